This design comes from an exercise in tuning for small area, a short achievable clock period and few clock cycles per item on the open sky130 flow, not from production work. RTL that was checked went through simulation tests only; none was proved equivalent to the original. Runs are listed by start time; runs that overlapped did not see each other's results, and the first one shown may already differ from the original design. Some runs may be left out. An edit can pass the tests and still lose a function that they never use. Function not checked in runs 5 to 7, 11, 12, 15 and 21: the RTL went through the layout flow alone.

$ cat flow/run.sh
#!/bin/bash
# synth_recipe.tcl (not shown) runs the flow's synth.tcl, then flattens the netlist and writes it again
# the make line also repeats each setting of config.mk as NAME=value (left out here)
make -C /OpenROAD-flow-scripts/flow DESIGN_CONFIG=/design/flow/config.mk WORK_HOME=/design/flow/orfs CLKGATE_MAP_FILE= SYNTH_SCRIPT=/design/flow/synth_recipe.tcl finish
$ cat flow/constraint.sdc
create_clock -name core_clock -period 24.0 [get_ports {clk_i}]
set_input_delay 4.8000 -clock core_clock [delete_from_list [all_inputs] [get_ports {clk_i}]]
set_output_delay 4.8000 -clock core_clock [all_outputs]
set_load 0.01 [all_outputs]
$ cat flow/config.mk
export PLATFORM = sky130hd
export DESIGN_NAME = subtitle_pixel_src_over_blend_unit
export DESIGN_NICKNAME = subtitle_pixel_src_over_blend_unit
export VERILOG_FILES = /design/flow/design.v
export SDC_FILE = /design/flow/constraint.sdc
export NUM_CORES = 4
export LEC_CHECK = 0
export CAP_MARGIN = 20
export CORE_MARGIN = 2
export CORE_UTILIZATION = 40
export SLEW_MARGIN = 20
$ cat flow/design.v
`default_nettype none
package spsob_pkg;
  localparam int unsigned MaxCanvasDim = 4096;
  localparam int unsigned DimW = 13;
  localparam int unsigned NumW = 17;
  localparam int unsigned QuoW = 10;
  localparam logic [0:0] CfgIdxWidth  = 1'b0;
  localparam logic [0:0] CfgIdxHeight = 1'b1;
  typedef struct packed {
    logic signed [15:0] pos_x;
    logic signed [15:0] pos_y;
    logic [7:0]         coverage;
    logic [31:0]        source_color;
    logic [31:0]        dest_pixel;
  } req_t;
  typedef struct packed {
    logic        write_enable;
    logic [23:0] pixel_index;
    logic [31:0] new_pixel;
  } res_t;
  localparam int unsigned LaneW = NumW + QuoW;
  function automatic logic [7:0] div255(input logic [15:0] v);
    logic [16:0] t;
    t = {1'b0, v} + 17'd1 + {9'd0, v[15:8]};
    div255 = t[15:8];
  endfunction
endpackage
`default_nettype wire
`default_nettype none
module spsob_div_cell #(
  parameter int unsigned Bit = 0
) (
  input  wire logic                      clk_i,
  input  wire logic                      rst_ni,
  input  wire logic                      vld_i,
  input  wire logic [7:0]                oa_i,
  input  wire logic [3*spsob_pkg::LaneW-1:0] lane_i,
  input  wire logic [31:0]               side_i,
  input  wire logic                      we_i,
  input  wire logic [23:0]               idx_i,
  output logic                           vld_o,
  output logic [7:0]                     oa_o,
  output logic [3*spsob_pkg::LaneW-1:0]  lane_o,
  output logic [31:0]                    side_o,
  output logic                           we_o,
  output logic [23:0]                    idx_o
);
  logic [3*spsob_pkg::LaneW-1:0] lane_d, lane_q;
  logic [7:0]  oa_q;
  logic [31:0] side_q;
  logic        we_q, vld_q;
  logic [23:0] idx_q;
  always_comb begin
    logic [spsob_pkg::NumW+spsob_pkg::QuoW-1:0] dsh;
    logic [spsob_pkg::NumW-1:0] rem;
    dsh = {{(spsob_pkg::NumW+spsob_pkg::QuoW-8){1'b0}}, oa_i} << Bit;
    lane_d = lane_i;
    for (int l = 0; l < 3; l++) begin
      rem = lane_i[spsob_pkg::LaneW*l+spsob_pkg::QuoW +: spsob_pkg::NumW];
      if ({{spsob_pkg::QuoW{1'b0}}, rem} >= dsh) begin
        lane_d[spsob_pkg::LaneW*l+spsob_pkg::QuoW +: spsob_pkg::NumW] = rem - dsh[spsob_pkg::NumW-1:0];
        lane_d[spsob_pkg::LaneW*l+Bit] = 1'b1;
      end
    end
  end
  always_ff @(posedge clk_i) begin
    lane_q <= lane_d;
    oa_q   <= oa_i;
    side_q <= side_i;
    we_q   <= we_i;
    idx_q  <= idx_i;
  end
  always_ff @(posedge clk_i or negedge rst_ni) begin
    if (!rst_ni) vld_q <= 1'b0;
    else         vld_q <= vld_i;
  end
  assign vld_o  = vld_q;
  assign oa_o   = oa_q;
  assign lane_o = lane_q;
  assign side_o = side_q;
  assign we_o   = we_q;
  assign idx_o  = idx_q;
endmodule
`default_nettype wire
`default_nettype none
module subtitle_pixel_src_over_blend_unit #(
  parameter int unsigned MaxCanvasDim = spsob_pkg::MaxCanvasDim
) (
  input  wire logic              clk_i,
  input  wire logic              rst_ni,
  input  wire logic              start,
  output logic                   busy,
  input  wire logic [103:0]      req_i,
  output logic                   done_o,
  output logic [56:0]            res_o,
  input  wire logic              cfg_valid_i,
  output logic                   cfg_ready_o,
  input  wire logic              cfg_index_i,
  input  wire logic [12:0]       cfg_data_i
);
  localparam int unsigned QuoW = spsob_pkg::QuoW;
  spsob_pkg::req_t req;
  spsob_pkg::res_t res;
  assign req   = spsob_pkg::req_t'(req_i);
  assign res_o = res;
  logic [12:0] wid_q, hgt_q;
  logic [2:0]  vld_q;
  assign busy = 1'b0;
  assign cfg_ready_o = 1'b1;
  always_ff @(posedge clk_i or negedge rst_ni) begin
    if (!rst_ni) begin
      wid_q <= '0;
      hgt_q <= '0;
    end else if (cfg_valid_i) begin
      if (cfg_index_i == spsob_pkg::CfgIdxWidth) wid_q <= cfg_data_i;
      else                                      hgt_q <= cfg_data_i;
    end
  end
  logic [12:0] w_eff, h_eff;
  assign w_eff = ({2'b00, wid_q} > 15'(MaxCanvasDim)) ? 13'(MaxCanvasDim) : wid_q;
  assign h_eff = ({2'b00, hgt_q} > 15'(MaxCanvasDim)) ? 13'(MaxCanvasDim) : hgt_q;
  logic        on1_q;
  logic [15:0] cf1_q;
  logic [15:0] px1_q, py1_q;
  logic [31:0] col1_q, dst1_q;
  logic [12:0] w1_q;
  logic        on1_d;
  assign on1_d = !req.pos_x[15] && !req.pos_y[15] &&
                 (req.pos_x < $signed({3'b0, w_eff})) &&
                 (req.pos_y < $signed({3'b0, h_eff})) && (req.coverage != 8'd0);
  always_ff @(posedge clk_i) begin
    on1_q  <= on1_d;
    cf1_q  <= req.coverage * (8'd255 - req.source_color[7:0]);
    px1_q  <= req.pos_x;
    py1_q  <= req.pos_y;
    col1_q <= req.source_color;
    dst1_q <= req.dest_pixel;
    w1_q   <= w_eff;
  end
  logic [7:0]  fa2_q;
  logic [15:0] dai2_q;
  logic        we2_q;
  logic [23:0] idx2_q;
  logic [31:0] col2_q, dst2_q;
  logic [7:0]  fa1;
  assign fa1 = spsob_pkg::div255(cf1_q);
  always_ff @(posedge clk_i) begin
    fa2_q  <= fa1;
    dai2_q <= dst1_q[31:24] * (8'd255 - fa1);
    we2_q  <= on1_q && (fa1 != 8'd0);
    idx2_q <= {8'd0, py1_q} * {11'd0, w1_q} + {8'd0, px1_q};
    col2_q <= col1_q;
    dst2_q <= dst1_q;
  end
  logic [15:0] scterm [3];
  logic [16:0] dcterm [3];
  always_comb begin
    for (int l = 0; l < 3; l++) begin
      logic [23:0] p;
      logic [47:0] m;
      scterm[l] = col2_q[31-8*l -: 8] * fa2_q;
      p = dst2_q[23-8*l -: 8] * dai2_q;
      m = p * 48'd65793;
      dcterm[l] = m[40:24];
      if ((25'(dcterm[l]) + 25'd1) * 25'd255 <= 25'(p)) dcterm[l] = dcterm[l] + 17'd1;
    end
  end
  logic [7:0] dai255;
  assign dai255 = spsob_pkg::div255(dai2_q);
  logic [7:0] oa3_q;
  logic [3*spsob_pkg::LaneW-1:0] ln3_q;
  logic [31:0] dst3_q;
  logic        we3_q;
  logic [23:0] idx3_q;
  always_ff @(posedge clk_i) begin
    oa3_q <= fa2_q + dai255;
    for (int l = 0; l < 3; l++) begin
      ln3_q[spsob_pkg::LaneW*l +: spsob_pkg::LaneW] <= {{1'b0, scterm[l]} + dcterm[l], {QuoW{1'b0}}};
    end
    dst3_q <= dst2_q;
    we3_q  <= we2_q;
    idx3_q <= idx2_q;
  end
  logic                   cv [QuoW+1];
  logic [7:0]             coa [QuoW+1];
  logic [3*spsob_pkg::LaneW-1:0] cln [QuoW+1];
  logic [31:0]            csd [QuoW+1];
  logic                   cwe [QuoW+1];
  logic [23:0]            cix [QuoW+1];
  always_ff @(posedge clk_i or negedge rst_ni) begin
    if (!rst_ni) vld_q <= '0;
    else         vld_q <= {vld_q[1:0], start};
  end
  assign cv[0]  = vld_q[2];
  assign coa[0] = oa3_q;
  assign cln[0] = ln3_q;
  assign csd[0] = dst3_q;
  assign cwe[0] = we3_q;
  assign cix[0] = idx3_q;
  for (genvar g = 0; g < QuoW; g++) begin : g_cell
    spsob_div_cell #(.Bit(QuoW-1-g)) u_cell (
      .clk_i  (clk_i),  .rst_ni (rst_ni),
      .vld_i  (cv[g]),  .oa_i (coa[g]), .lane_i (cln[g]), .side_i (csd[g]),
      .we_i   (cwe[g]), .idx_i (cix[g]),
      .vld_o  (cv[g+1]), .oa_o (coa[g+1]), .lane_o (cln[g+1]), .side_o (csd[g+1]),
      .we_o   (cwe[g+1]), .idx_o (cix[g+1])
    );
  end
  assign done_o = cv[QuoW];
  always_comb begin
    res.write_enable = cwe[QuoW];
    res.pixel_index  = cwe[QuoW] ? cix[QuoW] : 24'd0;
    res.new_pixel    = cwe[QuoW] ?
      {coa[QuoW], cln[QuoW][7:0], cln[QuoW][spsob_pkg::LaneW +: 8],
       cln[QuoW][2*spsob_pkg::LaneW +: 8]} :
      csd[QuoW];
  end
endmodule
`default_nettype wire
==> flow_summary_export.csv, run 1 <==
group,metric,value,unit
grt,first_global_vias,68400,
floorplanning,rows,181,
synth,ys_warn_count,27,
floorplanning,die_h,498,um
drt,via_per_inst,4.90,
synth,avgSynthCellArea,10.1,um2
grt,grt_max_degree,58,
timing,drv_slew,0,
hold_path,min_from,"dst1_q[15]$_DFF_P_",
worst_setup_path,crit_slowest_cell,"dfxtp_1",
drt,dr.pass1.iters,5,
floorplanning,core_area,243000,um2
synth,ys_top_cells_by_area,"dfxtp_1 (32%), fa_1 (18%), ha_1 (14%)",
floorplanning,dieArea,248000,um2
worst_setup_path,cp.required,24730,ps
synth,synth-async-reset-ratio,2.45,%
placement,place_hpwl,192,mm
clock_tree,cts_tree,"built",
grt,grt_use_total,19.1,%
synth,synth_comb_area_leader,"adder cells",
synth,synth_common_cells,"dfxtp_1 (1556), inv_1 (1532), ha_1 (1123), fa_1 (900), nand2_1 (642)",
synth,syn-cell-area,97500,um2
synth,yosysUniqueCellTypes,104,
worst_setup_path,path_common_cell,"inv_1",
cells_and_area,drive_gt1_share,4.42,%
clock_tree,clock_latency,840,ps
timing,fin_worst_skew,58.8,ps
worst_setup_path,max_stage_delay,990,ps
worst_setup_path,cp_max_fo,25,
cells_and_area,syn2layout_area_growth,11.4,%
worst_setup_path,cp.arrival,22750,ps
synth,synth_compound_area_share,8.37,%
clock_tree,cts-buffers-inserted,166,
drt,drc,0,
cells_and_area,fillCellCount,22900,
timing,setup_tns,0,ps
grt,antenna_found_initial,9,
clock_tree,ctsHoldBuffers,0,
timing,fin_crit,22020,ps
floorplanning,initial_core_util,40.2,%
floorplanning,top_level_ports,182,
clock_tree,cts_resized,0,
synth,synth_most_common_cell,"dfxtp_1",
synth,synth_top_area_share,31.9,%
timing,setup_viol,0,
timing,hold_viol,0,
synth,yosysSeqAreaShare,32.9,%
synth,synthSimpleGateAreaFrac,12.6,%
synth,synth_top_area_cell,"dfxtp_1",
placement,gp_congestion,0.910,
placement,portBuffers,179,
synth,synth.area.mux_share,1.00,%
clock_tree,clockBufferDepth,3,
drt,num_vias,64900,
worst_setup_path,crit_start,"dai2_q[2]$_DFF_P_",
clock_tree,clk_pin_slew,70,ps
drt,ant_nets,0,
synth,synth_ff_type,"dfxtp_1",
worst_setup_path,end_kind,"register",
worst_setup_path,r2r-start,"dai2_q[2]$_DFF_P_",
timing,min_period_over_period,91.7,%
synth,synth_edf_count,0,
timing,fmax,45.4,MHz
worst_setup_path,cp-start-kind,"register",
floorplanning,die_w,498,um
run,cap_violations,0,
worst_setup_path,crit_type,"register to register",
synth,syn_inst,9689,
grt,grt_first_pass_wirelength,375,mm
cells_and_area,nNetsFinal,12100,
synth,synth_xor_area_share,5.48,%
synth,ys_seq_elements,1595,
grt,grt-ovfl-total,0,
clock_tree,cts_sinks,1595,
clock_tree,post-cts-setup-buffers,0,
drt,drtIter0Drc,3115,
timing,rsz0062_at_grt,"false",
status,status,"timing/DRC/antenna clean",
cells_and_area,final_util,44.7,%
clock_tree,htreeDepth,4,
timing,slew_headroom,27.9,%
drt,wire_per_inst,17.7,um
hold_path,hold_class,"register to register",
timing,tightest_slew,1080,ps
synth,synthAdderAreaFrac,33.0,%
drt,wl,235,mm
clock_tree,clock-root-buffer,"clkbuf_16",
## cell usage in the layout, fill, tap and decap left out, drive strengths merged, types with 38 or more instances in the layout
master / instances
dfxtp: 1556
inv: 1548
ha: 1123
fa: 900
nand2: 642
and2: 538
a21oi: 414
xnor2: 407
nor2: 398
o21ai: 289
clkbuf: 218
a21o: 202
xor2: 198
clkdlybuf4s50: 178
nand2b: 160
nor2b: 145
nor3: 111
nand3: 86
mux2: 67
nand4: 62
nor4: 61
o21a: 56
a21boi: 40
dfrtp: 39
a211oi: 38
clkinv: 38
## per-layer routing
layer / vias to the layer above / share of wire [%] / global-route usage [%]
li1: 31700 / - / -
met1: 31700 / 43 / 24.0
met2: 1203 / 50 / 33.8
met3: 356 / 3.9 / 2.36
met4: 0 / 2.9 / 5.89
met5: - / 0 / 0
## sequential cells by signal, summed over array words and instances, names as in the netlist, 8 cells and up
name,cells
w1_q,13
col1_q,24
g_cell.u_cell.we_q,10
dst1_q,32
g_cell.u_cell.vld_q,10
cf1_q,16
dai2_q,16
g_cell.u_cell.side_q,320
oa3_q,8
g_cell.u_cell.idx_q,240
dst2_q,32
idx3_q,24
py1_q,16
fa2_q,8
wid_q,13
idx2_q,24
col2_q,24
px1_q,16
ln3_q,51
hgt_q,13
g_cell.u_cell.oa_q,80
g_cell.u_cell.lane_q,567
dst3_q,32
## final cells by class
cell class / count / area [um2] / area share, %
diodes: 5 / 12.5 / 0.0115
clock buffers: 218 / 4670 / 4.30
clock inverters: 76 / 957 / 0.881
inverters: 1533 / 5750 / 5.30
multi-input cells: 6412 / 59100 / 54.4
flip-flops and latches: 1595 / 32100 / 29.6
well taps: 3202 / 4010 / 3.69
repair buffers: 206 / 1990 / 1.83
## worst max-delay path, delay by kind of cell, from the launching register on
kind            cells  cell delay [ps]
xor+xnor            6             1480
simple gates       16             4530
compound gates     21             4650
flops               1              990
buf+inv            13             1180
fa+ha+maj          22             9050
## path summary, 6_finish.rpt
path                                         to  slack, ps  cells after the start
setup reg to reg              ln3_q[80]$_DFF_P_       1980                     78
hold / removal               dst2_q[15]$_DFF_P_        290                      0
min in group asynchronous  hgt_q[9]$_DFFE_PN0P_       4080                      1
setup / recovery              ln3_q[80]$_DFF_P_       1980                     78
hold reg to reg              dst2_q[15]$_DFF_P_        290                      0
max in group asynchronous  wid_q[3]$_DFFE_PN0P_      19390                      1
## per-stage QoR
step,setup slack (ps),hold WS (ps),cell area [um2],instances
3_5_place_dp,2040,312,103000,12900
6_report,1980,293,109000,13200
3_3_place_gp,2250,310,103000,12900
5_1_grt,617,313,109000,13200
4_1_cts,2030,298,109000,13200
2_1_floorplan,4750,310,97600,9710
## kinds of logic after synthesis
kind of cell	count (synthesis)
fa+ha+maj	2032
buf+inv	1703
compound gates	1288
other cells	2
mux	89
simple gates	2375
flops	1595
xor+xnor	605
Testbench counts, summed over its fixed seeds: cycles 12,104, items 12,000.
Power of run 1 is not shown: default switching activity piles up to over one toggle a cycle in this logic, so the estimate is an artifact.
==> run 2: changes to the inputs <==
==> flow/design.v (replaced) <==
`default_nettype none
package spsob_pkg;
  localparam int unsigned MaxCanvasDim = 4096;
  localparam int unsigned DimW = 13;
  localparam logic [0:0] CfgIdxWidth  = 1'b0;
  localparam logic [0:0] CfgIdxHeight = 1'b1;
  function automatic logic [7:0] div255(input logic [15:0] v);
    logic [16:0] t;
    t = {1'b0, v} + 17'd1 + {9'd0, v[15:8]};
    div255 = t[15:8];
  endfunction
endpackage
`default_nettype wire
`default_nettype none
module spsob_div_cell #(
  parameter int unsigned Bit = 0
) (
  input  wire logic [15:0] r_i,
  input  wire logic [7:0]  d_i,
  output logic [15:0]      r_o,
  output logic             q_o
);
  logic [9:0] diff;
  assign diff = {1'b0, r_i[Bit+8:Bit]} - {2'b00, d_i};
  assign q_o  = !diff[9];
  always_comb begin
    r_o = r_i;
    r_o[Bit+8] = 1'b0;
    if (q_o) r_o[Bit+7:Bit] = diff[7:0];
  end
endmodule
module spsob_mul8x8 (
  input  wire logic [7:0] a,
  input  wire logic [7:0] b,
  output logic [15:0] p
);
  logic t_w1;
  logic t_w2;
  logic t_w3;
  logic t_w4;
  logic t_w5;
  logic t_w6;
  logic t_w7;
  logic t_w8;
  logic t_w9;
  logic t_w10;
  logic t_w11;
  logic t_w12;
  logic t_w13;
  logic t_w14;
  logic t_w15;
  logic t_w16;
  logic t_w17;
  logic t_w18;
  logic t_w19;
  logic t_w20;
  logic t_w21;
  logic t_w22;
  logic t_w23;
  logic t_w24;
  logic t_w25;
  logic t_w26;
  logic t_w27;
  logic t_w28;
  logic t_w29;
  logic t_w30;
  logic t_w31;
  logic t_w32;
  logic t_w33;
  logic t_w34;
  logic t_w35;
  logic t_w36;
  logic t_w37;
  logic t_w38;
  logic t_w39;
  logic t_w40;
  logic t_w41;
  logic t_w42;
  logic t_w43;
  logic t_w44;
  logic t_w45;
  logic t_w46;
  logic t_w47;
  logic t_w48;
  logic t_w49;
  logic t_w50;
  logic t_w51;
  logic t_w52;
  logic t_w53;
  logic t_w54;
  logic t_w55;
  logic t_w56;
  logic t_w57;
  logic t_w58;
  logic t_w59;
  logic t_w60;
  logic t_w61;
  logic t_w62;
  logic t_w63;
  logic t_w64;
  logic t_w65;
  logic t_w66;
  logic t_w67;
  logic t_w68;
  logic t_w69;
  logic t_w70;
  logic t_w71;
  logic t_w72;
  logic t_w73;
  logic t_w74;
  logic t_w75;
  logic t_w76;
  logic t_w77;
  logic t_w78;
  logic t_w79;
  logic t_w80;
  logic t_w81;
  logic t_w82;
  logic t_w83;
  logic t_w84;
  assign t_w1 = (a[0] & b[6]) ^ (a[1] & b[5]);
  assign t_w2 = (a[0] & b[6]) & (a[1] & b[5]);
  assign t_w3 = (a[0] & b[7]) ^ (a[1] & b[6]) ^ (a[2] & b[5]);
  assign t_w4 = ((a[0] & b[7]) & (a[1] & b[6])) | ((a[0] & b[7]) & (a[2] & b[5])) | ((a[1] & b[6]) & (a[2] & b[5]));
  assign t_w5 = (a[3] & b[4]) ^ (a[4] & b[3]);
  assign t_w6 = (a[3] & b[4]) & (a[4] & b[3]);
  assign t_w7 = (a[1] & b[7]) ^ (a[2] & b[6]) ^ (a[3] & b[5]);
  assign t_w8 = ((a[1] & b[7]) & (a[2] & b[6])) | ((a[1] & b[7]) & (a[3] & b[5])) | ((a[2] & b[6]) & (a[3] & b[5]));
  assign t_w9 = (a[4] & b[4]) ^ (a[5] & b[3]);
  assign t_w10 = (a[4] & b[4]) & (a[5] & b[3]);
  assign t_w11 = (a[2] & b[7]) ^ (a[3] & b[6]) ^ (a[4] & b[5]);
  assign t_w12 = ((a[2] & b[7]) & (a[3] & b[6])) | ((a[2] & b[7]) & (a[4] & b[5])) | ((a[3] & b[6]) & (a[4] & b[5]));
  assign t_w13 = (a[0] & b[4]) ^ (a[1] & b[3]);
  assign t_w14 = (a[0] & b[4]) & (a[1] & b[3]);
  assign t_w15 = (a[0] & b[5]) ^ (a[1] & b[4]) ^ (a[2] & b[3]);
  assign t_w16 = ((a[0] & b[5]) & (a[1] & b[4])) | ((a[0] & b[5]) & (a[2] & b[3])) | ((a[1] & b[4]) & (a[2] & b[3]));
  assign t_w17 = (a[3] & b[2]) ^ (a[4] & b[1]);
  assign t_w18 = (a[3] & b[2]) & (a[4] & b[1]);
  assign t_w19 = t_w1 ^ (a[2] & b[4]) ^ (a[3] & b[3]);
  assign t_w20 = (t_w1 & (a[2] & b[4])) | (t_w1 & (a[3] & b[3])) | ((a[2] & b[4]) & (a[3] & b[3]));
  assign t_w21 = (a[4] & b[2]) ^ (a[5] & b[1]) ^ (a[6] & b[0]);
  assign t_w22 = ((a[4] & b[2]) & (a[5] & b[1])) | ((a[4] & b[2]) & (a[6] & b[0])) | ((a[5] & b[1]) & (a[6] & b[0]));
  assign t_w23 = t_w2 ^ t_w3 ^ t_w5;
  assign t_w24 = (t_w2 & t_w3) | (t_w2 & t_w5) | (t_w3 & t_w5);
  assign t_w25 = (a[5] & b[2]) ^ (a[6] & b[1]) ^ (a[7] & b[0]);
  assign t_w26 = ((a[5] & b[2]) & (a[6] & b[1])) | ((a[5] & b[2]) & (a[7] & b[0])) | ((a[6] & b[1]) & (a[7] & b[0]));
  assign t_w27 = t_w4 ^ t_w6 ^ t_w7;
  assign t_w28 = (t_w4 & t_w6) | (t_w4 & t_w7) | (t_w6 & t_w7);
  assign t_w29 = t_w9 ^ (a[6] & b[2]) ^ (a[7] & b[1]);
  assign t_w30 = (t_w9 & (a[6] & b[2])) | (t_w9 & (a[7] & b[1])) | ((a[6] & b[2]) & (a[7] & b[1]));
  assign t_w31 = t_w8 ^ t_w10 ^ t_w11;
  assign t_w32 = (t_w8 & t_w10) | (t_w8 & t_w11) | (t_w10 & t_w11);
  assign t_w33 = (a[5] & b[4]) ^ (a[6] & b[3]) ^ (a[7] & b[2]);
  assign t_w34 = ((a[5] & b[4]) & (a[6] & b[3])) | ((a[5] & b[4]) & (a[7] & b[2])) | ((a[6] & b[3]) & (a[7] & b[2]));
  assign t_w35 = t_w12 ^ (a[3] & b[7]) ^ (a[4] & b[6]);
  assign t_w36 = (t_w12 & (a[3] & b[7])) | (t_w12 & (a[4] & b[6])) | ((a[3] & b[7]) & (a[4] & b[6]));
  assign t_w37 = (a[5] & b[5]) ^ (a[6] & b[4]) ^ (a[7] & b[3]);
  assign t_w38 = ((a[5] & b[5]) & (a[6] & b[4])) | ((a[5] & b[5]) & (a[7] & b[3])) | ((a[6] & b[4]) & (a[7] & b[3]));
  assign t_w39 = (a[4] & b[7]) ^ (a[5] & b[6]) ^ (a[6] & b[5]);
  assign t_w40 = ((a[4] & b[7]) & (a[5] & b[6])) | ((a[4] & b[7]) & (a[6] & b[5])) | ((a[5] & b[6]) & (a[6] & b[5]));
  assign t_w41 = (a[0] & b[3]) ^ (a[1] & b[2]);
  assign t_w42 = (a[0] & b[3]) & (a[1] & b[2]);
  assign t_w43 = t_w13 ^ (a[2] & b[2]) ^ (a[3] & b[1]);
  assign t_w44 = (t_w13 & (a[2] & b[2])) | (t_w13 & (a[3] & b[1])) | ((a[2] & b[2]) & (a[3] & b[1]));
  assign t_w45 = t_w14 ^ t_w15 ^ t_w17;
  assign t_w46 = (t_w14 & t_w15) | (t_w14 & t_w17) | (t_w15 & t_w17);
  assign t_w47 = t_w16 ^ t_w18 ^ t_w19;
  assign t_w48 = (t_w16 & t_w18) | (t_w16 & t_w19) | (t_w18 & t_w19);
  assign t_w49 = t_w20 ^ t_w22 ^ t_w23;
  assign t_w50 = (t_w20 & t_w22) | (t_w20 & t_w23) | (t_w22 & t_w23);
  assign t_w51 = t_w24 ^ t_w26 ^ t_w27;
  assign t_w52 = (t_w24 & t_w26) | (t_w24 & t_w27) | (t_w26 & t_w27);
  assign t_w53 = t_w28 ^ t_w30 ^ t_w31;
  assign t_w54 = (t_w28 & t_w30) | (t_w28 & t_w31) | (t_w30 & t_w31);
  assign t_w55 = t_w32 ^ t_w34 ^ t_w35;
  assign t_w56 = (t_w32 & t_w34) | (t_w32 & t_w35) | (t_w34 & t_w35);
  assign t_w57 = t_w36 ^ t_w38 ^ t_w39;
  assign t_w58 = (t_w36 & t_w38) | (t_w36 & t_w39) | (t_w38 & t_w39);
  assign t_w59 = t_w40 ^ (a[5] & b[7]) ^ (a[6] & b[6]);
  assign t_w60 = (t_w40 & (a[5] & b[7])) | (t_w40 & (a[6] & b[6])) | ((a[5] & b[7]) & (a[6] & b[6]));
  assign t_w61 = (a[0] & b[2]) ^ (a[1] & b[1]);
  assign t_w62 = (a[0] & b[2]) & (a[1] & b[1]);
  assign t_w63 = t_w41 ^ (a[2] & b[1]) ^ (a[3] & b[0]);
  assign t_w64 = (t_w41 & (a[2] & b[1])) | (t_w41 & (a[3] & b[0])) | ((a[2] & b[1]) & (a[3] & b[0]));
  assign t_w65 = t_w42 ^ t_w43 ^ (a[4] & b[0]);
  assign t_w66 = (t_w42 & t_w43) | (t_w42 & (a[4] & b[0])) | (t_w43 & (a[4] & b[0]));
  assign t_w67 = t_w44 ^ t_w45 ^ (a[5] & b[0]);
  assign t_w68 = (t_w44 & t_w45) | (t_w44 & (a[5] & b[0])) | (t_w45 & (a[5] & b[0]));
  assign t_w69 = t_w46 ^ t_w47 ^ t_w21;
  assign t_w70 = (t_w46 & t_w47) | (t_w46 & t_w21) | (t_w47 & t_w21);
  assign t_w71 = t_w48 ^ t_w49 ^ t_w25;
  assign t_w72 = (t_w48 & t_w49) | (t_w48 & t_w25) | (t_w49 & t_w25);
  assign t_w73 = t_w50 ^ t_w51 ^ t_w29;
  assign t_w74 = (t_w50 & t_w51) | (t_w50 & t_w29) | (t_w51 & t_w29);
  assign t_w75 = t_w52 ^ t_w53 ^ t_w33;
  assign t_w76 = (t_w52 & t_w53) | (t_w52 & t_w33) | (t_w53 & t_w33);
  assign t_w77 = t_w54 ^ t_w55 ^ t_w37;
  assign t_w78 = (t_w54 & t_w55) | (t_w54 & t_w37) | (t_w55 & t_w37);
  assign t_w79 = t_w56 ^ t_w57 ^ (a[7] & b[4]);
  assign t_w80 = (t_w56 & t_w57) | (t_w56 & (a[7] & b[4])) | (t_w57 & (a[7] & b[4]));
  assign t_w81 = t_w58 ^ t_w59 ^ (a[7] & b[5]);
  assign t_w82 = (t_w58 & t_w59) | (t_w58 & (a[7] & b[5])) | (t_w59 & (a[7] & b[5]));
  assign t_w83 = t_w60 ^ (a[6] & b[7]) ^ (a[7] & b[6]);
  assign t_w84 = (t_w60 & (a[6] & b[7])) | (t_w60 & (a[7] & b[6])) | ((a[6] & b[7]) & (a[7] & b[6]));
  assign p = {1'b0, t_w84, t_w82, t_w80, t_w78, t_w76, t_w74, t_w72, t_w70, t_w68, t_w66, t_w64, t_w62, t_w61, (a[0] & b[1]), (a[0] & b[0])} + {1'b0, (a[7] & b[7]), t_w83, t_w81, t_w79, t_w77, t_w75, t_w73, t_w71, t_w69, t_w67, t_w65, t_w63, (a[2] & b[0]), (a[1] & b[0]), 1'b0};
endmodule
module spsob_mul_idx (
  input  wire logic [11:0] a,
  input  wire logic [12:0] b,
  input  wire logic [11:0] c,
  output logic [23:0] p
);
  logic t_w1;
  logic t_w2;
  logic t_w3;
  logic t_w4;
  logic t_w5;
  logic t_w6;
  logic t_w7;
  logic t_w8;
  logic t_w9;
  logic t_w10;
  logic t_w11;
  logic t_w12;
  logic t_w13;
  logic t_w14;
  logic t_w15;
  logic t_w16;
  logic t_w17;
  logic t_w18;
  logic t_w19;
  logic t_w20;
  logic t_w21;
  logic t_w22;
  logic t_w23;
  logic t_w24;
  logic t_w25;
  logic t_w26;
  logic t_w27;
  logic t_w28;
  logic t_w29;
  logic t_w30;
  logic t_w31;
  logic t_w32;
  logic t_w33;
  logic t_w34;
  logic t_w35;
  logic t_w36;
  logic t_w37;
  logic t_w38;
  logic t_w39;
  logic t_w40;
  logic t_w41;
  logic t_w42;
  logic t_w43;
  logic t_w44;
  logic t_w45;
  logic t_w46;
  logic t_w47;
  logic t_w48;
  logic t_w49;
  logic t_w50;
  logic t_w51;
  logic t_w52;
  logic t_w53;
  logic t_w54;
  logic t_w55;
  logic t_w56;
  logic t_w57;
  logic t_w58;
  logic t_w59;
  logic t_w60;
  logic t_w61;
  logic t_w62;
  logic t_w63;
  logic t_w64;
  logic t_w65;
  logic t_w66;
  logic t_w67;
  logic t_w68;
  logic t_w69;
  logic t_w70;
  logic t_w71;
  logic t_w72;
  logic t_w73;
  logic t_w74;
  logic t_w75;
  logic t_w76;
  logic t_w77;
  logic t_w78;
  logic t_w79;
  logic t_w80;
  logic t_w81;
  logic t_w82;
  logic t_w83;
  logic t_w84;
  logic t_w85;
  logic t_w86;
  logic t_w87;
  logic t_w88;
  logic t_w89;
  logic t_w90;
  logic t_w91;
  logic t_w92;
  logic t_w93;
  logic t_w94;
  logic t_w95;
  logic t_w96;
  logic t_w97;
  logic t_w98;
  logic t_w99;
  logic t_w100;
  logic t_w101;
  logic t_w102;
  logic t_w103;
  logic t_w104;
  logic t_w105;
  logic t_w106;
  logic t_w107;
  logic t_w108;
  logic t_w109;
  logic t_w110;
  logic t_w111;
  logic t_w112;
  logic t_w113;
  logic t_w114;
  logic t_w115;
  logic t_w116;
  logic t_w117;
  logic t_w118;
  logic t_w119;
  logic t_w120;
  logic t_w121;
  logic t_w122;
  logic t_w123;
  logic t_w124;
  logic t_w125;
  logic t_w126;
  logic t_w127;
  logic t_w128;
  logic t_w129;
  logic t_w130;
  logic t_w131;
  logic t_w132;
  logic t_w133;
  logic t_w134;
  logic t_w135;
  logic t_w136;
  logic t_w137;
  logic t_w138;
  logic t_w139;
  logic t_w140;
  logic t_w141;
  logic t_w142;
  logic t_w143;
  logic t_w144;
  logic t_w145;
  logic t_w146;
  logic t_w147;
  logic t_w148;
  logic t_w149;
  logic t_w150;
  logic t_w151;
  logic t_w152;
  logic t_w153;
  logic t_w154;
  logic t_w155;
  logic t_w156;
  logic t_w157;
  logic t_w158;
  logic t_w159;
  logic t_w160;
  logic t_w161;
  logic t_w162;
  logic t_w163;
  logic t_w164;
  logic t_w165;
  logic t_w166;
  logic t_w167;
  logic t_w168;
  logic t_w169;
  logic t_w170;
  logic t_w171;
  logic t_w172;
  logic t_w173;
  logic t_w174;
  logic t_w175;
  logic t_w176;
  logic t_w177;
  logic t_w178;
  logic t_w179;
  logic t_w180;
  logic t_w181;
  logic t_w182;
  logic t_w183;
  logic t_w184;
  logic t_w185;
  logic t_w186;
  logic t_w187;
  logic t_w188;
  logic t_w189;
  logic t_w190;
  logic t_w191;
  logic t_w192;
  logic t_w193;
  logic t_w194;
  logic t_w195;
  logic t_w196;
  logic t_w197;
  logic t_w198;
  logic t_w199;
  logic t_w200;
  logic t_w201;
  logic t_w202;
  logic t_w203;
  logic t_w204;
  logic t_w205;
  logic t_w206;
  logic t_w207;
  logic t_w208;
  logic t_w209;
  logic t_w210;
  logic t_w211;
  logic t_w212;
  logic t_w213;
  logic t_w214;
  logic t_w215;
  logic t_w216;
  logic t_w217;
  logic t_w218;
  logic t_w219;
  logic t_w220;
  logic t_w221;
  logic t_w222;
  logic t_w223;
  logic t_w224;
  logic t_w225;
  logic t_w226;
  logic t_w227;
  logic t_w228;
  logic t_w229;
  logic t_w230;
  logic t_w231;
  logic t_w232;
  logic t_w233;
  logic t_w234;
  logic t_w235;
  logic t_w236;
  logic t_w237;
  logic t_w238;
  logic t_w239;
  logic t_w240;
  logic t_w241;
  logic t_w242;
  logic t_w243;
  logic t_w244;
  logic t_w245;
  logic t_w246;
  logic t_w247;
  logic t_w248;
  logic t_w249;
  logic t_w250;
  logic t_w251;
  logic t_w252;
  logic t_w253;
  logic t_w254;
  logic t_w255;
  logic t_w256;
  logic t_w257;
  logic t_w258;
  logic t_w259;
  logic t_w260;
  logic t_w261;
  logic t_w262;
  logic t_w263;
  logic t_w264;
  assign t_w1 = (a[0] & b[8]) ^ (a[1] & b[7]);
  assign t_w2 = (a[0] & b[8]) & (a[1] & b[7]);
  assign t_w3 = (a[0] & b[9]) ^ (a[1] & b[8]) ^ (a[2] & b[7]);
  assign t_w4 = ((a[0] & b[9]) & (a[1] & b[8])) | ((a[0] & b[9]) & (a[2] & b[7])) | ((a[1] & b[8]) & (a[2] & b[7]));
  assign t_w5 = (a[3] & b[6]) ^ (a[4] & b[5]);
  assign t_w6 = (a[3] & b[6]) & (a[4] & b[5]);
  assign t_w7 = (a[0] & b[10]) ^ (a[1] & b[9]) ^ (a[2] & b[8]);
  assign t_w8 = ((a[0] & b[10]) & (a[1] & b[9])) | ((a[0] & b[10]) & (a[2] & b[8])) | ((a[1] & b[9]) & (a[2] & b[8]));
  assign t_w9 = (a[3] & b[7]) ^ (a[4] & b[6]) ^ (a[5] & b[5]);
  assign t_w10 = ((a[3] & b[7]) & (a[4] & b[6])) | ((a[3] & b[7]) & (a[5] & b[5])) | ((a[4] & b[6]) & (a[5] & b[5]));
  assign t_w11 = (a[6] & b[4]) ^ (a[7] & b[3]);
  assign t_w12 = (a[6] & b[4]) & (a[7] & b[3]);
  assign t_w13 = (a[0] & b[11]) ^ (a[1] & b[10]) ^ (a[2] & b[9]);
  assign t_w14 = ((a[0] & b[11]) & (a[1] & b[10])) | ((a[0] & b[11]) & (a[2] & b[9])) | ((a[1] & b[10]) & (a[2] & b[9]));
  assign t_w15 = (a[3] & b[8]) ^ (a[4] & b[7]) ^ (a[5] & b[6]);
  assign t_w16 = ((a[3] & b[8]) & (a[4] & b[7])) | ((a[3] & b[8]) & (a[5] & b[6])) | ((a[4] & b[7]) & (a[5] & b[6]));
  assign t_w17 = (a[6] & b[5]) ^ (a[7] & b[4]) ^ (a[8] & b[3]);
  assign t_w18 = ((a[6] & b[5]) & (a[7] & b[4])) | ((a[6] & b[5]) & (a[8] & b[3])) | ((a[7] & b[4]) & (a[8] & b[3]));
  assign t_w19 = (a[9] & b[2]) ^ (a[10] & b[1]);
  assign t_w20 = (a[9] & b[2]) & (a[10] & b[1]);
  assign t_w21 = (a[0] & b[12]) ^ (a[1] & b[11]) ^ (a[2] & b[10]);
  assign t_w22 = ((a[0] & b[12]) & (a[1] & b[11])) | ((a[0] & b[12]) & (a[2] & b[10])) | ((a[1] & b[11]) & (a[2] & b[10]));
  assign t_w23 = (a[3] & b[9]) ^ (a[4] & b[8]) ^ (a[5] & b[7]);
  assign t_w24 = ((a[3] & b[9]) & (a[4] & b[8])) | ((a[3] & b[9]) & (a[5] & b[7])) | ((a[4] & b[8]) & (a[5] & b[7]));
  assign t_w25 = (a[6] & b[6]) ^ (a[7] & b[5]) ^ (a[8] & b[4]);
  assign t_w26 = ((a[6] & b[6]) & (a[7] & b[5])) | ((a[6] & b[6]) & (a[8] & b[4])) | ((a[7] & b[5]) & (a[8] & b[4]));
  assign t_w27 = (a[9] & b[3]) ^ (a[10] & b[2]);
  assign t_w28 = (a[9] & b[3]) & (a[10] & b[2]);
  assign t_w29 = (a[1] & b[12]) ^ (a[2] & b[11]) ^ (a[3] & b[10]);
  assign t_w30 = ((a[1] & b[12]) & (a[2] & b[11])) | ((a[1] & b[12]) & (a[3] & b[10])) | ((a[2] & b[11]) & (a[3] & b[10]));
  assign t_w31 = (a[4] & b[9]) ^ (a[5] & b[8]) ^ (a[6] & b[7]);
  assign t_w32 = ((a[4] & b[9]) & (a[5] & b[8])) | ((a[4] & b[9]) & (a[6] & b[7])) | ((a[5] & b[8]) & (a[6] & b[7]));
  assign t_w33 = (a[7] & b[6]) ^ (a[8] & b[5]) ^ (a[9] & b[4]);
  assign t_w34 = ((a[7] & b[6]) & (a[8] & b[5])) | ((a[7] & b[6]) & (a[9] & b[4])) | ((a[8] & b[5]) & (a[9] & b[4]));
  assign t_w35 = (a[2] & b[12]) ^ (a[3] & b[11]) ^ (a[4] & b[10]);
  assign t_w36 = ((a[2] & b[12]) & (a[3] & b[11])) | ((a[2] & b[12]) & (a[4] & b[10])) | ((a[3] & b[11]) & (a[4] & b[10]));
  assign t_w37 = (a[5] & b[9]) ^ (a[6] & b[8]) ^ (a[7] & b[7]);
  assign t_w38 = ((a[5] & b[9]) & (a[6] & b[8])) | ((a[5] & b[9]) & (a[7] & b[7])) | ((a[6] & b[8]) & (a[7] & b[7]));
  assign t_w39 = (a[3] & b[12]) ^ (a[4] & b[11]) ^ (a[5] & b[10]);
  assign t_w40 = ((a[3] & b[12]) & (a[4] & b[11])) | ((a[3] & b[12]) & (a[5] & b[10])) | ((a[4] & b[11]) & (a[5] & b[10]));
  assign t_w41 = (a[0] & b[5]) ^ (a[1] & b[4]);
  assign t_w42 = (a[0] & b[5]) & (a[1] & b[4]);
  assign t_w43 = (a[0] & b[6]) ^ (a[1] & b[5]) ^ (a[2] & b[4]);
  assign t_w44 = ((a[0] & b[6]) & (a[1] & b[5])) | ((a[0] & b[6]) & (a[2] & b[4])) | ((a[1] & b[5]) & (a[2] & b[4]));
  assign t_w45 = (a[3] & b[3]) ^ (a[4] & b[2]);
  assign t_w46 = (a[3] & b[3]) & (a[4] & b[2]);
  assign t_w47 = (a[0] & b[7]) ^ (a[1] & b[6]) ^ (a[2] & b[5]);
  assign t_w48 = ((a[0] & b[7]) & (a[1] & b[6])) | ((a[0] & b[7]) & (a[2] & b[5])) | ((a[1] & b[6]) & (a[2] & b[5]));
  assign t_w49 = (a[3] & b[4]) ^ (a[4] & b[3]) ^ (a[5] & b[2]);
  assign t_w50 = ((a[3] & b[4]) & (a[4] & b[3])) | ((a[3] & b[4]) & (a[5] & b[2])) | ((a[4] & b[3]) & (a[5] & b[2]));
  assign t_w51 = (a[6] & b[1]) ^ (a[7] & b[0]);
  assign t_w52 = (a[6] & b[1]) & (a[7] & b[0]);
  assign t_w53 = t_w1 ^ (a[2] & b[6]) ^ (a[3] & b[5]);
  assign t_w54 = (t_w1 & (a[2] & b[6])) | (t_w1 & (a[3] & b[5])) | ((a[2] & b[6]) & (a[3] & b[5]));
  assign t_w55 = (a[4] & b[4]) ^ (a[5] & b[3]) ^ (a[6] & b[2]);
  assign t_w56 = ((a[4] & b[4]) & (a[5] & b[3])) | ((a[4] & b[4]) & (a[6] & b[2])) | ((a[5] & b[3]) & (a[6] & b[2]));
  assign t_w57 = (a[7] & b[1]) ^ (a[8] & b[0]) ^ c[8];
  assign t_w58 = ((a[7] & b[1]) & (a[8] & b[0])) | ((a[7] & b[1]) & c[8]) | ((a[8] & b[0]) & c[8]);
  assign t_w59 = t_w2 ^ t_w3 ^ t_w5;
  assign t_w60 = (t_w2 & t_w3) | (t_w2 & t_w5) | (t_w3 & t_w5);
  assign t_w61 = (a[5] & b[4]) ^ (a[6] & b[3]) ^ (a[7] & b[2]);
  assign t_w62 = ((a[5] & b[4]) & (a[6] & b[3])) | ((a[5] & b[4]) & (a[7] & b[2])) | ((a[6] & b[3]) & (a[7] & b[2]));
  assign t_w63 = (a[8] & b[1]) ^ (a[9] & b[0]) ^ c[9];
  assign t_w64 = ((a[8] & b[1]) & (a[9] & b[0])) | ((a[8] & b[1]) & c[9]) | ((a[9] & b[0]) & c[9]);
  assign t_w65 = t_w4 ^ t_w6 ^ t_w7;
  assign t_w66 = (t_w4 & t_w6) | (t_w4 & t_w7) | (t_w6 & t_w7);
  assign t_w67 = t_w9 ^ t_w11 ^ (a[8] & b[2]);
  assign t_w68 = (t_w9 & t_w11) | (t_w9 & (a[8] & b[2])) | (t_w11 & (a[8] & b[2]));
  assign t_w69 = (a[9] & b[1]) ^ (a[10] & b[0]) ^ c[10];
  assign t_w70 = ((a[9] & b[1]) & (a[10] & b[0])) | ((a[9] & b[1]) & c[10]) | ((a[10] & b[0]) & c[10]);
  assign t_w71 = t_w8 ^ t_w10 ^ t_w12;
  assign t_w72 = (t_w8 & t_w10) | (t_w8 & t_w12) | (t_w10 & t_w12);
  assign t_w73 = t_w13 ^ t_w15 ^ t_w17;
  assign t_w74 = (t_w13 & t_w15) | (t_w13 & t_w17) | (t_w15 & t_w17);
  assign t_w75 = t_w19 ^ (a[11] & b[0]) ^ c[11];
  assign t_w76 = (t_w19 & (a[11] & b[0])) | (t_w19 & c[11]) | ((a[11] & b[0]) & c[11]);
  assign t_w77 = t_w14 ^ t_w16 ^ t_w18;
  assign t_w78 = (t_w14 & t_w16) | (t_w14 & t_w18) | (t_w16 & t_w18);
  assign t_w79 = t_w20 ^ t_w21 ^ t_w23;
  assign t_w80 = (t_w20 & t_w21) | (t_w20 & t_w23) | (t_w21 & t_w23);
  assign t_w81 = t_w25 ^ t_w27 ^ (a[11] & b[1]);
  assign t_w82 = (t_w25 & t_w27) | (t_w25 & (a[11] & b[1])) | (t_w27 & (a[11] & b[1]));
  assign t_w83 = t_w22 ^ t_w24 ^ t_w26;
  assign t_w84 = (t_w22 & t_w24) | (t_w22 & t_w26) | (t_w24 & t_w26);
  assign t_w85 = t_w28 ^ t_w29 ^ t_w31;
  assign t_w86 = (t_w28 & t_w29) | (t_w28 & t_w31) | (t_w29 & t_w31);
  assign t_w87 = t_w33 ^ (a[10] & b[3]) ^ (a[11] & b[2]);
  assign t_w88 = (t_w33 & (a[10] & b[3])) | (t_w33 & (a[11] & b[2])) | ((a[10] & b[3]) & (a[11] & b[2]));
  assign t_w89 = t_w30 ^ t_w32 ^ t_w34;
  assign t_w90 = (t_w30 & t_w32) | (t_w30 & t_w34) | (t_w32 & t_w34);
  assign t_w91 = t_w35 ^ t_w37 ^ (a[8] & b[6]);
  assign t_w92 = (t_w35 & t_w37) | (t_w35 & (a[8] & b[6])) | (t_w37 & (a[8] & b[6]));
  assign t_w93 = (a[9] & b[5]) ^ (a[10] & b[4]) ^ (a[11] & b[3]);
  assign t_w94 = ((a[9] & b[5]) & (a[10] & b[4])) | ((a[9] & b[5]) & (a[11] & b[3])) | ((a[10] & b[4]) & (a[11] & b[3]));
  assign t_w95 = t_w36 ^ t_w38 ^ t_w39;
  assign t_w96 = (t_w36 & t_w38) | (t_w36 & t_w39) | (t_w38 & t_w39);
  assign t_w97 = (a[6] & b[9]) ^ (a[7] & b[8]) ^ (a[8] & b[7]);
  assign t_w98 = ((a[6] & b[9]) & (a[7] & b[8])) | ((a[6] & b[9]) & (a[8] & b[7])) | ((a[7] & b[8]) & (a[8] & b[7]));
  assign t_w99 = (a[9] & b[6]) ^ (a[10] & b[5]) ^ (a[11] & b[4]);
  assign t_w100 = ((a[9] & b[6]) & (a[10] & b[5])) | ((a[9] & b[6]) & (a[11] & b[4])) | ((a[10] & b[5]) & (a[11] & b[4]));
  assign t_w101 = t_w40 ^ (a[4] & b[12]) ^ (a[5] & b[11]);
  assign t_w102 = (t_w40 & (a[4] & b[12])) | (t_w40 & (a[5] & b[11])) | ((a[4] & b[12]) & (a[5] & b[11]));
  assign t_w103 = (a[6] & b[10]) ^ (a[7] & b[9]) ^ (a[8] & b[8]);
  assign t_w104 = ((a[6] & b[10]) & (a[7] & b[9])) | ((a[6] & b[10]) & (a[8] & b[8])) | ((a[7] & b[9]) & (a[8] & b[8]));
  assign t_w105 = (a[9] & b[7]) ^ (a[10] & b[6]) ^ (a[11] & b[5]);
  assign t_w106 = ((a[9] & b[7]) & (a[10] & b[6])) | ((a[9] & b[7]) & (a[11] & b[5])) | ((a[10] & b[6]) & (a[11] & b[5]));
  assign t_w107 = (a[5] & b[12]) ^ (a[6] & b[11]) ^ (a[7] & b[10]);
  assign t_w108 = ((a[5] & b[12]) & (a[6] & b[11])) | ((a[5] & b[12]) & (a[7] & b[10])) | ((a[6] & b[11]) & (a[7] & b[10]));
  assign t_w109 = (a[8] & b[9]) ^ (a[9] & b[8]) ^ (a[10] & b[7]);
  assign t_w110 = ((a[8] & b[9]) & (a[9] & b[8])) | ((a[8] & b[9]) & (a[10] & b[7])) | ((a[9] & b[8]) & (a[10] & b[7]));
  assign t_w111 = (a[6] & b[12]) ^ (a[7] & b[11]) ^ (a[8] & b[10]);
  assign t_w112 = ((a[6] & b[12]) & (a[7] & b[11])) | ((a[6] & b[12]) & (a[8] & b[10])) | ((a[7] & b[11]) & (a[8] & b[10]));
  assign t_w113 = (a[0] & b[3]) ^ (a[1] & b[2]);
  assign t_w114 = (a[0] & b[3]) & (a[1] & b[2]);
  assign t_w115 = (a[0] & b[4]) ^ (a[1] & b[3]) ^ (a[2] & b[2]);
  assign t_w116 = ((a[0] & b[4]) & (a[1] & b[3])) | ((a[0] & b[4]) & (a[2] & b[2])) | ((a[1] & b[3]) & (a[2] & b[2]));
  assign t_w117 = (a[3] & b[1]) ^ (a[4] & b[0]);
  assign t_w118 = (a[3] & b[1]) & (a[4] & b[0]);
  assign t_w119 = t_w41 ^ (a[2] & b[3]) ^ (a[3] & b[2]);
  assign t_w120 = (t_w41 & (a[2] & b[3])) | (t_w41 & (a[3] & b[2])) | ((a[2] & b[3]) & (a[3] & b[2]));
  assign t_w121 = (a[4] & b[1]) ^ (a[5] & b[0]) ^ c[5];
  assign t_w122 = ((a[4] & b[1]) & (a[5] & b[0])) | ((a[4] & b[1]) & c[5]) | ((a[5] & b[0]) & c[5]);
  assign t_w123 = t_w42 ^ t_w43 ^ t_w45;
  assign t_w124 = (t_w42 & t_w43) | (t_w42 & t_w45) | (t_w43 & t_w45);
  assign t_w125 = (a[5] & b[1]) ^ (a[6] & b[0]) ^ c[6];
  assign t_w126 = ((a[5] & b[1]) & (a[6] & b[0])) | ((a[5] & b[1]) & c[6]) | ((a[6] & b[0]) & c[6]);
  assign t_w127 = t_w44 ^ t_w46 ^ t_w47;
  assign t_w128 = (t_w44 & t_w46) | (t_w44 & t_w47) | (t_w46 & t_w47);
  assign t_w129 = t_w49 ^ t_w51 ^ c[7];
  assign t_w130 = (t_w49 & t_w51) | (t_w49 & c[7]) | (t_w51 & c[7]);
  assign t_w131 = t_w48 ^ t_w50 ^ t_w52;
  assign t_w132 = (t_w48 & t_w50) | (t_w48 & t_w52) | (t_w50 & t_w52);
  assign t_w133 = t_w53 ^ t_w55 ^ t_w57;
  assign t_w134 = (t_w53 & t_w55) | (t_w53 & t_w57) | (t_w55 & t_w57);
  assign t_w135 = t_w54 ^ t_w56 ^ t_w58;
  assign t_w136 = (t_w54 & t_w56) | (t_w54 & t_w58) | (t_w56 & t_w58);
  assign t_w137 = t_w59 ^ t_w61 ^ t_w63;
  assign t_w138 = (t_w59 & t_w61) | (t_w59 & t_w63) | (t_w61 & t_w63);
  assign t_w139 = t_w60 ^ t_w62 ^ t_w64;
  assign t_w140 = (t_w60 & t_w62) | (t_w60 & t_w64) | (t_w62 & t_w64);
  assign t_w141 = t_w65 ^ t_w67 ^ t_w69;
  assign t_w142 = (t_w65 & t_w67) | (t_w65 & t_w69) | (t_w67 & t_w69);
  assign t_w143 = t_w66 ^ t_w68 ^ t_w70;
  assign t_w144 = (t_w66 & t_w68) | (t_w66 & t_w70) | (t_w68 & t_w70);
  assign t_w145 = t_w71 ^ t_w73 ^ t_w75;
  assign t_w146 = (t_w71 & t_w73) | (t_w71 & t_w75) | (t_w73 & t_w75);
  assign t_w147 = t_w72 ^ t_w74 ^ t_w76;
  assign t_w148 = (t_w72 & t_w74) | (t_w72 & t_w76) | (t_w74 & t_w76);
  assign t_w149 = t_w77 ^ t_w79 ^ t_w81;
  assign t_w150 = (t_w77 & t_w79) | (t_w77 & t_w81) | (t_w79 & t_w81);
  assign t_w151 = t_w78 ^ t_w80 ^ t_w82;
  assign t_w152 = (t_w78 & t_w80) | (t_w78 & t_w82) | (t_w80 & t_w82);
  assign t_w153 = t_w83 ^ t_w85 ^ t_w87;
  assign t_w154 = (t_w83 & t_w85) | (t_w83 & t_w87) | (t_w85 & t_w87);
  assign t_w155 = t_w84 ^ t_w86 ^ t_w88;
  assign t_w156 = (t_w84 & t_w86) | (t_w84 & t_w88) | (t_w86 & t_w88);
  assign t_w157 = t_w89 ^ t_w91 ^ t_w93;
  assign t_w158 = (t_w89 & t_w91) | (t_w89 & t_w93) | (t_w91 & t_w93);
  assign t_w159 = t_w90 ^ t_w92 ^ t_w94;
  assign t_w160 = (t_w90 & t_w92) | (t_w90 & t_w94) | (t_w92 & t_w94);
  assign t_w161 = t_w95 ^ t_w97 ^ t_w99;
  assign t_w162 = (t_w95 & t_w97) | (t_w95 & t_w99) | (t_w97 & t_w99);
  assign t_w163 = t_w96 ^ t_w98 ^ t_w100;
  assign t_w164 = (t_w96 & t_w98) | (t_w96 & t_w100) | (t_w98 & t_w100);
  assign t_w165 = t_w101 ^ t_w103 ^ t_w105;
  assign t_w166 = (t_w101 & t_w103) | (t_w101 & t_w105) | (t_w103 & t_w105);
  assign t_w167 = t_w102 ^ t_w104 ^ t_w106;
  assign t_w168 = (t_w102 & t_w104) | (t_w102 & t_w106) | (t_w104 & t_w106);
  assign t_w169 = t_w107 ^ t_w109 ^ (a[11] & b[6]);
  assign t_w170 = (t_w107 & t_w109) | (t_w107 & (a[11] & b[6])) | (t_w109 & (a[11] & b[6]));
  assign t_w171 = t_w108 ^ t_w110 ^ t_w111;
  assign t_w172 = (t_w108 & t_w110) | (t_w108 & t_w111) | (t_w110 & t_w111);
  assign t_w173 = (a[9] & b[9]) ^ (a[10] & b[8]) ^ (a[11] & b[7]);
  assign t_w174 = ((a[9] & b[9]) & (a[10] & b[8])) | ((a[9] & b[9]) & (a[11] & b[7])) | ((a[10] & b[8]) & (a[11] & b[7]));
  assign t_w175 = t_w112 ^ (a[7] & b[12]) ^ (a[8] & b[11]);
  assign t_w176 = (t_w112 & (a[7] & b[12])) | (t_w112 & (a[8] & b[11])) | ((a[7] & b[12]) & (a[8] & b[11]));
  assign t_w177 = (a[9] & b[10]) ^ (a[10] & b[9]) ^ (a[11] & b[8]);
  assign t_w178 = ((a[9] & b[10]) & (a[10] & b[9])) | ((a[9] & b[10]) & (a[11] & b[8])) | ((a[10] & b[9]) & (a[11] & b[8]));
  assign t_w179 = (a[8] & b[12]) ^ (a[9] & b[11]) ^ (a[10] & b[10]);
  assign t_w180 = ((a[8] & b[12]) & (a[9] & b[11])) | ((a[8] & b[12]) & (a[10] & b[10])) | ((a[9] & b[11]) & (a[10] & b[10]));
  assign t_w181 = (a[0] & b[2]) ^ (a[1] & b[1]);
  assign t_w182 = (a[0] & b[2]) & (a[1] & b[1]);
  assign t_w183 = t_w113 ^ (a[2] & b[1]) ^ (a[3] & b[0]);
  assign t_w184 = (t_w113 & (a[2] & b[1])) | (t_w113 & (a[3] & b[0])) | ((a[2] & b[1]) & (a[3] & b[0]));
  assign t_w185 = t_w114 ^ t_w115 ^ t_w117;
  assign t_w186 = (t_w114 & t_w115) | (t_w114 & t_w117) | (t_w115 & t_w117);
  assign t_w187 = t_w116 ^ t_w118 ^ t_w119;
  assign t_w188 = (t_w116 & t_w118) | (t_w116 & t_w119) | (t_w118 & t_w119);
  assign t_w189 = t_w120 ^ t_w122 ^ t_w123;
  assign t_w190 = (t_w120 & t_w122) | (t_w120 & t_w123) | (t_w122 & t_w123);
  assign t_w191 = t_w124 ^ t_w126 ^ t_w127;
  assign t_w192 = (t_w124 & t_w126) | (t_w124 & t_w127) | (t_w126 & t_w127);
  assign t_w193 = t_w128 ^ t_w130 ^ t_w131;
  assign t_w194 = (t_w128 & t_w130) | (t_w128 & t_w131) | (t_w130 & t_w131);
  assign t_w195 = t_w132 ^ t_w134 ^ t_w135;
  assign t_w196 = (t_w132 & t_w134) | (t_w132 & t_w135) | (t_w134 & t_w135);
  assign t_w197 = t_w136 ^ t_w138 ^ t_w139;
  assign t_w198 = (t_w136 & t_w138) | (t_w136 & t_w139) | (t_w138 & t_w139);
  assign t_w199 = t_w140 ^ t_w142 ^ t_w143;
  assign t_w200 = (t_w140 & t_w142) | (t_w140 & t_w143) | (t_w142 & t_w143);
  assign t_w201 = t_w144 ^ t_w146 ^ t_w147;
  assign t_w202 = (t_w144 & t_w146) | (t_w144 & t_w147) | (t_w146 & t_w147);
  assign t_w203 = t_w148 ^ t_w150 ^ t_w151;
  assign t_w204 = (t_w148 & t_w150) | (t_w148 & t_w151) | (t_w150 & t_w151);
  assign t_w205 = t_w152 ^ t_w154 ^ t_w155;
  assign t_w206 = (t_w152 & t_w154) | (t_w152 & t_w155) | (t_w154 & t_w155);
  assign t_w207 = t_w156 ^ t_w158 ^ t_w159;
  assign t_w208 = (t_w156 & t_w158) | (t_w156 & t_w159) | (t_w158 & t_w159);
  assign t_w209 = t_w160 ^ t_w162 ^ t_w163;
  assign t_w210 = (t_w160 & t_w162) | (t_w160 & t_w163) | (t_w162 & t_w163);
  assign t_w211 = t_w164 ^ t_w166 ^ t_w167;
  assign t_w212 = (t_w164 & t_w166) | (t_w164 & t_w167) | (t_w166 & t_w167);
  assign t_w213 = t_w168 ^ t_w170 ^ t_w171;
  assign t_w214 = (t_w168 & t_w170) | (t_w168 & t_w171) | (t_w170 & t_w171);
  assign t_w215 = t_w172 ^ t_w174 ^ t_w175;
  assign t_w216 = (t_w172 & t_w174) | (t_w172 & t_w175) | (t_w174 & t_w175);
  assign t_w217 = t_w176 ^ t_w178 ^ t_w179;
  assign t_w218 = (t_w176 & t_w178) | (t_w176 & t_w179) | (t_w178 & t_w179);
  assign t_w219 = t_w180 ^ (a[9] & b[12]) ^ (a[10] & b[11]);
  assign t_w220 = (t_w180 & (a[9] & b[12])) | (t_w180 & (a[10] & b[11])) | ((a[9] & b[12]) & (a[10] & b[11]));
  assign t_w221 = (a[0] & b[1]) ^ (a[1] & b[0]);
  assign t_w222 = (a[0] & b[1]) & (a[1] & b[0]);
  assign t_w223 = t_w181 ^ (a[2] & b[0]) ^ c[2];
  assign t_w224 = (t_w181 & (a[2] & b[0])) | (t_w181 & c[2]) | ((a[2] & b[0]) & c[2]);
  assign t_w225 = t_w182 ^ t_w183 ^ c[3];
  assign t_w226 = (t_w182 & t_w183) | (t_w182 & c[3]) | (t_w183 & c[3]);
  assign t_w227 = t_w184 ^ t_w185 ^ c[4];
  assign t_w228 = (t_w184 & t_w185) | (t_w184 & c[4]) | (t_w185 & c[4]);
  assign t_w229 = t_w186 ^ t_w187 ^ t_w121;
  assign t_w230 = (t_w186 & t_w187) | (t_w186 & t_w121) | (t_w187 & t_w121);
  assign t_w231 = t_w188 ^ t_w189 ^ t_w125;
  assign t_w232 = (t_w188 & t_w189) | (t_w188 & t_w125) | (t_w189 & t_w125);
  assign t_w233 = t_w190 ^ t_w191 ^ t_w129;
  assign t_w234 = (t_w190 & t_w191) | (t_w190 & t_w129) | (t_w191 & t_w129);
  assign t_w235 = t_w192 ^ t_w193 ^ t_w133;
  assign t_w236 = (t_w192 & t_w193) | (t_w192 & t_w133) | (t_w193 & t_w133);
  assign t_w237 = t_w194 ^ t_w195 ^ t_w137;
  assign t_w238 = (t_w194 & t_w195) | (t_w194 & t_w137) | (t_w195 & t_w137);
  assign t_w239 = t_w196 ^ t_w197 ^ t_w141;
  assign t_w240 = (t_w196 & t_w197) | (t_w196 & t_w141) | (t_w197 & t_w141);
  assign t_w241 = t_w198 ^ t_w199 ^ t_w145;
  assign t_w242 = (t_w198 & t_w199) | (t_w198 & t_w145) | (t_w199 & t_w145);
  assign t_w243 = t_w200 ^ t_w201 ^ t_w149;
  assign t_w244 = (t_w200 & t_w201) | (t_w200 & t_w149) | (t_w201 & t_w149);
  assign t_w245 = t_w202 ^ t_w203 ^ t_w153;
  assign t_w246 = (t_w202 & t_w203) | (t_w202 & t_w153) | (t_w203 & t_w153);
  assign t_w247 = t_w204 ^ t_w205 ^ t_w157;
  assign t_w248 = (t_w204 & t_w205) | (t_w204 & t_w157) | (t_w205 & t_w157);
  assign t_w249 = t_w206 ^ t_w207 ^ t_w161;
  assign t_w250 = (t_w206 & t_w207) | (t_w206 & t_w161) | (t_w207 & t_w161);
  assign t_w251 = t_w208 ^ t_w209 ^ t_w165;
  assign t_w252 = (t_w208 & t_w209) | (t_w208 & t_w165) | (t_w209 & t_w165);
  assign t_w253 = t_w210 ^ t_w211 ^ t_w169;
  assign t_w254 = (t_w210 & t_w211) | (t_w210 & t_w169) | (t_w211 & t_w169);
  assign t_w255 = t_w212 ^ t_w213 ^ t_w173;
  assign t_w256 = (t_w212 & t_w213) | (t_w212 & t_w173) | (t_w213 & t_w173);
  assign t_w257 = t_w214 ^ t_w215 ^ t_w177;
  assign t_w258 = (t_w214 & t_w215) | (t_w214 & t_w177) | (t_w215 & t_w177);
  assign t_w259 = t_w216 ^ t_w217 ^ (a[11] & b[9]);
  assign t_w260 = (t_w216 & t_w217) | (t_w216 & (a[11] & b[9])) | (t_w217 & (a[11] & b[9]));
  assign t_w261 = t_w218 ^ t_w219 ^ (a[11] & b[10]);
  assign t_w262 = (t_w218 & t_w219) | (t_w218 & (a[11] & b[10])) | (t_w219 & (a[11] & b[10]));
  assign t_w263 = t_w220 ^ (a[10] & b[12]) ^ (a[11] & b[11]);
  assign t_w264 = (t_w220 & (a[10] & b[12])) | (t_w220 & (a[11] & b[11])) | ((a[10] & b[12]) & (a[11] & b[11]));
  assign p = {t_w264, t_w262, t_w260, t_w258, t_w256, t_w254, t_w252, t_w250, t_w248, t_w246, t_w244, t_w242, t_w240, t_w238, t_w236, t_w234, t_w232, t_w230, t_w228, t_w226, t_w224, t_w222, t_w221, (a[0] & b[0])} + {(a[11] & b[12]), t_w263, t_w261, t_w259, t_w257, t_w255, t_w253, t_w251, t_w249, t_w247, t_w245, t_w243, t_w241, t_w239, t_w237, t_w235, t_w233, t_w231, t_w229, t_w227, t_w225, t_w223, c[1], c[0]};
endmodule
`default_nettype wire
`default_nettype none
module subtitle_pixel_src_over_blend_unit #(
  parameter int unsigned MaxCanvasDim = spsob_pkg::MaxCanvasDim
) (
  input  wire logic              clk_i,
  input  wire logic              rst_ni,
  input  wire logic              start,
  output logic                   busy,
  input  wire logic [103:0]      req_i,
  output logic                   done_o,
  output logic [56:0]            res_o,
  input  wire logic              cfg_valid_i,
  output logic                   cfg_ready_o,
  input  wire logic              cfg_index_i,
  input  wire logic [12:0]       cfg_data_i
);
  localparam int unsigned NStg = 7;
  logic [15:0] pos_x, pos_y;
  logic [7:0]  cov, src_t, dst_a;
  logic [23:0] src_c, dst_c;
  assign pos_x = req_i[103:88];
  assign pos_y = req_i[87:72];
  assign cov   = req_i[71:64];
  assign src_c = req_i[63:40];
  assign src_t = req_i[39:32];
  assign dst_a = req_i[31:24];
  assign dst_c = req_i[23:0];
  assign busy        = 1'b0;
  assign cfg_ready_o = 1'b1;
  logic [12:0] wid_q, hgt_q, cfg_clamped;
  assign cfg_clamped = (cfg_data_i > 13'(MaxCanvasDim)) ? 13'(MaxCanvasDim) : cfg_data_i;
  always_ff @(posedge clk_i or negedge rst_ni) begin
    if (!rst_ni) begin
      wid_q <= '0;
      hgt_q <= '0;
    end else if (cfg_valid_i) begin
      if (cfg_index_i == spsob_pkg::CfgIdxWidth) wid_q <= cfg_clamped;
      else                                      hgt_q <= cfg_clamped;
    end
  end
  logic [NStg-1:0] vld_q;
  always_ff @(posedge clk_i or negedge rst_ni) begin
    if (!rst_ni) vld_q <= '0;
    else         vld_q <= {vld_q[NStg-2:0], start};
  end
  assign done_o = vld_q[NStg-1];
  logic        on1_q;
  logic [11:0] px1_q, py1_q;
  logic [12:0] w1_q;
  logic [7:0]  cov1_q, it1_q, da1_q;
  logic [23:0] s1_q, d1_q;
  logic        on1_d;
  assign on1_d = (pos_x[15:12] == 4'd0) && (pos_y[15:12] == 4'd0) &&
                 ({1'b0, pos_x[11:0]} < wid_q) && ({1'b0, pos_y[11:0]} < hgt_q) &&
                 (cov != 8'd0);
  always_ff @(posedge clk_i) begin
    on1_q  <= on1_d;
    px1_q  <= pos_x[11:0];
    py1_q  <= pos_y[11:0];
    w1_q   <= wid_q;
    cov1_q <= cov;
    it1_q  <= ~src_t;
    da1_q  <= dst_a;
    s1_q   <= src_c;
    d1_q   <= dst_c;
  end
  logic [15:0] cf1;
  logic [8:0]  cs1;
  logic [7:0]  fa1;
  logic        we1;
  logic [23:0] idx1;
  spsob_mul8x8 u_cf (.a(cov1_q), .b(it1_q), .p(cf1));
  assign cs1 = {1'b0, cf1[7:0]} + {1'b0, cf1[15:8]};
  assign fa1 = cf1[15:8] + {7'd0, (cs1 >= 9'd255)};
  assign we1 = on1_q && ((cf1[15:8] != 8'd0) || (cs1 >= 9'd255));
  spsob_mul_idx u_idx (.a(py1_q), .b(w1_q), .c(px1_q), .p(idx1));
  logic [7:0]  fa2_q, da2_q;
  logic        we2_q;
  logic [23:0] idx2_q, s2_q, d2_q;
  always_ff @(posedge clk_i) begin
    fa2_q  <= we1 ? fa1 : 8'd0;
    we2_q  <= we1;
    idx2_q <= we1 ? idx1 : 24'd0;
    da2_q  <= da1_q;
    s2_q   <= s1_q;
    d2_q   <= d1_q;
  end
  logic [15:0] x2;
  logic [7:0]  xq2, xr2;
  logic [8:0]  xs2;
  logic [7:0]  ia2;
  logic        xc2;
  assign ia2 = ~fa2_q;
  spsob_mul8x8 u_x (.a(da2_q), .b(ia2), .p(x2));
  assign xs2 = {1'b0, x2[7:0]} + {1'b0, x2[15:8]};
  assign xc2 = (xs2 >= 9'd255);
  assign xq2 = x2[15:8] + {7'd0, xc2};
  assign xr2 = xs2[7:0] + {7'd0, xc2};
  logic [7:0]  fa3_q, xq3_q, xr3_q;
  logic        we3_q;
  logic [23:0] idx3_q, m3_q, df3_q, d3_q;
  logic [2:0]  ge3_q;
  always_ff @(posedge clk_i) begin
    fa3_q  <= fa2_q;
    xq3_q  <= xq2;
    xr3_q  <= xr2;
    we3_q  <= we2_q;
    idx3_q <= idx2_q;
    d3_q   <= d2_q;
    for (int l = 0; l < 3; l++) begin
      logic [7:0] s, d;
      logic       ge;
      s  = s2_q[8*l +: 8];
      d  = d2_q[8*l +: 8];
      ge = (s >= d) || !we2_q;
      ge3_q[l]        <= ge;
      m3_q[8*l +: 8]  <= ge ? d : s;
      df3_q[8*l +: 8] <= ge ? s - d : d - s;
    end
  end
  logic [7:0]  w3  [3];
  logic [15:0] p3  [3];
  logic [15:0] v3  [3];
  logic [8:0]  vs3 [3];
  logic [7:0]  e3  [3];
  for (genvar l = 0; l < 3; l++) begin : g_s4
    assign w3[l] = ge3_q[l] ? fa3_q : xq3_q;
    spsob_mul8x8 u_p (.a(w3[l]), .b(df3_q[8*l +: 8]), .p(p3[l]));
    spsob_mul8x8 u_v (.a(d3_q[8*l +: 8]), .b(xr3_q), .p(v3[l]));
    assign vs3[l] = {1'b0, v3[l][7:0]} + {1'b0, v3[l][15:8]};
    assign e3[l]  = v3[l][15:8] + {7'd0, (vs3[l] >= 9'd255)};
  end
  logic [7:0]  oa4_q;
  logic        we4_q;
  logic [23:0] idx4_q, m4_q, e4_q;
  logic [47:0] p4_q;
  always_ff @(posedge clk_i) begin
    oa4_q  <= fa3_q + xq3_q;
    we4_q  <= we3_q;
    idx4_q <= idx3_q;
    m4_q   <= m3_q;
    for (int l = 0; l < 3; l++) begin
      p4_q[16*l +: 16] <= p3[l];
      e4_q[8*l +: 8]   <= e3[l];
    end
  end
  logic [15:0] t4   [3];
  logic [15:0] r4_7 [3];
  logic [15:0] r4_6 [3];
  logic [1:0]  q4   [3];
  for (genvar l = 0; l < 3; l++) begin : g_s5
    assign t4[l] = p4_q[16*l +: 16] + {8'd0, e4_q[8*l +: 8]};
    spsob_div_cell #(.Bit(7)) u_b7 (.r_i(t4[l]),   .d_i(oa4_q), .r_o(r4_7[l]), .q_o(q4[l][1]));
    spsob_div_cell #(.Bit(6)) u_b6 (.r_i(r4_7[l]), .d_i(oa4_q), .r_o(r4_6[l]), .q_o(q4[l][0]));
  end
  logic [7:0]  oa5_q;
  logic        we5_q;
  logic [23:0] idx5_q, m5_q;
  logic [13:0] r5_q [3];
  logic [1:0]  q5_q [3];
  always_ff @(posedge clk_i) begin
    oa5_q  <= oa4_q;
    we5_q  <= we4_q;
    idx5_q <= idx4_q;
    m5_q   <= m4_q;
    for (int l = 0; l < 3; l++) begin
      r5_q[l] <= r4_6[l][13:0];
      q5_q[l] <= q4[l];
    end
  end
  logic [15:0] r5_5 [3];
  logic [15:0] r5_4 [3];
  logic [15:0] r5_3 [3];
  logic [2:0]  q5   [3];
  for (genvar l = 0; l < 3; l++) begin : g_s6
    spsob_div_cell #(.Bit(5)) u_b5 (.r_i({2'b00, r5_q[l]}), .d_i(oa5_q), .r_o(r5_5[l]), .q_o(q5[l][2]));
    spsob_div_cell #(.Bit(4)) u_b4 (.r_i(r5_5[l]), .d_i(oa5_q), .r_o(r5_4[l]), .q_o(q5[l][1]));
    spsob_div_cell #(.Bit(3)) u_b3 (.r_i(r5_4[l]), .d_i(oa5_q), .r_o(r5_3[l]), .q_o(q5[l][0]));
  end
  logic [7:0]  oa6_q;
  logic        we6_q;
  logic [23:0] idx6_q, m6_q;
  logic [10:0] r6_q [3];
  logic [4:0]  q6_q [3];
  always_ff @(posedge clk_i) begin
    oa6_q  <= oa5_q;
    we6_q  <= we5_q;
    idx6_q <= idx5_q;
    m6_q   <= m5_q;
    for (int l = 0; l < 3; l++) begin
      r6_q[l] <= r5_3[l][10:0];
      q6_q[l] <= {q5_q[l], q5[l]};
    end
  end
  logic [15:0] r6_2 [3];
  logic [15:0] r6_1 [3];
  logic [15:0] r6_0 [3];
  logic [2:0]  q6   [3];
  logic [23:0] ch6;
  for (genvar l = 0; l < 3; l++) begin : g_s7
    spsob_div_cell #(.Bit(2)) u_b2 (.r_i({5'd0, r6_q[l]}), .d_i(oa6_q), .r_o(r6_2[l]), .q_o(q6[l][2]));
    spsob_div_cell #(.Bit(1)) u_b1 (.r_i(r6_2[l]), .d_i(oa6_q), .r_o(r6_1[l]), .q_o(q6[l][1]));
    spsob_div_cell #(.Bit(0)) u_b0 (.r_i(r6_1[l]), .d_i(oa6_q), .r_o(r6_0[l]), .q_o(q6[l][0]));
    assign ch6[8*l +: 8] = m6_q[8*l +: 8] + ({q6_q[l], q6[l]} & {8{we6_q}});
  end
  logic [56:0] res7_q;
  always_ff @(posedge clk_i) begin
    res7_q <= {we6_q, idx6_q, oa6_q, ch6};
  end
  assign res_o = res7_q;
endmodule
`default_nettype wire
==> flow/flow/run.sh (new file) <==
#!/bin/bash
# Standard layout, with timing repair aimed below the clock period.
set -euo pipefail
bash standard.sh SETUP_SLACK_MARGIN=17 finish > make_finish.log 2>&1
==> flow/standard.sh (new file) <==
#!/bin/bash
# synth_recipe.tcl (not shown) runs the flow's synth.tcl, then flattens the netlist and writes it again
# the make line also repeats each setting of config.mk as NAME=value (left out here)
make -C /OpenROAD-flow-scripts/flow DESIGN_CONFIG=/design/flow/config.mk WORK_HOME=/design/flow/orfs CLKGATE_MAP_FILE= SYNTH_SCRIPT=/design/flow/synth_recipe.tcl "${@:-finish}"
removed: flow/run.sh
==> run 2 against run 1 <==
Core utilization increased by 2.2 points. Hold slack improved by 14 ps. Die area decreased by 47%. Sequential share of layout area decreased by 4.4 points. First-iteration DRC count decreased by 60%. Global-route usage decreased by 1.6 points. Critical path depth decreased by 51. Clock skew increased by 2.7 ps.
==> flow_summary_export.csv, run 2 <==
group,metric,value,unit
cells_and_area,fillCellCount,12200,
cells_and_area,drive_gt1_share,10.7,%
synth,synth_ff_type,"dfxtp_1",
cells_and_area,mostFrequentLayoutCells,"inv_1 (762), dfxtp_1 (691), ha_1 (535)",
worst_setup_path,r2r_end,"e4_q[23]$_DFF_P_",
grt,grt-ovfl-total,0,
cells_and_area,largest_register_ffs,57,
drt,via_per_inst,4.78,
synth,ys_warn_count,38,
grt,first_global_vias,36500,
worst_setup_path,r2r-start,"xr3_q[7]$_DFF_P_",
worst_setup_path,r2r_slack,17220,ps
drt,ant_nets,0,
clock_tree,cts-buffers-inserted,83,
worst_setup_path,cp.arrival,7380,ps
clock_tree,clockBufferDepth,3,
placement,portBuffers,179,
synth,ys_seq_elements,752,
timing,rsz0062_at_grt,"true",
floorplanning,top_level_ports,182,
hold_path,holdPathEnd,"s2_q[13]$_DFF_P_",
timing,drv_slew,0,
grt,grt_max_degree,34,
grt,grt_use_total,17.5,%
clock_tree,htreeDepth,3,
floorplanning,dieArea,133000,um2
drt,wire_per_inst,15.4,um
hold_path,whs_path_depth,0,
hold_path,hold_class,"register to register",
worst_setup_path,end_kind,"register",
cells_and_area,nNetsFinal,6781,
timing,fmax,148,MHz
floorplanning,die_h,364,um
synth,syn-cell-area,51900,um2
status,status,"timing/DRC/antenna clean",
drt,drtIter0Drc,1239,
floorplanning,initial_core_util,40.1,%
synth,yosysUniqueCellTypes,88,
clock_tree,cts_tree,"built",
synth,yosysSeqAreaShare,29.4,%
worst_setup_path,reg2reg_depth,27,
drt,wl,115,mm
timing,fin_crit,6780,ps
floorplanning,core_area,129000,um2
drt,num_vias,35600,
drt,dr.pass1.iters,6,
cells_and_area,largest-register,"res7_q",
synth,synth-async-reset-ratio,4.39,%
drt,dr_wl_met2,52.9,mm
timing,tightest_slew,1040,ps
cells_and_area,syn2layout_area_growth,17.0,%
drt,dr_wl_met3,4.52,mm
synth,synth_edf_count,0,
clock_tree,ctsHoldBuffers,0,
run,cap_violations,0,
drt,routedLengthMet1,54.6,mm
synth,ys_top_cells_by_area,"dfxtp_1 (28%), fa_1 (17%), ha_1 (14%)",
floorplanning,die_w,364,um
placement,gp_congestion,0.851,
floorplanning,rows,132,
grt,antenna_found_initial,16,
placement,place_hpwl,89.6,mm
grt,grt_first_pass_wirelength,188,mm
synth,avgSynthCellArea,9.74,um2
clock_tree,clock_latency,710,ps
synth,synth_common_cells,"inv_1 (768), dfxtp_1 (719), ha_1 (563), fa_1 (448), nand2_1 (370)",
synth,synth_top_area_cell,"dfxtp_1",
placement,dp_cells,7191,
worst_setup_path,cp.required,24600,ps
worst_setup_path,cp-start-kind,"register",
cells_and_area,fin_cells,7461,
worst_setup_path,crit_type,"register to register",
clock_tree,clock-root-buffer,"clkbuf_16",
synth,synth_top_area_share,27.8,%
timing,slew_headroom,29.1,%
hold_path,min_from,"s1_q[13]$_DFF_P_",
worst_setup_path,cp_max_fo,5,
timing,whs,307,ps
cells_and_area,reg.largest.list,"res7_q (57), p4_q (48), r5_q (42)",
synth,syn_inst,5326,
clock_tree,cts_sinks,752,
timing,setup_tns,0,ps
timing,setup_viol,0,
drt,drc,0,
timing,min_period_over_period,28.2,%
clock_tree,clk_pin_slew,60,ps
drt,top_layer,"met5",
cells_and_area,layout_commonest_cell,"inv_1",
synth,synth_most_common_cell,"inv_1",
timing,fin_worst_skew,61.5,ps
timing,hold_viol,0,
-- run 2: metrics by stage --
step / setup slack [ps] / cell area, um2 / util (%)
after floorplan: 16970 / 51900 / -
after global placement: 15640 / 55700 / 43.1
after detailed placement: 15520 / 55700 / 43.1
after CTS: 16910 / 59100 / 45.8
after global routing: 16920 / 60600 / 47.0
final: 17220 / 60600 / 47.0
-- run 2: cell type report --
class	instances	area, um2	area share, %
well taps	1742	2180	3.59
repair buffers	310	2890	4.76
clock buffers	113	2350	3.88
clock inverters	42	523	0.862
inverters	772	2910	4.80
diodes	1	2.50	0.00413
flip-flops and latches	752	15300	25.2
multi-input cells	3729	34500	56.9
-- run 2: worst max-delay path by stage --
stage                           from                 end  slack [ps]  cells past startpoint
detailed placement  oa6_q[1]$_DFF_P_   res7_q[6]$_DFF_P_       15520                     38
global route        xr3_q[7]$_DFF_P_    e4_q[23]$_DFF_P_       16920                     27
floorplan           oa6_q[1]$_DFF_P_  res7_q[14]$_DFF_P_       16970                     39
global placement    oa6_q[1]$_DFF_P_   res7_q[6]$_DFF_P_       15640                     38
CTS                 oa6_q[1]$_DFF_P_   res7_q[6]$_DFF_P_       16910                     39
finish              xr3_q[7]$_DFF_P_    e4_q[23]$_DFF_P_       17220                     27
-- run 2: routing by layer --
layer | vias up | track usage (%)
li1 | 17900 | -
met1 | 17100 | 23.1
met2 | 471 | 29.3
met3 | 157 | 2.99
met4 | 20 | 4.76
met5 | - | 0
-- run 2: cells by family after synthesis --
family / after synthesis / share of synthesized area, %
buffers and inverters: 845 / 6.16
multiplexers: 182 / 3.77
flip-flops: 752 / 29.4
other: 2 / 0.0145
AND/OR/NAND/NOR: 1408 / 14.2
adder cells (fa/ha/maj): 1011 / 30.9
AO/OA/AOI/OAI: 798 / 10.0
XOR/XNOR: 328 / 5.54
-- run 2: critical path: stages (launching register included) --
cell and delay, ps:
dfxtp_4 370, buf_4 160, and2_1 150, fa_1 570, fa_1 450, fa_1 490
inv_1 50, fa_1 490, inv_1 40, ha_2 410, o2111ai_1 170, o21ai_2 240
o31ai_2 90, buf_4 150, xnor2_4 240, inv_1 80, ha_1 230, a21o_1 230
or4_1 520, a211oi_2 250, a211o_1 120, a211oi_1 40, o211ai_1 220, ha_2 240
nand3_2 120, nor4b_4 280, nand2_1 100, xnor2_1 150
-- run 2: timing repair --
action | 4_1_cts | 5_1_grt
gates cloned | 1 | 0
resized for setup | 84 | 217
setup buffers | 30 | 83
pin swaps | 18 | 92
setup endpoints to repair | 114 | 124
Testbench counts for the RTL of run 2, summed over its fixed seeds: cycles 12,056, items 12,000.
Power of run 2 is left out for the same reason.
==> run 3: changes to the inputs <==
==> flow/flow/run.sh (replaced) <==
#!/bin/bash
# Standard layout flow with two changes:
#  - synthesis runs Yosys's synth with -noabc (the final ABC mapping still runs), so the
#    hand-built adder trees reach the full-adder extraction as written;
#  - timing repair aims for SETUP_SLACK_MARGIN ns of setup slack.
set -euo pipefail
sed '1s/yosys synth -nofsm -noshare /yosys synth -nofsm -noshare -noabc /' synth_recipe.tcl > synth_noabc.tcl
grep -q -- '-noabc' synth_noabc.tcl
bash standard.sh SYNTH_SCRIPT="$PWD/synth_noabc.tcl" SETUP_SLACK_MARGIN=17 finish > make_finish.log 2>&1
==> run 3 against run 2 <==
First-iteration DRC count rose by 12%. Sequential cell count is the same. Count of clock-buffer cells in the layout is 5 lower. Area after synthesis shrank 1.7%. Global-route usage up 0.28 points. Cell count shrank 7.0%. Fmax is 0.41% lower. Via count shrank 2.9%. Non-clock buffer count shrank 49. Register-to-register slack lost 30 ps. Hold slack lost 22 ps. Clock skew down 6.8 ps.
==> flow_summary_export.csv, run 3 <==
group,metric,value,unit
hold_path,hold_class,"register to register",
timing,fin_crit,6810,ps
timing,slew_headroom,29.5,%
floorplanning,initial_core_util,40.4,%
worst_setup_path,crit_slowest_cell,"fa_2",
grt,grt_first_pass_wirelength,187,mm
cells_and_area,mostFrequentLayoutCells,"dfxtp_1 (697), ha_1 (591), fa_1 (446)",
synth,yosysSeqAreaShare,29.9,%
drt,via_per_inst,4.99,
floorplanning,core_area,126000,um2
synth,synth_top_area_cell,"dfxtp_1",
synth,synth_edf_count,0,
drt,drc,0,
synth,synth-async-reset-ratio,4.39,%
floorplanning,top_level_ports,182,
floorplanning,die_w,361,um
worst_setup_path,max_stage_delay,590,ps
floorplanning,die_h,361,um
floorplanning,rows,130,
synth,yosysUniqueCellTypes,77,
synth,synth_top_area_share,28.2,%
grt,grt_use_total,17.7,%
clock_tree,cts-buffers-inserted,84,
drt,wire_per_inst,16.5,um
timing,fmax,147,MHz
status,status,"timing/DRC/antenna clean",
synth,synth_most_common_cell,"dfxtp_1",
worst_setup_path,cp.required,24580,ps
timing,fin_worst_skew,54.7,ps
timing,drv_slew,0,
timing,tightest_slew,1030,ps
drt,ant_nets,0,
cells_and_area,seq_area,15300,um2
timing,rsz0062_at_grt,"false",
cells_and_area,largest-register,"res7_q",
synth,avgSynthCellArea,10.3,um2
placement,portBuffers,179,
synth,ys_warn_count,38,
clock_tree,clockBufferDepth,3,
cells_and_area,multi_input_area,34900,um2
worst_setup_path,cp-start-kind,"register",
grt,grt-ovfl-total,0,
drt,drtIter0Drc,1383,
worst_setup_path,crit_buf_inv,2,
synth,synth_common_cells,"dfxtp_1 (719), ha_1 (595), fa_1 (448), and2_1 (440), nor2b_1 (341)",
drt,dr.pass1.iters,7,
synth,synth_ff_type,"dfxtp_1",
worst_setup_path,cp_top_family,"adder cells",
cells_and_area,nNetsFinal,6383,
timing,hold_viol,0,
grt,grt_max_degree,34,
timing,setup_tns,0,ps
clock_tree,clock-root-buffer,"clkbuf_16",
timing,setup_viol,0,
clock_tree,clock_latency,720,ps
grt,first_global_vias,35500,
cells_and_area,largest_register_ffs,57,
cells_and_area,drive_gt1_share,8.29,%
placement,gp_congestion,0.846,
cells_and_area,reg.largest.list,"res7_q (57), p4_q (48), r5_q (42)",
worst_setup_path,cp.arrival,7390,ps
timing,min_period_over_period,28.4,%
worst_setup_path,crit_type,"register to register",
floorplanning,dieArea,130000,um2
run,cap_violations,0,
cells_and_area,fillCellCount,11700,
drt,wl,115,mm
placement,place_hpwl,90.1,mm
worst_setup_path,path_common_cell,"fa_1",
clock_tree,clk_pin_slew,70,ps
clock_tree,cts_tree,"built",
worst_setup_path,cp_max_fo,8,
clock_tree,htreeDepth,3,
cells_and_area,layout_commonest_cell,"dfxtp_1",
grt,antenna_found_initial,10,
clock_tree,cts_sinks,752,
worst_setup_path,path_cells,"and2_1 > fa_1 > fa_1 > fa_2 > fa_1 > ha_4 > o21ai_1 > nand2_1 > o221ai_1 > o21a_1 > xnor2_2 > ha_1 > o21ai_0 > o21ai_1 > a21o_1 > a221o_1 > a211o_1 > or4_4 > o41ai_4 > buf_12 > buf_12 > a221o_1 > a211oi_1",
drt,num_vias,34600,
synth,ys_seq_elements,752,
cells_and_area,syn2layout_area_growth,15.2,%
worst_setup_path,end_kind,"register",
synth,syn_inst,4946,
synth,syn-cell-area,51000,um2
synth,ys_top_cells_by_area,"dfxtp_1 (28%), fa_1 (18%), ha_1 (15%)",
run 3: final cells by class:
cell class              instances  area share, %
clock inverters                46           1.02
well taps                    1650           3.52
inverters                     273           1.79
repair buffers                261           4.20
flip-flops and latches        752           26.0
repair inverters                1        0.00852
diodes                          1        0.00426
multi-input cells            3845           59.5
clock buffers                 108           4.03
run 3: kinds of logic after synthesis:
logic type / synth area share, %
buffers and inverters: 2.61
other: 0.0147
adder cells (fa/ha/maj): 32.2
AND/OR/NAND/NOR: 15.9
XOR/XNOR: 5.64
multiplexers: 2.73
flip-flops: 29.9
AO/OA/AOI/OAI: 11.0
run 3: timing repair:
| item | 4_1_cts | 5_1_grt |
|---|---|---|
| hold buffers | 0 | 0 |
| gates resized for setup | 60 | 96 |
| setup buffers | 21 | 43 |
| gates cloned | 1 | 2 |
| setup endpoints to repair | 91 | 132 |
| pin swaps | 20 | 21 |
run 3: path summary, 6_finish.rpt:
check | startpoint | to | slack (ps) | depth (start not counted)
setup / recovery | cov1_q[2]$_DFF_P_ | idx2_q[22]$_SDFF_PN0_ | 17190 | 23
hold / removal | idx2_q[14]$_SDFF_PN0_ | idx3_q[14]$_DFF_P_ | 280 | 0
setup reg to reg | cov1_q[2]$_DFF_P_ | idx2_q[22]$_SDFF_PN0_ | 17190 | 23
hold reg to reg | idx2_q[14]$_SDFF_PN0_ | idx3_q[14]$_DFF_P_ | 280 | 0
max in group asynchronous | rst_ni | vld_q[6]$_DFF_PN0_ | 19210 | 2
min in group asynchronous | rst_ni | hgt_q[9]$_DFFE_PN0P_ | 4490 | 2
run 3: metal layers:
metal	wire length, um	global-route usage (%)	vias to the layer above
li1	-	-	17300
met1	55400	24.1	16700
met2	51800	29.0	488
met3	4830	3.27	135
met4	2410	4.55	12
met5	67	0	-
run 3: through the flow:
step	util, %	hold WS (ps)	area [um2]	worst slack [ps]	cells
floorplan	-	310	51000	17080	4946
global placement	43.4	310	54700	16070	6715
detailed placement	43.4	312	54700	15870	6715
CTS	46.0	280	58000	17000	6891
global route	46.6	290	58700	16940	6936
finish	46.6	285	58700	17190	6937
Power of run 3 is not shown: the default activity estimate is doubtful for this run.
==> run 4: changes to the inputs <==
==> flow/flow/run.sh (replaced) <==
#!/bin/bash
# Standard layout flow with these changes:
#  - synthesis runs Yosys's synth with -noabc (the final ABC mapping still runs), so the
#    hand-built adder trees reach the full-adder extraction as written;
#  - port buffers are sky130_fd_sc_hd__buf_2 (every port is still buffered);
#  - clock tree built from clkbuf_4 / clkbuf_8;
#  - timing repair aims for SETUP_SLACK_MARGIN ns of setup slack.
set -euo pipefail
sed '1s/yosys synth -nofsm -noshare /yosys synth -nofsm -noshare -noabc /' synth_recipe.tcl > synth_noabc.tcl
grep -q -- '-noabc' synth_noabc.tcl
bash standard.sh SYNTH_SCRIPT="$PWD/synth_noabc.tcl" SETUP_SLACK_MARGIN=17 \
  "BUFFER_PORTS_ARGS=-buffer_cell sky130_fd_sc_hd__buf_2" \
  "CTS_BUF_LIST=sky130_fd_sc_hd__clkbuf_4 sky130_fd_sc_hd__clkbuf_8" \
  finish > make_finish.log 2>&1
==> run 4 against run 3 <==
Wire length down 0.64%. Critical endpoint unchanged. Die area unchanged. Core utilization down 0.62 points. Register-to-register slack better by 30 ps. Global-route usage hardly changed.
==> flow_summary_export.csv, run 4 <==
group,metric,value,unit
synth,yosysSeqAreaShare,29.9,%
drt,drc,0,
worst_setup_path,reg2reg_depth,23,
clock_tree,clock_latency,860,ps
floorplanning,core_area,126000,um2
floorplanning,initial_core_util,40.4,%
clock_tree,clk_pin_slew,60,ps
floorplanning,top_level_ports,182,
clock_tree,cts_tree,"built",
cells_and_area,nNetsFinal,6440,
synth,synth_edf_count,0,
synth,synth_top_area_share,28.2,%
grt,grt_use_total,17.7,%
floorplanning,die_w,361,um
synth,synth_common_cells,"dfxtp_1 (719), ha_1 (595), fa_1 (448), and2_1 (440), nor2b_1 (341)",
cells_and_area,layout_commonest_cell,"dfxtp_1",
worst_setup_path,cp.required,24720,ps
drt,dr_wl_met2,51.1,mm
grt,grt_first_pass_wirelength,187,mm
synth,ys_warn_count,38,
hold_path,holdPathEnd,"m5_q[17]$_DFF_P_",
drt,routedLengthMet1,54.9,mm
synth,yosysUniqueCellTypes,77,
synth,synth_ff_type,"dfxtp_1",
cells_and_area,reg.largest.list,"res7_q (57), p4_q (48), r5_q (42)",
timing,fin_crit,6780,ps
worst_setup_path,r2r_end,"idx2_q[22]$_SDFF_PN0_",
worst_setup_path,r2r-start,"it1_q[7]$_DFF_P_",
clock_tree,clock-root-buffer,"clkbuf_8",
worst_setup_path,crit_type,"register to register",
cells_and_area,fin_cells,7036,
cells_and_area,mostFrequentLayoutCells,"dfxtp_1 (696), ha_1 (591), fa_1 (446)",
floorplanning,die_h,361,um
drt,top_layer,"met5",
clock_tree,cts-buffers-inserted,135,
drt,dr_wl_met3,5.31,mm
synth,ys_seq_elements,752,
timing,min_period_over_period,28.2,%
synth,ys_top_cells_by_area,"dfxtp_1 (28%), fa_1 (18%), ha_1 (15%)",
timing,fmax,148,MHz
grt,first_global_vias,35900,
timing,hold_viol,0,
placement,portBuffers,179,
synth,syn-cell-area,51000,um2
cells_and_area,largest_register_ffs,57,
drt,wl,114,mm
placement,dp_cells,6710,
status,status,"timing/DRC/antenna clean",
timing,setup_viol,0,
clock_tree,ctsHoldBuffers,0,
timing,rsz0062_at_grt,"true",
synth,synth-async-reset-ratio,4.39,%
run,cap_violations,0,
cells_and_area,largest-register,"res7_q",
worst_setup_path,cp-start-kind,"register",
synth,syn_inst,4946,
clock_tree,htreeDepth,4,
worst_setup_path,cp_max_fo,11,
drt,via_per_inst,4.96,
placement,gp_congestion,0.841,
timing,fin_worst_skew,48.4,ps
grt,antenna_found_initial,16,
synth,avgSynthCellArea,10.3,um2
hold_path,min_from,"m4_q[17]$_DFF_P_",
synth,synth_most_common_cell,"dfxtp_1",
worst_setup_path,r2r_slack,17220,ps
timing,slew_headroom,24.8,%
timing,tightest_slew,1100,ps
placement,place_hpwl,89.7,mm
timing,setup_tns,0,ps
grt,grt-ovfl-total,0,
cells_and_area,syn2layout_area_growth,13.7,%
drt,dr.pass1.iters,5,
timing,drv_slew,0,
clock_tree,clockBufferDepth,3,
drt,ant_nets,0,
drt,wire_per_inst,16.2,um
synth,synth_top_area_cell,"dfxtp_1",
worst_setup_path,end_kind,"register",
floorplanning,rows,130,
grt,grt_max_degree,34,
worst_setup_path,cp.arrival,7490,ps
hold_path,hold_class,"register to register",
hold_path,whs_path_depth,0,
clock_tree,cts_sinks,752,
drt,drtIter0Drc,1386,
drt,num_vias,34900,
cells_and_area,drive_gt1_share,13.6,%
floorplanning,dieArea,130000,um2
[run 4: cell counts after synthesis]
Identical to the previous run, type by type.
[run 4: worst max-delay path: stages, from the launching register on]
cell      delay [ps]
dfxtp_2          350
and2_1           180
fa_1             560
fa_1             440
fa_1             550
fa_1             460
ha_4             320
o21ai_1           80
nand2_1           60
o221ai_1         280
o21a_1           310
xnor2_2          370
ha_1             350
o21ai_0          220
o21ai_1          100
a21o_1           160
a221o_1          370
a211o_1          280
or4_4            430
o41ai_4          300
buf_6            180
buf_12           140
a221o_1          110
a211oi_1          40
[run 4: kinds of logic (layout without fill, tap and decap cells)]
family          Yosys count  after routing  synth area share, %
compound gates          876            876                 11.0
xor+xnor                328            328                 5.64
fa+ha+maj              1043           1043                 32.2
buf+inv                 350            785                 2.61
flops                   752            752                 29.9
mux                     130            130                 2.73
other cells               2              6               0.0147
simple gates           1465           1466                 15.9
[run 4: cell type report]
class / count / area, um2
tap: 1650 / 2060
antenna: 4 / 10.0
sequential: 752 / 15300
clock buffer: 198 / 2520
clock inverter: 46 / 518
multi-input combinational: 3845 / 34900
inverter: 273 / 1060
fill: 11900 / 68100
timing repair buffer: 268 / 1600
[run 4: what timing repair did]
item	CTS	global route
endpoints found under the setup margin	90	135
setup buffers	26	49
resized for setup	46	120
gates cloned	1	2
pin swaps	9	50
[run 4: layer usage]
layer  track usage, %  vias to the layer above
met3             3.93                      171
li1                 -                    17400
met4             4.90                       20
met2             28.6                      564
met5                0                        -
met1             23.8                    16700
[run 4: how the worst max path moves through the flow]
| stage | startpoint | to | slack (ps) | cells past startpoint |
|---|---|---|---|---|
| 2_1_floorplan | oa6_q[1]$_DFF_P_ | res7_q[6]$_DFF_P_ | 17080 | 38 |
| 3_3_place_gp | oa5_q[1]$_DFF_P_ | r6_q[2][5]$_DFF_P_ | 15970 | 29 |
| 6_report | it1_q[7]$_DFF_P_ | idx2_q[22]$_SDFF_PN0_ | 17220 | 23 |
| 3_5_place_dp | oa5_q[1]$_DFF_P_ | r6_q[0][9]$_DFF_P_ | 15820 | 29 |
| 4_1_cts | oa6_q[0]$_DFF_P_ | res7_q[6]$_DFF_P_ | 17010 | 36 |
| 5_1_grt | oa6_q[1]$_DFF_P_ | res7_q[22]$_DFF_P_ | 16920 | 38 |
[run 4: stage by stage]
step | hold slack (ps) | instance area, um2 | setup slack (ps) | util (%)
6_report | 312 | 57900 | 17220 | 46.0
2_1_floorplan | 310 | 51000 | 17080 | -
3_5_place_dp | 312 | 53700 | 15820 | 42.6
4_1_cts | 309 | 57200 | 17010 | 45.3
5_1_grt | 311 | 57900 | 16920 | 46.0
3_3_place_gp | 310 | 53700 | 15970 | 42.6
Power of run 4 is not shown: default switching activity piles up to over one toggle a cycle in this logic, so the estimate is an artifact.
==> run 5: changes to the inputs <==
--- a/flow/design.v
+++ b/flow/design.v
@@ -16,12 +16,12 @@
   parameter int unsigned Bit = 0
 ) (
   input  wire logic [15:0] r_i,
-  input  wire logic [7:0]  d_i,
+  input  wire logic [7:0]  dn_i,    
   output logic [15:0]      r_o,
   output logic             q_o
 );
   logic [9:0] diff;
-  assign diff = {1'b0, r_i[Bit+8:Bit]} - {2'b00, d_i};
+  assign diff = {1'b0, r_i[Bit+8:Bit]} + {2'b11, dn_i} + 10'd1;
   assign q_o  = !diff[9];
   always_comb begin
     r_o = r_i;
@@ -873,12 +873,12 @@
     assign vs3[l] = {1'b0, v3[l][7:0]} + {1'b0, v3[l][15:8]};
     assign e3[l]  = v3[l][15:8] + {7'd0, (vs3[l] >= 9'd255)};
   end
-  logic [7:0]  oa4_q;
+  logic [7:0]  oan4_q;
   logic        we4_q;
   logic [23:0] idx4_q, m4_q, e4_q;
   logic [47:0] p4_q;
   always_ff @(posedge clk_i) begin
-    oa4_q  <= fa3_q + xq3_q;
+    oan4_q <= ~(fa3_q + xq3_q);
     we4_q  <= we3_q;
     idx4_q <= idx3_q;
     m4_q   <= m3_q;
@@ -893,16 +893,16 @@
   logic [1:0]  q4   [3];
   for (genvar l = 0; l < 3; l++) begin : g_s5
     assign t4[l] = p4_q[16*l +: 16] + {8'd0, e4_q[8*l +: 8]};
-    spsob_div_cell #(.Bit(7)) u_b7 (.r_i(t4[l]),   .d_i(oa4_q), .r_o(r4_7[l]), .q_o(q4[l][1]));
-    spsob_div_cell #(.Bit(6)) u_b6 (.r_i(r4_7[l]), .d_i(oa4_q), .r_o(r4_6[l]), .q_o(q4[l][0]));
+    spsob_div_cell #(.Bit(7)) u_b7 (.r_i(t4[l]),   .dn_i(oan4_q), .r_o(r4_7[l]), .q_o(q4[l][1]));
+    spsob_div_cell #(.Bit(6)) u_b6 (.r_i(r4_7[l]), .dn_i(oan4_q), .r_o(r4_6[l]), .q_o(q4[l][0]));
   end
-  logic [7:0]  oa5_q;
+  logic [7:0]  oan5_q;
   logic        we5_q;
   logic [23:0] idx5_q, m5_q;
   logic [13:0] r5_q [3];
   logic [1:0]  q5_q [3];
   always_ff @(posedge clk_i) begin
-    oa5_q  <= oa4_q;
+    oan5_q <= oan4_q;
     we5_q  <= we4_q;
     idx5_q <= idx4_q;
     m5_q   <= m4_q;
@@ -916,17 +916,17 @@
   logic [15:0] r5_3 [3];
   logic [2:0]  q5   [3];
   for (genvar l = 0; l < 3; l++) begin : g_s6
-    spsob_div_cell #(.Bit(5)) u_b5 (.r_i({2'b00, r5_q[l]}), .d_i(oa5_q), .r_o(r5_5[l]), .q_o(q5[l][2]));
-    spsob_div_cell #(.Bit(4)) u_b4 (.r_i(r5_5[l]), .d_i(oa5_q), .r_o(r5_4[l]), .q_o(q5[l][1]));
-    spsob_div_cell #(.Bit(3)) u_b3 (.r_i(r5_4[l]), .d_i(oa5_q), .r_o(r5_3[l]), .q_o(q5[l][0]));
+    spsob_div_cell #(.Bit(5)) u_b5 (.r_i({2'b00, r5_q[l]}), .dn_i(oan5_q), .r_o(r5_5[l]), .q_o(q5[l][2]));
+    spsob_div_cell #(.Bit(4)) u_b4 (.r_i(r5_5[l]), .dn_i(oan5_q), .r_o(r5_4[l]), .q_o(q5[l][1]));
+    spsob_div_cell #(.Bit(3)) u_b3 (.r_i(r5_4[l]), .dn_i(oan5_q), .r_o(r5_3[l]), .q_o(q5[l][0]));
   end
-  logic [7:0]  oa6_q;
+  logic [7:0]  oan6_q;
   logic        we6_q;
   logic [23:0] idx6_q, m6_q;
   logic [10:0] r6_q [3];
   logic [4:0]  q6_q [3];
   always_ff @(posedge clk_i) begin
-    oa6_q  <= oa5_q;
+    oan6_q <= oan5_q;
     we6_q  <= we5_q;
     idx6_q <= idx5_q;
     m6_q   <= m5_q;
@@ -941,14 +941,14 @@
   logic [2:0]  q6   [3];
   logic [23:0] ch6;
   for (genvar l = 0; l < 3; l++) begin : g_s7
-    spsob_div_cell #(.Bit(2)) u_b2 (.r_i({5'd0, r6_q[l]}), .d_i(oa6_q), .r_o(r6_2[l]), .q_o(q6[l][2]));
-    spsob_div_cell #(.Bit(1)) u_b1 (.r_i(r6_2[l]), .d_i(oa6_q), .r_o(r6_1[l]), .q_o(q6[l][1]));
-    spsob_div_cell #(.Bit(0)) u_b0 (.r_i(r6_1[l]), .d_i(oa6_q), .r_o(r6_0[l]), .q_o(q6[l][0]));
+    spsob_div_cell #(.Bit(2)) u_b2 (.r_i({5'd0, r6_q[l]}), .dn_i(oan6_q), .r_o(r6_2[l]), .q_o(q6[l][2]));
+    spsob_div_cell #(.Bit(1)) u_b1 (.r_i(r6_2[l]), .dn_i(oan6_q), .r_o(r6_1[l]), .q_o(q6[l][1]));
+    spsob_div_cell #(.Bit(0)) u_b0 (.r_i(r6_1[l]), .dn_i(oan6_q), .r_o(r6_0[l]), .q_o(q6[l][0]));
     assign ch6[8*l +: 8] = m6_q[8*l +: 8] + ({q6_q[l], q6[l]} & {8{we6_q}});
   end
   logic [56:0] res7_q;
   always_ff @(posedge clk_i) begin
-    res7_q <= {we6_q, idx6_q, oa6_q, ch6};
+    res7_q <= {we6_q, idx6_q, ~oan6_q, ch6};
   end
   assign res_o = res7_q;
 endmodule
==> flow/flow/run.sh (replaced) <==
#!/bin/bash
# Standard layout flow with these changes:
#  - synthesis runs Yosys's synth with -noabc (the final ABC mapping still runs), so the
#    hand-built adder trees reach the full-adder extraction as written;
#  - port buffers are sky130_fd_sc_hd__buf_2 (every port is still buffered);
#  - larger clock-tree sink clusters;
#  - timing repair aims for SETUP_SLACK_MARGIN ns of setup slack.
set -euo pipefail
sed '1s/yosys synth -nofsm -noshare /yosys synth -nofsm -noshare -noabc /' synth_recipe.tcl > synth_noabc.tcl
grep -q -- '-noabc' synth_noabc.tcl
bash standard.sh SYNTH_SCRIPT="$PWD/synth_noabc.tcl" SETUP_SLACK_MARGIN=17 \
  "BUFFER_PORTS_ARGS=-buffer_cell sky130_fd_sc_hd__buf_2" \
  CTS_CLUSTER_SIZE=30 CTS_CLUSTER_DIAMETER=150 \
  finish > make_finish.log 2>&1
==> run 5 against run 4 <==
Cell count fell by 5.0%. Highest routed layer unchanged. Critical path type unchanged. Largest cell class unchanged. Critical path depth down 2. Worst setup slack improved by 3.9 ps. Sequential share of layout area grew 1.5 points. Area after synthesis fell by 0.97%. Wire length is 5.3% lower.
==> flow_summary_export.csv, run 5 <==
group,metric,value,unit
cells_and_area,drive_gt1_share,9.49,%
drt,wire_per_inst,16.1,um
grt,first_global_vias,33800,
timing,setup_viol,0,
synth,synth_top_area_share,28.5,%
timing,min_period_over_period,28.2,%
timing,tightest_slew,1110,ps
drt,num_vias,33100,
cells_and_area,largest_register_ffs,57,
synth,ys_seq_elements,752,
timing,fin_crit,6770,ps
floorplanning,die_h,359,um
synth,synth-async-reset-ratio,4.39,%
clock_tree,htreeDepth,1,
cells_and_area,final_cell_area,54800,um2
synth,yosysUniqueCellTypes,80,
grt,grt-ovfl-total,0,
cells_and_area,syn2layout_area_growth,8.57,%
clock_tree,clk_pin_slew,110,ps
synth,synth_xor_area_share,5.95,%
synth,synth_edf_count,0,
cells_and_area,nNetsFinal,6165,
placement,post-place-ws,16510,ps
drt,via_per_inst,4.95,
floorplanning,top_level_ports,182,
placement,gp_congestion,0.841,
synth,synth_top_area_cell,"dfxtp_1",
floorplanning,core_area,125000,um2
timing,slew_headroom,24.1,%
cells_and_area,reg.largest.list,"res7_q (57), p4_q (48), r5_q (42)",
clock_tree,ctsHoldBuffers,0,
drt,drc,0,
clock_tree,cts-buffers-inserted,30,
grt,grt_use_total,16.5,%
grt,grt_first_pass_wirelength,176,mm
synth,synth.area.mux_share,3.74,%
timing,fin_ws,17230,ps
timing,drv_slew,0,
synth,synth_comb_area_leader,"adder cells",
timing,fin_worst_skew,36.1,ps
drt,wl,108,mm
placement,postPlaceCellArea,53300,um2
worst_setup_path,cp_max_fo,31,
clock_tree,cts_sinks,752,
timing,rsz0062_at_grt,"true",
worst_setup_path,cp-start-kind,"register",
synth,synthSimpleGateAreaFrac,15.0,%
cells_and_area,layout_commonest_cell,"dfxtp_1",
floorplanning,die_w,359,um
timing,hold_viol,0,
placement,dp_cells,6604,
placement,portBuffers,179,
synth,syn-cell-area,50500,um2
synth,synth_most_common_cell,"dfxtp_1",
timing,setup_tns,0,ps
synth,synth_compound_area_share,10.5,%
synth,avgSynthCellArea,10.4,um2
status,status,"timing/DRC/antenna clean",
worst_setup_path,end_kind,"register",
floorplanning,dieArea,129000,um2
clock_tree,cts_tree,"built",
drt,ant_nets,0,
worst_setup_path,cp.required,24570,ps
worst_setup_path,crit_type,"register to register",
drt,dr.pass1.iters,5,
synth,synthAdderAreaFrac,32.1,%
grt,grt_max_degree,34,
cells_and_area,mostFrequentLayoutCells,"dfxtp_1 (697), ha_1 (576), fa_1 (448)",
synth,synth_common_cells,"dfxtp_1 (719), ha_1 (578), fa_1 (448), and2_1 (438), nor2b_1 (322)",
floorplanning,initial_core_util,40.3,%
clock_tree,clock-root-buffer,"clkbuf_16",
cells_and_area,largest-register,"res7_q",
grt,antenna_found_initial,11,
synth,yosysSeqAreaShare,30.1,%
run,cap_violations,0,
clock_tree,clockBufferDepth,3,
synth,synth_ff_type,"dfxtp_1",
synth,syn_inst,4833,
floorplanning,rows,130,
worst_setup_path,cp.arrival,7350,ps
hold_path,hold_class,"register to register",
clock_tree,clock_latency,670,ps
cells_and_area,fin_cells,6681,
drt,drtIter0Drc,1404,
synth,ys_warn_count,38,
placement,place_hpwl,86.6,mm
synth,ys_top_cells_by_area,"dfxtp_1 (29%), fa_1 (18%), ha_1 (14%)",
timing,fmax,148,MHz
==> run 5: cell count changes in the layout (fill, tap and decap cells not counted), moves of 22 or more <==
cell / before / now
a21o_1: 87 / 109
buf_4: 83 / 44
clkbuf_16: 0 / 30
clkbuf_4: 33 / 0
clkbuf_8: 165 / 3
mux2_2: 69 / 99
nor3_1: 63 / 36
==> run 5: layout make-up <==
cell class                      count  area, um2
Multi-Input combinational cell   3745      34300
Tap cell                         1650       2060
Inverter                          259        980
Timing Repair Buffer              229       1320
Antenna cell                        3       7.51
Fill cell                       11900      70600
Clock buffer                       37        807
Clock inverter                      6       92.6
Sequential cell                   752      15200
==> run 5: routing by layer <==
| layer | GRT usage [%] | part of all wire [%] |
|---|---|---|
| met2 | 27.5 | 45 |
| met1 | 23.4 | 49 |
| met4 | 3.41 | 2.0 |
| met3 | 1.66 | 3.3 |
| met5 | 0 | 0.069 |
==> run 5: through the flow <==
stage,utilization (%),hold slack [ps]
5_1_grt,43.7,301
4_1_cts,43.3,302
3_5_place_dp,42.5,312
6_report,43.7,299
3_3_place_gp,42.5,310
2_1_floorplan,-,310
==> run 5: cells by family after synthesis <==
group                    after synthesis
buffers and inverters                336
other                                  2
multiplexers                         176
flip-flops                           752
XOR/XNOR                             343
adder cells (fa/ha/maj)             1026
AO/OA/AOI/OAI                        833
AND/OR/NAND/NOR                     1365
==> run 5: path summary, 6_finish.rpt <==
check,start,to,slack [ps],depth (start not counted)
worst min-delay path,d1_q[7]$_DFF_P_,d2_q[7]$_DFF_P_,300,0
worst max-delay path,cov1_q[2]$_DFF_P_,idx2_q[20]$_SDFF_PN0_,17230,21
min in group asynchronous,rst_ni,hgt_q[11]$_DFFE_PN0P_,4160,1
worst min register to register,d1_q[7]$_DFF_P_,d2_q[7]$_DFF_P_,300,0
max in group asynchronous,rst_ni,vld_q[3]$_DFF_PN0_,19360,1
worst max register to register,cov1_q[2]$_DFF_P_,idx2_q[20]$_SDFF_PN0_,17230,21
==> run 5: what timing repair did <==
item	4_1_cts	5_1_grt
resized for setup	20	92
endpoints found under the setup margin	57	130
pin swaps	1	19
setup buffers	1	29
==> run 5: critical path, stage by stage (launching register included) <==
cell and delay [ps]:
dfxtp_2 380, and2_1 180, fa_1 570, fa_1 440, fa_1 490, fa_1 490
ha_1 240, or3_4 410, o31a_1 330, xor2_1 190, ha_1 240, fa_1 420
a21o_1 190, a21oi_1 220, o21bai_1 80, a21o_1 170, a21o_1 170, a221o_1 320
or4_4 510, o41ai_4 270, buf_12 240, nor3b_1 80
Power of run 5 is left out for the same reason.
==> run 6: changes to the inputs <==
--- a/flow/flow/run.sh
+++ b/flow/flow/run.sh
@@ -10,5 +10,5 @@
 grep -q -- '-noabc' synth_noabc.tcl
 bash standard.sh SYNTH_SCRIPT="$PWD/synth_noabc.tcl" SETUP_SLACK_MARGIN=17 \
   "BUFFER_PORTS_ARGS=-buffer_cell sky130_fd_sc_hd__buf_2" \
-  CTS_CLUSTER_SIZE=30 CTS_CLUSTER_DIAMETER=150 \
+  CTS_CLUSTER_SIZE=30 CTS_CLUSTER_DIAMETER=150 CORE_UTILIZATION=60 \
   finish > make_finish.log 2>&1
==> run 6 against run 5 <==
Fmax up 0.23%. Count of clock-buffer cells in the layout decreased by 5. Critical path depth is 2 higher. Cell count shrank 8.5%. Critical endpoint is now idx2_q[16]$_SDFF_PN0_. Sequential cell count unchanged. Still clean. Synthesized cell count did not move. Sequential share of layout area grew 0.42 points. Area after synthesis is the same. Via count increased by 0.12%. Global-route usage up 8.4 points. Die area shrank 33%.
==> flow_summary_export.csv, run 6 <==
group,metric,value,unit
synth,synth_xor_area_share,5.95,%
synth,synth_most_common_cell,"dfxtp_1",
worst_setup_path,cp.required,24540,ps
timing,fin_crit,6760,ps
floorplanning,core_area,83400,um2
synth,synth-async-reset-ratio,4.39,%
synth,synth_comb_area_leader,"adder cells",
clock_tree,clk_pin_slew,110,ps
timing,min_period_over_period,28.2,%
run,cap_violations,0,
grt,first_global_vias,34200,
synth,ys_top_cells_by_area,"dfxtp_1 (29%), fa_1 (18%), ha_1 (14%)",
timing,setup_tns,0,ps
clock_tree,clock-root-buffer,"clkbuf_16",
drt,num_vias,33100,
synth,yosysUniqueCellTypes,80,
floorplanning,top_level_ports,182,
cells_and_area,largest-register,"res7_q",
placement,portBuffers,179,
clock_tree,clockBufferDepth,3,
cells_and_area,largest_register_ffs,57,
grt,antenna_found_initial,8,
cells_and_area,syn2layout_area_growth,7.06,%
drt,drc,0,
grt,grt-ovfl-total,0,
timing,drv_slew,0,
synth,synth_top_area_share,28.5,%
synth,synth_edf_count,0,
timing,fin_worst_skew,36.6,ps
clock_tree,ctsHoldBuffers,0,
drt,wire_per_inst,17.3,um
floorplanning,die_h,294,um
cells_and_area,reg.largest.list,"res7_q (57), p4_q (48), r5_q (42)",
timing,tightest_slew,1030,ps
cells_and_area,mostFrequentLayoutCells,"dfxtp_1 (694), ha_1 (577), fa_1 (447)",
timing,fmax,148,MHz
synth,synth_ff_type,"dfxtp_1",
synth,synthSimpleGateAreaFrac,15.0,%
clock_tree,cts_tree,"built",
synth,synth_compound_area_share,10.5,%
grt,grt_use_total,24.9,%
worst_setup_path,crit_slowest_cell,"fa_1",
timing,slew_headroom,29.2,%
clock_tree,cts_sinks,752,
worst_setup_path,cp.arrival,7300,ps
drt,via_per_inst,5.42,
synth,synth_top_area_cell,"dfxtp_1",
cells_and_area,drive_gt1_share,9.40,%
synth,yosysSeqAreaShare,30.1,%
placement,gp_congestion,0.863,
floorplanning,dieArea,86500,um2
drt,ant_nets,0,
worst_setup_path,path_common_cell,"fa_1",
floorplanning,rows,106,
worst_setup_path,crit_type,"register to register",
worst_setup_path,end_kind,"register",
placement,place_hpwl,84.9,mm
synth,syn-cell-area,50500,um2
grt,grt_first_pass_wirelength,174,mm
clock_tree,cts-buffers-inserted,29,
drt,wl,106,mm
floorplanning,initial_core_util,60.5,%
synth,synth.area.mux_share,3.74,%
synth,syn_inst,4833,
worst_setup_path,max_stage_delay,570,ps
synth,ys_warn_count,38,
worst_setup_path,cp-start-kind,"register",
worst_setup_path,path_cells,"and2_1 > fa_1 > fa_1 > fa_1 > fa_1 > ha_1 > or3_4 > o21a_1 > o31a_1 > xor2_1 > ha_2 > fa_2 > a21o_1 > a21oi_2 > o21bai_1 > a21o_1 > a21o_1 > a221o_1 > or4_4 > o41ai_4 > buf_6 > clkbuf_16 > nor2_1",
worst_setup_path,cp_max_fo,15,
synth,ys_seq_elements,752,
drt,drtIter0Drc,1044,
cells_and_area,diodes,0,
drt,dr.pass1.iters,7,
synth,synth_common_cells,"dfxtp_1 (719), ha_1 (578), fa_1 (448), and2_1 (438), nor2b_1 (322)",
synth,synthAdderAreaFrac,32.1,%
synth,avgSynthCellArea,10.4,um2
status,status,"timing/DRC/antenna clean",
cells_and_area,fillCellCount,6854,
grt,grt_max_degree,34,
hold_path,hold_class,"register to register",
cells_and_area,layout_commonest_cell,"dfxtp_1",
floorplanning,die_w,294,um
timing,hold_viol,0,
clock_tree,clock_latency,650,ps
timing,setup_viol,0,
cells_and_area,nNetsFinal,6173,
clock_tree,htreeDepth,1,
timing,rsz0062_at_grt,"true",
==> run 6: cell counts after synthesis <==
No cell type changed its count.
==> run 6: stage by stage <==
stage | setup WS (ps) | cell area, um2 | std cells | utilization, % | hold slack, ps
after global placement | 16330 | 52600 | 6034 | 63.0 | 310
after detailed placement | 16270 | 52600 | 6034 | 63.0 | 312
after floorplan | 17070 | 50500 | 4833 | - | 310
after global routing | 16920 | 54000 | 6110 | 64.8 | 323
final | 17240 | 54000 | 6110 | 64.8 | 321
after CTS | 17010 | 53500 | 6074 | 64.1 | 309
==> run 6: worst paths after layout <==
check | from | endpoint | slack [ps] | depth (start not counted)
max in group asynchronous | rst_ni | wid_q[2]$_DFFE_PN0P_ | 19320 | 1
hold / removal | idx6_q[4]$_DFF_P_ | res7_q[36]$_DFF_P_ | 320 | 0
hold reg to reg | idx6_q[4]$_DFF_P_ | res7_q[36]$_DFF_P_ | 320 | 0
setup / recovery | cov1_q[2]$_DFF_P_ | idx2_q[16]$_SDFF_PN0_ | 17240 | 23
min in group asynchronous | rst_ni | hgt_q[10]$_DFFE_PN0P_ | 4200 | 1
setup reg to reg | cov1_q[2]$_DFF_P_ | idx2_q[16]$_SDFF_PN0_ | 17240 | 23
==> run 6: cell type report <==
class	count	area [um2]	share of cell area, %
clock buffers	32	737	1.36
clock inverters	4	73.8	0.137
multi-input cells	3745	34200	63.4
flip-flops and latches	752	15300	28.2
inverters	259	980	1.81
well taps	1080	1350	2.50
repair buffers	238	1400	2.58
==> run 6: logic make-up after synthesis <==
| logic type | after synthesis |
|---|---|
| AO/OA/AOI/OAI | 833 |
| XOR/XNOR | 343 |
| adder cells (fa/ha/maj) | 1026 |
| buffers and inverters | 336 |
| flip-flops | 752 |
| multiplexers | 176 |
| other | 2 |
| AND/OR/NAND/NOR | 1365 |
==> run 6: worst max-delay path, delay by kind of cell, from the launching register on <==
kind / cells / cell delay (ps)
adders and majority gates: 7 / 2810
and+or+nand+nor: 4 / 1150
buffers and inverters: 2 / 370
xor gates and xnor gates: 1 / 200
DFF: 1 / 360
AOI/OAI and AO/OA: 9 / 1790
==> run 6: timing repair <==
action	CTS	global route
resized for setup	22	93
endpoints found under the setup margin	54	125
cloned	0	1
setup buffers	4	34
pin swaps	0	22
==> run 6: metal layers <==
| layer | GRT usage (%) | vias to the layer above | share of wire, % |
|---|---|---|---|
| li1 | - | 16600 | - |
| met1 | 31.5 | 15800 | 44 |
| met2 | 44.2 | 439 | 48 |
| met3 | 3.33 | 154 | 3.7 |
| met4 | 7.65 | 14 | 3.3 |
| met5 | 0 | - | 0.086 |
Power of run 6 is left out for the same reason.
==> run 7: changes to the inputs <==
--- a/flow/design.v
+++ b/flow/design.v
@@ -740,6 +740,570 @@
   assign t_w264 = (t_w220 & (a[10] & b[12])) | (t_w220 & (a[11] & b[11])) | ((a[10] & b[12]) & (a[11] & b[11]));
   assign p = {t_w264, t_w262, t_w260, t_w258, t_w256, t_w254, t_w252, t_w250, t_w248, t_w246, t_w244, t_w242, t_w240, t_w238, t_w236, t_w234, t_w232, t_w230, t_w228, t_w226, t_w224, t_w222, t_w221, (a[0] & b[0])} + {(a[11] & b[12]), t_w263, t_w261, t_w259, t_w257, t_w255, t_w253, t_w251, t_w249, t_w247, t_w245, t_w243, t_w241, t_w239, t_w237, t_w235, t_w233, t_w231, t_w229, t_w227, t_w225, t_w223, c[1], c[0]};
 endmodule
+module spsob_mac8 (
+  input  wire logic [7:0] a,
+  input  wire logic [7:0] b,
+  input  wire logic [7:0] c,
+  input  wire logic ci,
+  output logic [15:0] p
+);
+  logic t_w1;
+  logic t_w2;
+  logic t_w3;
+  logic t_w4;
+  logic t_w5;
+  logic t_w6;
+  logic t_w7;
+  logic t_w8;
+  logic t_w9;
+  logic t_w10;
+  logic t_w11;
+  logic t_w12;
+  logic t_w13;
+  logic t_w14;
+  logic t_w15;
+  logic t_w16;
+  logic t_w17;
+  logic t_w18;
+  logic t_w19;
+  logic t_w20;
+  logic t_w21;
+  logic t_w22;
+  logic t_w23;
+  logic t_w24;
+  logic t_w25;
+  logic t_w26;
+  logic t_w27;
+  logic t_w28;
+  logic t_w29;
+  logic t_w30;
+  logic t_w31;
+  logic t_w32;
+  logic t_w33;
+  logic t_w34;
+  logic t_w35;
+  logic t_w36;
+  logic t_w37;
+  logic t_w38;
+  logic t_w39;
+  logic t_w40;
+  logic t_w41;
+  logic t_w42;
+  logic t_w43;
+  logic t_w44;
+  logic t_w45;
+  logic t_w46;
+  logic t_w47;
+  logic t_w48;
+  logic t_w49;
+  logic t_w50;
+  logic t_w51;
+  logic t_w52;
+  logic t_w53;
+  logic t_w54;
+  logic t_w55;
+  logic t_w56;
+  logic t_w57;
+  logic t_w58;
+  logic t_w59;
+  logic t_w60;
+  logic t_w61;
+  logic t_w62;
+  logic t_w63;
+  logic t_w64;
+  logic t_w65;
+  logic t_w66;
+  logic t_w67;
+  logic t_w68;
+  logic t_w69;
+  logic t_w70;
+  logic t_w71;
+  logic t_w72;
+  logic t_w73;
+  logic t_w74;
+  logic t_w75;
+  logic t_w76;
+  logic t_w77;
+  logic t_w78;
+  logic t_w79;
+  logic t_w80;
+  logic t_w81;
+  logic t_w82;
+  logic t_w83;
+  logic t_w84;
+  logic u_w1;
+  logic u_w2;
+  logic u_w3;
+  logic u_w4;
+  logic u_w5;
+  logic u_w6;
+  logic u_w7;
+  logic u_w8;
+  logic u_w9;
+  logic u_w10;
+  logic u_w11;
+  logic u_w12;
+  logic u_w13;
+  logic u_w14;
+  logic u_w15;
+  logic u_w16;
+  logic u_w17;
+  logic u_w18;
+  logic u_w19;
+  logic u_w20;
+  logic u_w21;
+  logic u_w22;
+  logic u_w23;
+  logic u_w24;
+  logic u_w25;
+  logic u_w26;
+  logic u_w27;
+  logic u_w28;
+  assign t_w1 = (a[0] & b[6]) ^ (a[1] & b[5]);
+  assign t_w2 = (a[0] & b[6]) & (a[1] & b[5]);
+  assign t_w3 = (a[0] & b[7]) ^ (a[1] & b[6]) ^ (a[2] & b[5]);
+  assign t_w4 = ((a[0] & b[7]) & (a[1] & b[6])) | ((a[0] & b[7]) & (a[2] & b[5])) | ((a[1] & b[6]) & (a[2] & b[5]));
+  assign t_w5 = (a[3] & b[4]) ^ (a[4] & b[3]);
+  assign t_w6 = (a[3] & b[4]) & (a[4] & b[3]);
+  assign t_w7 = (a[1] & b[7]) ^ (a[2] & b[6]) ^ (a[3] & b[5]);
+  assign t_w8 = ((a[1] & b[7]) & (a[2] & b[6])) | ((a[1] & b[7]) & (a[3] & b[5])) | ((a[2] & b[6]) & (a[3] & b[5]));
+  assign t_w9 = (a[4] & b[4]) ^ (a[5] & b[3]);
+  assign t_w10 = (a[4] & b[4]) & (a[5] & b[3]);
+  assign t_w11 = (a[2] & b[7]) ^ (a[3] & b[6]) ^ (a[4] & b[5]);
+  assign t_w12 = ((a[2] & b[7]) & (a[3] & b[6])) | ((a[2] & b[7]) & (a[4] & b[5])) | ((a[3] & b[6]) & (a[4] & b[5]));
+  assign t_w13 = (a[0] & b[4]) ^ (a[1] & b[3]);
+  assign t_w14 = (a[0] & b[4]) & (a[1] & b[3]);
+  assign t_w15 = (a[0] & b[5]) ^ (a[1] & b[4]) ^ (a[2] & b[3]);
+  assign t_w16 = ((a[0] & b[5]) & (a[1] & b[4])) | ((a[0] & b[5]) & (a[2] & b[3])) | ((a[1] & b[4]) & (a[2] & b[3]));
+  assign t_w17 = (a[3] & b[2]) ^ (a[4] & b[1]);
+  assign t_w18 = (a[3] & b[2]) & (a[4] & b[1]);
+  assign t_w19 = t_w1 ^ (a[2] & b[4]) ^ (a[3] & b[3]);
+  assign t_w20 = (t_w1 & (a[2] & b[4])) | (t_w1 & (a[3] & b[3])) | ((a[2] & b[4]) & (a[3] & b[3]));
+  assign t_w21 = (a[4] & b[2]) ^ (a[5] & b[1]) ^ (a[6] & b[0]);
+  assign t_w22 = ((a[4] & b[2]) & (a[5] & b[1])) | ((a[4] & b[2]) & (a[6] & b[0])) | ((a[5] & b[1]) & (a[6] & b[0]));
+  assign t_w23 = t_w2 ^ t_w3 ^ t_w5;
+  assign t_w24 = (t_w2 & t_w3) | (t_w2 & t_w5) | (t_w3 & t_w5);
+  assign t_w25 = (a[5] & b[2]) ^ (a[6] & b[1]) ^ (a[7] & b[0]);
+  assign t_w26 = ((a[5] & b[2]) & (a[6] & b[1])) | ((a[5] & b[2]) & (a[7] & b[0])) | ((a[6] & b[1]) & (a[7] & b[0]));
+  assign t_w27 = t_w4 ^ t_w6 ^ t_w7;
+  assign t_w28 = (t_w4 & t_w6) | (t_w4 & t_w7) | (t_w6 & t_w7);
+  assign t_w29 = t_w9 ^ (a[6] & b[2]) ^ (a[7] & b[1]);
+  assign t_w30 = (t_w9 & (a[6] & b[2])) | (t_w9 & (a[7] & b[1])) | ((a[6] & b[2]) & (a[7] & b[1]));
+  assign t_w31 = t_w8 ^ t_w10 ^ t_w11;
+  assign t_w32 = (t_w8 & t_w10) | (t_w8 & t_w11) | (t_w10 & t_w11);
+  assign t_w33 = (a[5] & b[4]) ^ (a[6] & b[3]) ^ (a[7] & b[2]);
+  assign t_w34 = ((a[5] & b[4]) & (a[6] & b[3])) | ((a[5] & b[4]) & (a[7] & b[2])) | ((a[6] & b[3]) & (a[7] & b[2]));
+  assign t_w35 = t_w12 ^ (a[3] & b[7]) ^ (a[4] & b[6]);
+  assign t_w36 = (t_w12 & (a[3] & b[7])) | (t_w12 & (a[4] & b[6])) | ((a[3] & b[7]) & (a[4] & b[6]));
+  assign t_w37 = (a[5] & b[5]) ^ (a[6] & b[4]) ^ (a[7] & b[3]);
+  assign t_w38 = ((a[5] & b[5]) & (a[6] & b[4])) | ((a[5] & b[5]) & (a[7] & b[3])) | ((a[6] & b[4]) & (a[7] & b[3]));
+  assign t_w39 = (a[4] & b[7]) ^ (a[5] & b[6]) ^ (a[6] & b[5]);
+  assign t_w40 = ((a[4] & b[7]) & (a[5] & b[6])) | ((a[4] & b[7]) & (a[6] & b[5])) | ((a[5] & b[6]) & (a[6] & b[5]));
+  assign t_w41 = (a[0] & b[3]) ^ (a[1] & b[2]);
+  assign t_w42 = (a[0] & b[3]) & (a[1] & b[2]);
+  assign t_w43 = t_w13 ^ (a[2] & b[2]) ^ (a[3] & b[1]);
+  assign t_w44 = (t_w13 & (a[2] & b[2])) | (t_w13 & (a[3] & b[1])) | ((a[2] & b[2]) & (a[3] & b[1]));
+  assign t_w45 = t_w14 ^ t_w15 ^ t_w17;
+  assign t_w46 = (t_w14 & t_w15) | (t_w14 & t_w17) | (t_w15 & t_w17);
+  assign t_w47 = t_w16 ^ t_w18 ^ t_w19;
+  assign t_w48 = (t_w16 & t_w18) | (t_w16 & t_w19) | (t_w18 & t_w19);
+  assign t_w49 = t_w20 ^ t_w22 ^ t_w23;
+  assign t_w50 = (t_w20 & t_w22) | (t_w20 & t_w23) | (t_w22 & t_w23);
+  assign t_w51 = t_w24 ^ t_w26 ^ t_w27;
+  assign t_w52 = (t_w24 & t_w26) | (t_w24 & t_w27) | (t_w26 & t_w27);
+  assign t_w53 = t_w28 ^ t_w30 ^ t_w31;
+  assign t_w54 = (t_w28 & t_w30) | (t_w28 & t_w31) | (t_w30 & t_w31);
+  assign t_w55 = t_w32 ^ t_w34 ^ t_w35;
+  assign t_w56 = (t_w32 & t_w34) | (t_w32 & t_w35) | (t_w34 & t_w35);
+  assign t_w57 = t_w36 ^ t_w38 ^ t_w39;
+  assign t_w58 = (t_w36 & t_w38) | (t_w36 & t_w39) | (t_w38 & t_w39);
+  assign t_w59 = t_w40 ^ (a[5] & b[7]) ^ (a[6] & b[6]);
+  assign t_w60 = (t_w40 & (a[5] & b[7])) | (t_w40 & (a[6] & b[6])) | ((a[5] & b[7]) & (a[6] & b[6]));
+  assign t_w61 = (a[0] & b[2]) ^ (a[1] & b[1]);
+  assign t_w62 = (a[0] & b[2]) & (a[1] & b[1]);
+  assign t_w63 = t_w41 ^ (a[2] & b[1]) ^ (a[3] & b[0]);
+  assign t_w64 = (t_w41 & (a[2] & b[1])) | (t_w41 & (a[3] & b[0])) | ((a[2] & b[1]) & (a[3] & b[0]));
+  assign t_w65 = t_w42 ^ t_w43 ^ (a[4] & b[0]);
+  assign t_w66 = (t_w42 & t_w43) | (t_w42 & (a[4] & b[0])) | (t_w43 & (a[4] & b[0]));
+  assign t_w67 = t_w44 ^ t_w45 ^ (a[5] & b[0]);
+  assign t_w68 = (t_w44 & t_w45) | (t_w44 & (a[5] & b[0])) | (t_w45 & (a[5] & b[0]));
+  assign t_w69 = t_w46 ^ t_w47 ^ t_w21;
+  assign t_w70 = (t_w46 & t_w47) | (t_w46 & t_w21) | (t_w47 & t_w21);
+  assign t_w71 = t_w48 ^ t_w49 ^ t_w25;
+  assign t_w72 = (t_w48 & t_w49) | (t_w48 & t_w25) | (t_w49 & t_w25);
+  assign t_w73 = t_w50 ^ t_w51 ^ t_w29;
+  assign t_w74 = (t_w50 & t_w51) | (t_w50 & t_w29) | (t_w51 & t_w29);
+  assign t_w75 = t_w52 ^ t_w53 ^ t_w33;
+  assign t_w76 = (t_w52 & t_w53) | (t_w52 & t_w33) | (t_w53 & t_w33);
+  assign t_w77 = t_w54 ^ t_w55 ^ t_w37;
+  assign t_w78 = (t_w54 & t_w55) | (t_w54 & t_w37) | (t_w55 & t_w37);
+  assign t_w79 = t_w56 ^ t_w57 ^ (a[7] & b[4]);
+  assign t_w80 = (t_w56 & t_w57) | (t_w56 & (a[7] & b[4])) | (t_w57 & (a[7] & b[4]));
+  assign t_w81 = t_w58 ^ t_w59 ^ (a[7] & b[5]);
+  assign t_w82 = (t_w58 & t_w59) | (t_w58 & (a[7] & b[5])) | (t_w59 & (a[7] & b[5]));
+  assign t_w83 = t_w60 ^ (a[6] & b[7]) ^ (a[7] & b[6]);
+  assign t_w84 = (t_w60 & (a[6] & b[7])) | (t_w60 & (a[7] & b[6])) | ((a[6] & b[7]) & (a[7] & b[6]));
+  assign u_w1 = (a[0] & b[1]) ^ (a[1] & b[0]);
+  assign u_w2 = (a[0] & b[1]) & (a[1] & b[0]);
+  assign u_w3 = t_w61 ^ (a[2] & b[0]) ^ c[2];
+  assign u_w4 = (t_w61 & (a[2] & b[0])) | (t_w61 & c[2]) | ((a[2] & b[0]) & c[2]);
+  assign u_w5 = t_w62 ^ t_w63 ^ c[3];
+  assign u_w6 = (t_w62 & t_w63) | (t_w62 & c[3]) | (t_w63 & c[3]);
+  assign u_w7 = t_w64 ^ t_w65 ^ c[4];
+  assign u_w8 = (t_w64 & t_w65) | (t_w64 & c[4]) | (t_w65 & c[4]);
+  assign u_w9 = t_w66 ^ t_w67 ^ c[5];
+  assign u_w10 = (t_w66 & t_w67) | (t_w66 & c[5]) | (t_w67 & c[5]);
+  assign u_w11 = t_w68 ^ t_w69 ^ c[6];
+  assign u_w12 = (t_w68 & t_w69) | (t_w68 & c[6]) | (t_w69 & c[6]);
+  assign u_w13 = t_w70 ^ t_w71 ^ c[7];
+  assign u_w14 = (t_w70 & t_w71) | (t_w70 & c[7]) | (t_w71 & c[7]);
+  assign u_w15 = t_w72 ^ t_w73;
+  assign u_w16 = t_w72 & t_w73;
+  assign u_w17 = t_w74 ^ t_w75;
+  assign u_w18 = t_w74 & t_w75;
+  assign u_w19 = t_w76 ^ t_w77;
+  assign u_w20 = t_w76 & t_w77;
+  assign u_w21 = t_w78 ^ t_w79;
+  assign u_w22 = t_w78 & t_w79;
+  assign u_w23 = t_w80 ^ t_w81;
+  assign u_w24 = t_w80 & t_w81;
+  assign u_w25 = t_w82 ^ t_w83;
+  assign u_w26 = t_w82 & t_w83;
+  assign u_w27 = t_w84 ^ (a[7] & b[7]);
+  assign u_w28 = t_w84 & (a[7] & b[7]);
+  logic x_g0_0, x_p0_0, x_h_0;
+  assign x_h_0 = (a[0] & b[0]) ^ c[0];
+  assign x_g0_0 = (a[0] & b[0]) & c[0];
+  assign x_p0_0 = x_h_0;
+  logic x_g0_1, x_p0_1, x_h_1;
+  assign x_h_1 = u_w1 ^ c[1];
+  assign x_g0_1 = u_w1 & c[1];
+  assign x_p0_1 = x_h_1;
+  logic x_g0_2, x_p0_2, x_h_2;
+  assign x_h_2 = u_w2 ^ u_w3;
+  assign x_g0_2 = u_w2 & u_w3;
+  assign x_p0_2 = x_h_2;
+  logic x_g0_3, x_p0_3, x_h_3;
+  assign x_h_3 = u_w4 ^ u_w5;
+  assign x_g0_3 = u_w4 & u_w5;
+  assign x_p0_3 = x_h_3;
+  logic x_g0_4, x_p0_4, x_h_4;
+  assign x_h_4 = u_w6 ^ u_w7;
+  assign x_g0_4 = u_w6 & u_w7;
+  assign x_p0_4 = x_h_4;
+  logic x_g0_5, x_p0_5, x_h_5;
+  assign x_h_5 = u_w8 ^ u_w9;
+  assign x_g0_5 = u_w8 & u_w9;
+  assign x_p0_5 = x_h_5;
+  logic x_g0_6, x_p0_6, x_h_6;
+  assign x_h_6 = u_w10 ^ u_w11;
+  assign x_g0_6 = u_w10 & u_w11;
+  assign x_p0_6 = x_h_6;
+  logic x_g0_7, x_p0_7, x_h_7;
+  assign x_h_7 = u_w12 ^ u_w13;
+  assign x_g0_7 = u_w12 & u_w13;
+  assign x_p0_7 = x_h_7;
+  logic x_g0_8, x_p0_8, x_h_8;
+  assign x_h_8 = u_w14 ^ u_w15;
+  assign x_g0_8 = u_w14 & u_w15;
+  assign x_p0_8 = x_h_8;
+  logic x_g0_9, x_p0_9, x_h_9;
+  assign x_h_9 = u_w16 ^ u_w17;
+  assign x_g0_9 = u_w16 & u_w17;
+  assign x_p0_9 = x_h_9;
+  logic x_g0_10, x_p0_10, x_h_10;
+  assign x_h_10 = u_w18 ^ u_w19;
+  assign x_g0_10 = u_w18 & u_w19;
+  assign x_p0_10 = x_h_10;
+  logic x_g0_11, x_p0_11, x_h_11;
+  assign x_h_11 = u_w20 ^ u_w21;
+  assign x_g0_11 = u_w20 & u_w21;
+  assign x_p0_11 = x_h_11;
+  logic x_g0_12, x_p0_12, x_h_12;
+  assign x_h_12 = u_w22 ^ u_w23;
+  assign x_g0_12 = u_w22 & u_w23;
+  assign x_p0_12 = x_h_12;
+  logic x_g0_13, x_p0_13, x_h_13;
+  assign x_h_13 = u_w24 ^ u_w25;
+  assign x_g0_13 = u_w24 & u_w25;
+  assign x_p0_13 = x_h_13;
+  logic x_g0_14, x_p0_14, x_h_14;
+  assign x_h_14 = u_w26 ^ u_w27;
+  assign x_g0_14 = u_w26 & u_w27;
+  assign x_p0_14 = x_h_14;
+  logic x_g0_15, x_p0_15, x_h_15;
+  assign x_h_15 = u_w28 ^ 1'b0;
+  assign x_g0_15 = u_w28 & 1'b0;
+  assign x_p0_15 = x_h_15;
+  logic x_G1_1, x_P1_1;
+  assign x_G1_1 = x_g0_1 | (x_p0_1 & x_g0_0);
+  assign x_P1_1 = x_p0_1 & x_p0_0;
+  logic x_G1_3, x_P1_3;
+  assign x_G1_3 = x_g0_3 | (x_p0_3 & x_g0_2);
+  assign x_P1_3 = x_p0_3 & x_p0_2;
+  logic x_G1_5, x_P1_5;
+  assign x_G1_5 = x_g0_5 | (x_p0_5 & x_g0_4);
+  assign x_P1_5 = x_p0_5 & x_p0_4;
+  logic x_G1_7, x_P1_7;
+  assign x_G1_7 = x_g0_7 | (x_p0_7 & x_g0_6);
+  assign x_P1_7 = x_p0_7 & x_p0_6;
+  logic x_G1_9, x_P1_9;
+  assign x_G1_9 = x_g0_9 | (x_p0_9 & x_g0_8);
+  assign x_P1_9 = x_p0_9 & x_p0_8;
+  logic x_G1_11, x_P1_11;
+  assign x_G1_11 = x_g0_11 | (x_p0_11 & x_g0_10);
+  assign x_P1_11 = x_p0_11 & x_p0_10;
+  logic x_G1_13, x_P1_13;
+  assign x_G1_13 = x_g0_13 | (x_p0_13 & x_g0_12);
+  assign x_P1_13 = x_p0_13 & x_p0_12;
+  logic x_G1_15, x_P1_15;
+  assign x_G1_15 = x_g0_15 | (x_p0_15 & x_g0_14);
+  assign x_P1_15 = x_p0_15 & x_p0_14;
+  logic x_G2_2, x_P2_2;
+  assign x_G2_2 = x_g0_2 | (x_p0_2 & x_G1_1);
+  assign x_P2_2 = x_p0_2 & x_P1_1;
+  logic x_G2_3, x_P2_3;
+  assign x_G2_3 = x_G1_3 | (x_P1_3 & x_G1_1);
+  assign x_P2_3 = x_P1_3 & x_P1_1;
+  logic x_G2_6, x_P2_6;
+  assign x_G2_6 = x_g0_6 | (x_p0_6 & x_G1_5);
+  assign x_P2_6 = x_p0_6 & x_P1_5;
+  logic x_G2_7, x_P2_7;
+  assign x_G2_7 = x_G1_7 | (x_P1_7 & x_G1_5);
+  assign x_P2_7 = x_P1_7 & x_P1_5;
+  logic x_G2_10, x_P2_10;
+  assign x_G2_10 = x_g0_10 | (x_p0_10 & x_G1_9);
+  assign x_P2_10 = x_p0_10 & x_P1_9;
+  logic x_G2_11, x_P2_11;
+  assign x_G2_11 = x_G1_11 | (x_P1_11 & x_G1_9);
+  assign x_P2_11 = x_P1_11 & x_P1_9;
+  logic x_G2_14, x_P2_14;
+  assign x_G2_14 = x_g0_14 | (x_p0_14 & x_G1_13);
+  assign x_P2_14 = x_p0_14 & x_P1_13;
+  logic x_G2_15, x_P2_15;
+  assign x_G2_15 = x_G1_15 | (x_P1_15 & x_G1_13);
+  assign x_P2_15 = x_P1_15 & x_P1_13;
+  logic x_G3_4, x_P3_4;
+  assign x_G3_4 = x_g0_4 | (x_p0_4 & x_G2_3);
+  assign x_P3_4 = x_p0_4 & x_P2_3;
+  logic x_G3_5, x_P3_5;
+  assign x_G3_5 = x_G1_5 | (x_P1_5 & x_G2_3);
+  assign x_P3_5 = x_P1_5 & x_P2_3;
+  logic x_G3_6, x_P3_6;
+  assign x_G3_6 = x_G2_6 | (x_P2_6 & x_G2_3);
+  assign x_P3_6 = x_P2_6 & x_P2_3;
+  logic x_G3_7, x_P3_7;
+  assign x_G3_7 = x_G2_7 | (x_P2_7 & x_G2_3);
+  assign x_P3_7 = x_P2_7 & x_P2_3;
+  logic x_G3_12, x_P3_12;
+  assign x_G3_12 = x_g0_12 | (x_p0_12 & x_G2_11);
+  assign x_P3_12 = x_p0_12 & x_P2_11;
+  logic x_G3_13, x_P3_13;
+  assign x_G3_13 = x_G1_13 | (x_P1_13 & x_G2_11);
+  assign x_P3_13 = x_P1_13 & x_P2_11;
+  logic x_G3_14, x_P3_14;
+  assign x_G3_14 = x_G2_14 | (x_P2_14 & x_G2_11);
+  assign x_P3_14 = x_P2_14 & x_P2_11;
+  logic x_G3_15, x_P3_15;
+  assign x_G3_15 = x_G2_15 | (x_P2_15 & x_G2_11);
+  assign x_P3_15 = x_P2_15 & x_P2_11;
+  logic x_G4_8, x_P4_8;
+  assign x_G4_8 = x_g0_8 | (x_p0_8 & x_G3_7);
+  assign x_P4_8 = x_p0_8 & x_P3_7;
+  logic x_G4_9, x_P4_9;
+  assign x_G4_9 = x_G1_9 | (x_P1_9 & x_G3_7);
+  assign x_P4_9 = x_P1_9 & x_P3_7;
+  logic x_G4_10, x_P4_10;
+  assign x_G4_10 = x_G2_10 | (x_P2_10 & x_G3_7);
+  assign x_P4_10 = x_P2_10 & x_P3_7;
+  logic x_G4_11, x_P4_11;
+  assign x_G4_11 = x_G2_11 | (x_P2_11 & x_G3_7);
+  assign x_P4_11 = x_P2_11 & x_P3_7;
+  logic x_G4_12, x_P4_12;
+  assign x_G4_12 = x_G3_12 | (x_P3_12 & x_G3_7);
+  assign x_P4_12 = x_P3_12 & x_P3_7;
+  logic x_G4_13, x_P4_13;
+  assign x_G4_13 = x_G3_13 | (x_P3_13 & x_G3_7);
+  assign x_P4_13 = x_P3_13 & x_P3_7;
+  logic x_G4_14, x_P4_14;
+  assign x_G4_14 = x_G3_14 | (x_P3_14 & x_G3_7);
+  assign x_P4_14 = x_P3_14 & x_P3_7;
+  logic x_G4_15, x_P4_15;
+  assign x_G4_15 = x_G3_15 | (x_P3_15 & x_G3_7);
+  assign x_P4_15 = x_P3_15 & x_P3_7;
+  logic x_c_1;
+  assign x_c_1 = x_g0_0 | (x_p0_0 & ci);
+  logic x_c_2;
+  assign x_c_2 = x_G1_1 | (x_P1_1 & ci);
+  logic x_c_3;
+  assign x_c_3 = x_G2_2 | (x_P2_2 & ci);
+  logic x_c_4;
+  assign x_c_4 = x_G2_3 | (x_P2_3 & ci);
+  logic x_c_5;
+  assign x_c_5 = x_G3_4 | (x_P3_4 & ci);
+  logic x_c_6;
+  assign x_c_6 = x_G3_5 | (x_P3_5 & ci);
+  logic x_c_7;
+  assign x_c_7 = x_G3_6 | (x_P3_6 & ci);
+  logic x_c_8;
+  assign x_c_8 = x_G3_7 | (x_P3_7 & ci);
+  logic x_c_9;
+  assign x_c_9 = x_G4_8 | (x_P4_8 & ci);
+  logic x_c_10;
+  assign x_c_10 = x_G4_9 | (x_P4_9 & ci);
+  logic x_c_11;
+  assign x_c_11 = x_G4_10 | (x_P4_10 & ci);
+  logic x_c_12;
+  assign x_c_12 = x_G4_11 | (x_P4_11 & ci);
+  logic x_c_13;
+  assign x_c_13 = x_G4_12 | (x_P4_12 & ci);
+  logic x_c_14;
+  assign x_c_14 = x_G4_13 | (x_P4_13 & ci);
+  logic x_c_15;
+  assign x_c_15 = x_G4_14 | (x_P4_14 & ci);
+  logic x_c_16;
+  assign x_c_16 = x_G4_15 | (x_P4_15 & ci);
+  logic x_s_0;
+  assign x_s_0 = x_h_0 ^ ci;
+  logic x_s_1;
+  assign x_s_1 = x_h_1 ^ x_c_1;
+  logic x_s_2;
+  assign x_s_2 = x_h_2 ^ x_c_2;
+  logic x_s_3;
+  assign x_s_3 = x_h_3 ^ x_c_3;
+  logic x_s_4;
+  assign x_s_4 = x_h_4 ^ x_c_4;
+  logic x_s_5;
+  assign x_s_5 = x_h_5 ^ x_c_5;
+  logic x_s_6;
+  assign x_s_6 = x_h_6 ^ x_c_6;
+  logic x_s_7;
+  assign x_s_7 = x_h_7 ^ x_c_7;
+  logic x_s_8;
+  assign x_s_8 = x_h_8 ^ x_c_8;
+  logic x_s_9;
+  assign x_s_9 = x_h_9 ^ x_c_9;
+  logic x_s_10;
+  assign x_s_10 = x_h_10 ^ x_c_10;
+  logic x_s_11;
+  assign x_s_11 = x_h_11 ^ x_c_11;
+  logic x_s_12;
+  assign x_s_12 = x_h_12 ^ x_c_12;
+  logic x_s_13;
+  assign x_s_13 = x_h_13 ^ x_c_13;
+  logic x_s_14;
+  assign x_s_14 = x_h_14 ^ x_c_14;
+  logic x_s_15;
+  assign x_s_15 = x_h_15 ^ x_c_15;
+  assign p = {x_s_15, x_s_14, x_s_13, x_s_12, x_s_11, x_s_10, x_s_9, x_s_8, x_s_7, x_s_6, x_s_5, x_s_4, x_s_3, x_s_2, x_s_1, x_s_0};
+endmodule
+module spsob_c255 (
+  input  wire logic [7:0] l,
+  input  wire logic [7:0] h,
+  output logic c
+);
+  logic y_g0_0, y_p0_0, y_h_0;
+  assign y_h_0 = l[0] ^ h[0];
+  assign y_g0_0 = l[0] & h[0];
+  assign y_p0_0 = y_h_0;
+  logic y_g0_1, y_p0_1, y_h_1;
+  assign y_h_1 = l[1] ^ h[1];
+  assign y_g0_1 = l[1] & h[1];
+  assign y_p0_1 = y_h_1;
+  logic y_g0_2, y_p0_2, y_h_2;
+  assign y_h_2 = l[2] ^ h[2];
+  assign y_g0_2 = l[2] & h[2];
+  assign y_p0_2 = y_h_2;
+  logic y_g0_3, y_p0_3, y_h_3;
+  assign y_h_3 = l[3] ^ h[3];
+  assign y_g0_3 = l[3] & h[3];
+  assign y_p0_3 = y_h_3;
+  logic y_g0_4, y_p0_4, y_h_4;
+  assign y_h_4 = l[4] ^ h[4];
+  assign y_g0_4 = l[4] & h[4];
+  assign y_p0_4 = y_h_4;
+  logic y_g0_5, y_p0_5, y_h_5;
+  assign y_h_5 = l[5] ^ h[5];
+  assign y_g0_5 = l[5] & h[5];
+  assign y_p0_5 = y_h_5;
+  logic y_g0_6, y_p0_6, y_h_6;
+  assign y_h_6 = l[6] ^ h[6];
+  assign y_g0_6 = l[6] & h[6];
+  assign y_p0_6 = y_h_6;
+  logic y_g0_7, y_p0_7, y_h_7;
+  assign y_h_7 = l[7] ^ h[7];
+  assign y_g0_7 = l[7] & h[7];
+  assign y_p0_7 = y_h_7;
+  logic y_G1_1, y_P1_1;
+  assign y_G1_1 = y_g0_1 | (y_p0_1 & y_g0_0);
+  assign y_P1_1 = y_p0_1 & y_p0_0;
+  logic y_G1_3, y_P1_3;
+  assign y_G1_3 = y_g0_3 | (y_p0_3 & y_g0_2);
+  assign y_P1_3 = y_p0_3 & y_p0_2;
+  logic y_G1_5, y_P1_5;
+  assign y_G1_5 = y_g0_5 | (y_p0_5 & y_g0_4);
+  assign y_P1_5 = y_p0_5 & y_p0_4;
+  logic y_G1_7, y_P1_7;
+  assign y_G1_7 = y_g0_7 | (y_p0_7 & y_g0_6);
+  assign y_P1_7 = y_p0_7 & y_p0_6;
+  logic y_G2_2, y_P2_2;
+  assign y_G2_2 = y_g0_2 | (y_p0_2 & y_G1_1);
+  assign y_P2_2 = y_p0_2 & y_P1_1;
+  logic y_G2_3, y_P2_3;
+  assign y_G2_3 = y_G1_3 | (y_P1_3 & y_G1_1);
+  assign y_P2_3 = y_P1_3 & y_P1_1;
+  logic y_G2_6, y_P2_6;
+  assign y_G2_6 = y_g0_6 | (y_p0_6 & y_G1_5);
+  assign y_P2_6 = y_p0_6 & y_P1_5;
+  logic y_G2_7, y_P2_7;
+  assign y_G2_7 = y_G1_7 | (y_P1_7 & y_G1_5);
+  assign y_P2_7 = y_P1_7 & y_P1_5;
+  logic y_G3_4, y_P3_4;
+  assign y_G3_4 = y_g0_4 | (y_p0_4 & y_G2_3);
+  assign y_P3_4 = y_p0_4 & y_P2_3;
+  logic y_G3_5, y_P3_5;
+  assign y_G3_5 = y_G1_5 | (y_P1_5 & y_G2_3);
+  assign y_P3_5 = y_P1_5 & y_P2_3;
+  logic y_G3_6, y_P3_6;
+  assign y_G3_6 = y_G2_6 | (y_P2_6 & y_G2_3);
+  assign y_P3_6 = y_P2_6 & y_P2_3;
+  logic y_G3_7, y_P3_7;
+  assign y_G3_7 = y_G2_7 | (y_P2_7 & y_G2_3);
+  assign y_P3_7 = y_P2_7 & y_P2_3;
+  logic y_c_1;
+  assign y_c_1 = y_g0_0 | y_p0_0;
+  logic y_c_2;
+  assign y_c_2 = y_G1_1 | y_P1_1;
+  logic y_c_3;
+  assign y_c_3 = y_G2_2 | y_P2_2;
+  logic y_c_4;
+  assign y_c_4 = y_G2_3 | y_P2_3;
+  logic y_c_5;
+  assign y_c_5 = y_G3_4 | y_P3_4;
+  logic y_c_6;
+  assign y_c_6 = y_G3_5 | y_P3_5;
+  logic y_c_7;
+  assign y_c_7 = y_G3_6 | y_P3_6;
+  logic y_c_8;
+  assign y_c_8 = y_G3_7 | y_P3_7;
+  logic y_s_0;
+  assign y_s_0 = y_h_0 ^ 1'b1;
+  logic y_s_1;
+  assign y_s_1 = y_h_1 ^ y_c_1;
+  logic y_s_2;
+  assign y_s_2 = y_h_2 ^ y_c_2;
+  logic y_s_3;
+  assign y_s_3 = y_h_3 ^ y_c_3;
+  logic y_s_4;
+  assign y_s_4 = y_h_4 ^ y_c_4;
+  logic y_s_5;
+  assign y_s_5 = y_h_5 ^ y_c_5;
+  logic y_s_6;
+  assign y_s_6 = y_h_6 ^ y_c_6;
+  logic y_s_7;
+  assign y_s_7 = y_h_7 ^ y_c_7;
+  assign c = y_c_8;
+endmodule
 `default_nettype wire
 `default_nettype none
 module subtitle_pixel_src_over_blend_unit #(
@@ -862,87 +1426,81 @@
     end
   end
   logic [7:0]  w3  [3];
-  logic [15:0] p3  [3];
   logic [15:0] v3  [3];
   logic [8:0]  vs3 [3];
-  logic [7:0]  e3  [3];
+  logic [15:0] t3  [3];
   for (genvar l = 0; l < 3; l++) begin : g_s4
     assign w3[l] = ge3_q[l] ? fa3_q : xq3_q;
-    spsob_mul8x8 u_p (.a(w3[l]), .b(df3_q[8*l +: 8]), .p(p3[l]));
     spsob_mul8x8 u_v (.a(d3_q[8*l +: 8]), .b(xr3_q), .p(v3[l]));
-    assign vs3[l] = {1'b0, v3[l][7:0]} + {1'b0, v3[l][15:8]};
-    assign e3[l]  = v3[l][15:8] + {7'd0, (vs3[l] >= 9'd255)};
+    spsob_c255 u_c (.l(v3[l][7:0]), .h(v3[l][15:8]), .c(vs3[l][8]));
+    assign vs3[l][7:0] = '0;
+    spsob_mac8 u_t (.a(w3[l]), .b(df3_q[8*l +: 8]), .c(v3[l][15:8]), .ci(vs3[l][8]), .p(t3[l]));
   end
   logic [7:0]  oan4_q;
   logic        we4_q;
-  logic [23:0] idx4_q, m4_q, e4_q;
-  logic [47:0] p4_q;
+  logic [23:0] idx4_q, m4_q;
+  logic [47:0] t4_q;
   always_ff @(posedge clk_i) begin
     oan4_q <= ~(fa3_q + xq3_q);
     we4_q  <= we3_q;
     idx4_q <= idx3_q;
     m4_q   <= m3_q;
-    for (int l = 0; l < 3; l++) begin
-      p4_q[16*l +: 16] <= p3[l];
-      e4_q[8*l +: 8]   <= e3[l];
-    end
+    for (int l = 0; l < 3; l++) t4_q[16*l +: 16] <= t3[l];
   end
-  logic [15:0] t4   [3];
   logic [15:0] r4_7 [3];
   logic [15:0] r4_6 [3];
-  logic [1:0]  q4   [3];
+  logic [15:0] r4_5 [3];
+  logic [2:0]  q4   [3];
   for (genvar l = 0; l < 3; l++) begin : g_s5
-    assign t4[l] = p4_q[16*l +: 16] + {8'd0, e4_q[8*l +: 8]};
-    spsob_div_cell #(.Bit(7)) u_b7 (.r_i(t4[l]),   .dn_i(oan4_q), .r_o(r4_7[l]), .q_o(q4[l][1]));
-    spsob_div_cell #(.Bit(6)) u_b6 (.r_i(r4_7[l]), .dn_i(oan4_q), .r_o(r4_6[l]), .q_o(q4[l][0]));
+    spsob_div_cell #(.Bit(7)) u_b7 (.r_i(t4_q[16*l +: 16]), .dn_i(oan4_q), .r_o(r4_7[l]), .q_o(q4[l][2]));
+    spsob_div_cell #(.Bit(6)) u_b6 (.r_i(r4_7[l]), .dn_i(oan4_q), .r_o(r4_6[l]), .q_o(q4[l][1]));
+    spsob_div_cell #(.Bit(5)) u_b5 (.r_i(r4_6[l]), .dn_i(oan4_q), .r_o(r4_5[l]), .q_o(q4[l][0]));
   end
   logic [7:0]  oan5_q;
   logic        we5_q;
   logic [23:0] idx5_q, m5_q;
-  logic [13:0] r5_q [3];
-  logic [1:0]  q5_q [3];
+  logic [12:0] r5_q [3];
+  logic [2:0]  q5_q [3];
   always_ff @(posedge clk_i) begin
     oan5_q <= oan4_q;
     we5_q  <= we4_q;
     idx5_q <= idx4_q;
     m5_q   <= m4_q;
     for (int l = 0; l < 3; l++) begin
-      r5_q[l] <= r4_6[l][13:0];
+      r5_q[l] <= r4_5[l][12:0];
       q5_q[l] <= q4[l];
     end
   end
-  logic [15:0] r5_5 [3];
   logic [15:0] r5_4 [3];
   logic [15:0] r5_3 [3];
+  logic [15:0] r5_2 [3];
   logic [2:0]  q5   [3];
   for (genvar l = 0; l < 3; l++) begin : g_s6
-    spsob_div_cell #(.Bit(5)) u_b5 (.r_i({2'b00, r5_q[l]}), .dn_i(oan5_q), .r_o(r5_5[l]), .q_o(q5[l][2]));
-    spsob_div_cell #(.Bit(4)) u_b4 (.r_i(r5_5[l]), .dn_i(oan5_q), .r_o(r5_4[l]), .q_o(q5[l][1]));
-    spsob_div_cell #(.Bit(3)) u_b3 (.r_i(r5_4[l]), .dn_i(oan5_q), .r_o(r5_3[l]), .q_o(q5[l][0]));
+    spsob_div_cell #(.Bit(4)) u_b4 (.r_i({3'd0, r5_q[l]}), .dn_i(oan5_q), .r_o(r5_4[l]), .q_o(q5[l][2]));
+    spsob_div_cell #(.Bit(3)) u_b3 (.r_i(r5_4[l]), .dn_i(oan5_q), .r_o(r5_3[l]), .q_o(q5[l][1]));
+    spsob_div_cell #(.Bit(2)) u_b2 (.r_i(r5_3[l]), .dn_i(oan5_q), .r_o(r5_2[l]), .q_o(q5[l][0]));
   end
   logic [7:0]  oan6_q;
   logic        we6_q;
   logic [23:0] idx6_q, m6_q;
-  logic [10:0] r6_q [3];
-  logic [4:0]  q6_q [3];
+  logic [9:0]  r6_q [3];
+  logic [5:0]  q6_q [3];
   always_ff @(posedge clk_i) begin
     oan6_q <= oan5_q;
     we6_q  <= we5_q;
     idx6_q <= idx5_q;
     m6_q   <= m5_q;
     for (int l = 0; l < 3; l++) begin
-      r6_q[l] <= r5_3[l][10:0];
+      r6_q[l] <= r5_2[l][9:0];
       q6_q[l] <= {q5_q[l], q5[l]};
     end
   end
-  logic [15:0] r6_2 [3];
   logic [15:0] r6_1 [3];
   logic [15:0] r6_0 [3];
-  logic [2:0]  q6   [3];
+  logic [1:0]  q6   [3];
   logic [23:0] ch6;
   for (genvar l = 0; l < 3; l++) begin : g_s7
-    spsob_div_cell #(.Bit(2)) u_b2 (.r_i({5'd0, r6_q[l]}), .dn_i(oan6_q), .r_o(r6_2[l]), .q_o(q6[l][2]));
-    spsob_div_cell #(.Bit(1)) u_b1 (.r_i(r6_2[l]), .dn_i(oan6_q), .r_o(r6_1[l]), .q_o(q6[l][1]));
+    spsob_div_cell #(.Bit(1)) u_b1 (.r_i({6'd0, r6_q[l]}), .dn_i(oan6_q), .r_o(r6_1[l]), .q_o(q6[l][1]));
     spsob_div_cell #(.Bit(0)) u_b0 (.r_i(r6_1[l]), .dn_i(oan6_q), .r_o(r6_0[l]), .q_o(q6[l][0]));
     assign ch6[8*l +: 8] = m6_q[8*l +: 8] + ({q6_q[l], q6[l]} & {8{we6_q}});
   end
--- a/flow/flow/run.sh
+++ b/flow/flow/run.sh
@@ -10,5 +10,5 @@
 grep -q -- '-noabc' synth_noabc.tcl
 bash standard.sh SYNTH_SCRIPT="$PWD/synth_noabc.tcl" SETUP_SLACK_MARGIN=17 \
   "BUFFER_PORTS_ARGS=-buffer_cell sky130_fd_sc_hd__buf_2" \
-  CTS_CLUSTER_SIZE=30 CTS_CLUSTER_DIAMETER=150 CORE_UTILIZATION=60 \
+  CTS_CLUSTER_SIZE=24 CTS_CLUSTER_DIAMETER=120 CORE_UTILIZATION=60 \
   finish > make_finish.log 2>&1
==> run 7 against run 6 <==
Fmax is 1.9% higher. Still clean. Critical path type unchanged. Synthesized cell count decreased by 6.1%. Via count shrank 6.6%.
==> flow_summary_export.csv, run 7 <==
group,metric,value,unit
floorplanning,rows,104,
drt,via_per_inst,5.31,
synth,synth-async-reset-ratio,4.53,%
worst_setup_path,r2r-start,"cov1_q[2]$_DFF_P_",
grt,grt_use_total,24.4,%
synth,synth_ff_type,"dfxtp_1",
grt,grt-ovfl-total,0,
timing,fmax,151,MHz
worst_setup_path,r2r_end,"idx2_q[21]$_SDFF_PN0_",
worst_setup_path,r2r_slack,17370,ps
clock_tree,ctsHoldBuffers,0,
clock_tree,cts_sinks,728,
worst_setup_path,crit_type,"register to register",
synth,synth_top_area_cell,"dfxtp_1",
cells_and_area,largest-register,"res7_q",
grt,grt_max_degree,34,
timing,drv_slew,0,
drt,wire_per_inst,16.9,um
drt,ant_nets,0,
synth,ys_seq_elements,728,
worst_setup_path,crit_end,"idx2_q[21]$_SDFF_PN0_",
timing,rsz0062_at_grt,"false",
floorplanning,initial_core_util,60.5,%
floorplanning,die_h,289,um
clock_tree,cts_tree,"built",
cells_and_area,final_cell_area,52500,um2
cells_and_area,reg.largest.list,"res7_q (57), t4_q (48), r5_q (39)",
clock_tree,cts-buffers-inserted,38,
worst_setup_path,cp-start-kind,"register",
synth,syn-cell-area,48700,um2
worst_setup_path,end_kind,"register",
placement,postPlaceCellArea,50800,um2
clock_tree,clock-root-buffer,"clkbuf_16",
timing,setup_tns,0,ps
clock_tree,htreeDepth,2,
synth,ys_top_cells_by_area,"dfxtp_1 (29%), fa_1 (19%), ha_1 (15%)",
clock_tree,clockBufferDepth,3,
timing,slew_headroom,25.9,%
clock_tree,clk_pin_slew,100,ps
cells_and_area,layout_commonest_cell,"dfxtp_1",
cells_and_area,nNetsFinal,5904,
worst_setup_path,crit_buf_inv,1,
cells_and_area,drive_gt1_share,10.3,%
drt,drtIter0Drc,1149,
worst_setup_path,cp_top_family,"adder cells",
placement,gp_congestion,0.844,
timing,fin_crit,6630,ps
clock_tree,clock_latency,600,ps
placement,portBuffers,179,
worst_setup_path,crit_start,"cov1_q[2]$_DFF_P_",
synth,synth_common_cells,"dfxtp_1 (695), ha_1 (578), fa_1 (460), and2_1 (441), nor2b_1 (303)",
timing,whs,316,ps
worst_setup_path,reg2reg_depth,21,
worst_setup_path,cp_max_fo,30,
drt,dr.pass1.iters,5,
cells_and_area,largest_register_ffs,57,
hold_path,min_from,"m4_q[2]$_DFF_P_",
worst_setup_path,crit_slowest_cell,"fa_1",
drt,wl,98.5,mm
synth,synth_most_common_cell,"dfxtp_1",
worst_setup_path,cp.arrival,7100,ps
grt,grt_first_pass_wirelength,163,mm
floorplanning,die_w,289,um
status,status,"timing/DRC/antenna clean",
timing,tightest_slew,1080,ps
placement,place_hpwl,79.2,mm
synth,ys_warn_count,34,
worst_setup_path,max_stage_delay,570,ps
drt,drc,0,
timing,setup_viol,0,
worst_setup_path,cp.required,24460,ps
synth,yosysSeqAreaShare,30.3,%
floorplanning,core_area,80400,um2
floorplanning,top_level_ports,182,
grt,first_global_vias,31900,
synth,avgSynthCellArea,10.7,um2
cells_and_area,final_util,65.3,%
worst_setup_path,path_common_cell,"fa_1",
timing,hold_viol,0,
worst_setup_path,cp.depth,21,
hold_path,hold_class,"register to register",
synth,synth_edf_count,0,
timing,min_period_over_period,27.6,%
cells_and_area,mostFrequentLayoutCells,"dfxtp_1 (683), ha_1 (578), fa_1 (460)",
floorplanning,dieArea,83400,um2
cells_and_area,syn2layout_area_growth,7.84,%
worst_setup_path,path_cells,"and2_1 > fa_1 > fa_1 > fa_1 > fa_1 > ha_1 > a2111oi_4 > o21ai_0 > a41oi_1 > xnor2_2 > ha_1 > a21o_1 > a21oi_1 > nor2b_1 > o21a_1 > o211ai_1 > nand3_1 > or3_4 > o41ai_4 > buf_6 > nor2_1",
drt,num_vias,30900,
grt,antenna_found_initial,11,
run,cap_violations,0,
synth,synth_top_area_share,28.6,%
synth,syn_inst,4540,
timing,fin_worst_skew,28.3,ps
synth,yosysUniqueCellTypes,79,
run 7: how the worst min path moves through the flow:
stage,to,slack [ps],depth (start not counted)
5_1_grt,m4_q[1]$_DFF_P_,320,0
2_1_floorplan,d2_q[0]$_DFF_P_,310,0
4_1_cts,m5_q[2]$_DFF_P_,320,0
3_5_place_dp,idx5_q[4]$_DFF_P_,310,0
3_3_place_gp,da2_q[0]$_DFF_P_,310,0
6_report,m5_q[2]$_DFF_P_,320,0
run 7: cell families (layout without fill, tap and decap cells):
| family | Yosys count | count (layout) | synth area share [%] |
|---|---|---|---|
| simple gates | 1276 | 1276 | 14.6 |
| fa+ha+maj | 1038 | 1038 | 33.8 |
| flops | 728 | 728 | 30.3 |
| compound gates | 695 | 695 | 9.21 |
| buf+inv | 312 | 532 | 2.49 |
| xor+xnor | 290 | 290 | 5.22 |
| mux | 199 | 199 | 4.40 |
| other cells | 2 | 5 | 0.0154 |
run 7: layout make-up:
| class | count | area [um2] |
|---|---|---|
| sequential | 728 | 14800 |
| timing repair buffer | 233 | 1370 |
| tap | 1060 | 1330 |
| antenna | 3 | 7.51 |
| fill | 6535 | 27900 |
| clock inverter | 11 | 141 |
| multi-input combinational | 3500 | 33000 |
| clock buffer | 45 | 987 |
| inverter | 243 | 920 |
run 7: worst reg2reg max path, delay by kind of cell, from the launching register on:
family	cells	cell delay, ps
xor gates and xnor gates	1	240
adders and majority gates	6	2640
and+or+nand+nor	5	1050
DFF	1	400
AOI/OAI and AO/OA	8	1890
buffers and inverters	1	300
run 7: layer usage:
metal	up-vias	global-route usage, %	wire (um)
met3	114	4.05	4390
met1	14800	32.4	45100
li1	15600	-	-
met2	419	41.9	46700
met5	-	0	103
met4	14	5.57	2200
run 7: per-stage QoR:
step                      std cells  setup WS [ps]
after floorplan                4540          17180
after global routing           5820          16940
after CTS                      5795          17000
after detailed placement       5735          16160
final                          5823          17370
after global placement         5735          16320
run 7: repair_timing:
action | CTS | global route
gates resized for setup | 14 | 59
pin swaps | 3 | 7
setup endpoints to repair | 50 | 117
setup buffers | 4 | 24
hold endpoints to repair | 0 | 0
Power of run 7 is left out for the same reason.
==> run 8: changes to the inputs <==
--- a/flow/design.v
+++ b/flow/design.v
@@ -1372,37 +1372,36 @@
     d1_q   <= dst_c;
   end
   logic [15:0] cf1;
-  logic [8:0]  cs1;
-  logic [7:0]  fa1;
+  logic        cc1;
+  logic [7:0]  fa1, fh1p;
   logic        we1;
   logic [23:0] idx1;
   spsob_mul8x8 u_cf (.a(cov1_q), .b(it1_q), .p(cf1));
-  assign cs1 = {1'b0, cf1[7:0]} + {1'b0, cf1[15:8]};
-  assign fa1 = cf1[15:8] + {7'd0, (cs1 >= 9'd255)};
-  assign we1 = on1_q && ((cf1[15:8] != 8'd0) || (cs1 >= 9'd255));
+  spsob_c255   u_cc (.l(cf1[7:0]), .h(cf1[15:8]), .c(cc1));
+  assign fh1p = cf1[15:8] + 8'd1;
+  assign fa1  = cc1 ? fh1p : cf1[15:8];
+  assign we1  = on1_q && ((cf1[15:8] != 8'd0) || cc1);
   spsob_mul_idx u_idx (.a(py1_q), .b(w1_q), .c(px1_q), .p(idx1));
   logic [7:0]  fa2_q, da2_q;
   logic        we2_q;
   logic [23:0] idx2_q, s2_q, d2_q;
   always_ff @(posedge clk_i) begin
-    fa2_q  <= we1 ? fa1 : 8'd0;
+    fa2_q  <= on1_q ? fa1 : 8'd0;
     we2_q  <= we1;
-    idx2_q <= we1 ? idx1 : 24'd0;
+    idx2_q <= idx1;
     da2_q  <= da1_q;
     s2_q   <= s1_q;
     d2_q   <= d1_q;
   end
   logic [15:0] x2;
-  logic [7:0]  xq2, xr2;
-  logic [8:0]  xs2;
-  logic [7:0]  ia2;
+  logic [7:0]  xq2, xr2, xs2, ia2;
   logic        xc2;
   assign ia2 = ~fa2_q;
   spsob_mul8x8 u_x (.a(da2_q), .b(ia2), .p(x2));
-  assign xs2 = {1'b0, x2[7:0]} + {1'b0, x2[15:8]};
-  assign xc2 = (xs2 >= 9'd255);
-  assign xq2 = x2[15:8] + {7'd0, xc2};
-  assign xr2 = xs2[7:0] + {7'd0, xc2};
+  spsob_c255   u_xc (.l(x2[7:0]), .h(x2[15:8]), .c(xc2));
+  assign xs2 = x2[7:0] + x2[15:8];
+  assign xq2 = xc2 ? x2[15:8] + 8'd1 : x2[15:8];
+  assign xr2 = xc2 ? xs2 + 8'd1 : xs2;
   logic [7:0]  fa3_q, xq3_q, xr3_q;
   logic        we3_q;
   logic [23:0] idx3_q, m3_q, df3_q, d3_q;
@@ -1412,7 +1411,7 @@
     xq3_q  <= xq2;
     xr3_q  <= xr2;
     we3_q  <= we2_q;
-    idx3_q <= idx2_q;
+    idx3_q <= we2_q ? idx2_q : 24'd0;
     d3_q   <= d2_q;
     for (int l = 0; l < 3; l++) begin
       logic [7:0] s, d;
--- a/flow/flow/run.sh
+++ b/flow/flow/run.sh
@@ -8,7 +8,7 @@
 set -euo pipefail
 sed '1s/yosys synth -nofsm -noshare /yosys synth -nofsm -noshare -noabc /' synth_recipe.tcl > synth_noabc.tcl
 grep -q -- '-noabc' synth_noabc.tcl
-bash standard.sh SYNTH_SCRIPT="$PWD/synth_noabc.tcl" SETUP_SLACK_MARGIN=17 \
+bash standard.sh SYNTH_SCRIPT="$PWD/synth_noabc.tcl" SETUP_SLACK_MARGIN=17.4 \
   "BUFFER_PORTS_ARGS=-buffer_cell sky130_fd_sc_hd__buf_2" \
   CTS_CLUSTER_SIZE=24 CTS_CLUSTER_DIAMETER=120 CORE_UTILIZATION=60 \
   finish > make_finish.log 2>&1
==> run 8 against run 7 <==
Worst setup slack improved by 190 ps. Wire length fell by 1.5%. Register-to-register slack improved by 190 ps. Core utilization grew 0.26 points. Clock skew increased by 7.6 ps. Count of clock-buffer cells in the layout is 2 lower. Largest cell class unchanged. Area after synthesis is 0.34% higher. Cell count is essentially flat. Critical path type unchanged. Critical endpoint is now t4_q[31]$_DFF_P_. Sequential cell count is the same. Critical path depth increased by 2. Fmax is 2.9% higher. Non-clock buffer count is 2 lower.
==> flow_summary_export.csv, run 8 <==
group,metric,value,unit
grt,grt_max_degree,34,
clock_tree,clk_pin_slew,100,ps
drt,wl,97.0,mm
cells_and_area,layout_commonest_cell,"dfxtp_1",
clock_tree,htreeDepth,2,
worst_setup_path,max_stage_delay,570,ps
synth,syn-cell-area,48800,um2
synth,avgSynthCellArea,10.7,um2
drt,drc,0,
floorplanning,top_level_ports,182,
drt,dr_wl_met2,45.7,mm
cells_and_area,largest-register,"res7_q",
worst_setup_path,cp_top_family,"adder cells",
worst_setup_path,crit_type,"register to register",
worst_setup_path,cp.required,24480,ps
synth,yosysUniqueCellTypes,69,
worst_setup_path,path_common_cell,"fa_2",
clock_tree,clockBufferDepth,3,
clock_tree,clock-root-buffer,"clkbuf_16",
placement,portBuffers,179,
cells_and_area,mostFrequentLayoutCells,"dfxtp_1 (675), ha_1 (567), and2_1 (465)",
worst_setup_path,crit_slowest_cell,"fa_2",
synth,synth_top_area_share,28.5,%
timing,rsz0062_at_grt,"true",
worst_setup_path,cp-start-kind,"register",
grt,grt_first_pass_wirelength,160,mm
timing,fin_worst_skew,36.0,ps
grt,antenna_found_initial,13,
run,cap_violations,0,
floorplanning,die_w,289,um
cells_and_area,reg.largest.list,"res7_q (57), t4_q (48), r5_q (39)",
worst_setup_path,cp.arrival,6920,ps
clock_tree,cts-buffers-inserted,38,
timing,fmax,155,MHz
grt,grt-ovfl-total,0,
drt,top_layer,"met5",
synth,synth_most_common_cell,"dfxtp_1",
cells_and_area,largest_register_ffs,57,
placement,place_hpwl,78.2,mm
timing,drv_slew,0,
synth,ys_warn_count,34,
timing,setup_tns,0,ps
timing,slew_headroom,26.7,%
worst_setup_path,end_kind,"register",
synth,synth-async-reset-ratio,4.53,%
cells_and_area,nNetsFinal,5903,
cells_and_area,drive_gt1_share,11.3,%
timing,fin_crit,6440,ps
synth,yosysSeqAreaShare,30.2,%
worst_setup_path,path_cells,"buf_12 > and2_1 > fa_2 > fa_1 > fa_2 > fa_2 > ha_2 > and2_1 > o21ai_1 > o31ai_1 > or4_1 > a41o_1 > a21oi_2 > xnor2_2 > fa_1 > ha_4 > nand4_1 > a211oi_2 > o21a_1 > o41ai_4 > o21ba_4 > o21ba_2 > xnor2_1",
drt,dr.pass1.iters,5,
drt,ant_nets,0,
grt,first_global_vias,31900,
clock_tree,cts_tree,"built",
drt,dr_wl_met3,4.54,mm
status,status,"timing/DRC/antenna clean",
clock_tree,clock_latency,600,ps
timing,min_period_over_period,26.8,%
synth,ys_seq_elements,728,
drt,via_per_inst,5.35,
synth,syn_inst,4546,
synth,synth_ff_type,"dfxtp_1",
clock_tree,cts_sinks,728,
grt,grt_use_total,23.7,%
timing,tightest_slew,1070,ps
clock_tree,ctsHoldBuffers,0,
placement,gp_congestion,0.854,
floorplanning,dieArea,83700,um2
floorplanning,die_h,289,um
floorplanning,core_area,80500,um2
floorplanning,rows,104,
worst_setup_path,crit_buf_inv,1,
synth,synth_top_area_cell,"dfxtp_1",
drt,num_vias,31200,
synth,synth_common_cells,"dfxtp_1 (695), ha_1 (573), and2_1 (467), fa_1 (459), nor2b_1 (324)",
drt,drtIter0Drc,1075,
worst_setup_path,cp_max_fo,24,
timing,hold_viol,0,
drt,routedLengthMet1,45.0,mm
drt,wire_per_inst,16.6,um
cells_and_area,fillCellCount,6591,
synth,synth_edf_count,0,
cells_and_area,syn2layout_area_growth,8.08,%
timing,setup_viol,0,
hold_path,hold_class,"register to register",
synth,ys_top_cells_by_area,"dfxtp_1 (28%), fa_1 (19%), ha_1 (15%)",
floorplanning,initial_core_util,60.6,%
## run 8: changes by cell type after synthesis, sizes merged, moves of 13 or more
cell | before | now
a21oi | 185 | 199
nor2b | 304 | 324
and2 | 442 | 467
mux2 | 113 | 126
nand2 | 158 | 105
o21ai | 186 | 166
mux2i | 86 | 72
## run 8: routing by layer
metal / global-route usage, % / up-vias
li1: - / 15600
met1: 31.8 / 15000
met2: 40.2 / 398
met3: 4.52 / 106
met4: 4.37 / 14
met5: 0 / -
## run 8: worst paths after layout
check                            startpoint              endpoint  slack [ps]  cells past startpoint
min                         t4_q[3]$_DFF_P_    r5_q[0][3]$_DFF_P_         320                      0
max                        xr3_q[5]$_DFF_P_      t4_q[31]$_DFF_P_       17560                     23
max reg2reg                xr3_q[5]$_DFF_P_      t4_q[31]$_DFF_P_       17560                     23
min reg2reg                 t4_q[3]$_DFF_P_    r5_q[0][3]$_DFF_P_         320                      0
min in group asynchronous            rst_ni  hgt_q[8]$_DFFE_PN0P_        4260                      1
max in group asynchronous            rst_ni    vld_q[6]$_DFF_PN0_       19240                      1
## run 8: timing repair
action,CTS,global route
setup endpoints to repair,40,92
pin swaps,5,26
resized for setup,16,84
setup buffers,3,29
## run 8: worst register-to-register path, stage by stage (launching register included)
cell and delay (ps):
dfxtp_2 340, buf_12 150, and2_1 180, fa_2 570, fa_1 440, fa_2 570
fa_2 420, ha_2 200, and2_1 130, o21ai_1 120, o31ai_1 90, or4_1 500
a41o_1 240, a21oi_2 170, xnor2_2 170, fa_1 490, ha_4 290, nand4_1 100
a211oi_2 280, o21a_1 260, o41ai_4 90, o21ba_4 210, o21ba_2 200, xnor2_1 110
## run 8: cell type report
cell class,instances,area (um2),share of cell area [%]
flip-flops and latches,728,14800,28.0
repair buffers,231,1350,2.55
diodes,6,15.0,0.0284
inverters,239,901,1.71
clock buffers,43,970,1.84
multi-input cells,3511,33300,63.1
well taps,1060,1330,2.51
clock inverters,10,141,0.268
## run 8: per-stage QoR
step	hold slack (ps)	utilization (%)	cells	setup WS, ps	instance area [um2]
finish	318	65.5	5828	17560	52800
global route	306	65.5	5825	17300	52800
CTS	307	64.8	5793	17270	52200
detailed placement	312	63.3	5737	16780	51000
global placement	309	63.3	5737	16910	51000
floorplan	310	-	4546	17490	48800
## run 8: cell families after synthesis
logic type | Yosys count | synth area share [%]
and+or+nand+nor | 1292 | 15.0
adders and majority gates | 1032 | 33.5
DFF | 728 | 30.2
AOI/OAI and AO/OA | 699 | 9.34
buffers and inverters | 307 | 2.38
xor gates and xnor gates | 288 | 5.18
muxes | 198 | 4.38
other | 2 | 0.0154
Testbench counts for the RTL of run 8, summed over its fixed seeds: cycles 12,056, items 12,000.
Power of run 8 is left out for the same reason.
==> run 9: changes to the inputs <==
--- a/flow/flow/run.sh
+++ b/flow/flow/run.sh
@@ -8,7 +8,7 @@
 set -euo pipefail
 sed '1s/yosys synth -nofsm -noshare /yosys synth -nofsm -noshare -noabc /' synth_recipe.tcl > synth_noabc.tcl
 grep -q -- '-noabc' synth_noabc.tcl
-bash standard.sh SYNTH_SCRIPT="$PWD/synth_noabc.tcl" SETUP_SLACK_MARGIN=17.4 \
+bash standard.sh SYNTH_SCRIPT="$PWD/synth_noabc.tcl" SETUP_SLACK_MARGIN=17 \
   "BUFFER_PORTS_ARGS=-buffer_cell sky130_fd_sc_hd__buf_2" \
   CTS_CLUSTER_SIZE=24 CTS_CLUSTER_DIAMETER=120 CORE_UTILIZATION=60 \
   finish > make_finish.log 2>&1
==> run 9 against run 8 <==
Still clean on timing, DRC and antenna. Critical path depth fell by 2. Global-route usage about the same. Core utilization shrank 0.75 points. Die area stayed put. Wire length decreased by 0.79%. Cell area shrank 1.1%. Synthesized cell count did not move. Largest cell class unchanged.
==> flow_summary_export.csv, run 9 <==
group,metric,value,unit
floorplanning,rows,104,
drt,drtIter0Drc,1093,
cells_and_area,largest-register,"res7_q",
cells_and_area,layout_commonest_cell,"dfxtp_1",
worst_setup_path,r2r_slack,17360,ps
worst_setup_path,crit_slowest_cell,"dfxtp_1",
clock_tree,clk_pin_slew,100,ps
hold_path,whs_path_depth,0,
grt,grt_first_pass_wirelength,160,mm
grt,grt-ovfl-total,0,
cells_and_area,mostFrequentLayoutCells,"dfxtp_1 (692), ha_1 (572), and2_1 (467)",
timing,rsz0062_at_grt,"false",
drt,wire_per_inst,16.6,um
floorplanning,core_area,80500,um2
cells_and_area,reg.largest.list,"res7_q (57), t4_q (48), r5_q (39)",
timing,fin_crit,6640,ps
worst_setup_path,crit_end,"xr3_q[7]$_DFF_P_",
clock_tree,htreeDepth,2,
synth,synth_most_common_cell,"dfxtp_1",
worst_setup_path,cp.arrival,7130,ps
worst_setup_path,r2r_end,"xr3_q[7]$_DFF_P_",
timing,setup_viol,0,
cells_and_area,largest_register_ffs,57,
synth,syn_inst,4546,
worst_setup_path,cp.depth,21,
status,status,"timing/DRC/antenna clean",
grt,first_global_vias,31900,
timing,fmax,151,MHz
synth,synth_edf_count,0,
clock_tree,clock_latency,600,ps
worst_setup_path,cp_top_family,"adder cells",
clock_tree,cts_sinks,728,
clock_tree,cts_tree,"built",
synth,yosysSeqAreaShare,30.2,%
grt,grt_max_degree,34,
cells_and_area,fillCellCount,6665,
synth,synth_ff_type,"dfxtp_1",
hold_path,hold_class,"register to register",
timing,drv_slew,0,
worst_setup_path,path_cells,"nor2b_1 > fa_1 > fa_1 > fa_1 > fa_1 > ha_1 > or3_1 > a311oi_1 > o31ai_1 > or2_2 > xnor2_1 > inv_1 > ha_1 > a21oi_1 > o21ai_0 > a211o_1 > a21oi_2 > nor2_1 > nand3_1 > nor2_1 > xnor2_1",
synth,ys_warn_count,34,
timing,min_period_over_period,27.7,%
grt,grt_use_total,23.7,%
synth,synth_common_cells,"dfxtp_1 (695), ha_1 (573), and2_1 (467), fa_1 (459), nor2b_1 (324)",
timing,setup_tns,0,ps
placement,gp_congestion,0.854,
synth,synth-async-reset-ratio,4.53,%
worst_setup_path,crit_start,"fa2_q[6]$_SDFF_PN0_",
floorplanning,initial_core_util,60.6,%
drt,dr.pass1.iters,7,
floorplanning,die_h,289,um
synth,ys_seq_elements,728,
synth,synth_top_area_cell,"dfxtp_1",
synth,avgSynthCellArea,10.7,um2
worst_setup_path,cp_max_fo,9,
drt,wl,96.2,mm
timing,fin_worst_skew,36.5,ps
cells_and_area,nNetsFinal,5871,
grt,antenna_found_initial,13,
worst_setup_path,cp-start-kind,"register",
cells_and_area,syn2layout_area_growth,6.83,%
drt,num_vias,31000,
drt,via_per_inst,5.35,
worst_setup_path,reg2reg_depth,21,
run,cap_violations,0,
synth,yosysUniqueCellTypes,69,
timing,slew_headroom,24.4,%
worst_setup_path,r2r-start,"fa2_q[6]$_SDFF_PN0_",
worst_setup_path,crit_type,"register to register",
floorplanning,dieArea,83700,um2
clock_tree,clockBufferDepth,3,
synth,ys_top_cells_by_area,"dfxtp_1 (28%), fa_1 (19%), ha_1 (15%)",
floorplanning,die_w,289,um
timing,tightest_slew,1100,ps
worst_setup_path,end_kind,"register",
timing,hold_viol,0,
clock_tree,clock-root-buffer,"clkbuf_16",
floorplanning,top_level_ports,182,
synth,syn-cell-area,48800,um2
worst_setup_path,crit_buf_inv,1,
drt,drc,0,
worst_setup_path,max_stage_delay,560,ps
clock_tree,ctsHoldBuffers,0,
worst_setup_path,path_common_cell,"fa_1",
cells_and_area,drive_gt1_share,9.45,%
timing,whs,314,ps
clock_tree,cts-buffers-inserted,38,
drt,ant_nets,0,
placement,place_hpwl,78.2,mm
placement,portBuffers,179,
clock_tree,post-cts-setup-buffers,0,
synth,synth_top_area_share,28.5,%
worst_setup_path,cp.required,24490,ps
-- run 9: layer usage --
layer,wire (um),global-route usage (%)
met5,74,0
met4,1590,4.38
met3,4340,4.52
met2,45200,40.2
met1,45100,31.8
-- run 9: through the flow --
step / utilization, % / worst slack (ps) / cells / cell area [um2]
floorplan: - / 17490 / 4546 / 48800
global placement: 63.3 / 16910 / 5737 / 51000
detailed placement: 63.3 / 16780 / 5737 / 51000
CTS: 64.6 / 17010 / 5790 / 52100
global route: 64.8 / 17000 / 5793 / 52200
finish: 64.8 / 17360 / 5795 / 52200
-- run 9: cell families after synthesis --
family	synth area share, %
flip-flops	30.2
AND/OR/NAND/NOR	15.0
multiplexers	4.38
other	0.0154
buffers and inverters	2.38
adder cells (fa/ha/maj)	33.5
XOR/XNOR	5.18
AO/OA/AOI/OAI	9.34
-- run 9: cell type report --
class	instances	area (um2)	share of cell area [%]
Antenna cell	5	12.5	0.0240
Clock buffer	43	970	1.86
Clock inverter	10	141	0.271
Inverter	239	897	1.72
Multi-Input combinational cell	3511	33000	63.3
Sequential cell	728	14700	28.3
Tap cell	1060	1330	2.54
Timing Repair Buffer	199	1050	2.02
-- run 9: timing repair --
action | in CTS | in global routing
pin swaps | 0 | 2
resized for setup | 2 | 18
setup endpoints to repair | 6 | 41
cloned | 0 | 0
-- run 9: how the worst min path moves through the flow --
stage,startpoint,endpoint,slack (ps)
floorplan,d1_q[0]$_DFF_P_,d2_q[0]$_DFF_P_,310
global placement,idx6_q[18]$_DFF_P_,res7_q[50]$_DFF_P_,310
detailed placement,d1_q[13]$_DFF_P_,d2_q[13]$_DFF_P_,310
CTS,t4_q[1]$_DFF_P_,r5_q[0][1]$_DFF_P_,310
global route,t4_q[1]$_DFF_P_,r5_q[0][1]$_DFF_P_,310
finish,t4_q[1]$_DFF_P_,r5_q[0][1]$_DFF_P_,310
-- run 9: worst register-to-register path, stage by stage (launching register included) --
cell and delay (ps):
dfxtp_1 560, nor2b_1 120, fa_1 550, fa_1 450, fa_1 530, fa_1 510
ha_1 250, or3_1 380, a311oi_1 320, o31ai_1 150, or2_2 300, xnor2_1 250
inv_1 130, ha_1 360, a21oi_1 280, o21ai_0 130, a211o_1 280, a21oi_2 400
nor2_1 130, nand3_1 170, nor2_1 80, xnor2_1 220
Power of run 9 is left out for the same reason.
==> run 10: changes to the inputs <==
--- a/flow/flow/run.sh
+++ b/flow/flow/run.sh
@@ -8,7 +8,7 @@
 set -euo pipefail
 sed '1s/yosys synth -nofsm -noshare /yosys synth -nofsm -noshare -noabc /' synth_recipe.tcl > synth_noabc.tcl
 grep -q -- '-noabc' synth_noabc.tcl
-bash standard.sh SYNTH_SCRIPT="$PWD/synth_noabc.tcl" SETUP_SLACK_MARGIN=17 \
+bash standard.sh SYNTH_SCRIPT="$PWD/synth_noabc.tcl" SETUP_SLACK_MARGIN=17.6 \
   "BUFFER_PORTS_ARGS=-buffer_cell sky130_fd_sc_hd__buf_2" \
-  CTS_CLUSTER_SIZE=24 CTS_CLUSTER_DIAMETER=120 CORE_UTILIZATION=60 \
+  CTS_CLUSTER_SIZE=24 CTS_CLUSTER_DIAMETER=120 CORE_UTILIZATION=75 \
   finish > make_finish.log 2>&1
==> run 10 against run 9 <==
Wire length up 4.5%. Sequential cell count unchanged. Hold slack better by 2.8 ps. Core utilization is 17 points higher. Clock skew shrank 2.0 ps. Die area shrank 20%. Largest cell class unchanged. Highest routed layer unchanged.
==> flow_summary_export.csv, run 10 <==
group,metric,value,unit
floorplanning,rows,93,
drt,dr_wl_met2,50.5,mm
hold_path,min_from,"idx3_q[4]$_SDFF_PN0_",
synth,avgSynthCellArea,10.7,um2
cells_and_area,seq_area,14800,um2
clock_tree,cts_sinks,728,
timing,hold_viol,0,
clock_tree,clock-root-buffer,"clkbuf_16",
synth,syn-cell-area,48800,um2
drt,top_layer,"met5",
synth,synth_most_common_cell,"dfxtp_1",
grt,antenna_found_initial,13,
timing,rsz0062_at_grt,"true",
synth,syn_inst,4546,
floorplanning,die_w,259,um
placement,post-place-ws,16890,ps
drt,drc,0,
clock_tree,clockBufferDepth,3,
cells_and_area,reg.largest.list,"res7_q (57), t4_q (48), r5_q (39)",
worst_setup_path,reg2reg_depth,23,
grt,grt_use_total,30.0,%
synth,synth-async-reset-ratio,4.53,%
clock_tree,clock_latency,600,ps
cells_and_area,layout_commonest_cell,"dfxtp_1",
worst_setup_path,cp.arrival,6990,ps
placement,portBuffers,179,
timing,fin_worst_skew,34.5,ps
synth,synth_ff_type,"dfxtp_1",
drt,wire_per_inst,17.9,um
timing,setup_tns,0,ps
drt,via_per_inst,5.76,
worst_setup_path,r2r_slack,17500,ps
drt,ant_nets,0,
hold_path,hold_class,"register to register",
synth,synth_top_area_share,28.5,%
worst_setup_path,cp-start-kind,"register",
drt,drtIter0Drc,1481,
timing,setup_viol,0,
worst_setup_path,r2r_end,"t4_q[31]$_DFF_P_",
cells_and_area,multi_input_area,33600,um2
drt,num_vias,32400,
placement,place_hpwl,77.8,mm
timing,drv_slew,0,
drt,dr.pass1.iters,6,
synth,ys_top_cells_by_area,"dfxtp_1 (28%), fa_1 (19%), ha_1 (15%)",
clock_tree,cts_tree,"built",
timing,tightest_slew,1130,ps
worst_setup_path,cp_max_fo,6,
placement,gp_congestion,0.902,
drt,routedLengthMet1,42.9,mm
drt,wl,101,mm
synth,ys_seq_elements,728,
floorplanning,top_level_ports,182,
timing,slew_headroom,22.5,%
cells_and_area,fillCellCount,3957,
hold_path,holdPathEnd,"idx4_q[4]$_DFF_P_",
cells_and_area,drive_gt1_share,12.4,%
clock_tree,htreeDepth,2,
synth,synth_edf_count,0,
cells_and_area,nNetsFinal,5906,
clock_tree,clk_pin_slew,100,ps
cells_and_area,final_util,82.0,%
worst_setup_path,r2r-start,"xr3_q[7]$_DFF_P_",
status,status,"timing/DRC/antenna clean",
grt,grt_max_degree,34,
synth,ys_warn_count,34,
synth,yosysSeqAreaShare,30.2,%
synth,synth_top_area_cell,"dfxtp_1",
clock_tree,ctsHoldBuffers,0,
floorplanning,initial_core_util,75.8,%
worst_setup_path,cp.required,24490,ps
timing,fmax,154,MHz
worst_setup_path,end_kind,"register",
floorplanning,dieArea,67200,um2
grt,grt_first_pass_wirelength,164,mm
cells_and_area,mostFrequentLayoutCells,"dfxtp_1 (658), ha_1 (558), and2_1 (465)",
grt,grt-ovfl-total,0,
timing,min_period_over_period,27.1,%
worst_setup_path,crit_type,"register to register",
cells_and_area,largest_register_ffs,57,
run,cap_violations,0,
synth,yosysUniqueCellTypes,69,
grt,first_global_vias,33800,
hold_path,whs_path_depth,0,
synth,synth_common_cells,"dfxtp_1 (695), ha_1 (573), and2_1 (467), fa_1 (459), nor2b_1 (324)",
drt,dr_wl_met3,4.58,mm
clock_tree,cts-buffers-inserted,36,
timing,fin_ws,17500,ps
cells_and_area,largest-register,"res7_q",
floorplanning,die_h,259,um
floorplanning,core_area,64500,um2
cells_and_area,syn2layout_area_growth,8.25,%
timing,fin_crit,6500,ps
run 10: cell types whose count changed in the layout (fill, tap and decap cells not counted), moves of 6 or more:
cell     change
buf_4       +28
o21ai_0      -9
ha_4        +13
ha_1        -14
nand3_1      -6
xnor2_1      -7
dfxtp_2     +29
a21oi_1     -10
xnor2_2      +7
a21oi_2      +8
dfxtp_1     -34
run 10: routing by layer:
metal	track usage, %	vias up
met5	0	-
met4	8.05	16
met3	4.39	157
met2	54.0	655
met1	37.8	15900
li1	-	15700
run 10: worst max-delay path, stage by stage, from the launching register on:
cell and delay (ps):
dfxtp_4 360, buf_8 130, and2_4 130, fa_1 490, fa_1 540, fa_1 440
fa_1 560, ha_4 230, and2_4 140, o21ai_2 150, o31ai_2 90, or4_4 500
a41o_1 240, a21oi_2 170, xnor2_2 160, fa_1 490, ha_4 300, nand4_1 130
a211oi_2 270, o21a_2 230, o41ai_4 80, o21ba_4 250, o21ba_4 190, xnor2_1 110
run 10: layout make-up:
type	count	area share, %
tap	855	2.02
timing repair buffer	236	2.74
clock buffer	43	1.83
antenna	5	0.0237
multi-input combinational	3511	63.6
sequential	728	28.0
inverter	239	1.70
clock inverter	4	0.0734
run 10: cell families after synthesis:
family / count (synthesis) / synth area share, %
XOR/XNOR: 288 / 5.18
other: 2 / 0.0154
multiplexers: 198 / 4.38
AO/OA/AOI/OAI: 699 / 9.34
buffers and inverters: 307 / 2.38
AND/OR/NAND/NOR: 1292 / 15.0
adder cells (fa/ha/maj): 1032 / 33.5
flip-flops: 728 / 30.2
run 10: worst max-delay path by stage:
stage,from,endpoint,cells past startpoint
finish,xr3_q[7]$_DFF_P_,t4_q[31]$_DFF_P_,23
global route,xr3_q[5]$_DFF_P_,t4_q[31]$_DFF_P_,21
CTS,xr3_q[7]$_DFF_P_,t4_q[31]$_DFF_P_,23
detailed placement,xr3_q[6]$_DFF_P_,t4_q[31]$_DFF_P_,22
global placement,xr3_q[6]$_DFF_P_,t4_q[31]$_DFF_P_,22
floorplan,req_i[89],on1_q$_DFF_P_,10
run 10: through the flow:
stage                     hold WS [ps]  area (um2)  std cells
final                              317       52900       5621
after global routing               324       52900       5617
after CTS                          319       52000       5584
after detailed placement           312       50700       5530
after global placement             310       50700       5530
after floorplan                    310       48900       4546
run 10: repair_timing:
action / CTS / global route
gates resized for setup: 46 / 123
gates cloned: 1 / 1
setup endpoints to repair: 70 / 103
setup buffers: 6 / 31
pin swaps: 9 / 43
endpoints found under the hold margin: 0 / 0
Power of run 10 is left out for the same reason.
==> run 11: changes to the inputs <==
--- a/flow/design.v
+++ b/flow/design.v
@@ -202,7 +202,199 @@
   assign t_w82 = (t_w58 & t_w59) | (t_w58 & (a[7] & b[5])) | (t_w59 & (a[7] & b[5]));
   assign t_w83 = t_w60 ^ (a[6] & b[7]) ^ (a[7] & b[6]);
   assign t_w84 = (t_w60 & (a[6] & b[7])) | (t_w60 & (a[7] & b[6])) | ((a[6] & b[7]) & (a[7] & b[6]));
-  assign p = {1'b0, t_w84, t_w82, t_w80, t_w78, t_w76, t_w74, t_w72, t_w70, t_w68, t_w66, t_w64, t_w62, t_w61, (a[0] & b[1]), (a[0] & b[0])} + {1'b0, (a[7] & b[7]), t_w83, t_w81, t_w79, t_w77, t_w75, t_w73, t_w71, t_w69, t_w67, t_w65, t_w63, (a[2] & b[0]), (a[1] & b[0]), 1'b0};
+  logic x_g0_0, x_p0_0, x_h_0;
+  assign x_h_0 = (a[0] & b[0]) ^ 1'b0;
+  assign x_g0_0 = (a[0] & b[0]) & 1'b0;
+  assign x_p0_0 = x_h_0;
+  logic x_g0_1, x_p0_1, x_h_1;
+  assign x_h_1 = (a[0] & b[1]) ^ (a[1] & b[0]);
+  assign x_g0_1 = (a[0] & b[1]) & (a[1] & b[0]);
+  assign x_p0_1 = x_h_1;
+  logic x_g0_2, x_p0_2, x_h_2;
+  assign x_h_2 = t_w61 ^ (a[2] & b[0]);
+  assign x_g0_2 = t_w61 & (a[2] & b[0]);
+  assign x_p0_2 = x_h_2;
+  logic x_g0_3, x_p0_3, x_h_3;
+  assign x_h_3 = t_w62 ^ t_w63;
+  assign x_g0_3 = t_w62 & t_w63;
+  assign x_p0_3 = x_h_3;
+  logic x_g0_4, x_p0_4, x_h_4;
+  assign x_h_4 = t_w64 ^ t_w65;
+  assign x_g0_4 = t_w64 & t_w65;
+  assign x_p0_4 = x_h_4;
+  logic x_g0_5, x_p0_5, x_h_5;
+  assign x_h_5 = t_w66 ^ t_w67;
+  assign x_g0_5 = t_w66 & t_w67;
+  assign x_p0_5 = x_h_5;
+  logic x_g0_6, x_p0_6, x_h_6;
+  assign x_h_6 = t_w68 ^ t_w69;
+  assign x_g0_6 = t_w68 & t_w69;
+  assign x_p0_6 = x_h_6;
+  logic x_g0_7, x_p0_7, x_h_7;
+  assign x_h_7 = t_w70 ^ t_w71;
+  assign x_g0_7 = t_w70 & t_w71;
+  assign x_p0_7 = x_h_7;
+  logic x_g0_8, x_p0_8, x_h_8;
+  assign x_h_8 = t_w72 ^ t_w73;
+  assign x_g0_8 = t_w72 & t_w73;
+  assign x_p0_8 = x_h_8;
+  logic x_g0_9, x_p0_9, x_h_9;
+  assign x_h_9 = t_w74 ^ t_w75;
+  assign x_g0_9 = t_w74 & t_w75;
+  assign x_p0_9 = x_h_9;
+  logic x_g0_10, x_p0_10, x_h_10;
+  assign x_h_10 = t_w76 ^ t_w77;
+  assign x_g0_10 = t_w76 & t_w77;
+  assign x_p0_10 = x_h_10;
+  logic x_g0_11, x_p0_11, x_h_11;
+  assign x_h_11 = t_w78 ^ t_w79;
+  assign x_g0_11 = t_w78 & t_w79;
+  assign x_p0_11 = x_h_11;
+  logic x_g0_12, x_p0_12, x_h_12;
+  assign x_h_12 = t_w80 ^ t_w81;
+  assign x_g0_12 = t_w80 & t_w81;
+  assign x_p0_12 = x_h_12;
+  logic x_g0_13, x_p0_13, x_h_13;
+  assign x_h_13 = t_w82 ^ t_w83;
+  assign x_g0_13 = t_w82 & t_w83;
+  assign x_p0_13 = x_h_13;
+  logic x_g0_14, x_p0_14, x_h_14;
+  assign x_h_14 = t_w84 ^ (a[7] & b[7]);
+  assign x_g0_14 = t_w84 & (a[7] & b[7]);
+  assign x_p0_14 = x_h_14;
+  logic x_g0_15, x_p0_15, x_h_15;
+  assign x_h_15 = 1'b0 ^ 1'b0;
+  assign x_g0_15 = 1'b0 & 1'b0;
+  assign x_p0_15 = x_h_15;
+  logic x_G1_1, x_P1_1;
+  assign x_G1_1 = x_g0_1 | (x_p0_1 & x_g0_0);
+  assign x_P1_1 = x_p0_1 & x_p0_0;
+  logic x_G1_3, x_P1_3;
+  assign x_G1_3 = x_g0_3 | (x_p0_3 & x_g0_2);
+  assign x_P1_3 = x_p0_3 & x_p0_2;
+  logic x_G1_5, x_P1_5;
+  assign x_G1_5 = x_g0_5 | (x_p0_5 & x_g0_4);
+  assign x_P1_5 = x_p0_5 & x_p0_4;
+  logic x_G1_7, x_P1_7;
+  assign x_G1_7 = x_g0_7 | (x_p0_7 & x_g0_6);
+  assign x_P1_7 = x_p0_7 & x_p0_6;
+  logic x_G1_9, x_P1_9;
+  assign x_G1_9 = x_g0_9 | (x_p0_9 & x_g0_8);
+  assign x_P1_9 = x_p0_9 & x_p0_8;
+  logic x_G1_11, x_P1_11;
+  assign x_G1_11 = x_g0_11 | (x_p0_11 & x_g0_10);
+  assign x_P1_11 = x_p0_11 & x_p0_10;
+  logic x_G1_13, x_P1_13;
+  assign x_G1_13 = x_g0_13 | (x_p0_13 & x_g0_12);
+  assign x_P1_13 = x_p0_13 & x_p0_12;
+  logic x_G1_15, x_P1_15;
+  assign x_G1_15 = x_g0_15 | (x_p0_15 & x_g0_14);
+  assign x_P1_15 = x_p0_15 & x_p0_14;
+  logic x_G2_2, x_P2_2;
+  assign x_G2_2 = x_g0_2 | (x_p0_2 & x_G1_1);
+  assign x_P2_2 = x_p0_2 & x_P1_1;
+  logic x_G2_3, x_P2_3;
+  assign x_G2_3 = x_G1_3 | (x_P1_3 & x_G1_1);
+  assign x_P2_3 = x_P1_3 & x_P1_1;
+  logic x_G2_6, x_P2_6;
+  assign x_G2_6 = x_g0_6 | (x_p0_6 & x_G1_5);
+  assign x_P2_6 = x_p0_6 & x_P1_5;
+  logic x_G2_7, x_P2_7;
+  assign x_G2_7 = x_G1_7 | (x_P1_7 & x_G1_5);
+  assign x_P2_7 = x_P1_7 & x_P1_5;
+  logic x_G2_10, x_P2_10;
+  assign x_G2_10 = x_g0_10 | (x_p0_10 & x_G1_9);
+  assign x_P2_10 = x_p0_10 & x_P1_9;
+  logic x_G2_11, x_P2_11;
+  assign x_G2_11 = x_G1_11 | (x_P1_11 & x_G1_9);
+  assign x_P2_11 = x_P1_11 & x_P1_9;
+  logic x_G2_14, x_P2_14;
+  assign x_G2_14 = x_g0_14 | (x_p0_14 & x_G1_13);
+  assign x_P2_14 = x_p0_14 & x_P1_13;
+  logic x_G2_15, x_P2_15;
+  assign x_G2_15 = x_G1_15 | (x_P1_15 & x_G1_13);
+  assign x_P2_15 = x_P1_15 & x_P1_13;
+  logic x_G3_4, x_P3_4;
+  assign x_G3_4 = x_g0_4 | (x_p0_4 & x_G2_3);
+  assign x_P3_4 = x_p0_4 & x_P2_3;
+  logic x_G3_5, x_P3_5;
+  assign x_G3_5 = x_G1_5 | (x_P1_5 & x_G2_3);
+  assign x_P3_5 = x_P1_5 & x_P2_3;
+  logic x_G3_6, x_P3_6;
+  assign x_G3_6 = x_G2_6 | (x_P2_6 & x_G2_3);
+  assign x_P3_6 = x_P2_6 & x_P2_3;
+  logic x_G3_7, x_P3_7;
+  assign x_G3_7 = x_G2_7 | (x_P2_7 & x_G2_3);
+  assign x_P3_7 = x_P2_7 & x_P2_3;
+  logic x_G3_12, x_P3_12;
+  assign x_G3_12 = x_g0_12 | (x_p0_12 & x_G2_11);
+  assign x_P3_12 = x_p0_12 & x_P2_11;
+  logic x_G3_13, x_P3_13;
+  assign x_G3_13 = x_G1_13 | (x_P1_13 & x_G2_11);
+  assign x_P3_13 = x_P1_13 & x_P2_11;
+  logic x_G3_14, x_P3_14;
+  assign x_G3_14 = x_G2_14 | (x_P2_14 & x_G2_11);
+  assign x_P3_14 = x_P2_14 & x_P2_11;
+  logic x_G3_15, x_P3_15;
+  assign x_G3_15 = x_G2_15 | (x_P2_15 & x_G2_11);
+  assign x_P3_15 = x_P2_15 & x_P2_11;
+  logic x_G4_8, x_P4_8;
+  assign x_G4_8 = x_g0_8 | (x_p0_8 & x_G3_7);
+  assign x_P4_8 = x_p0_8 & x_P3_7;
+  logic x_G4_9, x_P4_9;
+  assign x_G4_9 = x_G1_9 | (x_P1_9 & x_G3_7);
+  assign x_P4_9 = x_P1_9 & x_P3_7;
+  logic x_G4_10, x_P4_10;
+  assign x_G4_10 = x_G2_10 | (x_P2_10 & x_G3_7);
+  assign x_P4_10 = x_P2_10 & x_P3_7;
+  logic x_G4_11, x_P4_11;
+  assign x_G4_11 = x_G2_11 | (x_P2_11 & x_G3_7);
+  assign x_P4_11 = x_P2_11 & x_P3_7;
+  logic x_G4_12, x_P4_12;
+  assign x_G4_12 = x_G3_12 | (x_P3_12 & x_G3_7);
+  assign x_P4_12 = x_P3_12 & x_P3_7;
+  logic x_G4_13, x_P4_13;
+  assign x_G4_13 = x_G3_13 | (x_P3_13 & x_G3_7);
+  assign x_P4_13 = x_P3_13 & x_P3_7;
+  logic x_G4_14, x_P4_14;
+  assign x_G4_14 = x_G3_14 | (x_P3_14 & x_G3_7);
+  assign x_P4_14 = x_P3_14 & x_P3_7;
+  logic x_G4_15, x_P4_15;
+  assign x_G4_15 = x_G3_15 | (x_P3_15 & x_G3_7);
+  assign x_P4_15 = x_P3_15 & x_P3_7;
+  logic x_s_0;
+  assign x_s_0 = x_h_0 ^ 1'b0;
+  logic x_s_1;
+  assign x_s_1 = x_h_1 ^ x_g0_0;
+  logic x_s_2;
+  assign x_s_2 = x_h_2 ^ x_G1_1;
+  logic x_s_3;
+  assign x_s_3 = x_h_3 ^ x_G2_2;
+  logic x_s_4;
+  assign x_s_4 = x_h_4 ^ x_G2_3;
+  logic x_s_5;
+  assign x_s_5 = x_h_5 ^ x_G3_4;
+  logic x_s_6;
+  assign x_s_6 = x_h_6 ^ x_G3_5;
+  logic x_s_7;
+  assign x_s_7 = x_h_7 ^ x_G3_6;
+  logic x_s_8;
+  assign x_s_8 = x_h_8 ^ x_G3_7;
+  logic x_s_9;
+  assign x_s_9 = x_h_9 ^ x_G4_8;
+  logic x_s_10;
+  assign x_s_10 = x_h_10 ^ x_G4_9;
+  logic x_s_11;
+  assign x_s_11 = x_h_11 ^ x_G4_10;
+  logic x_s_12;
+  assign x_s_12 = x_h_12 ^ x_G4_11;
+  logic x_s_13;
+  assign x_s_13 = x_h_13 ^ x_G4_12;
+  logic x_s_14;
+  assign x_s_14 = x_h_14 ^ x_G4_13;
+  logic x_s_15;
+  assign x_s_15 = x_h_15 ^ x_G4_14;
+  assign p = {x_s_15, x_s_14, x_s_13, x_s_12, x_s_11, x_s_10, x_s_9, x_s_8, x_s_7, x_s_6, x_s_5, x_s_4, x_s_3, x_s_2, x_s_1, x_s_0};
 endmodule
 module spsob_mul_idx (
   input  wire logic [11:0] a,
@@ -738,7 +930,307 @@
   assign t_w262 = (t_w218 & t_w219) | (t_w218 & (a[11] & b[10])) | (t_w219 & (a[11] & b[10]));
   assign t_w263 = t_w220 ^ (a[10] & b[12]) ^ (a[11] & b[11]);
   assign t_w264 = (t_w220 & (a[10] & b[12])) | (t_w220 & (a[11] & b[11])) | ((a[10] & b[12]) & (a[11] & b[11]));
-  assign p = {t_w264, t_w262, t_w260, t_w258, t_w256, t_w254, t_w252, t_w250, t_w248, t_w246, t_w244, t_w242, t_w240, t_w238, t_w236, t_w234, t_w232, t_w230, t_w228, t_w226, t_w224, t_w222, t_w221, (a[0] & b[0])} + {(a[11] & b[12]), t_w263, t_w261, t_w259, t_w257, t_w255, t_w253, t_w251, t_w249, t_w247, t_w245, t_w243, t_w241, t_w239, t_w237, t_w235, t_w233, t_w231, t_w229, t_w227, t_w225, t_w223, c[1], c[0]};
+  logic x_g0_0, x_p0_0, x_h_0;
+  assign x_h_0 = (a[0] & b[0]) ^ c[0];
+  assign x_g0_0 = (a[0] & b[0]) & c[0];
+  assign x_p0_0 = x_h_0;
+  logic x_g0_1, x_p0_1, x_h_1;
+  assign x_h_1 = t_w221 ^ c[1];
+  assign x_g0_1 = t_w221 & c[1];
+  assign x_p0_1 = x_h_1;
+  logic x_g0_2, x_p0_2, x_h_2;
+  assign x_h_2 = t_w222 ^ t_w223;
+  assign x_g0_2 = t_w222 & t_w223;
+  assign x_p0_2 = x_h_2;
+  logic x_g0_3, x_p0_3, x_h_3;
+  assign x_h_3 = t_w224 ^ t_w225;
+  assign x_g0_3 = t_w224 & t_w225;
+  assign x_p0_3 = x_h_3;
+  logic x_g0_4, x_p0_4, x_h_4;
+  assign x_h_4 = t_w226 ^ t_w227;
+  assign x_g0_4 = t_w226 & t_w227;
+  assign x_p0_4 = x_h_4;
+  logic x_g0_5, x_p0_5, x_h_5;
+  assign x_h_5 = t_w228 ^ t_w229;
+  assign x_g0_5 = t_w228 & t_w229;
+  assign x_p0_5 = x_h_5;
+  logic x_g0_6, x_p0_6, x_h_6;
+  assign x_h_6 = t_w230 ^ t_w231;
+  assign x_g0_6 = t_w230 & t_w231;
+  assign x_p0_6 = x_h_6;
+  logic x_g0_7, x_p0_7, x_h_7;
+  assign x_h_7 = t_w232 ^ t_w233;
+  assign x_g0_7 = t_w232 & t_w233;
+  assign x_p0_7 = x_h_7;
+  logic x_g0_8, x_p0_8, x_h_8;
+  assign x_h_8 = t_w234 ^ t_w235;
+  assign x_g0_8 = t_w234 & t_w235;
+  assign x_p0_8 = x_h_8;
+  logic x_g0_9, x_p0_9, x_h_9;
+  assign x_h_9 = t_w236 ^ t_w237;
+  assign x_g0_9 = t_w236 & t_w237;
+  assign x_p0_9 = x_h_9;
+  logic x_g0_10, x_p0_10, x_h_10;
+  assign x_h_10 = t_w238 ^ t_w239;
+  assign x_g0_10 = t_w238 & t_w239;
+  assign x_p0_10 = x_h_10;
+  logic x_g0_11, x_p0_11, x_h_11;
+  assign x_h_11 = t_w240 ^ t_w241;
+  assign x_g0_11 = t_w240 & t_w241;
+  assign x_p0_11 = x_h_11;
+  logic x_g0_12, x_p0_12, x_h_12;
+  assign x_h_12 = t_w242 ^ t_w243;
+  assign x_g0_12 = t_w242 & t_w243;
+  assign x_p0_12 = x_h_12;
+  logic x_g0_13, x_p0_13, x_h_13;
+  assign x_h_13 = t_w244 ^ t_w245;
+  assign x_g0_13 = t_w244 & t_w245;
+  assign x_p0_13 = x_h_13;
+  logic x_g0_14, x_p0_14, x_h_14;
+  assign x_h_14 = t_w246 ^ t_w247;
+  assign x_g0_14 = t_w246 & t_w247;
+  assign x_p0_14 = x_h_14;
+  logic x_g0_15, x_p0_15, x_h_15;
+  assign x_h_15 = t_w248 ^ t_w249;
+  assign x_g0_15 = t_w248 & t_w249;
+  assign x_p0_15 = x_h_15;
+  logic x_g0_16, x_p0_16, x_h_16;
+  assign x_h_16 = t_w250 ^ t_w251;
+  assign x_g0_16 = t_w250 & t_w251;
+  assign x_p0_16 = x_h_16;
+  logic x_g0_17, x_p0_17, x_h_17;
+  assign x_h_17 = t_w252 ^ t_w253;
+  assign x_g0_17 = t_w252 & t_w253;
+  assign x_p0_17 = x_h_17;
+  logic x_g0_18, x_p0_18, x_h_18;
+  assign x_h_18 = t_w254 ^ t_w255;
+  assign x_g0_18 = t_w254 & t_w255;
+  assign x_p0_18 = x_h_18;
+  logic x_g0_19, x_p0_19, x_h_19;
+  assign x_h_19 = t_w256 ^ t_w257;
+  assign x_g0_19 = t_w256 & t_w257;
+  assign x_p0_19 = x_h_19;
+  logic x_g0_20, x_p0_20, x_h_20;
+  assign x_h_20 = t_w258 ^ t_w259;
+  assign x_g0_20 = t_w258 & t_w259;
+  assign x_p0_20 = x_h_20;
+  logic x_g0_21, x_p0_21, x_h_21;
+  assign x_h_21 = t_w260 ^ t_w261;
+  assign x_g0_21 = t_w260 & t_w261;
+  assign x_p0_21 = x_h_21;
+  logic x_g0_22, x_p0_22, x_h_22;
+  assign x_h_22 = t_w262 ^ t_w263;
+  assign x_g0_22 = t_w262 & t_w263;
+  assign x_p0_22 = x_h_22;
+  logic x_g0_23, x_p0_23, x_h_23;
+  assign x_h_23 = t_w264 ^ (a[11] & b[12]);
+  assign x_g0_23 = t_w264 & (a[11] & b[12]);
+  assign x_p0_23 = x_h_23;
+  logic x_G1_1, x_P1_1;
+  assign x_G1_1 = x_g0_1 | (x_p0_1 & x_g0_0);
+  assign x_P1_1 = x_p0_1 & x_p0_0;
+  logic x_G1_3, x_P1_3;
+  assign x_G1_3 = x_g0_3 | (x_p0_3 & x_g0_2);
+  assign x_P1_3 = x_p0_3 & x_p0_2;
+  logic x_G1_5, x_P1_5;
+  assign x_G1_5 = x_g0_5 | (x_p0_5 & x_g0_4);
+  assign x_P1_5 = x_p0_5 & x_p0_4;
+  logic x_G1_7, x_P1_7;
+  assign x_G1_7 = x_g0_7 | (x_p0_7 & x_g0_6);
+  assign x_P1_7 = x_p0_7 & x_p0_6;
+  logic x_G1_9, x_P1_9;
+  assign x_G1_9 = x_g0_9 | (x_p0_9 & x_g0_8);
+  assign x_P1_9 = x_p0_9 & x_p0_8;
+  logic x_G1_11, x_P1_11;
+  assign x_G1_11 = x_g0_11 | (x_p0_11 & x_g0_10);
+  assign x_P1_11 = x_p0_11 & x_p0_10;
+  logic x_G1_13, x_P1_13;
+  assign x_G1_13 = x_g0_13 | (x_p0_13 & x_g0_12);
+  assign x_P1_13 = x_p0_13 & x_p0_12;
+  logic x_G1_15, x_P1_15;
+  assign x_G1_15 = x_g0_15 | (x_p0_15 & x_g0_14);
+  assign x_P1_15 = x_p0_15 & x_p0_14;
+  logic x_G1_17, x_P1_17;
+  assign x_G1_17 = x_g0_17 | (x_p0_17 & x_g0_16);
+  assign x_P1_17 = x_p0_17 & x_p0_16;
+  logic x_G1_19, x_P1_19;
+  assign x_G1_19 = x_g0_19 | (x_p0_19 & x_g0_18);
+  assign x_P1_19 = x_p0_19 & x_p0_18;
+  logic x_G1_21, x_P1_21;
+  assign x_G1_21 = x_g0_21 | (x_p0_21 & x_g0_20);
+  assign x_P1_21 = x_p0_21 & x_p0_20;
+  logic x_G1_23, x_P1_23;
+  assign x_G1_23 = x_g0_23 | (x_p0_23 & x_g0_22);
+  assign x_P1_23 = x_p0_23 & x_p0_22;
+  logic x_G2_2, x_P2_2;
+  assign x_G2_2 = x_g0_2 | (x_p0_2 & x_G1_1);
+  assign x_P2_2 = x_p0_2 & x_P1_1;
+  logic x_G2_3, x_P2_3;
+  assign x_G2_3 = x_G1_3 | (x_P1_3 & x_G1_1);
+  assign x_P2_3 = x_P1_3 & x_P1_1;
+  logic x_G2_6, x_P2_6;
+  assign x_G2_6 = x_g0_6 | (x_p0_6 & x_G1_5);
+  assign x_P2_6 = x_p0_6 & x_P1_5;
+  logic x_G2_7, x_P2_7;
+  assign x_G2_7 = x_G1_7 | (x_P1_7 & x_G1_5);
+  assign x_P2_7 = x_P1_7 & x_P1_5;
+  logic x_G2_10, x_P2_10;
+  assign x_G2_10 = x_g0_10 | (x_p0_10 & x_G1_9);
+  assign x_P2_10 = x_p0_10 & x_P1_9;
+  logic x_G2_11, x_P2_11;
+  assign x_G2_11 = x_G1_11 | (x_P1_11 & x_G1_9);
+  assign x_P2_11 = x_P1_11 & x_P1_9;
+  logic x_G2_14, x_P2_14;
+  assign x_G2_14 = x_g0_14 | (x_p0_14 & x_G1_13);
+  assign x_P2_14 = x_p0_14 & x_P1_13;
+  logic x_G2_15, x_P2_15;
+  assign x_G2_15 = x_G1_15 | (x_P1_15 & x_G1_13);
+  assign x_P2_15 = x_P1_15 & x_P1_13;
+  logic x_G2_18, x_P2_18;
+  assign x_G2_18 = x_g0_18 | (x_p0_18 & x_G1_17);
+  assign x_P2_18 = x_p0_18 & x_P1_17;
+  logic x_G2_19, x_P2_19;
+  assign x_G2_19 = x_G1_19 | (x_P1_19 & x_G1_17);
+  assign x_P2_19 = x_P1_19 & x_P1_17;
+  logic x_G2_22, x_P2_22;
+  assign x_G2_22 = x_g0_22 | (x_p0_22 & x_G1_21);
+  assign x_P2_22 = x_p0_22 & x_P1_21;
+  logic x_G2_23, x_P2_23;
+  assign x_G2_23 = x_G1_23 | (x_P1_23 & x_G1_21);
+  assign x_P2_23 = x_P1_23 & x_P1_21;
+  logic x_G3_4, x_P3_4;
+  assign x_G3_4 = x_g0_4 | (x_p0_4 & x_G2_3);
+  assign x_P3_4 = x_p0_4 & x_P2_3;
+  logic x_G3_5, x_P3_5;
+  assign x_G3_5 = x_G1_5 | (x_P1_5 & x_G2_3);
+  assign x_P3_5 = x_P1_5 & x_P2_3;
+  logic x_G3_6, x_P3_6;
+  assign x_G3_6 = x_G2_6 | (x_P2_6 & x_G2_3);
+  assign x_P3_6 = x_P2_6 & x_P2_3;
+  logic x_G3_7, x_P3_7;
+  assign x_G3_7 = x_G2_7 | (x_P2_7 & x_G2_3);
+  assign x_P3_7 = x_P2_7 & x_P2_3;
+  logic x_G3_12, x_P3_12;
+  assign x_G3_12 = x_g0_12 | (x_p0_12 & x_G2_11);
+  assign x_P3_12 = x_p0_12 & x_P2_11;
+  logic x_G3_13, x_P3_13;
+  assign x_G3_13 = x_G1_13 | (x_P1_13 & x_G2_11);
+  assign x_P3_13 = x_P1_13 & x_P2_11;
+  logic x_G3_14, x_P3_14;
+  assign x_G3_14 = x_G2_14 | (x_P2_14 & x_G2_11);
+  assign x_P3_14 = x_P2_14 & x_P2_11;
+  logic x_G3_15, x_P3_15;
+  assign x_G3_15 = x_G2_15 | (x_P2_15 & x_G2_11);
+  assign x_P3_15 = x_P2_15 & x_P2_11;
+  logic x_G3_20, x_P3_20;
+  assign x_G3_20 = x_g0_20 | (x_p0_20 & x_G2_19);
+  assign x_P3_20 = x_p0_20 & x_P2_19;
+  logic x_G3_21, x_P3_21;
+  assign x_G3_21 = x_G1_21 | (x_P1_21 & x_G2_19);
+  assign x_P3_21 = x_P1_21 & x_P2_19;
+  logic x_G3_22, x_P3_22;
+  assign x_G3_22 = x_G2_22 | (x_P2_22 & x_G2_19);
+  assign x_P3_22 = x_P2_22 & x_P2_19;
+  logic x_G3_23, x_P3_23;
+  assign x_G3_23 = x_G2_23 | (x_P2_23 & x_G2_19);
+  assign x_P3_23 = x_P2_23 & x_P2_19;
+  logic x_G4_8, x_P4_8;
+  assign x_G4_8 = x_g0_8 | (x_p0_8 & x_G3_7);
+  assign x_P4_8 = x_p0_8 & x_P3_7;
+  logic x_G4_9, x_P4_9;
+  assign x_G4_9 = x_G1_9 | (x_P1_9 & x_G3_7);
+  assign x_P4_9 = x_P1_9 & x_P3_7;
+  logic x_G4_10, x_P4_10;
+  assign x_G4_10 = x_G2_10 | (x_P2_10 & x_G3_7);
+  assign x_P4_10 = x_P2_10 & x_P3_7;
+  logic x_G4_11, x_P4_11;
+  assign x_G4_11 = x_G2_11 | (x_P2_11 & x_G3_7);
+  assign x_P4_11 = x_P2_11 & x_P3_7;
+  logic x_G4_12, x_P4_12;
+  assign x_G4_12 = x_G3_12 | (x_P3_12 & x_G3_7);
+  assign x_P4_12 = x_P3_12 & x_P3_7;
+  logic x_G4_13, x_P4_13;
+  assign x_G4_13 = x_G3_13 | (x_P3_13 & x_G3_7);
+  assign x_P4_13 = x_P3_13 & x_P3_7;
+  logic x_G4_14, x_P4_14;
+  assign x_G4_14 = x_G3_14 | (x_P3_14 & x_G3_7);
+  assign x_P4_14 = x_P3_14 & x_P3_7;
+  logic x_G4_15, x_P4_15;
+  assign x_G4_15 = x_G3_15 | (x_P3_15 & x_G3_7);
+  assign x_P4_15 = x_P3_15 & x_P3_7;
+  logic x_G5_16, x_P5_16;
+  assign x_G5_16 = x_g0_16 | (x_p0_16 & x_G4_15);
+  assign x_P5_16 = x_p0_16 & x_P4_15;
+  logic x_G5_17, x_P5_17;
+  assign x_G5_17 = x_G1_17 | (x_P1_17 & x_G4_15);
+  assign x_P5_17 = x_P1_17 & x_P4_15;
+  logic x_G5_18, x_P5_18;
+  assign x_G5_18 = x_G2_18 | (x_P2_18 & x_G4_15);
+  assign x_P5_18 = x_P2_18 & x_P4_15;
+  logic x_G5_19, x_P5_19;
+  assign x_G5_19 = x_G2_19 | (x_P2_19 & x_G4_15);
+  assign x_P5_19 = x_P2_19 & x_P4_15;
+  logic x_G5_20, x_P5_20;
+  assign x_G5_20 = x_G3_20 | (x_P3_20 & x_G4_15);
+  assign x_P5_20 = x_P3_20 & x_P4_15;
+  logic x_G5_21, x_P5_21;
+  assign x_G5_21 = x_G3_21 | (x_P3_21 & x_G4_15);
+  assign x_P5_21 = x_P3_21 & x_P4_15;
+  logic x_G5_22, x_P5_22;
+  assign x_G5_22 = x_G3_22 | (x_P3_22 & x_G4_15);
+  assign x_P5_22 = x_P3_22 & x_P4_15;
+  logic x_G5_23, x_P5_23;
+  assign x_G5_23 = x_G3_23 | (x_P3_23 & x_G4_15);
+  assign x_P5_23 = x_P3_23 & x_P4_15;
+  logic x_s_0;
+  assign x_s_0 = x_h_0 ^ 1'b0;
+  logic x_s_1;
+  assign x_s_1 = x_h_1 ^ x_g0_0;
+  logic x_s_2;
+  assign x_s_2 = x_h_2 ^ x_G1_1;
+  logic x_s_3;
+  assign x_s_3 = x_h_3 ^ x_G2_2;
+  logic x_s_4;
+  assign x_s_4 = x_h_4 ^ x_G2_3;
+  logic x_s_5;
+  assign x_s_5 = x_h_5 ^ x_G3_4;
+  logic x_s_6;
+  assign x_s_6 = x_h_6 ^ x_G3_5;
+  logic x_s_7;
+  assign x_s_7 = x_h_7 ^ x_G3_6;
+  logic x_s_8;
+  assign x_s_8 = x_h_8 ^ x_G3_7;
+  logic x_s_9;
+  assign x_s_9 = x_h_9 ^ x_G4_8;
+  logic x_s_10;
+  assign x_s_10 = x_h_10 ^ x_G4_9;
+  logic x_s_11;
+  assign x_s_11 = x_h_11 ^ x_G4_10;
+  logic x_s_12;
+  assign x_s_12 = x_h_12 ^ x_G4_11;
+  logic x_s_13;
+  assign x_s_13 = x_h_13 ^ x_G4_12;
+  logic x_s_14;
+  assign x_s_14 = x_h_14 ^ x_G4_13;
+  logic x_s_15;
+  assign x_s_15 = x_h_15 ^ x_G4_14;
+  logic x_s_16;
+  assign x_s_16 = x_h_16 ^ x_G4_15;
+  logic x_s_17;
+  assign x_s_17 = x_h_17 ^ x_G5_16;
+  logic x_s_18;
+  assign x_s_18 = x_h_18 ^ x_G5_17;
+  logic x_s_19;
+  assign x_s_19 = x_h_19 ^ x_G5_18;
+  logic x_s_20;
+  assign x_s_20 = x_h_20 ^ x_G5_19;
+  logic x_s_21;
+  assign x_s_21 = x_h_21 ^ x_G5_20;
+  logic x_s_22;
+  assign x_s_22 = x_h_22 ^ x_G5_21;
+  logic x_s_23;
+  assign x_s_23 = x_h_23 ^ x_G5_22;
+  assign p = {x_s_23, x_s_22, x_s_21, x_s_20, x_s_19, x_s_18, x_s_17, x_s_16, x_s_15, x_s_14, x_s_13, x_s_12, x_s_11, x_s_10, x_s_9, x_s_8, x_s_7, x_s_6, x_s_5, x_s_4, x_s_3, x_s_2, x_s_1, x_s_0};
 endmodule
 module spsob_mac8 (
   input  wire logic [7:0] a,
@@ -1404,36 +1896,35 @@
   assign xr2 = xc2 ? xs2 + 8'd1 : xs2;
   logic [7:0]  fa3_q, xq3_q, xr3_q;
   logic        we3_q;
-  logic [23:0] idx3_q, m3_q, df3_q, d3_q;
-  logic [2:0]  ge3_q;
+  logic [23:0] idx3_q, s3_q, d3_q;
   always_ff @(posedge clk_i) begin
     fa3_q  <= fa2_q;
     xq3_q  <= xq2;
     xr3_q  <= xr2;
     we3_q  <= we2_q;
     idx3_q <= we2_q ? idx2_q : 24'd0;
+    s3_q   <= s2_q;
     d3_q   <= d2_q;
-    for (int l = 0; l < 3; l++) begin
-      logic [7:0] s, d;
-      logic       ge;
-      s  = s2_q[8*l +: 8];
-      d  = d2_q[8*l +: 8];
-      ge = (s >= d) || !we2_q;
-      ge3_q[l]        <= ge;
-      m3_q[8*l +: 8]  <= ge ? d : s;
-      df3_q[8*l +: 8] <= ge ? s - d : d - s;
-    end
   end
   logic [7:0]  w3  [3];
+  logic [7:0]  df3 [3];
+  logic [7:0]  m3  [3];
+  logic [8:0]  sd3 [3];
+  logic [7:0]  ds3 [3];
+  logic [2:0]  ge3;
   logic [15:0] v3  [3];
-  logic [8:0]  vs3 [3];
+  logic        vc3 [3];
   logic [15:0] t3  [3];
   for (genvar l = 0; l < 3; l++) begin : g_s4
-    assign w3[l] = ge3_q[l] ? fa3_q : xq3_q;
+    assign sd3[l] = {1'b0, s3_q[8*l +: 8]} - {1'b0, d3_q[8*l +: 8]};
+    assign ds3[l] = d3_q[8*l +: 8] - s3_q[8*l +: 8];
+    assign ge3[l] = !sd3[l][8] || !we3_q;
+    assign m3[l]  = ge3[l] ? d3_q[8*l +: 8] : s3_q[8*l +: 8];
+    assign df3[l] = sd3[l][8] ? ds3[l] : sd3[l][7:0];
+    assign w3[l]  = ge3[l] ? fa3_q : xq3_q;
     spsob_mul8x8 u_v (.a(d3_q[8*l +: 8]), .b(xr3_q), .p(v3[l]));
-    spsob_c255 u_c (.l(v3[l][7:0]), .h(v3[l][15:8]), .c(vs3[l][8]));
-    assign vs3[l][7:0] = '0;
-    spsob_mac8 u_t (.a(w3[l]), .b(df3_q[8*l +: 8]), .c(v3[l][15:8]), .ci(vs3[l][8]), .p(t3[l]));
+    spsob_c255 u_c (.l(v3[l][7:0]), .h(v3[l][15:8]), .c(vc3[l]));
+    spsob_mac8 u_t (.a(w3[l]), .b(df3[l]), .c(v3[l][15:8]), .ci(vc3[l]), .p(t3[l]));
   end
   logic [7:0]  oan4_q;
   logic        we4_q;
@@ -1443,7 +1934,7 @@
     oan4_q <= ~(fa3_q + xq3_q);
     we4_q  <= we3_q;
     idx4_q <= idx3_q;
-    m4_q   <= m3_q;
+    for (int l = 0; l < 3; l++) m4_q[8*l +: 8] <= m3[l];
     for (int l = 0; l < 3; l++) t4_q[16*l +: 16] <= t3[l];
   end
   logic [15:0] r4_7 [3];
--- a/flow/flow/run.sh
+++ b/flow/flow/run.sh
@@ -8,7 +8,7 @@
 set -euo pipefail
 sed '1s/yosys synth -nofsm -noshare /yosys synth -nofsm -noshare -noabc /' synth_recipe.tcl > synth_noabc.tcl
 grep -q -- '-noabc' synth_noabc.tcl
-bash standard.sh SYNTH_SCRIPT="$PWD/synth_noabc.tcl" SETUP_SLACK_MARGIN=17.6 \
+bash standard.sh SYNTH_SCRIPT="$PWD/synth_noabc.tcl" SETUP_SLACK_MARGIN=17.8 \
   "BUFFER_PORTS_ARGS=-buffer_cell sky130_fd_sc_hd__buf_2" \
-  CTS_CLUSTER_SIZE=24 CTS_CLUSTER_DIAMETER=120 CORE_UTILIZATION=75 \
+  CTS_CLUSTER_SIZE=24 CTS_CLUSTER_DIAMETER=120 CORE_UTILIZATION=60 \
   finish > make_finish.log 2>&1
==> run 11 against run 10 <==
Core utilization decreased by 12 points. Synthesized cell count decreased by 3.2%. Wire length grew 3.8%. Count of clock-buffer cells in the layout increased by 2. Critical path depth fell by 1. Hold slack improved by 7.8 ps. Die area up 20%. Via count is 2.8% lower. Cell area grew 2.2%. First-iteration DRC count is 21% lower. Sequential share of layout area is 1.5 points lower. Largest cell class unchanged.
==> flow_summary_export.csv, run 11 <==
group,metric,value,unit
synth,synth-async-reset-ratio,4.71,%
cells_and_area,seq_area,14300,um2
grt,grt_max_degree,34,
worst_setup_path,r2r-start,"xr3_q[6]$_DFF_P_",
floorplanning,core_area,77600,um2
grt,first_global_vias,32700,
worst_setup_path,cp_max_fo,6,
worst_setup_path,end_kind,"register",
drt,dr.pass1.iters,5,
grt,grt_first_pass_wirelength,169,mm
placement,place_hpwl,79.9,mm
synth,ys_seq_elements,701,
worst_setup_path,max_stage_delay,590,ps
cells_and_area,largest-register,"res7_q",
floorplanning,top_level_ports,182,
cells_and_area,nNetsFinal,5918,
cells_and_area,syn2layout_area_growth,14.8,%
synth,synth_edf_count,0,
synth,synth_top_area_share,28.4,%
hold_path,holdPathEnd,"s3_q[22]$_DFF_P_",
drt,via_per_inst,5.42,
timing,rsz0062_at_grt,"true",
clock_tree,cts-buffers-inserted,37,
clock_tree,clock_latency,600,ps
worst_setup_path,cp.arrival,7120,ps
floorplanning,die_w,284,um
worst_setup_path,path_cells,"buf_12 > and2_1 > fa_1 > fa_1 > fa_1 > fa_1 > ha_4 > o21a_1 > a21o_1 > and2_4 > or4_4 > a31o_4 > xor2_4 > fa_1 > ha_4 > and3_4 > a221o_1 > a221oi_4 > o41ai_4 > a21o_1 > a21oi_2 > xnor2_1",
cells_and_area,multi_input_area,33900,um2
hold_path,min_from,"s2_q[22]$_DFF_P_",
drt,wl,104,mm
cells_and_area,mostFrequentLayoutCells,"dfxtp_1 (610), ha_1 (530), fa_1 (463)",
synth,avgSynthCellArea,10.7,um2
worst_setup_path,path_common_cell,"fa_1",
cells_and_area,final_cell_area,54000,um2
worst_setup_path,crit_type,"register to register",
worst_setup_path,r2r_end,"t4_q[31]$_DFF_P_",
synth,synth_top_area_cell,"dfxtp_1",
synth,syn-cell-area,47100,um2
clock_tree,clk_pin_slew,90,ps
synth,synth_most_common_cell,"dfxtp_1",
cells_and_area,reg.largest.list,"res7_q (57), t4_q (48), r5_q (39)",
run,cap_violations,0,
cells_and_area,fillCellCount,5983,
synth,yosysSeqAreaShare,30.2,%
floorplanning,initial_core_util,60.6,%
grt,antenna_found_initial,6,
timing,fin_crit,6590,ps
drt,wire_per_inst,18.0,um
clock_tree,cts_tree,"built",
timing,hold_viol,0,
timing,min_period_over_period,27.5,%
floorplanning,die_h,284,um
grt,grt-ovfl-total,0,
timing,fmax,152,MHz
placement,gp_congestion,0.901,
clock_tree,cts_sinks,701,
placement,portBuffers,179,
worst_setup_path,crit_slowest_cell,"fa_1",
timing,fin_worst_skew,27.9,ps
synth,yosysUniqueCellTypes,70,
clock_tree,htreeDepth,2,
placement,dp_cells,5562,
timing,drv_slew,0,
placement,postPlaceCellArea,49700,um2
synth,ys_top_cells_by_area,"dfxtp_1 (28%), fa_1 (20%), ha_1 (15%)",
hold_path,hold_class,"register to register",
timing,tightest_slew,932,ps
worst_setup_path,cp.required,24540,ps
worst_setup_path,reg2reg_depth,22,
synth,synth_ff_type,"dfxtp_1",
drt,num_vias,31500,
floorplanning,rows,102,
worst_setup_path,cp-start-kind,"register",
floorplanning,dieArea,80700,um2
timing,setup_tns,0,ps
drt,drc,0,
cells_and_area,fin_cells,5803,
clock_tree,clockBufferDepth,3,
timing,slew_headroom,37.8,%
synth,ys_warn_count,41,
grt,grt_use_total,26.1,%
hold_path,whs_path_depth,0,
clock_tree,ctsHoldBuffers,0,
clock_tree,clock-root-buffer,"clkbuf_16",
cells_and_area,layout_commonest_cell,"dfxtp_1",
worst_setup_path,r2r_slack,17410,ps
status,status,"timing/DRC/antenna clean",
drt,drtIter0Drc,1174,
synth,synth_common_cells,"dfxtp_1 (668), ha_1 (576), fa_1 (473), and2_1 (469), nor2_1 (355)",
synth,syn_inst,4402,
drt,ant_nets,0,
cells_and_area,largest_register_ffs,57,
timing,setup_viol,0,
cells_and_area,drive_gt1_share,18.9,%
==> run 11: kinds of logic after synthesis <==
group,share of synthesized area [%]
simple gates,13.8
flops,30.2
buf+inv,2.41
other cells,0.0160
mux,4.35
compound gates,8.64
fa+ha+maj,35.4
xor+xnor,5.16
==> run 11: worst max-delay path: cells and delay by family (launching register included) <==
family	cells	cell delay, ps
buf+inv	1	150
xor+xnor	2	280
fa+ha+maj	7	3030
compound gates	8	1760
simple gates	4	930
flops	1	380
==> run 11: worst max path at each step <==
| stage | startpoint | end | slack, ps |
|---|---|---|---|
| CTS | xr3_q[5]$_DFF_P_ | t4_q[31]$_DFF_P_ | 17410 |
| global route | s3_q[0]$_DFF_P_ | t4_q[15]$_DFF_P_ | 17160 |
| finish | xr3_q[6]$_DFF_P_ | t4_q[31]$_DFF_P_ | 17410 |
| global placement | oan5_q[1]$_DFF_P_ | r6_q[0][4]$_DFF_P_ | 16970 |
| floorplan | xr3_q[7]$_DFF_P_ | t4_q[31]$_DFF_P_ | 17610 |
| detailed placement | d3_q[16]$_DFF_P_ | t4_q[47]$_DFF_P_ | 16880 |
==> run 11: stage by stage <==
stage	utilization (%)	setup WS, ps	hold WS [ps]
floorplan	-	17610	310
CTS	67.5	17410	324
global route	69.6	17160	328
global placement	64.1	16970	310
detailed placement	64.1	16880	312
finish	69.6	17410	324
==> run 11: final cells by class <==
cell class,instances,share of cell area [%]
Clock buffer,45,1.81
Clock inverter,6,0.181
Sequential cell,701,26.5
Inverter,221,1.56
Timing Repair Buffer,379,4.85
Antenna cell,4,0.0185
Multi-Input combinational cell,3407,62.7
Tap cell,1040,2.41
==> run 11: what timing repair did <==
action / CTS / global route
cloned: 2 / 5
gates resized for setup: 167 / 214
pin swaps: 37 / 72
endpoints found under the setup margin: 110 / 116
setup buffers: 97 / 82
==> run 11: layer usage <==
metal  up-vias  part of all wire (%)  GRT usage (%)
met5         -                 0.011              0
met4         2                   3.5           8.30
met3       158                   4.0           3.12
met2       553                    49           45.5
met1     15400                    44           33.9
li1      15400                     -              -
Power of run 11 is left out for the same reason.
==> run 12: changes to the inputs <==
--- a/flow/design.v
+++ b/flow/design.v
@@ -1896,35 +1896,36 @@
   assign xr2 = xc2 ? xs2 + 8'd1 : xs2;
   logic [7:0]  fa3_q, xq3_q, xr3_q;
   logic        we3_q;
-  logic [23:0] idx3_q, s3_q, d3_q;
+  logic [23:0] idx3_q, df3_q, d3_q;
+  logic [2:0]  ge3_q;
   always_ff @(posedge clk_i) begin
     fa3_q  <= fa2_q;
     xq3_q  <= xq2;
     xr3_q  <= xr2;
     we3_q  <= we2_q;
     idx3_q <= we2_q ? idx2_q : 24'd0;
-    s3_q   <= s2_q;
     d3_q   <= d2_q;
+    for (int l = 0; l < 3; l++) begin
+      logic [7:0] s, d;
+      logic [8:0] sd;
+      s  = s2_q[8*l +: 8];
+      d  = d2_q[8*l +: 8];
+      sd = {1'b0, s} - {1'b0, d};
+      ge3_q[l]        <= !sd[8] || !we2_q;
+      df3_q[8*l +: 8] <= sd[8] ? d - s : sd[7:0];
+    end
   end
   logic [7:0]  w3  [3];
-  logic [7:0]  df3 [3];
   logic [7:0]  m3  [3];
-  logic [8:0]  sd3 [3];
-  logic [7:0]  ds3 [3];
-  logic [2:0]  ge3;
   logic [15:0] v3  [3];
   logic        vc3 [3];
   logic [15:0] t3  [3];
   for (genvar l = 0; l < 3; l++) begin : g_s4
-    assign sd3[l] = {1'b0, s3_q[8*l +: 8]} - {1'b0, d3_q[8*l +: 8]};
-    assign ds3[l] = d3_q[8*l +: 8] - s3_q[8*l +: 8];
-    assign ge3[l] = !sd3[l][8] || !we3_q;
-    assign m3[l]  = ge3[l] ? d3_q[8*l +: 8] : s3_q[8*l +: 8];
-    assign df3[l] = sd3[l][8] ? ds3[l] : sd3[l][7:0];
-    assign w3[l]  = ge3[l] ? fa3_q : xq3_q;
+    assign m3[l]  = ge3_q[l] ? d3_q[8*l +: 8] : d3_q[8*l +: 8] - df3_q[8*l +: 8];
+    assign w3[l]  = ge3_q[l] ? fa3_q : xq3_q;
     spsob_mul8x8 u_v (.a(d3_q[8*l +: 8]), .b(xr3_q), .p(v3[l]));
     spsob_c255 u_c (.l(v3[l][7:0]), .h(v3[l][15:8]), .c(vc3[l]));
-    spsob_mac8 u_t (.a(w3[l]), .b(df3[l]), .c(v3[l][15:8]), .ci(vc3[l]), .p(t3[l]));
+    spsob_mac8 u_t (.a(w3[l]), .b(df3_q[8*l +: 8]), .c(v3[l][15:8]), .ci(vc3[l]), .p(t3[l]));
   end
   logic [7:0]  oan4_q;
   logic        we4_q;
==> run 12 against run 11 <==
Still clean. Global-route usage is 0.21 points lower. Cell area down 1.1%. Worst setup slack improved by 310 ps. Cell count grew 2.7%. Critical endpoint is now t4_q[47]$_DFF_P_. Largest cell class unchanged.
==> flow_summary_export.csv, run 12 <==
group,metric,value,unit
timing,min_period_over_period,26.2,%
worst_setup_path,crit_type,"register to register",
timing,fmax,159,MHz
drt,wire_per_inst,17.4,um
synth,ys_warn_count,35,
worst_setup_path,cp-start-kind,"register",
clock_tree,clk_pin_slew,100,ps
grt,first_global_vias,33600,
worst_setup_path,crit_start,"xr3_q[5]$_DFF_P_",
cells_and_area,fillCellCount,6437,
worst_setup_path,cp_max_fo,8,
timing,fin_worst_skew,23.0,ps
synth,synth_top_area_share,27.8,%
placement,dp_cells,5813,
cells_and_area,final_cell_area,53400,um2
synth,syn-cell-area,48300,um2
cells_and_area,syn2layout_area_growth,10.7,%
grt,grt_first_pass_wirelength,172,mm
synth,avgSynthCellArea,10.4,um2
placement,portBuffers,179,
worst_setup_path,reg2reg_depth,24,
drt,drc,0,
synth,synth_edf_count,0,
synth,syn_inst,4623,
synth,synth-async-reset-ratio,4.69,%
drt,dr.pass1.iters,5,
timing,setup_viol,0,
cells_and_area,largest_register_ffs,57,
cells_and_area,reg.largest.list,"res7_q (57), t4_q (48), r5_q (39)",
timing,rsz0062_at_grt,"true",
floorplanning,die_h,288,um
clock_tree,cts-buffers-inserted,36,
worst_setup_path,cp.required,24470,ps
worst_setup_path,end_kind,"register",
clock_tree,clockBufferDepth,3,
timing,whs,320,ps
clock_tree,ctsHoldBuffers,0,
timing,drv_slew,0,
timing,setup_tns,0,ps
synth,ys_seq_elements,704,
run,cap_violations,0,
synth,synth_ff_type,"dfxtp_1",
cells_and_area,layout_commonest_cell,"dfxtp_1",
synth,ys_top_cells_by_area,"dfxtp_1 (28%), fa_1 (20%), ha_1 (16%)",
synth,yosysUniqueCellTypes,74,
worst_setup_path,r2r_end,"t4_q[47]$_DFF_P_",
placement,place_hpwl,80.6,mm
synth,synth_common_cells,"dfxtp_1 (671), ha_1 (600), fa_1 (476), and2_1 (466), nor2_1 (366)",
drt,via_per_inst,5.40,
floorplanning,core_area,80200,um2
drt,ant_nets,0,
timing,hold_viol,0,
grt,grt_max_degree,34,
clock_tree,cts_sinks,704,
cells_and_area,nNetsFinal,6087,
timing,fin_crit,6280,ps
floorplanning,dieArea,82800,um2
synth,yosysSeqAreaShare,29.5,%
cells_and_area,fin_cells,5962,
floorplanning,rows,104,
clock_tree,clock-root-buffer,"clkbuf_16",
floorplanning,die_w,288,um
worst_setup_path,r2r-start,"xr3_q[5]$_DFF_P_",
grt,grt_use_total,25.9,%
hold_path,hold_class,"register to register",
placement,postPlaceCellArea,50400,um2
worst_setup_path,cp.arrival,6750,ps
cells_and_area,largest-register,"res7_q",
grt,antenna_found_initial,1,
floorplanning,initial_core_util,60.2,%
grt,grt-ovfl-total,0,
clock_tree,clock_latency,590,ps
worst_setup_path,r2r_slack,17720,ps
drt,num_vias,32200,
drt,wl,104,mm
floorplanning,top_level_ports,182,
synth,synth_most_common_cell,"dfxtp_1",
clock_tree,cts_tree,"built",
drt,drtIter0Drc,1246,
worst_setup_path,crit_end,"t4_q[47]$_DFF_P_",
clock_tree,htreeDepth,2,
synth,synth_top_area_cell,"dfxtp_1",
status,status,"timing/DRC/antenna clean",
cells_and_area,mostFrequentLayoutCells,"dfxtp_1 (623), ha_1 (576), fa_1 (463)",
timing,tightest_slew,1100,ps
cells_and_area,drive_gt1_share,13.8,%
placement,gp_congestion,0.871,
timing,slew_headroom,24.3,%
run 12: changes by cell type after synthesis, moves of 18 or more:
cell / delta
inv_1: +39
nor2b_1: +36
nand3_1: +30
a21oi_1: +29
ha_1: +24
clkinv_1: +21
o21ai_0: +21
a21boi_0: +18
run 12: cells by family after synthesis:
family | after synthesis | share of synthesized area, %
AO/OA/AOI/OAI | 715 | 9.26
XOR/XNOR | 275 | 4.99
adder cells (fa/ha/maj) | 1076 | 35.3
buffers and inverters | 354 | 2.79
flip-flops | 704 | 29.5
multiplexers | 162 | 3.65
other | 2 | 0.0156
AND/OR/NAND/NOR | 1335 | 14.5
run 12: worst min-delay path by stage:
| stage | from | cells past startpoint | slack, ps | end |
|---|---|---|---|---|
| floorplan | d1_q[0]$_DFF_P_ | 0 | 310 | d2_q[0]$_DFF_P_ |
| global placement | da1_q[0]$_DFF_P_ | 0 | 310 | da2_q[0]$_DFF_P_ |
| detailed placement | idx3_q[12]$_SDFF_PN0_ | 0 | 310 | idx4_q[12]$_DFF_P_ |
| CTS | s1_q[16]$_DFF_P_ | 0 | 320 | s2_q[16]$_DFF_P_ |
| global route | m5_q[14]$_DFF_P_ | 0 | 330 | m6_q[14]$_DFF_P_ |
| finish | m5_q[15]$_DFF_P_ | 0 | 320 | m6_q[15]$_DFF_P_ |
run 12: area by class of cell:
class | instances | area [um2] | area share, %
antenna | 1 | 2.50 | 0.00468
multi-input combinational | 3565 | 33700 | 63.0
sequential | 704 | 14400 | 26.9
clock inverter | 6 | 83.8 | 0.157
inverter | 280 | 1060 | 1.99
clock buffer | 44 | 1000 | 1.88
tap | 1060 | 1330 | 2.48
timing repair buffer | 302 | 1930 | 3.61
run 12: layer usage:
| metal | vias up | global-route usage, % | wire length, um |
|---|---|---|---|
| met1 | 15700 | 33.8 | 46700 |
| met5 | - | 0 | 0 |
| met2 | 492 | 45.9 | 51200 |
| met4 | 0 | 7.12 | 2930 |
| met3 | 132 | 2.42 | 3110 |
| li1 | 15900 | - | - |
run 12: timing repair:
action	CTS	global route
gates resized for setup	148	164
setup endpoints to repair	118	116
setup buffers	44	54
pin swaps	65	95
run 12: through the flow:
step                      util, %  setup WS [ps]
final                        66.7          17720
after global routing         66.7          17530
after CTS                    65.4          17770
after detailed placement     62.9          16680
after global placement       62.9          16920
after floorplan                 -          17620
run 12: worst max-delay path: stages, from the launching register on:
cell,delay (ps)
dfxtp_4,410
buf_8,160
and2_4,160
fa_1,540
fa_1,440
fa_1,550
fa_2,470
ha_4,300
nand4_1,160
nor3_4,260
o31ai_4,110
a21boi_2,210
o21a_1,210
nor2_2,60
fa_1,530
ha_4,230
a21o_1,150
a21o_1,200
a21oi_2,150
nor2_1,60
a31oi_1,190
nand4_1,170
a31oi_2,190
o21bai_1,90
xor2_1,140
Power of run 12 is left out for the same reason.
==> run 13: changes to the inputs <==
--- a/flow/design.v
+++ b/flow/design.v
@@ -1896,7 +1896,7 @@
   assign xr2 = xc2 ? xs2 + 8'd1 : xs2;
   logic [7:0]  fa3_q, xq3_q, xr3_q;
   logic        we3_q;
-  logic [23:0] idx3_q, df3_q, d3_q;
+  logic [23:0] idx3_q, m3_q, df3_q, d3_q;
   logic [2:0]  ge3_q;
   always_ff @(posedge clk_i) begin
     fa3_q  <= fa2_q;
@@ -1907,25 +1907,25 @@
     d3_q   <= d2_q;
     for (int l = 0; l < 3; l++) begin
       logic [7:0] s, d;
-      logic [8:0] sd;
+      logic       ge;
       s  = s2_q[8*l +: 8];
       d  = d2_q[8*l +: 8];
-      sd = {1'b0, s} - {1'b0, d};
-      ge3_q[l]        <= !sd[8] || !we2_q;
-      df3_q[8*l +: 8] <= sd[8] ? d - s : sd[7:0];
+      ge = (s >= d) || !we2_q;
+      ge3_q[l]        <= ge;
+      m3_q[8*l +: 8]  <= ge ? d : s;
+      df3_q[8*l +: 8] <= ge ? s - d : d - s;
     end
   end
   logic [7:0]  w3  [3];
-  logic [7:0]  m3  [3];
   logic [15:0] v3  [3];
-  logic        vc3 [3];
+  logic [8:0]  vs3 [3];
   logic [15:0] t3  [3];
   for (genvar l = 0; l < 3; l++) begin : g_s4
-    assign m3[l]  = ge3_q[l] ? d3_q[8*l +: 8] : d3_q[8*l +: 8] - df3_q[8*l +: 8];
-    assign w3[l]  = ge3_q[l] ? fa3_q : xq3_q;
+    assign w3[l] = ge3_q[l] ? fa3_q : xq3_q;
     spsob_mul8x8 u_v (.a(d3_q[8*l +: 8]), .b(xr3_q), .p(v3[l]));
-    spsob_c255 u_c (.l(v3[l][7:0]), .h(v3[l][15:8]), .c(vc3[l]));
-    spsob_mac8 u_t (.a(w3[l]), .b(df3_q[8*l +: 8]), .c(v3[l][15:8]), .ci(vc3[l]), .p(t3[l]));
+    spsob_c255 u_c (.l(v3[l][7:0]), .h(v3[l][15:8]), .c(vs3[l][8]));
+    assign vs3[l][7:0] = '0;
+    spsob_mac8 u_t (.a(w3[l]), .b(df3_q[8*l +: 8]), .c(v3[l][15:8]), .ci(vs3[l][8]), .p(t3[l]));
   end
   logic [7:0]  oan4_q;
   logic        we4_q;
@@ -1935,7 +1935,7 @@
     oan4_q <= ~(fa3_q + xq3_q);
     we4_q  <= we3_q;
     idx4_q <= idx3_q;
-    for (int l = 0; l < 3; l++) m4_q[8*l +: 8] <= m3[l];
+    m4_q   <= m3_q;
     for (int l = 0; l < 3; l++) t4_q[16*l +: 16] <= t3[l];
   end
   logic [15:0] r4_7 [3];
--- a/flow/flow/run.sh
+++ b/flow/flow/run.sh
@@ -8,7 +8,7 @@
 set -euo pipefail
 sed '1s/yosys synth -nofsm -noshare /yosys synth -nofsm -noshare -noabc /' synth_recipe.tcl > synth_noabc.tcl
 grep -q -- '-noabc' synth_noabc.tcl
-bash standard.sh SYNTH_SCRIPT="$PWD/synth_noabc.tcl" SETUP_SLACK_MARGIN=17.8 \
+bash standard.sh SYNTH_SCRIPT="$PWD/synth_noabc.tcl" SETUP_SLACK_MARGIN=17.9 \
   "BUFFER_PORTS_ARGS=-buffer_cell sky130_fd_sc_hd__buf_2" \
   CTS_CLUSTER_SIZE=24 CTS_CLUSTER_DIAMETER=120 CORE_UTILIZATION=60 \
   finish > make_finish.log 2>&1
==> run 13 against run 12 <==
Non-clock buffer count is 76 higher. Area after synthesis down 0.37%. Via count is 3.1% lower. Clock skew increased by 0.53 ps. Wire length fell by 0.80%. Hold slack lost 13 ps. Core utilization up 2.0 points. Cell count is 1.5% lower. Critical path depth up 2. Highest routed layer is now met5.
==> flow_summary_export.csv, run 13 <==
group,metric,value,unit
floorplanning,core_area,79100,um2
placement,gp_congestion,0.844,
clock_tree,cts_tree,"built",
synth,synth_most_common_cell,"dfxtp_1",
cells_and_area,nNetsFinal,5978,
clock_tree,cts-buffers-inserted,38,
clock_tree,htreeDepth,2,
run,cap_violations,0,
floorplanning,top_level_ports,182,
synth,ys_top_cells_by_area,"dfxtp_1 (29%), fa_1 (20%), ha_1 (15%)",
cells_and_area,syn2layout_area_growth,13.0,%
hold_path,hold_class,"register to register",
synth,synth_ff_type,"dfxtp_1",
clock_tree,clk_pin_slew,100,ps
synth,syn-cell-area,48100,um2
cells_and_area,fillCellCount,6224,
worst_setup_path,max_stage_delay,560,ps
cells_and_area,reg.largest.list,"res7_q (57), t4_q (48), r5_q (39)",
timing,fmax,162,MHz
timing,rsz0062_at_grt,"true",
synth,syn_inst,4458,
worst_setup_path,cp.required,24490,ps
timing,tightest_slew,1060,ps
drt,dr_wl_met2,48.7,mm
grt,grt_max_degree,34,
clock_tree,clock-root-buffer,"clkbuf_16",
drt,dr.pass1.iters,4,
synth,ys_seq_elements,728,
floorplanning,dieArea,82500,um2
grt,grt_use_total,25.3,%
timing,setup_tns,0,ps
drt,drc,0,
grt,first_global_vias,32700,
clock_tree,clock_latency,600,ps
clock_tree,ctsHoldBuffers,0,
timing,slew_headroom,29.4,%
placement,portBuffers,179,
timing,min_period_over_period,25.8,%
timing,setup_viol,0,
drt,via_per_inst,5.31,
synth,synth_top_area_share,28.9,%
drt,wire_per_inst,17.6,um
timing,fin_worst_skew,23.6,ps
cells_and_area,layout_commonest_cell,"dfxtp_1",
cells_and_area,seq_area,14800,um2
placement,place_hpwl,78.6,mm
cells_and_area,largest_register_ffs,57,
drt,dr_wl_met3,4.28,mm
worst_setup_path,end_kind,"register",
drt,ant_nets,0,
synth,synth_common_cells,"dfxtp_1 (695), ha_1 (580), fa_1 (473), and2_1 (472), nor2b_1 (304)",
grt,grt_first_pass_wirelength,167,mm
worst_setup_path,crit_slowest_cell,"fa_1",
timing,drv_slew,0,
drt,num_vias,31200,
synth,synth_edf_count,0,
synth,ys_warn_count,34,
synth,synth_top_area_cell,"dfxtp_1",
timing,fin_crit,6190,ps
drt,wl,103,mm
floorplanning,die_h,287,um
synth,avgSynthCellArea,10.8,um2
floorplanning,die_w,287,um
worst_setup_path,cp_max_fo,8,
cells_and_area,drive_gt1_share,17.6,%
grt,grt-ovfl-total,0,
grt,antenna_found_initial,8,
drt,top_layer,"met5",
cells_and_area,largest-register,"res7_q",
floorplanning,initial_core_util,60.8,%
synth,synth-async-reset-ratio,4.53,%
worst_setup_path,cp-start-kind,"register",
synth,yosysSeqAreaShare,30.6,%
cells_and_area,mostFrequentLayoutCells,"dfxtp_1 (649), ha_1 (537), fa_1 (469)",
drt,routedLengthMet1,47.0,mm
clock_tree,cts_sinks,728,
worst_setup_path,path_common_cell,"fa_1",
timing,hold_viol,0,
status,status,"timing/DRC/antenna clean",
drt,drtIter0Drc,1199,
clock_tree,clockBufferDepth,3,
worst_setup_path,crit_type,"register to register",
cells_and_area,multi_input_area,33500,um2
floorplanning,rows,103,
synth,yosysUniqueCellTypes,69,
worst_setup_path,cp.arrival,6680,ps
==> run 13: cells by family after synthesis <==
kind of cell | after synthesis | share of synthesized area, %
fa+ha+maj | 1053 | 34.8
compound gates | 610 | 7.99
xor+xnor | 264 | 4.81
flops | 728 | 30.6
mux | 183 | 4.14
simple gates | 1293 | 15.1
other cells | 2 | 0.0156
buf+inv | 325 | 2.56
==> run 13: path summary, 6_finish.rpt <==
path / startpoint / endpoint / slack (ps) / depth (start not counted)
worst max register to register: xr3_q[6]$_DFF_P_ / t4_q[31]$_DFF_P_ / 17810 / 26
worst min-delay path: s1_q[21]$_DFF_P_ / s2_q[21]$_DFF_P_ / 310 / 0
worst max-delay path: xr3_q[6]$_DFF_P_ / t4_q[31]$_DFF_P_ / 17810 / 26
worst min register to register: s1_q[21]$_DFF_P_ / s2_q[21]$_DFF_P_ / 310 / 0
min in group asynchronous: rst_ni / vld_q[6]$_DFF_PN0_ / 4270 / 1
max in group asynchronous: rst_ni / vld_q[5]$_DFF_PN0_ / 19240 / 1
==> run 13: through the flow <==
stage / hold WS (ps) / util (%) / cell area [um2] / instances / worst slack (ps)
floorplan: 310 / - / 48300 / 4458 / 17630
global placement: 310 / 63.6 / 50400 / 5636 / 16990
detailed placement: 312 / 63.6 / 50400 / 5636 / 16850
CTS: 303 / 66.6 / 52700 / 5761 / 17780
global route: 320 / 68.7 / 54400 / 5870 / 17570
finish: 307 / 68.7 / 54400 / 5873 / 17810
==> run 13: cell type report <==
class                   instances  area share (%)
repair buffers                378            4.79
clock inverters                 9           0.209
flip-flops and latches        728            27.3
inverters                     252            1.76
clock buffers                  47            1.85
multi-input cells            3405            61.7
well taps                    1050            2.42
diodes                          4          0.0184
==> run 13: metal layers <==
layer,vias to the layer above,GRT usage [%]
li1,15500,-
met1,15100,33.8
met2,452,42.4
met3,145,4.29
met4,10,7.08
met5,-,0
==> run 13: what timing repair did <==
item,4_1_cts,5_1_grt
pin swaps,91,149
gates resized for setup,149,197
setup buffers,68,104
gates cloned,1,3
endpoints found under the setup margin,95,118
==> run 13: critical path, delay by kind of cell (launching register included) <==
family                     cells  cell delay (ps)
xor gates and xnor gates       2              360
and+or+nand+nor                4              540
adders and majority gates      7             3020
buffers and inverters          2              250
DFF                            1              360
AOI/OAI and AO/OA             11             1550
Testbench counts for the RTL of run 13, summed over its fixed seeds: cycles 12,056, items 12,000.
Power of run 13 is left out for the same reason.
==> run 14: changes to the inputs <==
--- a/flow/flow/run.sh
+++ b/flow/flow/run.sh
@@ -8,7 +8,7 @@
 set -euo pipefail
 sed '1s/yosys synth -nofsm -noshare /yosys synth -nofsm -noshare -noabc /' synth_recipe.tcl > synth_noabc.tcl
 grep -q -- '-noabc' synth_noabc.tcl
-bash standard.sh SYNTH_SCRIPT="$PWD/synth_noabc.tcl" SETUP_SLACK_MARGIN=17.9 \
+bash standard.sh SYNTH_SCRIPT="$PWD/synth_noabc.tcl" SETUP_SLACK_MARGIN=17.6 \
   "BUFFER_PORTS_ARGS=-buffer_cell sky130_fd_sc_hd__buf_2" \
   CTS_CLUSTER_SIZE=24 CTS_CLUSTER_DIAMETER=120 CORE_UTILIZATION=60 \
   finish > make_finish.log 2>&1
==> run 14 against run 13 <==
Wire length is 3.6% lower. Cell count fell by 1.9%. Critical endpoint unchanged. Area after synthesis stayed put. Non-clock buffer count fell by 104. Register-to-register slack about the same. Cell area down 2.9%. Sequential share of layout area up 0.80 points.
==> flow_summary_export.csv, run 14 <==
group,metric,value,unit
status,status,"timing/DRC/antenna clean",
synth,yosysSeqAreaShare,30.6,%
timing,fmax,162,MHz
timing,setup_tns,0,ps
synth,synth_top_area_share,28.9,%
timing,drv_slew,0,
drt,drtIter0Drc,1115,
worst_setup_path,crit_type,"register to register",
cells_and_area,final_util,66.7,%
cells_and_area,fillCellCount,6338,
grt,grt_use_total,24.5,%
worst_setup_path,path_cells,"buf_4 > and2_1 > fa_2 > fa_1 > fa_2 > fa_1 > ha_2 > nand3_1 > nand2_1 > a41o_1 > o211ai_1 > nand2_1 > a21o_1 > a21o_1 > fa_1 > ha_4 > and3_1 > and4_1 > nand3_2 > a311oi_2 > o21ai_1 > nand2b_1 > a21oi_2 > xnor2_1",
drt,ant_nets,0,
worst_setup_path,max_stage_delay,570,ps
cells_and_area,final_cell_area,52800,um2
timing,rsz0062_at_grt,"true",
worst_setup_path,crit_slowest_cell,"fa_2",
clock_tree,clock_latency,600,ps
floorplanning,die_w,287,um
cells_and_area,drive_gt1_share,13.8,%
clock_tree,cts_sinks,728,
clock_tree,clock-root-buffer,"clkbuf_16",
synth,ys_seq_elements,728,
cells_and_area,multi_input_area,32900,um2
cells_and_area,largest-register,"res7_q",
placement,portBuffers,179,
drt,dr.pass1.iters,5,
cells_and_area,mostFrequentLayoutCells,"dfxtp_1 (651), ha_1 (555), and2_1 (469)",
cells_and_area,largest_register_ffs,57,
floorplanning,top_level_ports,182,
worst_setup_path,cp-start-kind,"register",
floorplanning,dieArea,82500,um2
placement,postPlaceCellArea,50200,um2
hold_path,holdPathEnd,"s2_q[4]$_DFF_P_",
worst_setup_path,reg2reg_depth,24,
grt,antenna_found_initial,6,
worst_setup_path,r2r_slack,17820,ps
synth,syn_inst,4458,
drt,num_vias,30600,
cells_and_area,syn2layout_area_growth,9.76,%
worst_setup_path,path_common_cell,"fa_1",
floorplanning,die_h,287,um
synth,synth_top_area_cell,"dfxtp_1",
cells_and_area,reg.largest.list,"res7_q (57), t4_q (48), r5_q (39)",
synth,ys_warn_count,34,
synth,synth_most_common_cell,"dfxtp_1",
synth,avgSynthCellArea,10.8,um2
worst_setup_path,end_kind,"register",
placement,place_hpwl,77.9,mm
synth,yosysUniqueCellTypes,69,
synth,syn-cell-area,48100,um2
grt,grt-ovfl-total,0,
worst_setup_path,r2r-start,"xr3_q[5]$_DFF_P_",
synth,synth_ff_type,"dfxtp_1",
timing,tightest_slew,972,ps
worst_setup_path,cp.required,24490,ps
timing,slew_headroom,35.0,%
clock_tree,cts-buffers-inserted,38,
floorplanning,core_area,79100,um2
cells_and_area,seq_area,14800,um2
worst_setup_path,cp.arrival,6660,ps
floorplanning,initial_core_util,60.8,%
placement,gp_congestion,0.855,
worst_setup_path,r2r_end,"t4_q[31]$_DFF_P_",
synth,synth-async-reset-ratio,4.53,%
clock_tree,cts_tree,"built",
timing,fin_worst_skew,39.4,ps
grt,grt_first_pass_wirelength,162,mm
drt,via_per_inst,5.30,
clock_tree,htreeDepth,2,
hold_path,whs_path_depth,0,
drt,wire_per_inst,17.3,um
synth,synth_edf_count,0,
timing,fin_crit,6180,ps
hold_path,min_from,"s1_q[4]$_DFF_P_",
grt,grt_max_degree,34,
drt,wl,99.5,mm
grt,first_global_vias,31600,
run,cap_violations,0,
timing,setup_viol,0,
clock_tree,clockBufferDepth,3,
synth,synth_common_cells,"dfxtp_1 (695), ha_1 (580), fa_1 (473), and2_1 (472), nor2b_1 (304)",
timing,whs,305,ps
synth,ys_top_cells_by_area,"dfxtp_1 (29%), fa_1 (20%), ha_1 (15%)",
timing,min_period_over_period,25.7,%
cells_and_area,layout_commonest_cell,"dfxtp_1",
floorplanning,rows,103,
drt,drc,0,
hold_path,hold_class,"register to register",
clock_tree,clk_pin_slew,100,ps
timing,hold_viol,0,
cells_and_area,nNetsFinal,5875,
worst_setup_path,cp_max_fo,8,
-- run 14: repair_timing --
action,CTS,global route
endpoints found under the setup margin,95,93
hold buffers,0,0
setup buffers,26,47
gates resized for setup,98,133
gates cloned,0,1
pin swaps,17,97
-- run 14: routing by layer --
layer  part of all wire [%]  global-route usage (%)
met5                  0.057                       0
met1                     46                    32.9
met4                    2.9                    6.91
met3                    4.6                    4.25
met2                     46                    40.8
-- run 14: cell families (layout without fill, tap and decap cells) --
| group | count (synthesis) | count (layout) | synth area share, % |
|---|---|---|---|
| compound gates | 610 | 610 | 7.99 |
| buf+inv | 325 | 579 | 2.56 |
| xor+xnor | 264 | 264 | 4.81 |
| flops | 728 | 728 | 30.6 |
| mux | 183 | 183 | 4.14 |
| fa+ha+maj | 1053 | 1053 | 34.8 |
| simple gates | 1293 | 1294 | 15.1 |
| other cells | 2 | 3 | 0.0156 |
-- run 14: area by class of cell --
cell class | instances | share of cell area [%]
diodes | 1 | 0.00474
clock buffers | 47 | 1.94
clock inverters | 6 | 0.149
inverters | 252 | 1.81
multi-input cells | 3406 | 62.3
flip-flops and latches | 728 | 28.1
well taps | 1050 | 2.49
repair buffers | 274 | 3.18
-- run 14: worst max-delay path: cells and delay by family (launching register included) --
kind                       cells  cell delay (ps)
adders and majority gates      7             3050
AOI/OAI and AO/OA              7             1270
buffers and inverters          1              180
xor gates and xnor gates       1              120
DFF                            1              400
and+or+nand+nor                8             1030
-- run 14: worst max path at each step --
stage | start | endpoint | slack, ps | depth (start not counted)
global route | d3_q[10]$_DFF_P_ | t4_q[31]$_DFF_P_ | 17520 | 23
finish | xr3_q[5]$_DFF_P_ | t4_q[31]$_DFF_P_ | 17820 | 24
floorplan | req_i[89] | on1_q$_DFF_P_ | 17610 | 11
global placement | xr3_q[7]$_DFF_P_ | t4_q[15]$_DFF_P_ | 16880 | 24
detailed placement | xr3_q[6]$_DFF_P_ | t4_q[15]$_DFF_P_ | 16760 | 24
CTS | oan5_q[0]$_DFF_P_ | r6_q[1][4]$_DFF_P_ | 17530 | 30
-- run 14: stage by stage --
step           cells  worst slack (ps)
2_1_floorplan   4458             17610
3_3_place_gp    5634             16880
3_5_place_dp    5634             16760
4_1_cts         5713             17530
5_1_grt         5763             17520
6_report        5764             17820
Power of run 14 is left out for the same reason.
==> run 15: changes to the inputs <==
--- a/flow/design.v
+++ b/flow/design.v
@@ -1896,7 +1896,7 @@
   assign xr2 = xc2 ? xs2 + 8'd1 : xs2;
   logic [7:0]  fa3_q, xq3_q, xr3_q;
   logic        we3_q;
-  logic [23:0] idx3_q, m3_q, df3_q, d3_q;
+  logic [23:0] idx3_q, df3_q, d3_q;
   logic [2:0]  ge3_q;
   always_ff @(posedge clk_i) begin
     fa3_q  <= fa2_q;
@@ -1907,25 +1907,25 @@
     d3_q   <= d2_q;
     for (int l = 0; l < 3; l++) begin
       logic [7:0] s, d;
-      logic       ge;
+      logic [8:0] sd;
       s  = s2_q[8*l +: 8];
       d  = d2_q[8*l +: 8];
-      ge = (s >= d) || !we2_q;
-      ge3_q[l]        <= ge;
-      m3_q[8*l +: 8]  <= ge ? d : s;
-      df3_q[8*l +: 8] <= ge ? s - d : d - s;
+      sd = {1'b0, s} - {1'b0, d};
+      ge3_q[l]        <= !sd[8] || !we2_q;
+      df3_q[8*l +: 8] <= sd[8] ? d - s : sd[7:0];
     end
   end
   logic [7:0]  w3  [3];
+  logic [7:0]  m3  [3];
   logic [15:0] v3  [3];
-  logic [8:0]  vs3 [3];
+  logic        vc3 [3];
   logic [15:0] t3  [3];
   for (genvar l = 0; l < 3; l++) begin : g_s4
-    assign w3[l] = ge3_q[l] ? fa3_q : xq3_q;
+    assign m3[l]  = ge3_q[l] ? d3_q[8*l +: 8] : d3_q[8*l +: 8] - df3_q[8*l +: 8];
+    assign w3[l]  = ge3_q[l] ? fa3_q : xq3_q;
     spsob_mul8x8 u_v (.a(d3_q[8*l +: 8]), .b(xr3_q), .p(v3[l]));
-    spsob_c255 u_c (.l(v3[l][7:0]), .h(v3[l][15:8]), .c(vs3[l][8]));
-    assign vs3[l][7:0] = '0;
-    spsob_mac8 u_t (.a(w3[l]), .b(df3_q[8*l +: 8]), .c(v3[l][15:8]), .ci(vs3[l][8]), .p(t3[l]));
+    spsob_c255 u_c (.l(v3[l][7:0]), .h(v3[l][15:8]), .c(vc3[l]));
+    spsob_mac8 u_t (.a(w3[l]), .b(df3_q[8*l +: 8]), .c(v3[l][15:8]), .ci(vc3[l]), .p(t3[l]));
   end
   logic [7:0]  oan4_q;
   logic        we4_q;
@@ -1935,7 +1935,7 @@
     oan4_q <= ~(fa3_q + xq3_q);
     we4_q  <= we3_q;
     idx4_q <= idx3_q;
-    m4_q   <= m3_q;
+    for (int l = 0; l < 3; l++) m4_q[8*l +: 8] <= m3[l];
     for (int l = 0; l < 3; l++) t4_q[16*l +: 16] <= t3[l];
   end
   logic [15:0] r4_7 [3];
==> run 15 against run 14 <==
Cell area grew 0.39%. Hold slack improved by 21 ps. Non-clock buffer count is 12 higher. Global-route usage up 0.23 points. Sequential share of layout area shrank 1.0 points. Critical endpoint is now t4_q[47]$_DFF_P_. Register-to-register slack worse by 180 ps. Sequential cell count down 24. Clock skew decreased by 3.3 ps. Via count increased by 5.1%.
==> flow_summary_export.csv, run 15 <==
group,metric,value,unit
synth,synth_ff_type,"dfxtp_1",
worst_setup_path,cp.required,24470,ps
drt,ant_nets,0,
worst_setup_path,path_common_cell,"fa_2",
synth,synth-async-reset-ratio,4.69,%
drt,wire_per_inst,17.0,um
synth,syn_inst,4623,
worst_setup_path,end_kind,"register",
synth,synth_edf_count,0,
synth,avgSynthCellArea,10.4,um2
floorplanning,dieArea,82800,um2
grt,antenna_found_initial,1,
timing,tightest_slew,1100,ps
worst_setup_path,cp.arrival,6830,ps
timing,setup_tns,0,ps
floorplanning,core_area,80200,um2
worst_setup_path,path_cells,"buf_6 > and2_1 > fa_1 > fa_2 > fa_2 > fa_2 > ha_4 > nand4_1 > nor3_2 > o31ai_2 > a21boi_2 > o21a_2 > nor2_4 > xnor2_2 > fa_1 > ha_4 > a21o_1 > a21oi_2 > nor2_1 > a31oi_1 > nand4_1 > a31oi_2 > o21bai_1 > xor2_1",
synth,yosysUniqueCellTypes,74,
drt,num_vias,32100,
worst_setup_path,crit_slowest_cell,"fa_2",
drt,wl,101,mm
synth,synthSimpleGateAreaFrac,14.5,%
hold_path,hold_class,"register to register",
clock_tree,cts-buffers-inserted,37,
worst_setup_path,crit_start,"xr3_q[5]$_DFF_P_",
clock_tree,clock_latency,600,ps
floorplanning,die_h,288,um
floorplanning,die_w,288,um
synth,ys_top_cells_by_area,"dfxtp_1 (28%), fa_1 (20%), ha_1 (16%)",
synth,synth_xor_area_share,4.99,%
worst_setup_path,max_stage_delay,620,ps
cells_and_area,syn2layout_area_growth,9.78,%
worst_setup_path,r2r-start,"xr3_q[5]$_DFF_P_",
timing,fin_ws,17640,ps
synth,synth_top_area_share,27.8,%
synth,syn-cell-area,48300,um2
worst_setup_path,crit_type,"register to register",
timing,fin_crit,6360,ps
timing,hold_viol,0,
timing,fmax,157,MHz
cells_and_area,multi_input_area,33400,um2
worst_setup_path,cp-start-kind,"register",
worst_setup_path,cp_max_fo,7,
clock_tree,clock-root-buffer,"clkbuf_16",
synth,synth_comb_area_leader,"adder cells",
grt,grt_max_degree,34,
synth,synth.area.mux_share,3.65,%
cells_and_area,largest_register_ffs,57,
drt,dr.pass1.iters,5,
synth,ys_warn_count,35,
cells_and_area,reg.largest.list,"res7_q (57), t4_q (48), r5_q (39)",
cells_and_area,diodes,0,
run,cap_violations,0,
floorplanning,rows,104,
clock_tree,clockBufferDepth,3,
clock_tree,htreeDepth,2,
clock_tree,ctsHoldBuffers,0,
clock_tree,cts_tree,"built",
timing,slew_headroom,24.5,%
worst_setup_path,r2r_end,"t4_q[47]$_DFF_P_",
drt,drc,0,
placement,postPlaceCellArea,50400,um2
synth,synth_most_common_cell,"dfxtp_1",
clock_tree,clk_pin_slew,100,ps
cells_and_area,seq_area,14300,um2
placement,place_hpwl,79.4,mm
synth,yosysSeqAreaShare,29.5,%
synth,synth_common_cells,"dfxtp_1 (671), ha_1 (600), fa_1 (476), and2_1 (466), nor2_1 (366)",
timing,drv_slew,0,
grt,first_global_vias,33000,
timing,rsz0062_at_grt,"true",
worst_setup_path,r2r_slack,17640,ps
grt,grt_first_pass_wirelength,165,mm
timing,min_period_over_period,26.5,%
cells_and_area,drive_gt1_share,12.7,%
floorplanning,top_level_ports,182,
cells_and_area,final_cell_area,53000,um2
cells_and_area,largest-register,"res7_q",
drt,drtIter0Drc,1313,
worst_setup_path,crit_end,"t4_q[47]$_DFF_P_",
cells_and_area,layout_commonest_cell,"dfxtp_1",
synth,synthAdderAreaFrac,35.3,%
cells_and_area,fillCellCount,6496,
floorplanning,initial_core_util,60.2,%
placement,post-place-ws,16720,ps
synth,ys_seq_elements,704,
hold_path,whs_path_depth,0,
synth,synth_compound_area_share,9.26,%
grt,grt_use_total,24.7,%
synth,synth_top_area_cell,"dfxtp_1",
worst_setup_path,reg2reg_depth,24,
status,status,"timing/DRC/antenna clean",
cells_and_area,mostFrequentLayoutCells,"dfxtp_1 (629), ha_1 (583), fa_1 (463)",
drt,via_per_inst,5.40,
timing,setup_viol,0,
timing,fin_worst_skew,36.2,ps
placement,gp_congestion,0.860,
cells_and_area,nNetsFinal,6072,
grt,grt-ovfl-total,0,
placement,portBuffers,179,
clock_tree,cts_sinks,704,
## run 15: cell count changes after synthesis, moves of 24 or more
cell     delta
nand2_1    -30
dfxtp_1    -24
nor3_1     +28
nor2b_1   -159
nor2_1    +211
a21oi_1    +56
mux2_2     -28
## run 15: metrics by stage
step	cells	util (%)	hold WS (ps)
3_5_place_dp	5814	62.9	312
6_report	5948	66.1	326
2_1_floorplan	4623	-	310
3_3_place_gp	5814	62.9	310
5_1_grt	5948	66.1	325
4_1_cts	5894	65.0	319
## run 15: cell families after synthesis
group	after synthesis
AND/OR/NAND/NOR	1335
adder cells (fa/ha/maj)	1076
AO/OA/AOI/OAI	715
flip-flops	704
buffers and inverters	354
XOR/XNOR	275
multiplexers	162
other	2
## run 15: how the worst min path moves through the flow
stage,to,slack [ps],start
floorplan,d2_q[0]$_DFF_P_,310,d1_q[0]$_DFF_P_
global placement,we5_q$_DFF_P_,310,we4_q$_DFF_P_
detailed placement,d2_q[4]$_DFF_P_,310,d1_q[4]$_DFF_P_
CTS,m6_q[3]$_DFF_P_,320,m5_q[3]$_DFF_P_
global route,m6_q[5]$_DFF_P_,320,m5_q[5]$_DFF_P_
finish,m6_q[14]$_DFF_P_,330,m5_q[14]$_DFF_P_
## run 15: repair_timing
item,in CTS,in global routing
setup buffers,27,54
resized for setup,90,154
pin swaps,23,102
endpoints found under the setup margin,104,99
## run 15: metal layers
metal / vias up / part of all wire [%] / track usage [%]
met3: 164 / 3.9 / 3.03
met1: 15500 / 44 / 31.8
li1: 15900 / - / -
met2: 547 / 49 / 43.4
met5: - / 0.0040 / 0
met4: 2 / 3.4 / 7.75
## run 15: critical path: cells and delay by family (launching register included)
kind	cells	cell delay, ps
adders and majority gates	7	3020
AOI/OAI and AO/OA	8	1630
and+or+nand+nor	6	680
DFF	1	440
xor gates and xnor gates	2	280
buffers and inverters	1	160
## run 15: layout make-up
type                       instances  area share, %
multi-input combinational       3565           63.1
sequential                       704           27.0
timing repair buffer             286           3.40
tap                             1060           2.50
inverter                         280           2.00
clock buffer                      43           1.81
clock inverter                    10          0.189
Power of run 15 is left out for the same reason.
==> run 16: changes to the inputs <==
--- a/flow/design.v
+++ b/flow/design.v
@@ -1896,7 +1896,7 @@
   assign xr2 = xc2 ? xs2 + 8'd1 : xs2;
   logic [7:0]  fa3_q, xq3_q, xr3_q;
   logic        we3_q;
-  logic [23:0] idx3_q, df3_q, d3_q;
+  logic [23:0] idx3_q, m3_q, df3_q, d3_q;
   logic [2:0]  ge3_q;
   always_ff @(posedge clk_i) begin
     fa3_q  <= fa2_q;
@@ -1907,25 +1907,25 @@
     d3_q   <= d2_q;
     for (int l = 0; l < 3; l++) begin
       logic [7:0] s, d;
-      logic [8:0] sd;
+      logic       ge;
       s  = s2_q[8*l +: 8];
       d  = d2_q[8*l +: 8];
-      sd = {1'b0, s} - {1'b0, d};
-      ge3_q[l]        <= !sd[8] || !we2_q;
-      df3_q[8*l +: 8] <= sd[8] ? d - s : sd[7:0];
+      ge = (s >= d) || !we2_q;
+      ge3_q[l]        <= ge;
+      m3_q[8*l +: 8]  <= ge ? d : s;
+      df3_q[8*l +: 8] <= ge ? s - d : d - s;
     end
   end
   logic [7:0]  w3  [3];
-  logic [7:0]  m3  [3];
   logic [15:0] v3  [3];
-  logic        vc3 [3];
+  logic [8:0]  vs3 [3];
   logic [15:0] t3  [3];
   for (genvar l = 0; l < 3; l++) begin : g_s4
-    assign m3[l]  = ge3_q[l] ? d3_q[8*l +: 8] : d3_q[8*l +: 8] - df3_q[8*l +: 8];
-    assign w3[l]  = ge3_q[l] ? fa3_q : xq3_q;
+    assign w3[l] = ge3_q[l] ? fa3_q : xq3_q;
     spsob_mul8x8 u_v (.a(d3_q[8*l +: 8]), .b(xr3_q), .p(v3[l]));
-    spsob_c255 u_c (.l(v3[l][7:0]), .h(v3[l][15:8]), .c(vc3[l]));
-    spsob_mac8 u_t (.a(w3[l]), .b(df3_q[8*l +: 8]), .c(v3[l][15:8]), .ci(vc3[l]), .p(t3[l]));
+    spsob_c255 u_c (.l(v3[l][7:0]), .h(v3[l][15:8]), .c(vs3[l][8]));
+    assign vs3[l][7:0] = '0;
+    spsob_mac8 u_t (.a(w3[l]), .b(df3_q[8*l +: 8]), .c(v3[l][15:8]), .ci(vs3[l][8]), .p(t3[l]));
   end
   logic [7:0]  oan4_q;
   logic        we4_q;
@@ -1935,7 +1935,7 @@
     oan4_q <= ~(fa3_q + xq3_q);
     we4_q  <= we3_q;
     idx4_q <= idx3_q;
-    for (int l = 0; l < 3; l++) m4_q[8*l +: 8] <= m3[l];
+    m4_q   <= m3_q;
     for (int l = 0; l < 3; l++) t4_q[16*l +: 16] <= t3[l];
   end
   logic [15:0] r4_7 [3];
--- a/flow/flow/run.sh
+++ b/flow/flow/run.sh
@@ -10,5 +10,5 @@
 grep -q -- '-noabc' synth_noabc.tcl
 bash standard.sh SYNTH_SCRIPT="$PWD/synth_noabc.tcl" SETUP_SLACK_MARGIN=17.6 \
   "BUFFER_PORTS_ARGS=-buffer_cell sky130_fd_sc_hd__buf_2" \
-  CTS_CLUSTER_SIZE=24 CTS_CLUSTER_DIAMETER=120 CORE_UTILIZATION=60 \
+  CTS_CLUSTER_SIZE=24 CTS_CLUSTER_DIAMETER=120 CORE_UTILIZATION=50 \
   finish > make_finish.log 2>&1
==> run 16 against run 15 <==
Critical path depth unchanged. Critical endpoint is now t4_q[15]$_DFF_P_. Sequential share of layout area is 0.78 points higher. Register-to-register slack gained 210 ps.
==> flow_summary_export.csv, run 16 <==
group,metric,value,unit
synth,synth_top_area_cell,"dfxtp_1",
synth,synth_ff_type,"dfxtp_1",
drt,num_vias,30600,
worst_setup_path,cp-start-kind,"register",
floorplanning,dieArea,98700,um2
floorplanning,die_w,314,um
worst_setup_path,crit_start,"xr3_q[5]$_DFF_P_",
synth,synth_edf_count,0,
synth,yosysSeqAreaShare,30.6,%
run,cap_violations,0,
synth,avgSynthCellArea,10.8,um2
cells_and_area,fillCellCount,8283,
hold_path,hold_class,"register to register",
timing,hold_viol,0,
cells_and_area,mostFrequentLayoutCells,"dfxtp_1 (650), ha_1 (560), and2_1 (471)",
floorplanning,rows,113,
grt,antenna_found_initial,11,
synth,ys_top_cells_by_area,"dfxtp_1 (29%), fa_1 (20%), ha_1 (15%)",
grt,grt_max_degree,34,
hold_path,min_from,"da1_q[1]$_DFF_P_",
cells_and_area,layout_commonest_cell,"dfxtp_1",
status,status,"timing/DRC/antenna clean",
clock_tree,ctsHoldBuffers,0,
hold_path,whs_path_depth,0,
drt,dr.pass1.iters,6,
clock_tree,cts_sinks,728,
grt,grt_use_total,20.9,%
worst_setup_path,cp_max_fo,8,
timing,rsz0062_at_grt,"true",
placement,portBuffers,179,
timing,fmax,162,MHz
drt,wire_per_inst,16.9,um
clock_tree,cts-buffers-inserted,39,
clock_tree,clock_latency,620,ps
synth,synth-async-reset-ratio,4.53,%
worst_setup_path,reg2reg_depth,24,
drt,ant_nets,0,
timing,whs,330,ps
grt,grt-ovfl-total,0,
timing,fin_worst_skew,18.5,ps
synth,syn_inst,4458,
placement,gp_congestion,0.862,
floorplanning,top_level_ports,182,
worst_setup_path,cp.depth,24,
drt,via_per_inst,5.10,
floorplanning,initial_core_util,50.6,%
clock_tree,clock-root-buffer,"clkbuf_16",
worst_setup_path,end_kind,"register",
worst_setup_path,path_cells,"buf_6 > and2_1 > fa_1 > fa_1 > fa_1 > fa_1 > ha_4 > nand3_1 > nand2_1 > a41o_1 > o211ai_1 > nand2_1 > a21o_1 > a21o_1 > fa_1 > ha_4 > and3_1 > and4_1 > nand3_2 > a311oi_2 > o21ai_1 > nand2b_1 > a21oi_2 > xnor2_1",
grt,first_global_vias,31700,
synth,syn-cell-area,48100,um2
timing,setup_tns,0,ps
cells_and_area,largest_register_ffs,57,
worst_setup_path,cp.required,24500,ps
timing,slew_headroom,29.7,%
worst_setup_path,crit_buf_inv,1,
timing,drv_slew,0,
cells_and_area,largest-register,"res7_q",
synth,synth_most_common_cell,"dfxtp_1",
worst_setup_path,cp.arrival,6650,ps
grt,grt_first_pass_wirelength,167,mm
clock_tree,clockBufferDepth,3,
synth,yosysUniqueCellTypes,69,
worst_setup_path,cp_top_family,"adder cells",
synth,synth_top_area_share,28.9,%
timing,setup_viol,0,
floorplanning,die_h,314,um
floorplanning,core_area,95200,um2
clock_tree,clk_pin_slew,90,ps
clock_tree,htreeDepth,2,
timing,fin_crit,6150,ps
timing,tightest_slew,1050,ps
drt,drc,0,
worst_setup_path,crit_slowest_cell,"fa_1",
synth,synth_common_cells,"dfxtp_1 (695), ha_1 (580), fa_1 (473), and2_1 (472), nor2b_1 (304)",
synth,ys_warn_count,34,
cells_and_area,reg.largest.list,"res7_q (57), t4_q (48), r5_q (39)",
worst_setup_path,r2r-start,"xr3_q[5]$_DFF_P_",
synth,ys_seq_elements,728,
worst_setup_path,max_stage_delay,590,ps
drt,drtIter0Drc,1003,
timing,min_period_over_period,25.6,%
cells_and_area,drive_gt1_share,14.3,%
cells_and_area,syn2layout_area_growth,10.8,%
cells_and_area,nNetsFinal,5893,
worst_setup_path,crit_type,"register to register",
worst_setup_path,path_common_cell,"fa_1",
drt,wl,101,mm
placement,place_hpwl,79.9,mm
clock_tree,cts_tree,"built",
-- run 16: cell types whose count changed after synthesis, moves of 20 or more --
| cell | change |
|---|---|
| nor2_1 | -211 |
| mux2_2 | +28 |
| nand2_1 | +30 |
| nor3_1 | -28 |
| ha_1 | -20 |
| clkinv_1 | -21 |
| nor2b_1 | +159 |
| a21oi_1 | -56 |
| dfxtp_1 | +24 |
-- run 16: per-stage QoR --
step / util (%) / cell area [um2] / setup WS, ps / cells
floorplan: - / 48100 / 17610 / 4458
global placement: 53.0 / 50400 / 16890 / 5847
detailed placement: 53.0 / 50400 / 16770 / 5847
CTS: 54.9 / 52200 / 17540 / 5924
global route: 56.0 / 53300 / 17540 / 6000
finish: 56.0 / 53300 / 17850 / 6002
-- run 16: metal layers --
| layer | track usage [%] | share of wire (%) | wire length (um) |
|---|---|---|---|
| met1 | 28.5 | 47 | 48100 |
| met2 | 35.4 | 47 | 47900 |
| met3 | 2.71 | 3.2 | 3230 |
| met4 | 4.46 | 2.1 | 2140 |
| met5 | 0 | 0.10 | 106 |
-- run 16: kinds of logic after synthesis --
group	count (synthesis)	share of synthesized area (%)
simple gates	1293	15.1
buf+inv	325	2.56
flops	728	30.6
fa+ha+maj	1053	34.8
other cells	2	0.0156
xor+xnor	264	4.81
mux	183	4.14
compound gates	610	7.99
-- run 16: layout make-up --
| class | count | area [um2] | area share [%] |
|---|---|---|---|
| Inverter | 252 | 953 | 1.79 |
| Clock inverter | 11 | 155 | 0.291 |
| Tap cell | 1265 | 1580 | 2.97 |
| Sequential cell | 728 | 14800 | 27.8 |
| Antenna cell | 3 | 7.51 | 0.0141 |
| Multi-Input combinational cell | 3408 | 33000 | 61.8 |
| Clock buffer | 46 | 1020 | 1.92 |
| Timing Repair Buffer | 289 | 1800 | 3.37 |
-- run 16: final timing paths --
path / endpoint / slack (ps)
worst max-delay path: t4_q[15]$_DFF_P_ / 17850
worst min-delay path: da2_q[1]$_DFF_P_ / 330
worst max register to register: t4_q[15]$_DFF_P_ / 17850
worst min register to register: da2_q[1]$_DFF_P_ / 330
max in group asynchronous: hgt_q[9]$_DFFE_PN0P_ / 19260
min in group asynchronous: wid_q[11]$_DFFE_PN0P_ / 4240
-- run 16: what timing repair did --
item / CTS / global route
pin swaps: 10 / 96
gates resized for setup: 99 / 147
setup buffers: 20 / 72
cloned: 0 / 3
setup endpoints to repair: 91 / 85
Testbench counts for the RTL of run 16, summed over its fixed seeds: cycles 12,056, items 12,000.
Power of run 16 is left out for the same reason.
==> run 17: changes to the inputs <==
--- a/flow/flow/run.sh
+++ b/flow/flow/run.sh
@@ -8,7 +8,7 @@
 set -euo pipefail
 sed '1s/yosys synth -nofsm -noshare /yosys synth -nofsm -noshare -noabc /' synth_recipe.tcl > synth_noabc.tcl
 grep -q -- '-noabc' synth_noabc.tcl
-bash standard.sh SYNTH_SCRIPT="$PWD/synth_noabc.tcl" SETUP_SLACK_MARGIN=17.6 \
+bash standard.sh SYNTH_SCRIPT="$PWD/synth_noabc.tcl" SETUP_SLACK_MARGIN=17.5 \
   "BUFFER_PORTS_ARGS=-buffer_cell sky130_fd_sc_hd__buf_2" \
-  CTS_CLUSTER_SIZE=24 CTS_CLUSTER_DIAMETER=120 CORE_UTILIZATION=50 \
+  CTS_CLUSTER_SIZE=24 CTS_CLUSTER_DIAMETER=120 CORE_UTILIZATION=60 \
   finish > make_finish.log 2>&1
==> run 17 against run 16 <==
Synthesized cell count stayed put. Cell area is 1.3% lower. Register-to-register slack got worse by 100 ps. Wire length decreased by 0.72%. Hold slack lost 15 ps. First-iteration DRC count is 17% higher. Die area decreased by 16%. Largest cell class unchanged. Highest routed layer unchanged.
==> flow_summary_export.csv, run 17 <==
group,metric,value,unit
placement,gp_congestion,0.881,
worst_setup_path,max_stage_delay,560,ps
worst_setup_path,crit_buf_inv,0,
synth,synth_common_cells,"dfxtp_1 (695), ha_1 (580), fa_1 (473), and2_1 (472), nor2b_1 (304)",
synth,synth_ff_type,"dfxtp_1",
worst_setup_path,path_common_cell,"fa_1",
timing,fmax,160,MHz
drt,wl,101,mm
synth,ys_warn_count,34,
synth,synth-async-reset-ratio,4.53,%
floorplanning,core_area,79100,um2
cells_and_area,multi_input_area,32800,um2
worst_setup_path,crit_slowest_cell,"fa_1",
worst_setup_path,cp.required,24530,ps
drt,dr.pass1.iters,5,
clock_tree,clockBufferDepth,3,
floorplanning,die_h,287,um
grt,antenna_found_initial,6,
grt,grt-ovfl-total,0,
cells_and_area,syn2layout_area_growth,9.43,%
clock_tree,clock_latency,610,ps
drt,drc,0,
synth,synth_top_area_share,28.9,%
clock_tree,clock-root-buffer,"clkbuf_16",
synth,synth_top_area_cell,"dfxtp_1",
cells_and_area,layout_commonest_cell,"dfxtp_1",
cells_and_area,fillCellCount,6320,
drt,via_per_inst,5.31,
timing,setup_tns,0,ps
drt,wire_per_inst,17.5,um
floorplanning,die_w,287,um
synth,syn-cell-area,48100,um2
cells_and_area,reg.largest.list,"res7_q (57), t4_q (48), r5_q (39)",
cells_and_area,seq_area,14800,um2
timing,fin_crit,6250,ps
grt,grt_max_degree,34,
worst_setup_path,cp_top_family,"adder cells",
timing,drv_slew,0,
grt,grt_first_pass_wirelength,165,mm
floorplanning,top_level_ports,182,
placement,portBuffers,179,
cells_and_area,largest_register_ffs,57,
worst_setup_path,path_cells,"and2_1 > fa_1 > fa_1 > fa_1 > fa_1 > ha_4 > a21oi_1 > o21ai_2 > a41o_1 > or2_2 > a21oi_2 > xnor2_2 > fa_1 > ha_1 > a21o_1 > a21o_1 > a21oi_2 > nor2b_1 > o21ai_2 > a311oi_2 > o21ai_1 > nand2b_1 > a21oi_2 > xnor2_1",
worst_setup_path,end_kind,"register",
timing,tightest_slew,1150,ps
clock_tree,htreeDepth,2,
grt,first_global_vias,31600,
timing,slew_headroom,21.3,%
floorplanning,rows,103,
synth,yosysUniqueCellTypes,69,
floorplanning,dieArea,82500,um2
timing,min_period_over_period,26.1,%
cells_and_area,nNetsFinal,5867,
status,status,"timing/DRC/antenna clean",
cells_and_area,mostFrequentLayoutCells,"dfxtp_1 (651), ha_1 (559), and2_1 (471), fa_1 (471), nor2b_1 (304)",
clock_tree,cts_tree,"built",
timing,hold_viol,0,
hold_path,hold_class,"register to register",
cells_and_area,drive_gt1_share,13.4,%
synth,yosysSeqAreaShare,30.6,%
grt,grt_use_total,25.0,%
timing,whs,315,ps
drt,num_vias,30600,
worst_setup_path,cp.arrival,6790,ps
synth,ys_seq_elements,728,
worst_setup_path,crit_type,"register to register",
worst_setup_path,cp-start-kind,"register",
clock_tree,ctsHoldBuffers,0,
clock_tree,cts_sinks,728,
drt,drtIter0Drc,1174,
worst_setup_path,cp_max_fo,8,
clock_tree,cts-buffers-inserted,38,
placement,postPlaceCellArea,50200,um2
cells_and_area,final_cell_area,52700,um2
synth,synth_edf_count,0,
timing,rsz0062_at_grt,"true",
run,cap_violations,0,
floorplanning,initial_core_util,60.8,%
synth,synth_most_common_cell,"dfxtp_1",
placement,place_hpwl,78.8,mm
timing,setup_viol,0,
synth,ys_top_cells_by_area,"dfxtp_1 (29%), fa_1 (20%), ha_1 (15%)",
synth,syn_inst,4458,
timing,fin_worst_skew,24.5,ps
synth,avgSynthCellArea,10.8,um2
drt,ant_nets,0,
clock_tree,clk_pin_slew,100,ps
cells_and_area,largest-register,"res7_q",
## run 17: cell counts after synthesis
No cell type changed its count.
## run 17: timing repair
action / CTS / global route
pin swaps: 7 / 62
resized for setup: 63 / 146
setup buffers: 18 / 50
setup endpoints to repair: 81 / 90
## run 17: through the flow
stage               setup slack [ps]  utilization, %  cells
finish                         17750            66.5   5757
global placement               16930            63.4   5633
CTS                            17500            65.3   5705
floorplan                      17580               -   4458
detailed placement             16820            63.4   5633
global route                   17420            66.5   5756
## run 17: area by class of cell
| type | count | area share, % |
|---|---|---|
| Multi-Input combinational cell | 3405 | 62.3 |
| Timing Repair Buffer | 267 | 3.10 |
| Clock inverter | 9 | 0.211 |
| Sequential cell | 728 | 28.1 |
| Inverter | 252 | 1.81 |
| Clock buffer | 45 | 1.89 |
| Antenna cell | 1 | 0.00475 |
| Tap cell | 1050 | 2.49 |
## run 17: cell families (layout without fill, tap and decap cells)
kind of cell    Yosys count  count (layout)  share of synthesized area [%]
buf+inv                 325             573                           2.56
other cells               2               3                         0.0156
flops                   728             728                           30.6
xor+xnor                264             264                           4.81
compound gates          610             610                           7.99
mux                     183             183                           4.14
simple gates           1293            1293                           15.1
fa+ha+maj              1053            1053                           34.8
## run 17: worst paths after layout
check / from / end / slack, ps / depth (start not counted)
max: xr3_q[5]$_DFF_P_ / t4_q[15]$_DFF_P_ / 17750 / 24
min: d1_q[0]$_DFF_P_ / d2_q[0]$_DFF_P_ / 310 / 0
max reg2reg: xr3_q[5]$_DFF_P_ / t4_q[15]$_DFF_P_ / 17750 / 24
min reg2reg: d1_q[0]$_DFF_P_ / d2_q[0]$_DFF_P_ / 310 / 0
max in group asynchronous: rst_ni / hgt_q[3]$_DFFE_PN0P_ / 19240 / 1
min in group asynchronous: rst_ni / hgt_q[0]$_DFFE_PN0P_ / 4260 / 1
## run 17: layer usage
metal  track usage, %  up-vias  part of all wire, %
met4             6.09       10                  2.4
met2             41.8      423                   47
met3             3.70      118                  4.0
li1                 -    15200                    -
met1             34.2    14800                   46
met5                0        -                0.063
Power of run 17 is left out for the same reason.
==> run 18: changes to the inputs <==
--- a/flow/flow/run.sh
+++ b/flow/flow/run.sh
@@ -8,7 +8,7 @@
 set -euo pipefail
 sed '1s/yosys synth -nofsm -noshare /yosys synth -nofsm -noshare -noabc /' synth_recipe.tcl > synth_noabc.tcl
 grep -q -- '-noabc' synth_noabc.tcl
-bash standard.sh SYNTH_SCRIPT="$PWD/synth_noabc.tcl" SETUP_SLACK_MARGIN=17.5 \
+bash standard.sh SYNTH_SCRIPT="$PWD/synth_noabc.tcl" SETUP_SLACK_MARGIN=17.6 \
   "BUFFER_PORTS_ARGS=-buffer_cell sky130_fd_sc_hd__buf_2" \
-  CTS_CLUSTER_SIZE=24 CTS_CLUSTER_DIAMETER=120 CORE_UTILIZATION=60 \
+  CTS_CLUSTER_SIZE=24 CTS_CLUSTER_DIAMETER=120 CORE_UTILIZATION=60 GPL_TIMING_DRIVEN=0 \
   finish > make_finish.log 2>&1
==> run 18 against run 17 <==
Core utilization increased by 1.5 points. Global-route usage decreased by 0.083 points. Area after synthesis unchanged. Sequential share of layout area decreased by 0.60 points. Via count increased by 2.0%. Worst setup slack got worse by 68 ps. Critical path type unchanged. Largest cell class unchanged. Highest routed layer unchanged.
==> flow_summary_export.csv, run 18 <==
group,metric,value,unit
drt,ant_nets,0,
clock_tree,clock-root-buffer,"clkbuf_16",
floorplanning,initial_core_util,60.8,%
cells_and_area,final_util,68.0,%
clock_tree,cts_sinks,728,
drt,drtIter0Drc,1192,
synth,synth-async-reset-ratio,4.53,%
synth,synth_top_area_cell,"dfxtp_1",
grt,grt-ovfl-total,0,
synth,avgSynthCellArea,10.8,um2
synth,syn_inst,4458,
floorplanning,die_w,287,um
floorplanning,die_h,287,um
cells_and_area,seq_area,14800,um2
drt,num_vias,31200,
grt,grt_use_total,24.9,%
clock_tree,cts-buffers-inserted,38,
hold_path,hold_class,"register to register",
cells_and_area,mostFrequentLayoutCells,"dfxtp_1 (652), ha_1 (551), fa_1 (470)",
timing,min_period_over_period,26.3,%
synth,synth_common_cells,"dfxtp_1 (695), ha_1 (580), fa_1 (473), and2_1 (472), nor2b_1 (304)",
floorplanning,core_area,79100,um2
worst_setup_path,crit_type,"register to register",
timing,rsz0062_at_grt,"true",
hold_path,holdPathEnd,"s2_q[12]$_DFF_P_",
worst_setup_path,r2r-start,"xr3_q[7]$_DFF_P_",
floorplanning,top_level_ports,182,
run,cap_violations,0,
placement,gp_congestion,0.858,
drt,drc,0,
cells_and_area,final_cell_area,53800,um2
grt,antenna_found_initial,13,
timing,hold_viol,0,
worst_setup_path,cp_max_fo,7,
synth,yosysUniqueCellTypes,69,
synth,ys_top_cells_by_area,"dfxtp_1 (29%), fa_1 (20%), ha_1 (15%)",
drt,dr.pass1.iters,5,
timing,tightest_slew,1060,ps
cells_and_area,fillCellCount,6329,
clock_tree,clockBufferDepth,3,
status,status,"timing/DRC/antenna clean",
timing,fmax,158,MHz
cells_and_area,reg.largest.list,"res7_q (57), t4_q (48), r5_q (39)",
worst_setup_path,reg2reg_depth,25,
worst_setup_path,cp.arrival,6820,ps
clock_tree,htreeDepth,2,
placement,portBuffers,179,
hold_path,min_from,"s1_q[12]$_DFF_P_",
synth,ys_warn_count,34,
timing,fin_crit,6320,ps
synth,synth_edf_count,0,
timing,drv_slew,0,
placement,postPlaceCellArea,50300,um2
worst_setup_path,r2r_slack,17680,ps
worst_setup_path,cp-start-kind,"register",
timing,slew_headroom,29.2,%
cells_and_area,largest-register,"res7_q",
timing,fin_worst_skew,22.1,ps
floorplanning,dieArea,82500,um2
cells_and_area,multi_input_area,33200,um2
synth,synth_most_common_cell,"dfxtp_1",
drt,wl,101,mm
cells_and_area,syn2layout_area_growth,11.8,%
grt,first_global_vias,32200,
worst_setup_path,end_kind,"register",
synth,ys_seq_elements,728,
grt,grt_max_degree,34,
floorplanning,rows,103,
worst_setup_path,r2r_end,"t4_q[30]$_DFF_P_",
placement,place_hpwl,79.5,mm
cells_and_area,layout_commonest_cell,"dfxtp_1",
drt,via_per_inst,5.31,
clock_tree,cts_tree,"built",
clock_tree,clock_latency,600,ps
worst_setup_path,cp.required,24500,ps
cells_and_area,largest_register_ffs,57,
synth,synth_ff_type,"dfxtp_1",
timing,setup_tns,0,ps
timing,setup_viol,0,
hold_path,whs_path_depth,0,
cells_and_area,drive_gt1_share,15.5,%
drt,wire_per_inst,17.2,um
grt,grt_first_pass_wirelength,165,mm
cells_and_area,nNetsFinal,5986,
clock_tree,clk_pin_slew,100,ps
synth,yosysSeqAreaShare,30.6,%
synth,synth_top_area_share,28.9,%
synth,syn-cell-area,48100,um2
run 18: cell counts after synthesis:
Identical to the previous run, type by type.
run 18: layout make-up:
| type | instances | share of cell area (%) |
|---|---|---|
| multi-input combinational | 3406 | 61.7 |
| sequential | 728 | 27.5 |
| timing repair buffer | 312 | 3.75 |
| tap | 1050 | 2.44 |
| clock buffer | 44 | 1.81 |
| inverter | 252 | 1.78 |
| buffer | 73 | 0.793 |
| clock inverter | 10 | 0.209 |
| antenna | 5 | 0.0233 |
run 18: metrics by stage:
stage | hold WS [ps] | setup WS (ps) | cells
floorplan | 310 | 17610 | 4458
global placement | 309 | 16500 | 5687
detailed placement | 312 | 16550 | 5687
CTS | 322 | 17570 | 5776
global route | 326 | 17440 | 5876
finish | 318 | 17680 | 5880
run 18: logic make-up (layout without fill, tap and decap cells):
kind of cell / after synthesis / count (layout) / share of synthesized area, %
AO/OA/AOI/OAI: 610 / 611 / 7.99
XOR/XNOR: 264 / 264 / 4.81
adder cells (fa/ha/maj): 1053 / 1053 / 34.8
buffers and inverters: 325 / 691 / 2.56
flip-flops: 728 / 728 / 30.6
multiplexers: 183 / 183 / 4.14
other: 2 / 7 / 0.0156
AND/OR/NAND/NOR: 1293 / 1293 / 15.1
run 18: worst max path at each step:
stage | start | end | slack, ps | cells past startpoint
global placement | xr3_q[5]$_DFF_P_ | t4_q[15]$_DFF_P_ | 16500 | 25
global route | xr3_q[5]$_DFF_P_ | t4_q[15]$_DFF_P_ | 17440 | 24
detailed placement | xr3_q[5]$_DFF_P_ | t4_q[15]$_DFF_P_ | 16550 | 25
finish | xr3_q[7]$_DFF_P_ | t4_q[30]$_DFF_P_ | 17680 | 25
floorplan | req_i[89] | on1_q$_DFF_P_ | 17610 | 11
CTS | oan4_q[0]$_DFF_P_ | r5_q[1][12]$_DFF_P_ | 17570 | 32
run 18: repair_timing:
action | CTS | global route
gates cloned | 0 | 6
hold buffers | 0 | 0
pin swaps | 43 | 122
setup endpoints to repair | 111 | 98
gates resized for setup | 161 | 184
setup buffers | 35 | 93
run 18: per-layer routing:
layer | GRT usage, % | wire (um) | vias to the layer above | part of all wire [%]
met2 | 42.4 | 48000 | 499 | 47
met4 | 7.46 | 3080 | 18 | 3.0
met1 | 32.9 | 45700 | 15000 | 45
met3 | 3.72 | 4210 | 136 | 4.2
li1 | - | - | 15500 | -
met5 | 0 | 113 | - | 0.11
run 18: critical path: stages, from the launching register on:
cell and delay (ps):
dfxtp_4 380, buf_8 140, and2_4 140, fa_1 500, fa_1 540, fa_1 460, fa_1 600, ha_4 220
a21oi_4 130, o21ai_2 90, a41o_1 230, o211ai_1 180, nand2_1 120, a21o_1 250, xor2_4 190, fa_1 590
ha_4 220, a21o_1 210, a21oi_2 140, nor2b_1 70, o21ai_2 170, a311oi_2 140, o21ai_1 150, nand2b_1 90
buf_4 140, xor2_1 130
Power of run 18 is left out for the same reason.
==> run 19: changes to the inputs <==
--- a/flow/flow/run.sh
+++ b/flow/flow/run.sh
@@ -10,5 +10,5 @@
 grep -q -- '-noabc' synth_noabc.tcl
 bash standard.sh SYNTH_SCRIPT="$PWD/synth_noabc.tcl" SETUP_SLACK_MARGIN=17.6 \
   "BUFFER_PORTS_ARGS=-buffer_cell sky130_fd_sc_hd__buf_2" \
-  CTS_CLUSTER_SIZE=24 CTS_CLUSTER_DIAMETER=120 CORE_UTILIZATION=60 GPL_TIMING_DRIVEN=0 \
+  CTS_CLUSTER_SIZE=24 CTS_CLUSTER_DIAMETER=120 CORE_UTILIZATION=60 PLACE_DENSITY=0.8 \
   finish > make_finish.log 2>&1
==> run 19 against run 18 <==
Cell area is 1.7% lower. Die area stayed put. Non-clock buffer count is 114 lower. Core utilization is 1.1 points lower. Worst setup slack worse by 35 ps. Sequential cell count stayed put. Wire length is 1.1% lower. Highest routed layer unchanged.
==> flow_summary_export.csv, run 19 <==
group,metric,value,unit
status,status,"timing/DRC/antenna clean",
timing,setup_viol,0,
clock_tree,clock-root-buffer,"clkbuf_16",
floorplanning,core_area,79100,um2
clock_tree,cts_tree,"built",
cells_and_area,nNetsFinal,5872,
worst_setup_path,cp-start-kind,"register",
synth,ys_seq_elements,728,
synth,synth_common_cells,"dfxtp_1 (695), ha_1 (580), fa_1 (473), and2_1 (472), nor2b_1 (304)",
timing,drv_slew,0,
cells_and_area,largest_register_ffs,57,
worst_setup_path,cp.arrival,6870,ps
hold_path,hold_class,"register to register",
synth,synth_ff_type,"dfxtp_1",
cells_and_area,syn2layout_area_growth,9.96,%
floorplanning,initial_core_util,60.8,%
placement,portBuffers,179,
clock_tree,cts_sinks,728,
worst_setup_path,crit_type,"register to register",
grt,grt_use_total,24.1,%
run,cap_violations,0,
synth,avgSynthCellArea,10.8,um2
floorplanning,die_h,287,um
drt,wl,100,mm
synth,yosysSeqAreaShare,30.6,%
clock_tree,cts-buffers-inserted,37,
worst_setup_path,cp_max_fo,8,
synth,synth_top_area_share,28.9,%
timing,tightest_slew,1130,ps
cells_and_area,mostFrequentLayoutCells,"dfxtp_1 (647), ha_1 (556), fa_1 (472)",
timing,hold_viol,0,
synth,synth-async-reset-ratio,4.53,%
timing,slew_headroom,22.4,%
worst_setup_path,r2r_slack,17640,ps
timing,fin_ws,17640,ps
placement,gp_congestion,0.927,
worst_setup_path,cp.required,24520,ps
worst_setup_path,r2r-start,"d3_q[8]$_DFF_P_",
synth,ys_top_cells_by_area,"dfxtp_1 (29%), fa_1 (20%), ha_1 (15%)",
timing,setup_tns,0,ps
clock_tree,htreeDepth,2,
synth,synth_edf_count,0,
timing,rsz0062_at_grt,"true",
clock_tree,clockBufferDepth,3,
synth,ys_warn_count,34,
cells_and_area,layout_commonest_cell,"dfxtp_1",
grt,antenna_found_initial,8,
clock_tree,clk_pin_slew,100,ps
floorplanning,dieArea,82500,um2
timing,fmax,157,MHz
timing,fin_worst_skew,20.2,ps
drt,num_vias,31500,
placement,post-place-ws,16540,ps
worst_setup_path,r2r_end,"t4_q[28]$_DFF_P_",
clock_tree,clock_latency,610,ps
timing,min_period_over_period,26.5,%
cells_and_area,fillCellCount,5888,
timing,fin_crit,6360,ps
floorplanning,rows,103,
placement,place_hpwl,76.5,mm
synth,syn-cell-area,48100,um2
drt,via_per_inst,5.46,
drt,ant_nets,0,
worst_setup_path,crit_end,"t4_q[28]$_DFF_P_",
drt,drc,0,
grt,grt_max_degree,34,
drt,wire_per_inst,17.4,um
worst_setup_path,end_kind,"register",
floorplanning,die_w,287,um
clock_tree,ctsHoldBuffers,0,
grt,grt-ovfl-total,0,
grt,first_global_vias,32600,
worst_setup_path,reg2reg_depth,26,
synth,syn_inst,4458,
synth,synth_top_area_cell,"dfxtp_1",
floorplanning,top_level_ports,182,
cells_and_area,drive_gt1_share,13.8,%
synth,synth_most_common_cell,"dfxtp_1",
cells_and_area,largest-register,"res7_q",
drt,drtIter0Drc,1375,
grt,grt_first_pass_wirelength,162,mm
synth,yosysUniqueCellTypes,69,
worst_setup_path,crit_start,"d3_q[8]$_DFF_P_",
cells_and_area,reg.largest.list,"res7_q (57), t4_q (48), r5_q (39)",
drt,dr.pass1.iters,5,
[run 19: changes by cell type in the layout (fill, tap and decap cells not counted), sizes merged]
cell / delta
bufinv: +1
buf: -53
diode: -4
nand2: +2
clkdlybuf4s15: -1
clkbuf: -58
inv: -3
a21oi: -1
[run 19: kinds of logic (layout without fill, tap and decap cells)]
logic type | after synthesis | after routing | synth area share (%)
adders and majority gates | 1053 | 1053 | 34.8
DFF | 728 | 728 | 30.6
muxes | 183 | 183 | 4.14
other | 2 | 3 | 0.0156
AOI/OAI and AO/OA | 610 | 610 | 7.99
xor gates and xnor gates | 264 | 264 | 4.81
and+or+nand+nor | 1293 | 1295 | 15.1
buffers and inverters | 325 | 577 | 2.56
[run 19: cell type report]
cell class	instances	area, um2	area share (%)
flip-flops and latches	728	14800	28.0
diodes	1	2.50	0.00473
multi-input cells	3407	33000	62.4
clock inverters	8	138	0.260
repair buffers	271	1690	3.20
well taps	1050	1310	2.48
inverters	252	953	1.80
clock buffers	46	970	1.83
[run 19: repair_timing]
item	CTS	global route
cloned	0	3
resized for setup	95	144
setup buffers	29	48
pin swaps	15	75
setup endpoints to repair	88	90
[run 19: worst min-delay path by stage]
stage                           startpoint  slack (ps)          endpoint  cells after the start
after floorplan            d1_q[0]$_DFF_P_         310   d2_q[0]$_DFF_P_                      0
after global placement       we3_q$_DFF_P_         310     we4_q$_DFF_P_                      0
after detailed placement   d1_q[6]$_DFF_P_         310   d2_q[6]$_DFF_P_                      0
after CTS                 m5_q[16]$_DFF_P_         320  m6_q[16]$_DFF_P_                      0
after global routing       m3_q[3]$_DFF_P_         330   m4_q[3]$_DFF_P_                      0
final                     m5_q[16]$_DFF_P_         310  m6_q[16]$_DFF_P_                      0
[run 19: metrics by stage]
| stage | area (um2) | hold WS, ps | cells | utilization (%) |
|---|---|---|---|---|
| 2_1_floorplan | 48100 | 310 | 4458 | - |
| 4_1_cts | 51900 | 319 | 5711 | 65.6 |
| 3_5_place_dp | 50200 | 312 | 5628 | 63.4 |
| 5_1_grt | 52900 | 326 | 5762 | 66.9 |
| 3_3_place_gp | 50200 | 310 | 5628 | 63.4 |
| 6_report | 52900 | 312 | 5763 | 66.9 |
[run 19: critical path, stage by stage (launching register included)]
cell      delay, ps
dfxtp_4         390
and2_4          170
fa_1            540
fa_1            440
fa_1            470
fa_1            600
ha_4            230
a21oi_4         170
o21ai_4          80
a41o_1          250
o211ai_1        180
nand2_1         130
a21o_1          210
xor2_2          190
fa_1            530
ha_4            310
a21o_1          150
a21oi_2          70
nor2b_1         150
o21ai_2         100
buf_4           150
buf_6           100
buf_6           100
buf_6           110
buf_6           100
a31o_4          220
xnor2_2         130
[run 19: per-layer routing]
metal / track usage (%) / vias to the layer above / share of wire [%]
li1: - / 15300 / -
met3: 3.48 / 152 / 4.1
met4: 6.74 / 12 / 2.8
met1: 30.8 / 15500 / 44
met2: 42.5 / 561 / 49
met5: 0 / - / 0.060
Power of run 19 is left out for the same reason.
==> run 20: changes to the inputs <==
--- a/flow/flow/run.sh
+++ b/flow/flow/run.sh
@@ -10,5 +10,5 @@
 grep -q -- '-noabc' synth_noabc.tcl
 bash standard.sh SYNTH_SCRIPT="$PWD/synth_noabc.tcl" SETUP_SLACK_MARGIN=17.6 \
   "BUFFER_PORTS_ARGS=-buffer_cell sky130_fd_sc_hd__buf_2" \
-  CTS_CLUSTER_SIZE=24 CTS_CLUSTER_DIAMETER=120 CORE_UTILIZATION=60 PLACE_DENSITY=0.8 \
+  CTS_CLUSTER_SIZE=24 CTS_CLUSTER_DIAMETER=120 CORE_UTILIZATION=60 ABC_AREA=1 \
   finish > make_finish.log 2>&1
==> run 20 against run 19 <==
Clock skew is 3.6 ps higher. Fmax is 6.0% higher. Cell count is 28% higher. Non-clock buffer count is 66 lower. Count of clock-buffer cells in the layout is 5 lower. Synthesized cell count is 36% higher. Sequential share of layout area is 0.87 points lower. Cell area is 2.6% higher. First-iteration DRC count is 31% higher.
==> flow_summary_export.csv, run 20 <==
group,metric,value,unit
grt,first_global_vias,36800,
timing,setup_viol,0,
placement,gp_congestion,0.921,
floorplanning,dieArea,87600,um2
synth,avgSynthCellArea,8.41,um2
worst_setup_path,cp_top_family,"adder cells",
grt,grt_use_total,25.3,%
timing,hold_viol,0,
synth,synth_top_area_share,27.2,%
timing,slew_headroom,33.3,%
clock_tree,clock-root-buffer,"clkbuf_16",
timing,setup_tns,0,ps
worst_setup_path,r2r-start,"da2_q[2]$_DFF_P_",
clock_tree,clockBufferDepth,3,
worst_setup_path,r2r_slack,18000,ps
synth,ys_warn_count,34,
worst_setup_path,crit_buf_inv,2,
clock_tree,cts_sinks,728,
synth,yosysUniqueCellTypes,62,
worst_setup_path,crit_slowest_cell,"fa_1",
clock_tree,cts_tree,"built",
synth,syn_inst,6081,
synth,synth_common_cells,"nand2_1 (1459), inv_1 (982), dfxtp_1 (695), ha_1 (580), fa_1 (473)",
synth,synth_edf_count,0,
worst_setup_path,path_common_cell,"fa_1",
synth,synth_most_common_cell,"nand2_1",
drt,via_per_inst,5.13,
synth,synth_top_area_cell,"dfxtp_1",
worst_setup_path,crit_end,"xq3_q[5]$_DFF_P_",
timing,fmax,167,MHz
cells_and_area,largest-register,"res7_q",
synth,synth_ff_type,"dfxtp_1",
cells_and_area,nNetsFinal,7378,
timing,fin_worst_skew,23.8,ps
drt,wire_per_inst,14.9,um
clock_tree,cts-buffers-inserted,37,
worst_setup_path,cp.required,24510,ps
grt,antenna_found_initial,6,
cells_and_area,largest_register_ffs,57,
worst_setup_path,crit_start,"da2_q[2]$_DFF_P_",
drt,wl,110,mm
worst_setup_path,r2r_end,"xq3_q[5]$_DFF_P_",
timing,rsz0062_at_grt,"false",
timing,fin_crit,6000,ps
clock_tree,htreeDepth,2,
cells_and_area,syn2layout_area_growth,6.11,%
timing,drv_slew,0,
drt,drc,0,
clock_tree,clk_pin_slew,90,ps
floorplanning,rows,107,
worst_setup_path,cp.arrival,6500,ps
worst_setup_path,crit_type,"register to register",
cells_and_area,mostFrequentLayoutCells,"nand2_1 (1459), inv_1 (982), dfxtp_1 (691)",
worst_setup_path,cp_max_fo,10,
synth,ys_top_cells_by_area,"dfxtp_1 (27%), fa_1 (19%), ha_1 (14%)",
grt,grt_max_degree,34,
synth,yosysSeqAreaShare,28.8,%
placement,portBuffers,179,
run,cap_violations,0,
floorplanning,top_level_ports,182,
synth,syn-cell-area,51200,um2
worst_setup_path,path_cells,"inv_1 > nor2_1 > fa_1 > fa_1 > fa_1 > fa_1 > ha_1 > nand2_1 > inv_1 > a21oi_1 > nand2_1 > fa_1 > ha_1 > fa_1 > nand3_1 > nand3_1 > nand2_1 > nand3_2 > nand2_1 > nor2_1 > nand3_1 > nor2_2 > nand2_1 > xor2_1",
drt,dr.pass1.iters,5,
floorplanning,die_h,296,um
placement,place_hpwl,89.5,mm
worst_setup_path,max_stage_delay,630,ps
worst_setup_path,reg2reg_depth,24,
drt,ant_nets,0,
grt,grt-ovfl-total,0,
worst_setup_path,end_kind,"register",
hold_path,hold_class,"register to register",
worst_setup_path,cp.depth,24,
floorplanning,initial_core_util,60.3,%
timing,whs,323,ps
floorplanning,die_w,296,um
cells_and_area,reg.largest.list,"res7_q (57), t4_q (48), r5_q (39)",
cells_and_area,layout_commonest_cell,"nand2_1",
floorplanning,core_area,84900,um2
clock_tree,clock_latency,590,ps
drt,num_vias,37700,
timing,min_period_over_period,25.0,%
synth,ys_seq_elements,728,
synth,synth-async-reset-ratio,4.53,%
grt,grt_first_pass_wirelength,180,mm
cells_and_area,drive_gt1_share,5.91,%
worst_setup_path,cp-start-kind,"register",
drt,drtIter0Drc,1795,
timing,tightest_slew,997,ps
status,status,"timing/DRC/antenna clean",
-- run 20: cell families (layout without fill, tap and decap cells) --
family | Yosys count | after routing | synth area share [%]
simple gates | 2383 | 2383 | 19.9
buf+inv | 1113 | 1244 | 8.25
fa+ha+maj | 1053 | 1053 | 32.7
flops | 728 | 728 | 28.8
compound gates | 553 | 553 | 6.00
xor+xnor | 239 | 239 | 4.11
mux | 10 | 10 | 0.205
other cells | 2 | 4 | 0.0147
-- run 20: area by class of cell --
type | instances | area [um2]
clock inverters | 7 | 68.8
multi-input cells | 4240 | 32300
flip-flops and latches | 728 | 14700
well taps | 1144 | 1430
repair buffers | 205 | 1100
diodes | 2 | 5.00
clock buffers | 41 | 951
inverters | 991 | 3720
fillers | 7603 | 30600
-- run 20: worst reg2reg max path, delay by kind of cell (launching register included) --
| family | cells | cell delay [ps] |
|---|---|---|
| AOI/OAI and AO/OA | 1 | 130 |
| and+or+nand+nor | 12 | 1290 |
| buffers and inverters | 2 | 290 |
| adders and majority gates | 8 | 3710 |
| DFF | 1 | 310 |
| xor gates and xnor gates | 1 | 180 |
-- run 20: worst min path at each step --
stage                                 start                  to  slack [ps]  cells after the start
after floorplan             d1_q[0]$_DFF_P_     d2_q[0]$_DFF_P_         310                      0
after global placement    idx6_q[3]$_DFF_P_  res7_q[35]$_DFF_P_         310                      0
after detailed placement    d1_q[2]$_DFF_P_     d2_q[2]$_DFF_P_         310                      0
after CTS                   d1_q[3]$_DFF_P_     d2_q[3]$_DFF_P_         320                      0
after global routing       d1_q[19]$_DFF_P_    d2_q[19]$_DFF_P_         330                      0
final                       d1_q[3]$_DFF_P_     d2_q[3]$_DFF_P_         320                      0
-- run 20: repair_timing --
item,in CTS,in global routing
resized for setup,1,15
hold buffers,0,0
setup buffers,0,0
setup endpoints to repair,26,34
-- run 20: per-layer routing --
layer	share of wire [%]	track usage [%]	vias to the layer above	routed length, um
li1	-	-	19200	-
met1	44	32.4	17700	48400
met2	49	45.4	655	54000
met3	4.2	2.91	119	4620
met4	2.4	6.48	4	2670
met5	0.017	0	-	19
-- run 20: per-stage QoR --
stage               area [um2]  utilization (%)  setup slack [ps]  cells
floorplan                51200                -             18200   6081
global placement         53200             62.6             17400   7307
detailed placement       53200             62.7             17470   7307
CTS                      54200             63.9             17780   7355
global route             54300             63.9             17590   7358
finish                   54300             63.9             18000   7358
Power of run 20 is left out for the same reason.
==> run 21: changes to the inputs <==
--- a/flow/design.v
+++ b/flow/design.v
@@ -1896,7 +1896,7 @@
   assign xr2 = xc2 ? xs2 + 8'd1 : xs2;
   logic [7:0]  fa3_q, xq3_q, xr3_q;
   logic        we3_q;
-  logic [23:0] idx3_q, m3_q, df3_q, d3_q;
+  logic [23:0] idx3_q, df3_q, d3_q;
   logic [2:0]  ge3_q;
   always_ff @(posedge clk_i) begin
     fa3_q  <= fa2_q;
@@ -1907,25 +1907,25 @@
     d3_q   <= d2_q;
     for (int l = 0; l < 3; l++) begin
       logic [7:0] s, d;
-      logic       ge;
+      logic [8:0] sd;
       s  = s2_q[8*l +: 8];
       d  = d2_q[8*l +: 8];
-      ge = (s >= d) || !we2_q;
-      ge3_q[l]        <= ge;
-      m3_q[8*l +: 8]  <= ge ? d : s;
-      df3_q[8*l +: 8] <= ge ? s - d : d - s;
+      sd = {1'b0, s} - {1'b0, d};
+      ge3_q[l]        <= !sd[8] || !we2_q;
+      df3_q[8*l +: 8] <= sd[8] ? d - s : sd[7:0];
     end
   end
   logic [7:0]  w3  [3];
+  logic [7:0]  m3  [3];
   logic [15:0] v3  [3];
-  logic [8:0]  vs3 [3];
+  logic        vc3 [3];
   logic [15:0] t3  [3];
   for (genvar l = 0; l < 3; l++) begin : g_s4
-    assign w3[l] = ge3_q[l] ? fa3_q : xq3_q;
+    assign m3[l]  = ge3_q[l] ? d3_q[8*l +: 8] : d3_q[8*l +: 8] - df3_q[8*l +: 8];
+    assign w3[l]  = ge3_q[l] ? fa3_q : xq3_q;
     spsob_mul8x8 u_v (.a(d3_q[8*l +: 8]), .b(xr3_q), .p(v3[l]));
-    spsob_c255 u_c (.l(v3[l][7:0]), .h(v3[l][15:8]), .c(vs3[l][8]));
-    assign vs3[l][7:0] = '0;
-    spsob_mac8 u_t (.a(w3[l]), .b(df3_q[8*l +: 8]), .c(v3[l][15:8]), .ci(vs3[l][8]), .p(t3[l]));
+    spsob_c255 u_c (.l(v3[l][7:0]), .h(v3[l][15:8]), .c(vc3[l]));
+    spsob_mac8 u_t (.a(w3[l]), .b(df3_q[8*l +: 8]), .c(v3[l][15:8]), .ci(vc3[l]), .p(t3[l]));
   end
   logic [7:0]  oan4_q;
   logic        we4_q;
@@ -1935,7 +1935,7 @@
     oan4_q <= ~(fa3_q + xq3_q);
     we4_q  <= we3_q;
     idx4_q <= idx3_q;
-    m4_q   <= m3_q;
+    for (int l = 0; l < 3; l++) m4_q[8*l +: 8] <= m3[l];
     for (int l = 0; l < 3; l++) t4_q[16*l +: 16] <= t3[l];
   end
   logic [15:0] r4_7 [3];
--- a/flow/flow/run.sh
+++ b/flow/flow/run.sh
@@ -10,5 +10,5 @@
 grep -q -- '-noabc' synth_noabc.tcl
 bash standard.sh SYNTH_SCRIPT="$PWD/synth_noabc.tcl" SETUP_SLACK_MARGIN=17.6 \
   "BUFFER_PORTS_ARGS=-buffer_cell sky130_fd_sc_hd__buf_2" \
-  CTS_CLUSTER_SIZE=24 CTS_CLUSTER_DIAMETER=120 CORE_UTILIZATION=60 ABC_AREA=1 \
+  CTS_CLUSTER_SIZE=24 CTS_CLUSTER_DIAMETER=120 CORE_UTILIZATION=50 \
   finish > make_finish.log 2>&1
==> run 21 against run 20 <==
Still clean on timing, DRC and antenna. Fmax decreased by 4.3%. Cell area decreased by 1.7%. Sequential share of layout area decreased by 0.29 points. Non-clock buffer count increased by 69. Register-to-register slack got worse by 270 ps. Clock skew increased by 5.2 ps. Count of clock-buffer cells in the layout increased by 1. Highest routed layer unchanged.
==> flow_summary_export.csv, run 21 <==
group,metric,value,unit
status,status,"timing/DRC/antenna clean",
clock_tree,cts-buffers-inserted,37,
worst_setup_path,max_stage_delay,570,ps
clock_tree,clockBufferDepth,3,
cells_and_area,reg.largest.list,"res7_q (57), t4_q (48), r5_q (39)",
floorplanning,die_w,315,um
floorplanning,core_area,95300,um2
synth,ys_seq_elements,704,
synth,synth.area.mux_share,3.65,%
clock_tree,clock-root-buffer,"clkbuf_16",
worst_setup_path,crit_slowest_cell,"fa_1",
synth,synth_common_cells,"dfxtp_1 (671), ha_1 (600), fa_1 (476), and2_1 (466), nor2_1 (366)",
worst_setup_path,crit_buf_inv,1,
synth,yosysUniqueCellTypes,74,
synth,syn_inst,4623,
placement,portBuffers,179,
synth,yosysSeqAreaShare,29.5,%
placement,gp_congestion,0.846,
synth,synthAdderAreaFrac,35.3,%
drt,wl,102,mm
floorplanning,die_h,315,um
cells_and_area,seq_area,14300,um2
timing,fin_crit,6260,ps
synth,synth_compound_area_share,9.26,%
worst_setup_path,path_common_cell,"fa_2",
timing,setup_viol,0,
grt,first_global_vias,32800,
timing,fmax,160,MHz
timing,rsz0062_at_grt,"true",
clock_tree,clock_latency,620,ps
synth,synth_comb_area_leader,"adder cells",
cells_and_area,multi_input_area,33600,um2
worst_setup_path,cp.arrival,6750,ps
hold_path,min_from,"idx3_q[14]$_SDFF_PN0_",
worst_setup_path,cp_max_fo,7,
worst_setup_path,cp.depth,24,
cells_and_area,largest-register,"res7_q",
synth,syn-cell-area,48300,um2
clock_tree,htreeDepth,2,
run,cap_violations,0,
synth,synth_ff_type,"dfxtp_1",
grt,grt-ovfl-total,0,
synth,ys_warn_count,35,
hold_path,hold_class,"register to register",
floorplanning,top_level_ports,182,
drt,via_per_inst,5.12,
floorplanning,rows,113,
clock_tree,cts_tree,"built",
worst_setup_path,crit_start,"xr3_q[7]$_DFF_P_",
worst_setup_path,cp.required,24490,ps
grt,grt_max_degree,34,
cells_and_area,syn2layout_area_growth,10.5,%
placement,place_hpwl,79.9,mm
drt,drc,0,
synth,synth_edf_count,0,
drt,wire_per_inst,16.6,um
worst_setup_path,reg2reg_depth,24,
grt,grt_use_total,20.9,%
worst_setup_path,cp-start-kind,"register",
cells_and_area,mostFrequentLayoutCells,"dfxtp_1 (630), ha_1 (577), fa_1 (465)",
drt,num_vias,31500,
cells_and_area,layout_commonest_cell,"dfxtp_1",
floorplanning,dieArea,99100,um2
synth,ys_top_cells_by_area,"dfxtp_1 (28%), fa_1 (20%), ha_1 (16%)",
timing,slew_headroom,32.4,%
grt,grt_first_pass_wirelength,168,mm
synth,avgSynthCellArea,10.4,um2
timing,fin_worst_skew,29.0,ps
timing,drv_slew,0,
worst_setup_path,cp_top_family,"adder cells",
cells_and_area,fillCellCount,8352,
synth,synthSimpleGateAreaFrac,14.5,%
worst_setup_path,crit_type,"register to register",
synth,synth_top_area_cell,"dfxtp_1",
synth,synth_xor_area_share,4.99,%
worst_setup_path,path_cells,"buf_4 > and2_1 > fa_1 > fa_2 > fa_2 > fa_2 > ha_4 > nand4_1 > nor3_2 > o31ai_4 > a21boi_2 > o21a_2 > nor2_4 > xnor2_2 > fa_1 > ha_4 > a21o_1 > a21oi_2 > nor2_1 > a31oi_1 > nand4_1 > a31oi_2 > o21bai_1 > xor2_1",
clock_tree,clk_pin_slew,90,ps
timing,setup_tns,0,ps
worst_setup_path,r2r-start,"xr3_q[7]$_DFF_P_",
cells_and_area,nNetsFinal,6060,
synth,synth-async-reset-ratio,4.69,%
worst_setup_path,end_kind,"register",
grt,antenna_found_initial,6,
drt,dr.pass1.iters,7,
timing,hold_viol,0,
drt,drtIter0Drc,1188,
cells_and_area,drive_gt1_share,12.7,%
clock_tree,cts_sinks,704,
synth,synth_top_area_share,27.8,%
timing,min_period_over_period,26.1,%
hold_path,whs_path_depth,0,
floorplanning,initial_core_util,50.7,%
synth,synth_most_common_cell,"dfxtp_1",
drt,ant_nets,0,
timing,tightest_slew,1010,ps
cells_and_area,largest_register_ffs,57,
run 21: layout make-up:
cell class              count  share of cell area, %
clock buffers              42                   1.77
repair buffers            274                   3.20
well taps                1265                   2.97
multi-input cells        3565                   63.0
diodes                      2                0.00938
flip-flops and latches    704                   26.9
clock inverters            10                  0.232
inverters                 280                   1.98
run 21: metrics by stage:
stage                     hold WS (ps)  instances  utilization (%)  cell area (um2)  worst slack, ps
after floorplan                    310       4623                -            48300            17600
after global placement             309       6010             53.1            50600            16860
after detailed placement           312       6010             53.1            50600            16750
after CTS                          315       6096             55.0            52400            17530
after global routing               316       6141             56.0            53400            17470
final                              314       6142             56.0            53400            17740
run 21: path summary, 6_finish.rpt:
kind,to,slack (ps)
worst max-delay path,t4_q[15]$_DFF_P_,17740
worst min-delay path,idx4_q[14]$_DFF_P_,310
worst max register to register,t4_q[15]$_DFF_P_,17740
worst min register to register,idx4_q[14]$_DFF_P_,310
max in group asynchronous,vld_q[5]$_DFF_PN0_,19240
min in group asynchronous,wid_q[3]$_DFFE_PN0P_,4250
run 21: cells by family (layout without fill, tap and decap cells):
| family | after synthesis | after routing |
|---|---|---|
| flip-flops | 704 | 704 |
| other | 2 | 4 |
| AO/OA/AOI/OAI | 715 | 715 |
| buffers and inverters | 354 | 606 |
| multiplexers | 162 | 162 |
| AND/OR/NAND/NOR | 1335 | 1335 |
| adder cells (fa/ha/maj) | 1076 | 1076 |
| XOR/XNOR | 275 | 275 |
run 21: repair_timing:
action                                  4_1_cts  5_1_grt
cloned                                        0        0
setup buffers                                34       44
hold buffers                                  0        0
resized for setup                           106      165
pin swaps                                    27      104
endpoints found under the setup margin      107      103
run 21: worst reg2reg max path, cell delays in order (launching register included):
cell and delay (ps):
dfxtp_4 390, buf_4 150, and2_1 170, fa_1 570
fa_2 450, fa_2 550, fa_2 450, ha_4 290
nand4_1 100, nor3_2 280, o31ai_4 110, a21boi_2 200
o21a_2 230, nor2_4 50, xnor2_2 210, fa_1 480
ha_4 260, a21o_1 180, a21oi_2 130, nor2_1 50
a31oi_1 190, nand4_1 180, a31oi_2 220, o21bai_1 90
xor2_1 140
run 21: layer usage:
layer / wire length [um] / track usage [%]
met2: 48500 / 36.1
met1: 48200 / 28.2
met5: 23 / 0
met3: 3010 / 2.22
met4: 2020 / 4.44
Power of run 21 is left out for the same reason.
==> run 22: changes to the inputs <==
--- a/flow/design.v
+++ b/flow/design.v
@@ -1896,7 +1896,7 @@
   assign xr2 = xc2 ? xs2 + 8'd1 : xs2;
   logic [7:0]  fa3_q, xq3_q, xr3_q;
   logic        we3_q;
-  logic [23:0] idx3_q, df3_q, d3_q;
+  logic [23:0] idx3_q, m3_q, df3_q, d3_q;
   logic [2:0]  ge3_q;
   always_ff @(posedge clk_i) begin
     fa3_q  <= fa2_q;
@@ -1907,25 +1907,25 @@
     d3_q   <= d2_q;
     for (int l = 0; l < 3; l++) begin
       logic [7:0] s, d;
-      logic [8:0] sd;
+      logic       ge;
       s  = s2_q[8*l +: 8];
       d  = d2_q[8*l +: 8];
-      sd = {1'b0, s} - {1'b0, d};
-      ge3_q[l]        <= !sd[8] || !we2_q;
-      df3_q[8*l +: 8] <= sd[8] ? d - s : sd[7:0];
+      ge = (s >= d) || !we2_q;
+      ge3_q[l]        <= ge;
+      m3_q[8*l +: 8]  <= ge ? d : s;
+      df3_q[8*l +: 8] <= ge ? s - d : d - s;
     end
   end
   logic [7:0]  w3  [3];
-  logic [7:0]  m3  [3];
   logic [15:0] v3  [3];
-  logic        vc3 [3];
+  logic [8:0]  vs3 [3];
   logic [15:0] t3  [3];
   for (genvar l = 0; l < 3; l++) begin : g_s4
-    assign m3[l]  = ge3_q[l] ? d3_q[8*l +: 8] : d3_q[8*l +: 8] - df3_q[8*l +: 8];
-    assign w3[l]  = ge3_q[l] ? fa3_q : xq3_q;
+    assign w3[l] = ge3_q[l] ? fa3_q : xq3_q;
     spsob_mul8x8 u_v (.a(d3_q[8*l +: 8]), .b(xr3_q), .p(v3[l]));
-    spsob_c255 u_c (.l(v3[l][7:0]), .h(v3[l][15:8]), .c(vc3[l]));
-    spsob_mac8 u_t (.a(w3[l]), .b(df3_q[8*l +: 8]), .c(v3[l][15:8]), .ci(vc3[l]), .p(t3[l]));
+    spsob_c255 u_c (.l(v3[l][7:0]), .h(v3[l][15:8]), .c(vs3[l][8]));
+    assign vs3[l][7:0] = '0;
+    spsob_mac8 u_t (.a(w3[l]), .b(df3_q[8*l +: 8]), .c(v3[l][15:8]), .ci(vs3[l][8]), .p(t3[l]));
   end
   logic [7:0]  oan4_q;
   logic        we4_q;
@@ -1935,7 +1935,7 @@
     oan4_q <= ~(fa3_q + xq3_q);
     we4_q  <= we3_q;
     idx4_q <= idx3_q;
-    for (int l = 0; l < 3; l++) m4_q[8*l +: 8] <= m3[l];
+    m4_q   <= m3_q;
     for (int l = 0; l < 3; l++) t4_q[16*l +: 16] <= t3[l];
   end
   logic [15:0] r4_7 [3];
--- a/flow/flow/run.sh
+++ b/flow/flow/run.sh
@@ -8,7 +8,7 @@
 set -euo pipefail
 sed '1s/yosys synth -nofsm -noshare /yosys synth -nofsm -noshare -noabc /' synth_recipe.tcl > synth_noabc.tcl
 grep -q -- '-noabc' synth_noabc.tcl
-bash standard.sh SYNTH_SCRIPT="$PWD/synth_noabc.tcl" SETUP_SLACK_MARGIN=17.6 \
+bash standard.sh SYNTH_SCRIPT="$PWD/synth_noabc.tcl" SETUP_SLACK_MARGIN=17.3 \
   "BUFFER_PORTS_ARGS=-buffer_cell sky130_fd_sc_hd__buf_2" \
-  CTS_CLUSTER_SIZE=24 CTS_CLUSTER_DIAMETER=120 CORE_UTILIZATION=50 \
+  CTS_CLUSTER_SIZE=24 CTS_CLUSTER_DIAMETER=120 CORE_UTILIZATION=60 ABC_AREA=1 \
   finish > make_finish.log 2>&1
==> run 22 against run 21 <==
Hold slack improved by 9.2 ps. Core utilization up 7.9 points. Critical path depth down 2. Die area down 12%. Register-to-register slack better by 90 ps. Critical endpoint is now t4_q[31]$_DFF_P_. Clock skew shrank 6.7 ps. Count of clock-buffer cells in the layout shrank 1. Area after synthesis is 5.9% higher. Sequential share of layout area grew 0.31 points. Critical path type unchanged. Fmax grew 1.5%. Cell area up 1.6%. Synthesized cell count rose by 32%.
==> flow_summary_export.csv, run 22 <==
group,metric,value,unit
timing,tightest_slew,975,ps
synth,synth_top_area_share,27.2,%
drt,drc,0,
placement,portBuffers,179,
drt,via_per_inst,5.12,
clock_tree,cts_tree,"built",
drt,wire_per_inst,14.9,um
floorplanning,die_w,296,um
placement,gp_congestion,0.921,
clock_tree,clockBufferDepth,3,
drt,top_layer,"met5",
synth,synth-async-reset-ratio,4.53,%
synth,ys_warn_count,34,
grt,antenna_found_initial,6,
floorplanning,die_h,296,um
status,status,"timing/DRC/antenna clean",
clock_tree,clk_pin_slew,90,ps
grt,grt_use_total,25.3,%
hold_path,whs_path_depth,0,
grt,grt-ovfl-total,0,
drt,dr_wl_met2,53.9,mm
synth,synth_most_common_cell,"nand2_1",
grt,grt_max_degree,34,
synth,synth_common_cells,"nand2_1 (1459), inv_1 (982), dfxtp_1 (695), ha_1 (580), fa_1 (473)",
timing,drv_slew,0,
hold_path,hold_class,"register to register",
timing,slew_headroom,34.6,%
hold_path,holdPathEnd,"d2_q[3]$_DFF_P_",
worst_setup_path,end_kind,"register",
worst_setup_path,cp_max_fo,24,
synth,syn-cell-area,51200,um2
timing,fmax,162,MHz
worst_setup_path,reg2reg_depth,22,
run,cap_violations,0,
synth,synth_top_area_cell,"dfxtp_1",
placement,place_hpwl,89.5,mm
synth,yosysSeqAreaShare,28.8,%
synth,ys_seq_elements,728,
cells_and_area,drive_gt1_share,5.71,%
drt,num_vias,37700,
worst_setup_path,cp.required,24510,ps
cells_and_area,layout_commonest_cell,"nand2_1",
hold_path,min_from,"d1_q[3]$_DFF_P_",
drt,drtIter0Drc,1806,
synth,synth_ff_type,"dfxtp_1",
cells_and_area,largest_register_ffs,57,
clock_tree,cts_sinks,728,
worst_setup_path,r2r_end,"t4_q[31]$_DFF_P_",
worst_setup_path,r2r_slack,17830,ps
clock_tree,htreeDepth,2,
drt,wl,110,mm
synth,syn_inst,6081,
grt,grt_first_pass_wirelength,180,mm
timing,setup_tns,0,ps
timing,min_period_over_period,25.7,%
drt,dr_wl_met3,4.31,mm
cells_and_area,syn2layout_area_growth,6.00,%
clock_tree,clock-root-buffer,"clkbuf_16",
grt,first_global_vias,36800,
floorplanning,top_level_ports,182,
clock_tree,clock_latency,590,ps
floorplanning,initial_core_util,60.3,%
timing,hold_viol,0,
cells_and_area,reg.largest.list,"res7_q (57), t4_q (48), r5_q (39)",
timing,fin_worst_skew,22.3,ps
worst_setup_path,r2r-start,"xr3_q[7]$_DFF_P_",
synth,avgSynthCellArea,8.41,um2
synth,synth_edf_count,0,
cells_and_area,largest-register,"res7_q",
drt,dr.pass1.iters,6,
clock_tree,cts-buffers-inserted,37,
synth,ys_top_cells_by_area,"dfxtp_1 (27%), fa_1 (19%), ha_1 (14%)",
cells_and_area,nNetsFinal,7378,
cells_and_area,mostFrequentLayoutCells,"nand2_1 (1459), inv_1 (982), dfxtp_1 (694)",
floorplanning,core_area,84900,um2
synth,yosysUniqueCellTypes,62,
drt,routedLengthMet1,48.7,mm
worst_setup_path,cp-start-kind,"register",
timing,setup_viol,0,
floorplanning,rows,107,
worst_setup_path,crit_type,"register to register",
timing,fin_crit,6170,ps
floorplanning,dieArea,87600,um2
timing,rsz0062_at_grt,"false",
drt,ant_nets,0,
worst_setup_path,cp.arrival,6680,ps
==> run 22: changes by cell type after synthesis, moves of 95 or more <==
cell / delta
and2_1: -463
inv_1: +723
mux2_2: -95
nand2_1: +1319
nand3_1: +228
nor2b_1: -144
xnor2_1: -120
==> run 22: area by class of cell <==
class | count | area [um2]
multi-input cells | 4240 | 32200
fillers | 7607 | 30700
flip-flops and latches | 728 | 14700
inverters | 991 | 3720
well taps | 1144 | 1430
repair buffers | 205 | 1090
clock buffers | 41 | 951
clock inverters | 7 | 68.8
diodes | 2 | 5.00
==> run 22: cell families (layout without fill, tap and decap cells) <==
logic type | after synthesis | after routing | share of synthesized area [%]
xor gates and xnor gates | 239 | 239 | 4.11
adders and majority gates | 1053 | 1053 | 32.7
and+or+nand+nor | 2383 | 2383 | 19.9
AOI/OAI and AO/OA | 553 | 553 | 6.00
other | 2 | 4 | 0.0147
DFF | 728 | 728 | 28.8
muxes | 10 | 10 | 0.205
buffers and inverters | 1113 | 1244 | 8.25
==> run 22: worst max path at each step <==
stage               slack, ps                   end  depth (start not counted)              from
detailed placement      17470      t4_q[45]$_DFF_P_                         21  xr3_q[5]$_DFF_P_
global route            17340      t4_q[47]$_DFF_P_                         23  xr3_q[6]$_DFF_P_
CTS                     17450      t4_q[31]$_DFF_P_                         21  xr3_q[5]$_DFF_P_
floorplan               18200  hgt_q[4]$_DFFE_PN0P_                          7    cfg_data_i[11]
finish                  17830      t4_q[31]$_DFF_P_                         22  xr3_q[7]$_DFF_P_
global placement        17400       t4_q[0]$_DFF_P_                         17  xr3_q[5]$_DFF_P_
==> run 22: timing repair <==
item                       CTS  global route
setup buffers                0             0
setup endpoints to repair    0            28
hold buffers                 0             0
gates resized for setup      0             2
==> run 22: through the flow <==
step           util [%]  hold slack, ps  instance area (um2)  instances  worst slack (ps)
6_report           63.9             323                54200       7358             17830
3_3_place_gp       62.6             310                53200       7307             17400
5_1_grt            63.9             332                54200       7358             17340
2_1_floorplan         -             310                51200       6081             18200
4_1_cts            63.9             323                54200       7355             17450
3_5_place_dp       62.7             312                53200       7307             17470
==> run 22: metal layers <==
metal  track usage [%]  vias to the layer above
li1                  -                    19200
met1              32.4                    17700
met2              45.4                      625
met3              2.91                      114
met4              6.48                        4
met5                 0                        -
==> run 22: critical path, stage by stage, from the launching register on <==
cell and delay [ps]:
dfxtp_1 310, buf_4 310, nand2_1 90, inv_1 80
fa_1 440, fa_1 540, fa_1 530, fa_1 490
ha_1 340, a21oi_1 270, o21ai_0 200, a221oi_1 370
nand2_1 130, nand2_1 70, nand2_1 90, fa_1 490
ha_1 340, inv_1 60, nor2_1 200, and3_1 350
nand3_1 120, nand3_1 140, xor2_1 140
Testbench counts for the RTL of run 22, summed over its fixed seeds: cycles 12,056, items 12,000.
Power of run 22 is not shown: the default activity estimate is doubtful for this run.
==> run 23: changes to the inputs <==
--- a/flow/flow/run.sh
+++ b/flow/flow/run.sh
@@ -8,7 +8,7 @@
 set -euo pipefail
 sed '1s/yosys synth -nofsm -noshare /yosys synth -nofsm -noshare -noabc /' synth_recipe.tcl > synth_noabc.tcl
 grep -q -- '-noabc' synth_noabc.tcl
-bash standard.sh SYNTH_SCRIPT="$PWD/synth_noabc.tcl" SETUP_SLACK_MARGIN=17.3 \
+bash standard.sh SYNTH_SCRIPT="$PWD/synth_noabc.tcl" SETUP_SLACK_MARGIN=17.9 \
   "BUFFER_PORTS_ARGS=-buffer_cell sky130_fd_sc_hd__buf_2" \
   CTS_CLUSTER_SIZE=24 CTS_CLUSTER_DIAMETER=120 CORE_UTILIZATION=60 ABC_AREA=1 \
   finish > make_finish.log 2>&1
==> run 23 against run 22 <==
Cell count is essentially flat. Area after synthesis is the same. Fmax grew 4.6%. Highest routed layer unchanged. Register-to-register slack gained 330 ps. Sequential share of layout area shrank 0.080 points. Via count grew 0.16%. Critical path type is now register to output pin. Worst setup slack gained 270 ps. Cell area grew 0.46%. Wire length grew 0.39%. Global-route usage is essentially flat.
==> flow_summary_export.csv, run 23 <==
group,metric,value,unit
status,status,"timing/DRC/antenna clean",
synth,avgSynthCellArea,8.41,um2
timing,tightest_slew,997,ps
synth,synth_most_common_cell,"nand2_1",
floorplanning,dieArea,87600,um2
cells_and_area,final_util,64.2,%
floorplanning,die_w,296,um
drt,wl,110,mm
placement,dp_cells,7307,
worst_setup_path,cp_max_fo,1,
floorplanning,initial_core_util,60.3,%
clock_tree,cts_sinks,728,
synth,synth_common_cells,"nand2_1 (1459), inv_1 (982), dfxtp_1 (695), ha_1 (580), fa_1 (473)",
cells_and_area,seq_area,14800,um2
drt,drc,0,
synth,yosysUniqueCellTypes,62,
placement,gp_congestion,0.921,
floorplanning,top_level_ports,182,
cells_and_area,fillCellCount,7574,
worst_setup_path,cp-start-kind,"register",
clock_tree,clock-root-buffer,"clkbuf_16",
worst_setup_path,crit_type,"register to output pin",
timing,setup_viol,0,
worst_setup_path,end_kind,"output pin",
floorplanning,die_h,296,um
synth,synth_ff_type,"dfxtp_1",
synth,ys_top_cells_by_area,"dfxtp_1 (27%), fa_1 (19%), ha_1 (14%)",
timing,fmax,169,MHz
synth,ys_warn_count,34,
drt,ant_nets,0,
timing,setup_tns,0,ps
cells_and_area,layout_commonest_cell,"nand2_1",
worst_setup_path,cp_top_family,"flip-flops",
grt,first_global_vias,36800,
clock_tree,cts-buffers-inserted,37,
timing,rsz0062_at_grt,"false",
timing,fin_worst_skew,22.4,ps
cells_and_area,nNetsFinal,7381,
worst_setup_path,cp.required,19200,ps
drt,drtIter0Drc,1847,
clock_tree,cts_tree,"built",
cells_and_area,largest_register_ffs,57,
synth,yosysSeqAreaShare,28.8,%
cells_and_area,mostFrequentLayoutCells,"nand2_1 (1455), inv_1 (977), dfxtp_1 (676)",
grt,grt_first_pass_wirelength,180,mm
clock_tree,clk_pin_slew,90,ps
drt,num_vias,37700,
timing,min_period_over_period,24.6,%
clock_tree,clockBufferDepth,3,
synth,syn_inst,6081,
worst_setup_path,max_stage_delay,380,ps
worst_setup_path,path_cells,"buf_2",
cells_and_area,multi_input_area,32400,um2
timing,hold_viol,0,
placement,place_hpwl,89.5,mm
grt,grt_use_total,25.3,%
synth,synth_edf_count,0,
worst_setup_path,r2r_slack,18160,ps
timing,fin_ws,18100,ps
cells_and_area,largest-register,"res7_q",
worst_setup_path,cp.arrival,1100,ps
placement,post-place-ws,17470,ps
grt,grt_max_degree,34,
floorplanning,rows,107,
synth,ys_seq_elements,728,
timing,slew_headroom,33.3,%
floorplanning,core_area,84900,um2
synth,synth_top_area_cell,"dfxtp_1",
grt,antenna_found_initial,6,
run,cap_violations,0,
drt,wire_per_inst,14.9,um
drt,via_per_inst,5.13,
placement,portBuffers,179,
synth,synth-async-reset-ratio,4.53,%
cells_and_area,fin_cells,7361,
cells_and_area,syn2layout_area_growth,6.49,%
clock_tree,ctsHoldBuffers,0,
synth,synth_top_area_share,27.2,%
worst_setup_path,crit_buf_inv,1,
grt,grt-ovfl-total,0,
clock_tree,clock_latency,590,ps
timing,drv_slew,0,
clock_tree,htreeDepth,2,
cells_and_area,reg.largest.list,"res7_q (57), t4_q (48), r5_q (39)",
hold_path,hold_class,"register to register",
cells_and_area,drive_gt1_share,6.60,%
drt,dr.pass1.iters,6,
worst_setup_path,crit_slowest_cell,"dfrtp_1",
synth,syn-cell-area,51200,um2
timing,fin_crit,5900,ps
-- run 23: cell counts after synthesis --
No cell type changed its count.
-- run 23: kinds of logic (layout without fill, tap and decap cells) --
| group | Yosys count | count (layout) | share of synthesized area (%) |
|---|---|---|---|
| other cells | 2 | 4 | 0.0147 |
| simple gates | 2383 | 2383 | 19.9 |
| xor+xnor | 239 | 239 | 4.11 |
| flops | 728 | 728 | 28.8 |
| buf+inv | 1113 | 1247 | 8.25 |
| fa+ha+maj | 1053 | 1053 | 32.7 |
| compound gates | 553 | 553 | 6.00 |
| mux | 10 | 10 | 0.205 |
-- run 23: cell type report --
type | instances | share of cell area [%]
sequential | 728 | 27.1
tap | 1144 | 2.63
inverter | 991 | 6.83
clock inverter | 7 | 0.126
clock buffer | 41 | 1.75
timing repair buffer | 208 | 2.09
antenna | 2 | 0.00919
multi-input combinational | 4240 | 59.5
-- run 23: worst paths after layout --
path / startpoint / to / cells past startpoint
worst min register to register: d1_q[3]$_DFF_P_ / d2_q[3]$_DFF_P_ / 0
worst max register to register: da2_q[2]$_DFF_P_ / xr3_q[7]$_DFF_P_ / 22
worst max-delay path: vld_q[6]$_DFF_PN0_ / done_o / 1
max in group asynchronous: rst_ni / wid_q[3]$_DFFE_PN0P_ / 1
min in group asynchronous: rst_ni / vld_q[2]$_DFF_PN0_ / 1
worst min-delay path: d1_q[3]$_DFF_P_ / d2_q[3]$_DFF_P_ / 0
-- run 23: routing by layer --
metal	vias up	wire length [um]	GRT usage, %
met3	120	4710	2.91
met2	677	54100	45.4
met5	-	19	0
met4	4	2700	6.48
li1	19200	-	-
met1	17700	48400	32.5
-- run 23: repair_timing --
item                       CTS  global route
setup buffers                0             3
pin swaps                    0             7
setup endpoints to repair   44            61
gates resized for setup      6            69
-- run 23: through the flow --
stage	instance area [um2]	hold slack [ps]
after detailed placement	53200	312
final	54500	323
after global routing	54500	332
after CTS	54200	323
after global placement	53200	310
after floorplan	51200	310
Power of run 23 is not shown: default switching activity piles up to over one toggle a cycle in this logic, so the estimate is an artifact.
==> run 24: changes to the inputs <==
--- a/flow/flow/run.sh
+++ b/flow/flow/run.sh
@@ -8,7 +8,7 @@
 set -euo pipefail
 sed '1s/yosys synth -nofsm -noshare /yosys synth -nofsm -noshare -noabc /' synth_recipe.tcl > synth_noabc.tcl
 grep -q -- '-noabc' synth_noabc.tcl
-bash standard.sh SYNTH_SCRIPT="$PWD/synth_noabc.tcl" SETUP_SLACK_MARGIN=17.9 \
+bash standard.sh SYNTH_SCRIPT="$PWD/synth_noabc.tcl" SETUP_SLACK_MARGIN=18.1 \
   "BUFFER_PORTS_ARGS=-buffer_cell sky130_fd_sc_hd__buf_2" \
   CTS_CLUSTER_SIZE=24 CTS_CLUSTER_DIAMETER=120 CORE_UTILIZATION=60 ABC_AREA=1 \
   finish > make_finish.log 2>&1
==> run 24 against run 23 <==
Largest cell class unchanged. Via count grew 0.36%. Worst setup slack lost 2.2 ps. Clock skew shrank 0.84 ps. Critical path depth is the same. Non-clock buffer count grew 6. Sequential cell count is the same. Die area is the same. Hold slack is essentially flat. Fmax is essentially flat. Cell count is essentially flat. Register-to-register slack gained 190 ps.
==> flow_summary_export.csv, run 24 <==
group,metric,value,unit
status,status,"timing/DRC/antenna clean",
worst_setup_path,cp.required,19200,ps
drt,wire_per_inst,15.1,um
synth,avgSynthCellArea,8.41,um2
cells_and_area,multi_input_area,32500,um2
worst_setup_path,end_kind,"output pin",
synth,ys_top_cells_by_area,"dfxtp_1 (27%), fa_1 (19%), ha_1 (14%)",
grt,first_global_vias,36900,
timing,setup_tns,0,ps
synth,synth_top_area_cell,"dfxtp_1",
cells_and_area,syn2layout_area_growth,7.08,%
worst_setup_path,cp_max_fo,1,
worst_setup_path,cp.arrival,1100,ps
placement,gp_congestion,0.921,
synth,ys_warn_count,34,
worst_setup_path,cp-start-kind,"register",
run,cap_violations,0,
timing,rsz0062_at_grt,"true",
floorplanning,core_area,84900,um2
clock_tree,cts_tree,"built",
synth,synth_common_cells,"nand2_1 (1459), inv_1 (982), dfxtp_1 (695), ha_1 (580), fa_1 (473)",
timing,min_period_over_period,24.6,%
timing,slew_headroom,33.2,%
drt,drtIter0Drc,1845,
grt,grt-ovfl-total,0,
cells_and_area,largest_register_ffs,57,
timing,hold_viol,0,
cells_and_area,largest-register,"res7_q",
synth,syn-cell-area,51200,um2
floorplanning,dieArea,87600,um2
timing,setup_viol,0,
drt,via_per_inst,5.14,
floorplanning,top_level_ports,182,
clock_tree,clockBufferDepth,3,
placement,postPlaceCellArea,53200,um2
cells_and_area,layout_commonest_cell,"nand2_1",
drt,wl,111,mm
synth,ys_seq_elements,728,
drt,drc,0,
cells_and_area,fillCellCount,7538,
worst_setup_path,path_cells,"buf_2",
grt,grt_use_total,25.4,%
timing,tightest_slew,999,ps
worst_setup_path,cp_top_family,"flip-flops",
floorplanning,die_w,296,um
synth,yosysUniqueCellTypes,62,
drt,num_vias,37900,
synth,synth_top_area_share,27.2,%
clock_tree,clock_latency,590,ps
synth,syn_inst,6081,
floorplanning,initial_core_util,60.3,%
timing,fin_worst_skew,21.5,ps
synth,synth-async-reset-ratio,4.53,%
synth,synth_ff_type,"dfxtp_1",
floorplanning,rows,107,
placement,place_hpwl,89.5,mm
placement,portBuffers,179,
hold_path,hold_class,"register to register",
cells_and_area,reg.largest.list,"res7_q (57), t4_q (48), r5_q (39)",
clock_tree,clock-root-buffer,"clkbuf_16",
synth,yosysSeqAreaShare,28.8,%
drt,ant_nets,0,
cells_and_area,final_util,64.5,%
floorplanning,die_h,296,um
cells_and_area,seq_area,14800,um2
grt,antenna_found_initial,6,
cells_and_area,nNetsFinal,7387,
worst_setup_path,crit_slowest_cell,"dfrtp_1",
timing,drv_slew,0,
worst_setup_path,max_stage_delay,380,ps
clock_tree,cts-buffers-inserted,37,
cells_and_area,final_cell_area,54800,um2
drt,dr.pass1.iters,8,
cells_and_area,drive_gt1_share,7.49,%
synth,synth_edf_count,0,
clock_tree,cts_sinks,728,
worst_setup_path,crit_type,"register to output pin",
worst_setup_path,crit_buf_inv,1,
timing,fin_crit,5900,ps
timing,fmax,169,MHz
synth,synth_most_common_cell,"nand2_1",
grt,grt_max_degree,34,
clock_tree,clk_pin_slew,90,ps
cells_and_area,mostFrequentLayoutCells,"nand2_1 (1454), inv_1 (977), dfxtp_1 (657)",
clock_tree,htreeDepth,2,
grt,grt_first_pass_wirelength,180,mm
==> run 24: changes by cell type in the layout (fill, tap and decap cells not counted), sizes merged <==
cell and delta:
clkbuf +2, buf +4
==> run 24: path summary, 6_finish.rpt <==
path	start	end	slack [ps]	depth (start not counted)
worst max register to register	xr3_q[6]$_DFF_P_	t4_q[12]$_DFF_P_	18350	23
worst max-delay path	vld_q[6]$_DFF_PN0_	done_o	18100	1
min in group asynchronous	rst_ni	vld_q[2]$_DFF_PN0_	4260	1
max in group asynchronous	rst_ni	hgt_q[3]$_DFFE_PN0P_	19250	1
worst min register to register	d1_q[3]$_DFF_P_	d2_q[3]$_DFF_P_	320	0
worst min-delay path	d1_q[3]$_DFF_P_	d2_q[3]$_DFF_P_	320	0
==> run 24: cell type report <==
class	count	area share, %
Multi-Input combinational cell	4240	59.4
Timing Repair Buffer	214	2.28
Clock inverter	7	0.126
Sequential cell	728	27.0
Inverter	991	6.80
Tap cell	1144	2.61
Clock buffer	41	1.74
Antenna cell	2	0.00914
==> run 24: cell families after synthesis <==
kind of cell	synth area share (%)
flops	28.8
buf+inv	8.25
fa+ha+maj	32.7
mux	0.205
other cells	0.0147
compound gates	6.00
xor+xnor	4.11
simple gates	19.9
==> run 24: metrics by stage <==
step	hold WS, ps	instances	setup WS, ps
2_1_floorplan	310	6081	18200
3_3_place_gp	310	7307	17400
3_5_place_dp	312	7307	17470
4_1_cts	323	7357	18070
5_1_grt	331	7367	18040
6_report	323	7367	18100
==> run 24: routing by layer <==
| layer | part of all wire (%) | track usage (%) |
|---|---|---|
| met1 | 44 | 32.4 |
| met3 | 4.4 | 2.99 |
| met2 | 49 | 45.6 |
| met5 | 0.017 | 0 |
| met4 | 2.4 | 6.60 |
==> run 24: repair_timing <==
action,in CTS,in global routing
hold buffers,0,0
gates resized for setup,35,109
pin swaps,2,19
setup buffers,2,5
setup endpoints to repair,63,82
gates cloned,0,2
Power of run 24 is left out for the same reason.

==> separate check: timing with driven ports <==
The results above use ideal ports. As a check the final layouts listed here were re-extracted and re-timed, cells and wires unchanged. Step 1: set_driving_cell puts a clkbuf_16 on clk_i and a buf_2 on each other input, an assumption about the parent block. Step 2 also shifts input and output timing later by t, the mid clock arrival at the registers, as if the neighbouring blocks saw the same clock. Slacks: ideal ports / drivers / drivers and shift; pairs: ideal ports / drivers.
run | t (ns) | setup slack, ns | worst setup path after step 2
run 1 | 0.910 | 1.980 / 1.980 / 1.980 | register to register
run 2 | 0.753 | 17.221 / 17.221 / 16.681 | input to register
run 3 | 0.768 | 17.193 / 17.193 / 16.861 | input to register
run 4 | 0.911 | 17.222 / 17.222 / 16.786 | input to register
run 5 | 0.742 | 17.226 / 17.226 / 17.218 | input to register
run 6 | 0.704 | 17.241 / 17.241 / 17.225 | input to register
run 7 | 0.656 | 17.368 / 17.368 / 17.125 | input to register
run 8 | 0.648 | 17.557 / 17.557 / 17.210 | input to register
run 9 | 0.648 | 17.358 / 17.358 / 17.211 | input to register
run 10 | 0.647 | 17.505 / 17.505 / 17.234 | input to register
run 11 | 0.658 | 17.410 / 17.410 / 17.336 | input to register
run 12 | 0.649 | 17.723 / 17.723 / 17.278 | input to register
run 13 | 0.657 | 17.813 / 17.813 / 17.351 | input to register
run 14 | 0.649 | 17.823 / 17.823 / 17.378 | input to register
run 15 | 0.647 | 17.640 / 17.640 / 17.227 | input to register
run 16 | 0.679 | 17.846 / 17.846 / 17.241 | input to register
run 17 | 0.665 | 17.746 / 17.746 / 17.324 | input to register
run 18 | 0.655 | 17.678 / 17.678 / 17.152 | input to register
run 19 | 0.671 | 17.643 / 17.643 / 17.328 | input to register
run 20 | 0.643 | 18.005 / 18.005 / 17.688 | input to register
run 21 | 0.672 | 17.737 / 17.737 / 17.228 | input to register
run 22 | 0.642 | 17.829 / 17.829 / 17.677 | input to register
run 23 | 0.642 | 18.097 / 18.032 / 17.688 | input to register
run 24 | 0.643 | 18.095 / 18.029 / 17.803 | input to register
After both steps every run listed still meets setup and hold. The setup slack of run 16, which loses most, moves by 0.000 ns with the drivers and by -0.605 ns with both steps.
